Source: an optimization exercise on an open RTL-to-GDS flow (aim: small area, a short achievable clock period and few clock cycles per item). Production flows keep margins and buffers that such runs may drop. At most, simulation tests tie the RTL to the original design; equivalence was not proved. The runs stand in the order in which they began. Some may have run side by side, so a run need not build on the results above it, and the first need not be the original design. Some runs may be left out. An edit can pass the tests and still lose a function that they never use. Only the layout flow was run in runs 5 to 8, 17, 27, 29 and 31; the RTL was not checked for function there. The flow treats the clock pin as an ideal source, which a real chip does not have. Power is estimated from default activity; no workload was simulated.

==> design/flow/design.v <==
package softreg_pkg;
	localparam int SR_ADDR_W = 32;
	localparam int SR_DATA_W = 32;
	localparam int SR_REQ_W = 1 + 1 + SR_ADDR_W + SR_DATA_W;
	localparam int NUM_APPS     = 4;
	localparam int REGS_PER_APP = 4;
	localparam int APP_SEL_LSB  = 4;
	localparam int APP_SEL_W    = $clog2(NUM_APPS);
	localparam int REG_IDX_LSB  = 2;
	localparam int REG_IDX_W    = $clog2(REGS_PER_APP);
	localparam int REQ_PIPE_STAGES  = 2;
	localparam int RESP_PIPE_STAGES = 2;
	localparam logic [1:0] AXI_RESP_OKAY = 2'b00;
	typedef enum logic {
		SR_OP_WRITE,
		SR_OP_READ
	} sr_op_t;
	typedef enum logic [2:0] {
		ST_IDLE,
		ST_ISSUE_WR,
		ST_WR_RESP,
		ST_ISSUE_RD,
		ST_WAIT_RD,
		ST_RD_RESP
	} bridge_state_t;
	typedef struct packed {
		logic                 valid;
		logic [SR_DATA_W-1:0] data;
	} sr_resp_t;
endpackage
`timescale 1ns/1ns
module stage_pipe #(
	parameter int WIDTH  = 1,
	parameter int STAGES = 2
) (
	input  logic             global_clk,
	input  logic             global_rst_n,
	input  logic [WIDTH-1:0] in_bus,
	output logic [WIDTH-1:0] out_bus
);
	logic [WIDTH-1:0] stage_q [STAGES];
	always_ff @(posedge global_clk) begin
		if (global_rst_n) begin
			for (int i = 0; i < STAGES; i++) begin
				stage_q[i] <= '0;
			end
		end else begin
			stage_q[0] <= in_bus;
			for (int i = 1; i < STAGES; i++) begin
				stage_q[i] <= stage_q[i-1];
			end
		end
	end
	assign out_bus = stage_q[STAGES-1];
endmodule
`timescale 1ns/1ns
import softreg_pkg::*;
module scratch_app #(
	parameter int APP_ID = 0
) (
	input  logic                                global_clk,
	input  logic                                global_rst_n,
	input  logic                                req_valid,
	input  softreg_pkg::sr_op_t                 req_op,
	input  logic [softreg_pkg::SR_ADDR_W-1:0]   req_addr,
	input  logic [softreg_pkg::SR_DATA_W-1:0]   req_data,
	output softreg_pkg::sr_resp_t               resp
);
	logic [SR_DATA_W-1:0] regs_q [REGS_PER_APP];
	logic [APP_SEL_W-1:0] app_sel;
	logic [REG_IDX_W-1:0] reg_idx;
	logic                 hit;
	assign app_sel = req_addr[APP_SEL_LSB +: APP_SEL_W];
	assign reg_idx = req_addr[REG_IDX_LSB +: REG_IDX_W];
	assign hit     = req_valid && (app_sel == APP_SEL_W'(APP_ID));
	always_ff @(posedge global_clk) begin
		if (global_rst_n) begin
			for (int i = 0; i < REGS_PER_APP; i++) begin
				regs_q[i] <= '0;
			end
			resp <= '0;
		end else begin
			if (hit && req_op == SR_OP_WRITE) begin
				regs_q[reg_idx] <= req_data;
			end
			if (hit && req_op == SR_OP_READ) begin
				resp.valid <= 1'b1;
				resp.data  <= regs_q[reg_idx];
			end else begin
				resp <= '0;
			end
		end
	end
endmodule
`timescale 1ns/1ns
import softreg_pkg::*;
module resp_or_tree (
	input  logic                                          global_clk,
	input  logic                                          global_rst_n,
	input  logic [softreg_pkg::NUM_APPS-1:0][softreg_pkg::SR_DATA_W:0] app_resp,
	output softreg_pkg::sr_resp_t                         merged
);
	logic [NUM_APPS-1:0][SR_DATA_W:0]   cap_q;
	logic [NUM_APPS/2-1:0][SR_DATA_W:0] pair_q;
	always_ff @(posedge global_clk) begin
		if (global_rst_n) begin
			for (int i = 0; i < NUM_APPS; i++) begin
				cap_q[i] <= '0;
			end
			for (int i = 0; i < NUM_APPS/2; i++) begin
				pair_q[i] <= '0;
			end
			merged <= '0;
		end else begin
			for (int i = 0; i < NUM_APPS; i++) begin
				cap_q[i] <= app_resp[i];
			end
			for (int i = 0; i < NUM_APPS/2; i++) begin
				pair_q[i] <= cap_q[2*i] | cap_q[2*i+1];
			end
			merged <= pair_q[0] | pair_q[1];
		end
	end
endmodule
`timescale 1ns/1ns
import softreg_pkg::*;
module axil_softreg_bridge (
	input  logic                              global_clk,
	input  logic                              global_rst_n,
	input  logic                              awvalid,
	input  logic [softreg_pkg::SR_ADDR_W-1:0] awaddr,
	output logic                              awready,
	input  logic                              wvalid,
	input  logic [softreg_pkg::SR_DATA_W-1:0] wdata,
	output logic                              wready,
	output logic                              bvalid,
	output logic [1:0]                        bresp,
	input  logic                              bready,
	input  logic                              arvalid,
	input  logic [softreg_pkg::SR_ADDR_W-1:0] araddr,
	output logic                              arready,
	output logic                              rvalid,
	output logic [softreg_pkg::SR_DATA_W-1:0] rdata,
	output logic [1:0]                        rresp,
	input  logic                              rready,
	output logic                              req_valid,
	output softreg_pkg::sr_op_t               req_op,
	output logic [softreg_pkg::SR_ADDR_W-1:0] req_addr,
	output logic [softreg_pkg::SR_DATA_W-1:0] req_data,
	input  softreg_pkg::sr_resp_t             resp
);
	softreg_pkg::bridge_state_t        state;
	softreg_pkg::bridge_state_t        state_nxt;
	logic                 wr_pending;
	logic                 wr_accept;
	logic                 rd_accept;
	logic [SR_ADDR_W-1:0] addr_q;
	logic [SR_DATA_W-1:0] data_q;
	logic [SR_DATA_W-1:0] rdata_q;
	assign wr_pending = awvalid && wvalid;
	assign awready = (state == ST_IDLE);
	assign wready  = (state == ST_IDLE);
	assign arready = (state == ST_IDLE) && !wr_pending;
	assign wr_accept = awready && wr_pending;
	assign rd_accept = arready && arvalid;
	assign bvalid = (state == ST_WR_RESP);
	assign bresp  = AXI_RESP_OKAY;
	assign rvalid = (state == ST_RD_RESP);
	assign rresp  = AXI_RESP_OKAY;
	assign rdata  = rdata_q;
	assign req_valid = (state == ST_ISSUE_WR) || (state == ST_ISSUE_RD);
	assign req_op    = (state == ST_ISSUE_RD) ? SR_OP_READ : SR_OP_WRITE;
	assign req_addr  = addr_q;
	assign req_data  = data_q;
	always_comb begin
		state_nxt = state;
		case (state)
			ST_IDLE: begin
				if (wr_accept) begin
					state_nxt = ST_ISSUE_WR;
				end else if (rd_accept) begin
					state_nxt = ST_ISSUE_RD;
				end
			end
			ST_ISSUE_WR: state_nxt = ST_WR_RESP;
			ST_WR_RESP: begin
				if (bready) begin
					state_nxt = ST_IDLE;
				end
			end
			ST_ISSUE_RD: state_nxt = ST_WAIT_RD;
			ST_WAIT_RD: begin
				if (resp.valid) begin
					state_nxt = ST_RD_RESP;
				end
			end
			ST_RD_RESP: begin
				if (rready) begin
					state_nxt = ST_IDLE;
				end
			end
			default: state_nxt = ST_IDLE;
		endcase
	end
	always_ff @(posedge global_clk) begin
		if (global_rst_n) begin
			state   <= ST_IDLE;
			rdata_q <= '0;
		end else begin
			state <= state_nxt;
			if (state == ST_WAIT_RD && resp.valid) begin
				rdata_q <= resp.data;
			end
		end
	end
	always_ff @(posedge global_clk) begin
		if (wr_accept) begin
			addr_q <= awaddr;
			data_q <= wdata;
		end else if (rd_accept) begin
			addr_q <= araddr;
		end
	end
endmodule
`timescale 1ns/1ns
import softreg_pkg::*;
module app_shell_top (
	input  logic                                global_clk,
	input  logic                                global_rst_n,
	input  logic                                awvalid,
	input  logic [softreg_pkg::SR_ADDR_W-1:0]   awaddr,
	output logic                                awready,
	input  logic                                wvalid,
	input  logic [softreg_pkg::SR_DATA_W-1:0]   wdata,
	input  logic [softreg_pkg::SR_DATA_W/8-1:0] wstrb,
	output logic                                wready,
	output logic                                bvalid,
	output logic [1:0]                          bresp,
	input  logic                                bready,
	input  logic                                arvalid,
	input  logic [softreg_pkg::SR_ADDR_W-1:0]   araddr,
	output logic                                arready,
	output logic                                rvalid,
	output logic [softreg_pkg::SR_DATA_W-1:0]   rdata,
	output logic [1:0]                          rresp,
	input  logic                                rready
);
	logic                 bridge_req_valid;
	softreg_pkg::sr_op_t               bridge_req_op;
	logic [SR_ADDR_W-1:0] bridge_req_addr;
	logic [SR_DATA_W-1:0] bridge_req_data;
	logic                 app_req_valid;
	softreg_pkg::sr_op_t               app_req_op;
	logic [SR_ADDR_W-1:0] app_req_addr;
	logic [SR_DATA_W-1:0] app_req_data;
	logic [SR_REQ_W-1:0] req_packed;
	logic [SR_REQ_W-1:0] req_piped;
	logic [NUM_APPS-1:0][SR_DATA_W:0] app_resp;
	softreg_pkg::sr_resp_t            merged_resp;
	softreg_pkg::sr_resp_t            bridge_resp;
	axil_softreg_bridge u_bridge (
		.global_clk   (global_clk),
		.global_rst_n (global_rst_n),
		.awvalid      (awvalid),
		.awaddr       (awaddr),
		.awready      (awready),
		.wvalid       (wvalid),
		.wdata        (wdata),
		.wready       (wready),
		.bvalid       (bvalid),
		.bresp        (bresp),
		.bready       (bready),
		.arvalid      (arvalid),
		.araddr       (araddr),
		.arready      (arready),
		.rvalid       (rvalid),
		.rdata        (rdata),
		.rresp        (rresp),
		.rready       (rready),
		.req_valid    (bridge_req_valid),
		.req_op       (bridge_req_op),
		.req_addr     (bridge_req_addr),
		.req_data     (bridge_req_data),
		.resp         (bridge_resp)
	);
	assign req_packed = {bridge_req_valid, bridge_req_op, bridge_req_addr, bridge_req_data};
	stage_pipe #(.WIDTH(SR_REQ_W), .STAGES(REQ_PIPE_STAGES)) u_req_pipe (
		.global_clk   (global_clk),
		.global_rst_n (global_rst_n),
		.in_bus       (req_packed),
		.out_bus      (req_piped)
	);
	assign app_req_valid = req_piped[SR_REQ_W-1];
	assign app_req_op    = softreg_pkg::sr_op_t'(req_piped[SR_REQ_W-2]);
	assign app_req_addr  = req_piped[SR_DATA_W +: SR_ADDR_W];
	assign app_req_data  = req_piped[SR_DATA_W-1:0];
	for (genvar i = 0; i < NUM_APPS; i++) begin : g_app
		scratch_app #(.APP_ID(i)) u_app (
			.global_clk   (global_clk),
			.global_rst_n (global_rst_n),
			.req_valid    (app_req_valid),
			.req_op       (app_req_op),
			.req_addr     (app_req_addr),
			.req_data     (app_req_data),
			.resp         (app_resp[i])
		);
	end
	resp_or_tree u_or_tree (
		.global_clk   (global_clk),
		.global_rst_n (global_rst_n),
		.app_resp     (app_resp),
		.merged       (merged_resp)
	);
	stage_pipe #(.WIDTH(SR_DATA_W + 1), .STAGES(RESP_PIPE_STAGES)) u_resp_pipe (
		.global_clk   (global_clk),
		.global_rst_n (global_rst_n),
		.in_bus       (merged_resp),
		.out_bus      (bridge_resp)
	);
endmodule
==> design/flow/run.sh <==
#!/bin/bash
# synth_recipe.tcl (not shown) runs the flow's synth.tcl, then flattens the netlist and writes it again
# the make line also repeats each setting of config.mk as NAME=value (left out here)
make -C /OpenROAD-flow-scripts/flow DESIGN_CONFIG=/design/flow/config.mk WORK_HOME=/design/flow/orfs CLKGATE_MAP_FILE= SYNTH_SCRIPT=/design/flow/synth_recipe.tcl finish
==> design/flow/config.mk <==
export PLATFORM = sky130hd
export DESIGN_NAME = app_shell_top
export DESIGN_NICKNAME = app_shell_top
export VERILOG_FILES = /design/flow/design.v
export SDC_FILE = /design/flow/constraint.sdc
export NUM_CORES = 4
export LEC_CHECK = 0
export CAP_MARGIN = 20
export CORE_MARGIN = 2
export CORE_UTILIZATION = 40
export SLEW_MARGIN = 20
==> design/flow/constraint.sdc <==
create_clock -name core_clock -period 4.0 [get_ports {global_clk}]
set_input_delay 0.8000 -clock core_clock [delete_from_list [all_inputs] [get_ports {global_clk}]]
set_output_delay 0.8000 -clock core_clock [all_outputs]
set_load 0.01 [all_outputs]
==> summary.txt, run 1 <==
Buffers inserted during clock tree synthesis total ~110. For this run the aggregate overflow at the end of global routing stands at 0. The repair_antennas step left the layout with diodes totalling 0. The number of antenna violations at the first check in global routing is 6. The tree built by TritonCTS fans out to approximately 1100 sinks.

The count of final setup violators came out at 0. The initial cell density of the core is 0.4047. The area of the die came out at roughly 97000 sq um. The standard cell with the maximum stage delay on the critical path is sky130_fd_sc_hd__clkdlybuf4s50_1.

The maximum buffer depth of the clock tree is 3. Max-cap violations in this run came to 0. The ratio of routed vias to standard cells came out at around 5.0.

The detail-routed net length per standard cell is 20.66 um. In this run the critical register-to-register path is captured at g_app[1].u_app.regs_q[1][2]. In this run the standard cell core region covers approximately 94000 sq um. In this run the cell area of the synthesized design comes to 37890 sq um. The worst path required time came out at 3.20 ns. The number of buffer cells added on primary ports came out at 83.

The clock period minus final worst setup slack came out at about 3 ns. The flow ran to the end and the layout has no timing, DRC or antenna violations. The first-pass iteration count of the detailed router came out at 6. The via count of the first global-routing pass is 21260.

Once the clock tree was built, the resizer swapped 0 gates to a different size. The static leakage power is roughly 16 nW. The relative slew slack is 0.3974. The top cell types in the final layout, fill and taps aside, are 584 x sky130_fd_sc_hd__nor2_1, 548 x sky130_fd_sc_hd__edfxtp_1, 538 x sky130_fd_sc_hd__dfxtp_1. In this run the worst hold path is classified as reg -> reg.

The post-CTS setup buffer count came out at 0. The power per cell area is between 500 and 600 nW/um^2. The biggest area contributor in the post-synthesis netlist is sky130_fd_sc_hd__edfxtp_1. The clock transition at the register clock pins on the worst setup and hold paths after CTS is approximately 0.06 ns. The signal on the critical path passes through or3_4 > inv_1 > clkdlybuf4s50_1. The first-pass GRT wire length came out at about 130 mm. Measured along the x axis, the die boundary spans just over 300 um. The aggregate global-route resource usage is 0.1793. The remaining antenna violation count is 0. The remaining routing DRC violations came out at 0.

Along the worst hold path, the cell count comes to 1. Across the VDD grid, the largest voltage drop is ~330 uV. The number of hold-repair buffers added at the cts stage is 0. The async set-or-reset flop fraction in the synthesized netlist came out at 0.

The endpoint type of the worst setup path is a primary output. After synthesis the netlist holds a flip-flop and latch count of about 1100. The worst hold path startpoint is g_app[0].u_app.resp[20]. The clock tree from TritonCTS is done.

The arrival time at the worst endpoint is around 2.2 ns. The number of H-tree levels came out at 3. The number of DRC violations after detailed-routing iteration 0 is ~1800. The maximum clock frequency came out at between 300 and 400 MHz. The sequential-to-total area share from yosys stat is 0.7197.

The Yosys step of the flow raised 10 warnings. Among all flip-flop cells after synthesis, the most frequent one is sky130_fd_sc_hd__edfxtp_1. Yosys mapped a number of flops with a built-in enable equal to around 550.

Yosys attributes the largest share of cell area to sky130_fd_sc_hd__edfxtp_1 43%, sky130_fd_sc_hd__dfxtp_1 29%, sky130_fd_sc_hd__mux4_2 7.6%, sky130_fd_sc_hd__nor2_1 5.8%, sky130_fd_sc_hd__nor2b_1 4.6%. The synthesized area per cell is approximately 14 sq um. The estimated wirelength of the detail-placed design came out at around 52 mm. The routed via count is between 20000 and 25000.

The met2 usage in global routing is 0.3030. The routing layer with the top usage in global route is met2. The startpoint identified for the worst register-to-register timing path is u_req_pipe.stage_q[1][36].

The number of pins exceeding their max-slew limit in the final report came out at 0. The number of filler cells placed in the layout is just over 8000. In the finished design, the share of the clock period the worst path needs comes to 0.7531. The fraction of layout instances using a drive strength above 1 is 0.1341. The cell count after synthesis came out at 2783. The top cell type's share of synthesized area is 0.4344. The pin count of the biggest net entering global routing is just over 100. Wires add up to between 80 and 90 mm. The total I/O pin count came out at between 100 and 150.

For this run, the share of the core covered by cells in the final layout is 0.4681. Setup repair after global routing left no endpoint under its margin. In the global route stage, met1 resource usage came out at 0.2324. The distinct cell type count after synthesis came out at 42. The worst hold path terminates at u_or_tree.cap_q[20]. The number of hold-slack violations in the final timing report was 0. The worst setup path is of the reg -> out kind. The initialized floorplan defines about 110 standard-cell rows. The worst reg2reg path depth is 5.

The worst-case clock skew came out at between 0.02 and 0.03 ns. The master cell of the clock root buffer is sky130_fd_sc_hd__clkbuf_16. The final setup TNS came out at 0 ns. At the end of routability-driven placement, the weighted congestion stood at 0.7513. The global routing usage on met3 is 0.03301.

The most common cell after layout, fill and taps aside is sky130_fd_sc_hd__nor2_1. In this run the vertical extent of the chip is 311.8 um. STA classifies the critical path startpoint as a flop.

The maximum fanout encountered on the critical timing path came out at 13. For this run, the slowest stage of the critical path takes approximately 0.55 ns. The final layout contains between 2000 and 3000 nets. The source-to-sink clock delay at the later pin of the worst-skew pair came out at ~0.67 ns. Compared with the post-synthesis result, the final layout area differs by 15.65%.

Across all register-to-register paths, the minimum setup slack is 1.04 ns. For the pin with the worst max-slew slack, the measured transition is ~0.9 ns.
-- per-stage QoR --
stage	instance area [sq um]	hold slack, ns	power (mW)	setup slack [ns]	cells
final	43810	0.4159	24.01	0.9877	4215
after global routing	43810	0.4440	24.79	0.8592	4215
after CTS	43810	0.4190	24.26	0.9434	4215
after detailed placement	40080	0.4204	13.84	0.7494	4011
after global placement	40080	0.4152	13.81	0.8330	4011
after floorplan	37900	0.4114	13.24	1.296	2786
-- worst max-delay path: cells and delay by family, from the launching register on --
family	cells	cell delay [ns]
buffers and inverters	2	0.68
and+or+nand+nor	1	0.45
DFF	1	0.43
-- cell usage after synthesis, types with 3 or more instances --
cell,instances
sky130_fd_sc_hd__a21o_1,12
sky130_fd_sc_hd__nor2b_1,276
sky130_fd_sc_hd__and3_1,130
sky130_fd_sc_hd__dfxtp_1,540
sky130_fd_sc_hd__and3b_1,3
sky130_fd_sc_hd__edfxtp_1,548
sky130_fd_sc_hd__nor2_1,584
sky130_fd_sc_hd__mux2_1,3
sky130_fd_sc_hd__inv_1,5
sky130_fd_sc_hd__buf_1,8
sky130_fd_sc_hd__a31o_2,4
sky130_fd_sc_hd__clkbuf_2,4
sky130_fd_sc_hd__nor2_4,3
sky130_fd_sc_hd__buf_4,7
sky130_fd_sc_hd__nand2_1,168
sky130_fd_sc_hd__mux4_2,128
sky130_fd_sc_hd__a21oi_1,34
sky130_fd_sc_hd__and2_1,129
sky130_fd_sc_hd__buf_2,69
sky130_fd_sc_hd__clkbuf_1,88
sky130_fd_sc_hd__buf_6,11
-- power breakdown --
group	switching (mW)	total, mW	internal (mW)
logic	0.821	1.35	0.528
clock network	4.18	10.4	6.25
registers	0.212	12.2	12.0
total	5.21	24.0	18.8
-- metal layers --
layer,wire length [um],share of wire
met1,35180,0.40
met2,42350,0.49
met3,6812,0.078
met4,2735,0.031
met5,0,0
-- registers in the layout (all words and copies together) (netlist names) --
register / flops
g_app.u_app.regs_q: 512
g_app.u_app.resp: 132
u_or_tree.cap_q: 132
u_req_pipe.stage_q: 76
u_or_tree.pair_q: 66
u_resp_pipe.stage_q: 66
u_or_tree.merged: 33
u_bridge.data_q: 32
u_bridge.rdata_q: 32
u_bridge.addr_q: 4
u_bridge.state: 3
-- cell type report --
type | instances | area [sq um] | area share
clock buffers | 154 | 3148 | 0.07185
multi-input cells | 1505 | 9743 | 0.2224
well taps | 1254 | 1569 | 0.03581
flip-flops and latches | 1088 | 27270 | 0.6225
repair buffers | 158 | 1474 | 0.03364
inverters | 6 | 22.52 | 0.0005140
clock inverters | 50 | 584.3 | 0.01334
-- worst max path at each step --
stage	slack, ns	start	endpoint
floorplan	1.30	global_rst_n	g_app[2].u_app.regs_q[0][0]
global placement	0.83	global_rst_n	g_app[3].u_app.regs_q[0][3]
detailed placement	0.75	global_rst_n	g_app[3].u_app.regs_q[1][3]
CTS	0.94	u_bridge.state[0]	wready
global route	0.86	u_bridge.state[0]	wready
finish	0.99	u_bridge.state[0]	wready
-- logic make-up (layout without fill, tap and decap cells) --
family | Yosys count | count (layout) | share of synthesized area
AND/OR/NAND/NOR | 1313 | 1313 | 0.1694
flip-flops | 1088 | 1088 | 0.7197
AO/OA/AOI/OAI | 55 | 55 | 0.008818
other | 1 | 4 | 0.00009898
multiplexers | 133 | 133 | 0.07755
buffers and inverters | 193 | 368 | 0.02441
Testbench counts, summed over its fixed seeds: cycles 33,488, txns 4,800.
==> inputs of run 2 (changes only) <==
--- a/design/flow/design.v
+++ b/design/flow/design.v
@@ -247,74 +247,78 @@
 );
-	logic                 bridge_req_valid;
-	softreg_pkg::sr_op_t               bridge_req_op;
-	logic [SR_ADDR_W-1:0] bridge_req_addr;
-	logic [SR_DATA_W-1:0] bridge_req_data;
-	logic                 app_req_valid;
-	softreg_pkg::sr_op_t               app_req_op;
-	logic [SR_ADDR_W-1:0] app_req_addr;
-	logic [SR_DATA_W-1:0] app_req_data;
-	logic [SR_REQ_W-1:0] req_packed;
-	logic [SR_REQ_W-1:0] req_piped;
-	logic [NUM_APPS-1:0][SR_DATA_W:0] app_resp;
-	softreg_pkg::sr_resp_t            merged_resp;
-	softreg_pkg::sr_resp_t            bridge_resp;
-	axil_softreg_bridge u_bridge (
-		.global_clk   (global_clk),
-		.global_rst_n (global_rst_n),
-		.awvalid      (awvalid),
-		.awaddr       (awaddr),
-		.awready      (awready),
-		.wvalid       (wvalid),
-		.wdata        (wdata),
-		.wready       (wready),
-		.bvalid       (bvalid),
-		.bresp        (bresp),
-		.bready       (bready),
-		.arvalid      (arvalid),
-		.araddr       (araddr),
-		.arready      (arready),
-		.rvalid       (rvalid),
-		.rdata        (rdata),
-		.rresp        (rresp),
-		.rready       (rready),
-		.req_valid    (bridge_req_valid),
-		.req_op       (bridge_req_op),
-		.req_addr     (bridge_req_addr),
-		.req_data     (bridge_req_data),
-		.resp         (bridge_resp)
-	);
-	assign req_packed = {bridge_req_valid, bridge_req_op, bridge_req_addr, bridge_req_data};
-	stage_pipe #(.WIDTH(SR_REQ_W), .STAGES(REQ_PIPE_STAGES)) u_req_pipe (
-		.global_clk   (global_clk),
-		.global_rst_n (global_rst_n),
-		.in_bus       (req_packed),
-		.out_bus      (req_piped)
-	);
-	assign app_req_valid = req_piped[SR_REQ_W-1];
-	assign app_req_op    = softreg_pkg::sr_op_t'(req_piped[SR_REQ_W-2]);
-	assign app_req_addr  = req_piped[SR_DATA_W +: SR_ADDR_W];
-	assign app_req_data  = req_piped[SR_DATA_W-1:0];
-	for (genvar i = 0; i < NUM_APPS; i++) begin : g_app
-		scratch_app #(.APP_ID(i)) u_app (
-			.global_clk   (global_clk),
-			.global_rst_n (global_rst_n),
-			.req_valid    (app_req_valid),
-			.req_op       (app_req_op),
-			.req_addr     (app_req_addr),
-			.req_data     (app_req_data),
-			.resp         (app_resp[i])
-		);
+	localparam int NREGS = NUM_APPS * REGS_PER_APP;
+	localparam int IDX_W = APP_SEL_W + REG_IDX_W;
+	logic                 rst;
+	logic                 ready_q;
+	logic                 wr_acc;
+	logic                 rd_acc;
+	logic [IDX_W-1:0]     wr_idx;
+	logic [SR_DATA_W-1:0] regs_q [NREGS];
+	logic [SR_DATA_W-1:0] wr_data;
+	logic [NREGS-1:0]     wr_en;
+	logic                 b1_q;
+	logic                 b2_q;
+	logic                 b1_nxt;
+	logic                 b2_nxt;
+	logic                 rvalid_q;
+	logic [SR_DATA_W-1:0] rdata_q;
+	logic                 sk_v_q;
+	logic [IDX_W-1:0]     sk_idx_q;
+	logic                 sk_v_nxt;
+	logic                 r_free;
+	logic                 r_load;
+	logic [IDX_W-1:0]     rd_idx;
+	assign rst = global_rst_n;
+	assign awready = ready_q;
+	assign wready  = ready_q;
+	assign arready = ready_q;
+	assign bvalid  = b1_q;
+	assign bresp   = AXI_RESP_OKAY;
+	assign rvalid  = rvalid_q;
+	assign rdata   = rdata_q;
+	assign rresp   = AXI_RESP_OKAY;
+	assign wr_acc = ready_q && awvalid && wvalid;
+	assign rd_acc = ready_q && arvalid;
+	assign wr_idx = awaddr[REG_IDX_LSB +: IDX_W];
+	assign wr_data = rst ? '0 : wdata;
+	always_comb begin
+		for (int i = 0; i < NREGS; i++) begin
+			wr_en[i] = rst || (wr_acc && wr_idx == IDX_W'(i));
+		end
+	end
+	always_ff @(posedge global_clk) begin
+		for (int i = 0; i < NREGS; i++) begin
+			if (wr_en[i]) begin
+				regs_q[i] <= wr_data;
+			end
+		end
+	end
+	assign b1_nxt = wr_acc || b2_q || (b1_q && !bready);
+	assign b2_nxt = (b2_q || (b1_q && wr_acc)) && !bready;
+	assign r_free   = !rvalid_q || rready;
+	assign rd_idx   = sk_v_q ? sk_idx_q : araddr[REG_IDX_LSB +: IDX_W];
+	assign r_load   = (sk_v_q || rd_acc) && r_free;
+	assign sk_v_nxt = (sk_v_q || rd_acc) && !r_free;
+	always_ff @(posedge global_clk) begin
+		if (r_load) begin
+			rdata_q <= regs_q[rd_idx];
+		end
+		if (!sk_v_q) begin
+			sk_idx_q <= araddr[REG_IDX_LSB +: IDX_W];
+		end
+	end
+	always_ff @(posedge global_clk) begin
+		if (rst) begin
+			ready_q  <= 1'b1;
+			b1_q     <= 1'b0;
+			b2_q     <= 1'b0;
+			rvalid_q <= 1'b0;
+			sk_v_q   <= 1'b0;
+		end else begin
+			ready_q  <= !sk_v_nxt && !b2_nxt;
+			b1_q     <= b1_nxt;
+			b2_q     <= b2_nxt;
+			rvalid_q <= r_load || (rvalid_q && !rready);
+			sk_v_q   <= sk_v_nxt;
+		end
 	end
-	resp_or_tree u_or_tree (
-		.global_clk   (global_clk),
-		.global_rst_n (global_rst_n),
-		.app_resp     (app_resp),
-		.merged       (merged_resp)
-	);
-	stage_pipe #(.WIDTH(SR_DATA_W + 1), .STAGES(RESP_PIPE_STAGES)) u_resp_pipe (
-		.global_clk   (global_clk),
-		.global_rst_n (global_rst_n),
-		.in_bus       (merged_resp),
-		.out_bus      (bridge_resp)
-	);
 endmodule
==> run 2 against run 1 <==
Effect of this change: maximum frequency fell by 8.8%; power fell by 46%; critical path type is now reg -> reg; clock power fell by 51%; largest power group unchanged; synthesized area fell by 44%; global-route usage rose by 2.2 points.
==> summary.txt, run 2 <==
Status: finished clean (unchanged). The relative slew slack came out at 0.2650 (was 0.3974). The number of max-cap violations is 0 (unchanged). The endpoint type of the worst setup path is a flop (was primary output). The estimated wirelength of the detail-placed design is 33.23 mm (was 52.05 mm).

The distinct cell type count after synthesis came out at 54 (was 42). The power per cell area is 513.6 nW/um^2 (was 547.9 nW/um^2). The ratio of routed vias to standard cells is 5.899 (was 4.967). The pre-CTS setup slack was 0.3055 ns (was 0.7494 ns). The class of the tightest hold or removal check was reg -> reg (unchanged). The final setup TNS is 0 ns (unchanged). The initial cell density of the core came to 0.4053 (was 0.4047). The fraction of layout instances using a drive strength above 1 came out at 0.1323 (was 0.1341).

The top cell type's share of synthesized area is 0.7654 (was 0.4344). RSZ-0062 raised after global routing: false (unchanged). The post-layout instance count excluding filler cells came out at 2200 (was 4215). Leading cell types in the layout, fill and taps excluded: 544 x sky130_fd_sc_hd__edfxtp_1, 98 x sky130_fd_sc_hd__nand2_1, 82 x sky130_fd_sc_hd__clkdlybuf4s50_1 (was 584 x sky130_fd_sc_hd__nor2_1, 548 x sky130_fd_sc_hd__edfxtp_1, 538 x sky130_fd_sc_hd__dfxtp_1).

The aggregate global routing overflow is 0 (unchanged). The post-CTS setup buffer count is 0 (unchanged). The share of the clock period used by the worst path is 0.8254 (was 0.7531). The number of pins exceeding their max-slew limit in the final report came to 0 (unchanged). The classification of the worst setup path was reg -> reg (was reg -> out).

The die height came out at 235.0 um (was 311.8 um). The first-pass iteration count of the detailed router came to 5 (was 6). The cell count after synthesis is 1348 (was 2783). The clock sink count was 553 (was 1088). The number of H-tree levels is 2 (was 3). The number of hold-slack violations in the final timing report came to 0 (unchanged). The synthesized area per cell was 15.83 sq um (was 13.61 sq um).

The worst-case clock skew is 0.007462 ns (was 0.02522 ns). The aggregate global-route resource usage is 0.2016 (was 0.1793). The most instantiated flip-flop cell in the synthesis netlist is sky130_fd_sc_hd__edfxtp_1 (unchanged). The routed via count is 12980 (was 20940). The remaining routing DRC violations came out at 0 (unchanged). The via count of the first global-routing pass came out at 12940 (was 21260). The async set-or-reset flop fraction in the synthesized netlist is 0 (unchanged).

The clock transition at the register clock pins on the worst setup and hold paths after CTS was 0.06 ns (about the same). The source-to-sink clock delay at the later pin of the worst-skew pair came out at 0.60 ns (was 0.67 ns). The post-route worst setup slack came out at 0.6985 ns (was 0.9877 ns). Top cells by area in the synthesized netlist: sky130_fd_sc_hd__edfxtp_1 77%, sky130_fd_sc_hd__o21ai_0 2.0%, sky130_fd_sc_hd__a22o_1 2.0%, sky130_fd_sc_hd__a221o_1 1.8%, sky130_fd_sc_hd__nand2_1 1.8% (was sky130_fd_sc_hd__edfxtp_1 43%, sky130_fd_sc_hd__dfxtp_1 29%, sky130_fd_sc_hd__mux4_2 7.6%, sky130_fd_sc_hd__nor2_1 5.8%, sky130_fd_sc_hd__nor2b_1 4.6%). The area of the die came out at 55220 sq um (was 97190 sq um). The core box area is 52660 sq um (was 93610 sq um). The actual slew at the worst max-slew pin came out at 1.100 ns (was 0.9039 ns). The pin count of the biggest net entering global routing came out at 49 (was 102).

The register with the most flip-flops is regs_q (was g_app.u_app.regs_q). The CTS buffer count came out at 55 (was 108). The combined area of all synthesized cells came out at 21340 sq um (was 37890 sq um). The clock period minus final worst setup slack is 3.301 ns (was 3.012 ns). The total instance count after detailed placement is 2102 (was 4011).

The number of flip-flops in the largest register was 512 (unchanged). The element type at the critical path start was a flop (unchanged). The arrival time at the worst endpoint was 3.58 ns (was 2.21 ns).

The worst IR drop on VDD is 266.5 uV (was 330.0 uV). The remaining antenna violation count was 0 (unchanged). The most frequent cell after synthesis was sky130_fd_sc_hd__edfxtp_1 (was sky130_fd_sc_hd__nor2_1).

The number of DRC violations after detailed-routing iteration 0 is 1493 (was 1846). The final weighted congestion in routability-driven placement came out at 0.8330 (was 0.7513). The number of buffer cells added on primary ports came out at 83 (unchanged). The number of flops mapped to enable cells by yosys is 544 (was 548).

The most common cell after layout, fill and taps aside is sky130_fd_sc_hd__edfxtp_1 (was sky130_fd_sc_hd__nor2_1). The maximum buffer depth of the clock tree came out at 3 (unchanged). The number of hold-repair buffers added at the cts stage came out at 0 (unchanged). The row count came to 84 (was 112). The count of final setup violators is 0 (unchanged).

The worst path required time came out at 4.28 ns (was 3.20 ns). The number of inserted diodes was 0 (unchanged). Biggest regs: regs_q: 512 flops, rdata_q: 32 flops, sk_idx_q: 4 flops (was g_app.u_app.regs_q: 512 flops, g_app.u_app.resp: 132 flops, u_or_tree.cap_q: 132 flops). The layout overhead on the synthesized area is 18.55% (was 15.65%). The core utilization of the finished layout is 0.4805 (was 0.4681). The register bit count reported by yosys came to 553 (was 1088).

The horizontal die dimension is 235.0 um (was 311.8 um). The worst hold path cell count is 2 (was 1). The first-pass GRT wire length is 83.45 mm (was 131.3 mm). The static leakage power is 8.636 nW (was 15.84 nW).

The number of nets in the final layout is 1578 (was 2974). The Yosys warning count was 2 (was 10). The number of antenna violations at the first check in global routing is 0 (was 6).

The detail-routed net length per standard cell came out at 25.80 um (was 20.66 um). The worst reg2reg path depth came out at 6 (was 5). The maximum clock frequency is 302.9 MHz (was 332.0 MHz). The master cell of the clock root buffer is sky130_fd_sc_hd__clkbuf_16 (unchanged).

The maximum fanout encountered on the critical timing path is 48 (was 13). The sequential-to-total area share from yosys stat is 0.7738 (was 0.7197). The post-cts repair resize count is 0 (unchanged). The detailed-route wire length is 56.75 mm (was 87.08 mm).

Commonest cells in the netlist: 544 x sky130_fd_sc_hd__edfxtp_1, 104 x sky130_fd_sc_hd__nand2_1, 87 x sky130_fd_sc_hd__o21ai_0, 78 x sky130_fd_sc_hd__clkbuf_1, 49 x sky130_fd_sc_hd__a22o_1 (was 584 x sky130_fd_sc_hd__nor2_1, 548 x sky130_fd_sc_hd__edfxtp_1, 540 x sky130_fd_sc_hd__dfxtp_1, 276 x sky130_fd_sc_hd__nor2b_1, 168 x sky130_fd_sc_hd__nand2_1). The total I/O pin count came out at 148 (unchanged). The cell taking the most area after synthesis is sky130_fd_sc_hd__edfxtp_1 (unchanged). The clock tree from TritonCTS is done (unchanged).
==> run 2: changes by cell type after synthesis, sizes merged, moves of 69 or more <==
cell,before,now
o21ai,1,88
buf,95,26
and3,130,6
nor2b,276,36
and2,129,11
mux4,128,0
nor2,588,36
dfxtp,540,9
==> run 2: metrics by stage <==
| stage | hold WS, ns | total power, mW | cell area (sq um) |
|---|---|---|---|
| 2_1_floorplan | 0.4901 | 7.492 | 21360 |
| 3_3_place_gp | 0.5072 | 7.984 | 23520 |
| 3_5_place_dp | 0.5180 | 8.015 | 23520 |
| 4_1_cts | 0.5326 | 13.09 | 25290 |
| 5_1_grt | 0.5575 | 13.40 | 25300 |
| 6_report | 0.5338 | 13.00 | 25300 |
==> run 2: final timing paths <==
check,from,end,slack (ns)
worst max register to register,sk_v_q,rdata_q[29],0.70
worst min register to register,b2_q,b1_q,0.53
worst min-delay path,b2_q,b1_q,0.53
worst max-delay path,sk_v_q,rdata_q[29],0.70
==> run 2: final cells by class <==
cell class	count	area, sq um
clock inverter	31	302.8
inverter	10	37.54
fill	4404	27350
multi-input combinational	683	4557
tap	688	860.8
clock buffer	67	1464
sequential	553	16520
timing repair buffer	168	1564
==> run 2: power breakdown <==
group          internal (mW)  total (mW)  switching, mW
Sequential              6.78        6.88         0.0988
Combinational          0.348        1.01          0.662
Clock                   2.97        5.10           2.13
Total                   10.1        13.0           2.89
==> run 2: logic make-up after synthesis <==
logic type             Yosys count  share of synthesized area
AO/OA/AOI/OAI                  419                     0.1432
buffers and inverters          115                    0.02363
multiplexers                     5                   0.002404
flip-flops                     553                     0.7738
other                            1                  0.0001757
AND/OR/NAND/NOR                255                    0.05681
==> run 2: layer usage <==
layer	up-vias	global-route usage	routed length, um	part of all wire
met4	0	0.06157	1305	0.023
met2	598	0.3217	26830	0.47
met5	-	0	0	0
li1	5699	-	-	-
met3	88	0.03289	4414	0.078
met1	6592	0.2845	24200	0.43
==> run 2: worst max-delay path, cell delays in order (launching register included) <==
cell and delay [ns]:
sky130_fd_sc_hd__dfxtp_1 0.87, sky130_fd_sc_hd__mux2i_4 0.35, sky130_fd_sc_hd__buf_4 0.55, sky130_fd_sc_hd__nor2_1 0.24, sky130_fd_sc_hd__a221o_1 0.40, sky130_fd_sc_hd__a221oi_1 0.29, sky130_fd_sc_hd__a31oi_1 0.27
Testbench counts for the RTL of run 2, summed over its fixed seeds: cycles 4,808, txns 4,800.
==> inputs of run 3 (changes only) <==
--- a/design/flow/config.mk
+++ b/design/flow/config.mk
@@ -7,2 +7,3 @@
 export LEC_CHECK = 0
+export ABC_CLOCK_PERIOD_IN_PS = 2000
 export CAP_MARGIN = 20
@@ -10,2 +11,3 @@
 export CORE_UTILIZATION = 40
+export SETUP_SLACK_MARGIN = 2.0
 export SLEW_MARGIN = 20
==> run 3 against run 2 <==
Effect of this change: utilization grew 3.1 points; critical path type unchanged; first-iteration DRC count grew 14%; wire length grew 7.6%; largest power group unchanged; worst setup slack gained 0.85 ns; flip-flop and latch count is the same; combinational power grew 19%; hold slack is essentially flat; die area is the same; clock skew grew 0.023 ns.
==> summary.txt, run 3 <==
The detailed-route wire length is 61.06 mm (was 56.75 mm). The number of hold-slack violations in the final timing report came out at 0 (unchanged). The aggregate global-route resource usage came out at 0.2166 (was 0.2016).

The arrival time at the worst endpoint was 2.78 ns (was 3.58 ns). The maximum clock frequency came to 408.1 MHz (was 302.9 MHz). The power per cell area is 482.1 nW/um^2 (was 513.6 nW/um^2).

The horizontal die dimension is 235.0 um (unchanged). The maximum buffer depth of the clock tree was 3 (unchanged). The share of the clock period used by the worst path is 0.6126 (was 0.8254). The maximum single-stage delay on the critical path was 0.43 ns (was 0.87 ns). The element type at the critical path start is a flop (unchanged). The most frequent cell after synthesis was sky130_fd_sc_hd__edfxtp_1 (unchanged).

The layout overhead on the synthesized area was 26.17% (was 18.55%). The most common cell after layout, fill and taps aside is sky130_fd_sc_hd__edfxtp_1 (unchanged). The number of buffer cells added on primary ports is 83 (unchanged). The row count came to 84 (unchanged).

The ratio of routed vias to standard cells came to 6.010 (was 5.899). The pre-CTS setup slack is 0.2578 ns (was 0.3055 ns). Biggest regs: regs_q: 512 flops, rdata_q: 32 flops, sk_idx_q: 4 flops (unchanged).

The routed via count came out at 13540 (was 12980). The detail-routed net length per standard cell came out at 27.10 um (was 25.80 um). The top cell type's share of synthesized area is 0.7654 (unchanged).

The clock period minus final worst setup slack was 2.450 ns (was 3.301 ns). The first-pass GRT wire length is 88.70 mm (was 83.45 mm). The area of the die came to 55220 sq um (unchanged). The worst-case clock skew came out at 0.03022 ns (was 0.007462 ns).

The clock transition at the register clock pins on the worst setup and hold paths after CTS is 0.06 ns (about the same). The multiplexer area fraction after synthesis was 0.002404 (unchanged). The count of final setup violators came out at 0 (unchanged). The number of DRC violations after detailed-routing iteration 0 came to 1704 (was 1493).

The distinct cell type count after synthesis came out at 54 (unchanged). The area share of and/or/nand/nor cells after synthesis was 0.05681 (unchanged). The aggregate global routing overflow came out at 0 (unchanged). Status: finished clean (unchanged).

The largest family of logic cells by synthesized area is compound AO/OA/AOI/OAI gates (unchanged). The remaining antenna violation count came to 0 (unchanged). RSZ-0062 raised after global routing: true (was false). The cell taking the most area after synthesis is sky130_fd_sc_hd__edfxtp_1 (unchanged). The number of flops mapped to enable cells by yosys is 544 (unchanged). The total I/O pin count is 148 (unchanged). The number of max-cap violations is 0 (unchanged). The static leakage power came out at 9.358 nW (was 8.636 nW). CP cell instances: buf_4 > mux2i_4 > clkinvlp_4 > buf_8 > and2_1 > a221oi_2 > o211ai_1 > o32a_1 (was mux2i_4 > buf_4 > nor2_1 > a221o_1 > a221oi_1 > a31oi_1).

The final setup TNS is 0 ns (unchanged). The adder-cell area share of the yosys netlist was 0 (unchanged). The classification of the worst setup path is reg -> reg (unchanged). The synthesized area per cell came to 15.83 sq um (unchanged). The estimated wirelength of the detail-placed design came out at 31.49 mm (was 33.23 mm). The synthesized-area fraction occupied by xor and xnor cells is 0 (unchanged).

The remaining routing DRC violations came out at 0 (unchanged). The clock sink count came out at 553 (unchanged). The register bit count reported by yosys came to 553 (unchanged). The class of the tightest hold or removal check is reg -> reg (unchanged). The synthesized-area fraction occupied by ao, oa, aoi and oai cells came to 0.1432 (unchanged). The die height came to 235.0 um (unchanged).

The number of hold-repair buffers added at the cts stage came out at 0 (unchanged). The sequential-to-total area share from yosys stat was 0.7738 (unchanged). The number of H-tree levels is 2 (unchanged).

Leading cell types in the layout, fill and taps excluded: 544 x sky130_fd_sc_hd__edfxtp_1, 94 x sky130_fd_sc_hd__nand2_1, 69 x sky130_fd_sc_hd__buf_4 (was 544 x sky130_fd_sc_hd__edfxtp_1, 98 x sky130_fd_sc_hd__nand2_1, 82 x sky130_fd_sc_hd__clkdlybuf4s50_1). The clock tree from TritonCTS is done (unchanged). Top cells by area in the synthesized netlist: sky130_fd_sc_hd__edfxtp_1 77%, sky130_fd_sc_hd__o21ai_0 2.0%, sky130_fd_sc_hd__a22o_1 2.0%, sky130_fd_sc_hd__a221o_1 1.8%, sky130_fd_sc_hd__nand2_1 1.8% (unchanged). The fraction of layout instances using a drive strength above 1 is 0.2602 (was 0.1323). The first-pass iteration count of the detailed router is 5 (unchanged). The cell count after synthesis came out at 1348 (unchanged). The combined area of all synthesized cells is 21340 sq um (unchanged). The source-to-sink clock delay at the later pin of the worst-skew pair was 0.61 ns (was 0.60 ns). The initial cell density of the core came out at 0.4053 (unchanged). The via count of the first global-routing pass came out at 13300 (was 12940).

Commonest cells in the netlist: 544 x sky130_fd_sc_hd__edfxtp_1, 104 x sky130_fd_sc_hd__nand2_1, 87 x sky130_fd_sc_hd__o21ai_0, 78 x sky130_fd_sc_hd__clkbuf_1, 49 x sky130_fd_sc_hd__a22o_1 (unchanged). The worst path required time is 4.33 ns (was 4.28 ns). The count of buffering cells on the critical path with inverters included came to 3 (was 1). The number of nets in the final layout came to 1627 (was 1578).

The number of antenna violations at the first check in global routing was 0 (unchanged). The most instantiated flip-flop cell in the synthesis netlist is sky130_fd_sc_hd__edfxtp_1 (unchanged). The number of filler cells placed in the layout is 4256 (was 4404). The maximum fanout encountered on the critical timing path came out at 13 (was 48).

The async set-or-reset flop fraction in the synthesized netlist is 0 (unchanged). The worst-case hold slack is 0.5336 ns (was 0.5338 ns). The worst IR drop on VDD came out at 288.8 uV (was 266.5 uV).

The Yosys warning count was 2 (unchanged). The master cell of the clock root buffer is sky130_fd_sc_hd__clkbuf_16 (unchanged). The number of flip-flops in the largest register came out at 512 (unchanged). The register with the most flip-flops is regs_q (unchanged). The CTS buffer count came out at 54 (was 55). The cell family with the largest share of critical-path delay is compound AO/OA/AOI/OAI gates (unchanged).

The number of pins exceeding their max-slew limit in the final report came out at 0 (unchanged). The standard cell with the maximum stage delay on the critical path was sky130_fd_sc_hd__dfxtp_4 (was sky130_fd_sc_hd__dfxtp_1). The final weighted congestion in routability-driven placement came to 0.8113 (was 0.8330).

The core box area came out at 52660 sq um (unchanged). The actual slew at the worst max-slew pin is 1.056 ns (was 1.100 ns). The endpoint type of the worst setup path is a flop (unchanged).

The post-route worst setup slack is 1.550 ns (was 0.6985 ns). The pin count of the biggest net entering global routing came out at 48 (was 49). The relative slew slack came out at 0.2943 (was 0.2650).
run 3: cell counts after synthesis:
Identical to the previous run, type by type.
run 3: metrics by stage:
stage / util / instance area [sq um] / total power, mW / cells
after floorplan: - / 21950 / 7.545 / 1351
after global placement: 0.4500 / 23700 / 8.010 / 2084
after detailed placement: 0.4500 / 23700 / 8.040 / 2084
after CTS: 0.5050 / 26590 / 13.01 / 2243
after global routing: 0.5114 / 26930 / 13.37 / 2252
final: 0.5114 / 26930 / 12.98 / 2253
run 3: layout make-up:
type / count / area (sq um) / area share
sequential: 553 / 16530 / 0.6140
clock inverter: 40 / 300.3 / 0.01115
antenna: 1 / 2.502 / 0.00009293
multi-input combinational: 685 / 5522 / 0.2050
tap: 688 / 860.8 / 0.03197
timing repair buffer: 216 / 2270 / 0.08429
inverter: 10 / 45.04 / 0.001673
clock buffer: 60 / 1395 / 0.05181
run 3: metal layers:
metal  routed length (um)  track usage  part of all wire  up-vias
li1                     -            -                 -     5845
met1                25030       0.3077              0.41     6892
met2                28980       0.3430              0.47      693
met3                 5470      0.03560             0.090      110
met4                 1583      0.06694             0.026        0
met5                    0            0                 0        -
run 3: path summary, 6_finish.rpt:
path | startpoint | to | slack [ns] | depth (start not counted)
max | sk_v_q | rdata_q[8] | 1.55 | 8
min | b2_q | b1_q | 0.53 | 2
max reg2reg | sk_v_q | rdata_q[8] | 1.55 | 8
min reg2reg | b2_q | b1_q | 0.53 | 2
run 3: cell families after synthesis:
logic type | count (synthesis)
AO/OA/AOI/OAI | 419
other | 1
flip-flops | 553
AND/OR/NAND/NOR | 255
multiplexers | 5
buffers and inverters | 115
run 3: worst reg2reg max path: stages (launching register included):
cell                         delay (ns)
sky130_fd_sc_hd__dfxtp_4           0.43
sky130_fd_sc_hd__buf_4             0.16
sky130_fd_sc_hd__mux2i_4           0.25
sky130_fd_sc_hd__clkinvlp_4        0.22
sky130_fd_sc_hd__buf_8             0.21
sky130_fd_sc_hd__and2_1            0.18
sky130_fd_sc_hd__a221oi_2          0.22
sky130_fd_sc_hd__o211ai_1          0.13
sky130_fd_sc_hd__o32a_1            0.37
run 3: what timing repair did:
action                     4_1_cts  5_1_grt
gates resized for setup        306       67
gates cloned                    11        4
pin swaps                       42       33
setup endpoints to repair      728      426
setup buffers                   48        4
run 3: power breakdown:
group / leakage, nW / total, mW / internal [mW] / switching (mW)
sequential: 5.68 / 6.89 / 6.78 / 0.107
combinational: 2.83 / 1.20 / 0.439 / 0.758
clock: 0.844 / 4.89 / 2.76 / 2.13
==> inputs of run 4 (changes only) <==
--- a/design/flow/config.mk
+++ b/design/flow/config.mk
@@ -7,3 +7,3 @@
 export LEC_CHECK = 0
-export ABC_CLOCK_PERIOD_IN_PS = 2000
+export ABC_CLOCK_PERIOD_IN_PS = 2400
 export CAP_MARGIN = 20
@@ -11,3 +11,3 @@
 export CORE_UTILIZATION = 40
-export SETUP_SLACK_MARGIN = 2.0
+export SETUP_SLACK_MARGIN = 1.6
 export SLEW_MARGIN = 20
==> run 4 against run 3 <==
Effect of this change: still clean; utilization down 1.1 points; critical path depth unchanged; maximum frequency up 3.8%; sequential share of layout area up 1.3 points; clock skew down 0.019 ns; cell count down 0.80%; wire length down 3.9%; first-iteration DRC count down 12%; sequential power about the same; power up 0.61%; die area unchanged; hold slack better by 0.0019 ns; critical path type unchanged.
==> summary.txt, run 4 <==
The distinct cell type count after synthesis is 54 (unchanged). The estimated wirelength of the detail-placed design came out at 33.09 mm (was 31.49 mm). The number of flops mapped to enable cells by yosys is 544 (unchanged). The source-to-sink clock delay at the later pin of the worst-skew pair came to 0.60 ns (was 0.61 ns). The synthesized area per cell came to 15.83 sq um (unchanged). The master cell of the clock root buffer is sky130_fd_sc_hd__clkbuf_16 (unchanged). The clock transition at the register clock pins on the worst setup and hold paths after CTS is 0.06 ns (about the same). The number of pins exceeding their max-slew limit in the final report is 0 (unchanged).

The pin count of the biggest net entering global routing is 38 (was 48). The total I/O pin count came to 148 (unchanged). The relative slew slack came out at 0.2347 (was 0.2943).

The register bit count reported by yosys is 553 (unchanged). The area of the die came out at 55220 sq um (unchanged). Commonest cells in the netlist: 544 x sky130_fd_sc_hd__edfxtp_1, 104 x sky130_fd_sc_hd__nand2_1, 87 x sky130_fd_sc_hd__o21ai_0, 78 x sky130_fd_sc_hd__clkbuf_1, 49 x sky130_fd_sc_hd__a22o_1 (unchanged). The sequential-to-total area share from yosys stat is 0.7738 (unchanged). The number of antenna violations at the first check in global routing is 1 (was 0).

The count of buffering cells on the critical path with inverters included came out at 3 (unchanged). The count of final setup violators came out at 0 (unchanged). The async set-or-reset flop fraction in the synthesized netlist came out at 0 (unchanged). The top cell type's share of synthesized area came out at 0.7654 (unchanged). The number of buffer cells added on primary ports came to 83 (unchanged). The Yosys warning count is 2 (unchanged). The maximum fanout encountered on the critical timing path is 8 (was 13).

The actual slew at the worst max-slew pin was 1.146 ns (was 1.056 ns). The number of DRC violations after detailed-routing iteration 0 came out at 1495 (was 1704). The detailed-route wire length is 58.70 mm (was 61.06 mm). The static leakage power is 9.057 nW (was 9.358 nW). The fraction of layout instances using a drive strength above 1 came out at 0.1972 (was 0.2602). The most common cell after layout, fill and taps aside is sky130_fd_sc_hd__edfxtp_1 (unchanged). The layout overhead on the synthesized area was 23.57% (was 26.17%). The power per cell area came out at 495.2 nW/um^2 (was 482.1 nW/um^2). The clock period minus final worst setup slack is 2.360 ns (was 2.450 ns).

The die height is 235.0 um (unchanged). Status: finished clean (unchanged). The aggregate global routing overflow is 0 (unchanged). The first-pass iteration count of the detailed router came out at 5 (unchanged). The worst-case clock skew came out at 0.01105 ns (was 0.03022 ns). The class of the tightest hold or removal check is reg -> reg (unchanged).

The CTS buffer count came out at 53 (was 54). The initial cell density of the core came to 0.4053 (unchanged). The register with the most flip-flops is regs_q (unchanged). The cell taking the most area after synthesis is sky130_fd_sc_hd__edfxtp_1 (unchanged). The most frequent cell after synthesis is sky130_fd_sc_hd__edfxtp_1 (unchanged). RSZ-0062 raised after global routing: true (unchanged).

The combined area of all synthesized cells is 21340 sq um (unchanged). The element type at the critical path start was a flop (unchanged). The remaining routing DRC violations came out at 0 (unchanged).

The clock sink count is 553 (unchanged). By instance count, the cell type seen most on the critical path is sky130_fd_sc_hd__buf_6. The most instantiated flip-flop cell in the synthesis netlist is sky130_fd_sc_hd__edfxtp_1 (unchanged).

The number of hold-repair buffers added at the cts stage came out at 0 (unchanged). The cell count after synthesis is 1348 (unchanged). The worst-case hold slack is 0.5355 ns (was 0.5336 ns). The row count came out at 84 (unchanged). The number of H-tree levels came out at 2 (unchanged). The share of the clock period used by the worst path is 0.5901 (was 0.6126).

The final setup TNS is 0 ns (unchanged). The number of flip-flops in the largest register came out at 512 (unchanged). The remaining antenna violation count was 0 (unchanged).

Biggest regs: regs_q: 512 flops, rdata_q: 32 flops, sk_idx_q: 4 flops (unchanged). The first-pass GRT wire length came out at 84.55 mm (was 88.70 mm). The core box area is 52660 sq um (unchanged).

The horizontal die dimension is 235.0 um (unchanged). The endpoint type of the worst setup path is a flop (unchanged). The number of hold-slack violations in the final timing report is 0 (unchanged).

The clock tree from TritonCTS is done (unchanged). The ratio of routed vias to standard cells came out at 5.921 (was 6.010). The maximum clock frequency came out at 423.7 MHz (was 408.1 MHz).

The cell family with the largest share of critical-path delay was compound AO/OA/AOI/OAI gates (unchanged). The worst IR drop on VDD is 308.2 uV (was 288.8 uV). Top cells by area in the synthesized netlist: sky130_fd_sc_hd__edfxtp_1 77%, sky130_fd_sc_hd__o21ai_0 2.0%, sky130_fd_sc_hd__a22o_1 2.0%, sky130_fd_sc_hd__a221o_1 1.8%, sky130_fd_sc_hd__nand2_1 1.8% (unchanged). The number of max-cap violations came to 0 (unchanged). The maximum single-stage delay on the critical path came out at 0.45 ns (was 0.43 ns). The via count of the first global-routing pass came out at 13100 (was 13300). The maximum buffer depth of the clock tree came to 3 (unchanged). The number of nets in the final layout is 1612 (was 1627). The number of inserted diodes came out at 0 (was 1). The aggregate global-route resource usage is 0.2046 (was 0.2166).

Leading cell types in the layout, fill and taps excluded: 544 x sky130_fd_sc_hd__edfxtp_1, 95 x sky130_fd_sc_hd__nand2_1, 78 x sky130_fd_sc_hd__o21ai_0 (was 544 x sky130_fd_sc_hd__edfxtp_1, 94 x sky130_fd_sc_hd__nand2_1, 69 x sky130_fd_sc_hd__buf_4). The number of filler cells placed in the layout came out at 4290 (was 4256). The worst path required time is 4.35 ns (was 4.33 ns). The standard cell with the maximum stage delay on the critical path is sky130_fd_sc_hd__dfxtp_4 (unchanged). The classification of the worst setup path is reg -> reg (unchanged). The routed via count came out at 13230 (was 13540).

CP cell instances: buf_6 > nor3b_4 > buf_6 > or2_4 > buf_12 > a222oi_1 > o22ai_1 > o32a_1 (was buf_4 > mux2i_4 > clkinvlp_4 > buf_8 > and2_1 > a221oi_2 > o211ai_1 > o32a_1). The final weighted congestion in routability-driven placement was 0.8209 (was 0.8113). The detail-routed net length per standard cell was 26.26 um (was 27.10 um). The arrival time at the worst endpoint was 2.71 ns (was 2.78 ns).
-- run 4: cell counts after synthesis --
No cell type changed its count.
-- run 4: path summary, 6_finish.rpt --
kind | start | to | slack, ns | depth (start not counted)
setup / recovery | sk_v_q | rdata_q[31] | 1.64 | 8
hold / removal | b2_q | b2_q | 0.54 | 2
setup reg to reg | sk_v_q | rdata_q[31] | 1.64 | 8
hold reg to reg | b2_q | b2_q | 0.54 | 2
-- run 4: what timing repair did --
item,in CTS,in global routing
cloned,3,4
setup buffers,16,17
resized for setup,91,46
endpoints found under the hold margin,0,0
pin swaps,7,15
setup endpoints to repair,108,119
-- run 4: cell families (layout without fill, tap and decap cells) --
logic type / Yosys count / count (layout) / share of synthesized area
AO/OA/AOI/OAI: 419 / 419 / 0.1432
buffers and inverters: 115 / 311 / 0.02363
other: 1 / 4 / 0.0001757
AND/OR/NAND/NOR: 255 / 255 / 0.05681
multiplexers: 5 / 5 / 0.002404
flip-flops: 553 / 553 / 0.7738
-- run 4: worst register-to-register path: stages (launching register included) --
cell	delay, ns
sky130_fd_sc_hd__dfxtp_4	0.45
sky130_fd_sc_hd__buf_6	0.15
sky130_fd_sc_hd__nor3b_4	0.04
sky130_fd_sc_hd__buf_6	0.14
sky130_fd_sc_hd__or2_4	0.31
sky130_fd_sc_hd__buf_12	0.17
sky130_fd_sc_hd__a222oi_1	0.39
sky130_fd_sc_hd__o22ai_1	0.15
sky130_fd_sc_hd__o32a_1	0.30
-- run 4: per-stage QoR --
step                std cells  area, sq um  total power [mW]  utilization  setup slack [ns]
finish                   2235        26370             13.06       0.5009             1.640
global route             2235        26370             13.44       0.5009             1.532
CTS                      2214        25890             13.09       0.4917             1.570
detailed placement       2098        23700             8.044       0.4500            0.1161
global placement         2098        23700             8.013       0.4500            0.1055
floorplan                1351        21590             7.509            -             1.185
-- run 4: where the power goes --
| part | leakage (nW) | internal, mW | switching [mW] | total, mW |
|---|---|---|---|---|
| clock | 0.851 | 2.94 | 2.08 | 5.02 |
| sequential | 5.68 | 6.79 | 0.106 | 6.89 |
| combinational | 2.53 | 0.440 | 0.712 | 1.15 |
| total | 9.06 | 10.2 | 2.90 | 13.1 |
-- run 4: area by class of cell --
| class | instances | area (sq um) | area share |
|---|---|---|---|
| Sequential cell | 553 | 16530 | 0.6267 |
| Multi-Input combinational cell | 683 | 5056 | 0.1917 |
| Timing Repair Buffer | 204 | 2136 | 0.08098 |
| Clock buffer | 79 | 1556 | 0.05902 |
| Tap cell | 688 | 860.8 | 0.03264 |
| Clock inverter | 18 | 195.2 | 0.007401 |
| Inverter | 10 | 41.29 | 0.001566 |
-- run 4: layer usage --
layer | vias to the layer above | share of wire | track usage
met5 | - | 0.00022 | 0
met4 | 2 | 0.030 | 0.07614
met3 | 114 | 0.078 | 0.03043
met2 | 599 | 0.48 | 0.3285
met1 | 6738 | 0.42 | 0.2833
li1 | 5780 | - | -
==> inputs of run 5 (changes only) <==
--- a/design/flow/design.v
+++ b/design/flow/design.v
@@ -264,3 +264,3 @@
 	logic                 sk_v_q;
-	logic [IDX_W-1:0]     sk_idx_q;
+	logic [NREGS-1:0]     sk_sel_q;
 	logic                 sk_v_nxt;
@@ -268,3 +268,5 @@
 	logic                 r_load;
-	logic [IDX_W-1:0]     rd_idx;
+	logic [IDX_W-1:0]     ar_idx;
+	logic [NREGS-1:0]     rd_sel;
+	logic [SR_DATA_W-1:0] rd_mux;
 	assign rst = global_rst_n;
@@ -297,11 +299,15 @@
 	assign r_free   = !rvalid_q || rready;
-	assign rd_idx   = sk_v_q ? sk_idx_q : araddr[REG_IDX_LSB +: IDX_W];
+	assign ar_idx   = araddr[REG_IDX_LSB +: IDX_W];
 	assign r_load   = (sk_v_q || rd_acc) && r_free;
 	assign sk_v_nxt = (sk_v_q || rd_acc) && !r_free;
-	always_ff @(posedge global_clk) begin
-		if (r_load) begin
-			rdata_q <= regs_q[rd_idx];
+	always_comb begin
+		rd_mux = '0;
+		for (int i = 0; i < NREGS; i++) begin
+			rd_sel[i] = sk_sel_q[i] || (ready_q && ar_idx == IDX_W'(i));
+			rd_mux    = rd_mux | (regs_q[i] & {SR_DATA_W{rd_sel[i]}});
 		end
-		if (!sk_v_q) begin
-			sk_idx_q <= araddr[REG_IDX_LSB +: IDX_W];
+	end
+	always_ff @(posedge global_clk) begin
+		if (r_free) begin
+			rdata_q <= rd_mux;
 		end
@@ -315,2 +321,3 @@
 			sk_v_q   <= 1'b0;
+			sk_sel_q <= '0;
 		end else begin
@@ -321,2 +328,3 @@
 			sk_v_q   <= sk_v_nxt;
+			sk_sel_q <= sk_v_nxt ? rd_sel : '0;
 		end
--- a/design/flow/config.mk
+++ b/design/flow/config.mk
@@ -7,3 +7,3 @@
 export LEC_CHECK = 0
-export ABC_CLOCK_PERIOD_IN_PS = 2400
+export ABC_CLOCK_PERIOD_IN_PS = 2000
 export CAP_MARGIN = 20
@@ -11,3 +11,3 @@
 export CORE_UTILIZATION = 40
-export SETUP_SLACK_MARGIN = 1.6
+export SETUP_SLACK_MARGIN = 2.0
 export SLEW_MARGIN = 20
==> run 5 against run 4 <==
Effect of this change: critical endpoint is now rdata_q[20]; hold slack worse by 0.019 ns; worst setup slack worse by 0.0042 ns; largest power group unchanged; clock skew up 0.0057 ns; power up 5.0%; sequential power up 3.3%; clock-buffer cell count down 10.
==> summary.txt, run 5 <==
Status: finished clean (unchanged). The largest family of logic cells by synthesized area is compound AO/OA/AOI/OAI gates (unchanged). The ratio of routed vias to standard cells came to 7.043 (was 5.921).

The detail-routed net length per standard cell is 37.86 um (was 26.26 um). The cell taking the most area after synthesis is sky130_fd_sc_hd__edfxtp_1 (unchanged). The share of the clock period used by the worst path came out at 0.5912 (was 0.5901). RSZ-0062 raised after global routing: true (unchanged). The fraction of layout instances using a drive strength above 1 is 0.3010 (was 0.1972). The area taken by flip-flops and latches came to 16810 sq um (was 16530 sq um). The total I/O pin count came out at 148 (unchanged). The routed via count was 17540 (was 13230). The final weighted congestion in routability-driven placement came out at 0.8407 (was 0.8209). The number of flip-flops in the largest register came out at 512 (unchanged).

The arrival time at the worst endpoint is 2.58 ns (was 2.71 ns). Commonest cells in the netlist: 544 x sky130_fd_sc_hd__edfxtp_1, 196 x sky130_fd_sc_hd__a22oi_1, 156 x sky130_fd_sc_hd__a221oi_1, 156 x sky130_fd_sc_hd__a22o_1, 100 x sky130_fd_sc_hd__clkbuf_1 (was 544 x sky130_fd_sc_hd__edfxtp_1, 104 x sky130_fd_sc_hd__nand2_1, 87 x sky130_fd_sc_hd__o21ai_0, 78 x sky130_fd_sc_hd__clkbuf_1, 49 x sky130_fd_sc_hd__a22o_1). The number of filler cells placed in the layout is 4619 (was 4290). The first-pass GRT wire length is 124.3 mm (was 84.55 mm). The area of the die came out at 60280 sq um (was 55220 sq um).

The worst flop-to-flop path endpoint is rdata_q[20] (was rdata_q[31]). The synthesized-area fraction occupied by ao, oa, aoi and oai cells came out at 0.1852 (was 0.1432). The fraction of power spent switching nets is 0.2348 (was 0.2220).

The synthesized area per cell came out at 15.73 sq um (was 15.83 sq um). The horizontal die dimension is 245.5 um (was 235.0 um). The combined area of all synthesized cells is 23330 sq um (was 21340 sq um). The layout overhead on the synthesized area is 29.20% (was 23.57%). The estimated wirelength of the detail-placed design came out at 40.95 mm (was 33.09 mm). The relative contribution of combinational cells to total power came to 0.085 (was 0.088). The number of hold-slack violations in the final timing report came to 0 (unchanged). Biggest regs: regs_q: 512 flops, rdata_q: 32 flops, sk_sel_q: 16 flops (was regs_q: 512 flops, rdata_q: 32 flops, sk_idx_q: 4 flops). The most instantiated flip-flop cell in the synthesis netlist is sky130_fd_sc_hd__edfxtp_1 (unchanged).

The element type at the critical path start is a flop (unchanged). The number of H-tree levels came to 2 (unchanged). The number of flops mapped to enable cells by yosys came to 544 (unchanged). The cell count after synthesis came out at 1483 (was 1348). The maximum buffer depth of the clock tree was 3 (unchanged). The fraction of power consumed by sequential logic came out at 0.519 (was 0.528).

The hold-critical path endpoint was rvalid_q (was b2_q). The register with the most flip-flops was regs_q (unchanged). The async set-or-reset flop fraction in the synthesized netlist came out at 0 (unchanged).

The pre-CTS setup slack came out at 0.5110 ns (was 0.1161 ns). The slack of the worst reg-to-reg path is 1.64 ns (about the same). The worst-case clock skew came out at 0.01672 ns (was 0.01105 ns). The master cell of the clock root buffer is sky130_fd_sc_hd__clkbuf_16 (unchanged).

The count of final setup violators is 0 (unchanged). The post-layout instance count excluding filler cells came out at 2490 (was 2235). The aggregate global routing overflow came out at 0 (unchanged). The first-pass iteration count of the detailed router came to 8 (was 5).

The total instance count after detailed placement came out at 2259 (was 2098). The multiplexer area fraction after synthesis came out at 0.01582 (was 0.002404). The relative slew slack came to 0.2536 (was 0.2347). The area share of and/or/nand/nor cells after synthesis was 0.05609 (was 0.05681).

The register bit count reported by yosys is 565 (was 553). The clock network fraction of design power was 0.397 (was 0.384). The worst hold path cell count came to 2 (unchanged). The classification of the worst setup path is reg -> reg (unchanged).

The power per cell area came to 454.9 nW/um^2 (was 495.2 nW/um^2). Leading cell types in the layout, fill and taps excluded: 544 x sky130_fd_sc_hd__edfxtp_1, 156 x sky130_fd_sc_hd__a22o_1, 155 x sky130_fd_sc_hd__a221oi_1 (was 544 x sky130_fd_sc_hd__edfxtp_1, 95 x sky130_fd_sc_hd__nand2_1, 78 x sky130_fd_sc_hd__o21ai_0). Top cells by area in the synthesized netlist: sky130_fd_sc_hd__edfxtp_1 70%, sky130_fd_sc_hd__a22oi_1 6.3%, sky130_fd_sc_hd__a221oi_1 5.9%, sky130_fd_sc_hd__a22o_1 5.9%, sky130_fd_sc_hd__dfxtp_1 1.8% (was sky130_fd_sc_hd__edfxtp_1 77%, sky130_fd_sc_hd__o21ai_0 2.0%, sky130_fd_sc_hd__a22o_1 2.0%, sky130_fd_sc_hd__a221o_1 1.8%, sky130_fd_sc_hd__nand2_1 1.8%). The clock sink count came out at 565 (was 553). The remaining routing DRC violations is 0 (unchanged).

The internal portion of total power was 10.49 mW (was 10.16 mW). The clock transition at the register clock pins on the worst setup and hold paths after CTS is 0.06 ns (about the same). The cell area reported after detailed placement came to 25600 sq um (was 23700 sq um). The number of max-cap violations came out at 0 (unchanged).

The cell area after layout is 30150 sq um (was 26370 sq um). The endpoint type of the worst setup path is a flop (unchanged). The Yosys warning count came out at 2 (unchanged). The worst path required time came to 4.22 ns (was 4.35 ns). The actual slew at the worst max-slew pin is 1.117 ns (was 1.146 ns). The maximum fanout encountered on the critical timing path came out at 17 (was 8). The core box area is 57700 sq um (was 52660 sq um). The class of the tightest hold or removal check was reg -> reg (unchanged). The worst hold path startpoint is sk_v_q (was b2_q). The static leakage power is 10.19 nW (was 9.057 nW). The final setup TNS came out at 0 ns (unchanged). The library cell appearing most often on the critical path is sky130_fd_sc_hd__buf_6 (unchanged).

The worst IR drop on VDD was 327.7 uV (was 308.2 uV). The row count came to 88 (was 84). The maximum clock frequency came to 422.9 MHz (was 423.7 MHz). The initial cell density of the core came out at 0.4044 (was 0.4053).

The number of buffer cells added on primary ports was 83 (unchanged). The clock period minus final worst setup slack is 2.365 ns (was 2.360 ns). The distinct cell type count after synthesis came out at 35 (was 54). CP cell instances: buf_6 > buf_6 > buf_4 > nand3_4 > buf_4 > nor3_4 > buf_6 > a22oi_1 > nand4_1 (was buf_6 > nor3b_4 > buf_6 > or2_4 > buf_12 > a222oi_1 > o22ai_1 > o32a_1). The top cell type's share of synthesized area is 0.7001 (was 0.7654). The CTS buffer count was 57 (was 53). The aggregate global-route resource usage is 0.2962 (was 0.2046). The number of pins exceeding their max-slew limit in the final report came to 0 (unchanged). The most common cell after layout, fill and taps aside is sky130_fd_sc_hd__edfxtp_1 (unchanged). The area used by multi-input combinational logic came out at 7337 sq um (was 5056 sq um). The number of antenna violations at the first check in global routing came out at 1 (unchanged).

The worst reg2reg path depth is 9 (was 8). The origin of the critical flop-to-flop path is ready_q (was sk_v_q). The synthesized-area fraction occupied by xor and xnor cells is 0 (unchanged). The sequential-to-total area share from yosys stat came to 0.7181 (was 0.7738). The source-to-sink clock delay at the later pin of the worst-skew pair is 0.62 ns (was 0.60 ns). The most frequent cell after synthesis is sky130_fd_sc_hd__edfxtp_1 (unchanged). The worst-case hold slack is 0.5162 ns (was 0.5355 ns).

The clock tree from TritonCTS is done (unchanged). The net switching component of the power is 3.220 mW (was 2.899 mW). The number of DRC violations after detailed-routing iteration 0 is 3209 (was 1495). The maximum single-stage delay on the critical path came out at 0.41 ns (was 0.45 ns). The number of hold-repair buffers added at the cts stage came out at 0 (unchanged). The post-route worst setup slack is 1.635 ns (was 1.640 ns).

The pin count of the biggest net entering global routing came out at 37 (was 38). The remaining antenna violation count is 0 (unchanged). The via count of the first global-routing pass came out at 16580 (was 13100). The standard cell with the maximum stage delay on the critical path was sky130_fd_sc_hd__nand4_1 (was sky130_fd_sc_hd__dfxtp_4).

The adder-cell area share of the yosys netlist is 0 (unchanged). The number of nets in the final layout came out at 1786 (was 1612). The detailed-route wire length is 94.27 mm (was 58.70 mm). The die height is 245.5 um (was 235.0 um).
run 5: changes by cell type after synthesis, sizes merged, moves of 64 or more:
| cell | delta |
|---|---|
| a22o | +107 |
| o21ai | -81 |
| a221oi | +129 |
| nand4 | +64 |
| nand2 | -85 |
| a22oi | +173 |
run 5: final cells by class:
cell class | count | share of cell area
Sequential cell | 565 | 0.5576
Multi-Input combinational cell | 802 | 0.2434
Timing Repair Buffer | 250 | 0.1046
Clock buffer | 69 | 0.04980
Tap cell | 765 | 0.03175
Clock inverter | 35 | 0.01229
Inverter | 3 | 0.0004980
Antenna cell | 1 | 0.00008301
run 5: layer usage:
metal | track usage | vias to the layer above | wire (um)
met1 | 0.3867 | 8668 | 33450
met2 | 0.4432 | 1650 | 41190
met3 | 0.09276 | 397 | 14250
met4 | 0.1544 | 0 | 5368
li1 | - | 6821 | -
met5 | 0 | - | 0
run 5: worst max-delay path by stage:
stage / from / endpoint / slack [ns] / cells past startpoint
floorplan: wvalid / regs_q[3][0] / 1.53 / 3
global placement: araddr[3] / rdata_q[22] / 0.53 / 7
detailed placement: araddr[3] / rdata_q[22] / 0.51 / 7
CTS: ready_q / rdata_q[19] / 1.83 / 10
global route: araddr[2] / rdata_q[20] / 1.67 / 7
finish: ready_q / rdata_q[20] / 1.64 / 9
run 5: critical path, delay by kind of cell (launching register included):
kind | cells | cell delay (ns)
AO/OA/AOI/OAI | 1 | 0.31
buffers and inverters | 5 | 0.75
flip-flops | 1 | 0.37
AND/OR/NAND/NOR | 3 | 0.55
run 5: what timing repair did:
| item | in CTS | in global routing |
|---|---|---|
| setup buffers | 58 | 27 |
| pin swaps | 84 | 39 |
| resized for setup | 363 | 67 |
| endpoints found under the hold margin | 0 | 0 |
| cloned | 31 | 10 |
| endpoints found under the setup margin | 596 | 548 |
run 5: through the flow:
stage,power (mW),utilization
2_1_floorplan,7.608,-
3_3_place_gp,8.112,0.4437
3_5_place_dp,8.131,0.4437
4_1_cts,13.59,0.5093
5_1_grt,13.99,0.5225
6_report,13.71,0.5225
run 5: power by group through the flow:
stage / sequential [mW] / combinational, mW / clock, mW
2_1_floorplan: 7.19 / 0.415 / 0
3_3_place_gp: 7.21 / 0.899 / 0
3_5_place_dp: 7.22 / 0.906 / 0
4_1_cts: 7.10 / 1.05 / 5.44
5_1_grt: 7.14 / 1.18 / 5.67
6_report: 7.12 / 1.16 / 5.44
run 5: kinds of logic (layout without fill, tap and decap cells):
| logic type | Yosys count | after routing |
|---|---|---|
| other | 1 | 5 |
| AO/OA/AOI/OAI | 530 | 530 |
| flip-flops | 565 | 565 |
| AND/OR/NAND/NOR | 218 | 235 |
| buffers and inverters | 136 | 357 |
| multiplexers | 33 | 33 |
==> inputs of run 6 (changes only) <==
--- a/design/flow/config.mk
+++ b/design/flow/config.mk
@@ -7,3 +7,3 @@
 export LEC_CHECK = 0
-export ABC_CLOCK_PERIOD_IN_PS = 2000
+export ABC_CLOCK_PERIOD_IN_PS = 1700
 export CAP_MARGIN = 20
@@ -11,3 +11,3 @@
 export CORE_UTILIZATION = 40
-export SETUP_SLACK_MARGIN = 2.0
+export SETUP_SLACK_MARGIN = 2.3
 export SLEW_MARGIN = 20
==> run 6 against run 5 <==
Effect of this change: first-iteration DRC count rose by 7.0%; critical path type is now reg -> out; non-clock buffer count rose by 48; die area did not move; still clean; sequential power barely moved; clock-buffer cell count fell by 4; synthesized area did not move.
==> summary.txt, run 6 <==
The via count of the first global-routing pass is 17520 (was 16580). The cell taking the most area after synthesis is sky130_fd_sc_hd__edfxtp_1 (unchanged). The detailed-route wire length is 97.63 mm (was 94.27 mm). The slack of the worst reg-to-reg path is 1.85 ns (was 1.64 ns). The horizontal die dimension is 245.5 um (unchanged). The cell family with the largest share of critical-path delay is buffers and inverters (unchanged). The master cell of the clock root buffer is sky130_fd_sc_hd__clkbuf_16 (unchanged). The synthesized area per cell was 15.73 sq um (unchanged). The net switching component of the power is 3.360 mW (was 3.220 mW). The count of buffering cells on the critical path with inverters included came to 3 (was 5).

The most frequent cell after synthesis is sky130_fd_sc_hd__edfxtp_1 (unchanged). CP cell instances: buf_12 > buf_8 > buf_6 (was buf_6 > buf_6 > buf_4 > nand3_4 > buf_4 > nor3_4 > buf_6 > a22oi_1 > nand4_1). The count of final setup violators is 0 (unchanged). The number of buffer cells added on primary ports came out at 83 (unchanged). The most common cell after layout, fill and taps aside was sky130_fd_sc_hd__edfxtp_1 (unchanged).

The element type at the critical path start was a flop (unchanged). The estimated wirelength of the detail-placed design is 41.02 mm (was 40.95 mm). The number of pins exceeding their max-slew limit in the final report came out at 0 (unchanged). The relative contribution of combinational cells to total power is 0.096 (was 0.085). The fraction of layout instances using a drive strength above 1 came to 0.3446 (was 0.3010). The area taken by flip-flops and latches is 16820 sq um (was 16810 sq um). The most instantiated flip-flop cell in the synthesis netlist is sky130_fd_sc_hd__edfxtp_1 (unchanged). The area of the die is 60280 sq um (unchanged). The detail-routed net length per standard cell came out at 38.32 um (was 37.86 um). The fraction of power spent switching nets came out at 0.2387 (was 0.2348). The maximum clock frequency came out at 462.2 MHz (was 422.9 MHz). The number of hold-repair buffers added at the cts stage came out at 0 (unchanged). The endpoint type of the worst setup path is a primary output (was flop).

The number of H-tree levels is 2 (unchanged). The worst hold path startpoint was b2_q (was sk_v_q). Biggest regs: regs_q: 512 flops, rdata_q: 32 flops, sk_sel_q: 16 flops (unchanged). The met1 usage in global routing came out at 0.4130 (was 0.3867). The pin count of the biggest net entering global routing is 34 (was 37). The cell area reported after detailed placement came out at 25710 sq um (was 25600 sq um). The fraction of power consumed by sequential logic came out at 0.506 (was 0.519). The core box area came out at 57700 sq um (unchanged). Leading cell types in the layout, fill and taps excluded: 544 x sky130_fd_sc_hd__edfxtp_1, 156 x sky130_fd_sc_hd__a22o_1, 129 x sky130_fd_sc_hd__a22oi_1 (was 544 x sky130_fd_sc_hd__edfxtp_1, 156 x sky130_fd_sc_hd__a22o_1, 155 x sky130_fd_sc_hd__a221oi_1). The top cell type's share of synthesized area is 0.7001 (unchanged). The remaining routing DRC violations is 0 (unchanged). The first-pass GRT wire length is 132.3 mm (was 124.3 mm).

The worst flop-to-flop path endpoint is rdata_q[19] (was rdata_q[20]). The area used by multi-input combinational logic came to 7784 sq um (was 7337 sq um). The aggregate global-route resource usage came out at 0.3151 (was 0.2962). RSZ-0062 raised after global routing: true (unchanged). The ratio of routed vias to standard cells is 7.132 (was 7.043).

The number of DRC violations after detailed-routing iteration 0 came to 3434 (was 3209). The number of nets in the final layout came to 1840 (was 1786). The first-pass iteration count of the detailed router came out at 6 (was 8). The worst hold path cell count came to 2 (unchanged). The total I/O pin count was 148 (unchanged). The distinct cell type count after synthesis came to 35 (unchanged). The arrival time at the worst endpoint is 1.36 ns (was 2.58 ns). The combined area of all synthesized cells came out at 23330 sq um (unchanged). The maximum buffer depth of the clock tree was 3 (unchanged).

The number of filler cells placed in the layout came out at 4466 (was 4619). The clock tree from TritonCTS is done (unchanged). The number of max-cap violations came out at 0 (unchanged).

The register bit count reported by yosys came to 565 (unchanged). The number of stages on the worst setup path is 3 (was 9). The clock network fraction of design power is 0.398 (was 0.397). The routing layer with the top usage in global route is met2 (unchanged).

The actual slew at the worst max-slew pin is 0.7530 ns (was 1.117 ns). The Yosys warning count came out at 2 (unchanged). The origin of the critical flop-to-flop path was ready_q (unchanged). The final setup TNS is 0 ns (unchanged). The global routing usage on met3 came out at 0.09746 (was 0.09276). The met2 usage in global routing is 0.4592 (was 0.4432). The initial cell density of the core is 0.4044 (unchanged). The standard cell with the maximum stage delay on the critical path is sky130_fd_sc_hd__dfxtp_4 (was sky130_fd_sc_hd__nand4_1). The sequential-to-total area share from yosys stat is 0.7181 (unchanged). The cell count after synthesis is 1483 (unchanged).

The total instance count after detailed placement came out at 2252 (was 2259). The number of hold-slack violations in the final timing report is 0 (unchanged). The number of flip-flops in the largest register came out at 512 (unchanged).

The worst IR drop on VDD is 344.9 uV (was 327.7 uV). The post-layout instance count excluding filler cells is 2548 (was 2490). The source-to-sink clock delay at the later pin of the worst-skew pair came out at 0.63 ns (was 0.62 ns). The aggregate global routing overflow is 0 (unchanged). The share of the clock period used by the worst path is 0.5408 (was 0.5912). The maximum single-stage delay on the critical path is 0.36 ns (was 0.41 ns). The register with the most flip-flops is regs_q (unchanged). The remaining antenna violation count is 0 (unchanged). The static leakage power came out at 10.91 nW (was 10.19 nW). The classification of the worst setup path is reg -> out (was reg -> reg). The relative slew slack came out at 0.4980 (was 0.2536). The async set-or-reset flop fraction in the synthesized netlist came out at 0 (unchanged). The routed via count is 18170 (was 17540).

The row count came out at 88 (unchanged). The internal portion of total power is 10.72 mW (was 10.49 mW). The hold-critical path endpoint is b1_q (was rvalid_q). The worst reg2reg path depth came to 11 (was 9). The clock sink count came to 565 (unchanged).

The final weighted congestion in routability-driven placement is 0.8535 (was 0.8407). Commonest cells in the netlist: 544 x sky130_fd_sc_hd__edfxtp_1, 196 x sky130_fd_sc_hd__a22oi_1, 156 x sky130_fd_sc_hd__a221oi_1, 156 x sky130_fd_sc_hd__a22o_1, 100 x sky130_fd_sc_hd__clkbuf_1 (unchanged). The number of flops mapped to enable cells by yosys is 544 (unchanged). The cell area after layout is 31830 sq um (was 30150 sq um). The worst-case clock skew was 0.01751 ns (was 0.01672 ns). The worst path required time came to 3.20 ns (was 4.22 ns). The class of the tightest hold or removal check is reg -> reg (unchanged). The number of antenna violations at the first check in global routing came out at 1 (unchanged). Status: finished clean (unchanged). The layout overhead on the synthesized area is 36.44% (was 29.20%). The CTS buffer count came out at 58 (was 57). The clock period minus final worst setup slack is 2.163 ns (was 2.365 ns).

The power per cell area came out at 442.2 nW/um^2 (was 454.9 nW/um^2). The maximum fanout encountered on the critical timing path is 5 (was 17). The die height came to 245.5 um (unchanged). Top cells by area in the synthesized netlist: sky130_fd_sc_hd__edfxtp_1 70%, sky130_fd_sc_hd__a22oi_1 6.3%, sky130_fd_sc_hd__a221oi_1 5.9%, sky130_fd_sc_hd__a22o_1 5.9%, sky130_fd_sc_hd__dfxtp_1 1.8% (unchanged). The clock transition at the register clock pins on the worst setup and hold paths after CTS came out at 0.06 ns (about the same).
## run 6: cell types whose count changed in the layout (fill, tap and decap cells not counted), sizes merged
| cell | previous run | this run |
|---|---|---|
| buf | 203 | 254 |
| clkbuf | 73 | 67 |
| clkinv | 24 | 30 |
| nand2 | 36 | 40 |
| bufinv | 8 | 9 |
| clkinvlp | 4 | 5 |
| dlygate4sd2 | 5 | 4 |
| inv | 2 | 3 |
| o21ai | 7 | 8 |
## run 6: per-stage QoR
stage	util	total power [mW]	hold slack, ns	setup slack (ns)
after CTS	0.5403	13.95	0.5226	1.879
after detailed placement	0.4457	8.137	0.5192	0.5770
final	0.5518	14.08	0.5292	1.837
after global routing	0.5517	14.37	0.6062	1.821
after global placement	0.4452	8.114	0.4961	0.5772
after floorplan	-	7.630	0.4760	1.533
## run 6: logic make-up after synthesis
kind of cell	synth area share
DFF	0.7181
other	0.0001607
muxes	0.01582
AOI/OAI and AO/OA	0.1852
buffers and inverters	0.02456
and+or+nand+nor	0.05609
## run 6: cell type report
class	count	share of cell area
Sequential cell	565	0.5284
Multi-Input combinational cell	807	0.2445
Timing Repair Buffer	298	0.1356
Clock buffer	65	0.04709
Tap cell	765	0.03007
Clock inverter	44	0.01387
Inverter	3	0.0004716
Antenna cell	1	0.00007861
## run 6: how the worst max path moves through the flow
stage / start / to / slack [ns]
after floorplan: wvalid / regs_q[3][0] / 1.53
after global placement: awaddr[5] / regs_q[7][25] / 0.58
after detailed placement: araddr[3] / rdata_q[30] / 0.58
after CTS: ready_q / arready / 1.88
after global routing: ready_q / arready / 1.82
final: ready_q / arready / 1.84
## run 6: what timing repair did
| item | CTS | global route |
|---|---|---|
| setup endpoints to repair | 791 | 774 |
| cloned | 56 | 3 |
| gates resized for setup | 467 | 68 |
| setup buffers | 105 | 22 |
| pin swaps | 90 | 65 |
## run 6: tightest hold or removal path, cell delays in order (launching register included)
cell                      delay, ns
sky130_fd_sc_hd__dfxtp_1       0.33
sky130_fd_sc_hd__a21oi_1       0.04
sky130_fd_sc_hd__a21oi_1       0.12
## run 6: power by group through the flow
stage / clock network [mW] / registers [mW] / logic [mW]
3_5_place_dp: 0 / 7.23 / 0.910
5_1_grt: 5.85 / 7.15 / 1.37
6_report: 5.61 / 7.12 / 1.35
3_3_place_gp: 0 / 7.21 / 0.899
4_1_cts: 5.60 / 7.10 / 1.25
2_1_floorplan: 0 / 7.19 / 0.437
## run 6: layer usage
| layer | part of all wire | vias to the layer above |
|---|---|---|
| li1 | - | 6970 |
| met1 | 0.35 | 8981 |
| met2 | 0.43 | 1803 |
| met3 | 0.15 | 419 |
| met4 | 0.064 | 0 |
| met5 | 0 | - |
==> inputs of run 7 (changes only) <==
--- a/design/flow/config.mk
+++ b/design/flow/config.mk
@@ -7,3 +7,3 @@
 export LEC_CHECK = 0
-export ABC_CLOCK_PERIOD_IN_PS = 1700
+export ABC_AREA = 1
 export CAP_MARGIN = 20
@@ -11,3 +11,6 @@
 export CORE_UTILIZATION = 40
-export SETUP_SLACK_MARGIN = 2.3
+export CTS_BUF_LIST = sky130_fd_sc_hd__clkbuf_16
+export CTS_CLUSTER_DIAMETER = 60
+export CTS_CLUSTER_SIZE = 24
+export SETUP_SLACK_MARGIN = 2.2
 export SLEW_MARGIN = 20
==> run 7 against run 6 <==
Effect of this change: largest power group unchanged; largest cell class unchanged; still clean; cell count is 19% higher; clock power down about 20%; synthesized area fell by 2.5%; die area down 2.4%; critical path depth shrank 1; hold slack lost 0.075 ns; maximum frequency rose by 9.9%; sequential power is 2% lower; flip-flop and latch count unchanged.
==> summary.txt, run 7 <==
The core box area came out at 56280 sq um (was 57700 sq um). The worst flop-to-flop path endpoint is rdata_q[17] (was rdata_q[19]). The pin count of the biggest net entering global routing came out at 35 (was 34). The library cell appearing most often on the critical path is sky130_fd_sc_hd__buf_6. The detail-routed net length per standard cell was 20.26 um (was 38.32 um).

The Yosys warning count came to 2 (unchanged). The top cell type's share of synthesized area came out at 0.7178 (was 0.7001). Commonest cells in the netlist: 951 x sky130_fd_sc_hd__nand2_1, 544 x sky130_fd_sc_hd__edfxtp_1, 318 x sky130_fd_sc_hd__inv_1, 109 x sky130_fd_sc_hd__nor2_1, 29 x sky130_fd_sc_hd__buf_4 (was 544 x sky130_fd_sc_hd__edfxtp_1, 196 x sky130_fd_sc_hd__a22oi_1, 156 x sky130_fd_sc_hd__a221oi_1, 156 x sky130_fd_sc_hd__a22o_1, 100 x sky130_fd_sc_hd__clkbuf_1). RSZ-0062 raised after global routing: true (unchanged).

The number of flip-flops in the largest register is 512 (unchanged). The number of filler cells placed in the layout came to 4859 (was 4466). Top cells by area in the synthesized netlist: sky130_fd_sc_hd__edfxtp_1 72%, sky130_fd_sc_hd__nand2_1 16%, sky130_fd_sc_hd__inv_1 5.2%, sky130_fd_sc_hd__dfxtp_1 1.8%, sky130_fd_sc_hd__nor2_1 1.8% (was sky130_fd_sc_hd__edfxtp_1 70%, sky130_fd_sc_hd__a22oi_1 6.3%, sky130_fd_sc_hd__a221oi_1 5.9%, sky130_fd_sc_hd__a22o_1 5.9%, sky130_fd_sc_hd__dfxtp_1 1.8%). The global routing usage on met3 is 0.02781 (was 0.09746). The die height was 242.5 um (was 245.5 um).

The hold-critical path endpoint was sk_sel_q[0] (was b1_q). The static leakage power came out at 11.81 nW (was 10.91 nW). The via count of the first global-routing pass came out at 13470 (was 17520).

The maximum buffer depth of the clock tree is 3 (unchanged). The source-to-sink clock delay at the later pin of the worst-skew pair is 0.58 ns (was 0.63 ns). The synthesized area per cell was 11.06 sq um (was 15.73 sq um). The estimated wirelength of the detail-placed design came out at 29.82 mm (was 41.02 mm).

The number of DRC violations after detailed-routing iteration 0 came out at 1423 (was 3434). The class of the tightest hold or removal check was reg -> reg (unchanged). The most common cell after layout, fill and taps aside is sky130_fd_sc_hd__nand2_1 (was sky130_fd_sc_hd__edfxtp_1). The number of hold-repair buffers added at the cts stage is 0 (unchanged).

The number of H-tree levels is 2 (unchanged). The classification of the worst setup path is reg -> out (unchanged). The area taken by flip-flops and latches came out at 16760 sq um (was 16820 sq um). The horizontal die dimension came out at 242.5 um (was 245.5 um).

The aggregate global-route resource usage came out at 0.1963 (was 0.3151). The element type at the critical path start is a flop (unchanged). The combined area of all synthesized cells came out at 22760 sq um (was 23330 sq um). The first-pass GRT wire length is 84.76 mm (was 132.3 mm). The relative slew slack is 0.5261 (was 0.4980). The detailed-route wire length came out at 61.26 mm (was 97.63 mm).

The remaining antenna violation count came out at 0 (unchanged). The worst IR drop on VDD is 287.1 uV (was 344.9 uV). The maximum clock frequency came to 508.2 MHz (was 462.2 MHz). Leading cell types in the layout, fill and taps excluded: 928 x sky130_fd_sc_hd__nand2_1, 544 x sky130_fd_sc_hd__edfxtp_1, 307 x sky130_fd_sc_hd__inv_1 (was 544 x sky130_fd_sc_hd__edfxtp_1, 156 x sky130_fd_sc_hd__a22o_1, 129 x sky130_fd_sc_hd__a22oi_1). The count of final setup violators is 0 (unchanged). The cell count after synthesis is 2058 (was 1483).

The initial cell density of the core is 0.4044 (about the same). The routed via count was 14180 (was 18170). The routing layer with the top usage in global route is met2 (unchanged).

The row count is 87 (was 88). The startpoint of the worst setup timing path is ready_q (unchanged). The first-pass iteration count of the detailed router came to 5 (was 6).

The clock sink count came out at 565 (unchanged). Status: finished clean (unchanged). The most instantiated flip-flop cell in the synthesis netlist is sky130_fd_sc_hd__edfxtp_1 (unchanged). The register bit count reported by yosys came out at 565 (unchanged).

The number of antenna violations at the first check in global routing is 1 (unchanged). The ratio of routed vias to standard cells came to 4.692 (was 7.132). The count of buffering cells on the critical path with inverters included came out at 2 (was 3).

The worst reg2reg path depth is 13 (was 11). The origin of the critical flop-to-flop path is ready_q (unchanged). CP cell instances: buf_6 > buf_6 (was buf_12 > buf_8 > buf_6). The post-route worst setup slack came out at 2.032 ns (was 1.837 ns). The async set-or-reset flop fraction in the synthesized netlist is 0 (unchanged). The cell family with the largest share of critical-path delay is flip-flops (was buffers and inverters). The number of nets in the final layout came out at 2342 (was 1840). The clock transition at the register clock pins on the worst setup and hold paths after CTS is 0.08 ns (was 0.06 ns). The worst-case clock skew came out at 0.02408 ns (was 0.01751 ns). The met2 usage in global routing came out at 0.3241 (was 0.4592). The register with the most flip-flops is regs_q (unchanged). The final setup TNS came out at 0 ns (unchanged). Biggest regs: regs_q: 512 flops, rdata_q: 32 flops, sk_sel_q: 16 flops (unchanged). The clock tree from TritonCTS is done (unchanged). The number of pins exceeding their max-slew limit in the final report was 0 (unchanged). The cell taking the most area after synthesis was sky130_fd_sc_hd__edfxtp_1 (unchanged). The fraction of layout instances using a drive strength above 1 is 0.1575 (was 0.3446). The met1 usage in global routing came out at 0.2621 (was 0.4130).

The most frequent cell after synthesis was sky130_fd_sc_hd__nand2_1 (was sky130_fd_sc_hd__edfxtp_1). The pre-CTS setup slack came out at 0.7047 ns (was 0.5770 ns). The remaining routing DRC violations is 0 (unchanged). The distinct cell type count after synthesis is 20 (was 35). The layout overhead on the synthesized area came out at 21.88% (was 36.44%).

The aggregate global routing overflow was 0 (unchanged). The number of hold-slack violations in the final timing report is 0 (unchanged). The clock period minus final worst setup slack came out at 1.968 ns (was 2.163 ns).

The number of max-cap violations came out at 0 (unchanged). The number of buffer cells added on primary ports is 83 (unchanged). The area of the die is 58820 sq um (was 60280 sq um). The sequential-to-total area share from yosys stat is 0.7362 (was 0.7181). The final weighted congestion in routability-driven placement came out at 0.7621 (was 0.8535). The standard cell with the maximum stage delay on the critical path is sky130_fd_sc_hd__dfxtp_4 (unchanged). The arrival time at the worst endpoint came out at 1.17 ns (was 1.36 ns).

The worst hold path cell count is 2 (unchanged). The area used by multi-input combinational logic is 5020 sq um (was 7784 sq um). The worst path required time is 3.20 ns (about the same). The share of the clock period used by the worst path was 0.4920 (was 0.5408). The actual slew at the worst max-slew pin was 0.7101 ns (was 0.7530 ns). The worst hold path startpoint is sk_sel_q[0] (was b2_q).

The slack of the worst reg-to-reg path is 2.17 ns (was 1.85 ns). The number of flops mapped to enable cells by yosys came to 544 (unchanged). The maximum fanout encountered on the critical timing path was 5 (unchanged). The CTS buffer count came out at 39 (was 58). The master cell of the clock root buffer is sky130_fd_sc_hd__clkbuf_16 (unchanged). The worst-case hold slack is 0.4538 ns (was 0.5292 ns). The endpoint type of the worst setup path was a primary output (unchanged). The maximum single-stage delay on the critical path was 0.35 ns (was 0.36 ns). The total I/O pin count came to 148 (unchanged). The power per cell area came out at 447.8 nW/um^2 (was 442.2 nW/um^2).
==> run 7: changes by cell type in the layout (fill, tap and decap cells not counted), moves of 31 or more <==
cell	before	now
sky130_fd_sc_hd__and4_1	32	0
sky130_fd_sc_hd__buf_12	76	37
sky130_fd_sc_hd__nor2_2	3	60
sky130_fd_sc_hd__a221oi_1	126	0
sky130_fd_sc_hd__a22oi_2	67	0
sky130_fd_sc_hd__nand4_1	65	0
sky130_fd_sc_hd__nand2_1	2	928
sky130_fd_sc_hd__mux2_2	31	0
sky130_fd_sc_hd__inv_1	1	307
sky130_fd_sc_hd__a22o_1	156	0
sky130_fd_sc_hd__a22oi_1	129	0
sky130_fd_sc_hd__buf_6	58	20
==> run 7: logic make-up after synthesis <==
logic type | synth area share
AND/OR/NAND/NOR | 0.1794
AO/OA/AOI/OAI | 0.01045
buffers and inverters | 0.07372
other | 0.0001648
flip-flops | 0.7362
==> run 7: metrics by stage <==
stage	utilization	cells	cell area, sq um	power, mW
2_1_floorplan	-	2061	23150	7.532
3_3_place_gp	0.4433	2881	24950	7.957
3_5_place_dp	0.4433	2881	24950	7.983
4_1_cts	0.4830	2999	27180	12.44
5_1_grt	0.4929	3022	27740	12.83
6_report	0.4929	3023	27740	12.42
==> run 7: what timing repair did <==
item | 4_1_cts | 5_1_grt
gates resized for setup | 283 | 58
pin swaps | 24 | 32
cloned | 10 | 12
setup buffers | 36 | 11
endpoints found under the setup margin | 758 | 397
==> run 7: layout make-up <==
type,instances,share of cell area
Tap cell,756,0.03410
Inverter,318,0.04357
Timing Repair Buffer,191,0.08561
Clock buffer,40,0.03608
Sequential cell,565,0.6044
Multi-Input combinational cell,1120,0.1810
Clock inverter,32,0.01520
Antenna cell,1,0.00009021
==> run 7: layer usage <==
layer / up-vias / routed length [um]
met4: 0 / 1712
met2: 448 / 29290
met3: 82 / 3989
met1: 6807 / 26270
met5: - / 0
li1: 6847 / -
==> run 7: tightest hold or removal path: stages (launching register included) <==
cell and delay [ns]:
sky130_fd_sc_hd__dfxtp_1 0.30, sky130_fd_sc_hd__inv_1 0.06, sky130_fd_sc_hd__a21oi_1 0.05
==> run 7: report_power, final <==
part / internal (mW) / total, mW / switching, mW
Sequential: 6.90 / 6.99 / 0.0888
Combinational: 0.323 / 0.976 / 0.653
Clock: 2.26 / 4.46 / 2.20
Total: 9.48 / 12.4 / 2.94
==> run 7: worst max path at each step <==
| stage | depth (start not counted) | to | slack, ns |
|---|---|---|---|
| final | 2 | arready | 2.03 |
| after global routing | 2 | arready | 2.00 |
| after CTS | 2 | arready | 2.00 |
| after detailed placement | 4 | regs_q[1][0] | 0.70 |
| after global placement | 12 | rdata_q[12] | 0.76 |
| after floorplan | 4 | regs_q[0][0] | 1.86 |
==> inputs of run 8 (changes only) <==
--- a/design/flow/config.mk
+++ b/design/flow/config.mk
@@ -11,6 +11,6 @@
 export CORE_UTILIZATION = 40
-export CTS_BUF_LIST = sky130_fd_sc_hd__clkbuf_16
-export CTS_CLUSTER_DIAMETER = 60
-export CTS_CLUSTER_SIZE = 24
-export SETUP_SLACK_MARGIN = 2.2
+export CTS_BUF_LIST = sky130_fd_sc_hd__clkbuf_8
+export CTS_CLUSTER_DIAMETER = 40
+export CTS_CLUSTER_SIZE = 20
+export SETUP_SLACK_MARGIN = 1.9
 export SLEW_MARGIN = 20
==> run 8 against run 7 <==
Effect of this change: die area is the same; via count fell by 3.0%; flip-flop and latch count unchanged; utilization down 2.2 points; maximum frequency decreased by 5.2%; register-to-register slack worse by 0.17 ns; hold slack improved by 0.0025 ns; non-clock buffer count down 49; synthesized area did not move; first-iteration DRC count decreased by 27%.
==> summary.txt, run 8 <==
The cell area reported after detailed placement came to 24690 sq um (was 24950 sq um). The maximum buffer depth of the clock tree came out at 3 (unchanged). The number of H-tree levels came to 3 (was 2).

The cell taking the most area after synthesis is sky130_fd_sc_hd__edfxtp_1 (unchanged). The master cell of the clock root buffer is sky130_fd_sc_hd__clkbuf_8 (was sky130_fd_sc_hd__clkbuf_16). The CTS buffer count came out at 77 (was 39). The estimated wirelength of the detail-placed design is 28.54 mm (was 29.82 mm). The distinct cell type count after synthesis is 20 (unchanged). The clock transition at the register clock pins on the worst setup and hold paths after CTS came to 0.07 ns (was 0.08 ns). The sequential-to-total area share from yosys stat is 0.7362 (unchanged). The detail-routed net length per standard cell is 17.70 um (was 20.26 um). The number of pins exceeding their max-slew limit in the final report is 0 (unchanged). The fraction of layout instances using a drive strength above 1 came out at 0.1178 (was 0.1575). The class of the tightest hold or removal check is reg -> reg (unchanged). The classification of the worst setup path was reg -> out (unchanged).

The share of the clock period used by the worst path is 0.5190 (was 0.4920). Commonest cells in the netlist: 951 x sky130_fd_sc_hd__nand2_1, 544 x sky130_fd_sc_hd__edfxtp_1, 318 x sky130_fd_sc_hd__inv_1, 109 x sky130_fd_sc_hd__nor2_1, 29 x sky130_fd_sc_hd__buf_4 (unchanged). The horizontal die dimension was 242.5 um (unchanged).

The maximum fanout encountered on the critical timing path is 4 (was 5). The number of hold-slack violations in the final timing report came out at 0 (unchanged). The cell family with the largest share of critical-path delay is flip-flops (unchanged). The cell area after layout came out at 26490 sq um (was 27740 sq um). The ratio of routed vias to standard cells is 4.529 (was 4.692). The final setup TNS came out at 0 ns (unchanged). Status: finished clean (unchanged). The actual slew at the worst max-slew pin is 1.061 ns (was 0.7101 ns). The number of inserted diodes came out at 0 (was 1). The number of hold-repair buffers added at the cts stage came out at 0 (unchanged). The number of flops mapped to enable cells by yosys came to 544 (unchanged). The pin count of the biggest net entering global routing is 37 (was 35).

The clock sink count came out at 565 (unchanged). The worst IR drop on VDD came out at 271.9 uV (was 287.1 uV). The maximum single-stage delay on the critical path came out at 0.35 ns (about the same).

The area of the die came to 58820 sq um (unchanged). The clock tree from TritonCTS is done (unchanged). RSZ-0062 raised after global routing: true (unchanged).

The total I/O pin count came out at 148 (unchanged). The endpoint type of the worst setup path is a primary output (unchanged). The layout overhead on the synthesized area is 16.40% (was 21.88%). The number of max-cap violations came out at 0 (unchanged). The remaining routing DRC violations came out at 0 (unchanged). The slack of the worst reg-to-reg path came to 2.00 ns (was 2.17 ns).

The static leakage power is 11.36 nW (was 11.81 nW). The power per cell area is 471.0 nW/um^2 (was 447.8 nW/um^2). The most common cell after layout, fill and taps aside is sky130_fd_sc_hd__nand2_1 (unchanged). Top cells by area in the synthesized netlist: sky130_fd_sc_hd__edfxtp_1 72%, sky130_fd_sc_hd__nand2_1 16%, sky130_fd_sc_hd__inv_1 5.2%, sky130_fd_sc_hd__dfxtp_1 1.8%, sky130_fd_sc_hd__nor2_1 1.8% (unchanged). The async set-or-reset flop fraction in the synthesized netlist came out at 0 (unchanged). The count of buffering cells on the critical path with inverters included is 1 (was 2).

The relative slew slack came to 0.2901 (was 0.5261). The core box area is 56280 sq um (unchanged). The number of filler cells placed in the layout came out at 5062 (was 4859). The register with the most flip-flops is regs_q (unchanged). CP cell instances: dlygate4sd2_1 (was buf_6 > buf_6). The element type at the critical path start is a flop (unchanged). The aggregate global routing overflow came out at 0 (unchanged). The post-route worst setup slack is 1.924 ns (was 2.032 ns). The number of stages on the worst setup path came out at 1 (was 2). The first-pass iteration count of the detailed router is 5 (unchanged).

The via count of the first global-routing pass came out at 13310 (was 13470). The number of DRC violations after detailed-routing iteration 0 is 1045 (was 1423). The clock period minus final worst setup slack was 2.076 ns (was 1.968 ns).

The Yosys warning count is 2 (unchanged). The worst hold path cell count came out at 2 (unchanged). The most frequent cell after synthesis is sky130_fd_sc_hd__nand2_1 (unchanged). The source-to-sink clock delay at the later pin of the worst-skew pair is 0.67 ns (was 0.58 ns). The worst-case clock skew came out at 0.03742 ns (was 0.02408 ns). The final weighted congestion in routability-driven placement is 0.7273 (was 0.7621).

The number of flip-flops in the largest register is 512 (unchanged). Biggest regs: regs_q: 512 flops, rdata_q: 32 flops, sk_sel_q: 16 flops (unchanged). The first-pass GRT wire length came to 79.90 mm (was 84.76 mm). The number of antenna violations at the first check in global routing is 1 (unchanged).

The initial cell density of the core came out at 0.4044 (unchanged). The remaining antenna violation count was 0 (unchanged). The standard cell with the maximum stage delay on the critical path is sky130_fd_sc_hd__dfxtp_4 (unchanged). The register bit count reported by yosys was 565 (unchanged).

The die height came out at 242.5 um (unchanged). Leading cell types in the layout, fill and taps excluded: 949 x sky130_fd_sc_hd__nand2_1, 544 x sky130_fd_sc_hd__edfxtp_1, 320 x sky130_fd_sc_hd__inv_1 (was 928 x sky130_fd_sc_hd__nand2_1, 544 x sky130_fd_sc_hd__edfxtp_1, 307 x sky130_fd_sc_hd__inv_1). The maximum clock frequency came to 481.7 MHz (was 508.2 MHz). The aggregate global-route resource usage was 0.1841 (was 0.1963). The pre-CTS setup slack came out at 0.7663 ns (was 0.7047 ns). The number of buffer cells added on primary ports came out at 83 (unchanged). The number of nets in the final layout came out at 2328 (was 2342).

The worst reg2reg path depth is 12 (was 13). The arrival time at the worst endpoint came out at 1.28 ns (was 1.17 ns). The combined area of all synthesized cells came out at 22760 sq um (unchanged). The worst path required time is 3.20 ns (about the same). The row count came to 87 (unchanged). The routed via count is 13770 (was 14180).

The cell count after synthesis was 2058 (unchanged). The top cell type's share of synthesized area came out at 0.7178 (unchanged). The synthesized area per cell came out at 11.06 sq um (unchanged). The most instantiated flip-flop cell in the synthesis netlist is sky130_fd_sc_hd__edfxtp_1 (unchanged). The detailed-route wire length was 53.78 mm (was 61.26 mm). The count of final setup violators was 0 (unchanged).
==> run 8: cell counts after synthesis <==
Identical to the previous run, type by type.
==> run 8: timing repair <==
item,in CTS,in global routing
resized for setup,170,7
endpoints found under the setup margin,583,137
setup buffers,13,3
pin swaps,4,1
==> run 8: area by class of cell <==
class | instances | area (sq um) | share of cell area
tap | 756 | 945.9 | 0.03571
clock inverter | 63 | 573.1 | 0.02163
sequential | 565 | 16760 | 0.6327
inverter | 318 | 1202 | 0.04539
multi-input combinational | 1117 | 4666 | 0.1761
timing repair buffer | 142 | 1270 | 0.04794
clock buffer | 78 | 1074 | 0.04052
==> run 8: per-stage QoR <==
| stage | util | hold WS, ns | cells | power [mW] |
|---|---|---|---|---|
| floorplan | - | 0.4317 | 2061 | 7.523 |
| global placement | 0.4388 | 0.4398 | 2882 | 7.923 |
| detailed placement | 0.4388 | 0.4438 | 2882 | 7.951 |
| CTS | 0.4698 | 0.4553 | 3036 | 12.61 |
| global route | 0.4707 | 0.4748 | 3039 | 12.93 |
| finish | 0.4707 | 0.4562 | 3039 | 12.48 |
==> run 8: report_power, final <==
group / total, mW / internal, mW / switching [mW] / leakage, nW
sequential: 6.99 / 6.90 / 0.0858 / 5.81
clock: 4.70 / 2.25 / 2.45 / 0.837
combinational: 0.784 / 0.215 / 0.569 / 4.71
==> run 8: kinds of logic after synthesis <==
family	synth area share
flip-flops	0.7362
AO/OA/AOI/OAI	0.01045
buffers and inverters	0.07372
other	0.0001648
AND/OR/NAND/NOR	0.1794
==> run 8: path summary, 6_finish.rpt <==
check                   start     endpoint
setup reg to reg      ready_q  rdata_q[17]
setup / recovery      ready_q       wready
hold reg to reg   sk_sel_q[4]  sk_sel_q[4]
hold / removal    sk_sel_q[4]  sk_sel_q[4]
==> run 8: layer usage <==
metal  track usage  share of wire
met5             0        0.00019
met2        0.3218           0.50
met1        0.2320           0.42
met3       0.02747          0.052
met4       0.06754          0.027
==> inputs of run 9 (changes only) <==
--- a/design/flow/design.v
+++ b/design/flow/design.v
@@ -95,30 +95,71 @@
 `timescale 1ns/1ns
-import softreg_pkg::*;
+module sr_aoi222 (
+	input  logic a1,
+	input  logic a2,
+	input  logic b1,
+	input  logic b2,
+	input  logic c1,
+	input  logic c2,
+	output logic y
+);
+	assign y = !((a1 && a2) || (b1 && b2) || (c1 && c2));
+endmodule
+module sr_nand2 (
+	input  logic a,
+	input  logic b,
+	output logic y
+);
+	assign y = !(a && b);
+endmodule
+module sr_nand3 (
+	input  logic a,
+	input  logic b,
+	input  logic c,
+	output logic y
+);
+	assign y = !(a && b && c);
+endmodule
+module sr_or2 (
+	input  logic a,
+	input  logic b,
+	output logic y
+);
+	assign y = a || b;
+endmodule
 module resp_or_tree (
-	input  logic                                          global_clk,
-	input  logic                                          global_rst_n,
-	input  logic [softreg_pkg::NUM_APPS-1:0][softreg_pkg::SR_DATA_W:0] app_resp,
-	output softreg_pkg::sr_resp_t                         merged
+	input  logic [15:0] d,
+	input  logic [15:0] sel,
+	output logic        y
 );
-	logic [NUM_APPS-1:0][SR_DATA_W:0]   cap_q;
-	logic [NUM_APPS/2-1:0][SR_DATA_W:0] pair_q;
-	always_ff @(posedge global_clk) begin
-		if (global_rst_n) begin
-			for (int i = 0; i < NUM_APPS; i++) begin
-				cap_q[i] <= '0;
-			end
-			for (int i = 0; i < NUM_APPS/2; i++) begin
-				pair_q[i] <= '0;
-			end
-			merged <= '0;
-		end else begin
-			for (int i = 0; i < NUM_APPS; i++) begin
-				cap_q[i] <= app_resp[i];
-			end
-			for (int i = 0; i < NUM_APPS/2; i++) begin
-				pair_q[i] <= cap_q[2*i] | cap_q[2*i+1];
-			end
-			merged <= pair_q[0] | pair_q[1];
-		end
+	logic [5:0] term_n;
+	logic [1:0] half;
+	for (genvar i = 0; i < 5; i++) begin : g_tri
+		sr_aoi222 u_aoi (
+			.a1 (d[3*i]),
+			.a2 (sel[3*i]),
+			.b1 (d[3*i+1]),
+			.b2 (sel[3*i+1]),
+			.c1 (d[3*i+2]),
+			.c2 (sel[3*i+2]),
+			.y  (term_n[i])
+		);
+	end
+	sr_nand2 u_last (
+		.a (d[15]),
+		.b (sel[15]),
+		.y (term_n[5])
+	);
+	for (genvar i = 0; i < 2; i++) begin : g_half
+		sr_nand3 u_nand (
+			.a (term_n[3*i]),
+			.b (term_n[3*i+1]),
+			.c (term_n[3*i+2]),
+			.y (half[i])
+		);
 	end
+	sr_or2 u_or (
+		.a (half[0]),
+		.b (half[1]),
+		.y (y)
+	);
 endmodule
@@ -264,3 +305,3 @@
 	logic                 sk_v_q;
-	logic [NREGS-1:0]     sk_sel_q;
+	logic [IDX_W-1:0]     sk_idx_q;
 	logic                 sk_v_nxt;
@@ -303,8 +344,18 @@
 	always_comb begin
-		rd_mux = '0;
 		for (int i = 0; i < NREGS; i++) begin
-			rd_sel[i] = sk_sel_q[i] || (ready_q && ar_idx == IDX_W'(i));
-			rd_mux    = rd_mux | (regs_q[i] & {SR_DATA_W{rd_sel[i]}});
+			rd_sel[i] = (sk_v_q && sk_idx_q == IDX_W'(i))
+				|| (ready_q && ar_idx == IDX_W'(i));
 		end
 	end
+	for (genvar b = 0; b < SR_DATA_W; b++) begin : g_rd_bit
+		logic [NREGS-1:0] col;
+		for (genvar i = 0; i < NREGS; i++) begin : g_col
+			assign col[i] = regs_q[i][b];
+		end
+		resp_or_tree u_merge (
+			.d   (col),
+			.sel (rd_sel),
+			.y   (rd_mux[b])
+		);
+	end
 	always_ff @(posedge global_clk) begin
@@ -313,2 +364,5 @@
 		end
+		if (!sk_v_q) begin
+			sk_idx_q <= ar_idx;
+		end
 	end
@@ -321,3 +375,2 @@
 			sk_v_q   <= 1'b0;
-			sk_sel_q <= '0;
 		end else begin
@@ -328,3 +381,2 @@
 			sk_v_q   <= sk_v_nxt;
-			sk_sel_q <= sk_v_nxt ? rd_sel : '0;
 		end
==> design/flow/config.mk (replaced) <==
export PLATFORM = sky130hd
export DESIGN_NAME = app_shell_top
export DESIGN_NICKNAME = app_shell_top
export VERILOG_FILES = /design/flow/design.v
export SDC_FILE = /design/flow/constraint.sdc
export NUM_CORES = 4
export LEC_CHECK = 0
export CAP_MARGIN = 20
export CORE_MARGIN = 2
export CORE_UTILIZATION = 40
export CTS_BUF_LIST = sky130_fd_sc_hd__clkbuf_16
export CTS_CLUSTER_DIAMETER = 60
export CTS_CLUSTER_SIZE = 24
export SETUP_SLACK_MARGIN = 2.2
export SLEW_MARGIN = 20
export SYNTH_HIERARCHICAL = 1
==> run 9 against run 8 <==
Effect of this change: critical endpoint is now rdata_q[12]; power is 5.0% lower; synthesized area is 14% lower; maximum frequency is 8.7% lower; sequential share of layout area is 1.2 points higher; sequential power is 1% lower; cell area is 3.1% lower; register-to-register slack worse by 0.27 ns; wire length is 9.6% higher; synthesized cell count is 53% lower; largest power group unchanged; flip-flop and latch count is 12 lower.
==> summary.txt, run 9 <==
Status: finished clean (unchanged). The number of pins exceeding their max-slew limit in the final report is 0 (unchanged). Commonest cells in the netlist: 548 x sky130_fd_sc_hd__edfxtp_1, 160 x sky130_fd_sc_hd__a222oi_1, 67 x sky130_fd_sc_hd__nand3_1, 37 x sky130_fd_sc_hd__nor2b_1, 34 x sky130_fd_sc_hd__nand2_1 (was 951 x sky130_fd_sc_hd__nand2_1, 544 x sky130_fd_sc_hd__edfxtp_1, 318 x sky130_fd_sc_hd__inv_1, 109 x sky130_fd_sc_hd__nor2_1, 29 x sky130_fd_sc_hd__buf_4).

The static leakage power came out at 9.184 nW (was 11.36 nW). The worst IR drop on VDD was 341.2 uV (was 271.9 uV). The fraction of layout instances using a drive strength above 1 came to 0.3043 (was 0.1178).

The row count came to 81 (was 87). The number of H-tree levels came out at 2 (was 3). The clock tree from TritonCTS was done (unchanged). The detail-routed net length per standard cell came out at 30.92 um (was 17.70 um). The remaining routing DRC violations is 0 (unchanged). The aggregate global-route resource usage came to 0.2246 (was 0.1841). Biggest regs: regs_q: 512 flops, rdata_q: 32 flops, sk_idx_q: 4 flops (was regs_q: 512 flops, rdata_q: 32 flops, sk_sel_q: 16 flops). The register bit count reported by yosys came to 553 (was 565). The element type at the critical path start is a flop (unchanged). The number of antenna violations at the first check in global routing came to 1 (unchanged). RSZ-0062 raised after global routing: true (unchanged).

The aggregate global routing overflow was 0 (unchanged). The die height is 225.2 um (was 242.5 um). The cell count after synthesis came out at 957 (was 2058).

The distinct cell type count after synthesis came to 31 (was 20). The core box area was 48650 sq um (was 56280 sq um). The total I/O pin count came out at 148 (unchanged). The final setup TNS is 0 ns (unchanged). The maximum buffer depth of the clock tree is 3 (unchanged). The most instantiated flip-flop cell in the synthesis netlist is sky130_fd_sc_hd__edfxtp_1 (unchanged). The Yosys warning count is 8 (was 2).

The async set-or-reset flop fraction in the synthesized netlist came out at 0 (unchanged). The number of flip-flops in the largest register is 512 (unchanged). The horizontal die dimension came out at 225.2 um (was 242.5 um). The maximum clock frequency is 439.7 MHz (was 481.7 MHz). The core utilization of the finished layout is 0.5279 (was 0.4707). The total instance count after detailed placement came to 1672 (was 2882). The sequential-to-total area share from yosys stat is 0.8457 (was 0.7362).

The ratio of routed vias to standard cells is 6.247 (was 4.529). The top cell type's share of synthesized area is 0.8405 (was 0.7178). The worst path required time is 4.30 ns (was 3.20 ns). Top cells by area in the synthesized netlist: sky130_fd_sc_hd__edfxtp_1 84%, sky130_fd_sc_hd__a222oi_1 8.2%, sky130_fd_sc_hd__nand3_1 1.7%, sky130_fd_sc_hd__nor2b_1 1.2%, sky130_fd_sc_hd__or2_1 1.0% (was sky130_fd_sc_hd__edfxtp_1 72%, sky130_fd_sc_hd__nand2_1 16%, sky130_fd_sc_hd__inv_1 5.2%, sky130_fd_sc_hd__dfxtp_1 1.8%, sky130_fd_sc_hd__nor2_1 1.8%).

The most frequent cell after synthesis is sky130_fd_sc_hd__edfxtp_1 (was sky130_fd_sc_hd__nand2_1). The clock period minus final worst setup slack came out at 2.274 ns (was 2.076 ns). The register with the most flip-flops is regs_q (unchanged).

The worst-case hold slack came out at 0.5327 ns (was 0.4562 ns). The most common cell after layout, fill and taps aside was sky130_fd_sc_hd__edfxtp_1 (was sky130_fd_sc_hd__nand2_1). The endpoint type of the worst setup path is a flop (was primary output). The synthesized area per cell came out at 20.46 sq um (was 11.06 sq um). The maximum fanout encountered on the critical timing path came out at 8 (was 4).

The classification of the worst setup path is reg -> reg (was reg -> out). The initial cell density of the core came out at 0.4024 (was 0.4044). The first-pass GRT wire length is 80.23 mm (was 79.90 mm). The relative slew slack is 0.5162 (was 0.2901). The source-to-sink clock delay at the later pin of the worst-skew pair came out at 0.59 ns (was 0.67 ns). The actual slew at the worst max-slew pin is 0.7225 ns (was 1.061 ns). The number of buffer cells added on primary ports came out at 83 (unchanged). The master cell of the clock root buffer is sky130_fd_sc_hd__clkbuf_16 (was sky130_fd_sc_hd__clkbuf_8). The estimated wirelength of the detail-placed design came out at 23.55 mm (was 28.54 mm). The post-layout instance count excluding filler cells is 1907 (was 3039). The number of DRC violations after detailed-routing iteration 0 came out at 1949 (was 1045). The area of the die is 50730 sq um (was 58820 sq um). The final weighted congestion in routability-driven placement came out at 0.7256 (was 0.7273). Leading cell types in the layout, fill and taps excluded: 548 x sky130_fd_sc_hd__edfxtp_1, 160 x sky130_fd_sc_hd__a222oi_1, 77 x sky130_fd_sc_hd__buf_12 (was 949 x sky130_fd_sc_hd__nand2_1, 544 x sky130_fd_sc_hd__edfxtp_1, 320 x sky130_fd_sc_hd__inv_1). The number of inserted diodes is 0 (unchanged). The number of nets in the final layout is 1370 (was 2328). The power per cell area was 461.4 nW/um^2 (was 471.0 nW/um^2). The CTS buffer count came out at 35 (was 77). The class of the tightest hold or removal check is reg -> reg (unchanged). The layout overhead on the synthesized area is 31.18% (was 16.40%). The combined area of all synthesized cells is 19580 sq um (was 22760 sq um). The count of final setup violators is 0 (unchanged). The clock sink count is 553 (was 565).

The worst-case clock skew came out at 0.02889 ns (was 0.03742 ns). The cell taking the most area after synthesis is sky130_fd_sc_hd__edfxtp_1 (unchanged). The cell area reported after detailed placement came out at 21730 sq um (was 24690 sq um). The first-pass iteration count of the detailed router is 8 (was 5). The routed via count came out at 11910 (was 13770).

The remaining antenna violation count came to 0 (unchanged). The clock transition at the register clock pins on the worst setup and hold paths after CTS is 0.08 ns (was 0.07 ns). The number of hold-slack violations in the final timing report came out at 0 (unchanged). The pin count of the biggest net entering global routing was 42 (was 37). The number of max-cap violations is 0 (unchanged). The share of the clock period used by the worst path came out at 0.5686 (was 0.5190).

The cell area after layout is 25680 sq um (was 26490 sq um). The arrival time at the worst endpoint is 2.57 ns (was 1.28 ns). The via count of the first global-routing pass is 11590 (was 13310). The detailed-route wire length was 58.97 mm (was 53.78 mm). The number of flops mapped to enable cells by yosys is 548 (was 544).
## run 9: cell types whose count changed after synthesis, moves of 32 or more
cell                       previous run  this run
sky130_fd_sc_hd__a222oi_1             0       160
sky130_fd_sc_hd__inv_1              318         2
sky130_fd_sc_hd__nand2_1            951        34
sky130_fd_sc_hd__nand3_1             11        67
sky130_fd_sc_hd__nor2_1             109         3
sky130_fd_sc_hd__nor2b_1              0        37
sky130_fd_sc_hd__or2_1                0        32
## run 9: where the power goes
group          internal, mW  switching, mW  leakage (nW)
clock network          1.84           2.03         0.584
registers              6.79         0.0973          5.73
logic                 0.447          0.645          2.87
## run 9: stage by stage
stage                     total power, mW  setup WS [ns]
after floorplan                     7.376          1.708
after global placement              7.763         0.5092
after detailed placement            7.788         0.4918
after CTS                           11.79          1.880
after global routing                12.15          1.638
final                               11.85          1.726
## run 9: repair_timing
item / CTS / global route
hold buffers: 0 / 0
resized for setup: 276 / 29
endpoints found under the setup margin: 627 / 469
gates cloned: 24 / 7
setup buffers: 104 / 41
pin swaps: 61 / 42
## run 9: layout make-up
class | instances | area, sq um
Clock buffer | 37 | 925.9
Inverter | 2 | 7.507
Fill cell | 3717 | 22970
Tap cell | 622 | 778.2
Sequential cell | 553 | 16560
Timing Repair Buffer | 260 | 3258
Clock inverter | 22 | 252.7
Multi-Input combinational cell | 411 | 3895
## run 9: critical path, cell delays in order (launching register included)
cell and delay (ns):
sky130_fd_sc_hd__edfxtp_1 0.48, sky130_fd_sc_hd__buf_4 0.19, sky130_fd_sc_hd__nand2b_4 0.13, sky130_fd_sc_hd__o22ai_4 0.15, sky130_fd_sc_hd__clkbuf_16 0.21, sky130_fd_sc_hd__a222oi_1 0.40
sky130_fd_sc_hd__nand3_1 0.16, sky130_fd_sc_hd__or2_1 0.29
## run 9: per-module statistics from Yosys, one instance, submodules excluded, a selection
module,copies in the design,flops+latches,area [sq um]
sr_nand2,32,0,3.754
sr_or2,32,0,6.256
sr_aoi222,160,0,10.01
sr_nand3,64,0,5.005
app_shell_top,1,553,17340
## run 9: cells by family (layout without fill, tap and decap cells)
family          after synthesis  after routing  synth area share
simple gates                190            190           0.05215
other cells                   1              4         0.0001915
compound gates              197            217           0.09650
buf+inv                      16            321          0.005496
flops                       553            553            0.8457
## run 9: path summary, 6_finish.rpt
check                     end        start  slack [ns]  cells after the start
setup / recovery  rdata_q[12]  sk_idx_q[2]        1.73                      7
hold / removal           b1_q         b2_q        0.53                      1
setup reg to reg  rdata_q[12]  sk_idx_q[2]        1.73                      7
hold reg to reg          b1_q         b2_q        0.53                      1
## run 9: per-layer routing
layer	vias to the layer above	track usage	wire, um
met5	-	0	10
li1	4945	-	-
met2	738	0.3778	28460
met1	6038	0.2817	21750
met3	190	0.03142	5188
met4	2	0.1237	3561
Testbench counts for the RTL of run 9, summed over its fixed seeds: cycles 4,808, txns 4,800.
==> inputs of run 10 (changes only) <==
--- a/design/flow/config.mk
+++ b/design/flow/config.mk
@@ -13,3 +13,3 @@
 export CTS_CLUSTER_SIZE = 24
-export SETUP_SLACK_MARGIN = 2.2
+export SETUP_SLACK_MARGIN = 2.0
 export SLEW_MARGIN = 20
==> run 10 against run 9 <==
Effect of this change: still clean on timing, DRC and antenna; flip-flop and latch count stayed put; worst setup slack worse by 0.065 ns; synthesized area stayed put; sequential share of layout area is 2.5 points higher; combinational power is 9% lower; first-iteration DRC count is 10% higher; non-clock buffer count is 53 lower; via count is 4.0% lower; die area stayed put; largest cell class unchanged.
==> summary.txt, run 10 <==
Status: finished clean (unchanged). Top cells by area in the synthesized netlist: sky130_fd_sc_hd__edfxtp_1 84%, sky130_fd_sc_hd__a222oi_1 8.2%, sky130_fd_sc_hd__nand3_1 1.7%, sky130_fd_sc_hd__nor2b_1 1.2%, sky130_fd_sc_hd__or2_1 1.0% (unchanged). The row count is 81 (unchanged).

The relative slew slack was 0.2053 (was 0.5162). The number of antenna violations at the first check in global routing is 0 (was 1). The clock transition at the register clock pins on the worst setup and hold paths after CTS is 0.08 ns (about the same). The static leakage power is 8.684 nW (was 9.184 nW). The aggregate global routing overflow is 0 (unchanged). The most common cell after layout, fill and taps aside was sky130_fd_sc_hd__edfxtp_1 (unchanged). The number of filler cells placed in the layout came out at 3816 (was 3717). The cell count after synthesis came out at 957 (unchanged). The number of buffer cells added on primary ports came to 83 (unchanged).

The origin of the critical flop-to-flop path was sk_idx_q[2] (unchanged). The first-pass iteration count of the detailed router was 10 (was 8). The class of the tightest hold or removal check is reg -> reg (unchanged). The clock sink count came out at 553 (unchanged).

The number of H-tree levels is 1 (was 2). The worst hold path startpoint is b2_q (unchanged). The number of hold-repair buffers added at the cts stage is 0 (unchanged). RSZ-0062 raised after global routing: true (unchanged). The final setup TNS is 0 ns (unchanged). The total power after layout is 11.33 mW (was 11.85 mW). The register bit count reported by yosys is 553 (unchanged). The synthesized area per cell came out at 20.46 sq um (unchanged). The layout overhead on the synthesized area was 26.31% (was 31.18%). The core box area is 48650 sq um (unchanged). The slack of the worst reg-to-reg path came out at 1.66 ns (was 1.73 ns). The maximum buffer depth of the clock tree is 3 (unchanged). The first-pass GRT wire length is 72.96 mm (was 80.23 mm). The remaining routing DRC violations is 0 (unchanged). The cell taking the most area after synthesis is sky130_fd_sc_hd__edfxtp_1 (unchanged). The number of pins exceeding their max-slew limit in the final report came out at 0 (unchanged).

The pin count of the biggest net entering global routing came out at 35 (was 42). The number of flip-flops in the largest register is 512 (unchanged). The aggregate global-route resource usage came to 0.2012 (was 0.2246). The most frequent cell after synthesis is sky130_fd_sc_hd__edfxtp_1 (unchanged). The CTS buffer count came out at 31 (was 35). The routed via count came out at 11430 (was 11910). The via count of the first global-routing pass came out at 10550 (was 11590).

The clock tree from TritonCTS is done (unchanged). The worst flop-to-flop path endpoint is rdata_q[31] (was rdata_q[12]). The core utilization of the finished layout is 0.5083 (was 0.5279). The worst reg2reg path depth is 8 (was 7). The die height is 225.2 um (unchanged).

The element type at the critical path start is a flop (unchanged). The remaining antenna violation count is 0 (unchanged). The Yosys warning count is 8 (unchanged). Biggest regs: regs_q: 512 flops, rdata_q: 32 flops, sk_idx_q: 4 flops (unchanged).

The maximum clock frequency came to 427.5 MHz (was 439.7 MHz). The count of final setup violators came out at 0 (unchanged). The power per cell area is 458.2 nW/um^2 (was 461.4 nW/um^2).

The distinct cell type count after synthesis is 31 (unchanged). The sequential-to-total area share from yosys stat was 0.8457 (unchanged). The top cell type's share of synthesized area came out at 0.8405 (unchanged). The register with the most flip-flops was regs_q (unchanged). Commonest cells in the netlist: 548 x sky130_fd_sc_hd__edfxtp_1, 160 x sky130_fd_sc_hd__a222oi_1, 67 x sky130_fd_sc_hd__nand3_1, 37 x sky130_fd_sc_hd__nor2b_1, 34 x sky130_fd_sc_hd__nand2_1 (unchanged). The worst IR drop on VDD is 442.5 uV (was 341.2 uV). The worst-case clock skew is 0.02067 ns (was 0.02889 ns). The ratio of routed vias to standard cells came out at 6.207 (was 6.247).

The fraction of layout instances using a drive strength above 1 came to 0.2525 (was 0.3043). The arrival time at the worst endpoint was 2.68 ns (was 2.57 ns). The worst path required time was 4.34 ns (was 4.30 ns). The estimated wirelength of the detail-placed design came out at 22.95 mm (was 23.55 mm).

The number of max-cap violations came out at 0 (unchanged). The endpoint type of the worst setup path is a flop (unchanged). The total I/O pin count came to 148 (unchanged). The actual slew at the worst max-slew pin came out at 1.190 ns (was 0.7225 ns). The hold-critical path endpoint was b1_q (unchanged). The number of flops mapped to enable cells by yosys is 548 (unchanged).

The classification of the worst setup path is reg -> reg (unchanged). The initial cell density of the core is 0.4024 (unchanged). The async set-or-reset flop fraction in the synthesized netlist is 0 (unchanged). The source-to-sink clock delay at the later pin of the worst-skew pair came out at 0.61 ns (was 0.59 ns). The worst hold path cell count came out at 1 (unchanged). The master cell of the clock root buffer was sky130_fd_sc_hd__clkbuf_16 (unchanged). Leading cell types in the layout, fill and taps excluded: 548 x sky130_fd_sc_hd__edfxtp_1, 160 x sky130_fd_sc_hd__a222oi_1, 65 x sky130_fd_sc_hd__nand3_1 (was 548 x sky130_fd_sc_hd__edfxtp_1, 160 x sky130_fd_sc_hd__a222oi_1, 77 x sky130_fd_sc_hd__buf_12). The clock period minus final worst setup slack came to 2.339 ns (was 2.274 ns). The detail-routed net length per standard cell came out at 31.19 um (was 30.92 um). The number of DRC violations after detailed-routing iteration 0 is 2152 (was 1949). The horizontal die dimension came out at 225.2 um (unchanged). The combined area of all synthesized cells was 19580 sq um (unchanged). The maximum fanout encountered on the critical timing path is 32 (was 8). The final weighted congestion in routability-driven placement came out at 0.7051 (was 0.7256).

The number of inserted diodes is 0 (unchanged). The number of hold-slack violations in the final timing report came out at 0 (unchanged). The number of nets in the final layout came out at 1310 (was 1370). The most instantiated flip-flop cell in the synthesis netlist is sky130_fd_sc_hd__edfxtp_1 (unchanged). The share of the clock period used by the worst path came out at 0.5848 (was 0.5686). The detailed-route wire length is 57.46 mm (was 58.97 mm). The area of the die came to 50730 sq um (unchanged).
-- run 10: worst max-delay path: stages, from the launching register on --
cell                       delay (ns)
sky130_fd_sc_hd__edfxtp_1        0.44
sky130_fd_sc_hd__buf_4           0.15
sky130_fd_sc_hd__or2_4           0.17
sky130_fd_sc_hd__buf_4           0.14
sky130_fd_sc_hd__o22ai_4         0.08
sky130_fd_sc_hd__buf_12          0.20
sky130_fd_sc_hd__a222oi_1        0.41
sky130_fd_sc_hd__nand3_1         0.16
sky130_fd_sc_hd__or2_1           0.30
-- run 10: kinds of logic after synthesis --
logic type	share of synthesized area
DFF	0.8457
other	0.0001915
buffers and inverters	0.005496
and+or+nand+nor	0.05215
AOI/OAI and AO/OA	0.09650
-- run 10: metrics by stage --
stage	instance area (sq um)	hold WS [ns]	std cells	setup WS, ns
floorplan	19940	0.4532	960	1.708
global placement	21650	0.4684	1673	0.5338
detailed placement	21650	0.4826	1673	0.4971
CTS	23540	0.5031	1773	1.569
global route	24730	0.5250	1842	1.626
finish	24730	0.5062	1842	1.661
-- run 10: repair_timing --
| action | in CTS | in global routing |
|---|---|---|
| cloned | 14 | 17 |
| pin swaps | 46 | 49 |
| resized for setup | 247 | 61 |
| endpoints found under the setup margin | 885 | 552 |
| setup buffers | 36 | 52 |
-- run 10: metal layers --
metal,track usage,vias up,part of all wire
met2,0.3461,697,0.50
met5,0,-,0
met4,0.04871,0,0.029
met3,0.02216,100,0.099
li1,-,4816,-
met1,0.2755,5820,0.37
-- run 10: modules after synthesis, one instance, submodules excluded, a selection --
module | flops+latches | cells | times used | area, sq um
app_shell_top | 553 | 669 | 1 | 17340
sr_aoi222 | 0 | 1 | 160 | 10.01
sr_or2 | 0 | 1 | 32 | 6.256
sr_nand3 | 0 | 1 | 64 | 5.005
sr_nand2 | 0 | 1 | 32 | 3.754
-- run 10: power breakdown --
part,switching [mW],internal (mW),leakage [nW]
clock,1.87,1.59,0.482
combinational,0.612,0.379,2.48
sequential,0.0948,6.79,5.73
total,2.57,8.76,8.68
-- run 10: layout make-up --
class / count / area, sq um / share of cell area
Sequential cell: 553 / 16570 / 0.6699
Multi-Input combinational cell: 408 / 3795 / 0.1535
Timing Repair Buffer: 207 / 2596 / 0.1050
Tap cell: 622 / 778.2 / 0.03147
Clock buffer: 31 / 775.7 / 0.03137
Clock inverter: 19 / 209.0 / 0.008450
Inverter: 2 / 7.507 / 0.0003036
-- run 10: worst max-delay path by stage --
stage | end | from | cells after the start
floorplan | rdata_q[0] | araddr[5] | 5
global placement | rdata_q[31] | araddr[3] | 7
detailed placement | rdata_q[31] | araddr[3] | 7
CTS | regs_q[14][2] | awaddr[3] | 3
global route | rdata_q[12] | sk_idx_q[2] | 8
finish | rdata_q[31] | sk_idx_q[2] | 8
==> inputs of run 11 (changes only) <==
--- a/design/flow/config.mk
+++ b/design/flow/config.mk
@@ -13,3 +13,3 @@
 export CTS_CLUSTER_SIZE = 24
-export SETUP_SLACK_MARGIN = 2.0
+export SETUP_SLACK_MARGIN = 1.7
 export SLEW_MARGIN = 20
==> run 11 against run 10 <==
Effect of this change: sequential power about the same; still clean; largest cell class unchanged; non-clock buffer count fell by 27; synthesized cell count unchanged; combinational power fell by 14%; worst setup slack got worse by 0.0035 ns; cell count shrank 1.8%; largest power group unchanged; wire length shrank 8.5%; first-iteration DRC count fell by 21%; via count decreased by 4.1%; maximum frequency fell by 0.15%.
==> summary.txt, run 11 <==
CP cell instances: clkdlybuf4s50_1 > nor2b_1 > a41o_4 > buf_12 (was buf_4 > or2_4 > buf_4 > o22ai_4 > buf_12 > a222oi_1 > nand3_1 > or2_1). The core box area came out at 48650 sq um (unchanged). Biggest regs: regs_q: 512 flops, rdata_q: 32 flops, sk_idx_q: 4 flops (unchanged). The element type at the critical path start is an input pin (was flop).

The clock tree from TritonCTS is done (unchanged). The estimated wirelength of the detail-placed design is 24.75 mm (was 22.95 mm). The number of antenna violations at the first check in global routing came out at 0 (unchanged). The maximum single-stage delay on the critical path was 0.63 ns (was 0.44 ns). The number of flops mapped to enable cells by yosys is 548 (unchanged). The master cell of the clock root buffer is sky130_fd_sc_hd__clkbuf_16 (unchanged). Leading cell types in the layout, fill and taps excluded: 548 x sky130_fd_sc_hd__edfxtp_1, 160 x sky130_fd_sc_hd__a222oi_1, 65 x sky130_fd_sc_hd__nand3_1 (unchanged).

The detail-routed net length per standard cell is 29.06 um (was 31.19 um). Commonest cells in the netlist: 548 x sky130_fd_sc_hd__edfxtp_1, 160 x sky130_fd_sc_hd__a222oi_1, 67 x sky130_fd_sc_hd__nand3_1, 37 x sky130_fd_sc_hd__nor2b_1, 34 x sky130_fd_sc_hd__nand2_1 (unchanged). The distinct cell type count after synthesis came out at 31 (unchanged). The horizontal die dimension is 225.2 um (unchanged). The pin count of the biggest net entering global routing was 34 (was 35). The number of max-cap violations came out at 0 (unchanged).

The layout overhead on the synthesized area is 21.60% (was 26.31%). The register with the most flip-flops was regs_q (unchanged). The worst IR drop on VDD came out at 280.4 uV (was 442.5 uV). The top cell type's share of synthesized area is 0.8405 (unchanged). The total instance count after detailed placement came to 1689 (was 1673). The sequential-to-total area share from yosys stat is 0.8457 (unchanged). The cell count after synthesis came out at 957 (unchanged).

The fraction of layout instances using a drive strength above 1 is 0.1752 (was 0.2525). The ratio of routed vias to standard cells is 6.063 (was 6.207). The worst-case clock skew came to 0.01307 ns (was 0.02067 ns). The routed via count came to 10970 (was 11430).

The number of hold-slack violations in the final timing report came out at 0 (unchanged). The clock period minus final worst setup slack came out at 2.343 ns (was 2.339 ns). The number of flip-flops in the largest register is 512 (unchanged). The worst reg2reg path depth came out at 8 (unchanged). The slack of the worst reg-to-reg path is 1.74 ns (was 1.66 ns). The Yosys warning count came out at 8 (unchanged). The total I/O pin count is 148 (unchanged). The aggregate global-route resource usage is 0.2015 (was 0.2012). The pre-CTS setup slack came to 0.4476 ns (was 0.4971 ns). The first-pass iteration count of the detailed router is 9 (was 10). The remaining antenna violation count is 0 (unchanged).

The number of hold-repair buffers added at the cts stage came out at 0 (unchanged). The remaining routing DRC violations came out at 0 (unchanged). The origin of the critical flop-to-flop path is sk_idx_q[1] (was sk_idx_q[2]). The number of pins exceeding their max-slew limit in the final report is 0 (unchanged). The share of the clock period used by the worst path is 0.5857 (was 0.5848). The number of buffer cells added on primary ports is 83 (unchanged). The classification of the worst setup path was in -> reg (was reg -> reg).

The most instantiated flip-flop cell in the synthesis netlist was sky130_fd_sc_hd__edfxtp_1 (unchanged). The maximum fanout encountered on the critical timing path is 20 (was 32). The register bit count reported by yosys was 553 (unchanged). The via count of the first global-routing pass was 10660 (was 10550). The static leakage power is 8.362 nW (was 8.684 nW). The number of DRC violations after detailed-routing iteration 0 is 1706 (was 2152). The core utilization of the finished layout is 0.4894 (was 0.5083). The post-route worst setup slack is 1.657 ns (was 1.661 ns). The area of the die came out at 50730 sq um (unchanged). The clock transition at the register clock pins on the worst setup and hold paths after CTS is 0.08 ns (about the same).

The arrival time at the worst endpoint was 2.67 ns (was 2.68 ns). The actual slew at the worst max-slew pin is 1.138 ns (was 1.190 ns). The worst hold path cell count came to 1 (unchanged). The post-layout instance count excluding filler cells came out at 1809 (was 1842). The standard cell with the maximum stage delay on the critical path is sky130_fd_sc_hd__clkdlybuf4s50_1 (was sky130_fd_sc_hd__edfxtp_1). The most frequent cell after synthesis was sky130_fd_sc_hd__edfxtp_1 (unchanged). The die height came out at 225.2 um (unchanged).

The maximum buffer depth of the clock tree came out at 3 (unchanged). The worst path required time is 4.32 ns (was 4.34 ns). The most common cell after layout, fill and taps aside was sky130_fd_sc_hd__edfxtp_1 (unchanged). The worst flop-to-flop path endpoint is rdata_q[25] (was rdata_q[31]). The count of final setup violators came to 0 (unchanged). The worst hold path startpoint was araddr[3] (was b2_q).

The relative slew slack came to 0.2399 (was 0.2053). The combined area of all synthesized cells is 19580 sq um (unchanged). The number of nets in the final layout is 1275 (was 1310). The number of H-tree levels came to 1 (unchanged). The source-to-sink clock delay at the later pin of the worst-skew pair came to 0.61 ns (about the same). The async set-or-reset flop fraction in the synthesized netlist came out at 0 (unchanged). The initial cell density of the core is 0.4024 (unchanged). The row count came to 81 (unchanged). The CTS buffer count is 31 (unchanged). The endpoint type of the worst setup path is a flop (unchanged).

The synthesized area per cell is 20.46 sq um (unchanged). The detailed-route wire length is 52.57 mm (was 57.46 mm). The first-pass GRT wire length came out at 72.81 mm (was 72.96 mm). RSZ-0062 raised after global routing: true (unchanged). Status: finished clean (unchanged).

The cell taking the most area after synthesis is sky130_fd_sc_hd__edfxtp_1 (unchanged). The final weighted congestion in routability-driven placement is 0.7404 (was 0.7051). The power per cell area is 469.6 nW/um^2 (was 458.2 nW/um^2). The aggregate global routing overflow came out at 0 (unchanged). The class of the tightest hold or removal check is in -> reg (was reg -> reg). The hold-critical path endpoint was sk_idx_q[1] (was b1_q). The clock sink count came out at 553 (unchanged). Top cells by area in the synthesized netlist: sky130_fd_sc_hd__edfxtp_1 84%, sky130_fd_sc_hd__a222oi_1 8.2%, sky130_fd_sc_hd__nand3_1 1.7%, sky130_fd_sc_hd__nor2b_1 1.2%, sky130_fd_sc_hd__or2_1 1.0% (unchanged). The number of inserted diodes is 0 (unchanged). The final setup TNS is 0 ns (unchanged). The maximum clock frequency came to 426.9 MHz (was 427.5 MHz).
run 11: cell count changes in the layout (fill, tap and decap cells not counted), sizes merged, moves of 6 or more:
cell | previous run | this run
o22ai | 18 | 25
dlymetal6s2s | 0 | 7
a31o | 18 | 9
clkdlybuf4s15 | 7 | 0
clkdlybuf4s50 | 37 | 45
a41o | 12 | 6
dlygate4sd2 | 0 | 26
buf | 153 | 94
run 11: layer usage:
metal | share of wire | global-route usage | vias to the layer above
met5 | 0 | 0 | -
met4 | 0.037 | 0.09250 | 0
met3 | 0.079 | 0.02816 | 106
met2 | 0.50 | 0.3495 | 518
met1 | 0.38 | 0.2512 | 5644
li1 | - | - | 4700
run 11: worst max path at each step:
stage / start / slack, ns / cells after the start / endpoint
after floorplan: global_rst_n / 1.52 / 3 / regs_q[0][0]
after global placement: araddr[5] / 0.43 / 7 / rdata_q[26]
after detailed placement: araddr[5] / 0.45 / 7 / rdata_q[26]
after CTS: awaddr[3] / 1.58 / 4 / regs_q[14][20]
after global routing: sk_idx_q[1] / 1.63 / 9 / rdata_q[10]
final: awaddr[3] / 1.66 / 4 / regs_q[14][20]
run 11: repair_timing:
| item | CTS | global route |
|---|---|---|
| resized for setup | 64 | 47 |
| setup buffers | 30 | 25 |
| pin swaps | 14 | 40 |
| endpoints found under the hold margin | 0 | 0 |
| cloned | 9 | 4 |
| setup endpoints to repair | 261 | 167 |
run 11: area by class of cell:
class,count,area (sq um)
Clock inverter,21,217.7
Tap cell,622,778.2
Multi-Input combinational cell,400,3468
Inverter,2,7.507
Timing Repair Buffer,180,1998
Sequential cell,553,16560
Clock buffer,31,775.7
Fill cell,3969,24840
run 11: through the flow:
stage,hold slack [ns],instance area (sq um),power [mW]
3_5_place_dp,0.4769,21730,7.797
5_1_grt,0.4690,23810,11.51
2_1_floorplan,0.4532,19790,7.354
4_1_cts,0.4927,23300,11.21
6_report,0.4574,23810,11.18
3_3_place_gp,0.4754,21730,7.774
run 11: power by group:
part           internal (mW)  switching [mW]
sequential              6.79          0.0933
combinational          0.310           0.547
clock                   1.59            1.85
total                   8.69            2.49
run 11: per-module statistics from Yosys, one instance, submodules excluded, a selection:
module | cells | times used | flops+latches | cell area [sq um]
sr_nand3 | 1 | 64 | 0 | 5.005
sr_or2 | 1 | 32 | 0 | 6.256
sr_aoi222 | 1 | 160 | 0 | 10.01
sr_nand2 | 1 | 32 | 0 | 3.754
app_shell_top | 669 | 1 | 553 | 17340
run 11: cell families after synthesis:
group | share of synthesized area
flops | 0.8457
compound gates | 0.09650
simple gates | 0.05215
buf+inv | 0.005496
other cells | 0.0001915
run 11: critical path, delay by kind of cell:
kind | cells | cell delay (ns)
compound gates | 1 | 0.58
simple gates | 1 | 0.40
buf+inv | 2 | 0.84
==> inputs of run 12 (changes only) <==
--- a/design/flow/config.mk
+++ b/design/flow/config.mk
@@ -13,3 +13,3 @@
 export CTS_CLUSTER_SIZE = 24
-export SETUP_SLACK_MARGIN = 1.7
+export SETUP_SLACK_MARGIN = 1.9
 export SLEW_MARGIN = 20
==> run 12 against run 11 <==
Effect of this change: utilization is 0.39 points higher; largest power group unchanged; hold slack better by 0.051 ns; first-iteration DRC count fell by 0.18%; sequential share of layout area down 0.54 points.
==> summary.txt, run 12 <==
Status: finished clean (unchanged). The routing layer with the top usage in global route is met2 (unchanged). The fraction of layout instances using a drive strength above 1 came to 0.2022 (was 0.1752). The worst flop-to-flop path endpoint is rdata_q[24] (was rdata_q[25]). Top cells by area in the synthesized netlist: sky130_fd_sc_hd__edfxtp_1 84%, sky130_fd_sc_hd__a222oi_1 8.2%, sky130_fd_sc_hd__nand3_1 1.7%, sky130_fd_sc_hd__nor2b_1 1.2%, sky130_fd_sc_hd__or2_1 1.0% (unchanged). The maximum fanout encountered on the critical timing path is 8 (was 20). The detailed-route wire length came out at 50.13 mm (was 52.57 mm). The cell taking the most area after synthesis is sky130_fd_sc_hd__edfxtp_1 (unchanged). The master cell of the clock root buffer is sky130_fd_sc_hd__clkbuf_16 (unchanged). The total I/O pin count came out at 148 (unchanged). The post-layout instance count excluding filler cells came to 1814 (was 1809).

The number of hold-repair buffers added at the cts stage is 0 (unchanged). The number of flip-flops in the largest register is 512 (unchanged). The clock tree from TritonCTS is done (unchanged).

The area share of and/or/nand/nor cells after synthesis was 0.05215 (unchanged). The origin of the critical flop-to-flop path is sk_idx_q[2] (was sk_idx_q[1]). Biggest regs: regs_q: 512 flops, rdata_q: 32 flops, sk_idx_q: 4 flops (unchanged). The layout overhead on the synthesized area was 22.58% (was 21.60%). The synthesized-area fraction occupied by ao, oa, aoi and oai cells is 0.09650 (unchanged). The share of the clock period used by the worst path was 0.5348 (was 0.5857). The power per cell area is 476.6 nW/um^2 (was 469.6 nW/um^2). The register with the most flip-flops is regs_q (unchanged).

The ratio of routed vias to standard cells is 6.014 (was 6.063). The met1 usage in global routing is 0.2574 (was 0.2512). The classification of the worst setup path is reg -> out (was in -> reg). The sequential-to-total area share from yosys stat came to 0.8457 (unchanged). The cell count after synthesis came out at 957 (unchanged). The number of DRC violations after detailed-routing iteration 0 is 1703 (was 1706). The actual slew at the worst max-slew pin came out at 1.192 ns (was 1.138 ns). The relative slew slack came to 0.2039 (was 0.2399).

The row count was 81 (unchanged). The adder-cell area share of the yosys netlist came out at 0 (unchanged). The worst IR drop on VDD came out at 281.5 uV (was 280.4 uV). The top cell type's share of synthesized area came out at 0.8405 (unchanged). The count of final setup violators is 0 (unchanged).

The aggregate global-route resource usage came out at 0.1964 (was 0.2015). The worst-case clock skew came to 0.03222 ns (was 0.01307 ns). The async set-or-reset flop fraction in the synthesized netlist is 0 (unchanged). The startpoint of the worst setup timing path is ready_q (was awaddr[3]).

The number of pins exceeding their max-slew limit in the final report came out at 0 (unchanged). The endpoint of the worst setup timing path is awready (was regs_q[14][20]). The first-pass iteration count of the detailed router is 9 (unchanged). The endpoint type of the worst setup path was a primary output (was flop). The estimated wirelength of the detail-placed design was 25.35 mm (was 24.75 mm).

The number of nets in the final layout came to 1279 (was 1275). The number of max-cap violations came to 0 (unchanged). The clock transition at the register clock pins on the worst setup and hold paths after CTS is 0.08 ns (about the same).

The synthesized-area fraction occupied by xor and xnor cells is 0 (unchanged). The worst hold path startpoint is araddr[2] (was araddr[3]). The initial cell density of the core came out at 0.4024 (unchanged).

The number of antenna violations at the first check in global routing was 0 (unchanged). The clock period minus final worst setup slack was 2.139 ns (was 2.343 ns). The Yosys warning count was 8 (unchanged). Leading cell types in the layout, fill and taps excluded: 548 x sky130_fd_sc_hd__edfxtp_1, 160 x sky130_fd_sc_hd__a222oi_1, 65 x sky130_fd_sc_hd__nand3_1 (unchanged).

The element type at the critical path start was a flop (was input pin). The first-pass GRT wire length is 71.21 mm (was 72.81 mm). The worst-case hold slack is 0.5081 ns (was 0.4574 ns). The total instance count after detailed placement is 1693 (was 1689). The slack of the worst reg-to-reg path came out at 1.88 ns (was 1.74 ns). The die height came out at 225.2 um (unchanged). Commonest cells in the netlist: 548 x sky130_fd_sc_hd__edfxtp_1, 160 x sky130_fd_sc_hd__a222oi_1, 67 x sky130_fd_sc_hd__nand3_1, 37 x sky130_fd_sc_hd__nor2b_1, 34 x sky130_fd_sc_hd__nand2_1 (unchanged). The worst path required time came to 3.20 ns (was 4.32 ns). The register bit count reported by yosys came out at 553 (unchanged). The static leakage power came to 8.432 nW (was 8.362 nW). The number of buffer cells added on primary ports is 83 (unchanged).

The multiplexer area fraction after synthesis came out at 0 (unchanged). The area of the die came out at 50730 sq um (unchanged). The synthesized area per cell came to 20.46 sq um (unchanged). The most instantiated flip-flop cell in the synthesis netlist is sky130_fd_sc_hd__edfxtp_1 (unchanged).

The CTS buffer count is 34 (was 31). The combined area of all synthesized cells came out at 19580 sq um (unchanged). The number of flops mapped to enable cells by yosys was 548 (unchanged). The clock sink count is 553 (unchanged). The arrival time at the worst endpoint came out at 1.34 ns (was 2.67 ns). RSZ-0062 raised after global routing: true (unchanged). The class of the tightest hold or removal check is in -> reg (unchanged).

The most common cell after layout, fill and taps aside is sky130_fd_sc_hd__edfxtp_1 (unchanged). The most frequent cell after synthesis is sky130_fd_sc_hd__edfxtp_1 (unchanged). The number of H-tree levels is 2 (was 1). The maximum buffer depth of the clock tree came out at 3 (unchanged). The core box area is 48650 sq um (unchanged). The final setup TNS came to 0 ns (unchanged). The source-to-sink clock delay at the later pin of the worst-skew pair is 0.57 ns (was 0.61 ns). The aggregate global routing overflow came out at 0 (unchanged). The routed via count came out at 10910 (was 10970). The pin count of the biggest net entering global routing is 34 (unchanged). The number of inserted diodes is 0 (unchanged). The largest family of logic cells by synthesized area is compound AO/OA/AOI/OAI gates (unchanged). The global routing usage on met3 is 0.02973 (was 0.02816). The remaining antenna violation count was 0 (unchanged).

The met2 usage in global routing came out at 0.3431 (was 0.3495). The remaining routing DRC violations came out at 0 (unchanged). The detail-routed net length per standard cell was 27.63 um (was 29.06 um). The maximum clock frequency is 467.4 MHz (was 426.9 MHz). The total power after layout was 11.44 mW (was 11.18 mW). The horizontal die dimension is 225.2 um (unchanged). The final weighted congestion in routability-driven placement was 0.7257 (was 0.7404). The number of hold-slack violations in the final timing report was 0 (unchanged). The via count of the first global-routing pass came out at 10560 (was 10660). The worst reg2reg path depth is 7 (was 8). The distinct cell type count after synthesis came to 31 (unchanged).
run 12: cell counts after synthesis:
No cell type changed its count.
run 12: where the power goes:
part           switching (mW)  internal [mW]
combinational           0.533          0.326
clock                    1.96           1.74
sequential             0.0949           6.79
run 12: timing repair:
item	4_1_cts	5_1_grt
setup endpoints to repair	574	698
setup buffers	29	32
resized for setup	142	51
pin swaps	25	42
cloned	2	2
run 12: layout make-up:
type	count	area, sq um
clock inverter	21	217.7
sequential	553	16560
multi-input combinational	392	3455
inverter	2	7.507
clock buffer	35	875.8
timing repair buffer	189	2101
tap	622	778.2
fill	3949	24650
run 12: worst min path at each step:
stage	to	slack, ns	depth (start not counted)
after CTS	b2_q	0.51	2
after detailed placement	b1_q	0.47	1
final	sk_idx_q[0]	0.51	1
after global routing	sk_idx_q[1]	0.49	1
after global placement	b1_q	0.47	1
after floorplan	b1_q	0.45	1
run 12: worst max-delay path, stage by stage, from the launching register on:
cell                            delay (ns)
sky130_fd_sc_hd__dfxtp_4              0.38
sky130_fd_sc_hd__buf_4                0.14
sky130_fd_sc_hd__dlygate4sd2_1        0.27
run 12: Yosys stat by module (local to each module, per instance), excerpt:
module         cells  flops+latches
app_shell_top    669            553
sr_nand3           1              0
sr_nand2           1              0
sr_or2             1              0
sr_aoi222          1              0
run 12: metrics by stage:
stage	setup slack (ns)	instance area, sq um	utilization
2_1_floorplan	1.663	19730	-
3_3_place_gp	0.6125	21780	0.4477
5_1_grt	1.794	24000	0.4933
4_1_cts	1.699	23550	0.4841
3_5_place_dp	0.5865	21780	0.4477
6_report	1.861	24000	0.4933
run 12: per-layer routing:
| layer | share of wire | wire, um | vias up |
|---|---|---|---|
| met5 | 0 | 0 | - |
| met4 | 0.021 | 1038 | 0 |
| met3 | 0.083 | 4141 | 69 |
| met2 | 0.51 | 25330 | 495 |
| met1 | 0.39 | 19610 | 5659 |
| li1 | - | - | 4686 |
run 12: cell families after synthesis:
kind of cell           after synthesis
other                                1
buffers and inverters               16
AO/OA/AOI/OAI                      197
flip-flops                         553
AND/OR/NAND/NOR                    190
==> inputs of run 13 (changes only) <==
==> design/flow/flow/run.sh (new file) <==
#!/bin/bash
# Standard ORFS layout, with two knobs changed: port buffers are buf_4
# rather than the platform's pick, and timing repair may resize a cell to
# any footprint. The full make output goes to standard_flow.log here; each
# ORFS step also keeps its own log under orfs/logs/.
set -euo pipefail
bash standard.sh MATCH_CELL_FOOTPRINT=0 \
	"BUFFER_PORTS_ARGS=-buffer_cell sky130_fd_sc_hd__buf_4" \
	finish > standard_flow.log 2>&1
==> design/flow/standard.sh (new file) <==
#!/bin/bash
# synth_recipe.tcl (not shown) runs the flow's synth.tcl, then flattens the netlist and writes it again
# the make line also repeats each setting of config.mk as NAME=value (left out here)
make -C /OpenROAD-flow-scripts/flow DESIGN_CONFIG=/design/flow/config.mk WORK_HOME=/design/flow/orfs CLKGATE_MAP_FILE= SYNTH_SCRIPT=/design/flow/synth_recipe.tcl "${@:-finish}"
removed: design/flow/run.sh
==> run 13 against run 12 <==
Effect of this change: utilization down 1.2 points; non-clock buffer count is 31 lower; worst setup slack got worse by 0.024 ns; synthesized area did not move; synthesized cell count stayed put; cell area fell by 2.4%; maximum frequency down 1.1%; sequential power barely moved; flip-flop and latch count did not move; wire length shrank 1.8%; sequential share of layout area up 1.7 points; combinational power fell by 8.5%; highest routed layer unchanged.
==> summary.txt, run 13 <==
Status: finished clean (unchanged). The CTS buffer count came to 36 (was 34). The total power after layout came out at 11.75 mW (was 11.44 mW). The arrival time at the worst endpoint came out at 2.59 ns (was 1.34 ns). The async set-or-reset flop fraction in the synthesized netlist came out at 0 (unchanged). The register bit count reported by yosys is 553 (unchanged).

Top cells by area in the synthesized netlist: sky130_fd_sc_hd__edfxtp_1 84%, sky130_fd_sc_hd__a222oi_1 8.2%, sky130_fd_sc_hd__nand3_1 1.7%, sky130_fd_sc_hd__nor2b_1 1.2%, sky130_fd_sc_hd__or2_1 1.0% (unchanged). The row count came out at 81 (unchanged). The die height is 225.2 um (unchanged). The routed via count is 10610 (was 10910). The library cell appearing most often on the critical path is sky130_fd_sc_hd__or2_4. The number of antenna violations at the first check in global routing came out at 0 (unchanged). The ratio of routed vias to standard cells came out at 5.937 (was 6.014).

The top cell type's share of synthesized area is 0.8405 (unchanged). The aggregate global routing overflow is 0 (unchanged). The Yosys warning count was 8 (unchanged). The power per cell area is 501.6 nW/um^2 (was 476.6 nW/um^2). The core box area came out at 48650 sq um (unchanged). The most instantiated flip-flop cell in the synthesis netlist was sky130_fd_sc_hd__edfxtp_1 (unchanged). The post-layout instance count excluding filler cells is 1787 (was 1814). The clock transition at the register clock pins on the worst setup and hold paths after CTS came to 0.09 ns (was 0.08 ns). The number of H-tree levels came out at 2 (unchanged).

The horizontal die dimension is 225.2 um (unchanged). The combined area of all synthesized cells is 19580 sq um (unchanged). The initial cell density of the core came to 0.4024 (unchanged). The classification of the worst setup path is reg -> reg (was reg -> out). The via count of the first global-routing pass was 10530 (was 10560).

The area of the die came out at 50730 sq um (unchanged). Commonest cells in the netlist: 548 x sky130_fd_sc_hd__edfxtp_1, 160 x sky130_fd_sc_hd__a222oi_1, 67 x sky130_fd_sc_hd__nand3_1, 37 x sky130_fd_sc_hd__nor2b_1, 34 x sky130_fd_sc_hd__nand2_1 (unchanged). The maximum single-stage delay on the critical path is 0.44 ns (was 0.38 ns).

The standard cell with the maximum stage delay on the critical path is sky130_fd_sc_hd__edfxtp_1 (was sky130_fd_sc_hd__dfxtp_4). The origin of the critical flop-to-flop path is sk_idx_q[2] (unchanged). The worst-case clock skew came out at 0.02814 ns (was 0.03222 ns). RSZ-0062 raised after global routing: true (unchanged). The master cell of the clock root buffer is sky130_fd_sc_hd__clkbuf_16 (unchanged). The worst hold path startpoint was araddr[2] (unchanged).

The remaining routing DRC violations is 0 (unchanged). Leading cell types in the layout, fill and taps excluded: 548 x sky130_fd_sc_hd__edfxtp_1, 160 x sky130_fd_sc_hd__a222oi_1, 121 x sky130_fd_sc_hd__buf_4 (was 548 x sky130_fd_sc_hd__edfxtp_1, 160 x sky130_fd_sc_hd__a222oi_1, 65 x sky130_fd_sc_hd__nand3_1). The final weighted congestion in routability-driven placement came to 0.7153 (was 0.7257).

The number of inserted diodes is 0 (unchanged). The pin count of the biggest net entering global routing came to 53 (was 34). The number of max-cap violations is 0 (unchanged). The worst-case hold slack came out at 0.4483 ns (was 0.5081 ns). The fraction of layout instances using a drive strength above 1 came out at 0.2318 (was 0.2022).

The number of flops mapped to enable cells by yosys is 548 (unchanged). The maximum clock frequency came to 462.3 MHz (was 467.4 MHz). The actual slew at the worst max-slew pin is 1.102 ns (was 1.192 ns). The total instance count after detailed placement came out at 1696 (was 1693). The estimated wirelength of the detail-placed design came out at 25.67 mm (was 25.35 mm). The synthesized area per cell came out at 20.46 sq um (unchanged).

The detailed-route wire length came out at 49.21 mm (was 50.13 mm). The count of final setup violators is 0 (unchanged). The number of pins exceeding their max-slew limit in the final report is 0 (unchanged).

The distinct cell type count after synthesis is 31 (unchanged). The cell count after synthesis came to 957 (unchanged). The remaining antenna violation count came out at 0 (unchanged). The number of filler cells placed in the layout is 4023 (was 3949). The total I/O pin count is 148 (unchanged).

The number of hold-repair buffers added at the cts stage is 0 (unchanged). The clock period minus final worst setup slack came out at 2.163 ns (was 2.139 ns). The maximum fanout encountered on the critical timing path is 6 (was 8). The first-pass iteration count of the detailed router came out at 9 (unchanged). The detail-routed net length per standard cell came out at 27.54 um (was 27.63 um).

The layout overhead on the synthesized area came to 19.62% (was 22.58%). The clock sink count came out at 553 (unchanged). The element type at the critical path start was a flop (unchanged).

The source-to-sink clock delay at the later pin of the worst-skew pair came out at 0.58 ns (was 0.57 ns). The register with the most flip-flops is regs_q (unchanged). The relative slew slack is 0.2638 (was 0.2039).

The most frequent cell after synthesis is sky130_fd_sc_hd__edfxtp_1 (unchanged). The sequential-to-total area share from yosys stat is 0.8457 (unchanged). The share of the clock period used by the worst path came out at 0.5407 (was 0.5348). Biggest regs: regs_q: 512 flops, rdata_q: 32 flops, sk_idx_q: 4 flops (unchanged). The worst hold path cell count is 1 (unchanged). The core utilization of the finished layout is 0.4814 (was 0.4933). The number of buffer cells added on primary ports is 83 (unchanged).

CP cell instances: buf_4 > or2_4 > buf_6 > o22ai_4 > clkbuf_16 > a222oi_1 > nand3_1 > or2_4 (was buf_4 > dlygate4sd2_1). The aggregate global-route resource usage came out at 0.1922 (was 0.1964). The cell taking the most area after synthesis is sky130_fd_sc_hd__edfxtp_1 (unchanged). The endpoint type of the worst setup path is a flop (was primary output). The class of the tightest hold or removal check is in -> reg (unchanged).

The worst path required time is 4.42 ns (was 3.20 ns). The number of flip-flops in the largest register is 512 (unchanged). The maximum buffer depth of the clock tree is 3 (unchanged). The most common cell after layout, fill and taps aside is sky130_fd_sc_hd__edfxtp_1 (unchanged). The static leakage power is 8.227 nW (was 8.432 nW). The worst IR drop on VDD came to 275.2 uV (was 281.5 uV). The number of nets in the final layout was 1249 (was 1279). The first-pass GRT wire length is 69.92 mm (was 71.21 mm). The worst reg2reg path depth is 8 (was 7).

The final setup TNS came out at 0 ns (unchanged). The number of DRC violations after detailed-routing iteration 0 is 1585 (was 1703). The startpoint of the worst setup timing path was sk_idx_q[2] (was ready_q). The number of hold-slack violations in the final timing report was 0 (unchanged). The clock tree from TritonCTS is done (unchanged).
==> run 13: cell types whose count changed in the layout (fill, tap and decap cells not counted), sizes merged <==
cell	delta
buf	+44
clkdlybuf4s50	-37
dlygate4sd2	-34
clkbuf	+6
clkdlybuf4s15	-5
bufinv	+2
clkinv	-2
dlymetal6s2s	-2
inv	+2
o22ai	-1
==> run 13: layout make-up <==
class	count	area, sq um	share of cell area
Clock buffer	38	950.9	0.04060
Clock inverter	23	329.1	0.01405
Inverter	2	7.507	0.0003206
Multi-Input combinational cell	391	3251	0.1388
Sequential cell	553	16560	0.7073
Tap cell	622	778.2	0.03323
Timing Repair Buffer	158	1539	0.06572
==> run 13: report_power, final <==
part,switching (mW),internal (mW)
logic,0.506,0.280
clock network,2.04,2.03
registers,0.0956,6.79
==> run 13: critical path, delay by kind of cell (launching register included) <==
kind	cells	cell delay, ns
AOI/OAI and AO/OA	2	0.47
buffers and inverters	3	0.55
DFF	1	0.44
and+or+nand+nor	3	0.55
==> run 13: worst paths after layout <==
| check | end | slack (ns) |
|---|---|---|
| hold / removal | sk_idx_q[0] | 0.45 |
| hold reg to reg | b1_q | 0.51 |
| setup / recovery | rdata_q[11] | 1.84 |
| setup reg to reg | rdata_q[11] | 1.84 |
==> run 13: logic make-up (layout without fill, tap and decap cells) <==
logic type / after synthesis / after routing / share of synthesized area
DFF: 553 / 553 / 0.8457
AOI/OAI and AO/OA: 197 / 197 / 0.09650
and+or+nand+nor: 190 / 190 / 0.05215
buffers and inverters: 16 / 221 / 0.005496
other: 1 / 4 / 0.0001915
==> run 13: through the flow <==
stage | setup slack, ns | cell area (sq um)
after floorplan | 1.663 | 19730
after global placement | 1.122 | 21510
after detailed placement | 1.095 | 21510
after CTS | 1.862 | 23300
after global routing | 1.767 | 23420
final | 1.837 | 23420
==> run 13: what timing repair did <==
item,4_1_cts,5_1_grt
cloned,6,3
gates resized for setup,60,8
setup endpoints to repair,422,32
setup buffers,19,2
pin swaps,39,42
==> run 13: per-module statistics from Yosys, one instance, submodules excluded, excerpt <==
module	copies in the design	cell area [sq um]	cells	flops+latches
app_shell_top	1	17340	669	553
sr_nand2	32	3.754	1	0
sr_aoi222	160	10.01	1	0
sr_nand3	64	5.005	1	0
sr_or2	32	6.256	1	0
==> run 13: routing by layer <==
metal	vias to the layer above	wire length (um)	global-route usage
li1	4617	-	-
met5	-	0	0
met4	0	1448	0.06323
met3	78	3977	0.03181
met1	5422	19380	0.2495
met2	493	24400	0.3301
==> inputs of run 14 (changes only) <==
==> design/flow/flow/run.sh (replaced) <==
#!/bin/bash
# Standard ORFS layout, with these knobs changed: port buffers are buf_4
# rather than the platform's pick; timing repair may resize a cell to any
# footprint; clock tree synthesis may use clkbuf_8 as well as clkbuf_16 and
# adds no dummy loads. The full make output goes to standard_flow.log here;
# each ORFS step also keeps its own log under orfs/logs/.
set -euo pipefail
bash standard.sh MATCH_CELL_FOOTPRINT=0 \
	"BUFFER_PORTS_ARGS=-buffer_cell sky130_fd_sc_hd__buf_4" \
	"CTS_ARGS=-sink_clustering_enable -repair_clock_nets -sink_clustering_size 24 -sink_clustering_max_diameter 60 -buf_list {sky130_fd_sc_hd__clkbuf_8 sky130_fd_sc_hd__clkbuf_16} -dont_use_dummy_load" \
	finish > standard_flow.log 2>&1
--- a/design/flow/config.mk
+++ b/design/flow/config.mk
@@ -13,3 +13,3 @@
 export CTS_CLUSTER_SIZE = 24
-export SETUP_SLACK_MARGIN = 1.9
+export SETUP_SLACK_MARGIN = 2.0
 export SLEW_MARGIN = 20
==> run 14 against run 13 <==
Effect of this change: still clean; flip-flop and latch count stayed put; cell area is 1.6% lower; clock skew is 0.011 ns higher; register-to-register slack hardly changed; via count is 3.3% higher; largest cell class unchanged.
==> summary.txt, run 14 <==
Status: finished clean (unchanged). The synthesized-area fraction occupied by ao, oa, aoi and oai cells came out at 0.09650 (unchanged). The row count is 81 (unchanged). The maximum buffer depth of the clock tree is 3 (unchanged). The power per cell area is 478.0 nW/um^2 (was 501.6 nW/um^2). The worst-case hold slack is 0.5009 ns (was 0.4483 ns). The worst-case clock skew is 0.03896 ns (was 0.02814 ns).

The number of nets in the final layout is 1230 (was 1249). The endpoint of the worst setup timing path is regs_q[14][10] (was rdata_q[11]). The combined area of all synthesized cells is 19580 sq um (unchanged). The source-to-sink clock delay at the later pin of the worst-skew pair came out at 0.55 ns (was 0.58 ns).

The detail-routed net length per standard cell was 30.99 um (was 27.54 um). The number of H-tree levels came to 2 (unchanged). The clock sink count came out at 553 (unchanged). Commonest cells in the netlist: 548 x sky130_fd_sc_hd__edfxtp_1, 160 x sky130_fd_sc_hd__a222oi_1, 67 x sky130_fd_sc_hd__nand3_1, 37 x sky130_fd_sc_hd__nor2b_1, 34 x sky130_fd_sc_hd__nand2_1 (unchanged). The worst IR drop on VDD came out at 244.2 uV (was 275.2 uV).

The number of antenna violations at the first check in global routing is 0 (unchanged). The master cell of the clock root buffer is sky130_fd_sc_hd__clkbuf_16 (unchanged). The top cell type's share of synthesized area was 0.8405 (unchanged).

The via count of the first global-routing pass was 10580 (was 10530). The number of max-cap violations is 0 (unchanged). The layout overhead on the synthesized area came out at 17.72% (was 19.62%).

The element type at the critical path start was an input pin (was flop). The pin count of the biggest net entering global routing is 54 (was 53). The sequential-to-total area share from yosys stat is 0.8457 (unchanged). The register bit count reported by yosys is 553 (unchanged). The aggregate global routing overflow came out at 0 (unchanged). The number of DRC violations after detailed-routing iteration 0 is 1589 (was 1585).

The area of the die was 50730 sq um (unchanged). The detailed-route wire length is 54.01 mm (was 49.21 mm). The actual slew at the worst max-slew pin came to 1.065 ns (was 1.102 ns). The first-pass GRT wire length is 70.89 mm (was 69.92 mm). The most common cell after layout, fill and taps aside is sky130_fd_sc_hd__edfxtp_1 (unchanged). The number of flip-flops in the largest register is 512 (unchanged). The clock transition at the register clock pins on the worst setup and hold paths after CTS came to 0.07 ns (was 0.09 ns). The origin of the critical flop-to-flop path is sk_idx_q[1] (was sk_idx_q[2]). The adder-cell area share of the yosys netlist came to 0 (unchanged).

The slack of the worst reg-to-reg path is 1.85 ns (was 1.84 ns). The most frequent cell after synthesis is sky130_fd_sc_hd__edfxtp_1 (unchanged). The class of the tightest hold or removal check is in -> reg (unchanged). The static leakage power is 7.948 nW (was 8.227 nW). The pre-CTS setup slack is 0.8702 ns (was 1.095 ns). The ratio of routed vias to standard cells is 6.285 (was 5.937).

The number of buffer cells added on primary ports is 83 (unchanged). RSZ-0062 raised after global routing: true (unchanged). The number of hold-slack violations in the final timing report is 0 (unchanged). The number of flops mapped to enable cells by yosys is 548 (unchanged). The horizontal die dimension is 225.2 um (unchanged). The cell taking the most area after synthesis is sky130_fd_sc_hd__edfxtp_1 (unchanged). The number of hold-repair buffers added at the cts stage is 0 (unchanged). The distinct cell type count after synthesis was 31 (unchanged). The worst hold path cell count is 1 (unchanged). The routed via count is 10960 (was 10610). The classification of the worst setup path is in -> reg (was reg -> reg). The startpoint of the worst setup timing path was awaddr[3] (was sk_idx_q[2]). The worst path required time came out at 4.18 ns (was 4.42 ns). The initial cell density of the core is 0.4024 (unchanged). Top cells by area in the synthesized netlist: sky130_fd_sc_hd__edfxtp_1 84%, sky130_fd_sc_hd__a222oi_1 8.2%, sky130_fd_sc_hd__nand3_1 1.7%, sky130_fd_sc_hd__nor2b_1 1.2%, sky130_fd_sc_hd__or2_1 1.0% (unchanged). The number of inserted diodes is 0 (unchanged). The worst flop-to-flop path endpoint was rdata_q[12] (was rdata_q[11]).

The count of final setup violators came out at 0 (unchanged). Biggest regs: regs_q: 512 flops, rdata_q: 32 flops, sk_idx_q: 4 flops (unchanged). The area share of and/or/nand/nor cells after synthesis is 0.05215 (unchanged).

The CTS buffer count is 35 (was 36). The remaining routing DRC violations is 0 (unchanged). The final setup TNS is 0 ns (unchanged). The total I/O pin count is 148 (unchanged). The relative slew slack is 0.2883 (was 0.2638). The aggregate global-route resource usage is 0.1953 (was 0.1922). The worst reg2reg path depth came to 6 (was 8).

The multiplexer area fraction after synthesis came out at 0 (unchanged). The synthesized area per cell is 20.46 sq um (unchanged). The share of the clock period used by the worst path is 0.5449 (was 0.5407). The total power after layout came out at 11.02 mW (was 11.75 mW). The core box area came out at 48650 sq um (unchanged). The number of pins exceeding their max-slew limit in the final report is 0 (unchanged).

The first-pass iteration count of the detailed router is 11 (was 9). The clock period minus final worst setup slack came out at 2.180 ns (was 2.163 ns). The Yosys warning count is 8 (unchanged). The cell count after synthesis came to 957 (unchanged). Leading cell types in the layout, fill and taps excluded: 548 x sky130_fd_sc_hd__edfxtp_1, 160 x sky130_fd_sc_hd__a222oi_1, 99 x sky130_fd_sc_hd__buf_4 (was 548 x sky130_fd_sc_hd__edfxtp_1, 160 x sky130_fd_sc_hd__a222oi_1, 121 x sky130_fd_sc_hd__buf_4).

The arrival time at the worst endpoint came out at 2.36 ns (was 2.59 ns). The final weighted congestion in routability-driven placement came out at 0.6856 (was 0.7153). The async set-or-reset flop fraction in the synthesized netlist came out at 0 (unchanged).

The remaining antenna violation count came out at 0 (unchanged). The post-route worst setup slack came out at 1.820 ns (was 1.837 ns). The largest family of logic cells by synthesized area is compound AO/OA/AOI/OAI gates (unchanged). The fraction of layout instances using a drive strength above 1 came to 0.2061 (was 0.2318).

The maximum fanout encountered on the critical timing path came out at 16 (was 6). The endpoint type of the worst setup path is a flop (unchanged). The most instantiated flip-flop cell in the synthesis netlist was sky130_fd_sc_hd__edfxtp_1 (unchanged). The estimated wirelength of the detail-placed design is 23.69 mm (was 25.67 mm). The maximum clock frequency is 458.8 MHz (was 462.3 MHz). The clock tree from TritonCTS is done (unchanged). The synthesized-area fraction occupied by xor and xnor cells came to 0 (unchanged). The die height came out at 225.2 um (unchanged). The register with the most flip-flops is regs_q (unchanged).
-- run 14: cell counts after synthesis --
No cell type changed its count.
-- run 14: repair_timing --
| item | CTS | global route |
|---|---|---|
| pin swaps | 24 | 33 |
| setup buffers | 21 | 0 |
| setup endpoints to repair | 563 | 496 |
| gates resized for setup | 60 | 28 |
| gates cloned | 3 | 14 |
-- run 14: how the worst min path moves through the flow --
stage,start,to
6_report,araddr[4],sk_idx_q[2]
5_1_grt,araddr[4],sk_idx_q[2]
4_1_cts,araddr[4],sk_idx_q[2]
3_5_place_dp,b2_q,b1_q
3_3_place_gp,b2_q,b1_q
2_1_floorplan,b2_q,b1_q
-- run 14: final cells by class --
cell class / instances / area [sq um]
Fill cell: 4061 / 25600
Sequential cell: 553 / 16560
Multi-Input combinational cell: 408 / 3699
Timing Repair Buffer: 123 / 1129
Clock buffer: 35 / 875.8
Tap cell: 622 / 778.2
Inverter: 2 / 7.507
-- run 14: where the power goes --
group | leakage [nW] | total [mW] | internal [mW] | switching [mW]
Combinational | 1.79 | 0.832 | 0.267 | 0.564
Sequential | 5.72 | 6.89 | 6.79 | 0.0967
Clock | 0.431 | 3.29 | 1.56 | 1.73
-- run 14: metrics by stage --
stage	std cells	utilization	cell area, sq um
after floorplan	960	-	19940
after global placement	1670	0.4401	21410
after detailed placement	1670	0.4401	21410
after CTS	1729	0.4671	22720
after global routing	1743	0.4737	23050
final	1743	0.4737	23050
-- run 14: critical path, cell delays in order --
cell and delay, ns:
sky130_fd_sc_hd__buf_4 0.22, sky130_fd_sc_hd__nor2b_2 0.68, sky130_fd_sc_hd__a41o_4 0.65
-- run 14: cell families (layout without fill, tap and decap cells) --
group                  count (synthesis)  after routing
buffers and inverters                 16            160
AO/OA/AOI/OAI                        197            214
other                                  1              4
flip-flops                           553            553
AND/OR/NAND/NOR                      190            190
-- run 14: per-module statistics from Yosys (local to each module, per instance), excerpt --
module	flops+latches	cells	copies in the design
app_shell_top	553	669	1
sr_aoi222	0	1	160
sr_or2	0	1	32
sr_nand3	0	1	64
sr_nand2	0	1	32
-- run 14: metal layers --
metal / share of wire / vias up / global-route usage / wire length, um
li1: - / 4618 / - / -
met1: 0.38 / 5675 / 0.2586 / 20670
met2: 0.49 / 565 / 0.3345 / 26720
met3: 0.087 / 97 / 0.02660 / 4677
met4: 0.036 / 0 / 0.06323 / 1942
met5: 0 / - / 0 / 0
==> inputs of run 15 (changes only) <==
--- a/design/flow/config.mk
+++ b/design/flow/config.mk
@@ -13,3 +13,3 @@
 export CTS_CLUSTER_SIZE = 24
-export SETUP_SLACK_MARGIN = 2.0
+export SETUP_SLACK_MARGIN = 1.9
 export SLEW_MARGIN = 20
==> run 15 against run 14 <==
Effect of this change: largest power group unchanged; non-clock buffer count rose by 26; clock-buffer cell count is 1 higher; clock power barely moved; utilization fell by 0.24 points; largest cell class unchanged; clock skew increased by 0.0085 ns.
==> summary.txt, run 15 <==
Status: finished clean (unchanged). The clock tree from TritonCTS is done (unchanged). The row count is 81 (unchanged). The ratio of routed vias to standard cells is 5.958 (was 6.285). The combined area of all synthesized cells came to 19580 sq um (unchanged).

The first-pass GRT wire length is 68.54 mm (was 70.89 mm). The number of stages on the worst setup path is 7 (was 3). The relative slew slack is 0.2878 (was 0.2883). The endpoint type of the worst setup path was a flop (unchanged). The worst hold path cell count is 1 (unchanged). The area of the die is 50730 sq um (unchanged).

The aggregate global routing overflow is 0 (unchanged). The most frequent cell after synthesis is sky130_fd_sc_hd__edfxtp_1 (unchanged). The die height came out at 225.2 um (unchanged). The distinct cell type count after synthesis is 31 (unchanged). The fraction of layout instances using a drive strength above 1 is 0.2104 (was 0.2061). The source-to-sink clock delay at the later pin of the worst-skew pair came to 0.57 ns (was 0.55 ns). The worst path required time is 4.27 ns (was 4.18 ns). The initial cell density of the core came to 0.4024 (unchanged). The CTS buffer count is 36 (was 35).

The number of inserted diodes came to 0 (unchanged). The final setup TNS is 0 ns (unchanged). The register bit count reported by yosys came out at 553 (unchanged).

The cell count after synthesis came out at 957 (unchanged). RSZ-0062 raised after global routing: true (unchanged). The number of DRC violations after detailed-routing iteration 0 came out at 1545 (was 1589). The worst reg2reg path depth is 7 (was 6). Commonest cells in the netlist: 548 x sky130_fd_sc_hd__edfxtp_1, 160 x sky130_fd_sc_hd__a222oi_1, 67 x sky130_fd_sc_hd__nand3_1, 37 x sky130_fd_sc_hd__nor2b_1, 34 x sky130_fd_sc_hd__nand2_1 (unchanged).

The register with the most flip-flops was regs_q (unchanged). The remaining antenna violation count was 0 (unchanged). The remaining routing DRC violations is 0 (unchanged).

The detailed-route wire length was 47.98 mm (was 54.01 mm). The number of H-tree levels came out at 2 (unchanged). The static leakage power came out at 7.988 nW (was 7.948 nW).

Biggest regs: regs_q: 512 flops, rdata_q: 32 flops, sk_idx_q: 4 flops (unchanged). The first-pass iteration count of the detailed router came to 9 (was 11). The cell family with the largest share of critical-path delay was compound AO/OA/AOI/OAI gates (was simple AND/OR/NAND/NOR gates). The cell taking the most area after synthesis is sky130_fd_sc_hd__edfxtp_1 (unchanged). The post-route worst setup slack was 1.810 ns (was 1.820 ns). The actual slew at the worst max-slew pin came out at 1.066 ns (was 1.065 ns). The horizontal die dimension came out at 225.2 um (unchanged).

The element type at the critical path start is a flop (was input pin). The worst IR drop on VDD came to 272.9 uV (was 244.2 uV). The maximum clock frequency came out at 456.6 MHz (was 458.8 MHz).

The synthesized area per cell is 20.46 sq um (unchanged). The core box area is 48650 sq um (unchanged). The share of the clock period used by the worst path came out at 0.5476 (was 0.5449). The standard cell with the maximum stage delay on the critical path was sky130_fd_sc_hd__edfxtp_1 (was sky130_fd_sc_hd__nor2b_2). The number of buffer cells added on primary ports came out at 83 (unchanged).

The async set-or-reset flop fraction in the synthesized netlist is 0 (unchanged). The clock transition at the register clock pins on the worst setup and hold paths after CTS came out at 0.06 ns (was 0.07 ns). The estimated wirelength of the detail-placed design is 25.67 mm (was 23.69 mm). CP cell instances: buf_6 > nand2b_4 > o22ai_4 > clkbuf_16 > a222oi_1 > nand3_1 > or2_1 (was buf_4 > nor2b_2 > a41o_4). The number of hold-slack violations in the final timing report is 0 (unchanged). The number of antenna violations at the first check in global routing is 0 (unchanged). The via count of the first global-routing pass came out at 10440 (was 10580).

Top cells by area in the synthesized netlist: sky130_fd_sc_hd__edfxtp_1 84%, sky130_fd_sc_hd__a222oi_1 8.2%, sky130_fd_sc_hd__nand3_1 1.7%, sky130_fd_sc_hd__nor2b_1 1.2%, sky130_fd_sc_hd__or2_1 1.0% (unchanged). The power per cell area was 479.2 nW/um^2 (was 478.0 nW/um^2). The number of pins exceeding their max-slew limit in the final report is 0 (unchanged). The aggregate global-route resource usage was 0.1874 (was 0.1953). The count of buffering cells on the critical path with inverters included is 2 (was 1).

The layout overhead on the synthesized area came to 17.11% (was 17.72%). The most common cell after layout, fill and taps aside is sky130_fd_sc_hd__edfxtp_1 (unchanged). The number of flip-flops in the largest register is 512 (unchanged). The class of the tightest hold or removal check is in -> reg (unchanged). The number of flops mapped to enable cells by yosys is 548 (unchanged). The maximum buffer depth of the clock tree is 3 (unchanged). The count of final setup violators is 0 (unchanged). The master cell of the clock root buffer is sky130_fd_sc_hd__clkbuf_16 (unchanged). The Yosys warning count is 8 (unchanged). The pin count of the biggest net entering global routing came out at 53 (was 54). The clock period minus final worst setup slack came out at 2.190 ns (was 2.180 ns). The total I/O pin count is 148 (unchanged). The number of nets in the final layout came out at 1240 (was 1230). The worst-case hold slack is 0.4826 ns (was 0.5009 ns). The routed via count came out at 10440 (was 10960). The sequential-to-total area share from yosys stat was 0.8457 (unchanged).

The detail-routed net length per standard cell came out at 27.37 um (was 30.99 um). The number of max-cap violations came out at 0 (unchanged). The final weighted congestion in routability-driven placement was 0.7153 (was 0.6856). The number of filler cells placed in the layout came out at 4074 (was 4061). Leading cell types in the layout, fill and taps excluded: 548 x sky130_fd_sc_hd__edfxtp_1, 160 x sky130_fd_sc_hd__a222oi_1, 117 x sky130_fd_sc_hd__buf_4 (was 548 x sky130_fd_sc_hd__edfxtp_1, 160 x sky130_fd_sc_hd__a222oi_1, 99 x sky130_fd_sc_hd__buf_4). The pre-CTS setup slack is 1.095 ns (was 0.8702 ns). The total power after layout came out at 10.99 mW (was 11.02 mW). The worst-case clock skew came out at 0.04746 ns (was 0.03896 ns).

The maximum fanout encountered on the critical timing path is 16 (unchanged). The arrival time at the worst endpoint is 2.46 ns (was 2.36 ns). The top cell type's share of synthesized area came out at 0.8405 (unchanged). The clock sink count was 553 (unchanged). The classification of the worst setup path is reg -> reg (was in -> reg). The most instantiated flip-flop cell in the synthesis netlist is sky130_fd_sc_hd__edfxtp_1 (unchanged). The maximum single-stage delay on the critical path was 0.48 ns (was 0.68 ns).
## run 15: cell counts after synthesis
No cell type changed its count.
## run 15: cells by family (layout without fill, tap and decap cells)
logic type	after synthesis	in the layout	share of synthesized area
buffers and inverters	16	187	0.005496
AOI/OAI and AO/OA	197	197	0.09650
DFF	553	553	0.8457
and+or+nand+nor	190	190	0.05215
other	1	4	0.0001915
## run 15: timing repair
action                                  CTS  global route
hold endpoints to repair                  0             0
gates cloned                              2             2
endpoints found under the setup margin  410            51
pin swaps                                42            33
hold buffers                              0             0
setup buffers                            16             1
resized for setup                        53            12
## run 15: worst reg2reg max path: cells and delay by family (launching register included)
| family | cells | cell delay, ns |
|---|---|---|
| AOI/OAI and AO/OA | 2 | 0.53 |
| and+or+nand+nor | 3 | 0.49 |
| DFF | 1 | 0.48 |
| buffers and inverters | 2 | 0.42 |
## run 15: worst paths after layout
kind,from,end,slack (ns)
max reg2reg,sk_idx_q[3],rdata_q[10],1.81
max,sk_idx_q[3],rdata_q[10],1.81
min reg2reg,b2_q,b1_q,0.50
min,araddr[5],sk_idx_q[3],0.48
## run 15: layout make-up
| class | count | area, sq um | share of cell area |
|---|---|---|---|
| Timing Repair Buffer | 149 | 1405 | 0.06128 |
| Clock buffer | 36 | 900.9 | 0.03929 |
| Multi-Input combinational cell | 391 | 3279 | 0.1430 |
| Sequential cell | 553 | 16560 | 0.7221 |
| Tap cell | 622 | 778.2 | 0.03394 |
| Inverter | 2 | 7.507 | 0.0003274 |
## run 15: power by group
| group | internal (mW) | leakage, nW | total, mW | switching [mW] |
|---|---|---|---|---|
| Combinational | 0.274 | 1.82 | 0.774 | 0.500 |
| Sequential | 6.79 | 5.72 | 6.89 | 0.0962 |
| Clock | 1.60 | 0.444 | 3.32 | 1.72 |
| Total | 8.67 | 7.99 | 11.0 | 2.32 |
## run 15: layer usage
| layer | up-vias | GRT usage | wire length [um] | share of wire |
|---|---|---|---|---|
| li1 | 4575 | - | - | - |
| met1 | 5391 | 0.2443 | 19360 | 0.40 |
| met2 | 418 | 0.3257 | 24210 | 0.50 |
| met3 | 60 | 0.02868 | 3384 | 0.071 |
| met4 | 0 | 0.05512 | 1024 | 0.021 |
| met5 | - | 0 | 0 | 0 |
## run 15: through the flow
| step | instances | cell area (sq um) | util |
|---|---|---|---|
| 4_1_cts | 1750 | 22810 | 0.4689 |
| 3_5_place_dp | 1696 | 21510 | 0.4422 |
| 6_report | 1753 | 22930 | 0.4713 |
| 3_3_place_gp | 1696 | 21510 | 0.4422 |
| 2_1_floorplan | 960 | 19730 | - |
| 5_1_grt | 1753 | 22930 | 0.4713 |
## run 15: modules after synthesis (local to each module, per instance), excerpt
module,times used,cell area [sq um]
sr_aoi222,160,10.01
sr_nand2,32,3.754
app_shell_top,1,17340
sr_nand3,64,5.005
sr_or2,32,6.256
==> inputs of run 16 (changes only) <==
--- a/design/flow/design.v
+++ b/design/flow/design.v
@@ -106,8 +106,10 @@
 endmodule
-module sr_nand2 (
-	input  logic a,
-	input  logic b,
+module sr_aoi22 (
+	input  logic a1,
+	input  logic a2,
+	input  logic b1,
+	input  logic b2,
 	output logic y
 );
-	assign y = !(a && b);
+	assign y = !((a1 && a2) || (b1 && b2));
 endmodule
@@ -129,4 +131,4 @@
 module resp_or_tree (
-	input  logic [15:0] d,
-	input  logic [15:0] sel,
+	input  logic [16:0] d,
+	input  logic [16:0] sel,
 	output logic        y
@@ -146,6 +148,8 @@
 	end
-	sr_nand2 u_last (
-		.a (d[15]),
-		.b (sel[15]),
-		.y (term_n[5])
+	sr_aoi22 u_last (
+		.a1 (d[15]),
+		.a2 (sel[15]),
+		.b1 (d[16]),
+		.b2 (sel[16]),
+		.y  (term_n[5])
 	);
@@ -345,4 +349,4 @@
 		for (int i = 0; i < NREGS; i++) begin
-			rd_sel[i] = (sk_v_q && sk_idx_q == IDX_W'(i))
-				|| (ready_q && ar_idx == IDX_W'(i));
+			rd_sel[i] = r_free && ((sk_v_q && sk_idx_q == IDX_W'(i))
+				|| (ready_q && ar_idx == IDX_W'(i)));
 		end
@@ -350,3 +354,3 @@
 	for (genvar b = 0; b < SR_DATA_W; b++) begin : g_rd_bit
-		logic [NREGS-1:0] col;
+		logic [NREGS:0] col;
 		for (genvar i = 0; i < NREGS; i++) begin : g_col
@@ -354,5 +358,6 @@
 		end
+		assign col[NREGS] = rdata_q[b];
 		resp_or_tree u_merge (
 			.d   (col),
-			.sel (rd_sel),
+			.sel ({!r_free, rd_sel}),
 			.y   (rd_mux[b])
@@ -361,5 +366,3 @@
 	always_ff @(posedge global_clk) begin
-		if (r_free) begin
-			rdata_q <= rd_mux;
-		end
+		rdata_q <= rd_mux;
 		if (!sk_v_q) begin
==> run 16 against run 15 <==
Effect of this change: critical path depth shrank 3; clock-buffer cell count shrank 5; cell count grew 2.9%; die area grew 1.4%; register-to-register slack is essentially flat; clock power shrank 8.1%; sequential share of layout area shrank 0.69 points; clock skew grew 0.017 ns; synthesized area grew 1.5%; non-clock buffer count shrank 12; global-route usage shrank 0.45 points; worst setup slack gained 0.0061 ns; highest routed layer unchanged.
==> summary.txt, run 16 <==
Status: finished clean (unchanged). The relative contribution of combinational cells to total power came out at 0.072 (was 0.070). The aggregate global-route resource usage was 0.1829 (was 0.1874).

The power per cell area came out at 470.3 nW/um^2 (was 479.2 nW/um^2). The pin count of the biggest net entering global routing is 54 (was 53). The standard cell with the maximum stage delay on the critical path is sky130_fd_sc_hd__nor3b_4 (was sky130_fd_sc_hd__edfxtp_1). The most common cell after layout, fill and taps aside is sky130_fd_sc_hd__edfxtp_1 (unchanged).

The fraction of power spent switching nets came to 0.2158 (was 0.2111). The area used by multi-input combinational logic came out at 3679 sq um (was 3279 sq um). The met1 usage in global routing is 0.2377 (was 0.2443). RSZ-0062 raised after global routing: true (unchanged).

The maximum buffer depth of the clock tree is 3 (unchanged). The routing layer with the top usage in global route is met2 (unchanged). The number of H-tree levels is 1 (was 2). The total I/O pin count is 148 (unchanged). The maximum single-stage delay on the critical path is 0.48 ns (about the same). The synthesized area per cell came out at 19.65 sq um (was 20.46 sq um). Leading cell types in the layout, fill and taps excluded: 516 x sky130_fd_sc_hd__edfxtp_1, 160 x sky130_fd_sc_hd__a222oi_1, 116 x sky130_fd_sc_hd__buf_4 (was 548 x sky130_fd_sc_hd__edfxtp_1, 160 x sky130_fd_sc_hd__a222oi_1, 117 x sky130_fd_sc_hd__buf_4).

The worst-case clock skew came out at 0.06468 ns (was 0.04746 ns). The number of buffer cells added on primary ports is 83 (unchanged). The async set-or-reset flop fraction in the synthesized netlist came out at 0 (unchanged). The register with the most flip-flops is regs_q (unchanged). The static leakage power is 7.832 nW (was 7.988 nW). The distinct cell type count after synthesis came out at 36 (was 31). The source-to-sink clock delay at the later pin of the worst-skew pair came out at 0.61 ns (was 0.57 ns). The register bit count reported by yosys is 553 (unchanged). The Yosys warning count came out at 8 (unchanged). Biggest regs: regs_q: 512 flops, rdata_q: 32 flops, sk_idx_q: 4 flops (unchanged).

The combined area of all synthesized cells came to 19860 sq um (was 19580 sq um). The number of antenna violations at the first check in global routing came out at 0 (unchanged). The arrival time at the worst endpoint came out at 2.44 ns (was 2.46 ns). The cell area reported after detailed placement came to 21580 sq um (was 21510 sq um).

The relative slew slack is 0.2772 (was 0.2878). The CTS buffer count came out at 31 (was 36). The area taken by flip-flops and latches came out at 16240 sq um (was 16560 sq um). The cell count after synthesis is 1011 (was 957). The number of hold-slack violations in the final timing report was 0 (unchanged). The die height is 226.8 um (was 225.2 um). The detail-routed net length per standard cell came out at 26.51 um (was 27.37 um). The routed via count was 10490 (was 10440).

Commonest cells in the netlist: 516 x sky130_fd_sc_hd__edfxtp_1, 160 x sky130_fd_sc_hd__a222oi_1, 73 x sky130_fd_sc_hd__nand3_1, 38 x sky130_fd_sc_hd__buf_4, 38 x sky130_fd_sc_hd__nor2b_1 (was 548 x sky130_fd_sc_hd__edfxtp_1, 160 x sky130_fd_sc_hd__a222oi_1, 67 x sky130_fd_sc_hd__nand3_1, 37 x sky130_fd_sc_hd__nor2b_1, 34 x sky130_fd_sc_hd__nand2_1). The clock network fraction of design power came out at 0.285 (was 0.302). The internal portion of total power came out at 8.373 mW (was 8.667 mW). The cell taking the most area after synthesis is sky130_fd_sc_hd__edfxtp_1 (unchanged). The fraction of power consumed by sequential logic is 0.643 (was 0.627). The cell family with the largest share of critical-path delay is simple AND/OR/NAND/NOR gates (was compound AO/OA/AOI/OAI gates). The global routing usage on met3 is 0.02358 (was 0.02868). The cell area after layout came to 22700 sq um (was 22930 sq um). The worst path required time came to 4.25 ns (was 4.27 ns).

The clock tree from TritonCTS was done (unchanged). The number of pins exceeding their max-slew limit in the final report is 0 (unchanged). The fraction of layout instances using a drive strength above 1 is 0.2272 (was 0.2104). The number of max-cap violations is 0 (unchanged). The element type at the critical path start is a flop (unchanged). The core box area is 48950 sq um (was 48650 sq um). The core utilization of the finished layout came out at 0.4638 (was 0.4713). The top cell type's share of synthesized area came to 0.7801 (was 0.8405). The number of hold-repair buffers added at the cts stage is 0 (unchanged).

The remaining routing DRC violations is 0 (unchanged). The master cell of the clock root buffer was sky130_fd_sc_hd__clkbuf_16 (unchanged). The area of the die came out at 51460 sq um (was 50730 sq um).

The maximum fanout encountered on the critical timing path was 16 (unchanged). The net switching component of the power came out at 2.304 mW (was 2.319 mW). The first-pass GRT wire length came out at 68.41 mm (was 68.54 mm).

The count of buffering cells on the critical path with inverters included was 1 (was 2). The clock period minus final worst setup slack came out at 2.184 ns (was 2.190 ns). The remaining antenna violation count came to 0 (unchanged).

The initial cell density of the core came out at 0.4058 (was 0.4024). The most frequent cell after synthesis is sky130_fd_sc_hd__edfxtp_1 (unchanged). The number of nets in the final layout is 1249 (was 1240). The met2 usage in global routing is 0.3202 (was 0.3257). The layout overhead on the synthesized area is 14.30% (was 17.11%). The detailed-route wire length is 47.83 mm (was 47.98 mm). The aggregate global routing overflow came out at 0 (unchanged). Top cells by area in the synthesized netlist: sky130_fd_sc_hd__edfxtp_1 78%, sky130_fd_sc_hd__a222oi_1 8.1%, sky130_fd_sc_hd__dfxtp_1 3.7%, sky130_fd_sc_hd__a22oi_2 2.0%, sky130_fd_sc_hd__nand3_1 1.8% (was sky130_fd_sc_hd__edfxtp_1 84%, sky130_fd_sc_hd__a222oi_1 8.2%, sky130_fd_sc_hd__nand3_1 1.7%, sky130_fd_sc_hd__nor2b_1 1.2%, sky130_fd_sc_hd__or2_1 1.0%). The number of flops mapped to enable cells by yosys came to 516 (was 548). The maximum clock frequency is 457.8 MHz (was 456.6 MHz).

The via count of the first global-routing pass is 10480 (was 10440). The endpoint type of the worst setup path was a flop (unchanged). The estimated wirelength of the detail-placed design is 24.78 mm (was 25.67 mm). The clock transition at the register clock pins on the worst setup and hold paths after CTS came out at 0.07 ns (was 0.06 ns). The total power after layout came out at 10.68 mW (was 10.99 mW). The number of DRC violations after detailed-routing iteration 0 is 1371 (was 1545). The number of filler cells placed in the layout came out at 4099 (was 4074). The count of final setup violators is 0 (unchanged).

The class of the tightest hold or removal check is in -> reg (unchanged). The final weighted congestion in routability-driven placement came out at 0.7273 (was 0.7153). The sequential-to-total area share from yosys stat came to 0.8174 (was 0.8457). The number of flip-flops in the largest register is 512 (unchanged). CP cell instances: nand3_2 > nor3b_4 > a21o_2 > buf_4 (was buf_6 > nand2b_4 > o22ai_4 > clkbuf_16 > a222oi_1 > nand3_1 > or2_1). The worst IR drop on VDD is 292.0 uV (was 272.9 uV). The ratio of routed vias to standard cells is 5.814 (was 5.958). The actual slew at the worst max-slew pin came out at 1.082 ns (was 1.066 ns). The classification of the worst setup path is reg -> reg (unchanged). The horizontal die dimension was 226.8 um (was 225.2 um). The most instantiated flip-flop cell in the synthesis netlist is sky130_fd_sc_hd__edfxtp_1 (unchanged).

The first-pass iteration count of the detailed router came out at 8 (was 9). The row count came out at 81 (unchanged). The share of the clock period used by the worst path is 0.5461 (was 0.5476). The number of inserted diodes is 0 (unchanged). The final setup TNS came out at 0 ns (unchanged). The clock sink count came out at 553 (unchanged).
[run 16: changes by cell type after synthesis, moves of 16 or more]
cell                       before  now
sky130_fd_sc_hd__a22oi_2        0   32
sky130_fd_sc_hd__buf_4          6   38
sky130_fd_sc_hd__dfxtp_1        5   37
sky130_fd_sc_hd__edfxtp_1     548  516
sky130_fd_sc_hd__nand2_1       34    3
sky130_fd_sc_hd__o22ai_1       16    0
[run 16: worst paths after layout]
| path | slack (ns) | cells after the start | from | endpoint |
|---|---|---|---|---|
| hold / removal | 0.45 | 1 | araddr[3] | sk_idx_q[1] |
| setup reg to reg | 1.82 | 4 | ready_q | regs_q[6][1] |
| setup / recovery | 1.82 | 4 | ready_q | regs_q[6][1] |
| hold reg to reg | 0.49 | 2 | rvalid_q | sk_v_q |
[run 16: logic make-up (layout without fill, tap and decap cells)]
family,count (synthesis),count (layout),synth area share
other,1,4,0.0001888
DFF,553,553,0.8174
buffers and inverters,47,171,0.01613
AOI/OAI and AO/OA,229,231,0.1139
and+or+nand+nor,181,181,0.05241
[run 16: what timing repair did]
item | 4_1_cts | 5_1_grt
cloned | 1 | 1
pin swaps | 8 | 29
endpoints found under the setup margin | 324 | 112
setup buffers | 15 | 2
resized for setup | 29 | 18
endpoints found under the hold margin | 0 | 0
[run 16: layout make-up]
type | count | area share
inverter | 3 | 0.0006613
multi-input combinational | 416 | 0.1620
tap | 664 | 0.03659
timing repair buffer | 137 | 0.05136
clock buffer | 31 | 0.03417
sequential | 553 | 0.7152
[run 16: per-module statistics from Yosys, one instance, submodules excluded, a selection]
module | flops+latches | times used | cells
app_shell_top | 553 | 1 | 723
sr_aoi22 | 0 | 32 | 1
sr_aoi222 | 0 | 160 | 1
sr_nand3 | 0 | 64 | 1
sr_or2 | 0 | 32 | 1
[run 16: power by group through the flow]
stage | clock network (mW) | logic [mW] | registers, mW
after global placement | 0 | 0.727 | 6.98
after floorplan | 0 | 0.455 | 6.96
after global routing | 3.30 | 0.829 | 6.90
final | 3.05 | 0.767 | 6.86
after detailed placement | 0 | 0.740 | 7.00
after CTS | 3.11 | 0.770 | 6.87
[run 16: layer usage]
metal / wire [um] / vias up
met3: 3515 / 62
li1: - / 4634
met2: 24190 / 398
met1: 18850 / 5395
met5: 0 / -
met4: 1278 / 0
[run 16: stage by stage]
stage | instances | setup WS, ns | hold slack, ns
6_report | 1804 | 1.816 | 0.4464
5_1_grt | 1804 | 1.789 | 0.4337
4_1_cts | 1801 | 1.890 | 0.4268
3_5_place_dp | 1754 | 0.9225 | 0.5211
3_3_place_gp | 1754 | 0.9445 | 0.5097
2_1_floorplan | 1014 | 1.671 | 0.4901
Testbench counts for the RTL of run 16, summed over its fixed seeds: cycles 4,808, txns 4,800.
==> inputs of run 17 (changes only) <==
--- a/design/flow/design.v
+++ b/design/flow/design.v
@@ -95,12 +95,8 @@
 `timescale 1ns/1ns
-module sr_aoi222 (
-	input  logic a1,
-	input  logic a2,
-	input  logic b1,
-	input  logic b2,
-	input  logic c1,
-	input  logic c2,
+module sr_nand2 (
+	input  logic a,
+	input  logic b,
 	output logic y
 );
-	assign y = !((a1 && a2) || (b1 && b2) || (c1 && c2));
+	assign y = !(a && b);
 endmodule
@@ -123,8 +119,9 @@
 endmodule
-module sr_or2 (
+module sr_or3 (
 	input  logic a,
 	input  logic b,
+	input  logic c,
 	output logic y
 );
-	assign y = a || b;
+	assign y = a || b || c;
 endmodule
@@ -135,12 +132,10 @@
 );
-	logic [5:0] term_n;
-	logic [1:0] half;
-	for (genvar i = 0; i < 5; i++) begin : g_tri
-		sr_aoi222 u_aoi (
-			.a1 (d[3*i]),
-			.a2 (sel[3*i]),
-			.b1 (d[3*i+1]),
-			.b2 (sel[3*i+1]),
-			.c1 (d[3*i+2]),
-			.c2 (sel[3*i+2]),
+	logic [8:0] term_n;
+	logic [2:0] part;
+	for (genvar i = 0; i < 8; i++) begin : g_pair
+		sr_aoi22 u_aoi (
+			.a1 (d[2*i]),
+			.a2 (sel[2*i]),
+			.b1 (d[2*i+1]),
+			.b2 (sel[2*i+1]),
 			.y  (term_n[i])
@@ -148,10 +143,8 @@
 	end
-	sr_aoi22 u_last (
-		.a1 (d[15]),
-		.a2 (sel[15]),
-		.b1 (d[16]),
-		.b2 (sel[16]),
-		.y  (term_n[5])
+	sr_nand2 u_last (
+		.a (d[16]),
+		.b (sel[16]),
+		.y (term_n[8])
 	);
-	for (genvar i = 0; i < 2; i++) begin : g_half
+	for (genvar i = 0; i < 3; i++) begin : g_part
 		sr_nand3 u_nand (
@@ -160,8 +153,9 @@
 			.c (term_n[3*i+2]),
-			.y (half[i])
+			.y (part[i])
 		);
 	end
-	sr_or2 u_or (
-		.a (half[0]),
-		.b (half[1]),
+	sr_or3 u_or (
+		.a (part[0]),
+		.b (part[1]),
+		.c (part[2]),
 		.y (y)
==> design/flow/flow/run.sh (replaced) <==
#!/bin/bash
# Standard ORFS layout, with these knobs changed: port buffers are buf_4
# rather than the platform's pick; timing repair may resize a cell to any
# footprint; clock tree synthesis adds no dummy loads; before floorplan,
# flow/pre_floorplan.tcl sets the read-merge a22oi cells to their smallest
# size; after clock tree synthesis, flow/post_cts.tcl runs more setup
# repair in steps. The full
# make output goes to standard_flow.log here; each ORFS step also keeps its
# own log under orfs/logs/.
set -euo pipefail
bash standard.sh MATCH_CELL_FOOTPRINT=0 \
	"BUFFER_PORTS_ARGS=-buffer_cell sky130_fd_sc_hd__buf_4" \
	"CTS_ARGS=-sink_clustering_enable -repair_clock_nets -sink_clustering_size 24 -sink_clustering_max_diameter 60 -buf_list {sky130_fd_sc_hd__clkbuf_8 sky130_fd_sc_hd__clkbuf_16} -dont_use_dummy_load" \
	"PRE_FLOORPLAN_TCL=$PWD/flow/pre_floorplan.tcl" \
	"POST_CTS_TCL=$PWD/flow/post_cts.tcl" \
	finish > standard_flow.log 2>&1
==> design/flow/flow/post_cts.tcl (new file) <==
# Extra setup repair after clock tree synthesis. The resizer works on the
# worst endpoint first and stops when it cannot improve it, which leaves
# the other endpoints short of the target; raising the margin in steps
# brings every endpoint up to each level before the next.
foreach margin {1.2 1.5 1.7 1.8 1.9 2.0} {
  repair_timing -setup -setup_margin $margin -repair_tns 100
}
detailed_placement
check_placement -verbose
estimate_parasitics -placement
report_worst_slack -max
==> design/flow/flow/pre_floorplan.tcl (new file) <==
# Synthesis maps each two-term AND-OR-invert of the read-data merge onto
# a22oi_2; start them all at a22oi_1 and let timing repair size up only
# the ones that need it.
set small [[ord::get_db] findMaster sky130_fd_sc_hd__a22oi_1]
set n 0
foreach inst [[ord::get_db_block] getInsts] {
  if { [[$inst getMaster] getName] eq "sky130_fd_sc_hd__a22oi_2" } {
    $inst swapMaster $small
    incr n
  }
}
puts "pre_floorplan: $n a22oi_2 cells set to a22oi_1"
==> run 17 against run 16 <==
Effect of this change: via count up 8.4%; clock skew shrank 0.021 ns; clock power is 2% lower; highest routed layer unchanged; flip-flop and latch count unchanged; combinational power grew 7.3%; synthesized cell count up 13%; sequential power about the same; cell area grew 4.7%; largest cell class unchanged; die area is 0.99% higher; largest power group unchanged; non-clock buffer count increased by 44; utilization rose by 1.3 points.
==> summary.txt, run 17 <==
The worst-case clock skew was 0.04400 ns (was 0.06468 ns). The worst-case hold slack was 0.4289 ns (was 0.4464 ns). The fraction of layout instances using a drive strength above 1 came out at 0.2481 (was 0.2272). The arrival time at the worst endpoint came to 2.61 ns (was 2.44 ns). The worst IR drop on VDD is 266.2 uV (was 292.0 uV).

The area of the die is 51970 sq um (was 51460 sq um). The total instance count after detailed placement came out at 1879 (was 1754). The final weighted congestion in routability-driven placement was 0.7275 (was 0.7273). The power per cell area came to 449.2 nW/um^2 (was 470.3 nW/um^2). The area used by multi-input combinational logic is 4263 sq um (was 3679 sq um).

The number of inserted diodes was 0 (unchanged). The estimated wirelength of the detail-placed design is 25.75 mm (was 24.78 mm). The core box area is 49860 sq um (was 48950 sq um).

The share of the clock period used by the worst path came out at 0.5341 (was 0.5461). The number of pins exceeding their max-slew limit in the final report is 0 (unchanged). The detail-routed net length per standard cell is 25.89 um (was 26.51 um). The number of buffer cells added on primary ports is 83 (unchanged). Leading cell types in the layout, fill and taps excluded: 516 x sky130_fd_sc_hd__edfxtp_1, 221 x sky130_fd_sc_hd__a22oi_1, 145 x sky130_fd_sc_hd__buf_4 (was 516 x sky130_fd_sc_hd__edfxtp_1, 160 x sky130_fd_sc_hd__a222oi_1, 116 x sky130_fd_sc_hd__buf_4). The initial cell density of the core came out at 0.4024 (was 0.4058). The number of antenna violations at the first check in global routing is 0 (unchanged). The most common cell after layout, fill and taps aside is sky130_fd_sc_hd__edfxtp_1 (unchanged). The element type at the critical path start is a flop (unchanged). The number of nets in the final layout came to 1431 (was 1249). The detailed-route wire length is 51.62 mm (was 47.83 mm). The register with the most flip-flops is regs_q (unchanged).

The die height came out at 228.0 um (was 226.8 um). The post-layout instance count excluding filler cells is 1994 (was 1804). The endpoint type of the worst setup path is a flop (unchanged).

The aggregate global-route resource usage was 0.1961 (was 0.1829). The number of max-cap violations was 0 (unchanged). The first-pass iteration count of the detailed router was 5 (was 8). The routed via count came to 11370 (was 10490). The relative slew slack came out at 0.2492 (was 0.2772). The remaining routing DRC violations was 0 (unchanged). The count of final setup violators is 0 (unchanged). The clock period minus final worst setup slack is 2.136 ns (was 2.184 ns). The remaining antenna violation count came out at 0 (unchanged). The row count came out at 82 (was 81).

The number of hold-slack violations in the final timing report is 0 (unchanged). The maximum clock frequency came out at 468.1 MHz (was 457.8 MHz). The source-to-sink clock delay at the later pin of the worst-skew pair is 0.60 ns (was 0.61 ns).

The aggregate global routing overflow is 0 (unchanged). The horizontal die dimension is 228.0 um (was 226.8 um). The first-pass GRT wire length is 75.69 mm (was 68.41 mm). The area taken by flip-flops and latches is 16240 sq um (about the same). The cell count after synthesis came to 1139 (was 1011). The class of the tightest hold or removal check was in -> reg (unchanged). The number of DRC violations after detailed-routing iteration 0 came out at 1137 (was 1371).

The clock transition at the register clock pins on the worst setup and hold paths after CTS came out at 0.08 ns (was 0.07 ns). Biggest regs: regs_q: 512 flops, rdata_q: 32 flops, sk_idx_q: 4 flops (unchanged). Status: finished clean (unchanged). The static leakage power is 8.353 nW (was 7.832 nW). The number of filler cells placed in the layout is 4222 (was 4099). RSZ-0062 raised after global routing: true (unchanged). The clock sink count is 553 (unchanged). The worst path required time was 4.48 ns (was 4.25 ns). The Yosys warning count is 8 (unchanged). The number of flip-flops in the largest register is 512 (unchanged).

The total I/O pin count was 148 (unchanged). The ratio of routed vias to standard cells came out at 5.704 (was 5.814). The pin count of the biggest net entering global routing is 57 (was 54). The clock tree from TritonCTS is done (unchanged). The maximum fanout encountered on the critical timing path is 11 (was 16). The actual slew at the worst max-slew pin is 1.124 ns (was 1.082 ns). The final setup TNS came out at 0 ns (unchanged). The via count of the first global-routing pass came out at 11390 (was 10480).

The classification of the worst setup path is reg -> reg (unchanged).
[run 17: metal layers]
layer	track usage	up-vias	wire length (um)
met5	0	-	0
met4	0.05127	0	1137
met3	0.01888	71	2929
met2	0.3417	395	26310
met1	0.2646	5889	21240
li1	-	5018	-
[run 17: stage by stage]
| step | power (mW) | setup slack (ns) | util | area [sq um] |
|---|---|---|---|---|
| 2_1_floorplan | 7.385 | 1.682 | - | 20360 |
| 3_3_place_gp | 7.678 | 0.7711 | 0.4354 | 21710 |
| 3_5_place_dp | 7.703 | 0.7499 | 0.4354 | 21710 |
| 5_1_grt | 11.00 | 1.826 | 0.4768 | 23780 |
| 6_report | 10.68 | 1.864 | 0.4768 | 23780 |
[run 17: area by class of cell]
| class | count | area share |
|---|---|---|
| Clock buffer | 30 | 0.03158 |
| Tap cell | 672 | 0.03536 |
| Inverter | 3 | 0.0006315 |
| Sequential cell | 553 | 0.6830 |
| Timing Repair Buffer | 181 | 0.06978 |
| Timing Repair inverter | 1 | 0.0003158 |
| Multi-Input combinational cell | 554 | 0.1793 |
[run 17: path summary, 6_finish.rpt]
| check | slack [ns] | from | end | cells past startpoint |
|---|---|---|---|---|
| max | 1.86 | sk_idx_q[1] | rdata_q[10] | 8 |
| min | 0.43 | bready | b2_q | 2 |
| max reg2reg | 1.86 | sk_idx_q[1] | rdata_q[10] | 8 |
| min reg2reg | 0.52 | b2_q | b1_q | 2 |
[run 17: critical path, cell delays in order (launching register included)]
cell and delay (ns):
sky130_fd_sc_hd__edfxtp_1 0.45, sky130_fd_sc_hd__and3b_2 0.27, sky130_fd_sc_hd__a22oi_2 0.22, sky130_fd_sc_hd__buf_4 0.16, sky130_fd_sc_hd__nor2_4 0.04, sky130_fd_sc_hd__buf_12 0.14, sky130_fd_sc_hd__a22oi_1 0.22, sky130_fd_sc_hd__nand3_2 0.15
sky130_fd_sc_hd__or3_1 0.40
[run 17: where the power goes]
part           total [mW]  internal, mW  switching, mW  leakage [nW]
Combinational       0.823         0.297          0.527          2.34
Clock                2.99          1.33           1.67         0.370
Sequential           6.86          6.73          0.129          5.64
Total                10.7          8.36           2.32          8.35
==> inputs of run 18 (changes only) <==
--- a/design/flow/design.v
+++ b/design/flow/design.v
@@ -95,8 +95,12 @@
 `timescale 1ns/1ns
-module sr_nand2 (
-	input  logic a,
-	input  logic b,
+module sr_aoi222 (
+	input  logic a1,
+	input  logic a2,
+	input  logic b1,
+	input  logic b2,
+	input  logic c1,
+	input  logic c2,
 	output logic y
 );
-	assign y = !(a && b);
+	assign y = !((a1 && a2) || (b1 && b2) || (c1 && c2));
 endmodule
@@ -119,9 +123,8 @@
 endmodule
-module sr_or3 (
+module sr_or2 (
 	input  logic a,
 	input  logic b,
-	input  logic c,
 	output logic y
 );
-	assign y = a || b || c;
+	assign y = a || b;
 endmodule
@@ -132,10 +135,12 @@
 );
-	logic [8:0] term_n;
-	logic [2:0] part;
-	for (genvar i = 0; i < 8; i++) begin : g_pair
-		sr_aoi22 u_aoi (
-			.a1 (d[2*i]),
-			.a2 (sel[2*i]),
-			.b1 (d[2*i+1]),
-			.b2 (sel[2*i+1]),
+	logic [5:0] term_n;
+	logic [1:0] half;
+	for (genvar i = 0; i < 5; i++) begin : g_tri
+		sr_aoi222 u_aoi (
+			.a1 (d[3*i]),
+			.a2 (sel[3*i]),
+			.b1 (d[3*i+1]),
+			.b2 (sel[3*i+1]),
+			.c1 (d[3*i+2]),
+			.c2 (sel[3*i+2]),
 			.y  (term_n[i])
@@ -143,8 +148,10 @@
 	end
-	sr_nand2 u_last (
-		.a (d[16]),
-		.b (sel[16]),
-		.y (term_n[8])
+	sr_aoi22 u_last (
+		.a1 (d[15]),
+		.a2 (sel[15]),
+		.b1 (d[16]),
+		.b2 (sel[16]),
+		.y  (term_n[5])
 	);
-	for (genvar i = 0; i < 3; i++) begin : g_part
+	for (genvar i = 0; i < 2; i++) begin : g_half
 		sr_nand3 u_nand (
@@ -153,9 +160,8 @@
 			.c (term_n[3*i+2]),
-			.y (part[i])
+			.y (half[i])
 		);
 	end
-	sr_or3 u_or (
-		.a (part[0]),
-		.b (part[1]),
-		.c (part[2]),
+	sr_or2 u_or (
+		.a (half[0]),
+		.b (half[1]),
 		.y (y)
==> design/flow/flow/run.sh (replaced) <==
#!/bin/bash
# Standard ORFS layout, with these knobs changed: port buffers are buf_4
# rather than the platform's pick; timing repair may resize a cell to any
# footprint; clock tree synthesis adds no dummy loads; after clock tree
# synthesis, flow/post_cts.tcl runs more setup repair in steps. The full
# make output goes to standard_flow.log here; each ORFS step also keeps its
# own log under orfs/logs/.
set -euo pipefail
bash standard.sh MATCH_CELL_FOOTPRINT=0 \
	"BUFFER_PORTS_ARGS=-buffer_cell sky130_fd_sc_hd__buf_4" \
	"CTS_ARGS=-sink_clustering_enable -repair_clock_nets -sink_clustering_size 24 -sink_clustering_max_diameter 60 -buf_list {sky130_fd_sc_hd__clkbuf_8 sky130_fd_sc_hd__clkbuf_16} -dont_use_dummy_load" \
	"POST_CTS_TCL=$PWD/flow/post_cts.tcl" \
	finish > standard_flow.log 2>&1
removed: design/flow/flow/pre_floorplan.tcl
==> run 18 against run 17 <==
Effect of this change: clock skew is 0.024 ns higher; register-to-register slack hardly changed; combinational power is 6.2% lower; global-route usage is 1.3 points lower; non-clock buffer count is 40 lower; highest routed layer unchanged.
==> summary.txt, run 18 <==
Status: finished clean (unchanged). The number of inserted diodes is 0 (unchanged). The top cell type's share of synthesized area is 0.7801. The static leakage power is 7.866 nW (was 8.353 nW). The register bit count reported by yosys is around 550. The largest total area in the synthesized netlist belongs to sky130_fd_sc_hd__edfxtp_1.

The aggregate global routing overflow came out at 0 (unchanged). The number of nets in the final layout came out at 1252 (was 1431). The cell family with the largest share of critical-path delay is simple AND/OR/NAND/NOR gates (unchanged). The sequential-to-total area share from yosys stat is 0.8174. The post-layout instance count excluding filler cells was 1807 (was 1994). The number of buffer cells added on primary ports is 83 (unchanged). The clock transition at the register clock pins on the worst setup and hold paths after CTS is 0.07 ns (was 0.08 ns). The number of flops mapped to enable cells by yosys came out at just over 500. The distinct cell type count after synthesis is 36. The share of the clock period used by the worst path is 0.5307 (was 0.5341). The first-pass iteration count of the detailed router came out at 9 (was 5). The class of the tightest hold or removal check is in -> reg (unchanged).

The first-pass GRT wire length is 68.59 mm (was 75.69 mm). The most used flip-flop cell after synthesis is sky130_fd_sc_hd__edfxtp_1. CP cell instances: and3b_2 > a22oi_2 > nor2_4 > clkbuf_16 > a222oi_1 > nand3_1 > or2_1 (was and3b_2 > a22oi_2 > buf_4 > nor2_4 > buf_12 > a22oi_1 > nand3_2 > or3_1). The detail-routed net length per standard cell came out at 26.68 um (was 25.89 um).

The fraction of layout instances using a drive strength above 1 came out at 0.2318 (was 0.2481). The synthesized-area fraction occupied by xor and xnor cells is 0. The aggregate global-route resource usage is 0.1834 (was 0.1961).

The register with the most flip-flops is regs_q (unchanged). The number of antenna violations at the first check in global routing came to 0 (unchanged). The count of final setup violators is 0 (unchanged).

The initial cell density of the core came out at 0.4058 (was 0.4024). The cell count after synthesis was 1011 (was 1139). The total instance count after detailed placement is 1754 (was 1879). The pin count of the biggest net entering global routing came out at 54 (was 57). Sorting the synthesized cells by area gives the leading types as sky130_fd_sc_hd__edfxtp_1 78%, sky130_fd_sc_hd__a222oi_1 8.1%, sky130_fd_sc_hd__dfxtp_1 3.7%, sky130_fd_sc_hd__a22oi_2 2.0%, sky130_fd_sc_hd__nand3_1 1.8%. The Yosys warning count came out at 8 (unchanged). The routed via count came out at 10580 (was 11370). The total I/O pin count came out at 148 (unchanged).

RSZ-0062 raised after global routing: true (unchanged). The multiplexer area fraction after synthesis came out at 0. The via count of the first global-routing pass came to 10490 (was 11390). The area used by multi-input combinational logic came out at 3671 sq um (was 4263 sq um). The combined area of all synthesized cells is 19860 sq um.

The relative slew slack came out at 0.3011 (was 0.2492). The maximum single-stage delay on the critical path came out at 0.46 ns (was 0.45 ns). The area of the die is 51460 sq um (was 51970 sq um).

The clock tree from TritonCTS is done (unchanged). The estimated wirelength of the detail-placed design came out at 24.78 mm (was 25.75 mm). The most common cell after layout, fill and taps aside was sky130_fd_sc_hd__edfxtp_1 (unchanged). The count of buffering cells on the critical path with inverters included is 1 (was 2). The number of filler cells placed in the layout is 4095 (was 4222). Of the total synthesized cell area, the portion taken by full adders, half adders and majority gates is 0. The classification of the worst setup path is reg -> reg (unchanged). The ratio of routed vias to standard cells is 5.857 (was 5.704). The total power after layout came out at 10.68 mW (about the same). The horizontal die dimension came out at 226.8 um (was 228.0 um). The maximum clock frequency is 471.1 MHz (was 468.1 MHz).

The power per cell area is 468.8 nW/um^2 (was 449.2 nW/um^2). The standard cell with the maximum stage delay on the critical path is sky130_fd_sc_hd__edfxtp_1 (unchanged). The final weighted congestion in routability-driven placement was 0.7273 (was 0.7275). The element type at the critical path start was a flop (unchanged).

The die height came out at 226.8 um (was 228.0 um). The number of max-cap violations is 0 (unchanged). The async set-or-reset flop fraction in the synthesized netlist is 0. Biggest regs: regs_q: 512 flops, rdata_q: 32 flops, sk_idx_q: 4 flops (unchanged). The remaining routing DRC violations is 0 (unchanged). The detailed-route wire length came out at 48.21 mm (was 51.62 mm). The worst-case clock skew is 0.06804 ns (was 0.04400 ns). The actual slew at the worst max-slew pin came out at 1.046 ns (was 1.124 ns). The largest family of logic cells by synthesized area is compound AO/OA/AOI/OAI gates. The worst IR drop on VDD is 293.5 uV (was 266.2 uV). The area taken by flip-flops and latches came out at 16240 sq um (about the same). The synthesized-area fraction occupied by ao, oa, aoi and oai cells is 0.1139. The number of flip-flops in the largest register came to 512 (unchanged).

The layout overhead on the synthesized area came out at 14.73%. The area share of and/or/nand/nor cells after synthesis came out at 0.05241. The synthesized area per cell is roughly 20 sq um. The number of hold-slack violations in the final timing report came out at 0 (unchanged). The cell area reported after detailed placement is 21580 sq um (was 21710 sq um). The number of DRC violations after detailed-routing iteration 0 came out at 1418 (was 1137). The source-to-sink clock delay at the later pin of the worst-skew pair was 0.61 ns (was 0.60 ns). The endpoint type of the worst setup path is a flop (unchanged). Counting instances in the post-synthesis netlist gives the leading cell types as 516 x sky130_fd_sc_hd__edfxtp_1, 160 x sky130_fd_sc_hd__a222oi_1, 73 x sky130_fd_sc_hd__nand3_1, 38 x sky130_fd_sc_hd__buf_4, 38 x sky130_fd_sc_hd__nor2b_1. The clock period minus final worst setup slack is 2.123 ns (was 2.136 ns). Leading cell types in the layout, fill and taps excluded: 516 x sky130_fd_sc_hd__edfxtp_1, 160 x sky130_fd_sc_hd__a222oi_1, 114 x sky130_fd_sc_hd__buf_4 (was 516 x sky130_fd_sc_hd__edfxtp_1, 221 x sky130_fd_sc_hd__a22oi_1, 145 x sky130_fd_sc_hd__buf_4). The remaining antenna violation count came out at 0 (unchanged). The number of pins exceeding their max-slew limit in the final report is 0 (unchanged). The arrival time at the worst endpoint is 2.60 ns (was 2.61 ns).

The maximum fanout encountered on the critical timing path came out at 8 (was 11). The row count is 81 (was 82). Yosys instantiated no cell more often than sky130_fd_sc_hd__edfxtp_1.

The clock sink count is 553 (unchanged). The worst path required time is 4.47 ns (was 4.48 ns). The cell area after layout is 22790 sq um (was 23780 sq um).

The core box area came out at 48950 sq um (was 49860 sq um). The final setup TNS is 0 ns (unchanged).
==> run 18: where the power goes <==
part / internal (mW) / total (mW) / switching [mW]
sequential: 6.73 / 6.86 / 0.131
combinational: 0.278 / 0.772 / 0.494
clock: 1.37 / 3.05 / 1.68
==> run 18: layout make-up <==
cell class	count	share of cell area
tap	664	0.03646
sequential	553	0.7126
clock buffer	31	0.03404
multi-input combinational	415	0.1611
timing repair buffer	141	0.05518
inverter	3	0.0006589
==> run 18: final timing paths <==
kind,startpoint,endpoint,slack (ns),cells past startpoint
hold / removal,araddr[3],sk_idx_q[1],0.45,1
setup reg to reg,sk_idx_q[0],rdata_q[6],1.88,7
setup / recovery,sk_idx_q[0],rdata_q[6],1.88,7
hold reg to reg,rvalid_q,sk_v_q,0.49,2
==> run 18: cell families (layout without fill, tap and decap cells) <==
family,count (synthesis),count (layout)
AOI/OAI and AO/OA,229,230
DFF,553,553
other,1,4
and+or+nand+nor,181,181
buffers and inverters,47,175
==> run 18: stage by stage <==
step                utilization  hold slack, ns  setup slack (ns)
floorplan                     -          0.4901             1.671
global placement         0.4408          0.5097            0.9445
detailed placement       0.4408          0.5211            0.9225
global route             0.4655          0.4338             1.794
finish                   0.4655          0.4474             1.877
==> run 18: Yosys stat by module, one instance, submodules excluded, a selection <==
| module | cells | area [sq um] | flops+latches | times used |
|---|---|---|---|---|
| app_shell_top | 723 | 17340 | 553 | 1 |
| sr_aoi22 | 1 | 12.51 | 0 | 32 |
| sr_aoi222 | 1 | 10.01 | 0 | 160 |
| sr_nand3 | 1 | 5.005 | 0 | 64 |
| sr_or2 | 1 | 6.256 | 0 | 32 |
==> run 18: routing by layer <==
layer  track usage  vias up  wire, um
met5             0        -         0
met4       0.05836        0      1369
li1              -     4646         -
met3       0.02449       68      3732
met1        0.2381     5440     19000
met2        0.3192      430     24110
Testbench counts for the RTL of run 18, summed over its fixed seeds: cycles 4,808, txns 4,800.
==> inputs of run 19 (changes only) <==
--- a/design/flow/flow/post_cts.tcl
+++ b/design/flow/flow/post_cts.tcl
@@ -4,3 +4,3 @@
 # brings every endpoint up to each level before the next.
-foreach margin {1.2 1.5 1.7 1.8 1.9 2.0} {
+foreach margin {1.2 1.5 1.7 1.8 1.85 1.9 1.95 2.0 2.05 2.1} {
   repair_timing -setup -setup_margin $margin -repair_tns 100
--- a/design/flow/config.mk
+++ b/design/flow/config.mk
@@ -13,3 +13,3 @@
 export CTS_CLUSTER_SIZE = 24
-export SETUP_SLACK_MARGIN = 1.9
+export SETUP_SLACK_MARGIN = 2.0
 export SLEW_MARGIN = 20
==> run 19 against run 18 <==
Effect of this change: hold slack better by 0.018 ns; sequential share of layout area decreased by 0.99 points; maximum frequency is 2.0% higher; global-route usage increased by 1.2 points; largest cell class unchanged; clock power is 5% higher; highest routed layer unchanged; synthesized area stayed put; utilization increased by 0.67 points; first-iteration DRC count about the same; flip-flop and latch count stayed put; clock-buffer cell count increased by 3.
==> summary.txt, run 19 <==
The first-pass iteration count of the detailed router is 8 (was 9). The row count is 81 (unchanged). The maximum clock frequency is 480.4 MHz (was 471.1 MHz). The synthesized area per cell is 19.65 sq um (unchanged). The async set-or-reset flop fraction in the synthesized netlist came out at 0 (unchanged). The share of the clock period used by the worst path was 0.5204 (was 0.5307). Leading cell types in the layout, fill and taps excluded: 516 x sky130_fd_sc_hd__edfxtp_1, 160 x sky130_fd_sc_hd__a222oi_1, 106 x sky130_fd_sc_hd__buf_4 (was 516 x sky130_fd_sc_hd__edfxtp_1, 160 x sky130_fd_sc_hd__a222oi_1, 114 x sky130_fd_sc_hd__buf_4). The number of max-cap violations came to 0 (unchanged).

The pin count of the biggest net entering global routing is 56 (was 54). The clock period minus final worst setup slack came out at 2.082 ns (was 2.123 ns). The area of the die is 51460 sq um (unchanged).

The number of inserted diodes is 0 (unchanged). The number of hold-slack violations in the final timing report is 0 (unchanged). The clock sink count is 553 (unchanged).

The detailed-route wire length is 49.91 mm (was 48.21 mm). The routed via count is 10690 (was 10580). The number of antenna violations at the first check in global routing is 0 (unchanged).

The arrival time at the worst endpoint came out at 2.51 ns (was 2.60 ns). The total instance count after detailed placement is 1746 (was 1754). The most common cell after layout, fill and taps aside is sky130_fd_sc_hd__edfxtp_1 (unchanged). The top cell type's share of synthesized area is 0.7801 (unchanged). The remaining routing DRC violations was 0 (unchanged).

The post-layout instance count excluding filler cells is 1813 (was 1807). The number of flip-flops in the largest register came out at 512 (unchanged). The cell area reported after detailed placement came out at 21560 sq um (was 21580 sq um). The final weighted congestion in routability-driven placement is 0.7376 (was 0.7273). The worst IR drop on VDD came out at 208.9 uV (was 293.5 uV).

The source-to-sink clock delay at the later pin of the worst-skew pair is 0.55 ns (was 0.61 ns). The highest signal layer in the routed design is met4 (unchanged). The ratio of routed vias to standard cells came out at 5.894 (was 5.857). The detail-routed net length per standard cell came out at 27.53 um (was 26.68 um).

The sequential-to-total area share from yosys stat is 0.8174 (unchanged). Commonest cells in the netlist: 516 x sky130_fd_sc_hd__edfxtp_1, 160 x sky130_fd_sc_hd__a222oi_1, 73 x sky130_fd_sc_hd__nand3_1, 38 x sky130_fd_sc_hd__buf_4, 38 x sky130_fd_sc_hd__nor2b_1 (unchanged). The initial cell density of the core came to 0.4058 (unchanged). The layout overhead on the synthesized area is 16.39% (was 14.73%). The maximum fanout encountered on the critical timing path is 8 (unchanged). The count of final setup violators was 0 (unchanged). The via count of the first global-routing pass is 10950 (was 10490).

Top cells by area in the synthesized netlist: sky130_fd_sc_hd__edfxtp_1 78%, sky130_fd_sc_hd__a222oi_1 8.1%, sky130_fd_sc_hd__dfxtp_1 3.7%, sky130_fd_sc_hd__a22oi_2 2.0%, sky130_fd_sc_hd__nand3_1 1.8% (unchanged). The static leakage power came to 7.987 nW (was 7.866 nW). The total I/O pin count was 148 (unchanged). The clock tree from TritonCTS is done (unchanged).

The maximum single-stage delay on the critical path came out at 0.39 ns (was 0.46 ns). The class of the tightest hold or removal check is in -> reg (unchanged). The aggregate global-route resource usage came out at 0.1952 (was 0.1834). The post-route worst setup slack came out at 1.918 ns (was 1.877 ns). The core box area is 48950 sq um (unchanged). The die height came to 226.8 um (unchanged). Status: finished clean (unchanged). The estimated wirelength of the detail-placed design came to 24.13 mm (was 24.78 mm). RSZ-0062 raised after global routing: true (unchanged). The number of flops mapped to enable cells by yosys is 516 (unchanged). The register with the most flip-flops is regs_q (unchanged).

The Yosys warning count came out at 8 (unchanged). The actual slew at the worst max-slew pin was 1.074 ns (was 1.046 ns). The register bit count reported by yosys came to 553 (unchanged). The combined area of all synthesized cells came out at 19860 sq um (unchanged). The fraction of layout instances using a drive strength above 1 came out at 0.2393 (was 0.2318). The horizontal die dimension came out at 226.8 um (unchanged). CP cell instances: buf_4 > nor2b_1 > a22oi_2 > nor2_4 > buf_12 > a222oi_1 > nand3_1 > or2_1 (was and3b_2 > a22oi_2 > nor2_4 > clkbuf_16 > a222oi_1 > nand3_1 > or2_1). The element type at the critical path start is an input pin (was flop). The relative slew slack came out at 0.2824 (was 0.3011). The remaining antenna violation count is 0 (unchanged). The clock transition at the register clock pins on the worst setup and hold paths after CTS is 0.09 ns (was 0.07 ns). The final setup TNS came out at 0 ns (unchanged). The standard cell with the maximum stage delay on the critical path is sky130_fd_sc_hd__a222oi_1 (was sky130_fd_sc_hd__edfxtp_1). The number of nets in the final layout is 1258 (was 1252).

The worst path required time came out at 4.43 ns (was 4.47 ns). The aggregate global routing overflow is 0 (unchanged). The power per cell area came out at 470.3 nW/um^2 (was 468.8 nW/um^2). The total met2 wirelength after detailed routing is 26.11 mm (was 24.11 mm). The length of routed wiring on met1 is 19.82 mm (was 19.00 mm).

The most frequent cell after synthesis is sky130_fd_sc_hd__edfxtp_1 (unchanged). The first-pass GRT wire length came out at 72.19 mm (was 68.59 mm). Biggest regs: regs_q: 512 flops, rdata_q: 32 flops, sk_idx_q: 4 flops (unchanged).

The most instantiated flip-flop cell in the synthesis netlist is sky130_fd_sc_hd__edfxtp_1 (unchanged). The cell taking the most area after synthesis is sky130_fd_sc_hd__edfxtp_1 (unchanged). The classification of the worst setup path is in -> reg (was reg -> reg).

The cell count after synthesis was 1011 (unchanged). The number of buffer cells added on primary ports came to 83 (unchanged). The number of pins exceeding their max-slew limit in the final report is 0 (unchanged).

The number of DRC violations after detailed-routing iteration 0 came out at 1417 (was 1418). The worst-case clock skew came out at 0.04811 ns (was 0.06804 ns). The cell area after layout came out at 23120 sq um (was 22790 sq um).

The met3 wire length came out at 2.906 mm (was 3.732 mm). The endpoint type of the worst setup path is a flop (unchanged). The distinct cell type count after synthesis came out at 36 (unchanged). The pre-CTS setup slack is 1.008 ns (was 0.9225 ns).
## run 19: cell counts after synthesis
Identical to the previous run, type by type.
## run 19: report_power, final
part	switching [mW]	total (mW)	internal, mW
Sequential	0.131	6.87	6.73
Clock	1.69	3.20	1.52
Combinational	0.511	0.806	0.295
## run 19: final timing paths
kind	end	cells past startpoint	slack, ns	from
setup / recovery	rdata_q[7]	8	1.92	araddr[4]
hold / removal	b2_q	2	0.47	bready
hold reg to reg	sk_v_q	2	0.52	rvalid_q
setup reg to reg	rdata_q[7]	7	1.93	sk_idx_q[0]
## run 19: area by class of cell
| class | instances | area [sq um] |
|---|---|---|
| Fill cell | 4110 | 25830 |
| Sequential cell | 553 | 16240 |
| Multi-Input combinational cell | 418 | 3774 |
| Timing Repair Buffer | 141 | 1404 |
| Clock buffer | 34 | 850.8 |
| Tap cell | 664 | 830.8 |
| Inverter | 3 | 15.01 |
## run 19: per-module statistics from Yosys, one instance, submodules excluded, a selection
module / area, sq um / flip-flops and latches / copies in the design / cells inside
app_shell_top: 17340 / 553 / 1 / 723
sr_aoi22: 12.51 / 0 / 32 / 1
sr_or2: 6.256 / 0 / 32 / 1
sr_nand3: 5.005 / 0 / 64 / 1
sr_aoi222: 10.01 / 0 / 160 / 1
## run 19: layer usage
layer	up-vias	GRT usage
met5	-	0
met4	0	0.05051
met3	63	0.02773
met2	388	0.3596
met1	5565	0.2396
li1	4670	-
## run 19: logic make-up after synthesis
logic type | Yosys count | synth area share
other | 1 | 0.0001888
buffers and inverters | 47 | 0.01613
flip-flops | 553 | 0.8174
AO/OA/AOI/OAI | 229 | 0.1139
AND/OR/NAND/NOR | 181 | 0.05241
## run 19: per-stage QoR
stage / hold WS, ns / utilization / power (mW)
detailed placement: 0.5133 / 0.4404 / 7.739
floorplan: 0.4901 / - / 7.413
global route: 0.4533 / 0.4723 / 11.23
global placement: 0.5036 / 0.4404 / 7.708
finish: 0.4654 / 0.4723 / 10.87
## run 19: worst max-delay path, delay by kind of cell
kind,cells,cell delay (ns)
AO/OA/AOI/OAI,2,0.66
buffers and inverters,2,0.31
AND/OR/NAND/NOR,4,0.72
==> inputs of run 20 (changes only) <==
--- a/design/flow/flow/run.sh
+++ b/design/flow/flow/run.sh
@@ -1,3 +1,3 @@
 #!/bin/bash
-# Standard ORFS layout, with these knobs changed: port buffers are buf_4
+# Standard ORFS layout, with these knobs changed: port buffers are buf_2
 # rather than the platform's pick; timing repair may resize a cell to any
@@ -9,3 +9,3 @@
 bash standard.sh MATCH_CELL_FOOTPRINT=0 \
-	"BUFFER_PORTS_ARGS=-buffer_cell sky130_fd_sc_hd__buf_4" \
+	"BUFFER_PORTS_ARGS=-buffer_cell sky130_fd_sc_hd__buf_2" \
 	"CTS_ARGS=-sink_clustering_enable -repair_clock_nets -sink_clustering_size 24 -sink_clustering_max_diameter 60 -buf_list {sky130_fd_sc_hd__clkbuf_8 sky130_fd_sc_hd__clkbuf_16} -dont_use_dummy_load" \
--- a/design/flow/flow/post_cts.tcl
+++ b/design/flow/flow/post_cts.tcl
@@ -4,3 +4,3 @@
 # brings every endpoint up to each level before the next.
-foreach margin {1.2 1.5 1.7 1.8 1.85 1.9 1.95 2.0 2.05 2.1} {
+foreach margin {1.2 1.5 1.7 1.8 1.9 2.0} {
   repair_timing -setup -setup_margin $margin -repair_tns 100
--- a/design/flow/config.mk
+++ b/design/flow/config.mk
@@ -9,3 +9,3 @@
 export CORE_MARGIN = 2
-export CORE_UTILIZATION = 40
+export CORE_UTILIZATION = 60
 export CTS_BUF_LIST = sky130_fd_sc_hd__clkbuf_16
@@ -13,3 +13,3 @@
 export CTS_CLUSTER_SIZE = 24
-export SETUP_SLACK_MARGIN = 2.0
+export SETUP_SLACK_MARGIN = 1.9
 export SLEW_MARGIN = 20
==> run 20 against run 19 <==
Effect of this change: power increased by 0.20%; still clean; cell count decreased by 12%; first-iteration DRC count increased by 15%; synthesized cell count unchanged; register-to-register slack got worse by 0.05 ns; hold slack improved by 0.035 ns; largest cell class unchanged.
==> summary.txt, run 20 <==
The actual slew at the worst max-slew pin is 1.036 ns (was 1.074 ns). The estimated wirelength of the detail-placed design came out at 23.36 mm (was 24.13 mm). The total I/O pin count is 148 (unchanged). The number of inserted diodes came to 0 (unchanged). The first-pass iteration count of the detailed router was 7 (was 8). The most instantiated flip-flop cell in the synthesis netlist was sky130_fd_sc_hd__edfxtp_1 (unchanged). The register with the most flip-flops is regs_q (unchanged).

The maximum clock frequency is 472.8 MHz (was 480.4 MHz). The worst IR drop on VDD was 465.6 uV (was 208.9 uV). The number of DRC violations after detailed-routing iteration 0 is 1629 (was 1417).

The cell count after synthesis is 1011 (unchanged). The final weighted congestion in routability-driven placement is 0.7589 (was 0.7376). The area of the die came to 34580 sq um (was 51460 sq um).

The worst path required time is 4.11 ns (was 4.43 ns). The pin count of the biggest net entering global routing came out at 37 (was 56). The combined area of all synthesized cells came to 19860 sq um (unchanged). The worst-case hold slack is 0.5008 ns (was 0.4654 ns). The register bit count reported by yosys is 553 (unchanged). The remaining routing DRC violations is 0 (unchanged). The worst-case clock skew came out at 0.04094 ns (was 0.04811 ns). The async set-or-reset flop fraction in the synthesized netlist is 0 (unchanged). The clock period minus final worst setup slack came out at 2.115 ns (was 2.082 ns). The origin of the critical flop-to-flop path was ready_q (was sk_idx_q[0]).

The layout overhead on the synthesized area is 14.56% (was 16.39%). The row count is 66 (was 81). The aggregate global routing overflow came to 0 (unchanged). The sequential-to-total area share from yosys stat is 0.8174 (unchanged). The aggregate global-route resource usage was 0.2820 (was 0.1952). The count of final setup violators is 0 (unchanged).

The clock tree from TritonCTS is done (unchanged). The source-to-sink clock delay at the later pin of the worst-skew pair came out at 0.52 ns (was 0.55 ns). The number of antenna violations at the first check in global routing came out at 0 (unchanged). The core box area is 32540 sq um (was 48950 sq um). The arrival time at the worst endpoint came out at 2.22 ns (was 2.51 ns). The post-route worst setup slack is 1.885 ns (was 1.918 ns).

The synthesized area per cell is 19.65 sq um (unchanged). The final setup TNS came out at 0 ns (unchanged). The routed via count came out at 10830 (was 10690).

The cell taking the most area after synthesis is sky130_fd_sc_hd__edfxtp_1 (unchanged). The detailed-route wire length is 48.09 mm (was 49.91 mm). The worst hold path startpoint is bready (unchanged). The worst flop-to-flop path endpoint is regs_q[14][7] (was rdata_q[7]). The static leakage power is 8.005 nW (was 7.987 nW). The maximum fanout encountered on the critical timing path is 32 (was 8). The via count of the first global-routing pass came out at 10420 (was 10950). The relative slew slack came out at 0.3082 (was 0.2824). The first-pass GRT wire length came out at 68.70 mm (was 72.19 mm).

The top cell type's share of synthesized area came out at 0.7801 (unchanged). The worst hold path cell count is 2 (unchanged). The endpoint type of the worst setup path is a flop (unchanged). The ratio of routed vias to standard cells is 6.761 (was 5.894). The most frequent cell after synthesis is sky130_fd_sc_hd__edfxtp_1 (unchanged).

The number of nets in the final layout came out at 1269 (was 1258). The number of flops mapped to enable cells by yosys was 516 (unchanged). The most common cell after layout, fill and taps aside is sky130_fd_sc_hd__edfxtp_1 (unchanged).

The Yosys warning count is 8 (unchanged). RSZ-0062 raised after global routing: true (unchanged). The clock transition at the register clock pins on the worst setup and hold paths after CTS came to 0.06 ns (was 0.09 ns).

Status: finished clean (unchanged). The number of buffer cells added on primary ports is 83 (unchanged). The number of max-cap violations came out at 0 (unchanged). The slack of the worst reg-to-reg path came to 1.88 ns (was 1.93 ns). The die height is 185.9 um (was 226.8 um). The classification of the worst setup path is reg -> reg (was in -> reg).

Leading cell types in the layout, fill and taps excluded: 516 x sky130_fd_sc_hd__edfxtp_1, 160 x sky130_fd_sc_hd__a222oi_1, 82 x sky130_fd_sc_hd__buf_2 (was 516 x sky130_fd_sc_hd__edfxtp_1, 160 x sky130_fd_sc_hd__a222oi_1, 106 x sky130_fd_sc_hd__buf_4). The distinct cell type count after synthesis came out at 36 (unchanged). The fraction of layout instances using a drive strength above 1 is 0.2543 (was 0.2393).

The worst reg2reg path depth came out at 3 (was 7). The pre-CTS setup slack came out at 0.9145 ns (was 1.008 ns). The hold-critical path endpoint is b2_q (unchanged). The number of pins exceeding their max-slew limit in the final report was 0 (unchanged). The number of filler cells placed in the layout came out at 2167 (was 4110). Top cells by area in the synthesized netlist: sky130_fd_sc_hd__edfxtp_1 78%, sky130_fd_sc_hd__a222oi_1 8.1%, sky130_fd_sc_hd__dfxtp_1 3.7%, sky130_fd_sc_hd__a22oi_2 2.0%, sky130_fd_sc_hd__nand3_1 1.8% (unchanged). The number of flip-flops in the largest register was 512 (unchanged). Commonest cells in the netlist: 516 x sky130_fd_sc_hd__edfxtp_1, 160 x sky130_fd_sc_hd__a222oi_1, 73 x sky130_fd_sc_hd__nand3_1, 38 x sky130_fd_sc_hd__buf_4, 38 x sky130_fd_sc_hd__nor2b_1 (unchanged).

The power per cell area came to 478.8 nW/um^2 (was 470.3 nW/um^2). The class of the tightest hold or removal check was in -> reg (unchanged). The remaining antenna violation count came to 0 (unchanged). The number of hold-slack violations in the final timing report is 0 (unchanged). The share of the clock period used by the worst path is 0.5288 (was 0.5204). The clock sink count was 553 (unchanged).

The element type at the critical path start was a flop (was input pin). Biggest regs: regs_q: 512 flops, rdata_q: 32 flops, sk_idx_q: 4 flops (unchanged). The horizontal die dimension is 185.9 um (was 226.8 um). The detail-routed net length per standard cell came out at 30.02 um (was 27.53 um). The initial cell density of the core is 0.6105 (was 0.4058).
-- run 20: worst max-delay path by stage --
| stage | start | endpoint | slack, ns | cells past startpoint |
|---|---|---|---|---|
| after floorplan | rready | rdata_q[0] | 1.67 | 6 |
| after detailed placement | rready | rdata_q[13] | 0.91 | 9 |
| after global routing | ready_q | regs_q[4][18] | 1.76 | 3 |
| final | ready_q | regs_q[14][7] | 1.88 | 3 |
| after global placement | rready | rdata_q[13] | 0.98 | 9 |
-- run 20: per-stage QoR --
stage          total power, mW    util  area [sq um]  cells
2_1_floorplan            7.411       -         20120   1014
5_1_grt                  11.22  0.6994         22750   1602
3_5_place_dp             7.689  0.6499         21150   1532
3_3_place_gp             7.662  0.6499         21150   1532
6_report                 10.90  0.6994         22750   1602
-- run 20: where the power goes --
| part | total (mW) | internal (mW) | switching, mW |
|---|---|---|---|
| clock network | 3.27 | 1.60 | 1.67 |
| logic | 0.762 | 0.258 | 0.504 |
| registers | 6.86 | 6.73 | 0.127 |
-- run 20: final cells by class --
cell class | instances | area [sq um] | area share
multi-input cells | 414 | 3709 | 0.1630
well taps | 442 | 553.0 | 0.02430
inverters | 3 | 15.01 | 0.0006598
clock buffers | 36 | 900.9 | 0.03959
flip-flops and latches | 553 | 16240 | 0.7136
repair buffers | 154 | 1340 | 0.05889
-- run 20: cells by family after synthesis --
family                 count (synthesis)  synth area share
buffers and inverters                 47           0.01613
other                                  1         0.0001888
and+or+nand+nor                      181           0.05241
AOI/OAI and AO/OA                    229            0.1139
DFF                                  553            0.8174
-- run 20: layer usage --
layer,vias up,share of wire,GRT usage
met5,-,0,0
met4,0,0.026,0.07654
met3,71,0.095,0.04970
met2,520,0.49,0.4660
met1,5551,0.39,0.3926
li1,4689,-,-
-- run 20: worst max-delay path, stage by stage (launching register included) --
cell and delay (ns):
sky130_fd_sc_hd__dfxtp_2 0.43, sky130_fd_sc_hd__nand3_2 0.13, sky130_fd_sc_hd__nor3b_2 0.40, sky130_fd_sc_hd__a31o_4 0.76
-- run 20: per-module statistics from Yosys, one instance, submodules excluded, excerpt --
module | copies in the design | cells inside | flops+latches
app_shell_top | 1 | 723 | 553
sr_aoi22 | 32 | 1 | 0
sr_aoi222 | 160 | 1 | 0
sr_or2 | 32 | 1 | 0
sr_nand3 | 64 | 1 | 0
==> inputs of run 21 (changes only) <==
==> design/flow/flow/run.sh (replaced) <==
#!/bin/bash
# Standard ORFS layout, with these knobs changed: port buffers are buf_4
# rather than the platform's pick; timing repair may resize a cell to any
# footprint; clock tree synthesis adds no dummy loads; after clock tree
# synthesis, flow/post_cts.tcl runs more setup repair in steps. The full
# make output goes to standard_flow.log here; each ORFS step also keeps its
# own log under orfs/logs/.
set -euo pipefail
bash standard.sh MATCH_CELL_FOOTPRINT=0 \
	"BUFFER_PORTS_ARGS=-buffer_cell sky130_fd_sc_hd__buf_4" \
	"CTS_ARGS=-sink_clustering_enable -repair_clock_nets -sink_clustering_size 32 -sink_clustering_max_diameter 80 -buf_list {sky130_fd_sc_hd__clkbuf_8 sky130_fd_sc_hd__clkbuf_16} -dont_use_dummy_load" \
	"POST_CTS_TCL=$PWD/flow/post_cts.tcl" \
	finish > standard_flow.log 2>&1
--- a/design/flow/flow/post_cts.tcl
+++ b/design/flow/flow/post_cts.tcl
@@ -4,3 +4,3 @@
 # brings every endpoint up to each level before the next.
-foreach margin {1.2 1.5 1.7 1.8 1.9 2.0} {
+foreach margin {1.2 1.5 1.7 1.8 1.85 1.9 1.95 2.0 2.05 2.1} {
   repair_timing -setup -setup_margin $margin -repair_tns 100
--- a/design/flow/config.mk
+++ b/design/flow/config.mk
@@ -9,3 +9,3 @@
 export CORE_MARGIN = 2
-export CORE_UTILIZATION = 60
+export CORE_UTILIZATION = 40
 export CTS_BUF_LIST = sky130_fd_sc_hd__clkbuf_16
@@ -13,3 +13,3 @@
 export CTS_CLUSTER_SIZE = 24
-export SETUP_SLACK_MARGIN = 1.9
+export SETUP_SLACK_MARGIN = 2.0
 export SLEW_MARGIN = 20
==> run 21 against run 20 <==
Effect of this change: clock power down about 20%; power down 5.3%; clock skew up 0.0016 ns; maximum frequency up 0.29%; non-clock buffer count down 5; combinational power up 7.7%; first-iteration DRC count up 1.8%; wire length up 6.4%; global-route usage down 8.4 points.
==> summary.txt, run 21 <==
Status: finished clean (unchanged). Biggest regs: regs_q: 512 flops, rdata_q: 32 flops, sk_idx_q: 4 flops (unchanged). The die height is 226.8 um (was 185.9 um). The most common cell after layout, fill and taps aside is sky130_fd_sc_hd__edfxtp_1 (unchanged). The arrival time at the worst endpoint came out at 2.55 ns (was 2.22 ns).

The relative contribution of combinational cells to total power is 0.080 (was 0.070). The row count came out at 81 (was 66). The classification of the worst setup path is reg -> reg (unchanged).

The clock network fraction of design power is 0.255 (was 0.300). The number of nets in the final layout came out at 1255 (was 1269). The remaining antenna violation count is 0 (unchanged).

The post-layout instance count excluding filler cells came out at 1810 (was 1602). The combined area of all synthesized cells is 19860 sq um (unchanged). The number of hold-slack violations in the final timing report is 0 (unchanged).

The number of flops mapped to enable cells by yosys was 516 (unchanged). The worst flop-to-flop path endpoint is rdata_q[25] (was regs_q[14][7]). The core box area came out at 48950 sq um (was 32540 sq um). The worst-case clock skew was 0.04259 ns (was 0.04094 ns).

The final weighted congestion in routability-driven placement came out at 0.7376 (was 0.7589). The most instantiated flip-flop cell in the synthesis netlist is sky130_fd_sc_hd__edfxtp_1 (unchanged). The layout overhead on the synthesized area came out at 15.47% (was 14.56%). The register bit count reported by yosys came out at 553 (unchanged).

The aggregate global-route resource usage is 0.1985 (was 0.2820). The total I/O pin count was 148 (unchanged). The ratio of routed vias to standard cells is 5.949 (was 6.761).

The initial cell density of the core was 0.4058 (was 0.6105). The number of filler cells placed in the layout came out at 4112 (was 2167). Top cells by area in the synthesized netlist: sky130_fd_sc_hd__edfxtp_1 78%, sky130_fd_sc_hd__a222oi_1 8.1%, sky130_fd_sc_hd__dfxtp_1 3.7%, sky130_fd_sc_hd__a22oi_2 2.0%, sky130_fd_sc_hd__nand3_1 1.8% (unchanged). The clock transition at the register clock pins on the worst setup and hold paths after CTS came out at 0.08 ns (was 0.06 ns). The maximum fanout encountered on the critical timing path is 8 (was 32). The class of the tightest hold or removal check is in -> reg (unchanged). The number of DRC violations after detailed-routing iteration 0 is 1659 (was 1629). The number of max-cap violations came to 0 (unchanged). The area of the die came to 51460 sq um (was 34580 sq um). The fraction of layout instances using a drive strength above 1 is 0.2443 (was 0.2543). The share of the clock period used by the worst path is 0.5273 (was 0.5288).

The via count of the first global-routing pass came out at 11000 (was 10420). The aggregate global routing overflow came out at 0 (unchanged). The worst reg2reg path depth was 7 (was 3). The cell count after synthesis came to 1011 (unchanged). The remaining routing DRC violations is 0 (unchanged). The source-to-sink clock delay at the later pin of the worst-skew pair is 0.57 ns (was 0.52 ns). The power per cell area is 449.9 nW/um^2 (was 478.8 nW/um^2).

Commonest cells in the netlist: 516 x sky130_fd_sc_hd__edfxtp_1, 160 x sky130_fd_sc_hd__a222oi_1, 73 x sky130_fd_sc_hd__nand3_1, 38 x sky130_fd_sc_hd__buf_4, 38 x sky130_fd_sc_hd__nor2b_1 (unchanged). The pin count of the biggest net entering global routing is 57 (was 37). The worst path required time is 4.44 ns (was 4.11 ns).

The element type at the critical path start is a flop (unchanged). The number of antenna violations at the first check in global routing came to 0 (unchanged). The number of flip-flops in the largest register is 512 (unchanged).

The first-pass iteration count of the detailed router came out at 9 (was 7). The top cell type's share of synthesized area is 0.7801 (unchanged). The cell taking the most area after synthesis was sky130_fd_sc_hd__edfxtp_1 (unchanged).

The cell area after layout came to 22940 sq um (was 22750 sq um). The count of final setup violators came out at 0 (unchanged). Leading cell types in the layout, fill and taps excluded: 516 x sky130_fd_sc_hd__edfxtp_1, 160 x sky130_fd_sc_hd__a222oi_1, 112 x sky130_fd_sc_hd__buf_4 (was 516 x sky130_fd_sc_hd__edfxtp_1, 160 x sky130_fd_sc_hd__a222oi_1, 82 x sky130_fd_sc_hd__buf_2). The hold-critical path endpoint is b2_q (unchanged). The cell area reported after detailed placement is 21560 sq um (was 21150 sq um). The synthesized area per cell is 19.65 sq um (unchanged). The Yosys warning count came out at 8 (unchanged). The async set-or-reset flop fraction in the synthesized netlist came to 0 (unchanged). RSZ-0062 raised after global routing: true (unchanged). The worst hold path startpoint is bready (unchanged). The maximum clock frequency is 474.1 MHz (was 472.8 MHz).

The final setup TNS is 0 ns (unchanged). The number of buffer cells added on primary ports came out at 83 (unchanged). The fraction of power spent switching nets came to 0.2175 (was 0.2115). The fraction of power consumed by sequential logic is 0.666 (was 0.630). The register with the most flip-flops was regs_q (unchanged). The relative slew slack came to 0.2800 (was 0.3082). The detail-routed net length per standard cell is 28.27 um (was 30.02 um). The routed via count is 10770 (was 10830).

The clock period minus final worst setup slack came to 2.109 ns (was 2.115 ns). The actual slew at the worst max-slew pin is 1.078 ns (was 1.036 ns). The total instance count after detailed placement was 1746 (was 1532). The clock tree from TritonCTS was done (unchanged).

The estimated wirelength of the detail-placed design came to 24.13 mm (was 23.36 mm). The slack of the worst reg-to-reg path is 1.89 ns (was 1.88 ns). The static leakage power came out at 7.899 nW (was 8.005 nW).

The detailed-route wire length came out at 51.18 mm (was 48.09 mm). The worst IR drop on VDD came out at 289.9 uV (was 465.6 uV). The net switching component of the power came to 2.244 mW (was 2.304 mW). The sequential-to-total area share from yosys stat is 0.8174 (unchanged). The first-pass GRT wire length came to 73.32 mm (was 68.70 mm). The distinct cell type count after synthesis is 36 (unchanged). The worst hold path cell count came out at 2 (unchanged). The number of inserted diodes is 0 (unchanged). The horizontal die dimension came out at 226.8 um (was 185.9 um).

The most frequent cell after synthesis is sky130_fd_sc_hd__edfxtp_1 (unchanged). The origin of the critical flop-to-flop path is sk_idx_q[0] (was ready_q). The endpoint type of the worst setup path is a flop (unchanged). The internal portion of total power is 8.074 mW (was 8.592 mW). The number of pins exceeding their max-slew limit in the final report came out at 0 (unchanged).

The clock sink count came out at 553 (unchanged).
-- run 21: cell counts after synthesis --
Identical to the previous run, type by type.
-- run 21: kinds of logic after synthesis --
| kind of cell | synth area share |
|---|---|
| DFF | 0.8174 |
| AOI/OAI and AO/OA | 0.1139 |
| and+or+nand+nor | 0.05241 |
| buffers and inverters | 0.01613 |
| other | 0.0001888 |
-- run 21: routing by layer --
metal  wire (um)  global-route usage  share of wire  vias up
li1            -                   -              -     4668
met1       19780              0.2452           0.39     5619
met2       26920              0.3687           0.53      426
met3        3483             0.02320          0.068       54
met4         994             0.04924          0.019        0
met5           0                   0              0        -
-- run 21: per-module statistics from Yosys (local to each module, per instance), excerpt --
| module | copies in the design | flip-flops and latches | cell area, sq um |
|---|---|---|---|
| app_shell_top | 1 | 553 | 17340 |
| sr_aoi22 | 32 | 0 | 12.51 |
| sr_aoi222 | 160 | 0 | 10.01 |
| sr_nand3 | 64 | 0 | 5.005 |
| sr_or2 | 32 | 0 | 6.256 |
-- run 21: worst max-delay path by stage --
| stage | start | to | slack (ns) | depth (start not counted) |
|---|---|---|---|---|
| floorplan | rready | rdata_q[0] | 1.67 | 6 |
| global route | sk_idx_q[1] | rdata_q[14] | 1.78 | 8 |
| global placement | wvalid | regs_q[13][9] | 1.03 | 5 |
| finish | sk_idx_q[0] | rdata_q[25] | 1.89 | 7 |
| detailed placement | wvalid | regs_q[13][9] | 1.01 | 5 |
-- run 21: critical path, stage by stage, from the launching register on --
cell and delay, ns:
sky130_fd_sc_hd__edfxtp_1 0.45, sky130_fd_sc_hd__and3b_2 0.28, sky130_fd_sc_hd__a22oi_2 0.24, sky130_fd_sc_hd__nor2_4 0.13
sky130_fd_sc_hd__clkbuf_16 0.22, sky130_fd_sc_hd__a222oi_1 0.36, sky130_fd_sc_hd__nand3_1 0.11, sky130_fd_sc_hd__or2_1 0.22
-- run 21: area by class of cell --
cell class	count	area, sq um	area share
multi-input cells	418	3766	0.1642
inverters	3	15.01	0.0006546
flip-flops and latches	553	16260	0.7089
well taps	664	830.8	0.03622
clock buffers	23	575.6	0.02509
repair buffers	149	1489	0.06492
-- run 21: per-stage QoR --
stage | setup slack [ns] | utilization | hold slack (ns) | power [mW]
after floorplan | 1.671 | - | 0.4901 | 7.413
after global placement | 1.035 | 0.4404 | 0.5036 | 7.708
after detailed placement | 1.008 | 0.4404 | 0.5133 | 7.739
after global routing | 1.782 | 0.4685 | 0.4571 | 10.65
final | 1.891 | 0.4685 | 0.4674 | 10.32
-- run 21: power groups by stage --
| stage | clock, mW | sequential, mW | combinational (mW) |
|---|---|---|---|
| 2_1_floorplan | 0 | 6.95 | 0.458 |
| 3_3_place_gp | 0 | 6.98 | 0.727 |
| 3_5_place_dp | 0 | 7.00 | 0.738 |
| 5_1_grt | 2.87 | 6.90 | 0.881 |
| 6_report | 2.63 | 6.87 | 0.821 |
==> inputs of run 22 (changes only) <==
--- a/design/flow/design.v
+++ b/design/flow/design.v
@@ -95,12 +95,8 @@
 `timescale 1ns/1ns
-module sr_aoi222 (
-	input  logic a1,
-	input  logic a2,
-	input  logic b1,
-	input  logic b2,
-	input  logic c1,
-	input  logic c2,
+module sr_nand2 (
+	input  logic a,
+	input  logic b,
 	output logic y
 );
-	assign y = !((a1 && a2) || (b1 && b2) || (c1 && c2));
+	assign y = !(a && b);
 endmodule
@@ -123,45 +119,47 @@
 endmodule
-module sr_or2 (
-	input  logic a,
-	input  logic b,
-	output logic y
-);
-	assign y = a || b;
-endmodule
 module resp_or_tree (
-	input  logic [16:0] d,
-	input  logic [16:0] sel,
+	input  logic [15:0] d,
+	input  logic [3:0]  lo,
+	input  logic [3:0]  hi,
+	input  logic        q,
+	input  logic        hold,
 	output logic        y
 );
-	logic [5:0] term_n;
-	logic [1:0] half;
-	for (genvar i = 0; i < 5; i++) begin : g_tri
-		sr_aoi222 u_aoi (
-			.a1 (d[3*i]),
-			.a2 (sel[3*i]),
-			.b1 (d[3*i+1]),
-			.b2 (sel[3*i+1]),
-			.c1 (d[3*i+2]),
-			.c2 (sel[3*i+2]),
-			.y  (term_n[i])
+	logic [7:0] pair_n;
+	logic [3:0] grp;
+	logic [2:0] top_n;
+	for (genvar i = 0; i < 8; i++) begin : g_pair
+		sr_aoi22 u_aoi (
+			.a1 (d[2*i]),
+			.a2 (lo[(2*i) % 4]),
+			.b1 (d[2*i+1]),
+			.b2 (lo[(2*i+1) % 4]),
+			.y  (pair_n[i])
 		);
 	end
-	sr_aoi22 u_last (
-		.a1 (d[15]),
-		.a2 (sel[15]),
-		.b1 (d[16]),
-		.b2 (sel[16]),
-		.y  (term_n[5])
-	);
-	for (genvar i = 0; i < 2; i++) begin : g_half
-		sr_nand3 u_nand (
-			.a (term_n[3*i]),
-			.b (term_n[3*i+1]),
-			.c (term_n[3*i+2]),
-			.y (half[i])
+	for (genvar j = 0; j < 4; j++) begin : g_grp
+		sr_nand2 u_nand (
+			.a (pair_n[2*j]),
+			.b (pair_n[2*j+1]),
+			.y (grp[j])
+		);
+	end
+	for (genvar i = 0; i < 2; i++) begin : g_top
+		sr_aoi22 u_aoi (
+			.a1 (grp[2*i]),
+			.a2 (hi[2*i]),
+			.b1 (grp[2*i+1]),
+			.b2 (hi[2*i+1]),
+			.y  (top_n[i])
 		);
 	end
-	sr_or2 u_or (
-		.a (half[0]),
-		.b (half[1]),
+	sr_nand2 u_hold (
+		.a (q),
+		.b (hold),
+		.y (top_n[2])
+	);
+	sr_nand3 u_out (
+		.a (top_n[0]),
+		.b (top_n[1]),
+		.c (top_n[2]),
 		.y (y)
@@ -314,3 +312,4 @@
 	logic [IDX_W-1:0]     ar_idx;
-	logic [NREGS-1:0]     rd_sel;
+	logic [REGS_PER_APP-1:0] rd_lo;
+	logic [NUM_APPS-1:0]     rd_hi;
 	logic [SR_DATA_W-1:0] rd_mux;
@@ -348,5 +347,9 @@
 	always_comb begin
-		for (int i = 0; i < NREGS; i++) begin
-			rd_sel[i] = r_free && ((sk_v_q && sk_idx_q == IDX_W'(i))
-				|| (ready_q && ar_idx == IDX_W'(i)));
+		for (int k = 0; k < REGS_PER_APP; k++) begin
+			rd_lo[k] = (ready_q && ar_idx[REG_IDX_W-1:0] == REG_IDX_W'(k))
+				|| (sk_v_q && sk_idx_q[REG_IDX_W-1:0] == REG_IDX_W'(k));
+		end
+		for (int j = 0; j < NUM_APPS; j++) begin
+			rd_hi[j] = r_free && ((ready_q && ar_idx[IDX_W-1:REG_IDX_W] == APP_SEL_W'(j))
+				|| (sk_v_q && sk_idx_q[IDX_W-1:REG_IDX_W] == APP_SEL_W'(j)));
 		end
@@ -354,3 +357,3 @@
 	for (genvar b = 0; b < SR_DATA_W; b++) begin : g_rd_bit
-		logic [NREGS:0] col;
+		logic [NREGS-1:0] col;
 		for (genvar i = 0; i < NREGS; i++) begin : g_col
@@ -358,7 +361,9 @@
 		end
-		assign col[NREGS] = rdata_q[b];
 		resp_or_tree u_merge (
-			.d   (col),
-			.sel ({!r_free, rd_sel}),
-			.y   (rd_mux[b])
+			.d    (col),
+			.lo   (rd_lo),
+			.hi   (rd_hi),
+			.q    (rdata_q[b]),
+			.hold (!r_free),
+			.y    (rd_mux[b])
 		);
==> design/flow/flow/run.sh (replaced) <==
#!/bin/bash
# Standard ORFS layout, with these knobs changed: port buffers are buf_4
# rather than the platform's pick; timing repair may resize a cell to any
# footprint; clock tree synthesis adds no dummy loads; before floorplan,
# flow/pre_floorplan.tcl sets the read-merge a22oi cells to their smallest
# size; after clock tree synthesis, flow/post_cts.tcl runs more setup
# repair in steps. The full
# make output goes to standard_flow.log here; each ORFS step also keeps its
# own log under orfs/logs/.
set -euo pipefail
bash standard.sh MATCH_CELL_FOOTPRINT=0 \
	"BUFFER_PORTS_ARGS=-buffer_cell sky130_fd_sc_hd__buf_4" \
	"CTS_ARGS=-sink_clustering_enable -repair_clock_nets -sink_clustering_size 24 -sink_clustering_max_diameter 60 -buf_list {sky130_fd_sc_hd__clkbuf_8 sky130_fd_sc_hd__clkbuf_16} -dont_use_dummy_load" \
	"PRE_FLOORPLAN_TCL=$PWD/flow/pre_floorplan.tcl" \
	"POST_CTS_TCL=$PWD/flow/post_cts.tcl" \
	finish > standard_flow.log 2>&1
==> design/flow/flow/pre_floorplan.tcl (new file) <==
# Synthesis maps each two-term AND-OR-invert of the read-data merge onto
# a22oi_2; start them all at a22oi_1 and let timing repair size up only
# the ones that need it.
set small [[ord::get_db] findMaster sky130_fd_sc_hd__a22oi_1]
set n 0
foreach inst [[ord::get_db_block] getInsts] {
  if { [[$inst getMaster] getName] eq "sky130_fd_sc_hd__a22oi_2" } {
    $inst swapMaster $small
    incr n
  }
}
puts "pre_floorplan: $n a22oi_2 cells set to a22oi_1"
==> run 22 against run 21 <==
Effect of this change: still clean; combinational power is 25% higher; power is 9.2% higher; hold slack better by 0.015 ns.
==> summary.txt, run 22 <==
The number of flip-flops in the largest register came out at 512 (unchanged). The pin count of the biggest net entering global routing came out at 53 (was 57). The actual slew at the worst max-slew pin is 1.034 ns (was 1.078 ns). The maximum fanout encountered on the critical timing path came to 32 (was 8). The Yosys warning count came out at 8 (unchanged).

The post-route worst setup slack is 2.010 ns (was 1.891 ns). The post-layout instance count excluding filler cells is 1990 (was 1810). The most common cell after layout, fill and taps aside is sky130_fd_sc_hd__edfxtp_1 (unchanged). The die height is 228.3 um (was 226.8 um). The remaining antenna violation count is 0 (unchanged). The pre-CTS setup slack is 1.104 ns (was 1.008 ns). The clock sink count is 553 (unchanged). The final setup TNS is 0 ns (unchanged). Biggest regs: regs_q: 512 flops, rdata_q: 32 flops, sk_idx_q: 4 flops (unchanged). The share of the clock period used by the worst path came to 0.4974 (was 0.5273).

Leading cell types in the layout, fill and taps excluded: 516 x sky130_fd_sc_hd__edfxtp_1, 320 x sky130_fd_sc_hd__a22oi_1, 162 x sky130_fd_sc_hd__nand2_1 (was 516 x sky130_fd_sc_hd__edfxtp_1, 160 x sky130_fd_sc_hd__a222oi_1, 112 x sky130_fd_sc_hd__buf_4). The ratio of routed vias to standard cells came out at 5.830 (was 5.949). The area of the die is 52110 sq um (was 51460 sq um). The class of the tightest hold or removal check was reg -> reg (was in -> reg).

The relative slew slack came out at 0.3090 (was 0.2800). The number of inserted diodes is 0 (unchanged). CP cell instances: buf_4 > nor2b_1 > a31o_4 (was and3b_2 > a22oi_2 > nor2_4 > clkbuf_16 > a222oi_1 > nand3_1 > or2_1). The clock network fraction of design power is 0.300 (was 0.255).

The met1 usage in global routing came out at 0.2878 (was 0.2452). The cell count after synthesis was 1173 (was 1011). The detail-routed net length per standard cell was 26.46 um (was 28.27 um). The classification of the worst setup path is in -> reg (was reg -> reg).

The fraction of power consumed by sequential logic came to 0.608 (was 0.666). The cell family with the largest share of critical-path delay is compound AO/OA/AOI/OAI gates (was simple AND/OR/NAND/NOR gates). The number of buffer cells added on primary ports came out at 83 (unchanged).

The number of DRC violations after detailed-routing iteration 0 came out at 1429 (was 1659). The estimated wirelength of the detail-placed design came out at 21.78 mm (was 24.13 mm). The number of antenna violations at the first check in global routing came to 0 (unchanged). The clock transition at the register clock pins on the worst setup and hold paths after CTS is 0.07 ns (was 0.08 ns). The element type at the critical path start was an input pin (was flop).

The static leakage power came out at 8.341 nW (was 7.899 nW). The worst IR drop on VDD was 287.1 uV (was 289.9 uV). RSZ-0062 raised after global routing: true (unchanged). The horizontal die dimension is 228.3 um (was 226.8 um). The aggregate global-route resource usage is 0.2006 (was 0.1985). The fraction of layout instances using a drive strength above 1 is 0.1464 (was 0.2443). The arrival time at the worst endpoint came out at 2.12 ns (was 2.55 ns). The register with the most flip-flops is regs_q (unchanged). The source-to-sink clock delay at the later pin of the worst-skew pair came to 0.57 ns (about the same). The net switching component of the power came out at 2.553 mW (was 2.244 mW). Status: finished clean (unchanged).

The total I/O pin count is 148 (unchanged). The internal portion of total power is 8.716 mW (was 8.074 mW). The worst-case clock skew came out at 0.06820 ns (was 0.04259 ns). The number of hold-slack violations in the final timing report is 0 (unchanged).

The clock period minus final worst setup slack was 1.990 ns (was 2.109 ns). The aggregate global routing overflow is 0 (unchanged). The global routing usage on met3 is 0.03688 (was 0.02320). The remaining routing DRC violations came out at 0 (unchanged). The fraction of power spent switching nets was 0.2266 (was 0.2175). The met2 usage in global routing is 0.3228 (was 0.3687). The relative contribution of combinational cells to total power is 0.092 (was 0.080).

The endpoint type of the worst setup path is a flop (unchanged). The standard cell with the maximum stage delay on the critical path is sky130_fd_sc_hd__a31o_4 (was sky130_fd_sc_hd__edfxtp_1). The power per cell area was 484.8 nW/um^2 (was 449.9 nW/um^2). The number of pins exceeding their max-slew limit in the final report is 0 (unchanged).

The number of max-cap violations came to 0 (unchanged). The routed via count is 11600 (was 10770). The final weighted congestion in routability-driven placement is 0.6723 (was 0.7376). The number of filler cells placed in the layout is 4310 (was 4112). The first-pass GRT wire length is 76.39 mm (was 73.32 mm). The initial cell density of the core is 0.4035 (was 0.4058).

The clock tree from TritonCTS was done (unchanged). The number of nets in the final layout is 1427 (was 1255). The row count came out at 82 (was 81). The worst path required time came to 4.13 ns (was 4.44 ns). The detailed-route wire length was 52.66 mm (was 51.18 mm). The maximum single-stage delay on the critical path is 0.76 ns (was 0.45 ns). The first-pass iteration count of the detailed router came out at 5 (was 9). The via count of the first global-routing pass was 11390 (was 11000).

The core box area came out at 49860 sq um (was 48950 sq um). The count of final setup violators is 0 (unchanged). The routing layer with the top usage in global route was met2 (unchanged). The core utilization of the finished layout is 0.4662 (was 0.4685).

The count of buffering cells on the critical path with inverters included was 1 (unchanged). The total instance count after detailed placement came out at 1932 (was 1746). The maximum clock frequency came out at 502.6 MHz (was 474.1 MHz).
run 22: cell type report:
class	count	area, sq um	share of cell area
clock buffers	37	925.9	0.03983
multi-input cells	604	4036	0.1736
flip-flops and latches	553	16250	0.6991
repair buffers	119	1171	0.05038
well taps	672	840.8	0.03617
inverters	5	21.27	0.0009151
run 22: per-layer routing:
metal / part of all wire / wire length, um / up-vias
li1: - / - / 5084
met1: 0.44 / 22980 / 6032
met2: 0.47 / 24790 / 429
met3: 0.078 / 4109 / 57
met4: 0.015 / 775 / 0
met5: 0 / 0 / -
run 22: path summary, 6_finish.rpt:
path	startpoint	to	slack [ns]	cells after the start
worst max-delay path	awaddr[2]	regs_q[5][15]	2.01	3
worst min-delay path	rdata_q[5]	rdata_q[5]	0.48	2
worst max register to register	ready_q	regs_q[5][15]	2.08	2
worst min register to register	rdata_q[5]	rdata_q[5]	0.48	2
run 22: power groups by stage:
stage	Clock, mW	Sequential [mW]	Combinational (mW)
finish	3.38	6.85	1.03
floorplan	0	6.96	0.499
detailed placement	0	6.98	0.945
global route	3.66	6.89	1.11
global placement	0	6.97	0.933
run 22: worst register-to-register path: cells and delay by family (launching register included):
| family | cells | cell delay, ns |
|---|---|---|
| compound gates | 1 | 0.73 |
| flops | 1 | 0.41 |
| simple gates | 1 | 0.39 |
run 22: through the flow:
| step | instance area [sq um] | hold slack, ns | power (mW) |
|---|---|---|---|
| final | 23240 | 0.4820 | 11.27 |
| after global routing | 23240 | 0.4771 | 11.66 |
| after detailed placement | 21900 | 0.4643 | 7.927 |
| after global placement | 21900 | 0.4670 | 7.901 |
| after floorplan | 20340 | 0.4532 | 7.463 |
Testbench counts for the RTL of run 22, summed over its fixed seeds: cycles 4,808, txns 4,800.
==> inputs of run 23 (changes only) <==
--- a/design/flow/flow/post_cts.tcl
+++ b/design/flow/flow/post_cts.tcl
@@ -4,3 +4,3 @@
 # brings every endpoint up to each level before the next.
-foreach margin {1.2 1.5 1.7 1.8 1.85 1.9 1.95 2.0 2.05 2.1} {
+foreach margin {1.2 1.5 1.7 1.8 1.85 1.9 1.95 2.0 2.05 2.1 2.15 2.2} {
   repair_timing -setup -setup_margin $margin -repair_tns 100
--- a/design/flow/config.mk
+++ b/design/flow/config.mk
@@ -13,3 +13,3 @@
 export CTS_CLUSTER_SIZE = 24
-export SETUP_SLACK_MARGIN = 2.0
+export SETUP_SLACK_MARGIN = 2.1
 export SLEW_MARGIN = 20
==> run 23 against run 22 <==
Effect of this change: critical path type unchanged; clock-buffer cell count fell by 2; synthesized cell count unchanged; clock power is 3% lower; register-to-register slack improved by 0.03 ns; still clean on timing, DRC and antenna.
==> summary.txt, run 23 <==
The fraction of layout instances using a drive strength above 1 came out at 0.2069 (was 0.1464). The worst hold path cell count is 1 (was 2). Status: finished clean (unchanged).

The arrival time at the worst endpoint came out at 2.26 ns (was 2.12 ns). The relative slew slack came to 0.3132 (was 0.3090). The first-pass iteration count of the detailed router came to 5 (unchanged). Biggest regs: regs_q: 512 flops, rdata_q: 32 flops, sk_idx_q: 4 flops (unchanged).

The hold-critical path endpoint is sk_idx_q[1] (was rdata_q[5]). The remaining routing DRC violations is 0 (unchanged). The maximum fanout encountered on the critical timing path is 28 (was 32). The actual slew at the worst max-slew pin came to 1.028 ns (was 1.034 ns). The pin count of the biggest net entering global routing came to 65 (was 53). The number of filler cells placed in the layout came to 4278 (was 4310). The global routing usage on met3 came to 0.03225 (was 0.03688). RSZ-0062 raised after global routing: true (unchanged). The endpoint type of the worst setup path is a flop (unchanged). The worst path required time is 4.24 ns (was 4.13 ns). The clock transition at the register clock pins on the worst setup and hold paths after CTS came out at 0.09 ns (was 0.07 ns). The number of hold-slack violations in the final timing report is 0 (unchanged).

The final setup TNS came out at 0 ns (unchanged). The maximum clock frequency came to 494.6 MHz (was 502.6 MHz). Leading cell types in the layout, fill and taps excluded: 516 x sky130_fd_sc_hd__edfxtp_1, 294 x sky130_fd_sc_hd__a22oi_1, 160 x sky130_fd_sc_hd__nand2_1 (was 516 x sky130_fd_sc_hd__edfxtp_1, 320 x sky130_fd_sc_hd__a22oi_1, 162 x sky130_fd_sc_hd__nand2_1).

The cell count after synthesis is 1173 (unchanged). The core box area came out at 49860 sq um (unchanged). The routed via count came out at 11690 (was 11600). The initial cell density of the core came out at 0.4035 (unchanged). The count of final setup violators came to 0 (unchanged). The row count is 82 (unchanged). The area of the die is 52110 sq um (unchanged).

The worst IR drop on VDD came out at 249.4 uV (was 287.1 uV). The aggregate global routing overflow came out at 0 (unchanged). The worst flop-to-flop path endpoint was regs_q[12][31] (was regs_q[5][15]). The number of inserted diodes is 0 (unchanged). The static leakage power is 8.548 nW (was 8.341 nW).

The worst-case clock skew is 0.06329 ns (was 0.06820 ns). The ratio of routed vias to standard cells came out at 5.829 (was 5.830). The remaining antenna violation count came out at 0 (unchanged). The total power after layout was 11.33 mW (was 11.27 mW). The detailed-route wire length came out at 55.47 mm (was 52.66 mm). The number of pins exceeding their max-slew limit in the final report was 0 (unchanged). The source-to-sink clock delay at the later pin of the worst-skew pair came out at 0.57 ns (about the same).

The die height is 228.3 um (unchanged). The clock tree from TritonCTS is done (unchanged). The class of the tightest hold or removal check is in -> reg (was reg -> reg). The met1 usage in global routing came out at 0.2903 (was 0.2878). The most common cell after layout, fill and taps aside is sky130_fd_sc_hd__edfxtp_1 (unchanged). The number of buffer cells added on primary ports came to 83 (unchanged). The post-route worst setup slack is 1.978 ns (was 2.010 ns). The element type at the critical path start is an input pin (unchanged). The via count of the first global-routing pass was 11420 (was 11390). The detail-routed net length per standard cell came out at 27.65 um (was 26.46 um). The number of DRC violations after detailed-routing iteration 0 is 1451 (was 1429).

The share of the clock period used by the worst path is 0.5055 (was 0.4974). The estimated wirelength of the detail-placed design is 21.63 mm (was 21.78 mm). The first-pass GRT wire length is 79.32 mm (was 76.39 mm). The register with the most flip-flops is regs_q (unchanged).

The origin of the critical flop-to-flop path was ready_q (unchanged). The horizontal die dimension was 228.3 um (unchanged). The worst reg2reg path depth is 2 (unchanged). The number of flip-flops in the largest register is 512 (unchanged). The power per cell area was 474.2 nW/um^2 (was 484.8 nW/um^2).

The final weighted congestion in routability-driven placement is 0.6754 (was 0.6723). The pre-CTS setup slack came out at 1.279 ns (was 1.104 ns). The met2 usage in global routing came out at 0.3475 (was 0.3228). The number of nets in the final layout is 1443 (was 1427). The number of antenna violations at the first check in global routing was 0 (unchanged). The total I/O pin count came out at 148 (unchanged). The routing layer with the top usage in global route is met2 (unchanged). The classification of the worst setup path is in -> reg (unchanged). The slack of the worst reg-to-reg path came to 2.11 ns (was 2.08 ns). The clock sink count came out at 553 (unchanged). The aggregate global-route resource usage came out at 0.2109 (was 0.2006).

The number of max-cap violations came out at 0 (unchanged). The Yosys warning count is 8 (unchanged). The worst hold path startpoint is araddr[3] (was rdata_q[5]). The clock period minus final worst setup slack came out at 2.022 ns (was 1.990 ns).
[run 23: where the power goes]
| part | internal (mW) | switching [mW] | total [mW] | leakage, nW |
|---|---|---|---|---|
| clock | 1.56 | 1.74 | 3.29 | 0.431 |
| sequential | 6.74 | 0.129 | 6.87 | 5.65 |
| combinational | 0.426 | 0.735 | 1.16 | 2.47 |
[run 23: final cells by class]
class | instances | area, sq um | area share
Tap cell | 672 | 840.8 | 0.03520
Timing Repair Buffer | 138 | 1649 | 0.06904
Clock buffer | 35 | 875.8 | 0.03667
Multi-Input combinational cell | 603 | 4198 | 0.1758
Inverter | 5 | 23.77 | 0.0009953
Sequential cell | 553 | 16300 | 0.6823
[run 23: metrics by stage]
step	utilization	instance area [sq um]	instances	hold WS [ns]
floorplan	-	20360	1176	0.4532
global placement	0.4393	21910	1929	0.4597
detailed placement	0.4393	21910	1929	0.4615
global route	0.4790	23880	2006	0.4492
finish	0.4790	23880	2006	0.4662
[run 23: layer usage]
layer  vias up  wire length [um]
li1       5123                 -
met3        74              4330
met4         0              1295
met5         -                 0
met1      5966             22850
met2       529             26990
[run 23: worst max-delay path: stages]
cell                      delay, ns
sky130_fd_sc_hd__buf_4         0.25
sky130_fd_sc_hd__buf_4         0.33
sky130_fd_sc_hd__nor2b_1       0.83
[run 23: how the worst max path moves through the flow]
stage	depth (start not counted)	slack [ns]	from	end
6_report	3	1.98	global_rst_n	regs_q[2][26]
5_1_grt	3	1.89	global_rst_n	regs_q[14][13]
3_5_place_dp	3	1.28	global_rst_n	regs_q[7][17]
3_3_place_gp	4	1.28	awaddr[3]	regs_q[15][28]
2_1_floorplan	6	0.74	araddr[3]	rdata_q[10]
==> inputs of run 24 (changes only) <==
--- a/design/flow/design.v
+++ b/design/flow/design.v
@@ -111,2 +111,10 @@
 endmodule
+module sr_ao21 (
+	input  logic a1,
+	input  logic a2,
+	input  logic b,
+	output logic y
+);
+	assign y = (a1 && a2) || b;
+endmodule
 module sr_nand3 (
@@ -299,3 +307,6 @@
 	logic [SR_DATA_W-1:0] wr_data;
-	logic [NREGS-1:0]     wr_en;
+	localparam int HALF_W = SR_DATA_W / 2;
+	logic [NREGS-1:0][1:0]   wr_en;
+	logic [REGS_PER_APP-1:0] wr_lo;
+	logic [NUM_APPS-1:0]     wr_hi;
 	logic                 b1_q;
@@ -329,4 +340,17 @@
 	always_comb begin
-		for (int i = 0; i < NREGS; i++) begin
-			wr_en[i] = rst || (wr_acc && wr_idx == IDX_W'(i));
+		for (int k = 0; k < REGS_PER_APP; k++) begin
+			wr_lo[k] = wr_acc && wr_idx[REG_IDX_W-1:0] == REG_IDX_W'(k);
+		end
+		for (int j = 0; j < NUM_APPS; j++) begin
+			wr_hi[j] = wr_idx[IDX_W-1:REG_IDX_W] == APP_SEL_W'(j);
+		end
+	end
+	for (genvar i = 0; i < NREGS; i++) begin : g_wr_en
+		for (genvar h = 0; h < 2; h++) begin : g_half
+			sr_ao21 u_en (
+				.a1 (wr_lo[i % REGS_PER_APP]),
+				.a2 (wr_hi[i / REGS_PER_APP]),
+				.b  (rst),
+				.y  (wr_en[i][h])
+			);
 		end
@@ -335,4 +359,6 @@
 		for (int i = 0; i < NREGS; i++) begin
-			if (wr_en[i]) begin
-				regs_q[i] <= wr_data;
+			for (int h = 0; h < 2; h++) begin
+				if (wr_en[i][h]) begin
+					regs_q[i][h*HALF_W +: HALF_W] <= wr_data[h*HALF_W +: HALF_W];
+				end
 			end
--- a/design/flow/flow/post_cts.tcl
+++ b/design/flow/flow/post_cts.tcl
@@ -4,3 +4,3 @@
 # brings every endpoint up to each level before the next.
-foreach margin {1.2 1.5 1.7 1.8 1.85 1.9 1.95 2.0 2.05 2.1 2.15 2.2} {
+foreach margin {1.2 1.5 1.7 1.8 1.85 1.9 1.95 2.0 2.05 2.1} {
   repair_timing -setup -setup_margin $margin -repair_tns 100
--- a/design/flow/config.mk
+++ b/design/flow/config.mk
@@ -13,3 +13,3 @@
 export CTS_CLUSTER_SIZE = 24
-export SETUP_SLACK_MARGIN = 2.1
+export SETUP_SLACK_MARGIN = 2.0
 export SLEW_MARGIN = 20
==> run 24 against run 23 <==
Effect of this change: die area is 0.36% higher; hold slack better by 0.012 ns; clock-buffer cell count rose by 1; largest power group unchanged; sequential power barely moved; via count decreased by 2.1%; critical endpoint is now regs_q[8][8]; synthesized cell count grew 1.2%; critical path type unchanged; critical path depth is the same; sequential share of layout area is 1.0 points higher; global-route usage is 1.4 points lower.
==> summary.txt, run 24 <==
The number of hold-slack violations in the final timing report was 0 (unchanged). The remaining antenna violation count was 0 (unchanged). The register with the most flip-flops was regs_q (unchanged). The fraction of layout instances using a drive strength above 1 came out at 0.1587 (was 0.2069). The number of inserted diodes came out at 0 (unchanged). The total I/O pin count came out at 148 (unchanged).

The worst flop-to-flop path endpoint is rdata_q[6] (was regs_q[12][31]). The post-layout instance count excluding filler cells is 2008 (was 2006). The clock tree from TritonCTS is done (unchanged). The number of filler cells placed in the layout is 4249 (was 4278). The number of buffer cells added on primary ports is 83 (unchanged).

The clock sink count is 553 (unchanged). The maximum fanout encountered on the critical timing path is 16 (was 28). The routed via count came out at 11450 (was 11690). The estimated wirelength of the detail-placed design is 23.26 mm (was 21.63 mm). The endpoint type of the worst setup path was a flop (unchanged).

The number of DRC violations after detailed-routing iteration 0 came out at 1330 (was 1451). The arrival time at the worst endpoint came to 2.12 ns (was 2.26 ns). The origin of the critical flop-to-flop path is sk_v_q (was ready_q). The final weighted congestion in routability-driven placement came out at 0.6964 (was 0.6754). The hold-critical path endpoint is sk_idx_q[1] (unchanged). The worst IR drop on VDD came to 349.1 uV (was 249.4 uV).

The slack of the worst reg-to-reg path came out at 2.09 ns (was 2.11 ns). The count of final setup violators came out at 0 (unchanged). The number of nets in the final layout came out at 1445 (was 1443). The first-pass GRT wire length is 75.67 mm (was 79.32 mm). The detail-routed net length per standard cell came out at 26.19 um (was 27.65 um).

The share of the clock period used by the worst path is 0.4866 (was 0.5055). The via count of the first global-routing pass came to 11330 (was 11420). The actual slew at the worst max-slew pin is 1.100 ns (was 1.028 ns). The pin count of the biggest net entering global routing is 70 (was 65). The source-to-sink clock delay at the later pin of the worst-skew pair came out at 0.56 ns (was 0.57 ns). The number of antenna violations at the first check in global routing came out at 0 (unchanged).

The cell area after layout was 23460 sq um (was 23880 sq um). The final setup TNS is 0 ns (unchanged). The area of the die is 52300 sq um (was 52110 sq um). The maximum clock frequency is 513.8 MHz (was 494.6 MHz). The ratio of routed vias to standard cells came out at 5.702 (was 5.829). The worst hold path cell count was 1 (unchanged). The number of max-cap violations came out at 0 (unchanged). Status: finished clean (unchanged). The row count came out at 82 (unchanged). The number of pins exceeding their max-slew limit in the final report came out at 0 (unchanged). The power per cell area came to 478.8 nW/um^2 (was 474.2 nW/um^2). Leading cell types in the layout, fill and taps excluded: 516 x sky130_fd_sc_hd__edfxtp_1, 319 x sky130_fd_sc_hd__a22oi_1, 162 x sky130_fd_sc_hd__nand2_1 (was 516 x sky130_fd_sc_hd__edfxtp_1, 294 x sky130_fd_sc_hd__a22oi_1, 160 x sky130_fd_sc_hd__nand2_1). RSZ-0062 raised after global routing: true (unchanged).

The worst path required time is 4.17 ns (was 4.24 ns). Biggest regs: regs_q: 512 flops, rdata_q: 32 flops, sk_idx_q: 4 flops (unchanged). The worst reg2reg path depth was 8 (was 2). The class of the tightest hold or removal check was in -> reg (unchanged). The horizontal die dimension came to 228.7 um (was 228.3 um). The worst-case clock skew is 0.03926 ns (was 0.06329 ns). The number of flip-flops in the largest register came out at 512 (unchanged).

The aggregate global routing overflow came out at 0 (unchanged). The worst hold path startpoint was araddr[3] (unchanged). The die height is 228.7 um (was 228.3 um). The clock transition at the register clock pins on the worst setup and hold paths after CTS came out at 0.07 ns (was 0.09 ns). The cell count after synthesis came out at 1187 (was 1173).

The cell area reported after detailed placement is 21910 sq um (about the same). The aggregate global-route resource usage is 0.1966 (was 0.2109). The initial cell density of the core came to 0.4042 (was 0.4035). The detailed-route wire length came to 52.60 mm (was 55.47 mm). The element type at the critical path start is an input pin (unchanged). The remaining routing DRC violations is 0 (unchanged). The static leakage power came out at 8.515 nW (was 8.548 nW). The total instance count after detailed placement was 1943 (was 1929). The Yosys warning count came out at 8 (unchanged). The core box area is 49970 sq um (was 49860 sq um).

The most common cell after layout, fill and taps aside is sky130_fd_sc_hd__edfxtp_1 (unchanged). The classification of the worst setup path is in -> reg (unchanged). The clock period minus final worst setup slack came out at 1.946 ns (was 2.022 ns). The first-pass iteration count of the detailed router came out at 5 (unchanged).

The area used by multi-input combinational logic is 4254 sq um (was 4198 sq um). The relative slew slack came out at 0.2652 (was 0.3132). The area taken by flip-flops and latches is 16240 sq um (was 16300 sq um).
-- run 24: cell count changes in the layout (fill, tap and decap cells not counted), moves of 7 or more --
cell,previous run,this run
sky130_fd_sc_hd__dfxtp_1,2,32
sky130_fd_sc_hd__a22oi_1,294,319
sky130_fd_sc_hd__dfxtp_2,28,4
sky130_fd_sc_hd__a21o_4,0,29
sky130_fd_sc_hd__a31o_4,9,0
sky130_fd_sc_hd__buf_6,40,3
sky130_fd_sc_hd__a22oi_2,26,1
sky130_fd_sc_hd__nor2b_1,28,21
sky130_fd_sc_hd__and2b_1,0,13
sky130_fd_sc_hd__buf_4,67,98
sky130_fd_sc_hd__nor2b_2,9,0
-- run 24: power breakdown --
part | switching [mW] | internal (mW)
registers | 0.115 | 6.73
clock network | 1.74 | 1.60
logic | 0.696 | 0.350
total | 2.55 | 8.68
-- run 24: worst max path at each step --
stage | startpoint | endpoint | slack, ns | cells past startpoint
2_1_floorplan | araddr[3] | rdata_q[10] | 0.74 | 6
3_3_place_gp | rready | rdata_q[6] | 1.36 | 7
3_5_place_dp | wvalid | regs_q[6][9] | 1.32 | 4
5_1_grt | sk_v_q | rdata_q[20] | 2.00 | 7
6_report | awaddr[5] | regs_q[8][8] | 2.05 | 3
-- run 24: worst max-delay path, stage by stage --
cell and delay (ns):
sky130_fd_sc_hd__buf_4 0.11, sky130_fd_sc_hd__nor2b_1 0.63, sky130_fd_sc_hd__a21o_2 0.58
-- run 24: stage by stage --
step | setup slack [ns] | power (mW) | hold slack, ns | utilization
after global placement | 1.360 | 7.892 | 0.4497 | 0.4386
after floorplan | 0.7356 | 7.453 | 0.4394 | -
after global routing | 1.996 | 11.59 | 0.4667 | 0.4695
after detailed placement | 1.324 | 7.921 | 0.4619 | 0.4386
final | 2.054 | 11.23 | 0.4783 | 0.4695
-- run 24: cell type report --
class | instances | area share
sequential | 553 | 0.6925
multi-input combinational | 619 | 0.1814
timing repair buffer | 121 | 0.05067
clock buffer | 36 | 0.03840
tap | 672 | 0.03584
inverter | 7 | 0.001227
-- run 24: per-layer routing --
layer	vias to the layer above	GRT usage	routed length [um]	share of wire
li1	5125	-	-	-
met1	5853	0.2670	21840	0.42
met2	394	0.3313	26060	0.50
met3	78	0.02807	3359	0.064
met4	0	0.05535	1335	0.025
met5	-	0	0	0
Testbench counts for the RTL of run 24, summed over its fixed seeds: cycles 4,808, txns 4,800.
==> inputs of run 25 (changes only) <==
--- a/design/flow/flow/run.sh
+++ b/design/flow/flow/run.sh
@@ -5,3 +5,3 @@
 # flow/pre_floorplan.tcl sets the read-merge a22oi cells to their smallest
-# size; after clock tree synthesis, flow/post_cts.tcl runs more setup
+# size and the write-decode gates to size 4; after clock tree synthesis, flow/post_cts.tcl runs more setup
 # repair in steps. The full
--- a/design/flow/flow/pre_floorplan.tcl
+++ b/design/flow/flow/pre_floorplan.tcl
@@ -12 +12,27 @@
 puts "pre_floorplan: $n a22oi_2 cells set to a22oi_1"
+
+# The write enables are a21o cells, two per register, each driving half a
+# word of enable pins. Start the decode gates that drive their A1 and A2
+# inputs at drive strength 4: each of them drives eight enables.
+set db [ord::get_db]
+set up 0
+foreach inst [[ord::get_db_block] getInsts] {
+  if { ![string match "sky130_fd_sc_hd__a21o_*" [[$inst getMaster] getName]] } { continue }
+  foreach pin {A1 A2} {
+    set net [[$inst findITerm $pin] getNet]
+    if { $net eq "NULL" } { continue }
+    foreach it [$net getITerms] {
+      if { ![$it isOutputSignal] } { continue }
+      set drv [$it getInst]
+      set name [[$drv getMaster] getName]
+      if { [regexp {^(sky130_fd_sc_hd__[a-z0-9]+)_[0-9]+$} $name -> base] } {
+        set big [$db findMaster ${base}_4]
+        if { $big ne "NULL" && $name ne "${base}_4" } {
+          $drv swapMaster $big
+          incr up
+        }
+      }
+    }
+  }
+}
+puts "pre_floorplan: $up write-decode drivers set to size 4"
==> run 25 against run 24 <==
Effect of this change: flip-flop and latch count unchanged; non-clock buffer count down 12; worst setup slack lost 0.0085 ns; via count fell by 0.38%; sequential power about the same; critical endpoint is now regs_q[7][29].
==> summary.txt, run 25 <==
The final setup TNS is 0 ns (unchanged). The number of max-cap violations is 0 (unchanged). The most common cell after layout, fill and taps aside is sky130_fd_sc_hd__edfxtp_1 (unchanged). The number of nets in the final layout came out at 1432 (was 1445). The count of final setup violators came out at 0 (unchanged). The class of the tightest hold or removal check is reg -> reg (was in -> reg). The net switching component of the power is 2.525 mW (was 2.551 mW). The relative slew slack is 0.3317 (was 0.2652). The initial cell density of the core is 0.4047 (was 0.4042). The startpoint of the worst setup timing path is ready_q (was awaddr[5]).

The number of pins exceeding their max-slew limit in the final report was 0 (unchanged). The worst hold path cell count is 2 (was 1). The via count of the first global-routing pass is 11180 (was 11330). The total met2 wirelength after detailed routing is 25.11 mm (was 26.06 mm). The number of DRC violations after detailed-routing iteration 0 is 1193 (was 1330). The number of buffer cells added on primary ports came to 83 (unchanged). The number of inserted diodes is 0 (unchanged). The register with the most flip-flops is regs_q (unchanged). The worst flop-to-flop path endpoint is regs_q[7][29] (was rdata_q[6]). The power per cell area is 479.5 nW/um^2 (was 478.8 nW/um^2). The source-to-sink clock delay at the later pin of the worst-skew pair is 0.55 ns (was 0.56 ns). The aggregate global routing overflow is 0 (unchanged).

Status: finished clean (unchanged). The number of filler cells placed in the layout is 4322 (was 4249). The remaining antenna violation count is 0 (unchanged). The routed via count came to 11410 (was 11450). The Yosys warning count came out at 8 (unchanged). The core box area was 50070 sq um (was 49970 sq um).

The number of antenna violations at the first check in global routing was 0 (unchanged). The clock transition at the register clock pins on the worst setup and hold paths after CTS is 0.06 ns (was 0.07 ns). The ratio of routed vias to standard cells is 5.718 (was 5.702). The maximum fanout encountered on the critical timing path was 16 (unchanged). The length of routed wiring on met1 was 22.36 mm (was 21.84 mm). The worst path required time is 4.14 ns (was 4.17 ns). RSZ-0062 raised after global routing: true (unchanged).

The total I/O pin count is 148 (unchanged). Biggest regs: regs_q: 512 flops, rdata_q: 32 flops, sk_idx_q: 4 flops (unchanged). The detailed-route wire length came to 51.66 mm (was 52.60 mm). The endpoint type of the worst setup path is a flop (unchanged). The cell count after synthesis is 1187 (unchanged).

The slack of the worst reg-to-reg path came out at 2.05 ns (was 2.09 ns). The fraction of layout instances using a drive strength above 1 is 0.1542 (was 0.1587). The die height was 229.1 um (was 228.7 um). The remaining routing DRC violations is 0 (unchanged). Leading cell types in the layout, fill and taps excluded: 516 x sky130_fd_sc_hd__edfxtp_1, 319 x sky130_fd_sc_hd__a22oi_1, 162 x sky130_fd_sc_hd__nand2_1 (unchanged). The worst hold path startpoint is b2_q (was araddr[3]).

The clock tree from TritonCTS is done (unchanged). The worst-case clock skew came out at 0.04779 ns (was 0.03926 ns). The core utilization of the finished layout is 0.4644 (was 0.4695). The maximum single-stage delay on the critical path is 0.61 ns (was 0.63 ns).

The met3 wire length is 2.975 mm (was 3.359 mm). The highest signal layer in the routed design is met4 (unchanged). The estimated wirelength of the detail-placed design is 23.33 mm (was 23.26 mm). The final weighted congestion in routability-driven placement is 0.7104 (was 0.6964).

The clock sink count is 553 (unchanged). The hold-critical path endpoint is b1_q (was sk_idx_q[1]). The first-pass GRT wire length is 74.39 mm (was 75.67 mm). The share of the clock period used by the worst path is 0.4887 (was 0.4866). The cell family with the largest share of critical-path delay is compound AO/OA/AOI/OAI gates (was simple AND/OR/NAND/NOR gates). The horizontal die dimension is 229.1 um (was 228.7 um). The internal portion of total power came out at 8.624 mW (was 8.679 mW).

The detail-routed net length per standard cell came to 25.89 um (was 26.19 um). The worst reg2reg path depth is 3 (was 8). The number of flip-flops in the largest register is 512 (unchanged).

The first-pass iteration count of the detailed router is 5 (unchanged). The worst IR drop on VDD is 386.5 uV (was 349.1 uV). The clock period minus final worst setup slack came out at 1.955 ns (was 1.946 ns). The actual slew at the worst max-slew pin came out at 1.000 ns (was 1.100 ns). The standard cell with the maximum stage delay on the critical path is sky130_fd_sc_hd__a21o_2 (was sky130_fd_sc_hd__nor2b_1).

The fraction of power spent switching nets came out at 0.2265 (was 0.2272). The count of buffering cells on the critical path with inverters included is 0 (was 1). The aggregate global-route resource usage came out at 0.1911 (was 0.1966).

The origin of the critical flop-to-flop path was ready_q (was sk_v_q). The fraction of power consumed by sequential logic is 0.614 (was 0.609). The pin count of the biggest net entering global routing came out at 70 (unchanged).

CP cell instances: nand3_4 > nor3_4 > a21o_2 (was buf_4 > nor2b_1 > a21o_2). The arrival time at the worst endpoint came out at 2.10 ns (was 2.12 ns). The maximum clock frequency is 511.5 MHz (was 513.8 MHz). The relative contribution of combinational cells to total power is 0.091 (was 0.093). The number of hold-slack violations in the final timing report is 0 (unchanged). The static leakage power came out at 8.433 nW (was 8.515 nW). The row count came out at 82 (unchanged). The area of the die came out at 52480 sq um (was 52300 sq um). The classification of the worst setup path is reg -> reg (was in -> reg). The clock network fraction of design power is 0.295 (was 0.297). The element type at the critical path start is a flop (was input pin).
## run 25: through the flow
| stage | total power, mW | hold slack, ns | setup WS [ns] | instance area (sq um) | cells |
|---|---|---|---|---|---|
| global placement | 7.908 | 0.4524 | 1.300 | 22040 | 1947 |
| detailed placement | 7.936 | 0.4594 | 1.288 | 22040 | 1947 |
| finish | 11.15 | 0.4710 | 2.045 | 23250 | 1995 |
| global route | 11.53 | 0.4580 | 1.970 | 23250 | 1995 |
| floorplan | 7.463 | 0.4394 | 0.7356 | 20430 | 1190 |
## run 25: how the worst max path moves through the flow
| stage | to | slack (ns) | cells after the start |
|---|---|---|---|
| floorplan | rdata_q[10] | 0.74 | 6 |
| global placement | rdata_q[11] | 1.30 | 8 |
| detailed placement | rdata_q[11] | 1.29 | 8 |
| global route | regs_q[15][28] | 1.97 | 3 |
| finish | regs_q[7][29] | 2.05 | 3 |
## run 25: area by class of cell
| type | count | area [sq um] | share of cell area |
|---|---|---|---|
| sequential | 553 | 16250 | 0.6988 |
| multi-input combinational | 619 | 4197 | 0.1805 |
| timing repair buffer | 109 | 1061 | 0.04564 |
| clock buffer | 35 | 875.8 | 0.03767 |
| tap | 672 | 840.8 | 0.03616 |
| inverter | 7 | 28.78 | 0.001238 |
## run 25: power groups by stage
stage,registers [mW],clock network (mW),logic [mW]
global placement,6.96,0,0.947
finish,6.85,3.28,1.02
global route,6.88,3.55,1.10
detailed placement,6.98,0,0.959
floorplan,6.96,0,0.499
## run 25: worst register-to-register path, delay by kind of cell (launching register included)
family	cells	cell delay (ns)
AOI/OAI and AO/OA	1	0.61
and+or+nand+nor	2	0.56
DFF	1	0.42
## run 25: routing by layer
| layer | vias to the layer above | global-route usage |
|---|---|---|
| met3 | 74 | 0.02677 |
| met5 | - | 0 |
| met2 | 389 | 0.3247 |
| met1 | 5839 | 0.2598 |
| met4 | 0 | 0.04830 |
| li1 | 5105 | - |
==> inputs of run 26 (changes only) <==
--- a/design/flow/design.v
+++ b/design/flow/design.v
@@ -111,5 +111,6 @@
 endmodule
-module sr_ao21 (
+module sr_ao31 (
 	input  logic a1,
 	input  logic a2,
+	input  logic a3,
 	input  logic b,
@@ -117,3 +118,3 @@
 );
-	assign y = (a1 && a2) || b;
+	assign y = (a1 && a2 && a3) || b;
 endmodule
@@ -341,3 +342,3 @@
 		for (int k = 0; k < REGS_PER_APP; k++) begin
-			wr_lo[k] = wr_acc && wr_idx[REG_IDX_W-1:0] == REG_IDX_W'(k);
+			wr_lo[k] = wr_idx[REG_IDX_W-1:0] == REG_IDX_W'(k);
 		end
@@ -349,5 +350,6 @@
 		for (genvar h = 0; h < 2; h++) begin : g_half
-			sr_ao21 u_en (
+			sr_ao31 u_en (
 				.a1 (wr_lo[i % REGS_PER_APP]),
 				.a2 (wr_hi[i / REGS_PER_APP]),
+				.a3 (wr_acc),
 				.b  (rst),
--- a/design/flow/flow/run.sh
+++ b/design/flow/flow/run.sh
@@ -5,3 +5,3 @@
 # flow/pre_floorplan.tcl sets the read-merge a22oi cells to their smallest
-# size and the write-decode gates to size 4; after clock tree synthesis, flow/post_cts.tcl runs more setup
+# size and the write-enable and write-decode gates to size 4; after clock tree synthesis, flow/post_cts.tcl runs more setup
 # repair in steps. The full
==> design/flow/flow/pre_floorplan.tcl (replaced) <==
# Synthesis maps each two-term AND-OR-invert of the read-data merge onto
# a22oi_2; start them all at a22oi_1 and let timing repair size up only
# the ones that need it.
set small [[ord::get_db] findMaster sky130_fd_sc_hd__a22oi_1]
set n 0
foreach inst [[ord::get_db_block] getInsts] {
  if { [[$inst getMaster] getName] eq "sky130_fd_sc_hd__a22oi_2" } {
    $inst swapMaster $small
    incr n
  }
}
puts "pre_floorplan: $n a22oi_2 cells set to a22oi_1"

# The write enables are a31o cells, two per register, each driving half a
# word of enable pins. Set them, and the decode gates that drive their A1
# and A2 inputs (eight enables each), to drive strength 4.
set db [ord::get_db]
set up 0
foreach inst [[ord::get_db_block] getInsts] {
  if { ![string match "sky130_fd_sc_hd__a31o_*" [[$inst getMaster] getName]] } { continue }
  set drivers [list $inst]
  foreach pin {A1 A2} {
    set net [[$inst findITerm $pin] getNet]
    if { $net eq "NULL" } { continue }
    foreach it [$net getITerms] {
      if { [$it isOutputSignal] } { lappend drivers [$it getInst] }
    }
  }
  foreach drv $drivers {
    set name [[$drv getMaster] getName]
    if { [regexp {^(sky130_fd_sc_hd__[a-z0-9]+)_[0-9]+$} $name -> base] } {
      set big [$db findMaster ${base}_4]
      if { $big ne "NULL" && $name ne "${base}_4" } {
        $drv swapMaster $big
        incr up
      }
    }
  }
}
puts "pre_floorplan: $up write-enable and write-decode cells set to size 4"
==> run 26 against run 25 <==
Effect of this change: power up 0.89%; clock-buffer cell count is the same; register-to-register slack gained 0.07 ns; cell count increased by 0.60%; wire length grew 7.0%; clock skew is 0.020 ns higher; hold slack improved by 0.0062 ns; flip-flop and latch count unchanged; utilization is 0.45 points lower; clock power rose by 2%; non-clock buffer count increased by 5; critical path depth increased by 5; largest cell class unchanged; highest routed layer is now met5.
==> summary.txt, run 26 <==
The standard cell with the maximum stage delay on the critical path is sky130_fd_sc_hd__dfxtp_1 (was sky130_fd_sc_hd__a21o_2). The ratio of routed vias to standard cells came out at 5.818 (was 5.718). The worst reg2reg path depth came out at 8 (was 3).

The worst hold path cell count came to 1 (was 2). The power per cell area is 478.7 nW/um^2 (was 479.5 nW/um^2). The hold-critical path endpoint is sk_idx_q[2] (was b1_q).

The detail-routed net length per standard cell is 27.55 um (was 25.89 um). The number of DRC violations after detailed-routing iteration 0 is 1392 (was 1193). The maximum fanout encountered on the critical timing path came to 32 (was 16). The clock tree from TritonCTS was done (unchanged). The number of buffer cells added on primary ports is 83 (unchanged).

The Yosys warning count was 8 (unchanged). The number of flip-flops in the largest register came out at 512 (unchanged). The number of antenna violations at the first check in global routing came to 4 (was 0). The aggregate global-route resource usage was 0.2032 (was 0.1911).

The aggregate global routing overflow came out at 0 (unchanged). The cell count after synthesis is 1185 (was 1187). The clock sink count came out at 553 (unchanged). The actual slew at the worst max-slew pin was 0.9808 ns (was 1.000 ns). The cell area reported after detailed placement is 22250 sq um (was 22040 sq um). The remaining antenna violation count is 0 (unchanged). The maximum clock frequency came out at 529.5 MHz (was 511.5 MHz). The slack of the worst reg-to-reg path came out at 2.11 ns (was 2.05 ns). The final weighted congestion in routability-driven placement is 0.7186 (was 0.7104). The initial cell density of the core is 0.4024 (was 0.4047).

The worst hold path startpoint is araddr[4] (was b2_q). The classification of the worst setup path is reg -> reg (unchanged). The final setup TNS came to 0 ns (unchanged). The remaining routing DRC violations is 0 (unchanged).

The clock transition at the register clock pins on the worst setup and hold paths after CTS came out at 0.05 ns (was 0.06 ns). The first-pass GRT wire length is 77.43 mm (was 74.39 mm). Leading cell types in the layout, fill and taps excluded: 516 x sky130_fd_sc_hd__edfxtp_1, 319 x sky130_fd_sc_hd__a22oi_1, 162 x sky130_fd_sc_hd__nand2_1 (unchanged). In this design, the critical path's most frequently occurring cell is sky130_fd_sc_hd__a22oi_1.

The endpoint type of the worst setup path was a flop (unchanged). The number of pins exceeding their max-slew limit in the final report is 0 (unchanged). The source-to-sink clock delay at the later pin of the worst-skew pair came out at 0.58 ns (was 0.55 ns). The fraction of layout instances using a drive strength above 1 is 0.1665 (was 0.1542). RSZ-0062 raised after global routing: false (was true). The total I/O pin count is 148 (unchanged). The via count of the first global-routing pass is 11310 (was 11180). The relative slew slack is 0.3448 (was 0.3317).

The worst IR drop on VDD came to 302.6 uV (was 386.5 uV). The detailed-route wire length is 55.29 mm (was 51.66 mm). The routed via count came out at 11680 (was 11410). Status: finished clean (unchanged). The cell area after layout came out at 23500 sq um (was 23250 sq um). CP cell instances: or2b_4 > o22ai_4 > buf_4 > clkbuf_16 > a22oi_1 > nand2_1 > a22oi_1 > nand3_1 (was nand3_4 > nor3_4 > a21o_2). The row count is 83 (was 82).

The number of filler cells placed in the layout is 4412 (was 4322). The pin count of the biggest net entering global routing came out at 68 (was 70). The estimated wirelength of the detail-placed design came out at 23.46 mm (was 23.33 mm).

The horizontal die dimension came out at 230.7 um (was 229.1 um). The register with the most flip-flops was regs_q (unchanged). The class of the tightest hold or removal check was in -> reg (was reg -> reg). Biggest regs: regs_q: 512 flops, rdata_q: 32 flops, sk_idx_q: 4 flops (unchanged). The worst flop-to-flop path endpoint is rdata_q[11] (was regs_q[7][29]). The number of hold-slack violations in the final timing report is 0 (unchanged). The worst path required time is 4.46 ns (was 4.14 ns). The count of final setup violators is 0 (unchanged).

The area of the die is 53230 sq um (was 52480 sq um). The clock period minus final worst setup slack is 1.888 ns (was 1.955 ns). The die height is 230.7 um (was 229.1 um).

The static leakage power came out at 8.464 nW (was 8.433 nW). The number of max-cap violations came out at 0 (unchanged). The number of inserted diodes is 0 (unchanged). The number of nets in the final layout was 1436 (was 1432). The core box area is 51090 sq um (was 50070 sq um). The share of the clock period used by the worst path came out at 0.4721 (was 0.4887). The first-pass iteration count of the detailed router is 5 (unchanged). The worst-case clock skew is 0.06818 ns (was 0.04779 ns). The most common cell after layout, fill and taps aside is sky130_fd_sc_hd__edfxtp_1 (unchanged). The maximum single-stage delay on the critical path came to 0.46 ns (was 0.61 ns). The arrival time at the worst endpoint is 2.35 ns (was 2.10 ns). The element type at the critical path start is a flop (unchanged).

The origin of the critical flop-to-flop path is sk_v_q (was ready_q).
run 26: changes by cell type in the layout (fill, tap and decap cells not counted), moves of 4 or more:
cell / delta
sky130_fd_sc_hd__a31o_4: +32
sky130_fd_sc_hd__a21o_2: -17
sky130_fd_sc_hd__a21o_4: -14
sky130_fd_sc_hd__dfxtp_1: -5
sky130_fd_sc_hd__dfxtp_2: +5
sky130_fd_sc_hd__buf_4: +4
sky130_fd_sc_hd__nor2b_2: +4
sky130_fd_sc_hd__nor3_4: -4
run 26: power breakdown:
| group | switching [mW] | leakage (nW) | internal, mW | total [mW] |
|---|---|---|---|---|
| logic | 0.722 | 2.39 | 0.353 | 1.08 |
| registers | 0.117 | 5.64 | 6.73 | 6.85 |
| clock network | 1.77 | 0.431 | 1.56 | 3.33 |
run 26: final cells by class:
| class | instances | area, sq um | share of cell area |
|---|---|---|---|
| clock buffers | 35 | 875.8 | 0.03728 |
| well taps | 680 | 850.8 | 0.03621 |
| multi-input cells | 620 | 4389 | 0.1868 |
| inverters | 5 | 18.77 | 0.0007988 |
| repair buffers | 114 | 1107 | 0.04713 |
| flip-flops and latches | 553 | 16250 | 0.6918 |
run 26: worst max path at each step:
stage	end	startpoint	slack, ns
2_1_floorplan	rdata_q[10]	araddr[3]	0.85
3_3_place_gp	regs_q[0][29]	global_rst_n	1.51
3_5_place_dp	regs_q[5][22]	global_rst_n	1.40
5_1_grt	rdata_q[12]	sk_v_q	2.00
6_report	rdata_q[11]	sk_v_q	2.11
run 26: per-layer routing:
| layer | global-route usage | share of wire | vias to the layer above |
|---|---|---|---|
| met5 | 0 | 0.00083 | - |
| li1 | - | - | 5145 |
| met2 | 0.3376 | 0.48 | 444 |
| met4 | 0.06089 | 0.027 | 8 |
| met3 | 0.03619 | 0.067 | 109 |
| met1 | 0.2738 | 0.42 | 5970 |
run 26: per-stage QoR:
step | std cells | total power, mW | hold slack (ns) | setup slack, ns | utilization
6_report | 2007 | 11.25 | 0.4771 | 2.112 | 0.4598
5_1_grt | 2007 | 11.61 | 0.4736 | 2.005 | 0.4598
3_5_place_dp | 1953 | 7.971 | 0.4596 | 1.396 | 0.4354
3_3_place_gp | 1953 | 7.938 | 0.4567 | 1.508 | 0.4354
2_1_floorplan | 1188 | 7.487 | 0.4532 | 0.8539 | -
run 26: worst max-delay path: cells and delay by family, from the launching register on:
| kind | cells | cell delay (ns) |
|---|---|---|
| simple gates | 3 | 0.56 |
| compound gates | 3 | 0.38 |
| flops | 1 | 0.46 |
| buf+inv | 2 | 0.39 |
Testbench counts for the RTL of run 26, summed over its fixed seeds: cycles 4,808, txns 4,800.
==> inputs of run 27 (changes only) <==
--- a/design/flow/design.v
+++ b/design/flow/design.v
@@ -319,3 +319,5 @@
 	logic                 sk_v_q;
-	logic [IDX_W-1:0]     sk_idx_q;
+	logic [REGS_PER_APP-1:0] sk_lo_q;
+	logic [NUM_APPS-1:0]     sk_hi_q;
+	logic [NUM_APPS-1:0]     rd_hi_any;
 	logic                 sk_v_nxt;
@@ -377,7 +379,8 @@
 			rd_lo[k] = (ready_q && ar_idx[REG_IDX_W-1:0] == REG_IDX_W'(k))
-				|| (sk_v_q && sk_idx_q[REG_IDX_W-1:0] == REG_IDX_W'(k));
+				|| sk_lo_q[k];
 		end
 		for (int j = 0; j < NUM_APPS; j++) begin
-			rd_hi[j] = r_free && ((ready_q && ar_idx[IDX_W-1:REG_IDX_W] == APP_SEL_W'(j))
-				|| (sk_v_q && sk_idx_q[IDX_W-1:REG_IDX_W] == APP_SEL_W'(j)));
+			rd_hi_any[j] = (ready_q && ar_idx[IDX_W-1:REG_IDX_W] == APP_SEL_W'(j))
+				|| sk_hi_q[j];
+			rd_hi[j] = r_free && rd_hi_any[j];
 		end
@@ -400,5 +403,2 @@
 		rdata_q <= rd_mux;
-		if (!sk_v_q) begin
-			sk_idx_q <= ar_idx;
-		end
 	end
@@ -411,2 +411,4 @@
 			sk_v_q   <= 1'b0;
+			sk_lo_q  <= '0;
+			sk_hi_q  <= '0;
 		end else begin
@@ -417,2 +419,4 @@
 			sk_v_q   <= sk_v_nxt;
+			sk_lo_q  <= sk_v_nxt ? rd_lo : '0;
+			sk_hi_q  <= sk_v_nxt ? rd_hi_any : '0;
 		end
==> run 27 against run 26 <==
Effect of this change: still clean; die area up 0.62%; register-to-register slack worse by 0.06 ns; non-clock buffer count down 7; highest routed layer unchanged.
==> summary.txt, run 27 <==
Status: finished clean (unchanged). The actual slew at the worst max-slew pin came out at 1.034 ns (was 0.9808 ns). The worst-case hold slack came out at 0.4761 ns (was 0.4771 ns). The detailed-route wire length came to 53.64 mm (was 55.29 mm). The origin of the critical flop-to-flop path was ready_q (was sk_v_q). The number of flip-flops in the largest register is 512 (unchanged).

The via count of the first global-routing pass is 11420 (was 11310). The clock sink count came out at 557 (was 553). The aggregate global-route resource usage came to 0.1989 (was 0.2032).

The row count came to 83 (unchanged). The maximum fanout encountered on the critical timing path is 24 (was 32). The clock tree from TritonCTS was done (unchanged).

The static leakage power came out at 8.478 nW (was 8.464 nW). The cell count after synthesis is 1197 (was 1185). The worst reg2reg path depth is 7 (was 8). The maximum clock frequency came out at 512.3 MHz (was 529.5 MHz).

Leading cell types in the layout, fill and taps excluded: 512 x sky130_fd_sc_hd__edfxtp_1, 320 x sky130_fd_sc_hd__a22oi_1, 160 x sky130_fd_sc_hd__nand2_1 (was 516 x sky130_fd_sc_hd__edfxtp_1, 319 x sky130_fd_sc_hd__a22oi_1, 162 x sky130_fd_sc_hd__nand2_1). The number of inserted diodes came out at 0 (unchanged). The relative contribution of combinational cells to total power came out at 0.093 (was 0.096). The worst path required time is 4.44 ns (was 4.46 ns). The first-pass iteration count of the detailed router is 5 (unchanged).

The clock transition at the register clock pins on the worst setup and hold paths after CTS is 0.08 ns (was 0.05 ns). The area of the die came to 53560 sq um (was 53230 sq um). The share of the clock period used by the worst path came out at 0.4880 (was 0.4721). The die height came out at 231.4 um (was 230.7 um). The first-pass GRT wire length is 77.20 mm (was 77.43 mm). The total I/O pin count was 148 (unchanged). The estimated wirelength of the detail-placed design is 24.92 mm (was 23.46 mm). The class of the tightest hold or removal check was reg -> reg (was in -> reg).

The Yosys warning count came out at 8 (unchanged). The worst hold path cell count came to 2 (was 1). The relative slew slack came out at 0.3092 (was 0.3448).

The most common cell after layout, fill and taps aside is sky130_fd_sc_hd__edfxtp_1 (unchanged). The initial cell density of the core came to 0.4041 (was 0.4024). The area taken by flip-flops and latches is 16290 sq um (was 16250 sq um). The aggregate global routing overflow came to 0 (unchanged). Biggest regs: regs_q: 512 flops, rdata_q: 32 flops (was regs_q: 512 flops, rdata_q: 32 flops, sk_idx_q: 4 flops).

The number of pins exceeding their max-slew limit in the final report is 0 (unchanged). The number of hold-slack violations in the final timing report is 0 (unchanged). The detail-routed net length per standard cell was 26.55 um (was 27.55 um).

The core box area is 51200 sq um (was 51090 sq um). The source-to-sink clock delay at the later pin of the worst-skew pair is 0.58 ns (about the same). The routed via count is 11770 (was 11680).

The remaining antenna violation count was 0 (unchanged). The classification of the worst setup path is reg -> reg (unchanged). The number of filler cells placed in the layout came to 4391 (was 4412). The slack of the worst reg-to-reg path is 2.05 ns (was 2.11 ns). The number of nets in the final layout was 1449 (was 1436). The final weighted congestion in routability-driven placement came out at 0.7052 (was 0.7186). RSZ-0062 raised after global routing: false (unchanged). The endpoint type of the worst setup path is a flop (unchanged).

The net switching component of the power came out at 2.594 mW (was 2.606 mW). The area used by multi-input combinational logic was 4556 sq um (was 4389 sq um). The number of max-cap violations came out at 0 (unchanged). The number of antenna violations at the first check in global routing was 2 (was 4). The hold-critical path endpoint was rdata_q[3] (was sk_idx_q[2]). The fraction of power consumed by sequential logic came to 0.606 (was 0.609). The final setup TNS is 0 ns (unchanged).

The ratio of routed vias to standard cells is 5.827 (was 5.818). The worst hold path startpoint is rdata_q[3] (was araddr[4]). The power per cell area is 479.7 nW/um^2 (was 478.7 nW/um^2).

The remaining routing DRC violations is 0 (unchanged). The pin count of the biggest net entering global routing came out at 51 (was 68). The worst IR drop on VDD is 291.5 uV (was 302.6 uV).

The element type at the critical path start is a flop (unchanged). The number of buffer cells added on primary ports is 83 (unchanged). The total instance count after detailed placement came out at 1966 (was 1953). The fraction of power spent switching nets came to 0.2287 (was 0.2317).

The internal portion of total power came to 8.748 mW (was 8.642 mW). The post-layout instance count excluding filler cells came out at 2020 (was 2007). The register with the most flip-flops is regs_q (unchanged). The arrival time at the worst endpoint came to 2.39 ns (was 2.35 ns). The horizontal die dimension came out at 231.4 um (was 230.7 um). The count of final setup violators came to 0 (unchanged). The worst flop-to-flop path endpoint was rdata_q[22] (was rdata_q[11]). The worst-case clock skew came out at 0.06474 ns (was 0.06818 ns). The number of DRC violations after detailed-routing iteration 0 was 1186 (was 1392). The clock network fraction of design power is 0.301 (was 0.296).

The clock period minus final worst setup slack was 1.952 ns (was 1.888 ns). The total power after layout is 11.34 mW (was 11.25 mW). The core utilization of the finished layout is 0.4618 (was 0.4598). The fraction of layout instances using a drive strength above 1 came to 0.1754 (was 0.1665).
[run 27: worst max-delay path by stage]
stage | startpoint | to
finish | ready_q | rdata_q[22]
global route | global_rst_n | regs_q[9][12]
detailed placement | araddr[2] | rdata_q[31]
global placement | araddr[2] | rdata_q[24]
floorplan | rready | rdata_q[0]
[run 27: metrics by stage]
stage | cell area [sq um] | setup WS, ns
after floorplan | 20790 | 1.710
after global placement | 22370 | 1.172
after detailed placement | 22370 | 1.155
after global routing | 23650 | 2.002
final | 23650 | 2.048
[run 27: area by class of cell]
class                      instances  area share
sequential                       557      0.6889
multi-input combinational        631      0.1927
timing repair buffer             107     0.04154
clock buffer                      37     0.03916
tap                              680     0.03598
inverter                           8    0.001746
[run 27: layer usage]
metal | up-vias | wire length [um] | track usage | share of wire
li1 | 5202 | - | - | -
met1 | 5975 | 22540 | 0.2766 | 0.42
met2 | 491 | 25340 | 0.3193 | 0.47
met3 | 99 | 4087 | 0.03494 | 0.076
met4 | 4 | 1644 | 0.06169 | 0.031
met5 | - | 30 | 0 | 0.00056
[run 27: power groups by stage]
stage	registers (mW)	clock network (mW)	logic (mW)
after floorplan	6.99	0	0.524
after global placement	6.99	0	0.989
after detailed placement	7.00	0	1.00
after global routing	6.91	3.69	1.13
final	6.88	3.41	1.05
[run 27: critical path, stage by stage (launching register included)]
cell and delay, ns:
sky130_fd_sc_hd__dfxtp_4 0.40, sky130_fd_sc_hd__or3b_4 0.29, sky130_fd_sc_hd__buf_4 0.22, sky130_fd_sc_hd__nand2_8 0.20
sky130_fd_sc_hd__a22oi_1 0.22, sky130_fd_sc_hd__nand2_1 0.07, sky130_fd_sc_hd__a22oi_1 0.29, sky130_fd_sc_hd__nand3_1 0.14
==> inputs of run 28 (changes only) <==
--- a/design/flow/design.v
+++ b/design/flow/design.v
@@ -319,5 +319,3 @@
 	logic                 sk_v_q;
-	logic [REGS_PER_APP-1:0] sk_lo_q;
-	logic [NUM_APPS-1:0]     sk_hi_q;
-	logic [NUM_APPS-1:0]     rd_hi_any;
+	logic [IDX_W-1:0]     sk_idx_q;
 	logic                 sk_v_nxt;
@@ -379,8 +377,7 @@
 			rd_lo[k] = (ready_q && ar_idx[REG_IDX_W-1:0] == REG_IDX_W'(k))
-				|| sk_lo_q[k];
+				|| (sk_v_q && sk_idx_q[REG_IDX_W-1:0] == REG_IDX_W'(k));
 		end
 		for (int j = 0; j < NUM_APPS; j++) begin
-			rd_hi_any[j] = (ready_q && ar_idx[IDX_W-1:REG_IDX_W] == APP_SEL_W'(j))
-				|| sk_hi_q[j];
-			rd_hi[j] = r_free && rd_hi_any[j];
+			rd_hi[j] = r_free && ((ready_q && ar_idx[IDX_W-1:REG_IDX_W] == APP_SEL_W'(j))
+				|| (sk_v_q && sk_idx_q[IDX_W-1:REG_IDX_W] == APP_SEL_W'(j)));
 		end
@@ -403,2 +400,5 @@
 		rdata_q <= rd_mux;
+		if (!sk_v_q) begin
+			sk_idx_q <= ar_idx;
+		end
 	end
@@ -411,4 +411,2 @@
 			sk_v_q   <= 1'b0;
-			sk_lo_q  <= '0;
-			sk_hi_q  <= '0;
 		end else begin
@@ -419,4 +417,2 @@
 			sk_v_q   <= sk_v_nxt;
-			sk_lo_q  <= sk_v_nxt ? rd_lo : '0;
-			sk_hi_q  <= sk_v_nxt ? rd_hi_any : '0;
 		end
--- a/design/flow/flow/run.sh
+++ b/design/flow/flow/run.sh
@@ -5,3 +5,4 @@
 # flow/pre_floorplan.tcl sets the read-merge a22oi cells to their smallest
-# size and the write-enable and write-decode gates to size 4; after clock tree synthesis, flow/post_cts.tcl runs more setup
+# size, the write-enable and write-decode gates to size 4 and the
+# write-data gates to size 2; after clock tree synthesis, flow/post_cts.tcl runs more setup
 # repair in steps. The full
--- a/design/flow/flow/pre_floorplan.tcl
+++ b/design/flow/flow/pre_floorplan.tcl
@@ -40 +40,24 @@
 puts "pre_floorplan: $up write-enable and write-decode cells set to size 4"
+
+# Each bit of the shared write data (masked by the reset) drives that bit
+# of all sixteen registers: start its gate at drive strength 2.
+set up 0
+foreach inst [[ord::get_db_block] getInsts] {
+  if { ![string match "sky130_fd_sc_hd__edfxtp_*" [[$inst getMaster] getName]] } { continue }
+  if { ![string match "regs_q*" [$inst getName]] } { continue }
+  set net [[$inst findITerm D] getNet]
+  if { $net eq "NULL" } { continue }
+  foreach it [$net getITerms] {
+    if { ![$it isOutputSignal] } { continue }
+    set drv [$it getInst]
+    set name [[$drv getMaster] getName]
+    if { [regexp {^(sky130_fd_sc_hd__[a-z0-9]+)_1$} $name -> base] } {
+      set big [$db findMaster ${base}_2]
+      if { $big ne "NULL" } {
+        $drv swapMaster $big
+        incr up
+      }
+    }
+  }
+}
+puts "pre_floorplan: $up write-data gates set to size 2"
==> run 28 against run 27 <==
Effect of this change: cell count fell by 0.25%; via count rose by 0.42%; combinational power rose by 5%; clock power fell by 1%; critical path type unchanged; largest power group unchanged.
==> summary.txt, run 28 <==
Status: finished clean (unchanged). The pin count of the biggest net entering global routing came to 49 (was 51). The number of hold-slack violations in the final timing report is 0 (unchanged). The number of DRC violations after detailed-routing iteration 0 was 1481 (was 1186). The endpoint type of the worst setup path is a flop (unchanged).

The power per cell area came out at 478.1 nW/um^2 (was 479.7 nW/um^2). The count of final setup violators came to 0 (unchanged). The most common cell after layout, fill and taps aside is sky130_fd_sc_hd__edfxtp_1 (unchanged). The Yosys warning count came out at 8 (unchanged).

The total I/O pin count came out at 148 (unchanged). The share of the clock period used by the worst path came to 0.4761 (was 0.4880). The number of nets in the final layout came out at 1443 (was 1449). The detailed-route wire length came to 55.51 mm (was 53.64 mm). The die height came out at 231.1 um (was 231.4 um). The post-route worst setup slack came out at 2.096 ns (was 2.048 ns). The clock period minus final worst setup slack came out at 1.904 ns (was 1.952 ns).

The core box area came out at 51200 sq um (unchanged). The number of pins exceeding their max-slew limit in the final report is 0 (unchanged). The origin of the critical flop-to-flop path is sk_v_q (was ready_q). The source-to-sink clock delay at the later pin of the worst-skew pair came out at 0.55 ns (was 0.58 ns).

The maximum single-stage delay on the critical path came out at 0.38 ns (was 0.40 ns). The maximum clock frequency is 525.1 MHz (was 512.3 MHz). The total power after layout is 11.30 mW (was 11.34 mW). RSZ-0062 raised after global routing: false (unchanged). The estimated wirelength of the detail-placed design came out at 23.89 mm (was 24.92 mm). The relative slew slack is 0.5583 (was 0.3092). The static leakage power came out at 8.523 nW (was 8.478 nW).

The number of buffer cells added on primary ports came out at 83 (unchanged). The cell area reported after detailed placement came out at 22320 sq um (was 22370 sq um). The cell area after layout came out at 23630 sq um (was 23650 sq um). The element type at the critical path start is a flop (unchanged). The post-layout instance count excluding filler cells came to 2015 (was 2020). The fraction of layout instances using a drive strength above 1 is 0.1852 (was 0.1754). The area of the die came out at 53400 sq um (was 53560 sq um). The clock transition at the register clock pins on the worst setup and hold paths after CTS was 0.09 ns (was 0.08 ns). CP cell instances: or2b_4 > o22ai_4 > buf_12 > clkbuf_16 > a22oi_1 > nand2_1 > a22oi_1 > nand3_1 (was or3b_4 > buf_4 > nand2_8 > a22oi_1 > nand2_1 > a22oi_1 > nand3_1). The library cell appearing most often on the critical path was sky130_fd_sc_hd__a22oi_1 (unchanged). The clock sink count came out at 553 (was 557). The total instance count after detailed placement was 1954 (was 1966). The final weighted congestion in routability-driven placement is 0.6988 (was 0.7052). The worst reg2reg path depth is 8 (was 7).

The final setup TNS came to 0 ns (unchanged). The arrival time at the worst endpoint is 2.33 ns (was 2.39 ns). The startpoint of the worst setup timing path is sk_v_q (was ready_q). The first-pass iteration count of the detailed router is 5 (unchanged). The endpoint of the worst setup timing path is rdata_q[2] (was rdata_q[22]). Biggest regs: regs_q: 512 flops, rdata_q: 32 flops, sk_idx_q: 4 flops (was regs_q: 512 flops, rdata_q: 32 flops). The aggregate global routing overflow is 0 (unchanged). The cell count after synthesis came out at 1185 (was 1197). The number of flip-flops in the largest register came out at 512 (unchanged). The routed via count is 11820 (was 11770). The worst IR drop on VDD was 314.8 uV (was 291.5 uV). The number of max-cap violations is 0 (unchanged). The initial cell density of the core came out at 0.4029 (was 0.4041). The classification of the worst setup path was reg -> reg (unchanged). The maximum fanout encountered on the critical timing path came out at 32 (was 24). The aggregate global-route resource usage is 0.2064 (was 0.1989).

The number of antenna violations at the first check in global routing is 3 (was 2). The detail-routed net length per standard cell is 27.55 um (was 26.55 um). The ratio of routed vias to standard cells is 5.866 (was 5.827).

The remaining routing DRC violations came out at 0 (unchanged). The actual slew at the worst max-slew pin came out at 0.6626 ns (was 1.034 ns). The class of the tightest hold or removal check was in -> reg (was reg -> reg).

The pre-CTS setup slack came to 1.303 ns (was 1.155 ns). The worst path required time came out at 4.42 ns (was 4.44 ns). The remaining antenna violation count came out at 0 (unchanged). The worst flop-to-flop path endpoint is rdata_q[2] (was rdata_q[22]). The row count is 83 (unchanged).

The clock tree from TritonCTS is done (unchanged). The horizontal die dimension came out at 231.1 um (was 231.4 um). Leading cell types in the layout, fill and taps excluded: 516 x sky130_fd_sc_hd__edfxtp_1, 320 x sky130_fd_sc_hd__a22oi_1, 162 x sky130_fd_sc_hd__nand2_1 (was 512 x sky130_fd_sc_hd__edfxtp_1, 320 x sky130_fd_sc_hd__a22oi_1, 160 x sky130_fd_sc_hd__nand2_1). The via count of the first global-routing pass is 11470 (was 11420). The core utilization of the finished layout is 0.4615 (was 0.4618). The register with the most flip-flops is regs_q (unchanged). The first-pass GRT wire length was 78.98 mm (was 77.20 mm). The standard cell with the maximum stage delay on the critical path was sky130_fd_sc_hd__dfxtp_1 (was sky130_fd_sc_hd__dfxtp_4). The worst-case hold slack came out at 0.4741 ns (was 0.4761 ns). The slack of the worst reg-to-reg path is 2.10 ns (was 2.05 ns). The worst-case clock skew is 0.05011 ns (was 0.06474 ns).
[run 28: area by class of cell]
cell class | count | area [sq um]
diodes | 1 | 2.502
clock buffers | 36 | 900.9
fillers | 4369 | 27570
inverters | 5 | 21.27
multi-input cells | 620 | 4433
flip-flops and latches | 553 | 16240
well taps | 680 | 850.8
repair buffers | 120 | 1177
[run 28: report_power, final]
group,switching [mW],internal (mW)
Combinational,0.732,0.365
Sequential,0.115,6.73
Clock,1.76,1.60
Total,2.61,8.69
[run 28: worst max-delay path: cells and delay by family (launching register included)]
family                 cells  cell delay (ns)
AO/OA/AOI/OAI              3             0.54
buffers and inverters      2             0.37
flip-flops                 1             0.38
AND/OR/NAND/NOR            3             0.46
[run 28: worst min-delay path by stage]
| stage | from | slack (ns) | cells past startpoint | endpoint |
|---|---|---|---|---|
| floorplan | b2_q | 0.45 | 1 | b1_q |
| global route | araddr[3] | 0.46 | 1 | sk_idx_q[1] |
| finish | araddr[3] | 0.47 | 1 | sk_idx_q[1] |
| global placement | rdata_q[26] | 0.46 | 2 | rdata_q[26] |
| detailed placement | rdata_q[28] | 0.46 | 2 | rdata_q[28] |
[run 28: metal layers]
layer  global-route usage  vias to the layer above  wire length, um
met5                    0                        -               39
met1               0.2927                     5991            23550
met2               0.3217                      551            25390
met3              0.03752                      117             4718
li1                     -                     5155                -
met4              0.07077                        6             1813
Testbench counts for the RTL of run 28, summed over its fixed seeds: cycles 4,808, txns 4,800.
==> inputs of run 29 (changes only) <==
--- a/design/flow/design.v
+++ b/design/flow/design.v
@@ -319,3 +319,5 @@
 	logic                 sk_v_q;
-	logic [IDX_W-1:0]     sk_idx_q;
+	logic [REGS_PER_APP-1:0] sk_lo_q;
+	logic [NUM_APPS-1:0]     sk_hi_q;
+	logic [NUM_APPS-1:0]     rd_hi_any;
 	logic                 sk_v_nxt;
@@ -377,7 +379,8 @@
 			rd_lo[k] = (ready_q && ar_idx[REG_IDX_W-1:0] == REG_IDX_W'(k))
-				|| (sk_v_q && sk_idx_q[REG_IDX_W-1:0] == REG_IDX_W'(k));
+				|| sk_lo_q[k];
 		end
 		for (int j = 0; j < NUM_APPS; j++) begin
-			rd_hi[j] = r_free && ((ready_q && ar_idx[IDX_W-1:REG_IDX_W] == APP_SEL_W'(j))
-				|| (sk_v_q && sk_idx_q[IDX_W-1:REG_IDX_W] == APP_SEL_W'(j)));
+			rd_hi_any[j] = (ready_q && ar_idx[IDX_W-1:REG_IDX_W] == APP_SEL_W'(j))
+				|| sk_hi_q[j];
+			rd_hi[j] = r_free && rd_hi_any[j];
 		end
@@ -400,5 +403,2 @@
 		rdata_q <= rd_mux;
-		if (!sk_v_q) begin
-			sk_idx_q <= ar_idx;
-		end
 	end
@@ -411,2 +411,4 @@
 			sk_v_q   <= 1'b0;
+			sk_lo_q  <= '0;
+			sk_hi_q  <= '0;
 		end else begin
@@ -417,2 +419,4 @@
 			sk_v_q   <= sk_v_nxt;
+			sk_lo_q  <= sk_v_nxt ? rd_lo : '0;
+			sk_hi_q  <= sk_v_nxt ? rd_hi_any : '0;
 		end
==> run 29 against run 28 <==
Effect of this change: largest power group unchanged; combinational power decreased by 5%; cell area about the same; critical endpoint is now regs_q[8][2]; via count decreased by 1.3%; clock skew grew 0.0071 ns; sequential power increased by 0.6%.
==> summary.txt, run 29 <==
Status: finished clean (unchanged). The slack of the worst reg-to-reg path is 2.03 ns (was 2.10 ns). The most common cell after layout, fill and taps aside is sky130_fd_sc_hd__edfxtp_1 (unchanged). The worst hold path startpoint was rdata_q[27] (was araddr[3]). The area used by multi-input combinational logic is 4569 sq um (was 4433 sq um). The area taken by flip-flops and latches came out at 16290 sq um (was 16240 sq um). The relative slew slack came out at 0.5348 (was 0.5583). The number of buffer cells added on primary ports is 83 (unchanged). The final weighted congestion in routability-driven placement came out at 0.7059 (was 0.6988). The worst reg2reg path depth is 2 (was 8). The number of flip-flops in the largest register came out at 512 (unchanged). The cell area after layout came to 23610 sq um (was 23630 sq um).

The maximum clock frequency was 508.2 MHz (was 525.1 MHz). The pre-CTS setup slack came out at 1.117 ns (was 1.303 ns). The cell count after synthesis is 1197 (was 1185).

The maximum fanout encountered on the critical timing path came out at 33 (was 32). The element type at the critical path start is a flop (unchanged). The routed via count came out at 11660 (was 11820). The aggregate global routing overflow is 0 (unchanged). The worst flop-to-flop path endpoint is regs_q[8][2] (was rdata_q[2]).

The register with the most flip-flops is regs_q (unchanged). The worst path required time is 4.17 ns (was 4.42 ns). The detail-routed net length per standard cell came out at 26.23 um (was 27.55 um).

The share of the clock period used by the worst path is 0.4920 (was 0.4761). The arrival time at the worst endpoint came out at 2.14 ns (was 2.33 ns). The number of hold-slack violations in the final timing report came out at 0 (unchanged).

The met3 wire length came to 3.357 mm (was 4.718 mm). The post-route worst setup slack came to 2.032 ns (was 2.096 ns). The worst-case clock skew is 0.05718 ns (was 0.05011 ns). The first-pass iteration count of the detailed router is 5 (unchanged). The number of DRC violations after detailed-routing iteration 0 came out at 1373 (was 1481). The horizontal die dimension is 231.8 um (was 231.1 um). RSZ-0062 raised after global routing: true (was false). The remaining routing DRC violations came out at 0 (unchanged).

The core box area is 51300 sq um (was 51200 sq um). The hold-critical path endpoint is rdata_q[27] (was sk_idx_q[1]). The count of final setup violators was 0 (unchanged). The clock period minus final worst setup slack came out at 1.968 ns (was 1.904 ns).

Biggest regs: regs_q: 512 flops, rdata_q: 32 flops (was regs_q: 512 flops, rdata_q: 32 flops, sk_idx_q: 4 flops). The classification of the worst setup path was reg -> reg (unchanged). The cell area reported after detailed placement is 22460 sq um (was 22320 sq um). The clock tree from TritonCTS was done (unchanged). The clock transition at the register clock pins on the worst setup and hold paths after CTS came out at 0.08 ns (was 0.09 ns). The estimated wirelength of the detail-placed design is 25.73 mm (was 23.89 mm). The number of filler cells placed in the layout came out at 4484 (was 4369). The number of max-cap violations is 0 (unchanged). The total met2 wirelength after detailed routing came to 25.43 mm (was 25.39 mm).

The worst IR drop on VDD is 306.5 uV (was 314.8 uV). The worst hold path cell count came to 2 (was 1). The endpoint type of the worst setup path is a flop (unchanged).

The first-pass GRT wire length came out at 76.56 mm (was 78.98 mm). The maximum single-stage delay on the critical path came to 0.58 ns (was 0.38 ns). The clock sink count came out at 557 (was 553). The standard cell with the maximum stage delay on the critical path is sky130_fd_sc_hd__and3_4 (was sky130_fd_sc_hd__dfxtp_1). The actual slew at the worst max-slew pin came to 0.6977 ns (was 0.6626 ns). The number of antenna violations at the first check in global routing came out at 5 (was 3). The row count is 83 (unchanged). The initial cell density of the core is 0.4047 (was 0.4029).

The die height is 231.8 um (was 231.1 um). The pin count of the biggest net entering global routing came to 53 (was 49). The source-to-sink clock delay at the later pin of the worst-skew pair is 0.58 ns (was 0.55 ns).

The detailed-route wire length is 53.12 mm (was 55.51 mm). The number of inserted diodes is 0 (was 1). The number of nets in the final layout is 1454 (was 1443). The length of routed wiring on met1 came out at 22.90 mm (was 23.55 mm). The power per cell area is 479.5 nW/um^2 (was 478.1 nW/um^2). The via count of the first global-routing pass is 11360 (was 11470). The class of the tightest hold or removal check is reg -> reg (was in -> reg). The total I/O pin count came to 148 (unchanged).

The number of pins exceeding their max-slew limit in the final report is 0 (unchanged). The total power after layout is 11.32 mW (was 11.30 mW). Leading cell types in the layout, fill and taps excluded: 512 x sky130_fd_sc_hd__edfxtp_1, 320 x sky130_fd_sc_hd__a22oi_1, 160 x sky130_fd_sc_hd__nand2_1 (was 516 x sky130_fd_sc_hd__edfxtp_1, 320 x sky130_fd_sc_hd__a22oi_1, 162 x sky130_fd_sc_hd__nand2_1).

The worst-case hold slack came to 0.4790 ns (was 0.4741 ns). The highest signal layer in the routed design is met5 (unchanged). The static leakage power is 8.483 nW (was 8.523 nW). The Yosys warning count came out at 8 (unchanged). The final setup TNS came to 0 ns (unchanged). CP cell instances: and3_4 > a31o_4 (was or2b_4 > o22ai_4 > buf_12 > clkbuf_16 > a22oi_1 > nand2_1 > a22oi_1 > nand3_1). The remaining antenna violation count came out at 0 (unchanged). The ratio of routed vias to standard cells is 5.759 (was 5.866). The aggregate global-route resource usage came out at 0.1966 (was 0.2064). The area of the die came to 53740 sq um (was 53400 sq um). The fraction of layout instances using a drive strength above 1 is 0.1948 (was 0.1852). The origin of the critical flop-to-flop path is ready_q (was sk_v_q).
-- run 29: critical path, delay by kind of cell (launching register included) --
family	cells	cell delay, ns
AO/OA/AOI/OAI	1	0.54
flip-flops	1	0.43
AND/OR/NAND/NOR	1	0.58
-- run 29: worst max path at each step --
stage | start | end | slack [ns]
after floorplan | rready | rdata_q[0] | 1.71
after global placement | araddr[3] | rdata_q[4] | 1.11
after detailed placement | araddr[3] | rdata_q[28] | 1.12
after global routing | ready_q | rdata_q[28] | 1.95
final | ready_q | regs_q[8][2] | 2.03
-- run 29: area by class of cell --
cell class                      count  share of cell area
Inverter                            8            0.001907
Sequential cell                   557              0.6899
Timing Repair Buffer              116             0.04053
Tap cell                          680             0.03603
Multi-Input combinational cell    628              0.1935
Clock buffer                       36             0.03815
-- run 29: per-stage QoR --
step / std cells / util
finish: 2025 / 0.4603
global route: 2025 / 0.4603
detailed placement: 1973 / 0.4378
floorplan: 1200 / -
global placement: 1973 / 0.4378
-- run 29: routing by layer --
metal | global-route usage | up-vias
met5 | 0 | -
met4 | 0.05409 | 8
met3 | 0.03696 | 82
met2 | 0.3176 | 394
met1 | 0.2728 | 5970
li1 | - | 5208
-- run 29: power breakdown --
part / total (mW) / internal (mW) / leakage (nW) / switching [mW]
combinational: 1.04 / 0.342 / 2.37 / 0.699
sequential: 6.88 / 6.76 / 5.67 / 0.116
clock: 3.41 / 1.60 / 0.444 / 1.80
total: 11.3 / 8.70 / 8.48 / 2.62
==> inputs of run 30 (changes only) <==
--- a/design/flow/design.v
+++ b/design/flow/design.v
@@ -319,5 +319,3 @@
 	logic                 sk_v_q;
-	logic [REGS_PER_APP-1:0] sk_lo_q;
-	logic [NUM_APPS-1:0]     sk_hi_q;
-	logic [NUM_APPS-1:0]     rd_hi_any;
+	logic [IDX_W-1:0]     sk_idx_q;
 	logic                 sk_v_nxt;
@@ -379,8 +377,7 @@
 			rd_lo[k] = (ready_q && ar_idx[REG_IDX_W-1:0] == REG_IDX_W'(k))
-				|| sk_lo_q[k];
+				|| (sk_v_q && sk_idx_q[REG_IDX_W-1:0] == REG_IDX_W'(k));
 		end
 		for (int j = 0; j < NUM_APPS; j++) begin
-			rd_hi_any[j] = (ready_q && ar_idx[IDX_W-1:REG_IDX_W] == APP_SEL_W'(j))
-				|| sk_hi_q[j];
-			rd_hi[j] = r_free && rd_hi_any[j];
+			rd_hi[j] = r_free && ((ready_q && ar_idx[IDX_W-1:REG_IDX_W] == APP_SEL_W'(j))
+				|| (sk_v_q && sk_idx_q[IDX_W-1:REG_IDX_W] == APP_SEL_W'(j)));
 		end
@@ -403,2 +400,5 @@
 		rdata_q <= rd_mux;
+		if (!sk_v_q) begin
+			sk_idx_q <= ar_idx;
+		end
 	end
@@ -411,4 +411,2 @@
 			sk_v_q   <= 1'b0;
-			sk_lo_q  <= '0;
-			sk_hi_q  <= '0;
 		end else begin
@@ -419,4 +417,2 @@
 			sk_v_q   <= sk_v_nxt;
-			sk_lo_q  <= sk_v_nxt ? rd_lo : '0;
-			sk_hi_q  <= sk_v_nxt ? rd_hi_any : '0;
 		end
==> design/flow/flow/run.sh (replaced) <==
#!/bin/bash
# Standard ORFS layout, with these knobs changed: port buffers are buf_2
# rather than the platform's pick; timing repair may resize a cell to any
# footprint; clock tree synthesis adds no dummy loads; before floorplan,
# flow/pre_floorplan.tcl sets the read-merge a22oi cells to their smallest
# size and the write-enable and write-decode gates to size 4; after clock tree synthesis, flow/post_cts.tcl runs more setup
# repair in steps. The full
# make output goes to standard_flow.log here; each ORFS step also keeps its
# own log under orfs/logs/.
set -euo pipefail
bash standard.sh MATCH_CELL_FOOTPRINT=0 \
	"BUFFER_PORTS_ARGS=-buffer_cell sky130_fd_sc_hd__buf_2" \
	"CTS_ARGS=-sink_clustering_enable -repair_clock_nets -sink_clustering_size 24 -sink_clustering_max_diameter 60 -buf_list {sky130_fd_sc_hd__clkbuf_8 sky130_fd_sc_hd__clkbuf_16} -dont_use_dummy_load" \
	"PRE_FLOORPLAN_TCL=$PWD/flow/pre_floorplan.tcl" \
	"POST_CTS_TCL=$PWD/flow/post_cts.tcl" \
	finish > standard_flow.log 2>&1
--- a/design/flow/flow/pre_floorplan.tcl
+++ b/design/flow/flow/pre_floorplan.tcl
@@ -40,24 +40 @@
 puts "pre_floorplan: $up write-enable and write-decode cells set to size 4"
-
-# Each bit of the shared write data (masked by the reset) drives that bit
-# of all sixteen registers: start its gate at drive strength 2.
-set up 0
-foreach inst [[ord::get_db_block] getInsts] {
-  if { ![string match "sky130_fd_sc_hd__edfxtp_*" [[$inst getMaster] getName]] } { continue }
-  if { ![string match "regs_q*" [$inst getName]] } { continue }
-  set net [[$inst findITerm D] getNet]
-  if { $net eq "NULL" } { continue }
-  foreach it [$net getITerms] {
-    if { ![$it isOutputSignal] } { continue }
-    set drv [$it getInst]
-    set name [[$drv getMaster] getName]
-    if { [regexp {^(sky130_fd_sc_hd__[a-z0-9]+)_1$} $name -> base] } {
-      set big [$db findMaster ${base}_2]
-      if { $big ne "NULL" } {
-        $drv swapMaster $big
-        incr up
-      }
-    }
-  }
-}
-puts "pre_floorplan: $up write-data gates set to size 2"
==> run 30 against run 29 <==
Effect of this change: still clean; clock-buffer cell count unchanged; cell area down 1.2%; critical path depth up 1; first-iteration DRC count up 0.80%; register-to-register slack better by 0.08 ns; highest routed layer unchanged.
==> summary.txt, run 30 <==
The worst IR drop on VDD came out at 260.2 uV (was 306.5 uV). The core box area is 51090 sq um (was 51300 sq um). The number of inserted diodes came to 0 (unchanged). The area taken by flip-flops and latches came to 16250 sq um (was 16290 sq um). The number of DRC violations after detailed-routing iteration 0 came to 1384 (was 1373).

The post-layout instance count excluding filler cells is 2007 (was 2025). The total instance count after detailed placement was 1953 (was 1973). The relative slew slack is 0.2899 (was 0.5348). The number of filler cells placed in the layout is 4441 (was 4484). The net switching component of the power is 2.590 mW (was 2.619 mW). The clock sink count is 553 (was 557). The maximum fanout encountered on the critical timing path came to 41 (was 33). The maximum clock frequency came out at 524.8 MHz (was 508.2 MHz).

The aggregate global-route resource usage was 0.2054 (was 0.1966). The remaining routing DRC violations is 0 (unchanged). The fraction of power consumed by sequential logic came out at 0.609 (was 0.607).

The row count came to 83 (unchanged). The clock period minus final worst setup slack is 1.906 ns (was 1.968 ns). The cell family with the largest share of critical-path delay is simple AND/OR/NAND/NOR gates (unchanged). The number of hold-slack violations in the final timing report came out at 0 (unchanged). The Yosys warning count came out at 8 (unchanged). CP cell instances: buf_6 > buf_4 > nor2b_1 (was and3_4 > a31o_4). Leading cell types in the layout, fill and taps excluded: 516 x sky130_fd_sc_hd__edfxtp_1, 320 x sky130_fd_sc_hd__a22oi_1, 162 x sky130_fd_sc_hd__nand2_1 (was 512 x sky130_fd_sc_hd__edfxtp_1, 320 x sky130_fd_sc_hd__a22oi_1, 160 x sky130_fd_sc_hd__nand2_1). The static leakage power came out at 8.416 nW (was 8.483 nW).

The area of the die came to 53230 sq um (was 53740 sq um). The clock tree from TritonCTS is done (unchanged). The detailed-route wire length was 54.66 mm (was 53.12 mm). The ratio of routed vias to standard cells is 5.852 (was 5.759). The final weighted congestion in routability-driven placement came out at 0.7099 (was 0.7059). The core utilization of the finished layout is 0.4567 (was 0.4603). The fraction of power spent switching nets was 0.2304 (was 0.2313).

The detail-routed net length per standard cell is 27.24 um (was 26.23 um). The final setup TNS is 0 ns (unchanged). The number of nets in the final layout is 1436 (was 1454). The source-to-sink clock delay at the later pin of the worst-skew pair is 0.58 ns (about the same). The maximum single-stage delay on the critical path is 0.77 ns (was 0.58 ns). The count of buffering cells on the critical path with inverters included came to 2 (was 0). The routed via count came out at 11740 (was 11660). The number of stages on the worst setup path came out at 3 (was 2). The number of max-cap violations is 0 (unchanged). The first-pass GRT wire length came out at 78.20 mm (was 76.56 mm).

The total I/O pin count came out at 148 (unchanged). The estimated wirelength of the detail-placed design came out at 23.85 mm (was 25.73 mm). The register with the most flip-flops is regs_q (unchanged). The fraction of layout instances using a drive strength above 1 came to 0.1598 (was 0.1948). The number of buffer cells added on primary ports came out at 83 (unchanged). The cell count after synthesis is 1185 (was 1197). The arrival time at the worst endpoint came out at 2.13 ns (was 2.14 ns).

The classification of the worst setup path is in -> reg (was reg -> reg). The worst hold path cell count was 2 (unchanged). The worst-case clock skew came out at 0.06956 ns (was 0.05718 ns). Status: finished clean (unchanged). The share of the clock period used by the worst path came out at 0.4764 (was 0.4920).

The count of final setup violators is 0 (unchanged). The class of the tightest hold or removal check is reg -> reg (unchanged). The remaining antenna violation count came out at 0 (unchanged).

The die height came out at 230.7 um (was 231.8 um). The relative contribution of combinational cells to total power came out at 0.093 (was 0.092). The aggregate global routing overflow was 0 (unchanged).

The pin count of the biggest net entering global routing came to 65 (was 53). The number of flip-flops in the largest register came out at 512 (unchanged). The endpoint type of the worst setup path is a flop (unchanged).

The internal portion of total power came out at 8.654 mW (was 8.703 mW). The actual slew at the worst max-slew pin is 1.063 ns (was 0.6977 ns). The horizontal die dimension came to 230.7 um (was 231.8 um). The element type at the critical path start is an input pin (was flop). The power per cell area is 481.9 nW/um^2 (was 479.5 nW/um^2).

The worst reg2reg path depth came out at 8 (was 2). The standard cell with the maximum stage delay on the critical path is sky130_fd_sc_hd__nor2b_1 (was sky130_fd_sc_hd__and3_4). The area used by multi-input combinational logic was 4369 sq um (was 4569 sq um). The first-pass iteration count of the detailed router is 6 (was 5).

The number of antenna violations at the first check in global routing is 3 (was 5). The worst path required time is 4.23 ns (was 4.17 ns). The clock transition at the register clock pins on the worst setup and hold paths after CTS is 0.06 ns (was 0.08 ns). The number of pins exceeding their max-slew limit in the final report came out at 0 (unchanged).

RSZ-0062 raised after global routing: true (unchanged). The initial cell density of the core is 0.4024 (was 0.4047). The total power after layout is 11.24 mW (was 11.32 mW).

The via count of the first global-routing pass was 11370 (was 11360). The most common cell after layout, fill and taps aside is sky130_fd_sc_hd__edfxtp_1 (unchanged). The clock network fraction of design power is 0.298 (was 0.301). Biggest regs: regs_q: 512 flops, rdata_q: 32 flops, sk_idx_q: 4 flops (was regs_q: 512 flops, rdata_q: 32 flops).
[run 30: final cells by class]
cell class	count	area share
sequential	553	0.6964
multi-input combinational	620	0.1873
timing repair buffer	113	0.04043
clock buffer	36	0.03861
tap	680	0.03647
inverter	5	0.0008044
[run 30: final timing paths]
path	start	slack (ns)	end
max reg2reg	sk_v_q	2.11	rdata_q[2]
max	global_rst_n	2.09	regs_q[13][26]
min reg2reg	rdata_q[19]	0.46	rdata_q[19]
min	rdata_q[19]	0.46	rdata_q[19]
[run 30: power groups by stage]
stage / registers (mW) / logic (mW) / clock network (mW)
final: 6.85 / 1.05 / 3.35
after global routing: 6.88 / 1.12 / 3.61
after floorplan: 6.96 / 0.525 / 0
after global placement: 6.95 / 0.944 / 0
after detailed placement: 6.97 / 0.957 / 0
[run 30: layer usage]
| metal | routed length, um | track usage | part of all wire |
|---|---|---|---|
| met4 | 1410 | 0.05968 | 0.026 |
| met2 | 26250 | 0.3357 | 0.48 |
| met1 | 22880 | 0.2821 | 0.42 |
| met5 | 37 | 0 | 0.00068 |
| met3 | 4080 | 0.03693 | 0.075 |
[run 30: worst register-to-register path: stages (launching register included)]
cell and delay, ns:
sky130_fd_sc_hd__dfxtp_1 0.46, sky130_fd_sc_hd__or2b_4 0.33, sky130_fd_sc_hd__o22ai_4 0.14, sky130_fd_sc_hd__buf_12 0.16, sky130_fd_sc_hd__buf_6 0.38, sky130_fd_sc_hd__a22oi_1 0.13
sky130_fd_sc_hd__nand2_1 0.11, sky130_fd_sc_hd__a22oi_1 0.08, sky130_fd_sc_hd__nand3_1 0.09
[run 30: metrics by stage]
| step | instance area (sq um) | setup WS [ns] | hold WS [ns] |
|---|---|---|---|
| 5_1_grt | 23330 | 1.997 | 0.4956 |
| 3_3_place_gp | 22050 | 1.488 | 0.4490 |
| 2_1_floorplan | 20640 | 0.8539 | 0.4532 |
| 6_report | 23330 | 2.094 | 0.4645 |
| 3_5_place_dp | 22050 | 1.446 | 0.4558 |
Testbench counts for the RTL of run 30, summed over its fixed seeds: cycles 4,808, txns 4,800.
==> inputs of run 31 (changes only) <==
--- a/design/flow/design.v
+++ b/design/flow/design.v
@@ -319,3 +319,5 @@
 	logic                 sk_v_q;
-	logic [IDX_W-1:0]     sk_idx_q;
+	logic [REGS_PER_APP-1:0] sk_lo_q;
+	logic [NUM_APPS-1:0]     sk_hi_q;
+	logic [NUM_APPS-1:0]     rd_hi_any;
 	logic                 sk_v_nxt;
@@ -377,7 +379,8 @@
 			rd_lo[k] = (ready_q && ar_idx[REG_IDX_W-1:0] == REG_IDX_W'(k))
-				|| (sk_v_q && sk_idx_q[REG_IDX_W-1:0] == REG_IDX_W'(k));
+				|| sk_lo_q[k];
 		end
 		for (int j = 0; j < NUM_APPS; j++) begin
-			rd_hi[j] = r_free && ((ready_q && ar_idx[IDX_W-1:REG_IDX_W] == APP_SEL_W'(j))
-				|| (sk_v_q && sk_idx_q[IDX_W-1:REG_IDX_W] == APP_SEL_W'(j)));
+			rd_hi_any[j] = (ready_q && ar_idx[IDX_W-1:REG_IDX_W] == APP_SEL_W'(j))
+				|| sk_hi_q[j];
+			rd_hi[j] = r_free && rd_hi_any[j];
 		end
@@ -400,5 +403,2 @@
 		rdata_q <= rd_mux;
-		if (!sk_v_q) begin
-			sk_idx_q <= ar_idx;
-		end
 	end
@@ -411,2 +411,4 @@
 			sk_v_q   <= 1'b0;
+			sk_lo_q  <= '0;
+			sk_hi_q  <= '0;
 		end else begin
@@ -417,2 +419,4 @@
 			sk_v_q   <= sk_v_nxt;
+			sk_lo_q  <= sk_v_nxt ? rd_lo : '0;
+			sk_hi_q  <= sk_v_nxt ? rd_hi_any : '0;
 		end
--- a/design/flow/flow/run.sh
+++ b/design/flow/flow/run.sh
@@ -5,3 +5,4 @@
 # flow/pre_floorplan.tcl sets the read-merge a22oi cells to their smallest
-# size and the write-enable and write-decode gates to size 4; after clock tree synthesis, flow/post_cts.tcl runs more setup
+# size, the write-enable and write-decode gates to size 4 and the
+# write-data gates to size 2; after clock tree synthesis, flow/post_cts.tcl runs more setup
 # repair in steps. The full
--- a/design/flow/flow/pre_floorplan.tcl
+++ b/design/flow/flow/pre_floorplan.tcl
@@ -40 +40,24 @@
 puts "pre_floorplan: $up write-enable and write-decode cells set to size 4"
+
+# Each bit of the shared write data (masked by the reset) drives that bit
+# of all sixteen registers: start its gate at drive strength 2.
+set up 0
+foreach inst [[ord::get_db_block] getInsts] {
+  if { ![string match "sky130_fd_sc_hd__edfxtp_*" [[$inst getMaster] getName]] } { continue }
+  if { ![string match "regs_q*" [$inst getName]] } { continue }
+  set net [[$inst findITerm D] getNet]
+  if { $net eq "NULL" } { continue }
+  foreach it [$net getITerms] {
+    if { ![$it isOutputSignal] } { continue }
+    set drv [$it getInst]
+    set name [[$drv getMaster] getName]
+    if { [regexp {^(sky130_fd_sc_hd__[a-z0-9]+)_1$} $name -> base] } {
+      set big [$db findMaster ${base}_2]
+      if { $big ne "NULL" } {
+        $drv swapMaster $big
+        incr up
+      }
+    }
+  }
+}
+puts "pre_floorplan: $up write-data gates set to size 2"
==> run 31 against run 30 <==
Effect of this change: flip-flop and latch count rose by 4; clock power barely moved; via count fell by 1.2%; cell count rose by 1.1%; hold slack improved by 0.0061 ns; wire length fell by 1.8%; clock-buffer cell count did not move; die area rose by 0.95%; maximum frequency fell by 2.3%; utilization rose by 0.17 points; critical path type is now reg -> out; highest routed layer unchanged.
==> summary.txt, run 31 <==
The net switching component of the power was 2.584 mW (was 2.590 mW). The clock period minus final worst setup slack is 1.950 ns (was 1.906 ns). The first-pass iteration count of the detailed router came out at 5 (was 6). The worst IR drop on VDD came out at 332.5 uV (was 260.2 uV). The fraction of power consumed by sequential logic came out at 0.610 (was 0.609).

RSZ-0062 raised after global routing: true (unchanged). The most common cell after layout, fill and taps aside is sky130_fd_sc_hd__edfxtp_1 (unchanged). The clock network fraction of design power is 0.299 (was 0.298).

The count of buffering cells on the critical path with inverters included came out at 1 (was 2). The final setup TNS is 0 ns (unchanged). The clock transition at the register clock pins on the worst setup and hold paths after CTS is 0.06 ns (about the same). The total power after layout came out at 11.26 mW (was 11.24 mW). The worst-case clock skew was 0.04753 ns (was 0.06956 ns).

The number of buffer cells added on primary ports was 83 (unchanged). The row count came out at 83 (unchanged). The clock tree from TritonCTS is done (unchanged). Leading cell types in the layout, fill and taps excluded: 512 x sky130_fd_sc_hd__edfxtp_1, 320 x sky130_fd_sc_hd__a22oi_1, 160 x sky130_fd_sc_hd__nand2_1 (was 516 x sky130_fd_sc_hd__edfxtp_1, 320 x sky130_fd_sc_hd__a22oi_1, 162 x sky130_fd_sc_hd__nand2_1). The core box area came out at 51300 sq um (was 51090 sq um).

The remaining routing DRC violations is 0 (unchanged). The worst path required time is 3.20 ns (was 4.23 ns). The routed via count was 11600 (was 11740).

The standard cell with the maximum stage delay on the critical path is sky130_fd_sc_hd__dfxtp_4 (was sky130_fd_sc_hd__nor2b_1). The die height was 231.8 um (was 230.7 um). The classification of the worst setup path is reg -> out (was in -> reg). The origin of the critical flop-to-flop path is ready_q (was sk_v_q). The number of hold-slack violations in the final timing report came out at 0 (unchanged).

The power per cell area is 478.9 nW/um^2 (was 481.9 nW/um^2). The aggregate global-route resource usage came out at 0.1975 (was 0.2054). The source-to-sink clock delay at the later pin of the worst-skew pair came out at 0.58 ns (about the same). The detail-routed net length per standard cell came to 26.45 um (was 27.24 um).

Status: finished clean (unchanged). The number of pins exceeding their max-slew limit in the final report is 0 (unchanged). The total instance count after detailed placement is 1969 (was 1953). The via count of the first global-routing pass came out at 11310 (was 11370). The ratio of routed vias to standard cells was 5.717 (was 5.852). The area of the die came out at 53740 sq um (was 53230 sq um). Biggest regs: regs_q: 512 flops, rdata_q: 32 flops (was regs_q: 512 flops, rdata_q: 32 flops, sk_idx_q: 4 flops). The startpoint of the worst setup timing path is ready_q (was global_rst_n). The number of nets in the final layout came out at 1456 (was 1436). The clock sink count is 557 (was 553). The number of max-cap violations is 0 (unchanged).

The arrival time at the worst endpoint is 1.15 ns (was 2.13 ns). The fraction of power spent switching nets came out at 0.2295 (was 0.2304). The aggregate global routing overflow came out at 0 (unchanged). The pin count of the biggest net entering global routing came to 66 (was 65). The number of DRC violations after detailed-routing iteration 0 is 1205 (was 1384). The worst-case hold slack was 0.4706 ns (was 0.4645 ns).

The initial cell density of the core is 0.4047 (was 0.4024). The post-layout instance count excluding filler cells is 2029 (was 2007). The static leakage power came out at 8.462 nW (was 8.416 nW). The internal portion of total power is 8.676 mW (was 8.654 mW). The maximum fanout encountered on the critical timing path came out at 15 (was 41). The relative contribution of combinational cells to total power is 0.091 (was 0.093). The count of final setup violators is 0 (unchanged). The maximum clock frequency is 512.8 MHz (was 524.8 MHz). The worst hold path startpoint is rdata_q[2] (was rdata_q[19]).

The horizontal die dimension is 231.8 um (was 230.7 um). The detailed-route wire length is 53.67 mm (was 54.66 mm). The actual slew at the worst max-slew pin came to 0.7188 ns (was 1.063 ns).

The share of the clock period used by the worst path is 0.4875 (was 0.4764). CP cell instances: buf_2 (was buf_6 > buf_4 > nor2b_1). The maximum single-stage delay on the critical path came out at 0.45 ns (was 0.77 ns). The estimated wirelength of the detail-placed design came out at 24.70 mm (was 23.85 mm).

The final weighted congestion in routability-driven placement came out at 0.6883 (was 0.7099). The relative slew slack is 0.5208 (was 0.2899). The cell family with the largest share of critical-path delay was flip-flops (was simple AND/OR/NAND/NOR gates). The core utilization of the finished layout came out at 0.4583 (was 0.4567). The total I/O pin count is 148 (unchanged).

The element type at the critical path start is a flop (was input pin). The Yosys warning count is 8 (unchanged). The cell count after synthesis came out at 1197 (was 1185).

The first-pass GRT wire length is 76.62 mm (was 78.20 mm). The number of flip-flops in the largest register came to 512 (unchanged). The number of antenna violations at the first check in global routing was 4 (was 3). The endpoint type of the worst setup path is a primary output (was flop). The remaining antenna violation count came out at 0 (unchanged).

The fraction of layout instances using a drive strength above 1 is 0.1952 (was 0.1598). The register with the most flip-flops is regs_q (unchanged). The number of filler cells placed in the layout is 4463 (was 4441). The class of the tightest hold or removal check was reg -> reg (unchanged).
## run 31: cell count changes in the layout (fill, tap and decap cells not counted), sizes merged, moves of 6 or more
cell	previous run	this run
nor2b	24	33
dfxtp	37	45
nand2	162	169
buf	107	113
and2b	13	4
a211oi	0	6
## run 31: final cells by class
class                      instances  area (sq um)  area share
inverter                           8         45.04    0.001916
multi-input combinational        630          4571      0.1944
antenna                            2         5.005   0.0002128
clock buffer                      36         900.9     0.03831
sequential                       557         16290      0.6928
tap                              680         850.8     0.03618
timing repair buffer             116         852.1     0.03624
## run 31: power by group through the flow
stage	clock network (mW)	registers (mW)	logic [mW]
finish	3.36	6.87	1.03
global route	3.63	6.90	1.11
detailed placement	0	7.00	0.969
global placement	0	6.98	0.955
floorplan	0	6.99	0.531
## run 31: worst paths after layout
kind	slack [ns]	endpoint	depth (start not counted)
worst max register to register	2.09	rdata_q[3]	6
worst min-delay path	0.47	rdata_q[2]	2
worst min register to register	0.47	rdata_q[2]	2
worst max-delay path	2.05	awready	1
## run 31: routing by layer
| metal | vias up | global-route usage | routed length, um | share of wire |
|---|---|---|---|---|
| li1 | 5204 | - | - | - |
| met1 | 5885 | 0.2701 | 22590 | 0.42 |
| met2 | 448 | 0.3301 | 26300 | 0.49 |
| met3 | 58 | 0.02984 | 3652 | 0.068 |
| met4 | 4 | 0.05228 | 1102 | 0.021 |
| met5 | - | 0 | 25 | 0.00047 |
## run 31: stage by stage
stage / cell area [sq um] / setup slack [ns]
floorplan: 20860 / 1.710
global placement: 22250 / 1.202
detailed placement: 22250 / 1.179
global route: 23510 / 1.976
finish: 23510 / 2.050

## separate check: timing with driven ports
No port has a modelled driver above. Below, the same layouts with a new extraction and two added sets of constraints.
Step 1 (the two cells are an assumption about what drives the block):
set clk [get_ports {global_clk}]
set_driving_cell -lib_cell sky130_fd_sc_hd__clkbuf_16 $clk
set_driving_cell -lib_cell sky130_fd_sc_hd__buf_2 [delete_from_list [all_inputs] $clk]
Step 2 times the ports against the registers' clock, not the clock port: input delays grow and output delays shrink by t, the midpoint of the rising clock arrivals with the driver on.
Three values: ideal, step 1, step 2; two values: the first two.
| run | shift t [ns] | slack for setup (ns) | worst slew at a driven data input, ns | pins driven straight from the clock port |
|---|---|---|---|---|
| run 1 | 0.726 | 0.988 / 0.923 / 0.692 | 0.09 | 1 |
| run 2 | 0.647 | 0.699 / 0.699 / 0.196 | 0.09 | 1 |
| run 3 | 0.646 | 1.550 / 1.550 / 0.993 | 0.07 | 1 |
| run 4 | 0.648 | 1.640 / 1.613 / 0.991 | 0.08 | 1 |
| run 5 | 0.669 | 1.635 / 1.635 / 1.015 | 0.04 | 1 |
| run 6 | 0.678 | 1.837 / 1.781 / 1.277 | 0.05 | 1 |
| run 7 | 0.632 | 2.032 / 1.973 / 1.544 | 0.08 | 1 |
| run 8 | 0.706 | 1.924 / 1.869 / 1.263 | 0.08 | 1 |
| run 9 | 0.629 | 1.726 / 1.726 / 1.144 | 0.07 | 1 |
| run 10 | 0.662 | 1.661 / 1.661 / 1.112 | 0.04 | 1 |
| run 11 | 0.659 | 1.657 / 1.686 / 1.029 | 0.05 | 1 |
| run 12 | 0.609 | 1.861 / 1.806 / 1.298 | 0.04 | 1 |
| run 13 | 0.613 | 1.837 / 1.837 / 1.315 | 0.05 | 1 |
| run 14 | 0.580 | 1.820 / 1.828 / 1.248 | 0.04 | 1 |
| run 15 | 0.599 | 1.810 / 1.810 / 1.329 | 0.04 | 1 |
| run 16 | 0.633 | 1.816 / 1.816 / 1.341 | 0.05 | 1 |
| run 17 | 0.631 | 1.864 / 1.864 / 1.316 | 0.05 | 1 |
| run 18 | 0.634 | 1.877 / 1.877 / 1.347 | 0.05 | 1 |
| run 19 | 0.582 | 1.918 / 1.934 / 1.361 | 0.07 | 1 |
| run 20 | 0.557 | 1.885 / 1.885 / 1.379 | 0.03 | 1 |
| run 21 | 0.604 | 1.891 / 1.891 / 1.344 | 0.07 | 1 |
| run 22 | 0.595 | 2.010 / 2.042 / 1.447 | 0.04 | 1 |
| run 23 | 0.598 | 1.978 / 2.013 / 1.415 | 0.04 | 1 |
| run 24 | 0.588 | 2.054 / 2.065 / 1.487 | 0.05 | 1 |
| run 25 | 0.582 | 2.045 / 2.045 / 1.505 | 0.06 | 1 |
| run 26 | 0.599 | 2.112 / 2.067 / 1.588 | 0.10 | 1 |
| run 27 | 0.603 | 2.048 / 2.007 / 1.465 | 0.08 | 1 |
| run 28 | 0.580 | 2.096 / 2.051 / 1.615 | 0.11 | 1 |
| run 29 | 0.607 | 2.032 / 2.025 / 1.515 | 0.08 | 1 |
| run 30 | 0.599 | 2.094 / 2.055 / 1.521 | 0.10 | 1 |
| run 31 | 0.604 | 2.050 / 1.995 / 1.533 | 0.10 | 1 |
After both steps setup and hold are still met in every run listed. The setup slack of run 8, which loses most, moves by -0.055 ns with the drivers and by -0.661 ns with both steps.
